What follows belongs to an exercise in optimizing a design on an open flow for small area, a short achievable clock period and few clock cycles; a production flow would make more cautious choices. Where RTL was checked, it was by simulation tests only, not by an equivalence proof against the original. The runs stand in the order in which they began. Some may have run side by side, so a run need not build on the results above it, and the first need not be the original design. Not every run is shown, and edits may drop behaviour that the tests do not exercise. Only the layout flow was run in runs 2 to 5, 8 to 12, 16, 22, 25 to 27 and 31; the RTL was not checked for function there.

## run.sh

```bash
#!/bin/bash
# synth_recipe.tcl (not shown) runs the flow's synth.tcl, then flattens the netlist and writes it again
# the make line also repeats each setting of config.mk as NAME=value (left out here)
make -C /OpenROAD-flow-scripts/flow DESIGN_CONFIG=/design/flow/config.mk WORK_HOME=/design/flow/orfs CLKGATE_MAP_FILE= SYNTH_SCRIPT=/design/flow/synth_recipe.tcl finish
```

## config.mk

```make
export PLATFORM = sky130hd
export DESIGN_NAME = log_record_deframer_core
export DESIGN_NICKNAME = log_record_deframer_core
export VERILOG_FILES = /design/flow/design.v
export SDC_FILE = /design/flow/constraint.sdc
export NUM_CORES = 4
export LEC_CHECK = 0
export CAP_MARGIN = 20
export CORE_MARGIN = 2
export CORE_UTILIZATION = 40
export SLEW_MARGIN = 20
```

## constraint.sdc

```tcl
create_clock -name core_clock -period 10.0 [get_ports {i_clk}]
set_input_delay 2.0000 -clock core_clock [delete_from_list [all_inputs] [get_ports {i_clk}]]
set_output_delay 2.0000 -clock core_clock [all_outputs]
set_load 0.01 [all_outputs]
```

## design.v

```verilog
package lrd_pkg;
    localparam int unsigned CFG_IDX_W = 2;
    localparam logic [CFG_IDX_W-1:0] CFG_RECORD_MAGIC  = 2'd0;
    localparam logic [CFG_IDX_W-1:0] CFG_MAX_KEY_LEN   = 2'd1;
    localparam logic [CFG_IDX_W-1:0] CFG_MAX_VALUE_LEN = 2'd2;
    localparam logic [31:0] RST_RECORD_MAGIC  = 32'h544B_564C;
    localparam logic [31:0] RST_MAX_KEY_LEN   = 32'h0400_0000;
    localparam logic [31:0] RST_MAX_VALUE_LEN = 32'h1000_0000;
    localparam logic [31:0] FNV_OFFSET = 32'd2166136261;
    localparam logic [31:0] FNV_PRIME  = 32'd16777619;
    localparam logic [4:0] HDR_BYTES = 5'd25;
    localparam logic [4:0] HDR_SEQ   = 5'd4;
    localparam logic [4:0] HDR_TOMB  = 5'd12;
    localparam logic [4:0] HDR_KLEN  = 5'd13;
    localparam logic [4:0] HDR_VLEN  = 5'd17;
    localparam logic [4:0] HDR_HASH  = 5'd21;
    localparam logic [1:0] PH_HEADER  = 2'd0;
    localparam logic [1:0] PH_PAYLOAD = 2'd1;
    localparam logic [1:0] PH_ERROR   = 2'd2;
    localparam logic FUNC_BYTE = 1'b0;
    localparam logic FUNC_END  = 1'b1;
    localparam logic [2:0] K_KEY       = 3'd0;
    localparam logic [2:0] K_VALUE     = 3'd1;
    localparam logic [2:0] K_OK        = 3'd2;
    localparam logic [2:0] K_BAD_MAGIC = 3'd3;
    localparam logic [2:0] K_BAD_SIZE  = 3'd4;
    localparam logic [2:0] K_BAD_CSUM  = 3'd5;
    localparam logic [2:0] K_TORN      = 3'd6;
    typedef struct packed {
        logic [2:0]  kind;
        logic [7:0]  payload_byte;
        logic [63:0] sequence_res;
        logic        tombstone;
        logic [31:0] key_length;
        logic [31:0] value_length;
        logic        last;
    } t_result;
    typedef struct packed {
        logic [1:0] count;
        t_result    res0;
        t_result    res1;
    } t_push;
endpackage
module lrd_parse (
    input  logic                          i_clk,
    input  logic                          i_rst_n,
    input  logic                          i_cfg_wr_en,
    input  logic [lrd_pkg::CFG_IDX_W-1:0] i_cfg_index,
    input  logic [31:0]                   i_cfg_wr_data,
    input  logic                          i_go,
    input  logic                          i_func,
    input  logic [7:0]                    i_byte,
    output lrd_pkg::t_push                o_push
);
    logic [31:0] r_magic_cfg, r_max_key, r_max_value;
    logic [1:0]  r_phase, n_phase;
    logic [4:0]  r_hcount, n_hcount;
    logic [31:0] r_hmagic, n_hmagic;
    logic [63:0] r_seq, n_seq;
    logic        r_tomb, n_tomb;
    logic [31:0] r_klen, n_klen;
    logic [31:0] r_vlen, n_vlen;
    logic [31:0] r_exp, n_exp;
    logic [32:0] r_pcount, n_pcount;
    logic [31:0] r_hash, n_hash;
    logic [4:0]  off;
    logic [32:0] total;
    logic [31:0] hash_step;
    logic        hash_ok;
    lrd_pkg::t_push       push;
    lrd_pkg::t_result     snap;
    always_ff @(posedge i_clk) begin
        if (!i_rst_n) begin
            r_magic_cfg <= lrd_pkg::RST_RECORD_MAGIC;
            r_max_key   <= lrd_pkg::RST_MAX_KEY_LEN;
            r_max_value <= lrd_pkg::RST_MAX_VALUE_LEN;
        end else if (i_cfg_wr_en) begin
            unique case (i_cfg_index)
                lrd_pkg::CFG_RECORD_MAGIC:  r_magic_cfg <= i_cfg_wr_data;
                lrd_pkg::CFG_MAX_KEY_LEN:   r_max_key   <= i_cfg_wr_data;
                lrd_pkg::CFG_MAX_VALUE_LEN: r_max_value <= i_cfg_wr_data;
                default: ;
            endcase
        end
    end
    always_ff @(posedge i_clk) begin
        if (!i_rst_n) begin
            r_phase  <= lrd_pkg::PH_HEADER;
            r_hcount <= '0;
            r_hmagic <= '0;
            r_seq    <= '0;
            r_tomb   <= 1'b0;
            r_klen   <= '0;
            r_vlen   <= '0;
            r_exp    <= '0;
            r_pcount <= '0;
            r_hash   <= lrd_pkg::FNV_OFFSET;
        end else if (i_go) begin
            r_phase  <= n_phase;
            r_hcount <= n_hcount;
            r_hmagic <= n_hmagic;
            r_seq    <= n_seq;
            r_tomb   <= n_tomb;
            r_klen   <= n_klen;
            r_vlen   <= n_vlen;
            r_exp    <= n_exp;
            r_pcount <= n_pcount;
            r_hash   <= n_hash;
        end
    end
    always_comb begin
        off       = '0;
        total     = {1'b0, r_klen} + {1'b0, r_vlen};
        hash_step = (r_hash ^ {24'd0, i_byte}) * lrd_pkg::FNV_PRIME;
        hash_ok   = 1'b0;
        n_phase   = r_phase;
        n_hcount  = r_hcount;
        n_hmagic  = r_hmagic;
        n_seq     = r_seq;
        n_tomb    = r_tomb;
        n_klen    = r_klen;
        n_vlen    = r_vlen;
        n_exp     = r_exp;
        n_pcount  = r_pcount;
        n_hash    = r_hash;
        push      = '0;
        snap      = '0;
        snap.sequence_res = r_seq;
        snap.tombstone    = r_tomb;
        snap.key_length   = r_klen;
        snap.value_length = r_vlen;
        if (i_func == lrd_pkg::FUNC_END) begin
            if (r_phase == lrd_pkg::PH_PAYLOAD || (r_phase == lrd_pkg::PH_HEADER && r_hcount != '0)) begin
                push.count     = 2'd1;
                push.res0      = snap;
                push.res0.kind = lrd_pkg::K_TORN;
                push.res0.last = 1'b1;
            end
            n_phase  = lrd_pkg::PH_HEADER;
            n_hcount = '0;
            n_hmagic = '0;
            n_seq    = '0;
            n_tomb   = 1'b0;
            n_klen   = '0;
            n_vlen   = '0;
            n_exp    = '0;
            n_pcount = '0;
            n_hash   = lrd_pkg::FNV_OFFSET;
        end else if (r_phase == lrd_pkg::PH_HEADER) begin
            if (r_hcount == '0) begin
                n_hmagic = '0;
                n_seq    = '0;
                n_tomb   = 1'b0;
                n_klen   = '0;
                n_vlen   = '0;
                n_exp    = '0;
            end
            if (r_hcount < lrd_pkg::HDR_SEQ) begin
                off      = r_hcount;
                n_hmagic = n_hmagic | ({24'd0, i_byte} << {off[1:0], 3'b000});
            end else if (r_hcount < lrd_pkg::HDR_TOMB) begin
                off   = r_hcount - lrd_pkg::HDR_SEQ;
                n_seq = n_seq | ({56'd0, i_byte} << {off[2:0], 3'b000});
            end else if (r_hcount == lrd_pkg::HDR_TOMB) begin
                n_tomb = (i_byte != 8'd0);
            end else if (r_hcount < lrd_pkg::HDR_VLEN) begin
                off    = r_hcount - lrd_pkg::HDR_KLEN;
                n_klen = n_klen | ({24'd0, i_byte} << {off[1:0], 3'b000});
            end else if (r_hcount < lrd_pkg::HDR_HASH) begin
                off    = r_hcount - lrd_pkg::HDR_VLEN;
                n_vlen = n_vlen | ({24'd0, i_byte} << {off[1:0], 3'b000});
            end else begin
                off   = r_hcount - lrd_pkg::HDR_HASH;
                n_exp = n_exp | ({24'd0, i_byte} << {off[1:0], 3'b000});
            end
            n_hcount = r_hcount + 5'd1;
            snap.sequence_res = n_seq;
            snap.tombstone    = n_tomb;
            snap.key_length   = n_klen;
            snap.value_length = n_vlen;
            if (n_hcount == lrd_pkg::HDR_BYTES) begin
                n_pcount       = '0;
                n_hash         = lrd_pkg::FNV_OFFSET;
                push.count     = 2'd1;
                push.res0      = snap;
                push.res0.last = 1'b1;
                if (n_hmagic != r_magic_cfg) begin
                    push.res0.kind = lrd_pkg::K_BAD_MAGIC;
                    n_phase        = lrd_pkg::PH_ERROR;
                end else if (n_klen > r_max_key || n_vlen > r_max_value) begin
                    push.res0.kind = lrd_pkg::K_BAD_SIZE;
                    n_phase        = lrd_pkg::PH_ERROR;
                end else if (n_klen == '0 && n_vlen == '0) begin
                    if (lrd_pkg::FNV_OFFSET == n_exp) begin
                        push.res0.kind = lrd_pkg::K_OK;
                        n_phase        = lrd_pkg::PH_HEADER;
                        n_hcount       = '0;
                    end else begin
                        push.res0.kind = lrd_pkg::K_BAD_CSUM;
                        n_phase        = lrd_pkg::PH_ERROR;
                    end
                end else begin
                    push.count = 2'd0;
                    n_phase    = lrd_pkg::PH_PAYLOAD;
                end
            end
        end else if (r_phase == lrd_pkg::PH_PAYLOAD) begin
            n_hash                 = hash_step;
            n_pcount               = r_pcount + 33'd1;
            push.count             = 2'd1;
            push.res0              = snap;
            push.res0.kind         = (r_pcount < {1'b0, r_klen}) ? lrd_pkg::K_KEY : lrd_pkg::K_VALUE;
            push.res0.payload_byte = i_byte;
            push.res0.last         = 1'b1;
            if (n_pcount >= total) begin
                hash_ok        = (hash_step == r_exp);
                push.count     = 2'd2;
                push.res0.last = 1'b0;
                push.res1      = snap;
                push.res1.last = 1'b1;
                if (hash_ok) begin
                    push.res1.kind = lrd_pkg::K_OK;
                    n_phase        = lrd_pkg::PH_HEADER;
                    n_hcount       = '0;
                end else begin
                    push.res1.kind = lrd_pkg::K_BAD_CSUM;
                    n_phase        = lrd_pkg::PH_ERROR;
                end
            end
        end
    end
    assign o_push = i_go ? push : '0;
endmodule
module lrd_outq #(
    parameter int unsigned DEPTH = 4
) (
    input  logic             i_clk,
    input  logic             i_rst_n,
    input  lrd_pkg::t_push   i_push,
    input  logic             i_pop,
    output logic             o_room,
    output logic             o_valid,
    output lrd_pkg::t_result o_res
);
    localparam int unsigned PW = (DEPTH > 1) ? $clog2(DEPTH) : 1;
    localparam int unsigned CW = $clog2(DEPTH + 1);
    logic [$bits(o_res)-1:0] r_mem [DEPTH];
    logic [PW-1:0]   r_wp, r_rp, n_wp, n_rp, wp1;
    logic [CW-1:0]   r_count, n_count;
    logic            pop_ok;
    assign pop_ok  = i_pop && (r_count != '0);
    assign wp1     = (r_wp == PW'(DEPTH - 1)) ? '0 : r_wp + PW'(1);
    assign o_valid = (r_count != '0);
    assign o_res   = r_mem[r_rp];
    assign o_room  = (r_count <= CW'(DEPTH - 2));
    always_comb begin
        n_rp = r_rp;
        if (pop_ok) begin
            n_rp = (r_rp == PW'(DEPTH - 1)) ? '0 : r_rp + PW'(1);
        end
        unique case (i_push.count)
            2'd1:    n_wp = wp1;
            2'd2:    n_wp = (wp1 == PW'(DEPTH - 1)) ? '0 : wp1 + PW'(1);
            default: n_wp = r_wp;
        endcase
        n_count = r_count + CW'(i_push.count) - CW'(pop_ok);
    end
    always_ff @(posedge i_clk) begin
        if (!i_rst_n) begin
            r_wp    <= '0;
            r_rp    <= '0;
            r_count <= '0;
        end else begin
            r_wp    <= n_wp;
            r_rp    <= n_rp;
            r_count <= n_count;
        end
    end
    always_ff @(posedge i_clk) begin
        if (i_push.count != 2'd0) begin
            r_mem[r_wp] <= i_push.res0;
        end
        if (i_push.count == 2'd2) begin
            r_mem[wp1] <= i_push.res1;
        end
    end
endmodule
module log_record_deframer_core #(
    parameter int unsigned QDEPTH = 4
) (
    input  logic                          i_clk,
    input  logic                          i_rst_n,
    input  logic                          i_cfg_wr_en,
    input  logic [lrd_pkg::CFG_IDX_W-1:0] i_cfg_index,
    input  logic [31:0]                   i_cfg_wr_data,
    input  logic                          i_valid,
    output logic                          o_stall,
    input  logic                          i_func,
    input  logic [7:0]                    i_log_byte,
    output logic                          o_valid,
    input  logic                          i_stall,
    output logic [2:0]                    o_kind,
    output logic [7:0]                    o_payload_byte,
    output logic [63:0]                   o_sequence_res,
    output logic                          o_tombstone,
    output logic [31:0]                   o_key_length,
    output logic [31:0]                   o_value_length,
    output logic                          o_last
);
    logic       r_in_valid;
    logic       r_in_func;
    logic [7:0] r_in_byte;
    logic       room, go, accept;
    lrd_pkg::t_push      push;
    lrd_pkg::t_result    res;
    assign go      = r_in_valid && room;
    assign o_stall = r_in_valid && !room;
    assign accept  = i_valid && !o_stall;
    always_ff @(posedge i_clk) begin
        if (!i_rst_n) begin
            r_in_valid <= 1'b0;
        end else if (accept) begin
            r_in_valid <= 1'b1;
        end else if (go) begin
            r_in_valid <= 1'b0;
        end
    end
    always_ff @(posedge i_clk) begin
        if (accept) begin
            r_in_func <= i_func;
            r_in_byte <= i_log_byte;
        end
    end
    lrd_parse u_parse (
        .i_clk         (i_clk),
        .i_rst_n       (i_rst_n),
        .i_cfg_wr_en   (i_cfg_wr_en),
        .i_cfg_index   (i_cfg_index),
        .i_cfg_wr_data (i_cfg_wr_data),
        .i_go          (go),
        .i_func        (r_in_func),
        .i_byte        (r_in_byte),
        .o_push        (push)
    );
    lrd_outq #(
        .DEPTH (QDEPTH)
    ) u_outq (
        .i_clk   (i_clk),
        .i_rst_n (i_rst_n),
        .i_push  (push),
        .i_pop   (!i_stall),
        .o_room  (room),
        .o_valid (o_valid),
        .o_res   (res)
    );
    assign o_kind         = res.kind;
    assign o_payload_byte = res.payload_byte;
    assign o_sequence_res = res.sequence_res;
    assign o_tombstone    = res.tombstone;
    assign o_key_length   = res.key_length;
    assign o_value_length = res.value_length;
    assign o_last         = res.last;
endmodule
```

==> summary.md, run 1 <==
| Metric | Value |
|---|---|
| Avg Inst Size Synth | `~11 um2` |
| Post-synth EDFFs | `541` |
| I/O Pins | `191` |
| Final WL | `187400 um` |
| Die height | `approximately 370 um` |
| Final Max Tran Viols | `0` |
| Syn. warnings | `3` |
| Initial antenna violation count | `12` |
| Resized Gates After CTS | `0` |
| Setup WS pre-CTS | `1483 ps` |
| Most frequent cells in the layout | `edfxtp_1, nor2b_1, dfxtp_1` |
| Max Cap Viol | `0` |
| Hold_buf cts | `0` |
| Max Freq | `0.1158 GHz` |
| Fillers | `12500` |
| Total grt overflow | `0` |
| Commonest non-fill, non-tap cell in the layout | `edfxtp_1` |
| Syn nets | `5594` |
| Utilization after layout | `45.62%` |
| Buffers added on ports | `190` |
| Most frequent CP cell | `a21oi_1` |
| Post-synth top flop | `edfxtp_1` |
| Die width | `372.7 um` |
| Relative slew slack | `18.74%` |
| Startpoint Class | `register` |
| Fin crit period | `8634 ps` |
| Vias in the first global route | `40020` |
| Root Buffer | `clkbuf_16` |
| Core outline area | `135100 um2` |
| Post-synth ARST share | `0%` |
| Final hold violation count | `0` |
| Setup tns final | `0 ps` |
| Netlist cell types | `88` |
| Finished Cell Area | `61640 um2` |
| TritonCTS clock tree | `done` |
| Sequential fraction of the synthesis area | `44.71%` |
| RSZ-0062 raised after global routing | `false` |
| Clk Latency, worst-skew pair | `around 760 ps` |
| Number of cell rows | `~140` |
| Total clock buffers created by CTS | `101` |
| DR iter-0 viols | `4738` |
| Layout area overhead | `13.35%` |
| Share of cells above drive strength 1 | `under 10%` |
| First drt pass iteration count | `6` |
| Largest net degree at the start of global routing | `approximately 230` |
| Data arrival time of the critical path | `8990 ps` |
| H-tree depth | `3` |
| Crit Path Max Fanout | `69` |
| Tightest Pin Transition | `approximately 1200 ps` |
| Critical path required time | `10360 ps` |
| Clock buffer depth | `3` |
| Cell Area, Synth | `54380 um2` |
| Starting Density | `40.24%` |
| Final setup margin | `1366 ps` |
| Clock skew | `39.00 ps` |
| GP Congestion | `1.001` |
| Cells after Synth | `roughly 5000` |
| CP Class | `register to register` |
| CP Capture Type | `register` |
| Flops & latches, synth | `944` |
| Hold Path Class | `register to register` |
| Setup violators final | `0` |
| Status | `no timing/DRC/antenna violations` |
| DR WL/cell | `26.77 um` |
| Worst path slowest cell | `inv_6` |
| Total track usage | `between 20% and 30%` |
| DRT antenna net count | `0` |
| # nets final | `5608` |
| Sink Count | `around 940` |
| Setup bufs post-CTS | `0` |
| Clock slew seen by the registers of the worst setup and hold paths | `70 ps` |
| Die area | `approximately 140000 um2` |
| Via count | `41500` |
| Drc violations | `0` |
| Drt via density | `between 5 and 6` |
| DPL Wire Length | `128400 um` |
| Global-route wire length before repair | `274300 um` |
| Critical path's largest stage delay | `between 500 and 600 ps` |
| Post-placement cell area | `58160 um2` |
| Tcrit/Tclk final | `between 80 and 90%` |
[worst paths after layout]
kind,depth (start not counted),slack (ps),end,startpoint
min reg2reg,2,470,u_parse.r_max_key[30],u_parse.r_max_key[30]
min,2,470,u_parse.r_max_key[30],u_parse.r_max_key[30]
max,32,1370,u_outq.r_mem[3][44],u_parse.r_klen[0]
max reg2reg,32,1370,u_outq.r_mem[3][44],u_parse.r_klen[0]
[metal layers]
layer  vias up  global-route usage (%)  wire (um)
met5         -                       0         80
met4        12                   8.797       6473
met3       315                   6.295      17800
met2      1931                   39.81      81670
met1     20650                   36.90      81380
li1      18590                       -          -
[kinds of logic (layout without fill, tap and decap cells)]
family,count (synthesis),after routing,synth area share [%]
buf+inv,763,866,5.313
fa+ha+maj,434,434,11.03
other cells,0,5,0
simple gates,1438,1438,13.89
mux,147,147,5.954
flops,944,944,44.71
xor+xnor,174,174,2.853
compound gates,1212,1212,16.24
[area by class of cell]
type                    instances  area, um2  share of cell area [%]
repair buffers                285       2803                   4.547
clock inverters                65      759.5                   1.232
flip-flops and latches        944      24320                   39.45
diodes                          5      12.51                 0.02030
clock buffers                 127       2685                   4.356
inverters                     389       1480                   2.401
multi-input cells            3405      27350                   44.37
well taps                    1781       2228                   3.615
[state kept, by name (all words and copies together) (netlist names), 5 cells and up, named ones only]
name,cells
u_parse.r_exp,32
u_parse.r_klen,32
u_parse.r_hcount,5
u_parse.r_hmagic,32
u_parse.r_max_key,32
u_parse.r_hash,32
u_parse.r_vlen,32
u_parse.r_pcount,33
u_outq.r_mem,564
u_parse.r_seq,64
u_parse.r_magic_cfg,32
u_parse.r_max_value,32
r_in_byte,8
[Yosys cell counts (30+ instances only)]
cell / count / share of area (%)
nand4_1: 55 / 0.63
and2_1: 51 / 0.59
a32oi_1: 35 / 0.56
ha_1: 358 / 8.2
a22oi_1: 202 / 2.8
dfxtp_1: 403 / 15
mux4_2: 141 / 5.8
a21oi_1: 196 / 1.8
nor2_1: 167 / 1.2
nand3_1: 55 / 0.51
a21o_1: 48 / 0.66
a21boi_0: 87 / 1.2
nor2b_1: 512 / 5.9
xor2_1: 55 / 0.89
buf_1: 63 / 0.43
inv_1: 388 / 2.7
nor3_1: 62 / 0.57
clkbuf_1: 298 / 2.1
nor4_1: 37 / 0.43
o21ai_0: 126 / 1.2
a22o_1: 343 / 5.5
edfxtp_1: 541 / 30
fa_1: 76 / 2.8
o21a_1: 30 / 0.41
xnor2_1: 117 / 1.9
nand2_1: 393 / 2.7
[stage by stage]
step | instances | hold WS (ps)
floorplan | 5112 | 443.1
global placement | 6803 | 454.0
detailed placement | 6803 | 459.6
CTS | 6995 | 468.2
global route | 6997 | 485.3
finish | 7001 | 465.1
[worst max-delay path, delay by kind of cell, from the launching register on]
family	cells	cell delay, ps
compound gates	17	3270
xor+xnor	1	140
buf+inv	4	1360
simple gates	6	1650
flops	1	400
fa+ha+maj	4	1190
Testbench counts, summed over its fixed seeds: cycles 22,717.
Power of run 1 is not shown: the default activity estimate is doubtful for this run.
==> run 2: changes to the inputs <==
==> design.v (replaced) <==
package lrd_pkg;
    localparam int unsigned CFG_IDX_W = 2;
    localparam logic [31:0] RST_RECORD_MAGIC  = 32'h544B_564C;
    localparam logic [31:0] RST_MAX_KEY_LEN   = 32'h0400_0000;
    localparam logic [31:0] RST_MAX_VALUE_LEN = 32'h1000_0000;
    localparam logic [31:0] FNV_OFFSET = 32'd2166136261;
    localparam logic [2:0] K_KEY       = 3'd0;
    localparam logic [2:0] K_VALUE     = 3'd1;
    localparam logic [2:0] K_OK        = 3'd2;
    localparam logic [2:0] K_BAD_MAGIC = 3'd3;
    localparam logic [2:0] K_BAD_SIZE  = 3'd4;
    localparam logic [2:0] K_BAD_CSUM  = 3'd5;
    localparam logic [2:0] K_TORN      = 3'd6;
    localparam logic [2:0] PH_HEADER = 3'd0;
    localparam logic [2:0] PH_KEY    = 3'd1;
    localparam logic [2:0] PH_VALUE  = 3'd2;
    localparam logic [2:0] PH_CHECK  = 3'd3;
    localparam logic [2:0] PH_ERROR  = 3'd4;
endpackage
module lrd_parse (
    input  logic [31:0] i_h,
    input  logic [7:0]  i_b,
    output logic [31:0] o_h
);
    logic [31:0] x;
    assign x   = i_h ^ {24'd0, i_b};
    assign o_h = x + (x << 1) + (x << 4) + (x << 7) + (x << 8) + (x << 24);
endmodule
module lrd_outq #(
    parameter int unsigned DEPTH = 4,
    parameter int unsigned W     = 12
) (
    input  logic         i_clk,
    input  logic         i_rst_n,
    input  logic         i_push,
    input  logic [W-1:0] i_data,
    input  logic         i_pop,
    output logic         o_full,
    output logic         o_empty,
    output logic [W-1:0] o_data
);
    localparam int unsigned PW = (DEPTH > 1) ? $clog2(DEPTH) : 1;
    localparam int unsigned CW = $clog2(DEPTH + 1);
    logic [W-1:0]  r_mem [DEPTH];
    logic [PW-1:0] r_wp, r_rp;
    logic [CW-1:0] r_count;
    logic          pop_ok;
    assign o_empty = (r_count == '0);
    assign o_full  = (r_count == CW'(DEPTH));
    assign pop_ok  = i_pop && !o_empty;
    assign o_data  = r_mem[r_rp];
    always_ff @(posedge i_clk) begin
        if (!i_rst_n) begin
            r_wp    <= '0;
            r_rp    <= '0;
            r_count <= '0;
        end else begin
            if (i_push) r_wp <= (r_wp == PW'(DEPTH - 1)) ? '0 : r_wp + PW'(1);
            if (pop_ok) r_rp <= (r_rp == PW'(DEPTH - 1)) ? '0 : r_rp + PW'(1);
            r_count <= r_count + CW'(i_push) - CW'(pop_ok);
        end
    end
    always_ff @(posedge i_clk) begin
        if (i_push) r_mem[r_wp] <= i_data;
    end
endmodule
module log_record_deframer_core #(
    parameter int unsigned QDEPTH = 4
) (
    input  logic                          i_clk,
    input  logic                          i_rst_n,
    input  logic                          i_cfg_wr_en,
    input  logic [lrd_pkg::CFG_IDX_W-1:0] i_cfg_index,
    input  logic [31:0]                   i_cfg_wr_data,
    input  logic                          i_valid,
    output logic                          o_stall,
    input  logic                          i_func,
    input  logic [7:0]                    i_log_byte,
    output logic                          o_valid,
    input  logic                          i_stall,
    output logic [2:0]                    o_kind,
    output logic [7:0]                    o_payload_byte,
    output logic [63:0]                   o_sequence_res,
    output logic                          o_tombstone,
    output logic [31:0]                   o_key_length,
    output logic [31:0]                   o_value_length,
    output logic                          o_last
);
    logic [31:0] r_magic_cfg, r_max_key, r_max_value;
    always_ff @(posedge i_clk) begin
        if (!i_rst_n) begin
            r_magic_cfg <= lrd_pkg::RST_RECORD_MAGIC;
            r_max_key   <= lrd_pkg::RST_MAX_KEY_LEN;
            r_max_value <= lrd_pkg::RST_MAX_VALUE_LEN;
        end else if (i_cfg_wr_en) begin
            case (i_cfg_index)
                2'd0:    r_magic_cfg <= i_cfg_wr_data;
                2'd1:    r_max_key   <= i_cfg_wr_data;
                2'd2:    r_max_value <= i_cfg_wr_data;
                default: ;
            endcase
        end
    end
    logic       r_in_valid, r_in_func;
    logic [7:0] r_in_byte;
    logic       go, accept;
    assign o_stall = r_in_valid && !go;
    assign accept  = i_valid && !o_stall;
    always_ff @(posedge i_clk) begin
        if (!i_rst_n) begin
            r_in_valid <= 1'b0;
        end else if (accept) begin
            r_in_valid <= 1'b1;
        end else if (go) begin
            r_in_valid <= 1'b0;
        end
    end
    always_ff @(posedge i_clk) begin
        if (accept) begin
            r_in_func <= i_func;
            r_in_byte <= i_log_byte;
        end
    end
    logic [2:0]  r_phase;
    logic [4:0]  r_hcount;
    logic        r_magic_ok, r_gt, r_kover;
    logic [63:0] r_seq;
    logic        r_tomb;
    logic [31:0] r_klen, r_vlen, r_exp, r_hash, r_rem;
    logic        q_full, q_empty, push;
    logic [11:0] push_data, q_data;
    logic        check, hash_ok, check_push;
    logic [2:0]  eph;
    logic        is_end, is_hdr, is_pay, torn, zero_torn;
    logic        need_room, need_empty;
    logic        beat_push;
    logic [2:0]  beat_kind;
    logic        beat_last;
    logic [31:0] hash_step;
    logic        rem_one, kzero, vzero;
    logic [2:0]  sidx;
    logic [7:0]  mbyte, sbyte;
    logic        gt_in, gt_new;
    logic        bank_clr, bank_we;
    lrd_parse u_hash (.i_h(r_hash), .i_b(r_in_byte), .o_h(hash_step));
    assign check   = (r_phase == lrd_pkg::PH_CHECK);
    assign hash_ok = (r_hash == r_exp);
    assign eph     = check ? (hash_ok ? lrd_pkg::PH_HEADER : lrd_pkg::PH_ERROR) : r_phase;
    assign check_push = check && !q_full;
    assign is_end  = r_in_func;
    assign is_hdr  = (eph == lrd_pkg::PH_HEADER);
    assign is_pay  = (eph == lrd_pkg::PH_KEY) || (eph == lrd_pkg::PH_VALUE);
    assign torn    = is_pay || (is_hdr && r_hcount != 5'd0);
    assign zero_torn = is_hdr && (r_hcount != 5'd0) && (r_hcount <= 5'd4);
    assign kzero   = (r_klen == 32'd0);
    assign vzero   = (r_vlen == 32'd0);
    assign rem_one = (r_rem == 32'd1);
    always_comb begin
        need_room  = 1'b0;
        need_empty = 1'b0;
        if (is_end) begin
            need_room  = torn;
            need_empty = zero_torn;
        end else if (is_hdr) begin
            need_room  = (r_hcount == 5'd24);
            need_empty = (r_hcount == 5'd4);
        end else if (is_pay) begin
            need_room  = 1'b1;
        end
    end
    assign go = r_in_valid && !(check && q_full) && !(need_room && q_full) && !(need_empty && !q_empty);
    always_comb begin
        case (r_hcount[1:0])
            2'd0:    mbyte = r_magic_cfg[7:0];
            2'd1:    mbyte = r_magic_cfg[15:8];
            2'd2:    mbyte = r_magic_cfg[23:16];
            default: mbyte = r_magic_cfg[31:24];
        endcase
        sidx = 3'(r_hcount - 5'd13);
        case (sidx)
            3'd0:    sbyte = r_max_key[7:0];
            3'd1:    sbyte = r_max_key[15:8];
            3'd2:    sbyte = r_max_key[23:16];
            3'd3:    sbyte = r_max_key[31:24];
            3'd4:    sbyte = r_max_value[7:0];
            3'd5:    sbyte = r_max_value[15:8];
            3'd6:    sbyte = r_max_value[23:16];
            default: sbyte = r_max_value[31:24];
        endcase
        gt_in  = (sidx[1:0] == 2'd0) ? 1'b0 : r_gt;
        gt_new = (r_in_byte > sbyte) || ((r_in_byte == sbyte) && gt_in);
    end
    always_comb begin
        beat_push = 1'b0;
        beat_kind = lrd_pkg::K_TORN;
        beat_last = 1'b1;
        if (is_end) begin
            beat_push = torn;
        end else if (is_hdr) begin
            if (r_hcount == 5'd24) begin
                if (!r_magic_ok) begin
                    beat_push = 1'b1;
                    beat_kind = lrd_pkg::K_BAD_MAGIC;
                end else if (r_kover || r_gt) begin
                    beat_push = 1'b1;
                    beat_kind = lrd_pkg::K_BAD_SIZE;
                end
            end
        end else if (is_pay) begin
            beat_push = 1'b1;
            beat_kind = (eph == lrd_pkg::PH_KEY) ? lrd_pkg::K_KEY : lrd_pkg::K_VALUE;
            beat_last = !(rem_one && !((eph == lrd_pkg::PH_KEY) && !vzero));
        end
    end
    assign push = check_push || (go && beat_push);
    always_comb begin
        if (check_push)
            push_data = {hash_ok ? lrd_pkg::K_OK : lrd_pkg::K_BAD_CSUM, 8'd0, 1'b1};
        else if (is_end || beat_kind != lrd_pkg::K_KEY && beat_kind != lrd_pkg::K_VALUE)
            push_data = {beat_kind, 8'd0, 1'b1};
        else
            push_data = {beat_kind, r_in_byte, beat_last};
    end
    always_ff @(posedge i_clk) begin
        if (!i_rst_n) begin
            r_phase  <= lrd_pkg::PH_HEADER;
            r_hcount <= '0;
        end else if (go) begin
            if (is_end) begin
                r_phase  <= lrd_pkg::PH_HEADER;
                r_hcount <= '0;
            end else if (is_hdr) begin
                r_hcount <= r_hcount + 5'd1;
                if (r_hcount == 5'd24) begin
                    r_hcount <= '0;
                    if (!r_magic_ok || r_kover || r_gt)
                        r_phase <= lrd_pkg::PH_ERROR;
                    else if (kzero && vzero)
                        r_phase <= lrd_pkg::PH_CHECK;
                    else if (!kzero)
                        r_phase <= lrd_pkg::PH_KEY;
                    else
                        r_phase <= lrd_pkg::PH_VALUE;
                end else begin
                    r_phase <= lrd_pkg::PH_HEADER;
                end
            end else if (is_pay) begin
                if (rem_one) begin
                    if (eph == lrd_pkg::PH_KEY && !vzero)
                        r_phase <= lrd_pkg::PH_VALUE;
                    else
                        r_phase <= lrd_pkg::PH_CHECK;
                end
            end else begin
                r_phase <= lrd_pkg::PH_ERROR;
            end
        end else if (check_push) begin
            r_phase <= hash_ok ? lrd_pkg::PH_HEADER : lrd_pkg::PH_ERROR;
        end
    end
    always_ff @(posedge i_clk) begin
        if (go && !is_end && is_hdr) begin
            if (r_hcount < 5'd4)
                r_magic_ok <= ((r_hcount == 5'd0) || r_magic_ok) && (r_in_byte == mbyte);
            if (r_hcount >= 5'd13 && r_hcount <= 5'd20)
                r_gt <= gt_new;
            if (r_hcount == 5'd16)
                r_kover <= gt_new;
        end
    end
    assign bank_clr = go && ((!is_end && is_hdr && r_hcount == 5'd4) || (is_end && zero_torn));
    assign bank_we  = go && !is_end && is_hdr;
    always_ff @(posedge i_clk) begin
        for (int j = 0; j < 8; j++) begin
            if (bank_clr || (bank_we && r_hcount == 5'(4 + j)))
                r_seq[8*j +: 8] <= (is_end || (j != 0 && r_hcount == 5'd4)) ? 8'd0 : r_in_byte;
        end
        if (bank_clr || (bank_we && r_hcount == 5'd12))
            r_tomb <= !is_end && (r_hcount == 5'd12) && (r_in_byte != 8'd0);
        for (int j = 0; j < 4; j++) begin
            if (bank_clr || (bank_we && r_hcount == 5'(13 + j)))
                r_klen[8*j +: 8] <= (is_end || r_hcount == 5'd4) ? 8'd0 : r_in_byte;
            if (bank_clr || (bank_we && r_hcount == 5'(17 + j)))
                r_vlen[8*j +: 8] <= (is_end || r_hcount == 5'd4) ? 8'd0 : r_in_byte;
        end
    end
    always_ff @(posedge i_clk) begin
        for (int j = 0; j < 4; j++) begin
            if (bank_we && r_hcount == 5'(21 + j))
                r_exp[8*j +: 8] <= r_in_byte;
        end
        if (bank_we && r_hcount == 5'd24) begin
            r_hash <= lrd_pkg::FNV_OFFSET;
            r_rem  <= kzero ? r_vlen : r_klen;
        end else if (go && !is_end && is_pay) begin
            r_hash <= hash_step;
            r_rem  <= (rem_one && eph == lrd_pkg::PH_KEY) ? r_vlen : r_rem - 32'd1;
        end
    end
    lrd_outq #(
        .DEPTH (QDEPTH),
        .W     (12)
    ) u_outq (
        .i_clk   (i_clk),
        .i_rst_n (i_rst_n),
        .i_push  (push),
        .i_data  (push_data),
        .i_pop   (!i_stall),
        .o_full  (q_full),
        .o_empty (q_empty),
        .o_data  (q_data)
    );
    assign o_valid        = !q_empty;
    assign o_kind         = q_data[11:9];
    assign o_payload_byte = q_data[8:1];
    assign o_last         = q_data[0];
    assign o_sequence_res = r_seq;
    assign o_tombstone    = r_tomb;
    assign o_key_length   = r_klen;
    assign o_value_length = r_vlen;
endmodule
==> summary.md, run 2 <==
| Metric | Value |
|---|---|
| Clock buffer depth | `3 (unchanged)` |
| Worst r2r path cells | `11 (was 32)` |
| Root Buffer | `clkbuf_16 (unchanged)` |
| Final Max Tran Viols | `0 (unchanged)` |
| Commonest non-fill, non-tap cell in the layout | `nand2_1 (was edfxtp_1)` |
| Final hold violation count | `0 (unchanged)` |
| Total clock buffers created by CTS | `45 (was 101)` |
| Status | `no timing/DRC/antenna violations (unchanged)` |
| H-tree depth | `2 (was 3)` |
| Top Registers | `r_seq (64), u_outq.r_mem (48) (was u_outq.r_mem (564), u_parse.r_seq (64), u_parse.r_pcount (33))` |
| Drt via density | `5.332 (was 5.928)` |
| # nets final | `2286 (was 5608)` |
| Total track usage | `21.55% (was 26.32%)` |
| I/O Pins | `191 (unchanged)` |
| Finished Cell Area | `24970 um2 (was 61640 um2)` |
| Die height | `231.5 um (was 372.7 um)` |
| Post-synth ARST share | `0% (unchanged)` |
| Main area contributors after synthesis | `edfxtp_1, dfxtp_1, fa_1 (was edfxtp_1, dfxtp_1, ha_1)` |
| Setup violators final | `0 (unchanged)` |
| Sequence of cells on the critical path | `inv_1, ha_1, or3b_2, a2111oi_0, a211o_1, and3_1, clkdlybuf4s50_1` |
| Yosys top cell area share | `36.69% (was 29.87%)` |
| Die area | `53600 um2 (was 138900 um2)` |
| Top-count cell post-synth | `nand2_1 (was edfxtp_1)` |
| Fin crit period | `6080 ps (was 8634 ps)` |
| Hold path cells | `2 (unchanged)` |
| DPL Wire Length | `40910 um (was 128400 um)` |
| Drc violations | `0 (unchanged)` |
| Avg Inst Size Synth | `10.97 um2 (was 10.64 um2)` |
| Share of cells above drive strength 1 | `6.866% (was 8.878%)` |
| CP Class | `register to output pin (was register to register)` |
| Critical path required time | `8000 ps (was 10360 ps)` |
| Tightest Pin Transition | `1093 ps (was 1214 ps)` |
| Post-synth EDFFs | `253 (was 541)` |
| Via count | `14890 (was 41500)` |
| RSZ-0062 raised after global routing | `false (unchanged)` |
| Global-route wire length before repair | `88490 um (was 274300 um)` |
| Flops & latches, synth | `399 (was 944)` |
| Core outline area | `51200 um2 (was 135100 um2)` |
| Startpoint Class | `register (unchanged)` |
| Hold_buf cts | `0 (unchanged)` |
| Clk Latency, worst-skew pair | `590 ps (was 760 ps)` |
| Starting Density | `40.44% (was 40.24%)` |
| Worst path slowest cell | `clkdlybuf4s50_1 (was inv_6)` |
| Setup bufs post-CTS | `0 (unchanged)` |
| Clock slew seen by the registers of the worst setup and hold paths | `60 ps (was 70 ps)` |
| Post-synth top flop | `edfxtp_1 (unchanged)` |
| Crit Path Max Fanout | `16 (was 69)` |
| Clock skew | `21.56 ps (was 39.00 ps)` |
| Setup tns final | `0 ps (unchanged)` |
| CP Capture Type | `output pin (was register)` |
| Layout area overhead | `20.60% (was 13.35%)` |
| DR iter-0 viols | `1117 (was 4738)` |
| Buffers added on ports | `190 (unchanged)` |
| Largest Register | `r_seq (was u_outq.r_mem)` |
| Critical path's largest stage delay | `590 ps (was 520 ps)` |
| Syn nets | `2098 (was 5594)` |
| Sink Count | `399 (was 944)` |
| Tcrit/Tclk final | `60.80% (was 86.34%)` |
| Resized Gates After CTS | `0 (unchanged)` |
| Vias in the first global route | `15110 (was 40020)` |
| Data arrival time of the critical path | `4080 ps (was 8990 ps)` |
| Final hold slack | `462.5 ps (was 465.1 ps)` |
| Fillers | `4630 (was 12500)` |
| Largest net degree at the start of global routing | `116 (was 226)` |
| Max FFs per register | `64 (was 564)` |
| Utilization after layout | `48.77% (was 45.62%)` |
| Sequential fraction of the synthesis area | `50.81% (was 44.71%)` |
| Cells after Synth | `1887 (was 5112)` |
| Relative slew slack | `26.46% (was 18.74%)` |
| Initial antenna violation count | `0 (was 12)` |
| Synth cell count leaders | `nand2_1, edfxtp_1, inv_1, dfxtp_1, nor2_1 (was edfxtp_1, nor2b_1, dfxtp_1, nand2_1, inv_1)` |
| Syn. warnings | `2 (was 3)` |
| Die width | `231.5 um (was 372.7 um)` |
| Cell Area, Synth | `20700 um2 (was 54380 um2)` |
| Max Cap Viol | `0 (unchanged)` |
| TritonCTS clock tree | `done (unchanged)` |
| Number of cell rows | `83 (was 135)` |
| Synth area leader | `edfxtp_1 (unchanged)` |
| DRT antenna net count | `0 (unchanged)` |
| DR WL/cell | `20.60 um (was 26.77 um)` |
| Netlist cell types | `77 (was 88)` |
| Final WL | `57530 um (was 187400 um)` |
| Most frequent cells in the layout | `nand2_1, edfxtp_1, clkdlybuf4s50_1 (was edfxtp_1, nor2b_1, dfxtp_1)` |
| Max Freq | `0.1645 GHz (was 0.1158 GHz)` |
| First drt pass iteration count | `8 (was 6)` |
| Post-placement cell area | `23360 um2 (was 58160 um2)` |
| Total grt overflow | `0 (unchanged)` |
| Hold Path Class | `register to register (unchanged)` |
| GP Congestion | `0.8796 (was 1.001)` |
[run 2: kinds of logic after synthesis]
group	Yosys count	share of synthesized area (%)
AND/OR/NAND/NOR	590	13.25
flip-flops	399	50.81
XOR/XNOR	117	4.949
buffers and inverters	239	4.466
multiplexers	36	2.544
AO/OA/AOI/OAI	342	11.26
adder cells (fa/ha/maj)	164	12.73
[run 2: path summary, 6_finish.rpt]
| check | slack, ps | endpoint | start |
|---|---|---|---|
| worst max-delay path | 3920 | o_stall | r_hcount[0] |
| worst min-delay path | 460 | r_max_value[26] | r_max_value[26] |
| worst min register to register | 460 | r_max_value[26] | r_max_value[26] |
| worst max register to register | 4670 | r_rem[14] | r_hcount[1] |
[run 2: layout make-up]
| class | instances | area, um2 | share of cell area, % |
|---|---|---|---|
| Timing Repair Buffer | 220 | 2122 | 8.498 |
| Clock buffer | 51 | 1190 | 4.765 |
| Multi-Input combinational cell | 1249 | 9269 | 37.12 |
| Clock inverter | 33 | 415.4 | 1.664 |
| Inverter | 160 | 600.6 | 2.405 |
| Tap cell | 680 | 850.8 | 3.407 |
| Antenna cell | 1 | 2.502 | 0.01002 |
| Sequential cell | 399 | 10520 | 42.13 |
[run 2: routing by layer]
metal	vias to the layer above	GRT usage, %	routed length (um)
li1	7001	-	-
met5	-	0	0
met2	482	35.35	27440
met4	0	7.399	1887
met1	7300	28.86	24770
met3	110	3.679	3435
[run 2: worst max-delay path, delay by kind of cell (launching register included)]
family          cells  cell delay [ps]
fa+ha+maj           1              460
simple gates        2              910
flops               1              490
buf+inv             2              760
compound gates      2              880
[run 2: per-stage QoR]
stage | setup slack (ps) | instances
5_1_grt | 3763 | 2792
3_3_place_gp | 4780 | 2708
6_report | 3920 | 2793
3_5_place_dp | 4608 | 2708
4_1_cts | 3966 | 2792
2_1_floorplan | 5643 | 1887
Power of run 2 is not shown: the default activity estimate is doubtful for this run.
==> run 3: changes to the inputs <==
==> design.v (replaced) <==
package lrd_pkg;
    localparam int unsigned CFG_IDX_W = 2;
    localparam logic [31:0] RST_RECORD_MAGIC  = 32'h544B_564C;
    localparam logic [31:0] RST_MAX_KEY_LEN   = 32'h0400_0000;
    localparam logic [31:0] RST_MAX_VALUE_LEN = 32'h1000_0000;
    localparam logic [31:0] FNV_OFFSET = 32'd2166136261;
    localparam logic [2:0] K_KEY       = 3'd0;
    localparam logic [2:0] K_VALUE     = 3'd1;
    localparam logic [2:0] K_OK        = 3'd2;
    localparam logic [2:0] K_BAD_MAGIC = 3'd3;
    localparam logic [2:0] K_BAD_SIZE  = 3'd4;
    localparam logic [2:0] K_BAD_CSUM  = 3'd5;
    localparam logic [2:0] K_TORN      = 3'd6;
    localparam logic [2:0] PH_HEADER = 3'd0;
    localparam logic [2:0] PH_KEY    = 3'd1;
    localparam logic [2:0] PH_VALUE  = 3'd2;
    localparam logic [2:0] PH_CHECK  = 3'd3;
    localparam logic [2:0] PH_ERROR  = 3'd4;
endpackage
module lrd_parse (
    input  logic [31:0] i_h,
    input  logic [7:0]  i_b,
    output logic [31:0] o_h
);
    logic [31:0] x, t0, t1, t2, t3, t4, t5;
    logic [31:0] s1, c1, s2, c2, s3, c3, s4, c4;
    assign x  = i_h ^ {24'd0, i_b};
    assign t0 = x;
    assign t1 = x << 1;
    assign t2 = x << 4;
    assign t3 = x << 7;
    assign t4 = x << 8;
    assign t5 = x << 24;
    assign s1 = t0 ^ t1 ^ t2;
    assign c1 = ((t0 & t1) | (t0 & t2) | (t1 & t2)) << 1;
    assign s2 = t3 ^ t4 ^ t5;
    assign c2 = ((t3 & t4) | (t3 & t5) | (t4 & t5)) << 1;
    assign s3 = s1 ^ c1 ^ s2;
    assign c3 = ((s1 & c1) | (s1 & s2) | (c1 & s2)) << 1;
    assign s4 = s3 ^ c3 ^ c2;
    assign c4 = ((s3 & c3) | (s3 & c2) | (c3 & c2)) << 1;
    assign o_h = s4 + c4;
endmodule
module lrd_outq #(
    parameter int unsigned DEPTH = 3,
    parameter int unsigned W     = 12
) (
    input  logic         i_clk,
    input  logic         i_rst_n,
    input  logic         i_push,
    input  logic [W-1:0] i_data,
    input  logic         i_pop,
    output logic         o_full,
    output logic         o_empty,
    output logic         o_full_next,
    output logic         o_empty_next,
    output logic [W-1:0] o_data
);
    localparam int unsigned CW = $clog2(DEPTH + 1);
    logic [W-1:0]  r_slot [DEPTH];
    logic [CW-1:0] r_count, n_count, wpos;
    logic          r_full, r_empty, pop_ok;
    assign pop_ok       = i_pop && !r_empty;
    assign n_count      = r_count + CW'(i_push) - CW'(pop_ok);
    assign o_full_next  = (n_count == CW'(DEPTH));
    assign o_empty_next = (n_count == '0);
    assign wpos         = r_count - CW'(pop_ok);
    assign o_full       = r_full;
    assign o_empty      = r_empty;
    assign o_data       = r_slot[0];
    always_ff @(posedge i_clk) begin
        if (!i_rst_n) begin
            r_count <= '0;
            r_full  <= 1'b0;
            r_empty <= 1'b1;
        end else begin
            r_count <= n_count;
            r_full  <= o_full_next;
            r_empty <= o_empty_next;
        end
    end
    always_ff @(posedge i_clk) begin
        for (int i = 0; i < DEPTH; i++) begin
            if (i_push && wpos == CW'(i))
                r_slot[i] <= i_data;
            else if (pop_ok && i + 1 < DEPTH)
                r_slot[i] <= r_slot[(i + 1 < DEPTH) ? i + 1 : i];
        end
    end
endmodule
module log_record_deframer_core #(
    parameter int unsigned QDEPTH = 3
) (
    input  logic                          i_clk,
    input  logic                          i_rst_n,
    input  logic                          i_cfg_wr_en,
    input  logic [lrd_pkg::CFG_IDX_W-1:0] i_cfg_index,
    input  logic [31:0]                   i_cfg_wr_data,
    input  logic                          i_valid,
    output logic                          o_stall,
    input  logic                          i_func,
    input  logic [7:0]                    i_log_byte,
    output logic                          o_valid,
    input  logic                          i_stall,
    output logic [2:0]                    o_kind,
    output logic [7:0]                    o_payload_byte,
    output logic [63:0]                   o_sequence_res,
    output logic                          o_tombstone,
    output logic [31:0]                   o_key_length,
    output logic [31:0]                   o_value_length,
    output logic                          o_last
);
    logic [31:0] r_magic_cfg, r_max_key, r_max_value;
    always_ff @(posedge i_clk) begin
        if (!i_rst_n) begin
            r_magic_cfg <= lrd_pkg::RST_RECORD_MAGIC;
            r_max_key   <= lrd_pkg::RST_MAX_KEY_LEN;
            r_max_value <= lrd_pkg::RST_MAX_VALUE_LEN;
        end else if (i_cfg_wr_en) begin
            case (i_cfg_index)
                2'd0:    r_magic_cfg <= i_cfg_wr_data;
                2'd1:    r_max_key   <= i_cfg_wr_data;
                2'd2:    r_max_value <= i_cfg_wr_data;
                default: ;
            endcase
        end
    end
    logic        r_in_valid, r_in_func, r_o_stall;
    logic [7:0]  r_in_byte;
    logic [2:0]  r_phase;
    logic [4:0]  r_hcount;
    logic        r_magic_ok, r_gt, r_kover;
    logic [63:0] r_seq;
    logic        r_tomb;
    logic [31:0] r_klen, r_vlen, r_exp, r_hash, r_rem;
    logic        r_rem_one;
    logic        go, accept;
    logic        q_full, q_empty, q_full_n, q_empty_n, push;
    logic [11:0] push_data, q_data;
    logic        check, hash_ok, chk_push;
    logic [2:0]  eph;
    logic        is_end, is_hdr, is_pay, is_key, torn, zero_torn, h24;
    logic        beat_push;
    logic [2:0]  beat_kind;
    logic        beat_last;
    logic [31:0] hash_step;
    logic        kzero, vzero;
    logic [7:0]  mbyte, sbyte;
    logic        gt_in, gt_new;
    logic        bank_clr, bank_we, to_pay, key_to_val;
    logic [2:0]  n_phase;
    logic [4:0]  n_hcount;
    logic        n_in_valid, n_in_func;
    logic        n_check, n_hdr, n_pay, nr_n, ne_n;
    assign go      = r_in_valid && !r_o_stall;
    assign accept  = i_valid && !r_o_stall;
    assign o_stall = r_o_stall;
    lrd_parse u_hash (.i_h(r_hash), .i_b(r_in_byte), .o_h(hash_step));
    assign check    = (r_phase == lrd_pkg::PH_CHECK);
    assign hash_ok  = (r_hash == r_exp);
    assign chk_push = check && !q_full;
    assign eph      = check ? (hash_ok ? lrd_pkg::PH_HEADER : lrd_pkg::PH_ERROR) : r_phase;
    assign is_end    = r_in_func;
    assign is_hdr    = (eph == lrd_pkg::PH_HEADER);
    assign is_key    = (eph == lrd_pkg::PH_KEY);
    assign is_pay    = is_key || (eph == lrd_pkg::PH_VALUE);
    assign torn      = is_pay || (is_hdr && r_hcount != 5'd0);
    assign zero_torn = (r_phase == lrd_pkg::PH_HEADER) && (r_hcount != 5'd0) && (r_hcount <= 5'd4);
    assign h24       = (r_hcount == 5'd24);
    assign kzero = (r_klen == 32'd0);
    assign vzero = (r_vlen == 32'd0);
    always_comb begin
        case (r_hcount[1:0])
            2'd0:    mbyte = r_magic_cfg[7:0];
            2'd1:    mbyte = r_magic_cfg[15:8];
            2'd2:    mbyte = r_magic_cfg[23:16];
            default: mbyte = r_magic_cfg[31:24];
        endcase
        case (r_hcount[2:0])
            3'd5:    sbyte = r_max_key[7:0];
            3'd6:    sbyte = r_max_key[15:8];
            3'd7:    sbyte = r_max_key[23:16];
            3'd0:    sbyte = r_max_key[31:24];
            3'd1:    sbyte = r_max_value[7:0];
            3'd2:    sbyte = r_max_value[15:8];
            3'd3:    sbyte = r_max_value[23:16];
            default: sbyte = r_max_value[31:24];
        endcase
        gt_in  = (r_hcount == 5'd13 || r_hcount == 5'd17) ? 1'b0 : r_gt;
        gt_new = (r_in_byte > sbyte) || ((r_in_byte == sbyte) && gt_in);
    end
    assign to_pay     = is_hdr && h24 && r_magic_ok && !r_kover && !r_gt && !(kzero && vzero);
    assign key_to_val = is_key && r_rem_one && !vzero;
    always_comb begin
        beat_push = 1'b0;
        beat_kind = lrd_pkg::K_TORN;
        beat_last = 1'b1;
        if (is_end) begin
            beat_push = torn;
        end else if (is_hdr) begin
            if (h24) begin
                if (!r_magic_ok) begin
                    beat_push = 1'b1;
                    beat_kind = lrd_pkg::K_BAD_MAGIC;
                end else if (r_kover || r_gt) begin
                    beat_push = 1'b1;
                    beat_kind = lrd_pkg::K_BAD_SIZE;
                end
            end
        end else if (is_pay) begin
            beat_push = 1'b1;
            beat_kind = is_key ? lrd_pkg::K_KEY : lrd_pkg::K_VALUE;
            beat_last = !(r_rem_one && !key_to_val);
        end
    end
    assign push = chk_push || (go && beat_push);
    always_comb begin
        if (chk_push)
            push_data = {hash_ok ? lrd_pkg::K_OK : lrd_pkg::K_BAD_CSUM, 8'd0, 1'b1};
        else if (is_end || !is_pay)
            push_data = {beat_kind, 8'd0, 1'b1};
        else
            push_data = {beat_kind, r_in_byte, beat_last};
    end
    always_comb begin
        n_phase  = r_phase;
        n_hcount = r_hcount;
        if (go) begin
            if (is_end) begin
                n_phase  = lrd_pkg::PH_HEADER;
                n_hcount = '0;
            end else if (is_hdr) begin
                n_phase  = lrd_pkg::PH_HEADER;
                n_hcount = r_hcount + 5'd1;
                if (h24) begin
                    n_hcount = '0;
                    if (!r_magic_ok || r_kover || r_gt)
                        n_phase = lrd_pkg::PH_ERROR;
                    else if (kzero && vzero)
                        n_phase = lrd_pkg::PH_CHECK;
                    else if (!kzero)
                        n_phase = lrd_pkg::PH_KEY;
                    else
                        n_phase = lrd_pkg::PH_VALUE;
                end
            end else if (is_pay) begin
                if (r_rem_one)
                    n_phase = key_to_val ? lrd_pkg::PH_VALUE : lrd_pkg::PH_CHECK;
                else
                    n_phase = eph;
            end else begin
                n_phase = lrd_pkg::PH_ERROR;
            end
        end else if (chk_push) begin
            n_phase = hash_ok ? lrd_pkg::PH_HEADER : lrd_pkg::PH_ERROR;
        end
    end
    assign n_in_valid = accept || (r_in_valid && !go);
    assign n_in_func  = accept ? i_func : r_in_func;
    assign n_check    = (n_phase == lrd_pkg::PH_CHECK);
    assign n_hdr      = (n_phase == lrd_pkg::PH_HEADER);
    assign n_pay      = (n_phase == lrd_pkg::PH_KEY) || (n_phase == lrd_pkg::PH_VALUE);
    assign nr_n = n_check || n_pay || (n_hdr && (n_in_func ? (n_hcount != 5'd0) : (n_hcount == 5'd24)));
    assign ne_n = n_hdr && (n_in_func ? (n_hcount != 5'd0 && n_hcount <= 5'd4) : (n_hcount == 5'd4));
    always_ff @(posedge i_clk) begin
        if (!i_rst_n) begin
            r_in_valid <= 1'b0;
            r_o_stall  <= 1'b0;
            r_phase    <= lrd_pkg::PH_HEADER;
            r_hcount   <= '0;
        end else begin
            r_in_valid <= n_in_valid;
            r_o_stall  <= n_in_valid && ((nr_n && q_full_n) || (ne_n && !q_empty_n));
            r_phase    <= n_phase;
            r_hcount   <= n_hcount;
        end
    end
    always_ff @(posedge i_clk) begin
        if (accept) begin
            r_in_func <= i_func;
            r_in_byte <= i_log_byte;
        end
    end
    always_ff @(posedge i_clk) begin
        if (go && !is_end && is_hdr) begin
            if (r_hcount < 5'd4)
                r_magic_ok <= ((r_hcount == 5'd0) || r_magic_ok) && (r_in_byte == mbyte);
            if (r_hcount >= 5'd13 && r_hcount <= 5'd20)
                r_gt <= gt_new;
            if (r_hcount == 5'd16)
                r_kover <= gt_new;
        end
    end
    assign bank_clr = go && (r_phase == lrd_pkg::PH_HEADER) &&
                      (is_end ? zero_torn : (r_hcount == 5'd4));
    assign bank_we  = r_in_valid && !is_end && (r_phase == lrd_pkg::PH_HEADER);
    always_ff @(posedge i_clk) begin
        if (bank_clr)
            r_seq[7:0] <= is_end ? 8'd0 : r_in_byte;
        for (int j = 1; j < 8; j++) begin
            if (bank_clr || (bank_we && r_hcount == 5'(4 + j)))
                r_seq[8*j +: 8] <= (r_hcount == 5'd4 || is_end) ? 8'd0 : r_in_byte;
        end
        if (bank_clr || (bank_we && r_hcount == 5'd12))
            r_tomb <= (r_hcount == 5'd12) && (r_in_byte != 8'd0);
        for (int j = 0; j < 4; j++) begin
            if (bank_clr || (bank_we && r_hcount == 5'(13 + j)))
                r_klen[8*j +: 8] <= (r_hcount == 5'd4 || is_end) ? 8'd0 : r_in_byte;
            if (bank_clr || (bank_we && r_hcount == 5'(17 + j)))
                r_vlen[8*j +: 8] <= (r_hcount == 5'd4 || is_end) ? 8'd0 : r_in_byte;
        end
        for (int j = 0; j < 4; j++) begin
            if (bank_we && r_hcount == 5'(21 + j))
                r_exp[8*j +: 8] <= r_in_byte;
        end
    end
    always_ff @(posedge i_clk) begin
        if (go && !is_end && to_pay) begin
            r_hash    <= lrd_pkg::FNV_OFFSET;
            r_rem     <= kzero ? r_vlen : r_klen;
            r_rem_one <= kzero ? (r_vlen == 32'd1) : (r_klen == 32'd1);
        end else if (go && !is_end && is_hdr && h24) begin
            r_hash    <= lrd_pkg::FNV_OFFSET;
        end else if (go && !is_end && is_pay) begin
            r_hash <= hash_step;
            if (key_to_val) begin
                r_rem     <= r_vlen;
                r_rem_one <= (r_vlen == 32'd1);
            end else begin
                r_rem     <= r_rem - 32'd1;
                r_rem_one <= (r_rem == 32'd2);
            end
        end
    end
    lrd_outq #(
        .DEPTH (QDEPTH),
        .W     (12)
    ) u_outq (
        .i_clk        (i_clk),
        .i_rst_n      (i_rst_n),
        .i_push       (push),
        .i_data       (push_data),
        .i_pop        (!i_stall),
        .o_full       (q_full),
        .o_empty      (q_empty),
        .o_full_next  (q_full_n),
        .o_empty_next (q_empty_n),
        .o_data       (q_data)
    );
    assign o_valid        = !q_empty;
    assign o_kind         = q_data[11:9];
    assign o_payload_byte = q_data[8:1];
    assign o_last         = q_data[0];
    assign o_sequence_res = r_seq;
    assign o_tombstone    = r_tomb;
    assign o_key_length   = r_klen;
    assign o_value_length = r_vlen;
endmodule
==> summary.md, run 3 <==
| Metric | Value |
|---|---|
| Sequential fraction of the synthesis area | `50.94% (was 50.81%)` |
| Top-count cell post-synth | `nand2_1 (unchanged)` |
| Total grt overflow | `0 (unchanged)` |
| Avg Inst Size Synth | `10.78 um2 (was 10.97 um2)` |
| Top Registers | `r_seq (64), u_outq.r_slot (36) (was r_seq (64), u_outq.r_mem (48))` |
| TritonCTS clock tree | `done (unchanged)` |
| Crit Path Max Fanout | `11 (was 16)` |
| Largest family of logic cells by synthesized area | `simple AND/OR/NAND/NOR gates (unchanged)` |
| Commonest non-fill, non-tap cell in the layout | `nand2_1 (unchanged)` |
| Clock slew seen by the registers of the worst setup and hold paths | `60 ps (about the same)` |
| # nets final | `2222 (was 2286)` |
| Die width | `226.6 um (was 231.5 um)` |
| Status | `no timing/DRC/antenna violations (unchanged)` |
| Hold Path Class | `register to register (unchanged)` |
| Via count | `14790 (was 14890)` |
| Flops & latches, synth | `384 (was 399)` |
| Initial antenna violation count | `0 (unchanged)` |
| DRT antenna net count | `0 (unchanged)` |
| Worst path slowest cell | `edfxtp_1 (was clkdlybuf4s50_1)` |
| Largest Register | `r_seq (unchanged)` |
| First drt pass iteration count | `5 (was 8)` |
| Inserted Diodes | `0 (was 1)` |
| Worst r2r path cells | `16 (was 11)` |
| Critical path required time | `10450 ps (was 8000 ps)` |
| Clock skew | `19.45 ps (was 21.56 ps)` |
| Final hold violation count | `0 (unchanged)` |
| Clock buffer depth | `3 (unchanged)` |
| Main area contributors after synthesis | `edfxtp_1, dfxtp_1, fa_1 (unchanged)` |
| Tightest Pin Transition | `1128 ps (was 1093 ps)` |
| Fillers | `4423 (was 4630)` |
| Sequential cell area | `10100 um2 (was 10520 um2)` |
| Relative slew slack | `24.77% (was 26.46%)` |
| Netlist cell types | `76 (was 77)` |
| Mux contribution to synthesized area | `1.679% (was 2.544%)` |
| Setup tns final | `0 ps (unchanged)` |
| Final WL | `58520 um (was 57530 um)` |
| DR WL/cell | `21.54 um (was 20.60 um)` |
| Clk Latency, worst-skew pair | `580 ps (was 590 ps)` |
| Cell Area, Synth | `19830 um2 (was 20700 um2)` |
| Setup violators final | `0 (unchanged)` |
| Hold_buf cts | `0 (unchanged)` |
| Global-route wire length before repair | `88170 um (was 88490 um)` |
| Area of the multi-input gates | `8917 um2 (was 9269 um2)` |
| Die height | `226.6 um (was 231.5 um)` |
| RSZ-0062 raised after global routing | `false (unchanged)` |
| Layout area overhead | `19.92% (was 20.60%)` |
| Hold Path Sink | `r_max_value[30] (was r_max_value[26])` |
| Drc violations | `0 (unchanged)` |
| Sink Count | `384 (was 399)` |
| Final Max Tran Viols | `0 (unchanged)` |
| Core outline area | `48950 um2 (was 51200 um2)` |
| Synth area leader | `edfxtp_1 (unchanged)` |
| XOR/XNOR Fraction of Synth Area | `4.771% (was 4.949%)` |
| Max Freq | `0.1939 GHz (was 0.1645 GHz)` |
| Syn. warnings | `3 (was 2)` |
| Share of cells above drive strength 1 | `6.774% (was 6.866%)` |
| Fin crit period | `5157 ps (was 6080 ps)` |
| Syn nets | `2043 (was 2098)` |
| Setup bufs post-CTS | `0 (unchanged)` |
| Data arrival time of the critical path | `5600 ps (was 4080 ps)` |
| FF-to-FF setup slack | `4840 ps (was 4670 ps)` |
| Die area | `51370 um2 (was 53600 um2)` |
| I/O Pins | `191 (unchanged)` |
| Drt via density | `5.444 (was 5.332)` |
| Buffers added on ports | `190 (unchanged)` |
| GP Congestion | `0.9215 (was 0.8796)` |
| Post-synth ARST share | `0% (unchanged)` |
| Cells after Synth | `1839 (was 1887)` |
| R2r startpoint | `r_in_byte[7] (was r_hcount[1])` |
| Root Buffer | `clkbuf_16 (unchanged)` |
| Synth cell count leaders | `nand2_1, edfxtp_1, a21oi_1, dfxtp_1, inv_1 (was nand2_1, edfxtp_1, inv_1, dfxtp_1, nor2_1)` |
| Total track usage | `22.68% (was 21.55%)` |
| Max FFs per register | `64 (unchanged)` |
| Post-synth top flop | `edfxtp_1 (unchanged)` |
| Crit Reg-Reg Endpoint | `r_hash[31] (was r_rem[14])` |
| Tcrit/Tclk final | `51.57% (was 60.80%)` |
| Post-synthesis simple-gate area fraction | `14.30% (was 13.25%)` |
| Vias in the first global route | `14420 (was 15110)` |
| Most frequent cells in the layout | `nand2_1, edfxtp_1, clkdlybuf4s50_1 (unchanged)` |
| Max Cap Viol | `0 (unchanged)` |
| Hold path cells | `2 (unchanged)` |
| Starting Density | `40.51% (was 40.44%)` |
| HP Start | `r_max_value[30] (was r_max_value[26])` |
| Critical path's largest stage delay | `620 ps (was 590 ps)` |
| Adder-cell area share of the yosys netlist | `12.91% (was 12.73%)` |
| DR iter-0 viols | `1395 (was 1117)` |
| Startpoint Class | `register (unchanged)` |
| Yosys top cell area share | `36.50% (was 36.69%)` |
| Total clock buffers created by CTS | `43 (was 45)` |
| CP Capture Type | `register (was output pin)` |
| CP Class | `register to register (was register to output pin)` |
| DPL Wire Length | `42750 um (was 40910 um)` |
| Sequence of cells on the critical path | `xor2_1, inv_1, fa_1, fa_1, fa_1, inv_1, ha_1, a21o_1, a21o_1, a21o_1, a2bb2oi_1, a21oi_1, or3b_1, a41oi_1, xnor2_1, a21oi_1 (was inv_1, ha_1, or3b_2, a2111oi_0, a211o_1, and3_1, clkdlybuf4s50_1)` |
| Resized Gates After CTS | `0 (unchanged)` |
| Post-synthesis compound-gate area fraction | `11.23% (was 11.26%)` |
| H-tree depth | `2 (unchanged)` |
| Largest net degree at the start of global routing | `87 (was 116)` |
| Number of cell rows | `81 (was 83)` |
| Post-synth EDFFs | `241 (was 253)` |
[run 3: critical path, delay by kind of cell, from the launching register on]
kind	cells	cell delay (ps)
AO/OA/AOI/OAI	7	1360
XOR/XNOR	2	570
adder cells (fa/ha/maj)	4	1810
buffers and inverters	2	240
flip-flops	1	620
AND/OR/NAND/NOR	1	420
[run 3: kinds of logic after synthesis]
kind of cell / after synthesis
AOI/OAI and AO/OA: 344
xor gates and xnor gates: 108
buffers and inverters: 214
and+or+nand+nor: 603
adders and majority gates: 156
DFF: 384
muxes: 30
[run 3: area by class of cell]
class,instances,share of cell area (%)
tap,664,3.494
multi-input combinational,1241,37.50
inverter,133,2.100
clock buffer,58,4.889
clock inverter,21,0.7472
sequential,384,42.48
timing repair buffer,215,8.788
[run 3: layer usage]
layer  vias up  routed length, um  GRT usage (%)
met4         0               1436          6.112
li1       6868                  -              -
met1      7239              25780          31.77
met2       578              27740          36.94
met5         -                  0              0
met3       101               3560          3.084
[run 3: metrics by stage]
stage / hold WS, ps / instances / util (%) / area, um2 / setup slack (ps)
finish: 451.8 / 2716 / 48.57 / 23780 / 4843
global placement: 438.2 / 2636 / 45.80 / 22420 / 4941
detailed placement: 444.0 / 2636 / 45.80 / 22420 / 4837
floorplan: 433.2 / 1839 / - / 19830 / 5557
global route: 468.0 / 2716 / 48.57 / 23780 / 4516
CTS: 452.2 / 2715 / 48.54 / 23760 / 4817
[run 3: worst max path at each step]
stage	endpoint	cells after the start	from	slack, ps
floorplan	r_hash[31]	16	r_in_byte[7]	5560
global placement	r_hash[31]	16	r_in_byte[7]	4940
detailed placement	r_hash[31]	16	r_in_byte[7]	4840
CTS	r_hash[31]	16	r_in_byte[7]	4820
global route	r_hash[31]	16	r_in_byte[7]	4520
finish	r_hash[31]	16	r_in_byte[7]	4840
Power of run 3 is not shown: the default activity estimate is doubtful for this run.
==> run 4: changes to the inputs <==
--- a/config.mk
+++ b/config.mk
@@ -7,2 +7,3 @@
 export LEC_CHECK = 0
+export ABC_CLOCK_PERIOD_IN_PS = 3000
 export CAP_MARGIN = 20
@@ -10,2 +11,3 @@
 export CORE_UTILIZATION = 40
+export CTS_BUF_LIST = sky130_fd_sc_hd__clkbuf_4
 export SLEW_MARGIN = 20
==> summary.md, run 4 <==
| Metric | Value |
|---|---|
| Status | `no timing/DRC/antenna violations (unchanged)` |
| Total clock buffers created by CTS | `104 (was 43)` |
| Setup bufs post-CTS | `0 (unchanged)` |
| RSZ-0062 raised after global routing | `false (unchanged)` |
| Netlist cell types | `76 (unchanged)` |
| Data arrival time of the critical path | `5850 ps (was 5600 ps)` |
| Synth cell count leaders | `nand2_1, edfxtp_1, a21oi_1, dfxtp_1, inv_1 (unchanged)` |
| # nets final | `2283 (was 2222)` |
| Final Max Tran Viols | `0 (unchanged)` |
| Relative slew slack | `25.89% (was 24.77%)` |
| Drc violations | `0 (unchanged)` |
| Clock buffer depth | `3 (unchanged)` |
| Post-synth ARST share | `0% (unchanged)` |
| Drt via density | `5.382 (was 5.444)` |
| Worst path depth | `16 (unchanged)` |
| First drt pass iteration count | `5 (unchanged)` |
| Die height | `226.6 um (unchanged)` |
| Top-count cell post-synth | `nand2_1 (unchanged)` |
| Initial antenna violation count | `2 (was 0)` |
| Top Registers | `r_seq (64), u_outq.r_slot (36) (unchanged)` |
| Vias in the first global route | `15000 (was 14420)` |
| Max FFs per register | `64 (unchanged)` |
| Root Buffer | `clkbuf_4 (was clkbuf_16)` |
| DPL Wire Length | `42750 um (unchanged)` |
| Buffers added on ports | `190 (unchanged)` |
| Utilization after layout | `48.66% (was 48.57%)` |
| Most frequent cells in the layout | `nand2_1, edfxtp_1, clkdlybuf4s50_1 (unchanged)` |
| Sink Count | `384 (unchanged)` |
| Startpoint Class | `register (unchanged)` |
| Post-synth EDFFs | `241 (unchanged)` |
| Sequential fraction of the synthesis area | `50.94% (unchanged)` |
| I/O Pins | `191 (unchanged)` |
| Hold_buf cts | `0 (unchanged)` |
| Final WL | `59280 um (was 58520 um)` |
| Clk Latency, worst-skew pair | `830 ps (was 580 ps)` |
| Layout area overhead | `20.12% (was 19.92%)` |
| Synth area leader | `edfxtp_1 (unchanged)` |
| GP Congestion | `0.9215 (unchanged)` |
| Sequence of cells on the critical path | `xor2_1, inv_1, fa_1, fa_1, fa_1, inv_1, ha_1, a21o_1, a21o_1, a21o_1, a2bb2oi_1, a21oi_1, or3b_1, a41oi_1, xnor2_1, a21oi_1 (unchanged)` |
| Yosys top cell area share | `36.50% (unchanged)` |
| CP Class | `register to register (unchanged)` |
| Number of cell rows | `81 (unchanged)` |
| Resized Gates After CTS | `0 (unchanged)` |
| Post-synth top flop | `edfxtp_1 (unchanged)` |
| Clock slew seen by the registers of the worst setup and hold paths | `70 ps (was 60 ps)` |
| Fin crit period | `5179 ps (was 5157 ps)` |
| Critical path's largest stage delay | `630 ps (was 620 ps)` |
| Avg Inst Size Synth | `10.78 um2 (unchanged)` |
| Critical path buffers and inverters | `2 (unchanged)` |
| DR iter-0 viols | `1380 (was 1395)` |
| Commonest non-fill, non-tap cell in the layout | `nand2_1 (unchanged)` |
| Syn nets | `2043 (unchanged)` |
| H-tree depth | `3 (was 2)` |
| Total track usage | `23.07% (was 22.68%)` |
| Die area | `51370 um2 (unchanged)` |
| Starting Density | `40.51% (unchanged)` |
| Cell Area, Synth | `19830 um2 (unchanged)` |
| Syn. warnings | `3 (unchanged)` |
| Worst path slowest cell | `edfxtp_1 (unchanged)` |
| Fillers | `4492 (was 4423)` |
| Hold Path Class | `register to register (unchanged)` |
| Max Freq | `0.1931 GHz (was 0.1939 GHz)` |
| Share of cells above drive strength 1 | `11.46% (was 6.774%)` |
| Final hold violation count | `0 (unchanged)` |
| CP Capture Type | `register (unchanged)` |
| Largest net degree at the start of global routing | `87 (unchanged)` |
| Via count | `15240 (was 14790)` |
| Clock skew | `44.81 ps (was 19.45 ps)` |
| TritonCTS clock tree | `done (unchanged)` |
| Total grt overflow | `0 (unchanged)` |
| Setup tns final | `0 ps (unchanged)` |
| Flops & latches, synth | `384 (unchanged)` |
| Worst r2r path cells | `16 (unchanged)` |
| Critical path required time | `10670 ps (was 10450 ps)` |
| Crit Path Max Fanout | `11 (unchanged)` |
| Main area contributors after synthesis | `edfxtp_1, dfxtp_1, fa_1 (unchanged)` |
| Core outline area | `48950 um2 (unchanged)` |
| Largest Register | `r_seq (unchanged)` |
| Tcrit/Tclk final | `51.79% (was 51.57%)` |
| Cells after Synth | `1839 (unchanged)` |
| Die width | `226.6 um (unchanged)` |
| Max Cap Viol | `0 (unchanged)` |
| CP top delay family | `adder cells (unchanged)` |
| Global-route wire length before repair | `89490 um (was 88170 um)` |
| Tightest Pin Transition | `1112 ps (was 1128 ps)` |
| DR WL/cell | `20.93 um (was 21.54 um)` |
| DRT antenna net count | `0 (unchanged)` |
| Setup violators final | `0 (unchanged)` |
| Hold path cells | `2 (unchanged)` |
==> run 4: changes by cell type in the layout (fill, tap and decap cells not counted), sizes merged <==
cell / before / now
clkinvlp: 6 / 0
inv: 135 / 133
diode: 0 / 4
clkbuf: 58 / 160
clkinv: 12 / 30
==> run 4: per-layer routing <==
metal  vias up  GRT usage (%)  part of all wire [%]
met5         -              0                     0
met4         0          7.301                   2.3
met3       100          4.224                   6.1
met2       586          37.56                    48
met1      7495          31.22                    43
li1       7062              -                     -
==> run 4: cells by family after synthesis <==
logic type | share of synthesized area (%)
buf+inv | 4.177
simple gates | 14.30
mux | 1.679
xor+xnor | 4.771
fa+ha+maj | 12.91
flops | 50.94
compound gates | 11.23
==> run 4: cell type report <==
cell class | instances | area (um2) | area share (%)
Antenna cell | 4 | 10.01 | 0.04203
Clock buffer | 160 | 1201 | 5.043
Clock inverter | 31 | 170.2 | 0.7144
Inverter | 133 | 499.2 | 2.096
Multi-Input combinational cell | 1241 | 8917 | 37.44
Sequential cell | 384 | 10100 | 42.40
Tap cell | 664 | 830.8 | 3.488
Timing Repair Buffer | 215 | 2090 | 8.773
==> run 4: path summary, 6_finish.rpt <==
kind                    from              end  slack [ps]
min reg2reg  r_max_value[30]  r_max_value[30]         450
max reg2reg     r_in_byte[7]       r_hash[31]        4820
max             r_in_byte[7]       r_hash[31]        4820
min          r_max_value[30]  r_max_value[30]         450
==> run 4: metrics by stage <==
stage,cells,area (um2),hold WS (ps),setup slack (ps)
floorplan,1839,19830,433.2,5557
global placement,2636,22420,438.2,4941
detailed placement,2636,22420,444.0,4837
CTS,2827,23790,452.7,4780
global route,2832,23820,468.8,4479
finish,2832,23820,452.4,4821
==> run 4: worst register-to-register path, stage by stage (launching register included) <==
cell and delay (ps):
edfxtp_1 630, xor2_1 420, inv_1 200, fa_1 430, fa_1 490, fa_1 540
inv_1 40, ha_1 350, a21o_1 210, a21o_1 170, a21o_1 210, a2bb2oi_1 300
a21oi_1 170, or3b_1 410, a41oi_1 230, xnor2_1 140, a21oi_1 80
Power of run 4 is not shown: the default activity estimate is doubtful for this run.
==> run 5: changes to the inputs <==
--- a/config.mk
+++ b/config.mk
@@ -12,2 +12,3 @@
 export CTS_BUF_LIST = sky130_fd_sc_hd__clkbuf_4
+export SETUP_SLACK_MARGIN = 5
 export SLEW_MARGIN = 20
==> summary.md, run 5 <==
| Metric | Value |
|---|---|
| Status | `no timing/DRC/antenna violations (unchanged)` |
| Clock skew | `41.20 ps (was 44.81 ps)` |
| Worst path slowest cell | `fa_1 (was edfxtp_1)` |
| Startpoint Class | `register (unchanged)` |
| Number of cell rows | `81 (unchanged)` |
| I/O Pins | `191 (unchanged)` |
| Final hold violation count | `0 (unchanged)` |
| Total grt overflow | `0 (unchanged)` |
| Syn nets | `2043 (unchanged)` |
| Post-synth EDFFs | `241 (unchanged)` |
| Max Freq | `0.2084 GHz (was 0.1931 GHz)` |
| Post-synth ARST share | `0% (unchanged)` |
| Most frequent cells in the layout | `nand2_1, edfxtp_1, clkdlybuf4s50_1 (unchanged)` |
| Top-count cell post-synth | `nand2_1 (unchanged)` |
| Total track usage | `23.09% (was 23.07%)` |
| Vias in the first global route | `15030 (was 15000)` |
| Drc violations | `0 (unchanged)` |
| Setup WS pre-CTS | `4837 ps (unchanged)` |
| Clock buffer depth | `3 (unchanged)` |
| Die width | `226.6 um (unchanged)` |
| Setup violators final | `0 (unchanged)` |
| CP Class | `register to register (unchanged)` |
| Total clock buffers created by CTS | `104 (unchanged)` |
| Fin crit period | `4798 ps (was 5179 ps)` |
| Sequence of cells on the critical path | `inv_1, fa_1, fa_1, inv_1, fa_1, ha_1, a21o_1, a21oi_1, nor3b_1, o2111ai_1, a31oi_1, a21oi_1, xnor2_1, o22ai_1 (was xor2_1, inv_1, fa_1, fa_1, fa_1, inv_1, ha_1, a21o_1, a21o_1, a21o_1, a2bb2oi_1, a21oi_1, or3b_1, a41oi_1, xnor2_1, a21oi_1)` |
| Core outline area | `48950 um2 (unchanged)` |
| Root Buffer | `clkbuf_4 (unchanged)` |
| Max FFs per register | `64 (unchanged)` |
| Buffers added on ports | `190 (unchanged)` |
| Largest Register | `r_seq (unchanged)` |
| DR WL met2 | `28570 um (was 28520 um)` |
| Via count | `15250 (was 15240)` |
| Fillers | `4482 (was 4492)` |
| Sequential fraction of the synthesis area | `50.94% (unchanged)` |
| Hold Path Class | `register to register (unchanged)` |
| Syn. warnings | `3 (unchanged)` |
| Flops & latches, synth | `384 (unchanged)` |
| Critical path required time | `10670 ps (about the same)` |
| Clock slew seen by the registers of the worst setup and hold paths | `60 ps (was 70 ps)` |
| Synth cell count leaders | `nand2_1, edfxtp_1, a21oi_1, dfxtp_1, inv_1 (unchanged)` |
| Post-synth top flop | `edfxtp_1 (unchanged)` |
| Avg Inst Size Synth | `10.78 um2 (unchanged)` |
| Global-route wire length before repair | `89580 um (was 89490 um)` |
| Most frequent CP cell | `fa_1` |
| Drt via density | `5.370 (was 5.382)` |
| CP Capture Type | `register (unchanged)` |
| Sink Count | `384 (unchanged)` |
| First drt pass iteration count | `6 (was 5)` |
| Tcrit/Tclk final | `47.98% (was 51.79%)` |
| DR WL/cell | `20.90 um (was 20.93 um)` |
| Top Layer Used | `met4 (unchanged)` |
| CP top delay family | `adder cells (unchanged)` |
| TritonCTS clock tree | `done (unchanged)` |
| Largest net degree at the start of global routing | `87 (unchanged)` |
| Commonest non-fill, non-tap cell in the layout | `nand2_1 (unchanged)` |
| Setup tns final | `0 ps (unchanged)` |
| DR iter-0 viols | `1314 (was 1380)` |
| Starting Density | `40.51% (unchanged)` |
| Clk Latency, worst-skew pair | `830 ps (about the same)` |
| Cells after Synth | `1839 (unchanged)` |
| Synth area leader | `edfxtp_1 (unchanged)` |
| Share of cells above drive strength 1 | `12.02% (was 11.46%)` |
| GP Congestion | `0.9215 (unchanged)` |
| Tightest Pin Transition | `1110 ps (was 1112 ps)` |
| Relative slew slack | `26.01% (was 25.89%)` |
| Met1 WL | `25690 um (was 25770 um)` |
| Critical path buffers and inverters | `2 (unchanged)` |
| Critical path's largest stage delay | `540 ps (was 630 ps)` |
| Data arrival time of the critical path | `5470 ps (was 5850 ps)` |
| Die height | `226.6 um (unchanged)` |
| Final setup margin | `5202 ps (was 4821 ps)` |
| DRT antenna net count | `0 (unchanged)` |
| Final Max Tran Viols | `0 (unchanged)` |
| Max Cap Viol | `0 (unchanged)` |
| RSZ-0062 raised after global routing | `true (was false)` |
| Met3 wire length | `3675 um (was 3602 um)` |
| Final WL | `59360 um (was 59280 um)` |
| DPL Wire Length | `42750 um (unchanged)` |
| H-tree depth | `3 (unchanged)` |
| Layout area overhead | `20.58% (was 20.12%)` |
| Netlist cell types | `76 (unchanged)` |
| Main area contributors after synthesis | `edfxtp_1, dfxtp_1, fa_1 (unchanged)` |
| Die area | `51370 um2 (unchanged)` |
| Yosys top cell area share | `36.50% (unchanged)` |
| Top Registers | `r_seq (64), u_outq.r_slot (36) (unchanged)` |
| Crit Path Max Fanout | `6 (was 11)` |
| Cell Area, Synth | `19830 um2 (unchanged)` |
| # nets final | `2291 (was 2283)` |
| Initial antenna violation count | `2 (unchanged)` |
## run 5: worst paths after layout
path,start,end,slack (ps),cells after the start
min reg2reg,r_max_value[30],r_max_value[30],450,2
max,r_hash[19],r_hash[30],5200,14
min,r_max_value[30],r_max_value[30],450,2
max reg2reg,r_hash[19],r_hash[30],5200,14
## run 5: per-stage QoR
stage	hold WS, ps	cell area, um2	util, %	instances
5_1_grt	468.8	23910	48.84	2840
2_1_floorplan	433.2	19830	-	1839
3_3_place_gp	438.2	22420	45.80	2636
4_1_cts	452.7	23820	48.66	2831
6_report	452.2	23910	48.84	2840
3_5_place_dp	444.0	22420	45.80	2636
## run 5: what timing repair did
| action | in CTS | in global routing |
|---|---|---|
| pin swaps | 0 | 1 |
| hold buffers | 0 | 0 |
| setup buffers | 4 | 4 |
| endpoints found under the hold margin | 0 | 0 |
| endpoints found under the setup margin | 8 | 16 |
| resized for setup | 0 | 7 |
## run 5: worst min-delay path, delay by kind of cell, from the launching register on
family | cells | cell delay, ps
AND/OR/NAND/NOR | 1 | 50
AO/OA/AOI/OAI | 1 | 50
flip-flops | 1 | 310
## run 5: layout make-up
| cell class | instances | area, um2 | area share [%] |
|---|---|---|---|
| clock inverter | 31 | 170.2 | 0.7117 |
| timing repair buffer | 223 | 2150 | 8.991 |
| tap | 664 | 830.8 | 3.475 |
| multi-input combinational | 1241 | 8946 | 37.42 |
| sequential | 384 | 10100 | 42.25 |
| inverter | 133 | 499.2 | 2.088 |
| clock buffer | 160 | 1201 | 5.024 |
| antenna | 4 | 10.01 | 0.04187 |
## run 5: per-layer routing
layer  vias to the layer above  track usage, %
li1                       7077               -
met1                      7485           31.24
met2                       588           37.58
met3                       100           4.224
met4                         0           7.301
met5                         -               0
## run 5: logic make-up after synthesis
kind of cell,share of synthesized area [%]
and+or+nand+nor,14.30
adders and majority gates,12.91
DFF,50.94
buffers and inverters,4.177
muxes,1.679
AOI/OAI and AO/OA,11.23
xor gates and xnor gates,4.771
Power of run 5 is not shown: the default activity estimate is doubtful for this run.
==> run 6: changes to the inputs <==
--- a/design.v
+++ b/design.v
@@ -91,3 +91,3 @@
 module log_record_deframer_core #(
-    parameter int unsigned QDEPTH = 3
+    parameter int unsigned QDEPTH = 2
 ) (
==> flow/run.sh (new file) <==
#!/bin/bash
# Standard layout, but the port buffers are the smallest buffer cell (buf_1) instead of
# the default pick; every input and output port still gets its own buffer.
set -euo pipefail
export BUFFER_PORTS_ARGS="-buffer_cell sky130_fd_sc_hd__buf_1"
bash standard.sh > standard_flow.log 2>&1
==> standard.sh (new file) <==
#!/bin/bash
# synth_recipe.tcl (not shown) runs the flow's synth.tcl, then flattens the netlist and writes it again
# the make line also repeats each setting of config.mk as NAME=value (left out here)
make -C /OpenROAD-flow-scripts/flow DESIGN_CONFIG=/design/flow/config.mk WORK_HOME=/design/flow/orfs CLKGATE_MAP_FILE= SYNTH_SCRIPT=/design/flow/synth_recipe.tcl "${@:-finish}"
--- a/config.mk
+++ b/config.mk
@@ -7,3 +7,2 @@
 export LEC_CHECK = 0
-export ABC_CLOCK_PERIOD_IN_PS = 3000
 export CAP_MARGIN = 20
@@ -11,3 +10,4 @@
 export CORE_UTILIZATION = 40
-export CTS_BUF_LIST = sky130_fd_sc_hd__clkbuf_4
+export CTS_CLUSTER_DIAMETER = 60
+export CTS_CLUSTER_SIZE = 30
 export SETUP_SLACK_MARGIN = 5
removed: run.sh
==> summary.md, run 6 <==
| Metric | Value |
|---|---|
| Data arrival time of the critical path | `5300 ps (was 5470 ps)` |
| Vias in the first global route | `14020 (was 15030)` |
| Die area | `50280 um2 (was 51370 um2)` |
| Tightest Pin Transition | `1069 ps (was 1110 ps)` |
| Worst path slowest cell | `fa_1 (unchanged)` |
| Tcrit/Tclk final | `48.24% (was 47.98%)` |
| Layout area overhead | `14.23% (was 20.58%)` |
| Flops & latches, synth | `372 (was 384)` |
| Clk Latency, worst-skew pair | `600 ps (was 830 ps)` |
| DR WL/cell | `21.10 um (was 20.90 um)` |
| Buffers added on ports | `190 (unchanged)` |
| Commonest non-fill, non-tap cell in the layout | `nand2_1 (unchanged)` |
| Clock buffer depth | `3 (unchanged)` |
| Sequence of cells on the critical path | `xor2_4, fa_1, inv_1, fa_1, fa_1, inv_1, ha_1, inv_1, nor3_1, a31oi_2, o21ai_2, a31oi_2, o21ai_0, mux2i_1, or4_1, o21a_1 (was inv_1, fa_1, fa_1, inv_1, fa_1, ha_1, a21o_1, a21oi_1, nor3b_1, o2111ai_1, a31oi_1, a21oi_1, xnor2_1, o22ai_1)` |
| Fillers | `4511 (was 4482)` |
| Post-synth EDFFs | `229 (was 241)` |
| Total track usage | `21.84% (was 23.09%)` |
| Sink Count | `372 (was 384)` |
| CP Class | `register to register (unchanged)` |
| Cell Area, Synth | `19400 um2 (was 19830 um2)` |
| Fin crit period | `4824 ps (was 4798 ps)` |
| Most frequent cells in the layout | `nand2_1, edfxtp_1, buf_1 (was nand2_1, edfxtp_1, clkdlybuf4s50_1)` |
| # nets final | `2215 (was 2291)` |
| Inserted Diodes | `0 (was 4)` |
| Largest net degree at the start of global routing | `88 (was 87)` |
| Final hold violation count | `0 (unchanged)` |
| Avg Inst Size Synth | `10.63 um2 (was 10.78 um2)` |
| Clock skew | `31.36 ps (was 41.20 ps)` |
| Final Max Tran Viols | `0 (unchanged)` |
| Number of cell rows | `80 (was 81)` |
| Relative slew slack | `27.76% (was 26.01%)` |
| Share of cells above drive strength 1 | `8.010% (was 12.02%)` |
| Clock slew seen by the registers of the worst setup and hold paths | `90 ps (was 60 ps)` |
| CP top delay family | `adder cells (unchanged)` |
| Syn nets | `2029 (was 2043)` |
| Sequential cell area | `9753 um2 (was 10100 um2)` |
| Max FFs per register | `64 (unchanged)` |
| Total clock buffers created by CTS | `30 (was 104)` |
| Synth area leader | `edfxtp_1 (unchanged)` |
| Die width | `224.2 um (was 226.6 um)` |
| Main area contributors after synthesis | `edfxtp_1, dfxtp_1, fa_1 (unchanged)` |
| Critical path required time | `10480 ps (was 10670 ps)` |
| Starting Density | `40.55% (was 40.51%)` |
| Via count | `14550 (was 15250)` |
| Root Buffer | `clkbuf_16 (was clkbuf_4)` |
| Core outline area | `47850 um2 (was 48950 um2)` |
| Status | `no timing/DRC/antenna violations (unchanged)` |
| Cells after Synth | `1825 (was 1839)` |
| Drt via density | `5.492 (was 5.370)` |
| DRT antenna net count | `0 (unchanged)` |
| GP Congestion | `0.9235 (was 0.9215)` |
| RSZ-0062 raised after global routing | `true (unchanged)` |
| Global-route wire length before repair | `84950 um (was 89580 um)` |
| TritonCTS clock tree | `done (unchanged)` |
| CP Capture Type | `register (unchanged)` |
| Sequential fraction of the synthesis area | `50.20% (was 50.94%)` |
| Hold_buf cts | `0 (unchanged)` |
| Top-count cell post-synth | `nand2_1 (unchanged)` |
| Hold Path Class | `register to register (unchanged)` |
| Yosys top cell area share | `35.44% (was 36.50%)` |
| DR iter-0 viols | `1415 (was 1314)` |
| Max Freq | `0.2073 GHz (was 0.2084 GHz)` |
| Setup violators final | `0 (unchanged)` |
| Netlist cell types | `75 (was 76)` |
| Final WL | `55900 um (was 59360 um)` |
| Crit Path Max Fanout | `4 (was 6)` |
| H-tree depth | `1 (was 3)` |
| Setup tns final | `0 ps (unchanged)` |
| I/O Pins | `191 (unchanged)` |
| Initial antenna violation count | `0 (was 2)` |
| Area of the multi-input gates | `8920 um2 (was 8946 um2)` |
| Syn. warnings | `3 (unchanged)` |
| Total grt overflow | `0 (unchanged)` |
| Drc violations | `0 (unchanged)` |
| Max Cap Viol | `0 (unchanged)` |
| Synth cell count leaders | `nand2_1, edfxtp_1, a21oi_1, dfxtp_1, inv_1 (unchanged)` |
| First drt pass iteration count | `6 (unchanged)` |
| Critical path buffers and inverters | `3 (was 2)` |
| DPL Wire Length | `40480 um (was 42750 um)` |
| Startpoint Class | `register (unchanged)` |
| Critical path's largest stage delay | `540 ps (about the same)` |
| Die height | `224.2 um (was 226.6 um)` |
| Largest Register | `r_seq (unchanged)` |
| Post-synth top flop | `edfxtp_1 (unchanged)` |
| Utilization after layout | `46.32% (was 48.84%)` |
| Post-synth ARST share | `0% (unchanged)` |
==> run 6: worst paths after layout <==
kind,startpoint,depth (start not counted),endpoint,slack (ps)
setup / recovery,r_in_byte[7],16,r_hash[31],5180
hold / removal,r_max_value[31],2,r_max_value[31],450
setup reg to reg,r_in_byte[7],16,r_hash[31],5180
hold reg to reg,r_max_value[31],2,r_max_value[31],450
==> run 6: layout make-up <==
class | count | share of cell area [%]
Timing Repair Buffer | 232 | 4.641
Clock inverter | 22 | 1.541
Tap cell | 615 | 3.472
Clock buffer | 34 | 3.647
Sequential cell | 372 | 44.01
Multi-Input combinational cell | 1234 | 40.25
Inverter | 141 | 2.439
==> run 6: per-layer routing <==
layer	GRT usage, %	up-vias	routed length, um
li1	-	6777	-
met1	30.79	7172	24570
met2	35.46	494	26180
met3	2.286	110	3167
met4	7.114	0	1983
met5	0	-	0
==> run 6: logic make-up after synthesis <==
| logic type | Yosys count | share of synthesized area [%] |
|---|---|---|
| AOI/OAI and AO/OA | 348 | 11.78 |
| xor gates and xnor gates | 106 | 4.785 |
| adders and majority gates | 156 | 13.19 |
| buffers and inverters | 219 | 4.450 |
| DFF | 372 | 50.20 |
| muxes | 18 | 1.019 |
| and+or+nand+nor | 606 | 14.57 |
==> run 6: tightest hold or removal path, cell delays in order (launching register included) <==
cell and delay (ps):
dfxtp_1 310, nand2_1 50, a21oi_1 50
==> run 6: timing repair <==
item | CTS | global route
setup endpoints to repair | 5 | 4
pin swaps | 0 | 2
resized for setup | 8 | 26
setup buffers | 6 | 11
==> run 6: metrics by stage <==
stage	instances	worst slack (ps)	area [um2]	hold WS [ps]
final	2650	5176	22160	454.8
after global routing	2650	4901	22160	473.3
after CTS	2639	4962	21970	457.4
after detailed placement	2577	4539	20740	444.9
after global placement	2577	4584	20740	439.6
after floorplan	1825	5489	19400	433.2
Testbench counts for the RTL of run 6, summed over its fixed seeds: cycles 22,746.
Power of run 6 is not shown: the default activity estimate is doubtful for this run.
==> run 7: changes to the inputs <==
--- a/config.mk
+++ b/config.mk
@@ -10,4 +10,4 @@
 export CORE_UTILIZATION = 40
-export CTS_CLUSTER_DIAMETER = 60
-export CTS_CLUSTER_SIZE = 30
+export CTS_CLUSTER_DIAMETER = 100
+export CTS_CLUSTER_SIZE = 25
 export SETUP_SLACK_MARGIN = 5
==> summary.md, run 7 <==
| Metric | Value |
|---|---|
| Status | `no timing/DRC/antenna violations (unchanged)` |
| Syn. warnings | `3 (unchanged)` |
| Clock buffer depth | `3 (unchanged)` |
| Starting Density | `40.55% (unchanged)` |
| Netlist cell types | `75 (unchanged)` |
| Layout area overhead | `11.03% (was 14.23%)` |
| Tcrit/Tclk final | `47.93% (was 48.24%)` |
| Avg Inst Size Synth | `10.63 um2 (unchanged)` |
| Inserted Diodes | `0 (unchanged)` |
| Main area contributors after synthesis | `edfxtp_1, dfxtp_1, fa_1 (unchanged)` |
| Critical path's largest stage delay | `540 ps (about the same)` |
| Syn nets | `2029 (unchanged)` |
| CP Capture Type | `register (unchanged)` |
| Data arrival time of the critical path | `5260 ps (was 5300 ps)` |
| Setup WS pre-CTS | `4539 ps (unchanged)` |
| Most frequent cells in the layout | `nand2_1, edfxtp_1, buf_1 (unchanged)` |
| DR WL/cell | `21.16 um (was 21.10 um)` |
| Drt via density | `5.492 (about the same)` |
| Die width | `224.2 um (unchanged)` |
| Post-placement cell area | `20740 um2 (unchanged)` |
| Clock skew | `30.27 ps (was 31.36 ps)` |
| Relative slew slack | `28.92% (was 27.76%)` |
| Yosys top cell area share | `35.44% (unchanged)` |
| # nets final | `2200 (was 2215)` |
| Number of cell rows | `80 (unchanged)` |
| Critical path buffers and inverters | `3 (unchanged)` |
| RSZ-0062 raised after global routing | `true (unchanged)` |
| Setup tns final | `0 ps (unchanged)` |
| Initial antenna violation count | `0 (unchanged)` |
| Post-synth EDFFs | `229 (unchanged)` |
| Clock slew seen by the registers of the worst setup and hold paths | `110 ps (was 90 ps)` |
| Worst path slowest cell | `fa_1 (unchanged)` |
| Final hold violation count | `0 (unchanged)` |
| Max FFs per register | `64 (unchanged)` |
| DR iter-0 viols | `1394 (was 1415)` |
| Crit Path Max Fanout | `4 (unchanged)` |
| I/O Pins | `191 (unchanged)` |
| Clk Latency, worst-skew pair | `570 ps (was 600 ps)` |
| Die area | `50280 um2 (unchanged)` |
| Commonest non-fill, non-tap cell in the layout | `nand2_1 (unchanged)` |
| Top-count cell post-synth | `nand2_1 (unchanged)` |
| Sequential cell area | `9752 um2 (was 9753 um2)` |
| Final WL | `55540 um (was 55900 um)` |
| Total clock buffers created by CTS | `19 (was 30)` |
| TritonCTS clock tree | `done (unchanged)` |
| Finished Cell Area | `21540 um2 (was 22160 um2)` |
| Largest Register | `r_seq (unchanged)` |
| Vias in the first global route | `13890 (was 14020)` |
| Fillers | `4576 (was 4511)` |
| Area of the multi-input gates | `8916 um2 (was 8920 um2)` |
| DPL Wire Length | `40480 um (unchanged)` |
| Max Cap Viol | `0 (unchanged)` |
| Synth area leader | `edfxtp_1 (unchanged)` |
| Final Max Tran Viols | `0 (unchanged)` |
| Critical path required time | `10470 ps (was 10480 ps)` |
| Sequential fraction of the synthesis area | `50.20% (unchanged)` |
| Flops & latches, synth | `372 (unchanged)` |
| Total track usage | `21.79% (was 21.84%)` |
| Sink Count | `372 (unchanged)` |
| Core outline area | `47850 um2 (unchanged)` |
| Utilization after layout | `45.02% (was 46.32%)` |
| Tightest Pin Transition | `1055 ps (was 1069 ps)` |
| CP Class | `register to register (unchanged)` |
| Final setup margin | `5207 ps (was 5176 ps)` |
| Total grt overflow | `0 (unchanged)` |
| Fin crit period | `4793 ps (was 4824 ps)` |
| Cell Area, Synth | `19400 um2 (unchanged)` |
| Hold_buf cts | `0 (unchanged)` |
| Post-synth top flop | `edfxtp_1 (unchanged)` |
| Sequence of cells on the critical path | `xor2_4, fa_1, inv_1, fa_1, fa_1, inv_1, ha_1, inv_1, nor3_1, a31oi_2, o21ai_2, a31oi_2, o21ai_0, mux2i_1, or4_1, o21a_1 (unchanged)` |
| Drc violations | `0 (unchanged)` |
| Startpoint Class | `register (unchanged)` |
| First drt pass iteration count | `8 (was 6)` |
| CP top delay family | `adder cells (unchanged)` |
| Largest net degree at the start of global routing | `88 (unchanged)` |
| DRT antenna net count | `0 (unchanged)` |
| Setup violators final | `0 (unchanged)` |
| Buffers added on ports | `190 (unchanged)` |
| H-tree depth | `1 (unchanged)` |
| Hold Path Class | `register to register (unchanged)` |
| Via count | `14410 (was 14550)` |
| Share of cells above drive strength 1 | `6.371% (was 8.010%)` |
| Max Freq | `0.2086 GHz (was 0.2073 GHz)` |
| Synth cell count leaders | `nand2_1, edfxtp_1, a21oi_1, dfxtp_1, inv_1 (unchanged)` |
| Post-synth ARST share | `0% (unchanged)` |
| Cells after Synth | `1825 (unchanged)` |
| Global-route wire length before repair | `84730 um (was 84950 um)` |
| GP Congestion | `0.9235 (unchanged)` |
| Root Buffer | `clkbuf_16 (unchanged)` |
| Die height | `224.2 um (unchanged)` |
==> run 7: cell counts after synthesis <==
No cell type changed its count.
==> run 7: worst paths after layout <==
path,from,endpoint,slack [ps],cells past startpoint
setup / recovery,r_in_byte[7],r_hash[31],5210,16
hold / removal,r_max_value[31],r_max_value[31],460,2
setup reg to reg,r_in_byte[7],r_hash[31],5210,16
hold reg to reg,r_max_value[31],r_max_value[31],460,2
==> run 7: worst reg2reg max path, stage by stage, from the launching register on <==
cell	delay, ps
edfxtp_1	510
xor2_4	250
fa_1	500
inv_1	50
fa_1	500
fa_1	540
inv_1	40
ha_1	340
inv_1	80
nor3_1	300
a31oi_2	180
o21ai_2	270
a31oi_2	160
o21ai_0	330
mux2i_1	140
or4_1	410
o21a_1	120
==> run 7: layout make-up <==
class	count	area share [%]
well taps	615	3.572
clock buffers	29	2.381
multi-input cells	1234	41.39
inverters	141	2.492
flip-flops and latches	372	45.27
repair buffers	228	4.635
clock inverters	5	0.2614
==> run 7: per-stage QoR <==
step | cells | hold WS, ps
4_1_cts | 2617 | 458.2
5_1_grt | 2624 | 476.3
3_5_place_dp | 2577 | 444.9
2_1_floorplan | 1825 | 433.2
6_report | 2624 | 455.2
3_3_place_gp | 2577 | 439.6
==> run 7: kinds of logic after synthesis <==
| logic type | synth area share [%] |
|---|---|
| buffers and inverters | 4.450 |
| adders and majority gates | 13.19 |
| DFF | 50.20 |
| AOI/OAI and AO/OA | 11.78 |
| and+or+nand+nor | 14.57 |
| xor gates and xnor gates | 4.785 |
| muxes | 1.019 |
==> run 7: metal layers <==
layer,GRT usage (%),wire length [um],vias to the layer above
li1,-,-,6727
met1,30.55,24420,7092
met2,35.86,26250,511
met3,2.260,3217,82
met4,6.537,1648,0
met5,0,0,-
==> run 7: timing repair <==
action / in CTS / in global routing
pin swaps: 0 / 2
setup buffers: 6 / 7
setup endpoints to repair: 5 / 4
gates resized for setup: 8 / 25
hold endpoints to repair: 0 / 0
Power of run 7 is not shown: the default activity estimate is doubtful for this run.
==> run 8: changes to the inputs <==
==> design.v (replaced) <==
package lrd_pkg;
    localparam int unsigned CFG_IDX_W = 2;
    localparam logic [31:0] RST_RECORD_MAGIC  = 32'h544B_564C;
    localparam logic [31:0] RST_MAX_KEY_LEN   = 32'h0400_0000;
    localparam logic [31:0] RST_MAX_VALUE_LEN = 32'h1000_0000;
    localparam logic [31:0] FNV_OFFSET = 32'd2166136261;
    localparam logic [31:0] FNV_OFFSET_DIV_PRIME = 32'hB347_DA47;
    localparam logic [2:0] K_KEY       = 3'd0;
    localparam logic [2:0] K_VALUE     = 3'd1;
    localparam logic [2:0] K_OK        = 3'd2;
    localparam logic [2:0] K_BAD_MAGIC = 3'd3;
    localparam logic [2:0] K_BAD_SIZE  = 3'd4;
    localparam logic [2:0] K_BAD_CSUM  = 3'd5;
    localparam logic [2:0] K_TORN      = 3'd6;
endpackage
module lrd_parse (
    input  logic [31:0] i_r,
    input  logic [31:0] i_exp,
    output logic [31:0] o_m,
    output logic        o_match
);
    logic [31:0] t0, t1, t2, t3, t4, t5;
    logic [31:0] s1, c1, s2, c2, s3, c3, s4, c4;
    logic [31:0] e, k;
    assign t0 = i_r;
    assign t1 = i_r << 1;
    assign t2 = i_r << 4;
    assign t3 = i_r << 7;
    assign t4 = i_r << 8;
    assign t5 = i_r << 24;
    assign s1 = t0 ^ t1 ^ t2;
    assign c1 = ((t0 & t1) | (t0 & t2) | (t1 & t2)) << 1;
    assign s2 = t3 ^ t4 ^ t5;
    assign c2 = ((t3 & t4) | (t3 & t5) | (t4 & t5)) << 1;
    assign s3 = s1 ^ c1 ^ s2;
    assign c3 = ((s1 & c1) | (s1 & s2) | (c1 & s2)) << 1;
    assign s4 = s3 ^ c3 ^ c2;
    assign c4 = ((s3 & c3) | (s3 & c2) | (c3 & c2)) << 1;
    assign o_m = s4 + c4;
    assign e       = s4 ^ c4 ^ i_exp;
    assign k       = (s4 & c4) | ((s4 | c4) & ~i_exp);
    assign o_match = (e == {k[30:0], 1'b0});
endmodule
module lrd_outq #(
    parameter int unsigned DEPTH = 3,
    parameter int unsigned W     = 12
) (
    input  logic         i_clk,
    input  logic         i_rst_n,
    input  logic         i_push,
    input  logic [W-1:0] i_data,
    input  logic         i_pop,
    output logic         o_full,
    output logic         o_empty,
    output logic         o_full_next,
    output logic         o_empty_next,
    output logic [W-1:0] o_data
);
    localparam int unsigned CW = $clog2(DEPTH + 1);
    logic [W-1:0]  r_slot [DEPTH];
    logic [CW-1:0] r_count, n_count, wpos;
    logic          r_full, r_empty, pop_ok;
    assign pop_ok       = i_pop && !r_empty;
    assign n_count      = r_count + CW'(i_push) - CW'(pop_ok);
    assign o_full_next  = (n_count == CW'(DEPTH));
    assign o_empty_next = (n_count == '0);
    assign wpos         = r_count - CW'(pop_ok);
    assign o_full       = r_full;
    assign o_empty      = r_empty;
    assign o_data       = r_slot[0];
    always_ff @(posedge i_clk) begin
        if (!i_rst_n) begin
            r_count <= '0;
            r_full  <= 1'b0;
            r_empty <= 1'b1;
        end else begin
            r_count <= n_count;
            r_full  <= o_full_next;
            r_empty <= o_empty_next;
        end
    end
    always_ff @(posedge i_clk) begin
        for (int i = 0; i < DEPTH; i++) begin
            if (i_push && wpos == CW'(i))
                r_slot[i] <= i_data;
            else if (pop_ok && i + 1 < DEPTH)
                r_slot[i] <= r_slot[(i + 1 < DEPTH) ? i + 1 : i];
        end
    end
endmodule
module log_record_deframer_core #(
    parameter int unsigned QDEPTH = 2
) (
    input  logic                          i_clk,
    input  logic                          i_rst_n,
    input  logic                          i_cfg_wr_en,
    input  logic [lrd_pkg::CFG_IDX_W-1:0] i_cfg_index,
    input  logic [31:0]                   i_cfg_wr_data,
    input  logic                          i_valid,
    output logic                          o_stall,
    input  logic                          i_func,
    input  logic [7:0]                    i_log_byte,
    output logic                          o_valid,
    input  logic                          i_stall,
    output logic [2:0]                    o_kind,
    output logic [7:0]                    o_payload_byte,
    output logic [63:0]                   o_sequence_res,
    output logic                          o_tombstone,
    output logic [31:0]                   o_key_length,
    output logic [31:0]                   o_value_length,
    output logic                          o_last
);
    logic [31:0] r_magic_cfg, r_max_key, r_max_value;
    always_ff @(posedge i_clk) begin
        if (!i_rst_n) begin
            r_magic_cfg <= lrd_pkg::RST_RECORD_MAGIC;
            r_max_key   <= lrd_pkg::RST_MAX_KEY_LEN;
            r_max_value <= lrd_pkg::RST_MAX_VALUE_LEN;
        end else if (i_cfg_wr_en) begin
            case (i_cfg_index)
                2'd0:    r_magic_cfg <= i_cfg_wr_data;
                2'd1:    r_max_key   <= i_cfg_wr_data;
                2'd2:    r_max_value <= i_cfg_wr_data;
                default: ;
            endcase
        end
    end
    logic        r_in_valid, r_in_func, r_o_stall;
    logic [7:0]  r_in_byte;
    logic        r_hdr, r_key, r_val, r_fin, r_chk, r_err;
    logic [4:0]  r_hcount;
    logic        r_h0, r_h4, r_h24, r_h1to4;
    logic        r_magic_ok, r_ok;
    logic        r_kz, r_vz, r_k1, r_v1, r_over;
    logic [63:0] r_seq;
    logic        r_tomb;
    logic [31:0] r_klen, r_vlen, r_exp, r_hash, r_rem;
    logic        r_rem_one;
    logic        go, accept, dat;
    logic        q_full, q_empty, q_full_n, q_empty_n, push;
    logic [11:0] push_data, q_data;
    logic        e_hdr, e_pay, chk_push, torn, zero_torn;
    logic        hdr_bad, to_pay, key_to_val;
    logic        beat_push;
    logic [2:0]  beat_kind;
    logic        beat_last;
    logic [31:0] hash_m;
    logic        hash_match;
    logic [7:0]  mbyte;
    logic        bank_clr, bank_we;
    logic        n_hdr, n_key, n_val, n_fin, n_chk, n_err;
    logic [4:0]  n_hcount;
    logic        n_h0, n_h4, n_h24, n_h1to4;
    logic        n_in_valid, n_in_func, nr_n, ne_n;
    assign go      = r_in_valid && !r_o_stall;
    assign accept  = i_valid && !r_o_stall;
    assign dat     = !r_in_func;
    assign o_stall = r_o_stall;
    lrd_parse u_hash (.i_r(r_hash), .i_exp(r_exp), .o_m(hash_m), .o_match(hash_match));
    assign e_hdr     = r_hdr || (r_chk && r_ok);
    assign e_pay     = r_key || r_val;
    assign chk_push  = r_chk && !q_full;
    assign torn      = e_pay || (e_hdr && !r_h0);
    assign zero_torn = r_hdr && r_h1to4;
    assign hdr_bad   = !r_magic_ok || r_over;
    assign to_pay    = e_hdr && r_h24 && !hdr_bad && !(r_kz && r_vz);
    assign key_to_val = r_key && r_rem_one && !r_vz;
    always_comb begin
        case (r_hcount[1:0])
            2'd0:    mbyte = r_magic_cfg[7:0];
            2'd1:    mbyte = r_magic_cfg[15:8];
            2'd2:    mbyte = r_magic_cfg[23:16];
            default: mbyte = r_magic_cfg[31:24];
        endcase
    end
    always_comb begin
        beat_push = 1'b0;
        beat_kind = lrd_pkg::K_TORN;
        beat_last = 1'b1;
        if (!dat) begin
            beat_push = torn;
        end else if (e_hdr) begin
            beat_push = r_h24 && hdr_bad;
            beat_kind = r_magic_ok ? lrd_pkg::K_BAD_SIZE : lrd_pkg::K_BAD_MAGIC;
        end else if (e_pay) begin
            beat_push = 1'b1;
            beat_kind = r_key ? lrd_pkg::K_KEY : lrd_pkg::K_VALUE;
            beat_last = !(r_rem_one && !key_to_val);
        end
    end
    assign push = chk_push || (go && beat_push);
    always_comb begin
        if (chk_push)
            push_data = {r_ok ? lrd_pkg::K_OK : lrd_pkg::K_BAD_CSUM, 8'd0, 1'b1};
        else if (dat && e_pay)
            push_data = {beat_kind, r_in_byte, beat_last};
        else
            push_data = {beat_kind, 8'd0, 1'b1};
    end
    always_comb begin
        n_hdr    = r_hdr;
        n_key    = r_key;
        n_val    = r_val;
        n_fin    = 1'b0;
        n_chk    = r_chk;
        n_err    = r_err;
        n_hcount = r_hcount;
        if (r_fin) begin
            n_chk = 1'b1;
        end else if (go) begin
            {n_hdr, n_key, n_val, n_chk, n_err} = 5'b00000;
            if (!dat) begin
                n_hdr    = 1'b1;
                n_hcount = '0;
            end else if (e_hdr) begin
                n_hcount = r_hcount + 5'd1;
                if (r_h24) begin
                    n_hcount = '0;
                    n_err    = hdr_bad;
                    n_chk    = !hdr_bad && r_kz && r_vz;
                    n_key    = to_pay && !r_kz;
                    n_val    = to_pay && r_kz;
                end else begin
                    n_hdr = 1'b1;
                end
            end else if (e_pay) begin
                n_key = r_key && !r_rem_one;
                n_val = r_val && !r_rem_one || key_to_val;
                n_fin = r_rem_one && !key_to_val;
            end else begin
                n_err = 1'b1;
            end
        end else if (chk_push) begin
            n_chk = 1'b0;
            n_hdr = r_ok;
            n_err = !r_ok;
        end
    end
    assign n_h0    = (n_hcount == 5'd0);
    assign n_h4    = (n_hcount == 5'd4);
    assign n_h24   = (n_hcount == 5'd24);
    assign n_h1to4 = (n_hcount != 5'd0) && (n_hcount <= 5'd4);
    assign n_in_valid = accept || (r_in_valid && !go);
    assign n_in_func  = accept ? i_func : r_in_func;
    assign nr_n = n_chk || n_key || n_val || (n_hdr && (n_in_func ? !n_h0 : n_h24));
    assign ne_n = n_hdr && (n_in_func ? n_h1to4 : n_h4);
    always_ff @(posedge i_clk) begin
        if (!i_rst_n) begin
            r_in_valid <= 1'b0;
            r_o_stall  <= 1'b0;
            {r_hdr, r_key, r_val, r_fin, r_chk, r_err} <= 6'b100000;
            r_hcount   <= '0;
            {r_h0, r_h4, r_h24, r_h1to4} <= 4'b1000;
        end else begin
            r_in_valid <= n_in_valid;
            r_o_stall  <= n_in_valid && (n_fin || (nr_n && q_full_n) || (ne_n && !q_empty_n));
            {r_hdr, r_key, r_val, r_fin, r_chk, r_err} <= {n_hdr, n_key, n_val, n_fin, n_chk, n_err};
            r_hcount   <= n_hcount;
            {r_h0, r_h4, r_h24, r_h1to4} <= {n_h0, n_h4, n_h24, n_h1to4};
        end
    end
    always_ff @(posedge i_clk) begin
        if (accept) begin
            r_in_func <= i_func;
            r_in_byte <= i_log_byte;
        end
    end
    always_ff @(posedge i_clk) begin
        if (go && dat && e_hdr && r_hcount < 5'd4)
            r_magic_ok <= (r_h0 || r_magic_ok) && (r_in_byte == mbyte);
    end
    always_ff @(posedge i_clk) begin
        r_kz   <= (r_klen == 32'd0);
        r_vz   <= (r_vlen == 32'd0);
        r_k1   <= (r_klen == 32'd1);
        r_v1   <= (r_vlen == 32'd1);
        r_over <= (r_klen > r_max_key) || (r_vlen > r_max_value);
    end
    assign bank_clr = go && r_hdr && (dat ? r_h4 : r_h1to4);
    assign bank_we  = r_in_valid && dat && r_hdr;
    always_ff @(posedge i_clk) begin
        if (bank_clr)
            r_seq[7:0] <= dat ? r_in_byte : 8'd0;
        for (int j = 1; j < 8; j++) begin
            if (bank_clr || (bank_we && r_hcount == 5'(4 + j)))
                r_seq[8*j +: 8] <= (r_h4 || !dat) ? 8'd0 : r_in_byte;
        end
        if (bank_clr || (bank_we && r_hcount == 5'd12))
            r_tomb <= (r_hcount == 5'd12) && (r_in_byte != 8'd0);
        for (int j = 0; j < 4; j++) begin
            if (bank_clr || (bank_we && r_hcount == 5'(13 + j)))
                r_klen[8*j +: 8] <= (r_h4 || !dat) ? 8'd0 : r_in_byte;
            if (bank_clr || (bank_we && r_hcount == 5'(17 + j)))
                r_vlen[8*j +: 8] <= (r_h4 || !dat) ? 8'd0 : r_in_byte;
        end
        for (int j = 0; j < 4; j++) begin
            if (bank_we && r_hcount == 5'(21 + j))
                r_exp[8*j +: 8] <= r_in_byte;
        end
    end
    always_ff @(posedge i_clk) begin
        if (go && dat && to_pay) begin
            r_hash    <= lrd_pkg::FNV_OFFSET_DIV_PRIME;
            r_rem     <= r_kz ? r_vlen : r_klen;
            r_rem_one <= r_kz ? r_v1 : r_k1;
        end else if (go && dat && e_pay) begin
            r_hash <= hash_m ^ {24'd0, r_in_byte};
            if (key_to_val) begin
                r_rem     <= r_vlen;
                r_rem_one <= r_v1;
            end else begin
                r_rem     <= r_rem - 32'd1;
                r_rem_one <= (r_rem == 32'd2);
            end
        end
    end
    always_ff @(posedge i_clk) begin
        if (go && dat && e_hdr && r_h24)
            r_ok <= ({r_in_byte, r_exp[23:0]} == lrd_pkg::FNV_OFFSET);
        else if (r_fin)
            r_ok <= hash_match;
    end
    lrd_outq #(
        .DEPTH (QDEPTH),
        .W     (12)
    ) u_outq (
        .i_clk        (i_clk),
        .i_rst_n      (i_rst_n),
        .i_push       (push),
        .i_data       (push_data),
        .i_pop        (!i_stall),
        .o_full       (q_full),
        .o_empty      (q_empty),
        .o_full_next  (q_full_n),
        .o_empty_next (q_empty_n),
        .o_data       (q_data)
    );
    assign o_valid        = !q_empty;
    assign o_kind         = q_data[11:9];
    assign o_payload_byte = q_data[8:1];
    assign o_last         = q_data[0];
    assign o_sequence_res = r_seq;
    assign o_tombstone    = r_tomb;
    assign o_key_length   = r_klen;
    assign o_value_length = r_vlen;
endmodule
==> summary.md, run 8 <==
| Metric | Value |
|---|---|
| Most frequent CP cell | `fa_1` |
| Tightest Pin Transition | `1044 ps (was 1055 ps)` |
| Final setup margin | `5165 ps (was 5207 ps)` |
| Total grt overflow | `0 (unchanged)` |
| Sequential cell area | `9933 um2 (was 9752 um2)` |
| Synth cell count leaders | `nand2_1, edfxtp_1, inv_1, a21oi_1, dfxtp_1 (was nand2_1, edfxtp_1, a21oi_1, dfxtp_1, inv_1)` |
| Hold_buf cts | `0 (unchanged)` |
| Hold Path Class | `register to register (unchanged)` |
| Worst r2r path cells | `13 (was 16)` |
| Commonest non-fill, non-tap cell in the layout | `nand2_1 (unchanged)` |
| Avg Inst Size Synth | `10.52 um2 (was 10.63 um2)` |
| Yosys top cell area share | `32.53% (was 35.44%)` |
| DRT antenna net count | `0 (unchanged)` |
| Crit. Startpoint | `r_hash[13] (was r_in_byte[7])` |
| Post-synth ARST share | `0% (unchanged)` |
| DR WL/cell | `21.46 um (was 21.16 um)` |
| Max FFs per register | `64 (unchanged)` |
| Worst path slowest cell | `or4_1 (was fa_1)` |
| Final hold slack | `460.1 ps (was 455.2 ps)` |
| GP Congestion | `0.8999 (was 0.9235)` |
| Most frequent cells in the layout | `nand2_1, edfxtp_1, inv_1 (was nand2_1, edfxtp_1, buf_1)` |
| CP Class | `register to register (unchanged)` |
| Die width | `233.4 um (was 224.2 um)` |
| Clk Latency, worst-skew pair | `580 ps (was 570 ps)` |
| Core outline area | `52240 um2 (was 47850 um2)` |
| Final hold violation count | `0 (unchanged)` |
| Total clock buffers created by CTS | `20 (was 19)` |
| Tcrit/Tclk final | `48.35% (was 47.93%)` |
| Worst path depth | `13 (was 16)` |
| Fillers | `4959 (was 4576)` |
| Top-count cell post-synth | `nand2_1 (unchanged)` |
| Drt via density | `5.448 (was 5.492)` |
| Data arrival time of the critical path | `5300 ps (was 5260 ps)` |
| First drt pass iteration count | `6 (was 8)` |
| Area of the multi-input gates | `10110 um2 (was 8916 um2)` |
| CP Capture Type | `register (unchanged)` |
| DR iter-0 viols | `1304 (was 1394)` |
| Clock buffer depth | `3 (unchanged)` |
| Startpoint Class | `register (unchanged)` |
| Sequential fraction of the synthesis area | `47.18% (was 50.20%)` |
| Root Buffer | `clkbuf_16 (unchanged)` |
| Max Freq | `0.2068 GHz (was 0.2086 GHz)` |
| Setup violators final | `0 (unchanged)` |
| Initial antenna violation count | `12 (was 0)` |
| Setup WS pre-CTS | `5218 ps (was 4539 ps)` |
| Synth area leader | `edfxtp_1 (unchanged)` |
| Cells after Synth | `2001 (was 1825)` |
| Die area | `54460 um2 (was 50280 um2)` |
| Hold path cells | `2 (unchanged)` |
| R2r startpoint | `r_hash[13] (was r_in_byte[7])` |
| HP Start | `r_max_value[18] (was r_max_value[31])` |
| Max Cap Viol | `0 (unchanged)` |
| Largest Register | `r_seq (unchanged)` |
| Sink Count | `382 (was 372)` |
| Global-route wire length before repair | `92090 um (was 84730 um)` |
| Setup bufs post-CTS | `0 (was 6)` |
| Post-synth top flop | `edfxtp_1 (unchanged)` |
| Sequence of cells on the critical path | `inv_1, fa_1, fa_1, inv_1, fa_1, ha_1, a21oi_1, o21ai_1, or4_1, and4_4, o41a_1, or3_1, a32o_1 (was xor2_4, fa_1, inv_1, fa_1, fa_1, inv_1, ha_1, inv_1, nor3_1, a31oi_2, o21ai_2, a31oi_2, o21ai_0, mux2i_1, or4_1, o21a_1)` |
| Final Max Tran Viols | `0 (unchanged)` |
| H-tree depth | `1 (unchanged)` |
| Utilization after layout | `44.48% (was 45.02%)` |
| Critical path buffers and inverters | `2 (was 3)` |
| Netlist cell types | `64 (was 75)` |
| Status | `no timing/DRC/antenna violations (unchanged)` |
| Crit Path Max Fanout | `6 (was 4)` |
| Syn nets | `2292 (was 2029)` |
| Flops & latches, synth | `382 (was 372)` |
| Via count | `15660 (was 14410)` |
| I/O Pins | `191 (unchanged)` |
| Setup tns final | `0 ps (unchanged)` |
| Clock skew | `46.85 ps (was 30.27 ps)` |
| TritonCTS clock tree | `done (unchanged)` |
| Cell Area, Synth | `21050 um2 (was 19400 um2)` |
| Total track usage | `22.40% (was 21.79%)` |
| # nets final | `2464 (was 2200)` |
| Critical path required time | `10470 ps (about the same)` |
| Critical path's largest stage delay | `600 ps (was 540 ps)` |
| Largest net degree at the start of global routing | `78 (was 88)` |
| Fin crit period | `4835 ps (was 4793 ps)` |
| Post-synth EDFFs | `228 (was 229)` |
| Main area contributors after synthesis | `edfxtp_1, dfxtp_1, fa_1 (unchanged)` |
| CP top delay family | `adder cells (unchanged)` |
| Number of cell rows | `84 (was 80)` |
| Syn. warnings | `3 (unchanged)` |
| Starting Density | `40.29% (was 40.55%)` |
| Share of cells above drive strength 1 | `3.797% (was 6.371%)` |
| Drc violations | `0 (unchanged)` |
| RSZ-0062 raised after global routing | `false (was true)` |
| Die height | `233.4 um (was 224.2 um)` |
| Final WL | `61690 um (was 55540 um)` |
| Layout area overhead | `10.40% (was 11.03%)` |
| Buffers added on ports | `190 (unchanged)` |
| Clock slew seen by the registers of the worst setup and hold paths | `110 ps (about the same)` |
| Relative slew slack | `30.30% (was 28.92%)` |
| Vias in the first global route | `15300 (was 13890)` |
| DPL Wire Length | `47480 um (was 40480 um)` |
-- run 8: cell types whose count changed after synthesis, moves of 20 or more --
cell,previous run,this run
a21o_1,13,42
a221o_1,21,1
fa_1,81,108
ha_1,75,135
inv_1,138,214
nand2_1,292,272
nand4_1,10,34
-- run 8: tightest hold or removal path: cells and delay by family, from the launching register on --
family | cells | cell delay, ps
AOI/OAI and AO/OA | 1 | 50
DFF | 1 | 320
and+or+nand+nor | 1 | 50
-- run 8: final timing paths --
path                          end  slack (ps)
setup / recovery       r_hash[30]        5170
hold reg to reg   r_max_value[18]         460
setup reg to reg       r_hash[30]        5170
hold / removal    r_max_value[18]         460
-- run 8: cell type report --
class | count | share of cell area, %
Tap cell | 688 | 3.705
Multi-Input combinational cell | 1340 | 43.51
Clock inverter | 6 | 0.3985
Sequential cell | 382 | 42.75
Inverter | 215 | 3.474
Clock buffer | 29 | 2.300
Antenna cell | 1 | 0.01077
Timing Repair Buffer | 214 | 3.845
-- run 8: kinds of logic after synthesis --
logic type | count (synthesis) | share of synthesized area [%]
AND/OR/NAND/NOR | 602 | 13.42
XOR/XNOR | 104 | 4.328
flip-flops | 382 | 47.18
buffers and inverters | 279 | 4.976
multiplexers | 21 | 1.076
adder cells (fa/ha/maj) | 243 | 18.30
AO/OA/AOI/OAI | 370 | 10.71
-- run 8: through the flow --
step | cells | instance area (um2)
final | 2875 | 23230
after global routing | 2874 | 23230
after CTS | 2874 | 23220
after detailed placement | 2839 | 22600
after global placement | 2839 | 22600
after floorplan | 2001 | 21050
-- run 8: timing repair --
action	CTS	global route
setup endpoints to repair	0	1
resized for setup	0	3
endpoints found under the hold margin	0	0
-- run 8: layer usage --
metal  vias up  routed length [um]  track usage [%]
met4        18                1675            5.657
met2       540               29230            37.15
li1       7283                   -                -
met3       112                5073            5.005
met5         -                 118                0
met1      7711               25600            29.67
Power of run 8 is not shown: the default activity estimate is doubtful for this run.
==> run 9: changes to the inputs <==
--- a/design.v
+++ b/design.v
@@ -131,5 +131,5 @@
     logic [4:0]  r_hcount;
-    logic        r_h0, r_h4, r_h24, r_h1to4;
+    logic        r_h0, r_h4, r_h24, r_h1to4, r_hsz, r_hs0, r_h16;
     logic        r_magic_ok, r_ok;
-    logic        r_kz, r_vz, r_k1, r_v1, r_over;
+    logic        r_kz, r_vz, r_k1, r_v1, r_gt, r_kover;
     logic [63:0] r_seq;
@@ -148,3 +148,4 @@
     logic        hash_match;
-    logic [7:0]  mbyte;
+    logic [7:0]  mbyte, sbyte;
+    logic        gt_new;
     logic        bank_clr, bank_we;
@@ -152,3 +153,3 @@
     logic [4:0]  n_hcount;
-    logic        n_h0, n_h4, n_h24, n_h1to4;
+    logic        n_h0, n_h4, n_h24, n_h1to4, n_hsz, n_hs0, n_h16;
     logic        n_in_valid, n_in_func, nr_n, ne_n;
@@ -164,3 +165,3 @@
     assign zero_torn = r_hdr && r_h1to4;
-    assign hdr_bad   = !r_magic_ok || r_over;
+    assign hdr_bad   = !r_magic_ok || r_kover || r_gt;
     assign to_pay    = e_hdr && r_h24 && !hdr_bad && !(r_kz && r_vz);
@@ -174,2 +175,13 @@
         endcase
+        case (r_hcount[2:0])
+            3'd5:    sbyte = r_max_key[7:0];
+            3'd6:    sbyte = r_max_key[15:8];
+            3'd7:    sbyte = r_max_key[23:16];
+            3'd0:    sbyte = r_max_key[31:24];
+            3'd1:    sbyte = r_max_value[7:0];
+            3'd2:    sbyte = r_max_value[15:8];
+            3'd3:    sbyte = r_max_value[23:16];
+            default: sbyte = r_max_value[31:24];
+        endcase
+        gt_new = (r_in_byte > sbyte) || ((r_in_byte == sbyte) && !r_hs0 && r_gt);
     end
@@ -242,2 +254,5 @@
     assign n_h1to4 = (n_hcount != 5'd0) && (n_hcount <= 5'd4);
+    assign n_hsz   = (n_hcount >= 5'd13) && (n_hcount <= 5'd20);
+    assign n_hs0   = (n_hcount == 5'd13) || (n_hcount == 5'd17);
+    assign n_h16   = (n_hcount == 5'd16);
     assign n_in_valid = accept || (r_in_valid && !go);
@@ -252,3 +267,3 @@
             r_hcount   <= '0;
-            {r_h0, r_h4, r_h24, r_h1to4} <= 4'b1000;
+            {r_h0, r_h4, r_h24, r_h1to4, r_hsz, r_hs0, r_h16} <= 7'b1000000;
         end else begin
@@ -258,3 +273,4 @@
             r_hcount   <= n_hcount;
-            {r_h0, r_h4, r_h24, r_h1to4} <= {n_h0, n_h4, n_h24, n_h1to4};
+            {r_h0, r_h4, r_h24, r_h1to4, r_hsz, r_hs0, r_h16} <=
+                {n_h0, n_h4, n_h24, n_h1to4, n_hsz, n_hs0, n_h16};
         end
@@ -270,2 +286,6 @@
             r_magic_ok <= (r_h0 || r_magic_ok) && (r_in_byte == mbyte);
+        if (go && dat && e_hdr && r_hsz)
+            r_gt <= gt_new;
+        if (go && dat && e_hdr && r_h16)
+            r_kover <= gt_new;
     end
@@ -276,3 +296,2 @@
         r_v1   <= (r_vlen == 32'd1);
-        r_over <= (r_klen > r_max_key) || (r_vlen > r_max_value);
     end
==> summary.md, run 9 <==
| Metric | Value |
|---|---|
| Status | `no timing/DRC/antenna violations (unchanged)` |
| First drt pass iteration count | `6 (unchanged)` |
| Final hold slack | `468.2 ps (was 460.1 ps)` |
| Cells after Synth | `1890 (was 2001)` |
| Hold Path Class | `register to register (unchanged)` |
| Avg Inst Size Synth | `10.85 um2 (was 10.52 um2)` |
| Final hold violation count | `0 (unchanged)` |
| Share of cells above drive strength 1 | `5.266% (was 3.797%)` |
| Final WL | `57110 um (was 61690 um)` |
| Post-synth top flop | `edfxtp_1 (unchanged)` |
| Die area | `53080 um2 (was 54460 um2)` |
| Top-count cell post-synth | `nand2_1 (unchanged)` |
| Cell total after placement | `2707 (was 2839)` |
| Post-synth ARST share | `0% (unchanged)` |
| Starting Density | `40.70% (was 40.29%)` |
| Root Buffer | `clkbuf_16 (unchanged)` |
| Fin crit period | `4740 ps (was 4835 ps)` |
| Largest Register | `r_seq (unchanged)` |
| Setup tns final | `0 ps (unchanged)` |
| Synth cell count leaders | `nand2_1, edfxtp_1, dfxtp_1, inv_1, fa_1 (was nand2_1, edfxtp_1, inv_1, a21oi_1, dfxtp_1)` |
| Clock slew seen by the registers of the worst setup and hold paths | `100 ps (was 110 ps)` |
| H-tree depth | `1 (unchanged)` |
| Setup violators final | `0 (unchanged)` |
| Layout area overhead | `10.58% (was 10.40%)` |
| Data arrival time of the critical path | `5240 ps (was 5300 ps)` |
| TritonCTS clock tree | `done (unchanged)` |
| Netlist cell types | `73 (was 64)` |
| Clock skew | `26.79 ps (was 46.85 ps)` |
| Total track usage | `21.14% (was 22.40%)` |
| Post-synth EDFFs | `230 (was 228)` |
| Hold path cells | `2 (unchanged)` |
| Tcrit/Tclk final | `47.40% (was 48.35%)` |
| Crit Path Max Fanout | `7 (was 6)` |
| Number of cell rows | `82 (was 84)` |
| Die width | `230.4 um (was 233.4 um)` |
| GP Congestion | `0.9308 (was 0.8999)` |
| Startpoint Class | `register (unchanged)` |
| Relative slew slack | `33.37% (was 30.30%)` |
| Sink Count | `386 (was 382)` |
| CP Capture Type | `register (unchanged)` |
| Total clock buffers created by CTS | `20 (unchanged)` |
| Core outline area | `50380 um2 (was 52240 um2)` |
| # nets final | `2293 (was 2464)` |
| Global-route wire length before repair | `86530 um (was 92090 um)` |
| Drc violations | `0 (unchanged)` |
| DPL Wire Length | `42640 um (was 47480 um)` |
| Setup bufs post-CTS | `0 (unchanged)` |
| Drt via density | `5.375 (was 5.448)` |
| Main area contributors after synthesis | `edfxtp_1, dfxtp_1, fa_1 (unchanged)` |
| Cell Area, Synth | `20500 um2 (was 21050 um2)` |
| Largest net degree at the start of global routing | `113 (was 78)` |
| Clock buffer depth | `3 (unchanged)` |
| Die height | `230.4 um (was 233.4 um)` |
| Max Freq | `0.2110 GHz (was 0.2068 GHz)` |
| DR iter-0 viols | `1159 (was 1304)` |
| Syn nets | `2126 (was 2292)` |
| Inserted Diodes | `0 (was 1)` |
| Vias in the first global route | `14700 (was 15300)` |
| DRT antenna net count | `0 (unchanged)` |
| Tightest Pin Transition | `999.5 ps (was 1044 ps)` |
| RSZ-0062 raised after global routing | `false (unchanged)` |
| Worst r2r path cells | `15 (was 13)` |
| Via count | `14740 (was 15660)` |
| DR WL/cell | `20.83 um (was 21.46 um)` |
| Syn. warnings | `3 (unchanged)` |
| Final std cells w/o fill | `2742 (was 2875)` |
| I/O Pins | `191 (unchanged)` |
| Total grt overflow | `0 (unchanged)` |
| Commonest non-fill, non-tap cell in the layout | `nand2_1 (unchanged)` |
| Yosys top cell area share | `33.69% (was 32.53%)` |
| Buffers added on ports | `190 (unchanged)` |
| Flops & latches, synth | `386 (was 382)` |
| Initial antenna violation count | `6 (was 12)` |
| Critical path required time | `10500 ps (was 10470 ps)` |
| CP Class | `register to register (unchanged)` |
| Synth area leader | `edfxtp_1 (unchanged)` |
| Final Max Tran Viols | `0 (unchanged)` |
| Sequential fraction of the synthesis area | `48.92% (was 47.18%)` |
| Clk Latency, worst-skew pair | `570 ps (was 580 ps)` |
| Max FFs per register | `64 (unchanged)` |
| Most frequent cells in the layout | `nand2_1, edfxtp_1, buf_1 (was nand2_1, edfxtp_1, inv_1)` |
| Max Cap Viol | `0 (unchanged)` |
[run 9: cell types whose count changed after synthesis, sizes merged, moves of 28 or more]
cell	before	now
a21boi	1	83
a21o	42	14
a21oi	161	69
ha	135	80
inv	215	154
nand2	272	302
[run 9: what timing repair did]
item	in CTS	in global routing
setup endpoints to repair	0	3
gates resized for setup	0	2
hold buffers	0	0
[run 9: per-stage QoR]
| stage | worst slack (ps) | instance area [um2] | util (%) |
|---|---|---|---|
| 3_3_place_gp | 4999 | 22010 | 43.69 |
| 6_report | 5260 | 22670 | 45.00 |
| 2_1_floorplan | 5663 | 20500 | - |
| 3_5_place_dp | 5061 | 22020 | 43.72 |
| 4_1_cts | 5016 | 22650 | 44.96 |
| 5_1_grt | 5012 | 22670 | 45.00 |
[run 9: cell type report]
type / instances / area, um2
Tap cell: 672 / 840.8
Clock buffer: 30 / 538.0
Sequential cell: 386 / 10030
Multi-Input combinational cell: 1275 / 9649
Inverter: 154 / 578.1
Clock inverter: 5 / 90.09
Timing Repair Buffer: 220 / 943.4
Fill cell: 4725 / 27710
[run 9: worst paths after layout]
check | from | endpoint | slack, ps
worst min register to register | r_max_value[27] | r_max_value[27] | 470
worst max register to register | r_hash[6] | r_hash[31] | 5260
worst max-delay path | r_hash[6] | r_hash[31] | 5260
worst min-delay path | r_max_value[27] | r_max_value[27] | 470
[run 9: cells by family (layout without fill, tap and decap cells)]
family                   after synthesis  count (layout)  synth area share, %
XOR/XNOR                             106             106                4.529
multiplexers                          26              26                1.416
AO/OA/AOI/OAI                        349             349                11.64
adder cells (fa/ha/maj)              188             188                15.43
buffers and inverters                229             409                4.217
AND/OR/NAND/NOR                      606             606                13.85
flip-flops                           386             386                48.92
[run 9: critical path, cell delays in order, from the launching register on]
cell       delay, ps
dfxtp_1          500
inv_1            130
fa_1             570
fa_1             430
fa_1             500
inv_1             70
ha_1             390
a21o_1           190
o21bai_1         160
o41ai_2          160
a211oi_2         580
a2111oi_2        190
o31ai_1          300
a21oi_1          120
or3_1            310
nand4_1           80
[run 9: metal layers]
| layer | global-route usage [%] | share of wire, % | vias to the layer above | wire length (um) |
|---|---|---|---|---|
| li1 | - | - | 6900 | - |
| met2 | 34.81 | 48 | 477 | 27240 |
| met3 | 2.656 | 5.8 | 92 | 3298 |
| met1 | 29.01 | 43 | 7258 | 24740 |
| met5 | 0 | 0.17 | - | 97 |
| met4 | 6.915 | 3.0 | 12 | 1735 |
Power of run 9 is not shown: the default activity estimate is doubtful for this run.
==> run 10: changes to the inputs <==
==> flow/run.sh (replaced) <==
#!/bin/bash
set -euo pipefail
export BUFFER_PORTS_ARGS="-buffer_cell sky130_fd_sc_hd__buf_1"
export SETUP_SLACK_MARGIN=6.5
bash standard.sh > standard_flow.log 2>&1
--- a/config.mk
+++ b/config.mk
@@ -12,3 +12,2 @@
 export CTS_CLUSTER_SIZE = 25
-export SETUP_SLACK_MARGIN = 5
 export SLEW_MARGIN = 20
==> summary.md, run 10 <==
| Metric | Value |
|---|---|
| Status | `no timing/DRC/antenna violations (unchanged)` |
| Critical path buffers and inverters | `4 (was 2)` |
| TritonCTS clock tree | `done (unchanged)` |
| Largest net degree at the start of global routing | `95 (was 113)` |
| Crit Path Max Fanout | `4 (was 7)` |
| Post-synth EDFFs | `230 (unchanged)` |
| Synth area leader | `edfxtp_1 (unchanged)` |
| Clock buffer depth | `3 (unchanged)` |
| Total clock buffers created by CTS | `23 (was 20)` |
| Cell Area, Synth | `20500 um2 (unchanged)` |
| Tcrit/Tclk final | `42.16% (was 47.40%)` |
| Sequence of cells on the critical path | `inv_4, fa_1, fa_1, inv_2, fa_2, ha_4, o21a_1, o21a_1, a21oi_4, a211oi_4, buf_6, a2111oi_4, o21bai_1, buf_4, xor2_1, nand2_1, a21oi_1 (was inv_1, fa_1, fa_1, fa_1, inv_1, ha_1, a21o_1, o21bai_1, o41ai_2, a211oi_2, a2111oi_2, o31ai_1, a21oi_1, or3_1, nand4_1)` |
| Core outline area | `50380 um2 (unchanged)` |
| CP Class | `register to register (unchanged)` |
| Cells after Synth | `1890 (unchanged)` |
| Tightest Pin Transition | `912.8 ps (was 999.5 ps)` |
| Hold_buf cts | `0 (unchanged)` |
| Critical path required time | `10420 ps (was 10500 ps)` |
| Layout area overhead | `17.60% (was 10.58%)` |
| Netlist cell types | `73 (unchanged)` |
| Synth cell count leaders | `nand2_1, edfxtp_1, dfxtp_1, inv_1, fa_1 (unchanged)` |
| Setup violators final | `0 (unchanged)` |
| CP top delay family | `adder cells (unchanged)` |
| H-tree depth | `1 (unchanged)` |
| Fin crit period | `4216 ps (was 4740 ps)` |
| I/O Pins | `191 (unchanged)` |
| DPL Wire Length | `42550 um (was 42640 um)` |
| Clk Latency, worst-skew pair | `600 ps (was 570 ps)` |
| Root Buffer | `clkbuf_16 (unchanged)` |
| Data arrival time of the critical path | `4630 ps (was 5240 ps)` |
| GP Congestion | `0.9246 (was 0.9308)` |
| Vias in the first global route | `14960 (was 14700)` |
| Die height | `230.4 um (unchanged)` |
| DR iter-0 viols | `1175 (was 1159)` |
| Syn nets | `2126 (unchanged)` |
| Global-route wire length before repair | `88690 um (was 86530 um)` |
| Most frequent cells in the layout | `nand2_1, edfxtp_1, buf_1 (unchanged)` |
| Main area contributors after synthesis | `edfxtp_1, dfxtp_1, fa_1 (unchanged)` |
| Hold Path Class | `register to register (unchanged)` |
| R2r startpoint | `r_hash[11] (was r_hash[6])` |
| Total grt overflow | `0 (unchanged)` |
| Fillers | `4630 (was 4725)` |
| Sink Count | `386 (unchanged)` |
| Post-synth ARST share | `0% (unchanged)` |
| Crit. Startpoint | `r_hash[11] (was r_hash[6])` |
| Worst r2r path cells | `17 (was 15)` |
| Sequential fraction of the synthesis area | `48.92% (unchanged)` |
| Share of cells above drive strength 1 | `14.47% (was 5.266%)` |
| Die area | `53080 um2 (unchanged)` |
| DRT antenna net count | `0 (unchanged)` |
| Final WL | `58510 um (was 57110 um)` |
| Startpoint Class | `register (unchanged)` |
| Worst path depth | `17 (was 15)` |
| DR WL/cell | `20.88 um (was 20.83 um)` |
| Max Freq | `0.2372 GHz (was 0.2110 GHz)` |
| Die width | `230.4 um (unchanged)` |
| Crit Reg-Reg Endpoint | `r_hash[27] (was r_hash[31])` |
| Final hold violation count | `0 (unchanged)` |
| Syn. warnings | `3 (unchanged)` |
| Clock slew seen by the registers of the worst setup and hold paths | `100 ps (about the same)` |
| Buffers added on ports | `190 (unchanged)` |
| Worst path slowest cell | `fa_2 (was a211oi_2)` |
| Via count | `15110 (was 14740)` |
| First drt pass iteration count | `5 (was 6)` |
| Clock skew | `50.99 ps (was 26.79 ps)` |
| Total track usage | `21.59% (was 21.14%)` |
| Top-count cell post-synth | `nand2_1 (unchanged)` |
| Relative slew slack | `38.92% (was 33.37%)` |
| CP Capture Type | `register (unchanged)` |
| Commonest non-fill, non-tap cell in the layout | `nand2_1 (unchanged)` |
| Avg Inst Size Synth | `10.85 um2 (unchanged)` |
| Final Max Tran Viols | `0 (unchanged)` |
| Flops & latches, synth | `386 (unchanged)` |
| Setup tns final | `0 ps (unchanged)` |
| Max Cap Viol | `0 (unchanged)` |
| Max FFs per register | `64 (unchanged)` |
| Critical path's largest stage delay | `580 ps (about the same)` |
| Drt via density | `5.393 (was 5.375)` |
| Starting Density | `40.70% (unchanged)` |
| RSZ-0062 raised after global routing | `true (was false)` |
| Crit path capture | `r_hash[27] (was r_hash[31])` |
| Initial antenna violation count | `4 (was 6)` |
| FF-to-FF setup slack | `5780 ps (was 5260 ps)` |
| # nets final | `2350 (was 2293)` |
| Post-synth top flop | `edfxtp_1 (unchanged)` |
| Largest Register | `r_seq (unchanged)` |
| Drc violations | `0 (unchanged)` |
| Yosys top cell area share | `33.69% (unchanged)` |
| Number of cell rows | `82 (unchanged)` |
[run 10: cell count changes in the layout (fill, tap and decap cells not counted), sizes merged]
cell and change:
buf +53, bufinv -1, clkbuf +2, clkinv -1
diode +1, inv +5, nand2 +1
[run 10: how the worst min path moves through the flow]
stage                     from         endpoint  slack (ps)  cells past startpoint
6_report        r_max_value[5]   r_max_value[5]         470                      2
5_1_grt        r_max_value[26]  r_max_value[26]         490                      2
4_1_cts          r_max_key[10]    r_max_key[10]         470                      2
3_5_place_dp     r_max_key[10]    r_max_key[10]         460                      2
3_3_place_gp   r_magic_cfg[12]  r_magic_cfg[12]         450                      2
2_1_floorplan  r_max_value[28]  r_max_value[28]         440                      2
[run 10: cells by family (layout without fill, tap and decap cells)]
kind of cell	after synthesis	in the layout	synth area share, %
fa+ha+maj	188	188	15.43
simple gates	606	607	13.85
xor+xnor	106	106	4.529
mux	26	26	1.416
flops	386	386	48.92
buf+inv	229	467	4.217
compound gates	349	349	11.64
other cells	0	1	0
[run 10: layout make-up]
cell class | count | area, um2 | share of cell area (%)
multi-input combinational | 1276 | 10410 | 43.17
antenna | 1 | 2.502 | 0.01038
clock buffer | 32 | 609.3 | 2.528
timing repair buffer | 273 | 1421 | 5.896
clock inverter | 8 | 142.6 | 0.5917
sequential | 386 | 10090 | 41.87
inverter | 154 | 590.6 | 2.450
tap | 672 | 840.8 | 3.488
[run 10: through the flow]
stage                     setup slack [ps]  util (%)  cells  cell area [um2]  hold WS, ps
after floorplan                       6146         -   1890            20730        435.4
after global placement                5612     44.05   2700            22190        447.8
after detailed placement              5627     44.11   2701            22220        455.5
after CTS                             5791     46.97   2776            23660        470.5
after global routing                  5711     47.85   2801            24110        490.3
final                                 5784     47.86   2802            24110        468.4
[run 10: layer usage]
metal	vias to the layer above	routed length, um	part of all wire (%)	global-route usage [%]
met3	106	3692	6.3	4.076
met1	7488	25530	44	29.47
li1	7018	-	-	-
met5	-	41	0.070	0
met4	6	2201	3.8	7.480
met2	492	27050	46	34.51
[run 10: worst min-delay path, delay by kind of cell, from the launching register on]
| family | cells | cell delay (ps) |
|---|---|---|
| flops | 1 | 320 |
| compound gates | 1 | 60 |
| simple gates | 1 | 50 |
[run 10: timing repair]
action                     in CTS  in global routing
setup endpoints to repair      28                 25
setup buffers                  35                 24
pin swaps                      67                 50
resized for setup              91                 68
cloned                          0                  1
Power of run 10 is not shown: the default activity estimate is doubtful for this run.
==> run 11: changes to the inputs <==
==> flow/run.sh (replaced) <==
#!/bin/bash
set -euo pipefail
export BUFFER_PORTS_ARGS="-buffer_cell sky130_fd_sc_hd__buf_1"
export SETUP_SLACK_MARGIN=7.5
bash standard.sh > standard_flow.log 2>&1
==> summary.md, run 11 <==
| Metric | Value |
|---|---|
| Synth cell count leaders | `nand2_1, edfxtp_1, dfxtp_1, inv_1, fa_1 (unchanged)` |
| Cells after Synth | `1890 (unchanged)` |
| Max Freq | `0.2444 GHz (was 0.2372 GHz)` |
| Core outline area | `50380 um2 (unchanged)` |
| DRT antenna net count | `0 (unchanged)` |
| Clock slew seen by the registers of the worst setup and hold paths | `90 ps (was 100 ps)` |
| Starting Density | `40.70% (unchanged)` |
| Syn. warnings | `3 (unchanged)` |
| Clock skew | `42.84 ps (was 50.99 ps)` |
| Netlist cell types | `73 (unchanged)` |
| Root Buffer | `clkbuf_16 (unchanged)` |
| Startpoint Class | `register (unchanged)` |
| Via count | `15720 (was 15110)` |
| Post-synth top flop | `edfxtp_1 (unchanged)` |
| Global-route wire length before repair | `93320 um (was 88690 um)` |
| Relative slew slack | `37.76% (was 38.92%)` |
| Total clock buffers created by CTS | `20 (was 23)` |
| Main area contributors after synthesis | `edfxtp_1, dfxtp_1, fa_1 (unchanged)` |
| Final WL | `62350 um (was 58510 um)` |
| Tcrit/Tclk final | `40.92% (was 42.16%)` |
| CP Capture Type | `register (unchanged)` |
| H-tree depth | `1 (unchanged)` |
| Buffers added on ports | `190 (unchanged)` |
| Finished Cell Area | `25890 um2 (was 24110 um2)` |
| Fin crit period | `4092 ps (was 4216 ps)` |
| Largest net degree at the start of global routing | `113 (was 95)` |
| Post-synth ARST share | `0% (unchanged)` |
| Cell Area, Synth | `20500 um2 (unchanged)` |
| RSZ-0062 raised after global routing | `true (unchanged)` |
| Max FFs per register | `64 (unchanged)` |
| Initial antenna violation count | `2 (was 4)` |
| TritonCTS clock tree | `done (unchanged)` |
| CP Class | `register to register (unchanged)` |
| Syn nets | `2126 (unchanged)` |
| Die height | `230.4 um (unchanged)` |
| Drt via density | `5.381 (was 5.393)` |
| DR WL/cell | `21.35 um (was 20.88 um)` |
| Max Cap Viol | `0 (unchanged)` |
| Yosys top cell area share | `33.69% (unchanged)` |
| # nets final | `2472 (was 2350)` |
| First drt pass iteration count | `6 (was 5)` |
| DPL Wire Length | `42650 um (was 42550 um)` |
| Avg Inst Size Synth | `10.85 um2 (unchanged)` |
| GP Congestion | `0.9159 (was 0.9246)` |
| Clk Latency, worst-skew pair | `570 ps (was 600 ps)` |
| Largest Register | `r_seq (unchanged)` |
| Setup violators final | `0 (unchanged)` |
| Hold Path Class | `register to register (unchanged)` |
| Total grt overflow | `0 (unchanged)` |
| Top-count cell post-synth | `nand2_1 (unchanged)` |
| Critical path required time | `10490 ps (was 10420 ps)` |
| Share of cells above drive strength 1 | `29.27% (was 14.47%)` |
| Data arrival time of the critical path | `4580 ps (was 4630 ps)` |
| Synth area leader | `edfxtp_1 (unchanged)` |
| Setup tns final | `0 ps (unchanged)` |
| Final hold slack | `457.0 ps (was 468.4 ps)` |
| Total track usage | `22.83% (was 21.59%)` |
| Status | `no timing/DRC/antenna violations (unchanged)` |
| Final hold violation count | `0 (unchanged)` |
| Sink Count | `386 (unchanged)` |
| Crit Path Max Fanout | `3 (was 4)` |
| Drc violations | `0 (unchanged)` |
| Commonest non-fill, non-tap cell in the layout | `nand2_1 (unchanged)` |
| Vias in the first global route | `15660 (was 14960)` |
| Number of cell rows | `82 (unchanged)` |
| Post-synth EDFFs | `230 (unchanged)` |
| Most frequent cells in the layout | `nand2_1, edfxtp_1, buf_4 (was nand2_1, edfxtp_1, buf_1)` |
| DR iter-0 viols | `1339 (was 1175)` |
| Tightest Pin Transition | `930.2 ps (was 912.8 ps)` |
| Sequential fraction of the synthesis area | `48.92% (unchanged)` |
| Die width | `230.4 um (unchanged)` |
| Die area | `53080 um2 (unchanged)` |
| I/O Pins | `191 (unchanged)` |
| Final Max Tran Viols | `0 (unchanged)` |
| Clock buffer depth | `3 (unchanged)` |
| Fillers | `4445 (was 4630)` |
| Utilization after layout | `51.40% (was 47.86%)` |
| Post-placement cell area | `22570 um2 (was 22220 um2)` |
| Layout area overhead | `26.29% (was 17.60%)` |
| Flops & latches, synth | `386 (unchanged)` |
==> run 11: cell count changes in the layout (fill, tap and decap cells not counted), sizes merged <==
cell / before / now
clkbuf: 33 / 126
buf: 272 / 297
inv: 160 / 156
or3b: 2 / 4
clkinv: 2 / 3
nand2: 303 / 304
o21ai: 58 / 59
==> run 11: area by class of cell <==
type                            count  area, um2  share of cell area, %
Sequential cell                   386      10110                  39.04
Multi-Input combinational cell   1280      11080                  42.78
Clock buffer                       29      534.3                  2.063
Tap cell                          672      840.8                  3.247
Timing Repair Buffer              394       2670                  10.31
Antenna cell                        1      2.502               0.009665
Inverter                          154      598.1                  2.310
Clock inverter                      5      61.31                 0.2368
==> run 11: final timing paths <==
| kind | cells after the start | from | end | slack [ps] |
|---|---|---|---|---|
| min | 2 | r_max_key[3] | r_max_key[3] | 460 |
| max | 18 | r_hash[10] | r_hash[27] | 5910 |
| max reg2reg | 18 | r_hash[10] | r_hash[27] | 5910 |
| min reg2reg | 2 | r_max_key[3] | r_max_key[3] | 460 |
==> run 11: cells by family (layout without fill, tap and decap cells) <==
kind of cell / Yosys count / in the layout / synth area share, %
and+or+nand+nor: 606 / 610 / 13.85
muxes: 26 / 26 / 1.416
AOI/OAI and AO/OA: 349 / 350 / 11.64
other: 0 / 1 / 0
DFF: 386 / 386 / 48.92
adders and majority gates: 188 / 188 / 15.43
buffers and inverters: 229 / 582 / 4.217
xor gates and xnor gates: 106 / 106 / 4.529
==> run 11: stage by stage <==
step / cells / setup WS [ps]
after floorplan: 1890 / 6147
after global placement: 2703 / 5659
after detailed placement: 2703 / 5633
after CTS: 2864 / 5848
after global routing: 2921 / 5758
final: 2921 / 5908
==> run 11: critical path: stages (launching register included) <==
cell and delay, ps:
dfxtp_2 360, inv_4 50, fa_1 590, fa_1 450
fa_1 520, inv_2 60, ha_4 210, a21o_1 210
buf_4 140, o21bai_4 170, o41ai_4 70, a211oi_4 100
buf_6 150, a2111oi_4 330, o21bai_1 140, buf_4 150
xor2_1 110, nand2_1 60, a21oi_1 140
==> run 11: what timing repair did <==
| item | in CTS | in global routing |
|---|---|---|
| gates cloned | 6 | 0 |
| pin swaps | 98 | 82 |
| hold buffers | 0 | 0 |
| endpoints found under the hold margin | 0 | 0 |
| endpoints found under the setup margin | 529 | 400 |
| resized for setup | 181 | 204 |
| setup buffers | 121 | 56 |
==> run 11: routing by layer <==
metal | GRT usage (%) | up-vias | part of all wire (%)
met4 | 6.230 | 2 | 2.9
met2 | 38.98 | 556 | 49
li1 | - | 7266 | -
met5 | 0 | - | 0.016
met1 | 30.91 | 7798 | 43
met3 | 2.483 | 95 | 6.0
Power of run 11 is not shown: the default activity estimate is doubtful for this run.
==> run 12: changes to the inputs <==
--- a/design.v
+++ b/design.v
@@ -6,3 +6,2 @@
     localparam logic [31:0] FNV_OFFSET = 32'd2166136261;
-    localparam logic [31:0] FNV_OFFSET_DIV_PRIME = 32'hB347_DA47;
     localparam logic [2:0] K_KEY       = 3'd0;
@@ -16,27 +15,55 @@
 module lrd_parse (
-    input  logic [31:0] i_r,
+    input  logic [31:0] i_s,
+    input  logic [31:9] i_c,
+    input  logic [7:0]  i_b,
     input  logic [31:0] i_exp,
-    output logic [31:0] o_m,
+    output logic [31:0] o_s,
+    output logic [31:9] o_c,
     output logic        o_match
 );
-    logic [31:0] t0, t1, t2, t3, t4, t5;
-    logic [31:0] s1, c1, s2, c2, s3, c3, s4, c4;
+    logic [7:0]  xl;
+    logic [9:0]  lo;
+    logic [31:0] a, b;
+    logic [31:0] a0, a1, a4, a7, a8, a24, b0, b1, b4, b7, b8;
+    logic [31:0] s1a, k1a, s1b, k1b, s1c, k1c, s2a, k2a, s2b, k2b, s3a, k3a, s3b, k3b, s4a, k4a, k3l, s5a, k5a;
     logic [31:0] e, k;
-    assign t0 = i_r;
-    assign t1 = i_r << 1;
-    assign t2 = i_r << 4;
-    assign t3 = i_r << 7;
-    assign t4 = i_r << 8;
-    assign t5 = i_r << 24;
-    assign s1 = t0 ^ t1 ^ t2;
-    assign c1 = ((t0 & t1) | (t0 & t2) | (t1 & t2)) << 1;
-    assign s2 = t3 ^ t4 ^ t5;
-    assign c2 = ((t3 & t4) | (t3 & t5) | (t4 & t5)) << 1;
-    assign s3 = s1 ^ c1 ^ s2;
-    assign c3 = ((s1 & c1) | (s1 & s2) | (c1 & s2)) << 1;
-    assign s4 = s3 ^ c3 ^ c2;
-    assign c4 = ((s3 & c3) | (s3 & c2) | (c3 & c2)) << 1;
-    assign o_m = s4 + c4;
-    assign e       = s4 ^ c4 ^ i_exp;
-    assign k       = (s4 & c4) | ((s4 | c4) & ~i_exp);
+    assign xl  = i_s[7:0] ^ i_b;
+    assign lo  = {2'b00, xl} + {1'b0, xl[6:0], 1'b0} + {2'b00, xl[3:0], 4'b0000} +
+                 {2'b00, xl[0], 7'b0000000};
+    assign a   = {i_s[31:8], xl};
+    assign b   = {i_c, 9'd0};
+    assign a0  = {a[31:8], 8'd0};
+    assign a1  = {a[30:7], 8'd0};
+    assign a4  = {a[27:4], 8'd0};
+    assign a7  = {a[24:1], 8'd0};
+    assign a8  = a << 8;
+    assign a24 = a << 24;
+    assign b0  = b;
+    assign b1  = b << 1;
+    assign b4  = b << 4;
+    assign b7  = b << 7;
+    assign b8  = b << 8;
+    assign s1a = a0 ^ a1 ^ a4;
+    assign k1a = ((a0 & a1) | (a0 & a4) | (a1 & a4)) << 1;
+    assign s1b = a7 ^ a8 ^ a24;
+    assign k1b = ((a7 & a8) | (a7 & a24) | (a8 & a24)) << 1;
+    assign s1c = b0 ^ b1 ^ b7;
+    assign k1c = ((b0 & b1) | (b0 & b7) | (b1 & b7)) << 1;
+    assign s2a = s1a ^ k1a ^ s1b;
+    assign k2a = ((s1a & k1a) | (s1a & s1b) | (k1a & s1b)) << 1;
+    assign s2b = k1b ^ s1c ^ k1c;
+    assign k2b = ((k1b & s1c) | (k1b & k1c) | (s1c & k1c)) << 1;
+    assign s3a = s2a ^ k2a ^ s2b;
+    assign k3a = ((s2a & k2a) | (s2a & s2b) | (k2a & s2b)) << 1;
+    assign s3b = k2b ^ b8 ^ b4;
+    assign k3b = ((k2b & b8) | (k2b & b4) | (b8 & b4)) << 1;
+    assign s4a = s3a ^ k3a ^ s3b;
+    assign k4a = ((s3a & k3a) | (s3a & s3b) | (k3a & s3b)) << 1;
+    assign k3l = k3b | {22'd0, lo[9:8], 8'd0};
+    assign s5a = s4a ^ k4a ^ k3l;
+    assign k5a = ((s4a & k4a) | (s4a & k3l) | (k4a & k3l)) << 1;
+    assign o_s = {s5a[31:8], lo[7:0]};
+    assign o_c = k5a[31:9];
+    assign e       = i_s ^ b ^ i_exp;
+    assign k       = (i_s & b) | ((i_s | b) & ~i_exp);
     assign o_match = (e == {k[30:0], 1'b0});
@@ -129,6 +156,6 @@
     logic [7:0]  r_in_byte;
-    logic        r_hdr, r_key, r_val, r_fin, r_chk, r_err;
+    logic        r_hdr, r_key, r_val, r_chk, r_err;
     logic [4:0]  r_hcount;
     logic        r_h0, r_h4, r_h24, r_h1to4, r_hsz, r_hs0, r_h16;
-    logic        r_magic_ok, r_ok;
+    logic        r_magic_ok;
     logic        r_kz, r_vz, r_k1, r_v1, r_gt, r_kover;
@@ -136,3 +163,4 @@
     logic        r_tomb;
-    logic [31:0] r_klen, r_vlen, r_exp, r_hash, r_rem;
+    logic [31:0] r_klen, r_vlen, r_exp, r_hs, r_rem;
+    logic [31:9] r_hc;
     logic        r_rem_one;
@@ -146,4 +174,5 @@
     logic        beat_last;
-    logic [31:0] hash_m;
-    logic        hash_match;
+    logic [31:0] hs_step;
+    logic [31:9] hc_step;
+    logic        hash_ok;
     logic [7:0]  mbyte, sbyte;
@@ -151,3 +180,3 @@
     logic        bank_clr, bank_we;
-    logic        n_hdr, n_key, n_val, n_fin, n_chk, n_err;
+    logic        n_hdr, n_key, n_val, n_chk, n_err;
     logic [4:0]  n_hcount;
@@ -159,4 +188,5 @@
     assign o_stall = r_o_stall;
-    lrd_parse u_hash (.i_r(r_hash), .i_exp(r_exp), .o_m(hash_m), .o_match(hash_match));
-    assign e_hdr     = r_hdr || (r_chk && r_ok);
+    lrd_parse u_hash (.i_s(r_hs), .i_c(r_hc), .i_b(r_in_byte), .i_exp(r_exp),
+                      .o_s(hs_step), .o_c(hc_step), .o_match(hash_ok));
+    assign e_hdr     = r_hdr || (r_chk && hash_ok);
     assign e_pay     = r_key || r_val;
@@ -205,3 +235,3 @@
         if (chk_push)
-            push_data = {r_ok ? lrd_pkg::K_OK : lrd_pkg::K_BAD_CSUM, 8'd0, 1'b1};
+            push_data = {hash_ok ? lrd_pkg::K_OK : lrd_pkg::K_BAD_CSUM, 8'd0, 1'b1};
         else if (dat && e_pay)
@@ -215,3 +245,2 @@
         n_val    = r_val;
-        n_fin    = 1'b0;
         n_chk    = r_chk;
@@ -219,5 +248,3 @@
         n_hcount = r_hcount;
-        if (r_fin) begin
-            n_chk = 1'b1;
-        end else if (go) begin
+        if (go) begin
             {n_hdr, n_key, n_val, n_chk, n_err} = 5'b00000;
@@ -240,3 +267,3 @@
                 n_val = r_val && !r_rem_one || key_to_val;
-                n_fin = r_rem_one && !key_to_val;
+                n_chk = r_rem_one && !key_to_val;
             end else begin
@@ -246,4 +273,4 @@
             n_chk = 1'b0;
-            n_hdr = r_ok;
-            n_err = !r_ok;
+            n_hdr = hash_ok;
+            n_err = !hash_ok;
         end
@@ -265,3 +292,3 @@
             r_o_stall  <= 1'b0;
-            {r_hdr, r_key, r_val, r_fin, r_chk, r_err} <= 6'b100000;
+            {r_hdr, r_key, r_val, r_chk, r_err} <= 5'b10000;
             r_hcount   <= '0;
@@ -270,4 +297,4 @@
             r_in_valid <= n_in_valid;
-            r_o_stall  <= n_in_valid && (n_fin || (nr_n && q_full_n) || (ne_n && !q_empty_n));
-            {r_hdr, r_key, r_val, r_fin, r_chk, r_err} <= {n_hdr, n_key, n_val, n_fin, n_chk, n_err};
+            r_o_stall  <= n_in_valid && ((nr_n && q_full_n) || (ne_n && !q_empty_n));
+            {r_hdr, r_key, r_val, r_chk, r_err} <= {n_hdr, n_key, n_val, n_chk, n_err};
             r_hcount   <= n_hcount;
@@ -320,4 +347,10 @@
     always_ff @(posedge i_clk) begin
+        if (go && dat && e_hdr && r_h24) begin
+            r_hs <= lrd_pkg::FNV_OFFSET;
+            r_hc <= '0;
+        end else if (go && dat && e_pay) begin
+            r_hs <= hs_step;
+            r_hc <= hc_step;
+        end
         if (go && dat && to_pay) begin
-            r_hash    <= lrd_pkg::FNV_OFFSET_DIV_PRIME;
             r_rem     <= r_kz ? r_vlen : r_klen;
@@ -325,3 +358,2 @@
         end else if (go && dat && e_pay) begin
-            r_hash <= hash_m ^ {24'd0, r_in_byte};
             if (key_to_val) begin
@@ -335,8 +367,2 @@
     end
-    always_ff @(posedge i_clk) begin
-        if (go && dat && e_hdr && r_h24)
-            r_ok <= ({r_in_byte, r_exp[23:0]} == lrd_pkg::FNV_OFFSET);
-        else if (r_fin)
-            r_ok <= hash_match;
-    end
     lrd_outq #(
==> flow/run.sh (replaced) <==
#!/bin/bash
set -euo pipefail
export BUFFER_PORTS_ARGS="-buffer_cell sky130_fd_sc_hd__buf_1"
export SETUP_SLACK_MARGIN=6.5
bash standard.sh > standard_flow.log 2>&1
==> summary.md, run 12 <==
| Metric | Value |
|---|---|
| Number of cell rows | `86 (was 82)` |
| Hold Path Class | `register to register (unchanged)` |
| Crit Path Max Fanout | `8 (was 3)` |
| Die area | `57580 um2 (was 53080 um2)` |
| Global-route wire length before repair | `97170 um (was 93320 um)` |
| Avg Inst Size Synth | `11.00 um2 (was 10.85 um2)` |
| Yosys top cell area share | `30.88% (was 33.69%)` |
| Drc violations | `0 (unchanged)` |
| Core outline area | `55090 um2 (was 50380 um2)` |
| CP Capture Type | `register (unchanged)` |
| DR iter-0 viols | `1341 (was 1339)` |
| Vias in the first global route | `16300 (was 15660)` |
| Most frequent cells in the layout | `nand2_1, edfxtp_1, inv_1 (was nand2_1, edfxtp_1, buf_4)` |
| Max FFs per register | `64 (unchanged)` |
| Tightest Pin Transition | `1048 ps (was 930.2 ps)` |
| DR WL/cell | `21.45 um (was 21.35 um)` |
| Share of cells above drive strength 1 | `15.66% (was 29.27%)` |
| Initial antenna violation count | `0 (was 2)` |
| Cells after Synth | `2024 (was 1890)` |
| Commonest non-fill, non-tap cell in the layout | `nand2_1 (unchanged)` |
| Setup violators final | `0 (unchanged)` |
| # nets final | `2574 (was 2472)` |
| GP Congestion | `0.9154 (was 0.9159)` |
| Startpoint Class | `register (unchanged)` |
| First drt pass iteration count | `8 (was 6)` |
| Via count | `16140 (was 15720)` |
| Inserted Diodes | `0 (was 1)` |
| Clk Latency, worst-skew pair | `570 ps (about the same)` |
| CP Class | `register to register (unchanged)` |
| Syn. warnings | `3 (unchanged)` |
| Synth area leader | `edfxtp_1 (unchanged)` |
| TritonCTS clock tree | `done (unchanged)` |
| Post-placement cell area | `23940 um2 (was 22570 um2)` |
| Post-synth ARST share | `0% (unchanged)` |
| Netlist cell types | `73 (unchanged)` |
| I/O Pins | `191 (unchanged)` |
| Die width | `240.0 um (was 230.4 um)` |
| Flops & latches, synth | `406 (was 386)` |
| Top-count cell post-synth | `nand2_1 (unchanged)` |
| DPL Wire Length | `45390 um (was 42650 um)` |
| Status | `no timing/DRC/antenna violations (unchanged)` |
| Clock buffer depth | `3 (unchanged)` |
| Finished Cell Area | `26380 um2 (was 25890 um2)` |
| Die height | `240.0 um (was 230.4 um)` |
| Sequential fraction of the synthesis area | `46.79% (was 48.92%)` |
| Setup tns final | `0 ps (unchanged)` |
| Data arrival time of the critical path | `4230 ps (was 4580 ps)` |
| Drt via density | `5.320 (was 5.381)` |
| Largest Register | `r_seq (unchanged)` |
| Sink Count | `406 (was 386)` |
| Clock slew seen by the registers of the worst setup and hold paths | `100 ps (was 90 ps)` |
| Critical path required time | `10320 ps (was 10490 ps)` |
| Total clock buffers created by CTS | `20 (unchanged)` |
| Total track usage | `22.06% (was 22.83%)` |
| Tcrit/Tclk final | `39.15% (was 40.92%)` |
| Root Buffer | `clkbuf_16 (unchanged)` |
| Total grt overflow | `0 (unchanged)` |
| Max Cap Viol | `0 (unchanged)` |
| Final hold violation count | `0 (unchanged)` |
| H-tree depth | `1 (unchanged)` |
| Syn nets | `2326 (was 2126)` |
| Max Freq | `0.2554 GHz (was 0.2444 GHz)` |
| Largest net degree at the start of global routing | `112 (was 113)` |
| Layout area overhead | `18.47% (was 26.29%)` |
| Main area contributors after synthesis | `edfxtp_1, fa_1, dfxtp_1 (was edfxtp_1, dfxtp_1, fa_1)` |
| DRT antenna net count | `0 (unchanged)` |
| Starting Density | `40.42% (was 40.70%)` |
| Post-synth EDFFs | `229 (was 230)` |
| Post-synth top flop | `edfxtp_1 (unchanged)` |
| Clock skew | `26.02 ps (was 42.84 ps)` |
| RSZ-0062 raised after global routing | `true (unchanged)` |
| Fin crit period | `3915 ps (was 4092 ps)` |
| Fillers | `5042 (was 4445)` |
| Final Max Tran Viols | `0 (unchanged)` |
| Synth cell count leaders | `nand2_1, inv_1, edfxtp_1, fa_1, dfxtp_1 (was nand2_1, edfxtp_1, dfxtp_1, inv_1, fa_1)` |
| Cell Area, Synth | `22270 um2 (was 20500 um2)` |
| Buffers added on ports | `190 (unchanged)` |
| Final WL | `65080 um (was 62350 um)` |
| Relative slew slack | `29.48% (was 37.76%)` |
## run 12: critical path: stages (launching register included)
cell	delay [ps]
dfxtp_4	380
fa_1	560
xor2_1	210
nand4_1	180
nor4_4	360
a41oi_4	180
buf_4	180
buf_6	100
buf_6	100
buf_6	120
nor3_4	220
nand3_4	160
buf_6	170
mux2_4	360
a221o_1	370
## run 12: through the flow
| step | utilization (%) | setup WS (ps) | hold slack [ps] | std cells |
|---|---|---|---|---|
| after detailed placement | 43.46 | 5544 | 456.6 | 2908 |
| after global placement | 43.42 | 5691 | 445.3 | 2907 |
| after global routing | 47.89 | 5952 | 491.7 | 3034 |
| after CTS | 46.11 | 6043 | 474.5 | 2989 |
| after floorplan | - | 6262 | 435.2 | 2024 |
| final | 47.89 | 6085 | 472.5 | 3034 |
## run 12: routing by layer
layer  GRT usage (%)  routed length [um]
met4           7.077                2257
met5               0                   0
met2           38.67               33150
met3           2.342                3363
met1           28.65               26310
## run 12: final cells by class
type / instances / area, um2 / share of cell area [%]
clock buffer: 31 / 563.0 / 2.134
clock inverter: 5 / 78.83 / 0.2988
inverter: 238 / 918.4 / 3.481
multi-input combinational: 1302 / 11380 / 43.14
sequential: 406 / 10520 / 39.89
tap: 748 / 935.9 / 3.547
timing repair buffer: 304 / 1981 / 7.507
## run 12: path summary, 6_finish.rpt
kind / from / end / slack (ps) / cells after the start
setup / recovery: r_hs[28] / r_rem[2] / 6090 / 14
hold / removal: r_max_value[8] / r_max_value[8] / 470 / 2
setup reg to reg: r_hs[28] / r_rem[2] / 6090 / 14
hold reg to reg: r_max_value[8] / r_max_value[8] / 470 / 2
## run 12: kinds of logic (layout without fill, tap and decap cells)
| family | after synthesis | after routing | share of synthesized area (%) |
|---|---|---|---|
| xor+xnor | 105 | 105 | 4.129 |
| buf+inv | 318 | 578 | 5.450 |
| flops | 406 | 406 | 46.79 |
| compound gates | 288 | 288 | 9.360 |
| mux | 22 | 22 | 1.101 |
| fa+ha+maj | 254 | 254 | 20.30 |
| simple gates | 631 | 633 | 12.87 |
## run 12: repair_timing
action / CTS / global route
hold buffers: 0 / 0
resized for setup: 129 / 132
setup buffers: 44 / 35
pin swaps: 47 / 89
setup endpoints to repair: 140 / 151
gates cloned: 1 / 10
Power of run 12 is not shown: the default activity estimate is doubtful for this run.
==> run 13: changes to the inputs <==
==> design.v: back to that of run 6 <==
==> summary.md, run 13 <==
| Metric | Value |
|---|---|
| Total track usage | `22.78% (was 22.06%)` |
| Drt via density | `5.551 (was 5.320)` |
| Final WL | `58160 um (was 65080 um)` |
| Final std cells w/o fill | `2670 (was 3034)` |
| DPL Wire Length | `41330 um (was 45390 um)` |
| Initial antenna violation count | `0 (unchanged)` |
| Clock slew seen by the registers of the worst setup and hold paths | `100 ps (about the same)` |
| Critical path required time | `10460 ps (was 10320 ps)` |
| GP Congestion | `0.9015 (was 0.9154)` |
| Core outline area | `47850 um2 (was 55090 um2)` |
| Final Max Tran Viols | `0 (unchanged)` |
| Final hold violation count | `0 (unchanged)` |
| RSZ-0062 raised after global routing | `true (unchanged)` |
| I/O Pins | `191 (unchanged)` |
| Hold Path Class | `register to register (unchanged)` |
| Clk Latency, worst-skew pair | `560 ps (was 570 ps)` |
| Crit Path Max Fanout | `4 (was 8)` |
| Via count | `14820 (was 16140)` |
| Share of cells above drive strength 1 | `14.99% (was 15.66%)` |
| Clock buffer depth | `3 (unchanged)` |
| Fin crit period | `4440 ps (was 3915 ps)` |
| Die area | `50280 um2 (was 57580 um2)` |
| Total clock buffers created by CTS | `20 (unchanged)` |
| Commonest non-fill, non-tap cell in the layout | `nand2_1 (unchanged)` |
| Starting Density | `40.55% (was 40.42%)` |
| Max Freq | `0.2252 GHz (was 0.2554 GHz)` |
| Worst r2r path cells | `17 (was 14)` |
| Hold_buf cts | `0 (unchanged)` |
| Post-synth EDFFs | `229 (unchanged)` |
| Data arrival time of the critical path | `4900 ps (was 4230 ps)` |
| Number of cell rows | `80 (was 86)` |
| Final setup margin | `5560 ps (was 6085 ps)` |
| Cells after Synth | `1825 (was 2024)` |
| Hold path cells | `2 (unchanged)` |
| Synth area leader | `edfxtp_1 (unchanged)` |
| DR iter-0 viols | `1305 (was 1341)` |
| Flops & latches, synth | `372 (was 406)` |
| Vias in the first global route | `14830 (was 16300)` |
| Max FFs per register | `64 (unchanged)` |
| Yosys top cell area share | `35.44% (was 30.88%)` |
| Top-count cell post-synth | `nand2_1 (unchanged)` |
| Total grt overflow | `0 (unchanged)` |
| Post-synth top flop | `edfxtp_1 (unchanged)` |
| Inserted Diodes | `0 (unchanged)` |
| Tightest Pin Transition | `1071 ps (was 1048 ps)` |
| Global-route wire length before repair | `88450 um (was 97170 um)` |
| Synth cell count leaders | `nand2_1, edfxtp_1, a21oi_1, dfxtp_1, inv_1 (was nand2_1, inv_1, edfxtp_1, fa_1, dfxtp_1)` |
| Largest Register | `r_seq (unchanged)` |
| Tcrit/Tclk final | `44.40% (was 39.15%)` |
| CP Class | `register to register (unchanged)` |
| Avg Inst Size Synth | `10.63 um2 (was 11.00 um2)` |
| TritonCTS clock tree | `done (unchanged)` |
| Root Buffer | `clkbuf_16 (unchanged)` |
| Setup WS pre-CTS | `5035 ps (was 5544 ps)` |
| Relative slew slack | `28.49% (was 29.48%)` |
| Cell total after placement | `2573 (was 2908)` |
| Sequential fraction of the synthesis area | `50.20% (was 46.79%)` |
| DR WL/cell | `21.78 um (was 21.45 um)` |
| Cell Area, Synth | `19400 um2 (was 22270 um2)` |
| Post-synth ARST share | `0% (unchanged)` |
| Setup violators final | `0 (unchanged)` |
| H-tree depth | `1 (unchanged)` |
| DRT antenna net count | `0 (unchanged)` |
| Netlist cell types | `75 (was 73)` |
| Clock skew | `29.81 ps (was 26.02 ps)` |
| Max Cap Viol | `0 (unchanged)` |
| # nets final | `2245 (was 2574)` |
| Startpoint Class | `register (unchanged)` |
| Syn nets | `2029 (was 2326)` |
| Sink Count | `372 (was 406)` |
| First drt pass iteration count | `6 (was 8)` |
| Most frequent cells in the layout | `nand2_1, edfxtp_1, buf_1 (was nand2_1, edfxtp_1, inv_1)` |
| Main area contributors after synthesis | `edfxtp_1, dfxtp_1, fa_1 (was edfxtp_1, fa_1, dfxtp_1)` |
| Die height | `224.2 um (was 240.0 um)` |
| Layout area overhead | `17.50% (was 18.47%)` |
| Buffers added on ports | `190 (unchanged)` |
| CP Capture Type | `register (unchanged)` |
| Syn. warnings | `3 (unchanged)` |
| Largest net degree at the start of global routing | `88 (was 112)` |
| Status | `no timing/DRC/antenna violations (unchanged)` |
| Setup tns final | `0 ps (unchanged)` |
| Die width | `224.2 um (was 240.0 um)` |
| Drc violations | `0 (unchanged)` |
run 13: cell types whose count changed in the layout (fill, tap and decap cells not counted), moves of 12 or more:
cell,before,now
buf_12,17,2
a21boi_0,81,0
inv_1,210,106
nand2_1,315,288
fa_1,160,73
and3_1,3,16
a21oi_1,39,131
and2_1,26,13
nor2_1,95,109
o21ai_0,12,24
dfxtp_2,26,8
ha_4,12,25
run 13: routing by layer:
layer	share of wire [%]	vias to the layer above	global-route usage, %
li1	-	6820	-
met3	6.0	103	3.135
met2	49	517	38.48
met5	0	-	0
met4	2.6	0	6.195
met1	43	7381	30.84
run 13: logic make-up after synthesis:
family | count (synthesis) | share of synthesized area (%)
and+or+nand+nor | 606 | 14.57
DFF | 372 | 50.20
AOI/OAI and AO/OA | 348 | 11.78
buffers and inverters | 219 | 4.450
adders and majority gates | 156 | 13.19
xor gates and xnor gates | 106 | 4.785
muxes | 18 | 1.019
run 13: layout make-up:
| type | instances | area (um2) |
|---|---|---|
| Multi-Input combinational cell | 1235 | 9668 |
| Tap cell | 615 | 769.5 |
| Sequential cell | 372 | 9798 |
| Timing Repair Buffer | 271 | 1361 |
| Clock inverter | 3 | 52.55 |
| Fill cell | 4367 | 25050 |
| Inverter | 141 | 555.5 |
| Clock buffer | 33 | 591.8 |
run 13: final timing paths:
check	startpoint	endpoint	slack, ps
min reg2reg	r_max_key[3]	r_max_key[3]	460
min	r_max_key[3]	r_max_key[3]	460
max reg2reg	r_in_byte[6]	r_hash[31]	5560
max	r_in_byte[6]	r_hash[31]	5560
run 13: worst max-delay path, cell delays in order, from the launching register on:
cell and delay [ps]:
edfxtp_1 490, xor2_4 230, fa_1 560, inv_2 40, fa_2 440, fa_2 540
inv_2 50, ha_4 270, inv_4 40, nor3_4 210, a31oi_4 160, o21ai_4 180
buf_4 140, a31oi_4 110, o21ai_2 220, mux2i_1 120, or4_1 410, o21a_1 110
run 13: repair_timing:
action / in CTS / in global routing
setup buffers: 49 / 11
setup endpoints to repair: 123 / 77
pin swaps: 69 / 38
gates resized for setup: 128 / 52
cloned: 1 / 0
run 13: stage by stage:
step | util [%] | cell area, um2 | hold WS, ps
after floorplan | - | 19590 | 433.2
after global placement | 43.69 | 20910 | 439.5
after detailed placement | 43.69 | 20910 | 445.0
after CTS | 47.01 | 22490 | 459.9
after global routing | 47.65 | 22800 | 475.6
final | 47.65 | 22800 | 461.1
Testbench counts for the RTL of run 13, summed over its fixed seeds: cycles 22,746.
Power of run 13 is not shown: the default activity estimate is doubtful for this run.
==> run 14: changes to the inputs <==
--- a/config.mk
+++ b/config.mk
@@ -9,3 +9,3 @@
 export CORE_MARGIN = 2
-export CORE_UTILIZATION = 40
+export CORE_UTILIZATION = 60
 export CTS_CLUSTER_DIAMETER = 100
==> summary.md, run 14 <==
| Metric | Value |
|---|---|
| Met3 global-route usage | `5.765% (was 3.135%)` |
| Drc violations | `0 (unchanged)` |
| Root Buffer | `clkbuf_16 (unchanged)` |
| Layout area overhead | `15.83% (was 17.50%)` |
| Core outline area | `31720 um2 (was 47850 um2)` |
| Crit Reg-Reg Endpoint | `r_hash[31] (unchanged)` |
| Avg Inst Size Synth | `10.63 um2 (unchanged)` |
| Clock skew | `20.66 ps (was 29.81 ps)` |
| Commonest non-fill, non-tap cell in the layout | `nand2_1 (unchanged)` |
| Crit Path Max Fanout | `4 (unchanged)` |
| Post-synth top flop | `edfxtp_1 (unchanged)` |
| R2r startpoint | `r_in_byte[5] (was r_in_byte[6])` |
| Status | `no timing/DRC/antenna violations (unchanged)` |
| Final hold slack | `458.7 ps (was 461.1 ps)` |
| Die height | `183.8 um (was 224.2 um)` |
| Most frequent cells in the layout | `nand2_1, edfxtp_1, buf_1 (unchanged)` |
| Via count | `15300 (was 14820)` |
| Hold Path Sink | `r_max_value[29] (was r_max_key[3])` |
| H-tree depth | `1 (unchanged)` |
| Flops & latches, synth | `372 (unchanged)` |
| CP Class | `register to register (unchanged)` |
| Top-count cell post-synth | `nand2_1 (unchanged)` |
| Largest Register | `r_seq (unchanged)` |
| Total clock buffers created by CTS | `19 (was 20)` |
| Sink Count | `372 (unchanged)` |
| Die width | `183.8 um (was 224.2 um)` |
| Initial antenna violation count | `2 (was 0)` |
| FF-to-FF setup slack | `5390 ps (was 5560 ps)` |
| Syn nets | `2029 (unchanged)` |
| Post-synth EDFFs | `229 (unchanged)` |
| Synth area leader | `edfxtp_1 (unchanged)` |
| M1 GR Usage | `44.62% (was 30.84%)` |
| Tcrit/Tclk final | `46.10% (was 44.40%)` |
| Clock buffer depth | `3 (unchanged)` |
| Setup tns final | `0 ps (unchanged)` |
| RSZ-0062 raised after global routing | `true (unchanged)` |
| DRT antenna net count | `0 (unchanged)` |
| Grt met2 use | `53.74% (was 38.48%)` |
| Hold Path Class | `register to register (unchanged)` |
| Die area | `33790 um2 (was 50280 um2)` |
| Largest net degree at the start of global routing | `88 (unchanged)` |
| Area of the multi-input gates | `9686 um2 (was 9668 um2)` |
| Vias in the first global route | `14610 (was 14830)` |
| Yosys top cell area share | `35.44% (unchanged)` |
| Netlist cell types | `75 (unchanged)` |
| Syn. warnings | `3 (unchanged)` |
| Post-synth ARST share | `0% (unchanged)` |
| First drt pass iteration count | `6 (unchanged)` |
| Sequential cell area | `9801 um2 (was 9798 um2)` |
| Number of cell rows | `65 (was 80)` |
| Data arrival time of the critical path | `5040 ps (was 4900 ps)` |
| DR iter-0 viols | `1741 (was 1305)` |
| Crit. Startpoint | `r_in_byte[5] (was r_in_byte[6])` |
| Cells after Synth | `1825 (unchanged)` |
| I/O Pins | `191 (unchanged)` |
| Critical path required time | `10430 ps (was 10460 ps)` |
| Startpoint Class | `register (unchanged)` |
| TritonCTS clock tree | `done (unchanged)` |
| Drt via density | `6.235 (was 5.551)` |
| Sequential fraction of the synthesis area | `50.20% (unchanged)` |
| Max FFs per register | `64 (unchanged)` |
| Max Cap Viol | `0 (unchanged)` |
| Main area contributors after synthesis | `edfxtp_1, dfxtp_1, fa_1 (unchanged)` |
| Worst r2r path cells | `17 (unchanged)` |
| Relative slew slack | `27.89% (was 28.49%)` |
| Final Max Tran Viols | `0 (unchanged)` |
| Fin crit period | `4610 ps (was 4440 ps)` |
| Total grt overflow | `0 (unchanged)` |
| Clk Latency, worst-skew pair | `540 ps (was 560 ps)` |
| # nets final | `2243 (was 2245)` |
| Hold_buf cts | `0 (unchanged)` |
| GRT busiest layer | `met2 (unchanged)` |
| CP Capture Type | `register (unchanged)` |
| Starting Density | `61.17% (was 40.55%)` |
| Synth cell count leaders | `nand2_1, edfxtp_1, a21oi_1, dfxtp_1, inv_1 (unchanged)` |
| Tightest Pin Transition | `1080 ps (was 1071 ps)` |
| DPL Wire Length | `37920 um (was 41330 um)` |
| Inserted Diodes | `0 (unchanged)` |
| Final hold violation count | `0 (unchanged)` |
| Max Freq | `0.2169 GHz (was 0.2252 GHz)` |
| Cell Area, Synth | `19400 um2 (unchanged)` |
| Fillers | `2298 (was 4367)` |
| Setup violators final | `0 (unchanged)` |
| Hold path cells | `2 (unchanged)` |
| Final WL | `56400 um (was 58160 um)` |
| GP Congestion | `0.9232 (was 0.9015)` |
| Global-route wire length before repair | `83930 um (was 88450 um)` |
| Clock slew seen by the registers of the worst setup and hold paths | `100 ps (about the same)` |
| DR WL/cell | `22.99 um (was 21.78 um)` |
| Share of cells above drive strength 1 | `14.87% (was 14.99%)` |
| Total track usage | `32.53% (was 22.78%)` |
| HP Start | `r_max_value[29] (was r_max_key[3])` |
| Buffers added on ports | `190 (unchanged)` |
-- run 14: repair_timing --
action / 4_1_cts / 5_1_grt
endpoints found under the setup margin: 93 / 129
pin swaps: 61 / 50
setup buffers: 42 / 16
gates resized for setup: 125 / 56
-- run 14: how the worst max path moves through the flow --
stage / endpoint / slack [ps] / cells after the start
after detailed placement: r_hash[25] / 5160 / 16
after global placement: r_hash[30] / 5290 / 17
after CTS: r_hash[25] / 5620 / 16
after floorplan: r_hash[25] / 5810 / 16
after global routing: r_hash[25] / 5260 / 16
final: r_hash[31] / 5390 / 17
-- run 14: cell families (layout without fill, tap and decap cells) --
logic type | after synthesis | count (layout) | synth area share, %
AOI/OAI and AO/OA | 348 | 348 | 11.78
xor gates and xnor gates | 106 | 106 | 4.785
adders and majority gates | 156 | 156 | 13.19
buffers and inverters | 219 | 445 | 4.450
DFF | 372 | 372 | 50.20
muxes | 18 | 18 | 1.019
and+or+nand+nor | 606 | 606 | 14.57
-- run 14: area by class of cell --
| type | instances | area share, % |
|---|---|---|
| Sequential cell | 372 | 43.61 |
| Multi-Input combinational cell | 1234 | 43.10 |
| Timing Repair Buffer | 271 | 6.119 |
| Inverter | 141 | 2.472 |
| Clock buffer | 30 | 2.299 |
| Tap cell | 402 | 2.238 |
| Clock inverter | 3 | 0.1615 |
-- run 14: per-layer routing --
layer  share of wire, %  vias to the layer above
met2                 47                      761
met5              0.021                        -
li1                   -                     6826
met1                 40                     7546
met4                3.5                        2
met3                8.6                      160
-- run 14: per-stage QoR --
step | setup slack (ps) | std cells | util [%] | instance area (um2)
final | 5390 | 2453 | 70.85 | 22470
after CTS | 5615 | 2437 | 69.72 | 22110
after global routing | 5262 | 2453 | 70.85 | 22470
after floorplan | 5807 | 1825 | - | 19590
after detailed placement | 5157 | 2362 | 65.12 | 20650
after global placement | 5294 | 2362 | 65.12 | 20650
-- run 14: worst max-delay path, cell delays in order, from the launching register on --
cell      delay (ps)
edfxtp_1         490
xor2_4           280
inv_2             90
fa_1             560
inv_1             80
ha_4             280
ha_4             200
ha_1             330
a211oi_2         430
o21ai_2          150
a31oi_4          260
o21ai_4          100
buf_4            170
a31oi_4          240
o21ai_2          100
mux2i_1          150
or4_1            490
o21a_1           130
Power of run 14 is not shown: the default activity estimate is doubtful for this run.
==> run 15: changes to the inputs <==
==> flow/run.sh (replaced) <==
#!/bin/bash
set -euo pipefail
export BUFFER_PORTS_ARGS="-buffer_cell sky130_fd_sc_hd__buf_1"
export SETUP_SLACK_MARGIN=7.0
bash standard.sh > standard_flow.log 2>&1
--- a/config.mk
+++ b/config.mk
@@ -9,3 +9,3 @@
 export CORE_MARGIN = 2
-export CORE_UTILIZATION = 60
+export CORE_UTILIZATION = 40
 export CTS_CLUSTER_DIAMETER = 100
==> summary.md, run 15 <==
| Metric | Value |
|---|---|
| Clock buffer depth | `3 (unchanged)` |
| Die height | `224.2 um (was 183.8 um)` |
| Cell Area, Synth | `19400 um2 (unchanged)` |
| Synth area leader | `edfxtp_1 (unchanged)` |
| Yosys top cell area share | `35.44% (unchanged)` |
| Fin crit period | `4325 ps (was 4610 ps)` |
| Clk Latency, worst-skew pair | `560 ps (was 540 ps)` |
| Sink Count | `372 (unchanged)` |
| Core outline area | `47850 um2 (was 31720 um2)` |
| Starting Density | `40.55% (was 61.17%)` |
| Most frequent cells in the layout | `nand2_1, edfxtp_1, buf_4 (was nand2_1, edfxtp_1, buf_1)` |
| Flops & latches, synth | `372 (unchanged)` |
| Worst r2r path cells | `17 (unchanged)` |
| Setup tns final | `0 ps (unchanged)` |
| Hold_buf cts | `0 (unchanged)` |
| Max Freq | `0.2312 GHz (was 0.2169 GHz)` |
| CP Capture Type | `register (unchanged)` |
| Initial antenna violation count | `0 (was 2)` |
| Commonest non-fill, non-tap cell in the layout | `nand2_1 (unchanged)` |
| Largest Register | `r_seq (unchanged)` |
| Mux contribution to synthesized area | `1.019% (unchanged)` |
| H-tree depth | `1 (unchanged)` |
| Post-synth top flop | `edfxtp_1 (unchanged)` |
| I/O Pins | `191 (unchanged)` |
| Largest family of logic cells by synthesized area | `simple AND/OR/NAND/NOR gates (unchanged)` |
| Crit Path Max Fanout | `4 (unchanged)` |
| Utilization after layout | `51.50% (was 70.85%)` |
| Hold Path Class | `register to register (unchanged)` |
| TritonCTS clock tree | `done (unchanged)` |
| Critical path's largest stage delay | `550 ps (was 560 ps)` |
| Drt via density | `5.597 (was 6.235)` |
| Global-route wire length before repair | `93440 um (was 83930 um)` |
| Max FFs per register | `64 (unchanged)` |
| Vias in the first global route | `15610 (was 14610)` |
| Via count | `15740 (was 15300)` |
| Sequence of cells on the critical path | `xor2_4, fa_1, inv_1, fa_2, fa_1, inv_2, ha_4, inv_4, nor3_4, a31oi_4, o21ai_2, buf_4, a31oi_4, o21ai_2, mux2i_1, or4_1, o21a_1 (was xor2_4, inv_2, fa_1, inv_1, ha_4, ha_4, ha_1, a211oi_2, o21ai_2, a31oi_4, o21ai_4, buf_4, a31oi_4, o21ai_2, mux2i_1, or4_1, o21a_1)` |
| Post-synth ARST share | `0% (unchanged)` |
| Total grt overflow | `0 (unchanged)` |
| Final WL | `62650 um (was 56400 um)` |
| R2r startpoint | `r_in_byte[5] (unchanged)` |
| Clock slew seen by the registers of the worst setup and hold paths | `100 ps (about the same)` |
| CP Class | `register to register (unchanged)` |
| Die width | `224.2 um (was 183.8 um)` |
| Main area contributors after synthesis | `edfxtp_1, dfxtp_1, fa_1 (unchanged)` |
| Syn. warnings | `3 (unchanged)` |
| Cells after Synth | `1825 (unchanged)` |
| Post-synthesis simple-gate area fraction | `14.57% (unchanged)` |
| DR WL/cell | `22.27 um (was 22.99 um)` |
| DPL Wire Length | `41660 um (was 37920 um)` |
| Final hold violation count | `0 (unchanged)` |
| Drc violations | `0 (unchanged)` |
| Hold path cells | `2 (unchanged)` |
| Netlist cell types | `75 (unchanged)` |
| Inserted Diodes | `0 (unchanged)` |
| Worst path slowest cell | `fa_1 (unchanged)` |
| Finished Cell Area | `24640 um2 (was 22470 um2)` |
| Share of cells above drive strength 1 | `28.71% (was 14.87%)` |
| Syn nets | `2029 (unchanged)` |
| Post-placement cell area | `21060 um2 (was 20650 um2)` |
| Total track usage | `24.25% (was 32.53%)` |
| Root Buffer | `clkbuf_16 (unchanged)` |
| Clock skew | `30.68 ps (was 20.66 ps)` |
| Setup WS pre-CTS | `5134 ps (was 5157 ps)` |
| Final setup margin | `5675 ps (was 5390 ps)` |
| FF-to-FF setup slack | `5680 ps (was 5390 ps)` |
| Critical path required time | `10460 ps (was 10430 ps)` |
| Relative slew slack | `31.01% (was 27.89%)` |
| Crit Reg-Reg Endpoint | `r_hash[31] (unchanged)` |
| Adder-cell area share of the yosys netlist | `13.19% (unchanged)` |
| GP Congestion | `0.9204 (was 0.9232)` |
| Post-synthesis compound-gate area fraction | `11.78% (unchanged)` |
| Layout area overhead | `27.01% (was 15.83%)` |
| Final Max Tran Viols | `0 (unchanged)` |
| XOR/XNOR Fraction of Synth Area | `4.785% (unchanged)` |
| Tcrit/Tclk final | `43.25% (was 46.10%)` |
| Synth cell count leaders | `nand2_1, edfxtp_1, a21oi_1, dfxtp_1, inv_1 (unchanged)` |
| DR iter-0 viols | `1365 (was 1741)` |
| Startpoint Class | `register (unchanged)` |
| Data arrival time of the critical path | `4780 ps (was 5040 ps)` |
| CP top delay family | `adder cells (was compound AO/OA/AOI/OAI gates)` |
| Sequential fraction of the synthesis area | `50.20% (unchanged)` |
| Buffers added on ports | `190 (unchanged)` |
| First drt pass iteration count | `7 (was 6)` |
| Post-synth EDFFs | `229 (unchanged)` |
| Status | `no timing/DRC/antenna violations (unchanged)` |
| DRT antenna net count | `0 (unchanged)` |
| # nets final | `2388 (was 2243)` |
| Largest net degree at the start of global routing | `81 (was 88)` |
| Die area | `50280 um2 (was 33790 um2)` |
| Critical path buffers and inverters | `4 (was 3)` |
| Number of cell rows | `80 (was 65)` |
| Avg Inst Size Synth | `10.63 um2 (unchanged)` |
| Crit. Startpoint | `r_in_byte[5] (unchanged)` |
| Hold Path Sink | `r_magic_cfg[13] (was r_max_value[29])` |
| Tightest Pin Transition | `1035 ps (was 1080 ps)` |
| RSZ-0062 raised after global routing | `true (unchanged)` |
| Setup violators final | `0 (unchanged)` |
| HP Start | `r_magic_cfg[13] (was r_max_value[29])` |
| Max Cap Viol | `0 (unchanged)` |
| Top-count cell post-synth | `nand2_1 (unchanged)` |
| Total clock buffers created by CTS | `20 (was 19)` |
==> run 15: logic make-up (layout without fill, tap and decap cells) <==
group,count (synthesis),in the layout
buffers and inverters,219,587
and+or+nand+nor,606,611
xor gates and xnor gates,106,106
muxes,18,18
adders and majority gates,156,156
DFF,372,372
AOI/OAI and AO/OA,348,348
==> run 15: worst max-delay path by stage <==
stage / end / slack (ps) / cells past startpoint
after detailed placement: r_hash[30] / 5130 / 17
after global placement: r_hash[30] / 5160 / 17
after floorplan: r_hash[25] / 5810 / 16
after CTS: r_hash[31] / 5670 / 17
final: r_hash[31] / 5680 / 17
after global routing: r_hash[31] / 5510 / 17
==> run 15: through the flow <==
step / cells / hold slack [ps]
floorplan: 1825 / 433.2
global placement: 2573 / 439.8
detailed placement: 2573 / 443.5
CTS: 2773 / 456.9
global route: 2813 / 476.2
finish: 2813 / 458.9
==> run 15: metal layers <==
metal / GRT usage, % / vias up / part of all wire (%)
met5: 0 / - / 0
met2: 40.38 / 709 / 48
met4: 9.784 / 0 / 4.2
met3: 3.331 / 172 / 7.2
met1: 32.09 / 7734 / 41
li1: - / 7129 / -
==> run 15: timing repair <==
item                                    CTS  global route
gates cloned                              6             0
resized for setup                       261           153
pin swaps                                84            52
endpoints found under the setup margin  371           341
setup buffers                           158            40
==> run 15: cell type report <==
type,instances,area (um2)
sequential,372,9808
fill,4168,23200
tap,615,769.5
clock buffer,32,566.8
timing repair buffer,410,2778
clock inverter,4,61.31
multi-input combinational,1239,10090
inverter,141,568.0
==> run 15: worst reg2reg max path, delay by kind of cell, from the launching register on <==
family | cells | cell delay, ps
AOI/OAI and AO/OA | 5 | 700
xor gates and xnor gates | 1 | 260
adders and majority gates | 4 | 1740
buffers and inverters | 4 | 290
DFF | 1 | 510
muxes | 1 | 110
and+or+nand+nor | 2 | 630
Power of run 15 is not shown: the default activity estimate is doubtful for this run.
==> run 16: changes to the inputs <==
--- a/design.v
+++ b/design.v
@@ -6,2 +6,3 @@
     localparam logic [31:0] FNV_OFFSET = 32'd2166136261;
+    localparam logic [31:0] FNV_OFFSET_DIV_PRIME = 32'hB347_DA47;
     localparam logic [2:0] K_KEY       = 3'd0;
@@ -13,22 +14,18 @@
     localparam logic [2:0] K_TORN      = 3'd6;
-    localparam logic [2:0] PH_HEADER = 3'd0;
-    localparam logic [2:0] PH_KEY    = 3'd1;
-    localparam logic [2:0] PH_VALUE  = 3'd2;
-    localparam logic [2:0] PH_CHECK  = 3'd3;
-    localparam logic [2:0] PH_ERROR  = 3'd4;
 endpackage
 module lrd_parse (
-    input  logic [31:0] i_h,
-    input  logic [7:0]  i_b,
-    output logic [31:0] o_h
+    input  logic [31:0] i_r,
+    input  logic [31:0] i_exp,
+    output logic [31:0] o_m,
+    output logic        o_match
 );
-    logic [31:0] x, t0, t1, t2, t3, t4, t5;
+    logic [31:0] t0, t1, t2, t3, t4, t5;
     logic [31:0] s1, c1, s2, c2, s3, c3, s4, c4;
-    assign x  = i_h ^ {24'd0, i_b};
-    assign t0 = x;
-    assign t1 = x << 1;
-    assign t2 = x << 4;
-    assign t3 = x << 7;
-    assign t4 = x << 8;
-    assign t5 = x << 24;
+    logic [31:0] e, k;
+    assign t0 = i_r;
+    assign t1 = i_r << 1;
+    assign t2 = i_r << 4;
+    assign t3 = i_r << 7;
+    assign t4 = i_r << 8;
+    assign t5 = i_r << 24;
     assign s1 = t0 ^ t1 ^ t2;
@@ -41,3 +38,6 @@
     assign c4 = ((s3 & c3) | (s3 & c2) | (c3 & c2)) << 1;
-    assign o_h = s4 + c4;
+    assign o_m = s4 + c4;
+    assign e       = s4 ^ c4 ^ i_exp;
+    assign k       = (s4 & c4) | ((s4 | c4) & ~i_exp);
+    assign o_match = (e == {k[30:0], 1'b0});
 endmodule
@@ -129,5 +129,7 @@
     logic [7:0]  r_in_byte;
-    logic [2:0]  r_phase;
+    logic        r_hdr, r_key, r_val, r_chk, r_err;
     logic [4:0]  r_hcount;
-    logic        r_magic_ok, r_gt, r_kover;
+    logic        r_h0, r_h4, r_h24, r_h1to4, r_hsz, r_hs0, r_h16;
+    logic        r_magic_ok;
+    logic        r_kz, r_vz, r_k1, r_v1, r_gt, r_kover;
     logic [63:0] r_seq;
@@ -136,8 +138,7 @@
     logic        r_rem_one;
-    logic        go, accept;
+    logic        go, accept, dat;
     logic        q_full, q_empty, q_full_n, q_empty_n, push;
     logic [11:0] push_data, q_data;
-    logic        check, hash_ok, chk_push;
-    logic [2:0]  eph;
-    logic        is_end, is_hdr, is_pay, is_key, torn, zero_torn, h24;
+    logic        e_hdr, e_pay, chk_push, torn, zero_torn;
+    logic        hdr_bad, to_pay, key_to_val;
     logic        beat_push;
@@ -145,28 +146,24 @@
     logic        beat_last;
-    logic [31:0] hash_step;
-    logic        kzero, vzero;
+    logic [31:0] hash_m;
+    logic        hash_ok;
     logic [7:0]  mbyte, sbyte;
-    logic        gt_in, gt_new;
-    logic        bank_clr, bank_we, to_pay, key_to_val;
-    logic [2:0]  n_phase;
+    logic        gt_new;
+    logic        bank_clr, bank_we;
+    logic        n_hdr, n_key, n_val, n_chk, n_err;
     logic [4:0]  n_hcount;
-    logic        n_in_valid, n_in_func;
-    logic        n_check, n_hdr, n_pay, nr_n, ne_n;
+    logic        n_h0, n_h4, n_h24, n_h1to4, n_hsz, n_hs0, n_h16;
+    logic        n_in_valid, n_in_func, nr_n, ne_n;
     assign go      = r_in_valid && !r_o_stall;
     assign accept  = i_valid && !r_o_stall;
+    assign dat     = !r_in_func;
     assign o_stall = r_o_stall;
-    lrd_parse u_hash (.i_h(r_hash), .i_b(r_in_byte), .o_h(hash_step));
-    assign check    = (r_phase == lrd_pkg::PH_CHECK);
-    assign hash_ok  = (r_hash == r_exp);
-    assign chk_push = check && !q_full;
-    assign eph      = check ? (hash_ok ? lrd_pkg::PH_HEADER : lrd_pkg::PH_ERROR) : r_phase;
-    assign is_end    = r_in_func;
-    assign is_hdr    = (eph == lrd_pkg::PH_HEADER);
-    assign is_key    = (eph == lrd_pkg::PH_KEY);
-    assign is_pay    = is_key || (eph == lrd_pkg::PH_VALUE);
-    assign torn      = is_pay || (is_hdr && r_hcount != 5'd0);
-    assign zero_torn = (r_phase == lrd_pkg::PH_HEADER) && (r_hcount != 5'd0) && (r_hcount <= 5'd4);
-    assign h24       = (r_hcount == 5'd24);
-    assign kzero = (r_klen == 32'd0);
-    assign vzero = (r_vlen == 32'd0);
+    lrd_parse u_hash (.i_r(r_hash), .i_exp(r_exp), .o_m(hash_m), .o_match(hash_ok));
+    assign e_hdr     = r_hdr || (r_chk && hash_ok);
+    assign e_pay     = r_key || r_val;
+    assign chk_push  = r_chk && !q_full;
+    assign torn      = e_pay || (e_hdr && !r_h0);
+    assign zero_torn = r_hdr && r_h1to4;
+    assign hdr_bad   = !r_magic_ok || r_kover || r_gt;
+    assign to_pay    = e_hdr && r_h24 && !hdr_bad && !(r_kz && r_vz);
+    assign key_to_val = r_key && r_rem_one && !r_vz;
     always_comb begin
@@ -188,7 +185,4 @@
         endcase
-        gt_in  = (r_hcount == 5'd13 || r_hcount == 5'd17) ? 1'b0 : r_gt;
-        gt_new = (r_in_byte > sbyte) || ((r_in_byte == sbyte) && gt_in);
+        gt_new = (r_in_byte > sbyte) || ((r_in_byte == sbyte) && !r_hs0 && r_gt);
     end
-    assign to_pay     = is_hdr && h24 && r_magic_ok && !r_kover && !r_gt && !(kzero && vzero);
-    assign key_to_val = is_key && r_rem_one && !vzero;
     always_comb begin
@@ -197,17 +191,10 @@
         beat_last = 1'b1;
-        if (is_end) begin
+        if (!dat) begin
             beat_push = torn;
-        end else if (is_hdr) begin
-            if (h24) begin
-                if (!r_magic_ok) begin
-                    beat_push = 1'b1;
-                    beat_kind = lrd_pkg::K_BAD_MAGIC;
-                end else if (r_kover || r_gt) begin
-                    beat_push = 1'b1;
-                    beat_kind = lrd_pkg::K_BAD_SIZE;
-                end
-            end
-        end else if (is_pay) begin
+        end else if (e_hdr) begin
+            beat_push = r_h24 && hdr_bad;
+            beat_kind = r_magic_ok ? lrd_pkg::K_BAD_SIZE : lrd_pkg::K_BAD_MAGIC;
+        end else if (e_pay) begin
             beat_push = 1'b1;
-            beat_kind = is_key ? lrd_pkg::K_KEY : lrd_pkg::K_VALUE;
+            beat_kind = r_key ? lrd_pkg::K_KEY : lrd_pkg::K_VALUE;
             beat_last = !(r_rem_one && !key_to_val);
@@ -219,47 +206,54 @@
             push_data = {hash_ok ? lrd_pkg::K_OK : lrd_pkg::K_BAD_CSUM, 8'd0, 1'b1};
-        else if (is_end || !is_pay)
-            push_data = {beat_kind, 8'd0, 1'b1};
-        else
+        else if (dat && e_pay)
             push_data = {beat_kind, r_in_byte, beat_last};
+        else
+            push_data = {beat_kind, 8'd0, 1'b1};
     end
     always_comb begin
-        n_phase  = r_phase;
+        n_hdr    = r_hdr;
+        n_key    = r_key;
+        n_val    = r_val;
+        n_chk    = r_chk;
+        n_err    = r_err;
         n_hcount = r_hcount;
         if (go) begin
-            if (is_end) begin
-                n_phase  = lrd_pkg::PH_HEADER;
+            {n_hdr, n_key, n_val, n_chk, n_err} = 5'b00000;
+            if (!dat) begin
+                n_hdr    = 1'b1;
                 n_hcount = '0;
-            end else if (is_hdr) begin
-                n_phase  = lrd_pkg::PH_HEADER;
+            end else if (e_hdr) begin
                 n_hcount = r_hcount + 5'd1;
-                if (h24) begin
+                if (r_h24) begin
                     n_hcount = '0;
-                    if (!r_magic_ok || r_kover || r_gt)
-                        n_phase = lrd_pkg::PH_ERROR;
-                    else if (kzero && vzero)
-                        n_phase = lrd_pkg::PH_CHECK;
-                    else if (!kzero)
-                        n_phase = lrd_pkg::PH_KEY;
-                    else
-                        n_phase = lrd_pkg::PH_VALUE;
+                    n_err    = hdr_bad;
+                    n_chk    = !hdr_bad && r_kz && r_vz;
+                    n_key    = to_pay && !r_kz;
+                    n_val    = to_pay && r_kz;
+                end else begin
+                    n_hdr = 1'b1;
                 end
-            end else if (is_pay) begin
-                if (r_rem_one)
-                    n_phase = key_to_val ? lrd_pkg::PH_VALUE : lrd_pkg::PH_CHECK;
-                else
-                    n_phase = eph;
+            end else if (e_pay) begin
+                n_key = r_key && !r_rem_one;
+                n_val = r_val && !r_rem_one || key_to_val;
+                n_chk = r_rem_one && !key_to_val;
             end else begin
-                n_phase = lrd_pkg::PH_ERROR;
+                n_err = 1'b1;
             end
         end else if (chk_push) begin
-            n_phase = hash_ok ? lrd_pkg::PH_HEADER : lrd_pkg::PH_ERROR;
+            n_chk = 1'b0;
+            n_hdr = hash_ok;
+            n_err = !hash_ok;
         end
     end
+    assign n_h0    = (n_hcount == 5'd0);
+    assign n_h4    = (n_hcount == 5'd4);
+    assign n_h24   = (n_hcount == 5'd24);
+    assign n_h1to4 = (n_hcount != 5'd0) && (n_hcount <= 5'd4);
+    assign n_hsz   = (n_hcount >= 5'd13) && (n_hcount <= 5'd20);
+    assign n_hs0   = (n_hcount == 5'd13) || (n_hcount == 5'd17);
+    assign n_h16   = (n_hcount == 5'd16);
     assign n_in_valid = accept || (r_in_valid && !go);
     assign n_in_func  = accept ? i_func : r_in_func;
-    assign n_check    = (n_phase == lrd_pkg::PH_CHECK);
-    assign n_hdr      = (n_phase == lrd_pkg::PH_HEADER);
-    assign n_pay      = (n_phase == lrd_pkg::PH_KEY) || (n_phase == lrd_pkg::PH_VALUE);
-    assign nr_n = n_check || n_pay || (n_hdr && (n_in_func ? (n_hcount != 5'd0) : (n_hcount == 5'd24)));
-    assign ne_n = n_hdr && (n_in_func ? (n_hcount != 5'd0 && n_hcount <= 5'd4) : (n_hcount == 5'd4));
+    assign nr_n = n_chk || n_key || n_val || (n_hdr && (n_in_func ? !n_h0 : n_h24));
+    assign ne_n = n_hdr && (n_in_func ? n_h1to4 : n_h4);
     always_ff @(posedge i_clk) begin
@@ -268,4 +262,5 @@
             r_o_stall  <= 1'b0;
-            r_phase    <= lrd_pkg::PH_HEADER;
+            {r_hdr, r_key, r_val, r_chk, r_err} <= 5'b10000;
             r_hcount   <= '0;
+            {r_h0, r_h4, r_h24, r_h1to4, r_hsz, r_hs0, r_h16} <= 7'b1000000;
         end else begin
@@ -273,4 +268,6 @@
             r_o_stall  <= n_in_valid && ((nr_n && q_full_n) || (ne_n && !q_empty_n));
-            r_phase    <= n_phase;
+            {r_hdr, r_key, r_val, r_chk, r_err} <= {n_hdr, n_key, n_val, n_chk, n_err};
             r_hcount   <= n_hcount;
+            {r_h0, r_h4, r_h24, r_h1to4, r_hsz, r_hs0, r_h16} <=
+                {n_h0, n_h4, n_h24, n_h1to4, n_hsz, n_hs0, n_h16};
         end
@@ -284,20 +281,23 @@
     always_ff @(posedge i_clk) begin
-        if (go && !is_end && is_hdr) begin
-            if (r_hcount < 5'd4)
-                r_magic_ok <= ((r_hcount == 5'd0) || r_magic_ok) && (r_in_byte == mbyte);
-            if (r_hcount >= 5'd13 && r_hcount <= 5'd20)
-                r_gt <= gt_new;
-            if (r_hcount == 5'd16)
-                r_kover <= gt_new;
-        end
+        if (go && dat && e_hdr && r_hcount < 5'd4)
+            r_magic_ok <= (r_h0 || r_magic_ok) && (r_in_byte == mbyte);
+        if (go && dat && e_hdr && r_hsz)
+            r_gt <= gt_new;
+        if (go && dat && e_hdr && r_h16)
+            r_kover <= gt_new;
+    end
+    always_ff @(posedge i_clk) begin
+        r_kz   <= (r_klen == 32'd0);
+        r_vz   <= (r_vlen == 32'd0);
+        r_k1   <= (r_klen == 32'd1);
+        r_v1   <= (r_vlen == 32'd1);
     end
-    assign bank_clr = go && (r_phase == lrd_pkg::PH_HEADER) &&
-                      (is_end ? zero_torn : (r_hcount == 5'd4));
-    assign bank_we  = r_in_valid && !is_end && (r_phase == lrd_pkg::PH_HEADER);
+    assign bank_clr = go && r_hdr && (dat ? r_h4 : r_h1to4);
+    assign bank_we  = r_in_valid && dat && r_hdr;
     always_ff @(posedge i_clk) begin
         if (bank_clr)
-            r_seq[7:0] <= is_end ? 8'd0 : r_in_byte;
+            r_seq[7:0] <= dat ? r_in_byte : 8'd0;
         for (int j = 1; j < 8; j++) begin
             if (bank_clr || (bank_we && r_hcount == 5'(4 + j)))
-                r_seq[8*j +: 8] <= (r_hcount == 5'd4 || is_end) ? 8'd0 : r_in_byte;
+                r_seq[8*j +: 8] <= (r_h4 || !dat) ? 8'd0 : r_in_byte;
         end
@@ -307,5 +307,5 @@
             if (bank_clr || (bank_we && r_hcount == 5'(13 + j)))
-                r_klen[8*j +: 8] <= (r_hcount == 5'd4 || is_end) ? 8'd0 : r_in_byte;
+                r_klen[8*j +: 8] <= (r_h4 || !dat) ? 8'd0 : r_in_byte;
             if (bank_clr || (bank_we && r_hcount == 5'(17 + j)))
-                r_vlen[8*j +: 8] <= (r_hcount == 5'd4 || is_end) ? 8'd0 : r_in_byte;
+                r_vlen[8*j +: 8] <= (r_h4 || !dat) ? 8'd0 : r_in_byte;
         end
@@ -317,13 +317,13 @@
     always_ff @(posedge i_clk) begin
-        if (go && !is_end && to_pay) begin
-            r_hash    <= lrd_pkg::FNV_OFFSET;
-            r_rem     <= kzero ? r_vlen : r_klen;
-            r_rem_one <= kzero ? (r_vlen == 32'd1) : (r_klen == 32'd1);
-        end else if (go && !is_end && is_hdr && h24) begin
-            r_hash    <= lrd_pkg::FNV_OFFSET;
-        end else if (go && !is_end && is_pay) begin
-            r_hash <= hash_step;
+        if (go && dat && e_hdr && r_h24)
+            r_hash <= lrd_pkg::FNV_OFFSET_DIV_PRIME;
+        else if (go && dat && e_pay)
+            r_hash <= hash_m ^ {24'd0, r_in_byte};
+        if (go && dat && to_pay) begin
+            r_rem     <= r_kz ? r_vlen : r_klen;
+            r_rem_one <= r_kz ? r_v1 : r_k1;
+        end else if (go && dat && e_pay) begin
             if (key_to_val) begin
                 r_rem     <= r_vlen;
-                r_rem_one <= (r_vlen == 32'd1);
+                r_rem_one <= r_v1;
             end else begin
==> flow/run.sh (replaced) <==
#!/bin/bash
set -euo pipefail
export BUFFER_PORTS_ARGS="-buffer_cell sky130_fd_sc_hd__buf_1"
export SETUP_SLACK_MARGIN=6.5
bash standard.sh > standard_flow.log 2>&1
==> summary.md, run 16 <==
| Metric | Value |
|---|---|
| DR WL/cell | `22.25 um (was 22.27 um)` |
| Drt via density | `5.549 (was 5.597)` |
| Largest net degree at the start of global routing | `112 (was 81)` |
| First drt pass iteration count | `6 (was 7)` |
| Clk Latency, worst-skew pair | `570 ps (was 560 ps)` |
| Synth area leader | `edfxtp_1 (unchanged)` |
| Top-count cell post-synth | `nand2_1 (unchanged)` |
| Adder-cell area share of the yosys netlist | `15.52% (was 13.19%)` |
| Die height | `230.1 um (was 224.2 um)` |
| Largest family of logic cells by synthesized area | `adder cells (was simple AND/OR/NAND/NOR gates)` |
| Post-synth ARST share | `0% (unchanged)` |
| Synth cell count leaders | `nand2_1, edfxtp_1, dfxtp_1, inv_1, fa_1 (was nand2_1, edfxtp_1, a21oi_1, dfxtp_1, inv_1)` |
| CP Capture Type | `register (unchanged)` |
| Fillers | `4567 (was 4168)` |
| Final Max Tran Viols | `0 (unchanged)` |
| Cells after Synth | `1850 (was 1825)` |
| Post-synth top flop | `edfxtp_1 (unchanged)` |
| Mux contribution to synthesized area | `1.706% (was 1.019%)` |
| Flops & latches, synth | `384 (was 372)` |
| Sequential fraction of the synthesis area | `48.78% (was 50.20%)` |
| Crit Path Max Fanout | `3 (was 4)` |
| Max FFs per register | `64 (unchanged)` |
| Inserted Diodes | `0 (unchanged)` |
| Met3 wire length | `3873 um (was 4516 um)` |
| Most frequent CP cell | `buf_6` |
| Post-synth EDFFs | `229 (unchanged)` |
| GP Congestion | `0.9518 (was 0.9204)` |
| Total track usage | `22.65% (was 24.25%)` |
| Tcrit/Tclk final | `55.97% (was 43.25%)` |
| Core outline area | `50270 um2 (was 47850 um2)` |
| DR WL met2 | `30530 um (was 30060 um)` |
| Die area | `52970 um2 (was 50280 um2)` |
| Largest Register | `r_seq (unchanged)` |
| Critical path buffers and inverters | `8 (was 4)` |
| Netlist cell types | `71 (was 75)` |
| Max Cap Viol | `0 (unchanged)` |
| TritonCTS clock tree | `done (unchanged)` |
| Yosys top cell area share | `33.61% (was 35.44%)` |
| Total clock buffers created by CTS | `21 (was 20)` |
| Syn. warnings | `3 (unchanged)` |
| Root Buffer | `clkbuf_16 (unchanged)` |
| XOR/XNOR Fraction of Synth Area | `4.630% (was 4.785%)` |
| DPL Wire Length | `42880 um (was 41660 um)` |
| Final hold violation count | `0 (unchanged)` |
| Top Layer Used | `met5 (was met4)` |
| Hold Path Class | `register to register (unchanged)` |
| Global-route wire length before repair | `92120 um (was 93440 um)` |
| Max Freq | `0.1787 GHz (was 0.2312 GHz)` |
| Buffers added on ports | `190 (unchanged)` |
| I/O Pins | `191 (unchanged)` |
| Syn nets | `2087 (was 2029)` |
| Sink Count | `384 (was 372)` |
| Setup tns final | `0 ps (unchanged)` |
| Critical path required time | `10450 ps (was 10460 ps)` |
| Drc violations | `0 (unchanged)` |
| Relative slew slack | `29.43% (was 31.01%)` |
| Tightest Pin Transition | `1057 ps (was 1035 ps)` |
| Data arrival time of the critical path | `6050 ps (was 4780 ps)` |
| Clock buffer depth | `3 (unchanged)` |
| H-tree depth | `1 (unchanged)` |
| RSZ-0062 raised after global routing | `true (unchanged)` |
| CP top delay family | `adder cells (unchanged)` |
| Total grt overflow | `0 (unchanged)` |
| Post-synthesis compound-gate area fraction | `11.54% (was 11.78%)` |
| # nets final | `2320 (was 2388)` |
| Main area contributors after synthesis | `edfxtp_1, dfxtp_1, fa_1 (unchanged)` |
| Most frequent cells in the layout | `nand2_1, edfxtp_1, buf_1 (was nand2_1, edfxtp_1, buf_4)` |
| CP Class | `register to register (unchanged)` |
| Fin crit period | `5597 ps (was 4325 ps)` |
| Clock skew | `40.63 ps (was 30.68 ps)` |
| Setup violators final | `0 (unchanged)` |
| Final WL | `61630 um (was 62650 um)` |
| Worst path slowest cell | `fa_1 (unchanged)` |
| DR iter-0 viols | `1491 (was 1365)` |
| Share of cells above drive strength 1 | `14.20% (was 28.71%)` |
| Avg Inst Size Synth | `11.06 um2 (was 10.63 um2)` |
| Die width | `230.1 um (was 224.2 um)` |
| Cell Area, Synth | `20460 um2 (was 19400 um2)` |
| Sequence of cells on the critical path | `buf_6, fa_1, inv_2, fa_1, fa_1, inv_2, fa_1, xor2_1, nand4_1, nor4b_2, and4b_2, nor2_4, buf_4, buf_6, buf_6, buf_6, buf_6, mux2i_1, a32o_2, nor3b_1, a21oi_1, or3_1 (was xor2_4, fa_1, inv_1, fa_2, fa_1, inv_2, ha_4, inv_4, nor3_4, a31oi_4, o21ai_2, buf_4, a31oi_4, o21ai_2, mux2i_1, or4_1, o21a_1)` |
| Vias in the first global route | `15170 (was 15610)` |
| Status | `no timing/DRC/antenna violations (unchanged)` |
| DRT antenna net count | `0 (unchanged)` |
| Post-synthesis simple-gate area fraction | `13.58% (was 14.57%)` |
| Clock slew seen by the registers of the worst setup and hold paths | `100 ps (about the same)` |
| Initial antenna violation count | `2 (was 0)` |
| Startpoint Class | `register (unchanged)` |
| Number of cell rows | `82 (was 80)` |
| Commonest non-fill, non-tap cell in the layout | `nand2_1 (unchanged)` |
| Starting Density | `40.69% (was 40.55%)` |
| Layout area overhead | `18.00% (was 27.01%)` |
| Via count | `15370 (was 15740)` |
| Critical path's largest stage delay | `550 ps (about the same)` |
| Met1 WL | `25620 um (was 25440 um)` |
[run 16: cell count changes after synthesis, sizes merged, moves of 18 or more]
| cell | before | now |
|---|---|---|
| fa | 81 | 108 |
| a21boi | 0 | 82 |
| nand2 | 292 | 265 |
| a21oi | 145 | 57 |
| xor2 | 60 | 42 |
[run 16: worst paths after layout]
path	depth (start not counted)	end	slack, ps	startpoint
worst max-delay path	22	r_o_stall	4400	r_hash[6]
worst min-delay path	2	r_max_key[8]	470	r_max_key[8]
worst max register to register	22	r_o_stall	4400	r_hash[6]
worst min register to register	2	r_max_key[8]	470	r_max_key[8]
[run 16: stage by stage]
stage	std cells	instance area, um2	hold WS [ps]	worst slack (ps)	util (%)
floorplan	1850	20630	435.4	4794	-
global placement	2661	22050	444.8	4061	43.87
detailed placement	2661	22050	451.6	4037	43.87
CTS	2755	23730	471.4	4557	47.20
global route	2770	24140	486.4	4302	48.02
finish	2770	24140	467.6	4403	48.02
[run 16: routing by layer]
layer,global-route usage [%],vias up
met5,0,-
met1,30.37,7721
met2,39.05,575
li1,-,6972
met3,2.517,99
met4,5.867,4
[run 16: worst register-to-register path: stages, from the launching register on]
cell and delay (ps):
dfxtp_4 350, buf_6 110, fa_1 530, inv_2 50
fa_1 510, fa_1 540, inv_2 50, fa_1 550
xor2_1 180, nand4_1 150, nor4b_2 220, and4b_2 320
nor2_4 70, buf_4 150, buf_6 100, buf_6 110
buf_6 110, buf_6 120, mux2i_1 120, a32o_2 250
nor3b_1 410, a21oi_1 110, or3_1 370
[run 16: layout make-up]
| cell class | instances | area [um2] | share of cell area [%] |
|---|---|---|---|
| tap | 672 | 840.8 | 3.483 |
| sequential | 384 | 10050 | 41.63 |
| inverter | 147 | 554.3 | 2.296 |
| timing repair buffer | 275 | 1599 | 6.624 |
| multi-input combinational | 1254 | 10440 | 43.26 |
| clock inverter | 6 | 86.33 | 0.3576 |
| clock buffer | 32 | 566.8 | 2.348 |
[run 16: logic make-up after synthesis]
logic type	after synthesis
and+or+nand+nor	596
DFF	384
AOI/OAI and AO/OA	326
buffers and inverters	221
adders and majority gates	189
xor gates and xnor gates	105
muxes	29
[run 16: what timing repair did]
action,CTS,global route
gates cloned,11,1
setup endpoints to repair,164,164
hold buffers,0,0
setup buffers,45,14
pin swaps,68,42
gates resized for setup,114,68
Power of run 16 is not shown: the default activity estimate is doubtful for this run.
==> run 17: changes to the inputs <==
==> design.v: back to that of run 6 <==
==> flow/run.sh (replaced) <==
#!/bin/bash
set -euo pipefail
export BUFFER_PORTS_ARGS="-buffer_cell sky130_fd_sc_hd__buf_1"
export SETUP_SLACK_MARGIN=6.0
bash standard.sh > standard_flow.log 2>&1
==> summary.md, run 17 <==
| Metric | Value |
|---|---|
| Inserted Diodes | `0 (unchanged)` |
| Most frequent cells in the layout | `nand2_1, edfxtp_1, buf_1 (unchanged)` |
| DPL Wire Length | `40910 um (was 42880 um)` |
| Total grt overflow | `0 (unchanged)` |
| Root Buffer | `clkbuf_16 (unchanged)` |
| Worst path slowest cell | `fa_1 (unchanged)` |
| Hold path cells | `2 (unchanged)` |
| Setup WS pre-CTS | `5078 ps (was 4037 ps)` |
| Post-synthesis compound-gate area fraction | `11.78% (was 11.54%)` |
| Total track usage | `22.26% (was 22.65%)` |
| Die area | `50280 um2 (was 52970 um2)` |
| Crit path capture | `r_hash[25] (was r_o_stall)` |
| Post-synth EDFFs | `229 (unchanged)` |
| Drc violations | `0 (unchanged)` |
| # nets final | `2241 (was 2320)` |
| CP Class | `register to register (unchanged)` |
| Clk Latency, worst-skew pair | `580 ps (was 570 ps)` |
| Worst r2r path cells | `17 (was 22)` |
| Drt via density | `5.575 (was 5.549)` |
| Syn nets | `2029 (was 2087)` |
| Max Cap Viol | `0 (unchanged)` |
| XOR/XNOR Fraction of Synth Area | `4.785% (was 4.630%)` |
| Post-synth ARST share | `0% (unchanged)` |
| Core outline area | `47850 um2 (was 50270 um2)` |
| Mux contribution to synthesized area | `1.019% (was 1.706%)` |
| Number of cell rows | `80 (was 82)` |
| First drt pass iteration count | `7 (was 6)` |
| CP Capture Type | `register (unchanged)` |
| Layout area overhead | `16.58% (was 18.00%)` |
| Cells after Synth | `1825 (was 1850)` |
| Sequence of cells on the critical path | `xor2_4, buf_4, ha_4, inv_1, fa_1, fa_1, inv_1, ha_4, a21oi_4, o21ai_4, a31oi_4, o21ai_4, a41o_1, o41a_1, a221oi_2, xor2_1, o21ai_1 (was buf_6, fa_1, inv_2, fa_1, fa_1, inv_2, fa_1, xor2_1, nand4_1, nor4b_2, and4b_2, nor2_4, buf_4, buf_6, buf_6, buf_6, buf_6, mux2i_1, a32o_2, nor3b_1, a21oi_1, or3_1)` |
| Setup tns final | `0 ps (unchanged)` |
| Vias in the first global route | `14500 (was 15170)` |
| Largest Register | `r_seq (unchanged)` |
| Largest family of logic cells by synthesized area | `simple AND/OR/NAND/NOR gates (was adder cells)` |
| Startpoint Class | `register (unchanged)` |
| Flops & latches, synth | `372 (was 384)` |
| Sink Count | `372 (was 384)` |
| DR iter-0 viols | `1469 (was 1491)` |
| Buffers added on ports | `190 (unchanged)` |
| Share of cells above drive strength 1 | `13.66% (was 14.20%)` |
| Status | `no timing/DRC/antenna violations (unchanged)` |
| Sequential fraction of the synthesis area | `50.20% (was 48.78%)` |
| Hold Path Class | `register to register (unchanged)` |
| Max FFs per register | `64 (unchanged)` |
| Top-count cell post-synth | `nand2_1 (unchanged)` |
| Sequential cell area | `9792 um2 (was 10050 um2)` |
| Final setup margin | `5667 ps (was 4403 ps)` |
| Die width | `224.2 um (was 230.1 um)` |
| Global-route wire length before repair | `86460 um (was 92120 um)` |
| Syn. warnings | `3 (unchanged)` |
| Clock buffer depth | `3 (unchanged)` |
| Critical path required time | `10430 ps (was 10450 ps)` |
| Tcrit/Tclk final | `43.33% (was 55.97%)` |
| Crit Path Max Fanout | `4 (was 3)` |
| Max Freq | `0.2308 GHz (was 0.1787 GHz)` |
| Tightest Pin Transition | `1057 ps (about the same)` |
| Initial antenna violation count | `0 (was 2)` |
| Final Max Tran Viols | `0 (unchanged)` |
| Final hold violation count | `0 (unchanged)` |
| Netlist cell types | `75 (was 71)` |
| FF-to-FF setup slack | `5670 ps (was 4400 ps)` |
| Data arrival time of the critical path | `4760 ps (was 6050 ps)` |
| Fillers | `4365 (was 4567)` |
| Avg Inst Size Synth | `10.63 um2 (was 11.06 um2)` |
| Synth cell count leaders | `nand2_1, edfxtp_1, a21oi_1, dfxtp_1, inv_1 (was nand2_1, edfxtp_1, dfxtp_1, inv_1, fa_1)` |
| Clock skew | `31.46 ps (was 40.63 ps)` |
| Post-synth top flop | `edfxtp_1 (unchanged)` |
| Adder-cell area share of the yosys netlist | `13.19% (was 15.52%)` |
| Fin crit period | `4333 ps (was 5597 ps)` |
| Total clock buffers created by CTS | `20 (was 21)` |
| Largest net degree at the start of global routing | `55 (was 112)` |
| RSZ-0062 raised after global routing | `true (unchanged)` |
| GP Congestion | `0.9422 (was 0.9518)` |
| Crit. Startpoint | `r_in_byte[5] (was r_hash[6])` |
| Relative slew slack | `29.46% (was 29.43%)` |
| Yosys top cell area share | `35.44% (was 33.61%)` |
| DR WL/cell | `21.54 um (was 22.25 um)` |
| R2r startpoint | `r_in_byte[5] (was r_hash[6])` |
| Post-synthesis simple-gate area fraction | `14.57% (was 13.58%)` |
| Crit Reg-Reg Endpoint | `r_hash[25] (was r_o_stall)` |
| Setup violators final | `0 (unchanged)` |
| H-tree depth | `1 (unchanged)` |
| TritonCTS clock tree | `done (unchanged)` |
| Die height | `224.2 um (was 230.1 um)` |
| Critical path's largest stage delay | `550 ps (about the same)` |
| Commonest non-fill, non-tap cell in the layout | `nand2_1 (unchanged)` |
| Starting Density | `40.55% (was 40.69%)` |
| Clock slew seen by the registers of the worst setup and hold paths | `90 ps (was 100 ps)` |
| Synth area leader | `edfxtp_1 (unchanged)` |
| Main area contributors after synthesis | `edfxtp_1, dfxtp_1, fa_1 (unchanged)` |
| I/O Pins | `191 (unchanged)` |
| Hold_buf cts | `0 (unchanged)` |
| DRT antenna net count | `0 (unchanged)` |
| Final WL | `57410 um (was 61630 um)` |
| Via count | `14860 (was 15370)` |
| Cell Area, Synth | `19400 um2 (was 20460 um2)` |
| Area of the multi-input gates | `9568 um2 (was 10440 um2)` |
-- run 17: repair_timing --
action                     in CTS  in global routing
hold endpoints to repair        0                  0
pin swaps                      41                 68
gates resized for setup        85                 72
setup buffers                  32                 21
setup endpoints to repair      21                 46
-- run 17: routing by layer --
layer,vias up,part of all wire (%),wire length (um),GRT usage [%]
li1,6803,-,-,-
met1,7416,43,24440,30.79
met2,549,48,27780,36.73
met3,89,6.5,3747,2.926
met4,0,2.5,1440,6.516
met5,-,0,0,0
-- run 17: worst min path at each step --
| stage | from | end | slack, ps |
|---|---|---|---|
| detailed placement | r_max_value[26] | r_max_value[26] | 440 |
| floorplan | r_max_value[25] | r_max_value[25] | 430 |
| global route | r_max_value[21] | r_max_value[21] | 480 |
| global placement | r_max_value[13] | r_max_value[13] | 440 |
| finish | r_max_value[12] | r_max_value[12] | 460 |
| CTS | r_max_value[26] | r_max_value[26] | 460 |
-- run 17: final cells by class --
cell class,instances,share of cell area (%)
clock buffer,28,2.346
clock inverter,7,0.3596
inverter,141,2.440
multi-input combinational,1234,42.30
sequential,372,43.29
tap,615,3.402
timing repair buffer,268,5.858
-- run 17: worst max-delay path: cells and delay by family, from the launching register on --
kind	cells	cell delay, ps
XOR/XNOR	2	450
adder cells (fa/ha/maj)	4	1520
buffers and inverters	3	270
AO/OA/AOI/OAI	8	1460
flip-flops	1	520
-- run 17: per-stage QoR --
step	instances	hold WS [ps]	utilization (%)	instance area [um2]
after floorplan	1825	433.2	-	19530
after global placement	2577	440.8	43.63	20880
after global routing	2665	484.5	47.27	22620
after detailed placement	2577	444.9	43.63	20880
final	2665	458.6	47.27	22620
after CTS	2644	458.8	46.10	22060
-- run 17: cells by family after synthesis --
group	Yosys count
flip-flops	372
AO/OA/AOI/OAI	348
AND/OR/NAND/NOR	606
multiplexers	18
buffers and inverters	219
adder cells (fa/ha/maj)	156
XOR/XNOR	106
Testbench counts for the RTL of run 17, summed over its fixed seeds: cycles 22,746.
Power of run 17 is not shown: the default activity estimate is doubtful for this run.
==> run 18: changes to the inputs <==
--- a/design.v
+++ b/design.v
@@ -21,3 +21,3 @@
     input  logic [31:0] i_h,
-    input  logic [7:0]  i_b,
+    input  logic [7:0]  i_xlo,
     output logic [31:0] o_h
@@ -26,3 +26,3 @@
     logic [31:0] s1, c1, s2, c2, s3, c3, s4, c4;
-    assign x  = i_h ^ {24'd0, i_b};
+    assign x  = {i_h[31:8], i_xlo};
     assign t0 = x;
@@ -146,2 +146,4 @@
     logic [31:0] hash_step;
+    logic [7:0]  r_xlo, hash_lo_n;
+    logic        hash_init, hash_run;
     logic        kzero, vzero;
@@ -157,3 +159,3 @@
     assign o_stall = r_o_stall;
-    lrd_parse u_hash (.i_h(r_hash), .i_b(r_in_byte), .o_h(hash_step));
+    lrd_parse u_hash (.i_h(r_hash), .i_xlo(r_xlo), .o_h(hash_step));
     assign check    = (r_phase == lrd_pkg::PH_CHECK);
@@ -316,11 +318,19 @@
     end
+    assign hash_init = go && !is_end && is_hdr && h24;
+    assign hash_run  = go && !is_end && is_pay;
+    assign hash_lo_n = hash_init ? lrd_pkg::FNV_OFFSET[7:0] :
+                       hash_run  ? hash_step[7:0] : r_hash[7:0];
     always_ff @(posedge i_clk) begin
+        if (accept)
+            r_xlo <= i_log_byte ^ hash_lo_n;
+    end
+    always_ff @(posedge i_clk) begin
+        if (hash_init)
+            r_hash <= lrd_pkg::FNV_OFFSET;
+        else if (hash_run)
+            r_hash <= hash_step;
         if (go && !is_end && to_pay) begin
-            r_hash    <= lrd_pkg::FNV_OFFSET;
             r_rem     <= kzero ? r_vlen : r_klen;
             r_rem_one <= kzero ? (r_vlen == 32'd1) : (r_klen == 32'd1);
-        end else if (go && !is_end && is_hdr && h24) begin
-            r_hash    <= lrd_pkg::FNV_OFFSET;
-        end else if (go && !is_end && is_pay) begin
-            r_hash <= hash_step;
+        end else if (hash_run) begin
             if (key_to_val) begin
==> flow/run.sh (replaced) <==
#!/bin/bash
set -euo pipefail
export BUFFER_PORTS_ARGS="-buffer_cell sky130_fd_sc_hd__buf_1"
export SETUP_SLACK_MARGIN=6.8
bash standard.sh > standard_flow.log 2>&1
==> summary.md, run 18 <==
| Metric | Value |
|---|---|
| Max Cap Viol | `0 (unchanged)` |
| H-tree depth | `1 (unchanged)` |
| Startpoint Class | `register (unchanged)` |
| DPL Wire Length | `42280 um (was 40910 um)` |
| Syn. warnings | `3 (unchanged)` |
| Via count | `15680 (was 14860)` |
| Hold_buf cts | `0 (unchanged)` |
| Largest Register | `r_seq (unchanged)` |
| Flops & latches, synth | `380 (was 372)` |
| Cells after Synth | `1828 (was 1825)` |
| Clock buffer depth | `3 (unchanged)` |
| Finished Cell Area | `24240 um2 (was 22620 um2)` |
| Starting Density | `40.46% (was 40.55%)` |
| Status | `no timing/DRC/antenna violations (unchanged)` |
| Clock skew | `36.22 ps (was 31.46 ps)` |
| Buffers added on ports | `190 (unchanged)` |
| Final hold slack | `468.8 ps (was 458.6 ps)` |
| Total clock buffers created by CTS | `19 (was 20)` |
| Final hold violation count | `0 (unchanged)` |
| Hold path cells | `2 (unchanged)` |
| Core outline area | `48950 um2 (was 47850 um2)` |
| Initial antenna violation count | `6 (was 0)` |
| Cell Area, Synth | `19810 um2 (was 19400 um2)` |
| Post-synth ARST share | `0% (unchanged)` |
| Die area | `51320 um2 (was 50280 um2)` |
| Critical path required time | `10440 ps (was 10430 ps)` |
| Drc violations | `0 (unchanged)` |
| TritonCTS clock tree | `done (unchanged)` |
| # nets final | `2338 (was 2241)` |
| Hold Path Class | `register to register (unchanged)` |
| Max FFs per register | `64 (unchanged)` |
| Avg Inst Size Synth | `10.84 um2 (was 10.63 um2)` |
| Layout area overhead | `22.36% (was 16.58%)` |
| Max Freq | `0.2396 GHz (was 0.2308 GHz)` |
| Share of cells above drive strength 1 | `20.21% (was 13.66%)` |
| Synth area leader | `edfxtp_1 (unchanged)` |
| Fin crit period | `4173 ps (was 4333 ps)` |
| DR iter-0 viols | `1631 (was 1469)` |
| Critical path's largest stage delay | `550 ps (about the same)` |
| Utilization after layout | `49.51% (was 47.27%)` |
| Root Buffer | `clkbuf_16 (unchanged)` |
| GP Congestion | `0.9264 (was 0.9422)` |
| Clock slew seen by the registers of the worst setup and hold paths | `100 ps (was 90 ps)` |
| Yosys top cell area share | `35.93% (was 35.44%)` |
| Post-synth EDFFs | `237 (was 229)` |
| Drt via density | `5.576 (was 5.575)` |
| Crit Path Max Fanout | `5 (was 4)` |
| Tcrit/Tclk final | `41.73% (was 43.33%)` |
| Sequential fraction of the synthesis area | `50.38% (was 50.20%)` |
| Data arrival time of the critical path | `4610 ps (was 4760 ps)` |
| Vias in the first global route | `15250 (was 14500)` |
| Die width | `226.5 um (was 224.2 um)` |
| Final Max Tran Viols | `0 (unchanged)` |
| Worst r2r path cells | `18 (was 17)` |
| DR WL/cell | `21.94 um (was 21.54 um)` |
| Number of cell rows | `81 (was 80)` |
| Sequence of cells on the critical path | `buf_6, buf_6, ha_4, inv_2, fa_1, inv_1, fa_1, ha_4, a21o_1, a21o_1, a32oi_2, o2111ai_2, nand4_1, a31oi_2, buf_4, or4_1, nand2_1, nor2_1 (was xor2_4, buf_4, ha_4, inv_1, fa_1, fa_1, inv_1, ha_4, a21oi_4, o21ai_4, a31oi_4, o21ai_4, a41o_1, o41a_1, a221oi_2, xor2_1, o21ai_1)` |
| Post-synth top flop | `edfxtp_1 (unchanged)` |
| Synth cell count leaders | `nand2_1, edfxtp_1, dfxtp_1, inv_1, nor2_1 (was nand2_1, edfxtp_1, a21oi_1, dfxtp_1, inv_1)` |
| Clk Latency, worst-skew pair | `570 ps (was 580 ps)` |
| CP Capture Type | `register (unchanged)` |
| Sink Count | `380 (was 372)` |
| CP Class | `register to register (unchanged)` |
| Worst path slowest cell | `fa_1 (unchanged)` |
| Total track usage | `23.52% (was 22.26%)` |
| Syn nets | `2032 (was 2029)` |
| Largest net degree at the start of global routing | `108 (was 55)` |
| Main area contributors after synthesis | `edfxtp_1, dfxtp_1, fa_1 (unchanged)` |
| I/O Pins | `191 (unchanged)` |
| Die height | `226.5 um (was 224.2 um)` |
| DRT antenna net count | `0 (unchanged)` |
| Post-placement cell area | `21640 um2 (was 20880 um2)` |
| Setup tns final | `0 ps (unchanged)` |
| Commonest non-fill, non-tap cell in the layout | `nand2_1 (unchanged)` |
| Netlist cell types | `71 (was 75)` |
| Tightest Pin Transition | `1050 ps (was 1057 ps)` |
| Final WL | `61710 um (was 57410 um)` |
| RSZ-0062 raised after global routing | `true (unchanged)` |
| Global-route wire length before repair | `91730 um (was 86460 um)` |
| Top-count cell post-synth | `nand2_1 (unchanged)` |
| Total grt overflow | `0 (unchanged)` |
| Setup violators final | `0 (unchanged)` |
| First drt pass iteration count | `9 (was 7)` |
| Relative slew slack | `29.23% (was 29.46%)` |
| Most frequent cells in the layout | `nand2_1, edfxtp_1, buf_1 (unchanged)` |
run 18: layout make-up:
type                       instances  area (um2)
timing repair buffer             363        2207
multi-input combinational       1247       10060
tap                              664       830.8
inverter                         123       489.2
clock inverter                     3       25.02
clock buffer                      31       563.0
fill                            4387       24710
sequential                       380       10050
antenna                            1       2.502
run 18: cells by family (layout without fill, tap and decap cells):
group | after synthesis | count (layout) | share of synthesized area [%]
XOR/XNOR | 102 | 102 | 4.510
AO/OA/AOI/OAI | 351 | 351 | 12.28
AND/OR/NAND/NOR | 611 | 612 | 14.61
buffers and inverters | 202 | 520 | 3.866
adder cells (fa/ha/maj) | 156 | 156 | 12.92
other | 0 | 1 | 0
multiplexers | 26 | 26 | 1.428
flip-flops | 380 | 380 | 50.38
run 18: worst paths after layout:
kind	slack, ps	from	end
hold reg to reg	470	r_max_value[2]	r_max_value[2]
setup / recovery	5830	r_xlo[7]	r_hash[28]
hold / removal	470	r_max_value[2]	r_max_value[2]
setup reg to reg	5830	r_xlo[7]	r_hash[28]
run 18: metrics by stage:
step / instances / setup WS [ps]
2_1_floorplan: 1828 / 6177
3_3_place_gp: 2631 / 5681
3_5_place_dp: 2631 / 5610
4_1_cts: 2772 / 5854
5_1_grt: 2811 / 5693
6_report: 2812 / 5827
run 18: timing repair:
action                     CTS  global route
resized for setup          108           106
setup buffers              105            38
pin swaps                   55            65
cloned                       2             1
setup endpoints to repair  192            97
run 18: routing by layer:
layer / share of wire, % / GRT usage, % / vias to the layer above
met3: 6.7 / 3.149 / 121
li1: - / - / 7074
met5: 0.078 / 0 / -
met4: 3.5 / 8.128 / 8
met1: 42 / 31.89 / 7838
met2: 48 / 38.78 / 639
run 18: worst max-delay path, delay by kind of cell, from the launching register on:
family | cells | cell delay, ps
and+or+nand+nor | 4 | 690
buffers and inverters | 5 | 500
AOI/OAI and AO/OA | 5 | 900
adders and majority gates | 4 | 1550
DFF | 1 | 430
Testbench counts for the RTL of run 18, summed over its fixed seeds: cycles 22,746.
Power of run 18 is not shown: the default activity estimate is doubtful for this run.
==> run 19: changes to the inputs <==
==> flow/run.sh (replaced) <==
#!/bin/bash
set -euo pipefail
export BUFFER_PORTS_ARGS="-buffer_cell sky130_fd_sc_hd__buf_1"
export SETUP_SLACK_MARGIN=6.0
bash standard.sh > standard_flow.log 2>&1
==> summary.md, run 19 <==
| Metric | Value |
|---|---|
| Status | `no timing/DRC/antenna violations (unchanged)` |
| Relative slew slack | `30.23% (was 29.23%)` |
| Setup tns final | `0 ps (unchanged)` |
| DR WL/cell | `21.52 um (was 21.94 um)` |
| R2r startpoint | `r_xlo[6] (was r_xlo[7])` |
| Crit Reg-Reg Endpoint | `r_hash[28] (unchanged)` |
| TritonCTS clock tree | `done (unchanged)` |
| Max Cap Viol | `0 (unchanged)` |
| DPL Wire Length | `41270 um (was 42280 um)` |
| Largest net degree at the start of global routing | `108 (unchanged)` |
| Top-count cell post-synth | `nand2_1 (unchanged)` |
| CP Class | `register to register (unchanged)` |
| Main area contributors after synthesis | `edfxtp_1, dfxtp_1, fa_1 (unchanged)` |
| HP Start | `r_max_value[2] (unchanged)` |
| Die area | `51320 um2 (unchanged)` |
| GP Congestion | `0.9512 (was 0.9264)` |
| Post-synth ARST share | `0% (unchanged)` |
| I/O Pins | `191 (unchanged)` |
| # nets final | `2247 (was 2338)` |
| Avg Inst Size Synth | `10.84 um2 (unchanged)` |
| Core outline area | `48950 um2 (unchanged)` |
| Commonest non-fill, non-tap cell in the layout | `nand2_1 (unchanged)` |
| Total clock buffers created by CTS | `19 (unchanged)` |
| Setup violators final | `0 (unchanged)` |
| Synth cell count leaders | `nand2_1, edfxtp_1, dfxtp_1, inv_1, nor2_1 (unchanged)` |
| Vias in the first global route | `14490 (was 15250)` |
| RSZ-0062 raised after global routing | `true (unchanged)` |
| Hold path cells | `2 (unchanged)` |
| Drc violations | `0 (unchanged)` |
| Hold Path Class | `register to register (unchanged)` |
| Post-synth top flop | `edfxtp_1 (unchanged)` |
| Layout area overhead | `15.07% (was 22.36%)` |
| Post-synth EDFFs | `237 (unchanged)` |
| Buffers added on ports | `190 (unchanged)` |
| Sink Count | `380 (unchanged)` |
| Clock skew | `36.77 ps (was 36.22 ps)` |
| Hold Path Sink | `r_max_value[2] (unchanged)` |
| Final hold violation count | `0 (unchanged)` |
| Cells after Synth | `1828 (unchanged)` |
| Total track usage | `22.47% (was 23.52%)` |
| Critical path required time | `10450 ps (was 10440 ps)` |
| Share of cells above drive strength 1 | `11.82% (was 20.21%)` |
| H-tree depth | `1 (unchanged)` |
| Crit Path Max Fanout | `4 (was 5)` |
| Root Buffer | `clkbuf_16 (unchanged)` |
| Clock buffer depth | `3 (unchanged)` |
| FF-to-FF setup slack | `5770 ps (was 5830 ps)` |
| Worst r2r path cells | `19 (was 18)` |
| Cell Area, Synth | `19810 um2 (unchanged)` |
| Global-route wire length before repair | `87820 um (was 91730 um)` |
| Max Freq | `0.2363 GHz (was 0.2396 GHz)` |
| CP Capture Type | `register (unchanged)` |
| Data arrival time of the critical path | `4690 ps (was 4610 ps)` |
| First drt pass iteration count | `6 (was 9)` |
| Hold_buf cts | `0 (unchanged)` |
| Final Max Tran Viols | `0 (unchanged)` |
| Clock slew seen by the registers of the worst setup and hold paths | `110 ps (was 100 ps)` |
| Largest Register | `r_seq (unchanged)` |
| Drt via density | `5.511 (was 5.576)` |
| Netlist cell types | `71 (unchanged)` |
| Synth area leader | `edfxtp_1 (unchanged)` |
| DRT antenna net count | `0 (unchanged)` |
| Clk Latency, worst-skew pair | `560 ps (was 570 ps)` |
| Fin crit period | `4231 ps (was 4173 ps)` |
| Final WL | `58540 um (was 61710 um)` |
| Via count | `14990 (was 15680)` |
| Total grt overflow | `0 (unchanged)` |
| Syn nets | `2032 (unchanged)` |
| Startpoint Class | `register (unchanged)` |
| Flops & latches, synth | `380 (unchanged)` |
| Syn. warnings | `3 (unchanged)` |
| Tightest Pin Transition | `1043 ps (was 1050 ps)` |
| DR iter-0 viols | `1641 (was 1631)` |
| Max FFs per register | `64 (unchanged)` |
| Tcrit/Tclk final | `42.31% (was 41.73%)` |
| Die width | `226.5 um (unchanged)` |
| Yosys top cell area share | `35.93% (unchanged)` |
| Die height | `226.5 um (unchanged)` |
| Inserted Diodes | `0 (was 1)` |
| Sequential fraction of the synthesis area | `50.38% (unchanged)` |
| Starting Density | `40.46% (unchanged)` |
| Number of cell rows | `81 (unchanged)` |
| Most frequent cells in the layout | `nand2_1, edfxtp_1, buf_1 (unchanged)` |
| Initial antenna violation count | `1 (was 6)` |
-- run 19: changes by cell type in the layout (fill, tap and decap cells not counted), sizes merged --
cell      previous run  this run
clkbuf              47        33
clkinvlp             0         1
nand2b              15        14
buf                346       272
bufbuf               1         0
inv                125       123
diode                1         0
-- run 19: critical path: stages (launching register included) --
cell and delay [ps]:
edfxtp_1 500, buf_6 170, buf_4 130, ha_4 260, inv_2 40, fa_2 360, inv_1 90, fa_1 460
ha_4 270, a21o_1 180, a21o_1 180, a32oi_2 240, o2111ai_4 200, nand4_1 160, a31oi_4 110, buf_4 150
buf_6 100, or4_4 410, nand2_2 70, nor2_1 40
-- run 19: stage by stage --
step	util [%]	hold slack [ps]	setup slack (ps)	std cells	area, um2
3_5_place_dp	43.56	452.7	5284	2635	21320
5_1_grt	46.56	492.0	5589	2720	22790
4_1_cts	45.99	472.0	5778	2705	22510
2_1_floorplan	-	435.4	6006	1828	19830
6_report	46.56	468.8	5769	2720	22790
3_3_place_gp	43.56	447.2	5440	2635	21320
-- run 19: layout make-up --
cell class,instances,area [um2]
fill,4524,26160
clock inverter,2,28.78
inverter,123,471.7
tap,664,830.8
sequential,380,10040
timing repair buffer,273,1368
multi-input combinational,1246,9528
clock buffer,32,524.3
-- run 19: how the worst max path moves through the flow --
| stage | startpoint | endpoint | slack (ps) | cells after the start |
|---|---|---|---|---|
| finish | r_xlo[6] | r_hash[28] | 5770 | 19 |
| global route | r_xlo[6] | r_hash[30] | 5590 | 15 |
| CTS | r_xlo[6] | r_hash[30] | 5780 | 15 |
| detailed placement | r_hash[8] | r_hash[30] | 5280 | 15 |
| global placement | r_xlo[7] | r_hash[30] | 5440 | 15 |
| floorplan | r_hash[11] | r_hash[30] | 6010 | 15 |
-- run 19: kinds of logic after synthesis --
group | Yosys count | synth area share, %
AOI/OAI and AO/OA | 351 | 12.28
xor gates and xnor gates | 102 | 4.510
adders and majority gates | 156 | 12.92
buffers and inverters | 202 | 3.866
DFF | 380 | 50.38
muxes | 26 | 1.428
and+or+nand+nor | 611 | 14.61
-- run 19: routing by layer --
| layer | vias up | global-route usage [%] | part of all wire [%] |
|---|---|---|---|
| met5 | - | 0 | 0.022 |
| met4 | 2 | 6.876 | 3.0 |
| met3 | 98 | 2.436 | 5.5 |
| met2 | 528 | 36.91 | 48 |
| met1 | 7468 | 31.32 | 44 |
| li1 | 6894 | - | - |
-- run 19: what timing repair did --
item	CTS	global route
resized for setup	100	41
pin swaps	44	41
setup buffers	36	15
endpoints found under the setup margin	22	68
Power of run 19 is not shown: the default activity estimate is doubtful for this run.
==> run 20: changes to the inputs <==
==> flow/run.sh (replaced) <==
#!/bin/bash
set -euo pipefail
export BUFFER_PORTS_ARGS="-buffer_cell sky130_fd_sc_hd__buf_1"
export SETUP_SLACK_MARGIN=5.5
bash standard.sh > standard_flow.log 2>&1
==> summary.md, run 20 <==
| Metric | Value |
|---|---|
| Status | `no timing/DRC/antenna violations (unchanged)` |
| Syn nets | `2032 (unchanged)` |
| Commonest non-fill, non-tap cell in the layout | `nand2_1 (unchanged)` |
| Tightest Pin Transition | `998.0 ps (was 1043 ps)` |
| DPL Wire Length | `41340 um (was 41270 um)` |
| R2r startpoint | `r_hcount[2] (was r_xlo[6])` |
| Top-count cell post-synth | `nand2_1 (unchanged)` |
| Post-synth ARST share | `0% (unchanged)` |
| Vias in the first global route | `14160 (was 14490)` |
| # nets final | `2214 (was 2247)` |
| Max Freq | `0.2272 GHz (was 0.2363 GHz)` |
| Setup violators final | `0 (unchanged)` |
| Syn. warnings | `3 (unchanged)` |
| Synth cell count leaders | `nand2_1, edfxtp_1, dfxtp_1, inv_1, nor2_1 (unchanged)` |
| Tcrit/Tclk final | `44.01% (was 42.31%)` |
| Sink Count | `380 (unchanged)` |
| Die area | `51320 um2 (unchanged)` |
| Share of cells above drive strength 1 | `7.019% (was 11.82%)` |
| Clock skew | `26.97 ps (was 36.77 ps)` |
| Inserted Diodes | `0 (unchanged)` |
| Max FFs per register | `64 (unchanged)` |
| Layout area overhead | `12.00% (was 15.07%)` |
| Startpoint Class | `register (unchanged)` |
| Largest Register | `r_seq (unchanged)` |
| Post-synth top flop | `edfxtp_1 (unchanged)` |
| Via count | `14710 (was 14990)` |
| First drt pass iteration count | `9 (was 6)` |
| Yosys top cell area share | `35.93% (unchanged)` |
| Max Cap Viol | `0 (unchanged)` |
| Starting Density | `40.46% (unchanged)` |
| Flops & latches, synth | `380 (unchanged)` |
| TritonCTS clock tree | `done (unchanged)` |
| Data arrival time of the critical path | `4710 ps (was 4690 ps)` |
| Crit Reg-Reg Endpoint | `r_kover (was r_hash[28])` |
| DR iter-0 viols | `1517 (was 1641)` |
| DR WL/cell | `21.24 um (was 21.52 um)` |
| H-tree depth | `1 (unchanged)` |
| Die height | `226.5 um (unchanged)` |
| FF-to-FF setup slack | `5600 ps (was 5770 ps)` |
| Hold path cells | `2 (unchanged)` |
| Final WL | `57070 um (was 58540 um)` |
| HP Start | `r_max_value[13] (was r_max_value[2])` |
| Hold Path Class | `register to register (unchanged)` |
| Global-route wire length before repair | `86120 um (was 87820 um)` |
| DRT antenna net count | `0 (unchanged)` |
| CP Class | `register to register (unchanged)` |
| Netlist cell types | `71 (unchanged)` |
| RSZ-0062 raised after global routing | `true (unchanged)` |
| I/O Pins | `191 (unchanged)` |
| GP Congestion | `0.9655 (was 0.9512)` |
| Drt via density | `5.476 (was 5.511)` |
| Synth area leader | `edfxtp_1 (unchanged)` |
| Core outline area | `48950 um2 (unchanged)` |
| Clock buffer depth | `3 (unchanged)` |
| Largest net degree at the start of global routing | `108 (unchanged)` |
| Final hold violation count | `0 (unchanged)` |
| Cells after Synth | `1828 (unchanged)` |
| Critical path required time | `10310 ps (was 10450 ps)` |
| Clk Latency, worst-skew pair | `560 ps (about the same)` |
| Buffers added on ports | `190 (unchanged)` |
| Total track usage | `21.94% (was 22.47%)` |
| Cell Area, Synth | `19810 um2 (unchanged)` |
| Fin crit period | `4401 ps (was 4231 ps)` |
| Setup tns final | `0 ps (unchanged)` |
| Die width | `226.5 um (unchanged)` |
| Initial antenna violation count | `1 (unchanged)` |
| Most frequent cells in the layout | `nand2_1, edfxtp_1, buf_1 (unchanged)` |
| Total grt overflow | `0 (unchanged)` |
| Hold Path Sink | `r_max_value[13] (was r_max_value[2])` |
| Final Max Tran Viols | `0 (unchanged)` |
| Worst r2r path cells | `15 (was 19)` |
| Relative slew slack | `33.47% (was 30.23%)` |
| Sequential fraction of the synthesis area | `50.38% (unchanged)` |
| Clock slew seen by the registers of the worst setup and hold paths | `100 ps (was 110 ps)` |
| Main area contributors after synthesis | `edfxtp_1, dfxtp_1, fa_1 (unchanged)` |
| CP Capture Type | `register (unchanged)` |
| Avg Inst Size Synth | `10.84 um2 (unchanged)` |
| Root Buffer | `clkbuf_16 (unchanged)` |
| Total clock buffers created by CTS | `20 (was 19)` |
| Crit Path Max Fanout | `34 (was 4)` |
| Number of cell rows | `81 (unchanged)` |
| Post-synth EDFFs | `237 (unchanged)` |
| Drc violations | `0 (unchanged)` |
run 20: cell counts after synthesis:
No cell type changed its count.
run 20: per-layer routing:
layer / global-route usage, % / vias to the layer above / wire length [um]
met3: 2.566 / 87 / 3580
met2: 35.48 / 555 / 26910
met4: 6.367 / 0 / 1528
met1: 31.07 / 7246 / 25050
li1: - / 6826 / -
met5: 0 / - / 0
run 20: worst max path at each step:
stage,start,end,slack [ps],cells past startpoint
3_5_place_dp,r_hash[9],r_hash[30],5280,15
5_1_grt,r_hash[18],r_hash[31],5420,14
6_report,r_hcount[2],r_kover,5600,15
4_1_cts,r_hash[8],r_hash[30],5510,15
2_1_floorplan,r_hash[9],r_hash[30],5920,15
3_3_place_gp,r_hash[9],r_hash[30],5450,15
run 20: timing repair:
item | 4_1_cts | 5_1_grt
hold buffers | 0 | 0
gates resized for setup | 10 | 33
setup endpoints to repair | 3 | 9
setup buffers | 4 | 11
pin swaps | 1 | 5
run 20: cells by family (layout without fill, tap and decap cells):
| family | after synthesis | after routing | synth area share [%] |
|---|---|---|---|
| AND/OR/NAND/NOR | 611 | 611 | 14.61 |
| flip-flops | 380 | 380 | 50.38 |
| AO/OA/AOI/OAI | 351 | 351 | 12.28 |
| buffers and inverters | 202 | 397 | 3.866 |
| adder cells (fa/ha/maj) | 156 | 156 | 12.92 |
| XOR/XNOR | 102 | 102 | 4.510 |
| multiplexers | 26 | 26 | 1.428 |
run 20: worst max-delay path, stage by stage, from the launching register on:
cell and delay (ps):
dfxtp_1 320, buf_4 380, clkinv_1 540, ha_1 550, a222oi_1 410, o21ai_0 150
a21oi_1 150, nand2_1 60, o21ai_0 150, ha_1 310, nor2b_1 130, o21a_1 150
o21ai_0 160, a31oi_1 160, a211oi_1 390, nor2_1 100
run 20: through the flow:
step,std cells,hold slack [ps],setup slack [ps],utilization [%],cell area [um2]
2_1_floorplan,1828,435.4,5917,-,19810
4_1_cts,2676,471.3,5507,44.93,21990
3_3_place_gp,2637,446.9,5448,43.54,21310
3_5_place_dp,2637,456.6,5284,43.54,21310
5_1_grt,2687,487.8,5417,45.32,22180
6_report,2687,467.3,5599,45.32,22180
run 20: cell type report:
cell class	count	area (um2)
fill	4562	26770
sequential	380	10000
multi-input combinational	1246	9186
timing repair buffer	239	1082
tap	664	830.8
clock buffer	31	563.0
inverter	123	465.4
clock inverter	4	51.30
Power of run 20 is not shown: the default activity estimate is doubtful for this run.
==> run 21: changes to the inputs <==
==> flow/run.sh (replaced) <==
#!/bin/bash
set -euo pipefail
export BUFFER_PORTS_ARGS="-buffer_cell sky130_fd_sc_hd__buf_1"
export SETUP_SLACK_MARGIN=6.0
bash standard.sh > standard_flow.log 2>&1
--- a/config.mk
+++ b/config.mk
@@ -12,2 +12,3 @@
 export CTS_CLUSTER_SIZE = 25
+export PLACE_DENSITY = 0.8
 export SLEW_MARGIN = 20
==> summary.md, run 21 <==
| Metric | Value |
|---|---|
| Number of cell rows | `81 (unchanged)` |
| Worst r2r path cells | `19 (was 15)` |
| Vias in the first global route | `15200 (was 14160)` |
| Max FFs per register | `64 (unchanged)` |
| Final Max Tran Viols | `0 (unchanged)` |
| Cells after Synth | `1828 (unchanged)` |
| Max Cap Viol | `0 (unchanged)` |
| Utilization after layout | `47.05% (was 45.32%)` |
| Crit Path Max Fanout | `4 (was 34)` |
| Synth area leader | `edfxtp_1 (unchanged)` |
| Final WL | `58830 um (was 57070 um)` |
| Die height | `226.5 um (unchanged)` |
| Hold Path Class | `register to register (unchanged)` |
| M1 GR Usage | `28.76% (was 31.07%)` |
| CP Class | `register to register (unchanged)` |
| Starting Density | `40.46% (unchanged)` |
| I/O Pins | `191 (unchanged)` |
| Sequential fraction of the synthesis area | `50.38% (unchanged)` |
| DR iter-0 viols | `1893 (was 1517)` |
| Sink Count | `380 (unchanged)` |
| Total track usage | `22.00% (was 21.94%)` |
| CP top delay family | `adder cells (was compound AO/OA/AOI/OAI gates)` |
| Post-synth EDFFs | `237 (unchanged)` |
| Buffers added on ports | `190 (unchanged)` |
| GRT busiest layer | `met2 (unchanged)` |
| Relative slew slack | `35.40% (was 33.47%)` |
| Top-count cell post-synth | `nand2_1 (unchanged)` |
| Clock buffer depth | `3 (unchanged)` |
| Post-synth top flop | `edfxtp_1 (unchanged)` |
| Sequence of cells on the critical path | `buf_4, buf_6, buf_4, ha_4, inv_2, fa_1, fa_1, inv_1, ha_4, a21o_1, a21o_1, a32oi_2, o2111ai_2, buf_4, a31oi_4, o21ai_2, mux2i_1, nor3_1, o21ai_1 (was buf_4, clkinv_1, ha_1, a222oi_1, o21ai_0, a21oi_1, nand2_1, o21ai_0, ha_1, nor2b_1, o21a_1, o21ai_0, a31oi_1, a211oi_1, nor2_1)` |
| Most frequent cells in the layout | `nand2_1, edfxtp_1, buf_1 (unchanged)` |
| Die area | `51320 um2 (unchanged)` |
| Data arrival time of the critical path | `4590 ps (was 4710 ps)` |
| Critical path required time | `10430 ps (was 10310 ps)` |
| Setup tns final | `0 ps (unchanged)` |
| Clock skew | `54.95 ps (was 26.97 ps)` |
| Root Buffer | `clkbuf_16 (unchanged)` |
| Syn nets | `2032 (unchanged)` |
| Cell total after placement | `2634 (was 2637)` |
| Layout area overhead | `16.28% (was 12.00%)` |
| Avg Inst Size Synth | `10.84 um2 (unchanged)` |
| DRT antenna net count | `0 (unchanged)` |
| Critical path buffers and inverters | `6 (was 2)` |
| Flops & latches, synth | `380 (unchanged)` |
| Final std cells w/o fill | `2739 (was 2687)` |
| Critical path's largest stage delay | `490 ps (was 550 ps)` |
| Post-synth ARST share | `0% (unchanged)` |
| GP Congestion | `0.9995 (was 0.9655)` |
| Area of the multi-input gates | `9575 um2 (was 9186 um2)` |
| CP Capture Type | `register (unchanged)` |
| Drc violations | `0 (unchanged)` |
| Most frequent CP cell | `buf_4 (was o21ai_0)` |
| Syn. warnings | `3 (unchanged)` |
| Initial antenna violation count | `3 (was 1)` |
| Fin crit period | `4156 ps (was 4401 ps)` |
| RSZ-0062 raised after global routing | `true (unchanged)` |
| Drt via density | `5.760 (was 5.476)` |
| Worst path depth | `19 (was 15)` |
| Total clock buffers created by CTS | `20 (unchanged)` |
| Startpoint Class | `register (unchanged)` |
| Total grt overflow | `0 (unchanged)` |
| Largest net degree at the start of global routing | `109 (was 108)` |
| Tcrit/Tclk final | `41.56% (was 44.01%)` |
| DR WL/cell | `21.48 um (was 21.24 um)` |
| Setup violators final | `0 (unchanged)` |
| Via count | `15780 (was 14710)` |
| Final hold violation count | `0 (unchanged)` |
| Core outline area | `48950 um2 (unchanged)` |
| Hold path cells | `2 (unchanged)` |
| TritonCTS clock tree | `done (unchanged)` |
| Cell Area, Synth | `19810 um2 (unchanged)` |
| First drt pass iteration count | `7 (was 9)` |
| Clk Latency, worst-skew pair | `570 ps (was 560 ps)` |
| Clock slew seen by the registers of the worst setup and hold paths | `110 ps (was 100 ps)` |
| Sequential cell area | `10040 um2 (was 10000 um2)` |
| Global-route wire length before repair | `87060 um (was 86120 um)` |
| Netlist cell types | `71 (unchanged)` |
| Synth cell count leaders | `nand2_1, edfxtp_1, dfxtp_1, inv_1, nor2_1 (unchanged)` |
| H-tree depth | `1 (unchanged)` |
| Max Freq | `0.2406 GHz (was 0.2272 GHz)` |
| Tightest Pin Transition | `965.4 ps (was 998.0 ps)` |
| Fillers | `4293 (was 4562)` |
| Yosys top cell area share | `35.93% (unchanged)` |
| Main area contributors after synthesis | `edfxtp_1, dfxtp_1, fa_1 (unchanged)` |
| # nets final | `2264 (was 2214)` |
| Grt met2 use | `35.99% (was 35.48%)` |
| Worst path slowest cell | `fa_1 (was ha_1)` |
| Met3 global-route usage | `3.188% (was 2.566%)` |
| Commonest non-fill, non-tap cell in the layout | `nand2_1 (unchanged)` |
| DPL Wire Length | `40230 um (was 41340 um)` |
| Die width | `226.5 um (unchanged)` |
| Status | `no timing/DRC/antenna violations (unchanged)` |
| Share of cells above drive strength 1 | `13.02% (was 7.019%)` |
| Largest Register | `r_seq (unchanged)` |
| Hold_buf cts | `0 (unchanged)` |
## run 21: area by class of cell
class                   count  share of cell area (%)
multi-input cells        1246                   41.57
inverters                 123                   2.059
well taps                 664                   3.607
clock inverters             4                  0.3096
flip-flops and latches    380                   43.60
repair buffers            289                   6.470
diodes                      1                 0.01086
clock buffers              32                   2.368
## run 21: through the flow
stage / setup slack (ps) / hold slack [ps] / area [um2]
6_report: 5844 / 466.1 / 23030
5_1_grt: 5740 / 491.3 / 23030
4_1_cts: 5803 / 468.8 / 22610
3_5_place_dp: 5469 / 455.4 / 21310
3_3_place_gp: 5594 / 448.8 / 21310
2_1_floorplan: 6006 / 435.4 / 19830
## run 21: worst register-to-register path: stages, from the launching register on
cell       delay (ps)
edfxtp_1          470
buf_4             170
buf_6             110
buf_4             140
ha_4              250
inv_2              30
fa_1              450
fa_1              490
inv_1              70
ha_4              170
a21o_1            170
a21o_1            190
a32oi_2           230
o2111ai_2         200
buf_4             200
a31oi_4           250
o21ai_2            80
mux2i_1           130
nor3_1            170
o21ai_1            80
## run 21: final timing paths
path | start | to | slack [ps]
worst min-delay path | r_max_key[13] | r_max_key[13] | 470
worst min register to register | r_max_key[13] | r_max_key[13] | 470
worst max-delay path | r_xlo[6] | r_hash[24] | 5840
worst max register to register | r_xlo[6] | r_hash[24] | 5840
## run 21: metal layers
metal | wire length (um) | part of all wire, % | up-vias
li1 | - | - | 6933
met1 | 22820 | 39 | 7688
met2 | 27560 | 47 | 948
met3 | 5327 | 9.1 | 206
met4 | 3115 | 5.3 | 2
met5 | 12 | 0.020 | -
## run 21: cell families after synthesis
family	share of synthesized area, %
fa+ha+maj	12.92
mux	1.428
xor+xnor	4.510
flops	50.38
simple gates	14.61
compound gates	12.28
buf+inv	3.866
## run 21: repair_timing
action                     4_1_cts  5_1_grt
setup buffers                   40       27
pin swaps                       34       53
gates resized for setup         93       66
setup endpoints to repair       20       54
Power of run 21 is not shown: the default activity estimate is doubtful for this run.
==> run 22: changes to the inputs <==
--- a/design.v
+++ b/design.v
@@ -26,2 +26,4 @@
     logic [31:0] s1, c1, s2, c2, s3, c3, s4, c4;
+    logic [16:0] lo;
+    logic [15:0] hi0, hi1;
     assign x  = {i_h[31:8], i_xlo};
@@ -41,3 +43,6 @@
     assign c4 = ((s3 & c3) | (s3 & c2) | (c3 & c2)) << 1;
-    assign o_h = s4 + c4;
+    assign lo  = {1'b0, s4[15:0]} + {1'b0, c4[15:0]};
+    assign hi0 = s4[31:16] + c4[31:16];
+    assign hi1 = s4[31:16] + c4[31:16] + 16'd1;
+    assign o_h = {lo[16] ? hi1 : hi0, lo[15:0]};
 endmodule
@@ -128,3 +133,3 @@
     logic        r_in_valid, r_in_func, r_o_stall;
-    logic [7:0]  r_in_byte;
+    logic [7:0]  in_byte;
     logic [2:0]  r_phase;
@@ -191,3 +196,3 @@
         gt_in  = (r_hcount == 5'd13 || r_hcount == 5'd17) ? 1'b0 : r_gt;
-        gt_new = (r_in_byte > sbyte) || ((r_in_byte == sbyte) && gt_in);
+        gt_new = (in_byte > sbyte) || ((in_byte == sbyte) && gt_in);
     end
@@ -224,3 +229,3 @@
         else
-            push_data = {beat_kind, r_in_byte, beat_last};
+            push_data = {beat_kind, in_byte, beat_last};
     end
@@ -280,6 +285,4 @@
     always_ff @(posedge i_clk) begin
-        if (accept) begin
+        if (accept)
             r_in_func <= i_func;
-            r_in_byte <= i_log_byte;
-        end
     end
@@ -288,3 +291,3 @@
             if (r_hcount < 5'd4)
-                r_magic_ok <= ((r_hcount == 5'd0) || r_magic_ok) && (r_in_byte == mbyte);
+                r_magic_ok <= ((r_hcount == 5'd0) || r_magic_ok) && (in_byte == mbyte);
             if (r_hcount >= 5'd13 && r_hcount <= 5'd20)
@@ -300,14 +303,14 @@
         if (bank_clr)
-            r_seq[7:0] <= is_end ? 8'd0 : r_in_byte;
+            r_seq[7:0] <= is_end ? 8'd0 : in_byte;
         for (int j = 1; j < 8; j++) begin
             if (bank_clr || (bank_we && r_hcount == 5'(4 + j)))
-                r_seq[8*j +: 8] <= (r_hcount == 5'd4 || is_end) ? 8'd0 : r_in_byte;
+                r_seq[8*j +: 8] <= (r_hcount == 5'd4 || is_end) ? 8'd0 : in_byte;
         end
         if (bank_clr || (bank_we && r_hcount == 5'd12))
-            r_tomb <= (r_hcount == 5'd12) && (r_in_byte != 8'd0);
+            r_tomb <= (r_hcount == 5'd12) && (in_byte != 8'd0);
         for (int j = 0; j < 4; j++) begin
             if (bank_clr || (bank_we && r_hcount == 5'(13 + j)))
-                r_klen[8*j +: 8] <= (r_hcount == 5'd4 || is_end) ? 8'd0 : r_in_byte;
+                r_klen[8*j +: 8] <= (r_hcount == 5'd4 || is_end) ? 8'd0 : in_byte;
             if (bank_clr || (bank_we && r_hcount == 5'(17 + j)))
-                r_vlen[8*j +: 8] <= (r_hcount == 5'd4 || is_end) ? 8'd0 : r_in_byte;
+                r_vlen[8*j +: 8] <= (r_hcount == 5'd4 || is_end) ? 8'd0 : in_byte;
         end
@@ -315,5 +318,6 @@
             if (bank_we && r_hcount == 5'(21 + j))
-                r_exp[8*j +: 8] <= r_in_byte;
+                r_exp[8*j +: 8] <= in_byte;
         end
     end
+    assign in_byte   = r_xlo ^ r_hash[7:0];
     assign hash_init = go && !is_end && is_hdr && h24;
--- a/config.mk
+++ b/config.mk
@@ -12,3 +12,2 @@
 export CTS_CLUSTER_SIZE = 25
-export PLACE_DENSITY = 0.8
 export SLEW_MARGIN = 20
==> summary.md, run 22 <==
| Metric | Value |
|---|---|
| Status | `no timing/DRC/antenna violations (unchanged)` |
| Drt via density | `5.477 (was 5.760)` |
| Synth cell count leaders | `nand2_1, edfxtp_1, dfxtp_1, nor2_1, a21oi_1 (was nand2_1, edfxtp_1, dfxtp_1, inv_1, nor2_1)` |
| Cells after Synth | `1833 (was 1828)` |
| Total track usage | `21.70% (was 22.00%)` |
| Largest net degree at the start of global routing | `89 (was 109)` |
| Final hold slack | `455.8 ps (was 466.1 ps)` |
| Clk Latency, worst-skew pair | `550 ps (was 570 ps)` |
| Total grt overflow | `0 (unchanged)` |
| Avg Inst Size Synth | `10.65 um2 (was 10.84 um2)` |
| DPL Wire Length | `40020 um (was 40230 um)` |
| Share of cells above drive strength 1 | `9.971% (was 13.02%)` |
| Netlist cell types | `89 (was 71)` |
| Via count | `14690 (was 15780)` |
| Max Cap Viol | `0 (unchanged)` |
| Final hold violation count | `0 (unchanged)` |
| Total clock buffers created by CTS | `18 (was 20)` |
| Initial antenna violation count | `0 (was 3)` |
| Commonest non-fill, non-tap cell in the layout | `nand2_1 (unchanged)` |
| Starting Density | `40.71% (was 40.46%)` |
| Setup tns final | `0 ps (unchanged)` |
| Post-placement cell area | `21030 um2 (was 21310 um2)` |
| RSZ-0062 raised after global routing | `true (unchanged)` |
| Root Buffer | `clkbuf_16 (unchanged)` |
| Number of cell rows | `80 (was 81)` |
| Clock buffer depth | `3 (unchanged)` |
| Hold_buf cts | `0 (unchanged)` |
| Die height | `224.9 um (was 226.5 um)` |
| Post-synth EDFFs | `229 (was 237)` |
| Fillers | `4501 (was 4293)` |
| Tcrit/Tclk final | `46.22% (was 41.56%)` |
| Setup violators final | `0 (unchanged)` |
| First drt pass iteration count | `6 (was 7)` |
| DR iter-0 viols | `1539 (was 1893)` |
| Most frequent CP cell | `fa_1 (was buf_4)` |
| Cell Area, Synth | `19520 um2 (was 19810 um2)` |
| Die width | `224.9 um (was 226.5 um)` |
| CP Class | `register to register (unchanged)` |
| Vias in the first global route | `14450 (was 15200)` |
| Startpoint Class | `register (unchanged)` |
| Global-route wire length before repair | `84990 um (was 87060 um)` |
| Critical path's largest stage delay | `550 ps (was 490 ps)` |
| H-tree depth | `1 (unchanged)` |
| Max Freq | `0.2163 GHz (was 0.2406 GHz)` |
| Final Max Tran Viols | `0 (unchanged)` |
| TritonCTS clock tree | `done (unchanged)` |
| Yosys top cell area share | `35.23% (was 35.93%)` |
| Most frequent cells in the layout | `nand2_1, edfxtp_1, buf_1 (unchanged)` |
| CP Capture Type | `register (unchanged)` |
| DR WL/cell | `20.85 um (was 21.48 um)` |
| Data arrival time of the critical path | `5100 ps (was 4590 ps)` |
| Buffers added on ports | `190 (unchanged)` |
| FF-to-FF setup slack | `5380 ps (was 5840 ps)` |
| DRT antenna net count | `0 (unchanged)` |
| Flops & latches, synth | `372 (was 380)` |
| Sequence of cells on the critical path | `fa_1, fa_1, fa_1, ha_4, fa_2, a211o_1, a21o_1, a2111oi_2, a21oi_1, xor2_1, nand4_1, buf_4, nor4b_4, nand3_1, xor2_1, a211oi_1 (was buf_4, buf_6, buf_4, ha_4, inv_2, fa_1, fa_1, inv_1, ha_4, a21o_1, a21o_1, a32oi_2, o2111ai_2, buf_4, a31oi_4, o21ai_2, mux2i_1, nor3_1, o21ai_1)` |
| Final WL | `55910 um (was 58830 um)` |
| Largest Register | `r_seq (unchanged)` |
| Layout area overhead | `14.37% (was 16.28%)` |
| Relative slew slack | `26.75% (was 35.40%)` |
| Top-count cell post-synth | `nand2_1 (unchanged)` |
| GP Congestion | `0.8937 (was 0.9995)` |
| Sink Count | `372 (was 380)` |
| I/O Pins | `191 (unchanged)` |
| Critical path required time | `10480 ps (was 10430 ps)` |
| Synth area leader | `edfxtp_1 (unchanged)` |
| Max FFs per register | `64 (unchanged)` |
| # nets final | `2260 (was 2264)` |
| Clock skew | `30.16 ps (was 54.95 ps)` |
| Syn. warnings | `3 (unchanged)` |
| Die area | `50580 um2 (was 51320 um2)` |
| Drc violations | `0 (unchanged)` |
| Inserted Diodes | `0 (was 1)` |
| Main area contributors after synthesis | `edfxtp_1, dfxtp_1, fa_1 (unchanged)` |
| Finished Cell Area | `22320 um2 (was 23030 um2)` |
| Clock slew seen by the registers of the worst setup and hold paths | `110 ps (about the same)` |
| Post-synth ARST share | `0% (unchanged)` |
| Post-synth top flop | `edfxtp_1 (unchanged)` |
| Crit Path Max Fanout | `3 (was 4)` |
| Hold Path Class | `register to register (unchanged)` |
| Tightest Pin Transition | `1089 ps (was 965.4 ps)` |
| Syn nets | `2039 (was 2032)` |
| Fin crit period | `4622 ps (was 4156 ps)` |
| Core outline area | `47950 um2 (was 48950 um2)` |
| Worst path slowest cell | `fa_1 (unchanged)` |
| Sequential fraction of the synthesis area | `49.90% (was 50.38%)` |
==> run 22: through the flow <==
stage	cells	setup WS [ps]	util, %
finish	2681	5378	46.56
floorplan	1833	5511	-
global placement	2598	5233	43.86
global route	2681	5206	46.56
CTS	2663	5420	45.98
detailed placement	2598	5116	43.86
==> run 22: area by class of cell <==
cell class	count	area (um2)	area share [%]
clock buffer	31	509.2	2.281
clock inverter	1	16.27	0.07286
inverter	129	494.2	2.214
multi-input combinational	1259	9376	42.00
sequential	372	9784	43.83
tap	615	769.5	3.447
timing repair buffer	274	1374	6.154
==> run 22: metal layers <==
metal / global-route usage [%] / share of wire [%] / vias up
met5: 0 / 0 / -
met4: 3.803 / 1.7 / 0
met3: 2.764 / 5.8 / 57
met2: 35.08 / 47 / 475
met1: 31.63 / 45 / 7311
li1: - / - / 6842
==> run 22: repair_timing <==
| item | in CTS | in global routing |
|---|---|---|
| endpoints found under the setup margin | 41 | 67 |
| gates resized for setup | 50 | 31 |
| setup buffers | 33 | 18 |
| pin swaps | 18 | 17 |
==> run 22: worst paths after layout <==
path                                 startpoint  depth (start not counted)               to
worst max-delay path                 r_hash[16]                         16       r_hash[30]
worst min register to register  r_max_value[13]                          2  r_max_value[13]
worst min-delay path            r_max_value[13]                          2  r_max_value[13]
worst max register to register       r_hash[16]                         16       r_hash[30]
==> run 22: kinds of logic (layout without fill, tap and decap cells) <==
logic type / Yosys count / after routing / synth area share, %
AO/OA/AOI/OAI: 318 / 318 / 10.81
buffers and inverters: 202 / 435 / 3.962
flip-flops: 372 / 372 / 49.90
multiplexers: 30 / 30 / 1.667
XOR/XNOR: 129 / 129 / 5.859
adder cells (fa/ha/maj): 158 / 158 / 13.28
AND/OR/NAND/NOR: 624 / 624 / 14.53
==> run 22: critical path, delay by kind of cell (launching register included) <==
family,cells,cell delay (ps)
adders and majority gates,5,2040
AOI/OAI and AO/OA,5,1070
xor gates and xnor gates,2,370
buffers and inverters,1,190
and+or+nand+nor,3,540
DFF,1,370
Power of run 22 is not shown: the default activity estimate is doubtful for this run.
==> run 23: changes to the inputs <==
--- a/design.v
+++ b/design.v
@@ -26,4 +26,2 @@
     logic [31:0] s1, c1, s2, c2, s3, c3, s4, c4;
-    logic [16:0] lo;
-    logic [15:0] hi0, hi1;
     assign x  = {i_h[31:8], i_xlo};
@@ -43,6 +41,3 @@
     assign c4 = ((s3 & c3) | (s3 & c2) | (c3 & c2)) << 1;
-    assign lo  = {1'b0, s4[15:0]} + {1'b0, c4[15:0]};
-    assign hi0 = s4[31:16] + c4[31:16];
-    assign hi1 = s4[31:16] + c4[31:16] + 16'd1;
-    assign o_h = {lo[16] ? hi1 : hi0, lo[15:0]};
+    assign o_h = s4 + c4;
 endmodule
==> summary.md, run 23 <==
| Metric | Value |
|---|---|
| Die width | `225.0 um (was 224.9 um)` |
| Startpoint Class | `register (unchanged)` |
| Syn. warnings | `3 (unchanged)` |
| Number of cell rows | `80 (unchanged)` |
| Clock slew seen by the registers of the worst setup and hold paths | `100 ps (was 110 ps)` |
| # nets final | `2246 (was 2260)` |
| H-tree depth | `1 (unchanged)` |
| Sequence of cells on the critical path | `buf_4, ha_1, inv_1, fa_1, fa_1, inv_2, ha_4, and4_4, nand2_4, buf_6, o21ai_4, a2111oi_4, o31a_1, o21a_1, o2111ai_2, o21ai_1 (was fa_1, fa_1, fa_1, ha_4, fa_2, a211o_1, a21o_1, a2111oi_2, a21oi_1, xor2_1, nand4_1, buf_4, nor4b_4, nand3_1, xor2_1, a211oi_1)` |
| Setup violators final | `0 (unchanged)` |
| Main area contributors after synthesis | `edfxtp_1, dfxtp_1, fa_1 (unchanged)` |
| Share of cells above drive strength 1 | `12.94% (was 9.971%)` |
| CP Class | `register to register (unchanged)` |
| Clk Latency, worst-skew pair | `570 ps (was 550 ps)` |
| Vias in the first global route | `14280 (was 14450)` |
| Initial antenna violation count | `2 (was 0)` |
| TritonCTS clock tree | `done (unchanged)` |
| Total track usage | `22.58% (was 21.70%)` |
| Most frequent cells in the layout | `nand2_1, edfxtp_1, buf_1 (unchanged)` |
| DPL Wire Length | `42120 um (was 40020 um)` |
| Sink Count | `372 (unchanged)` |
| RSZ-0062 raised after global routing | `true (unchanged)` |
| Fin crit period | `4086 ps (was 4622 ps)` |
| Drc violations | `0 (unchanged)` |
| Cells after Synth | `1816 (was 1833)` |
| Starting Density | `40.76% (was 40.71%)` |
| Critical path's largest stage delay | `510 ps (was 550 ps)` |
| Final std cells w/o fill | `2673 (was 2681)` |
| CP top delay family | `adder cells (unchanged)` |
| Hold Path Class | `register to register (unchanged)` |
| Syn nets | `2020 (was 2039)` |
| Core outline area | `47950 um2 (unchanged)` |
| Setup tns final | `0 ps (unchanged)` |
| Worst path slowest cell | `fa_1 (unchanged)` |
| Flops & latches, synth | `372 (unchanged)` |
| Sequential fraction of the synthesis area | `49.84% (was 49.90%)` |
| DR WL/cell | `21.95 um (was 20.85 um)` |
| Max Cap Viol | `0 (unchanged)` |
| Final hold violation count | `0 (unchanged)` |
| Die height | `225.0 um (was 224.9 um)` |
| I/O Pins | `191 (unchanged)` |
| Cell Area, Synth | `19540 um2 (was 19520 um2)` |
| Final Max Tran Viols | `0 (unchanged)` |
| Commonest non-fill, non-tap cell in the layout | `nand2_1 (unchanged)` |
| Crit Path Max Fanout | `3 (unchanged)` |
| Clock skew | `34.61 ps (was 30.16 ps)` |
| Root Buffer | `clkbuf_16 (unchanged)` |
| Total clock buffers created by CTS | `20 (was 18)` |
| Tcrit/Tclk final | `40.86% (was 46.22%)` |
| DRT antenna net count | `0 (unchanged)` |
| Buffers added on ports | `190 (unchanged)` |
| First drt pass iteration count | `6 (unchanged)` |
| Critical path buffers and inverters | `4 (was 1)` |
| Post-synth top flop | `edfxtp_1 (unchanged)` |
| Data arrival time of the critical path | `4530 ps (was 5100 ps)` |
| Avg Inst Size Synth | `10.76 um2 (was 10.65 um2)` |
| Drt via density | `5.606 (was 5.477)` |
| Post-synth EDFFs | `229 (unchanged)` |
| Max Freq | `0.2447 GHz (was 0.2163 GHz)` |
| Status | `no timing/DRC/antenna violations (unchanged)` |
| Netlist cell types | `78 (was 89)` |
| Final WL | `58670 um (was 55910 um)` |
| CP Capture Type | `register (unchanged)` |
| Top-count cell post-synth | `nand2_1 (unchanged)` |
| Yosys top cell area share | `35.19% (was 35.23%)` |
| Synth cell count leaders | `nand2_1, edfxtp_1, dfxtp_1, nor2_1, inv_1 (was nand2_1, edfxtp_1, dfxtp_1, nor2_1, a21oi_1)` |
| Tightest Pin Transition | `1056 ps (was 1089 ps)` |
| Synth area leader | `edfxtp_1 (unchanged)` |
| Global-route wire length before repair | `87200 um (was 84990 um)` |
| Total grt overflow | `0 (unchanged)` |
| Layout area overhead | `15.90% (was 14.37%)` |
| Hold_buf cts | `0 (unchanged)` |
| Final hold slack | `467.3 ps (was 455.8 ps)` |
| Die area | `50640 um2 (was 50580 um2)` |
| Post-synth ARST share | `0% (unchanged)` |
| Clock buffer depth | `3 (unchanged)` |
| Max FFs per register | `64 (unchanged)` |
| Largest net degree at the start of global routing | `108 (was 89)` |
| Via count | `14980 (was 14690)` |
| GP Congestion | `0.9954 (was 0.8937)` |
| Final setup margin | `5914 ps (was 5378 ps)` |
| Most frequent CP cell | `fa_1 (unchanged)` |
| Relative slew slack | `29.59% (was 26.75%)` |
| Setup WS pre-CTS | `4805 ps (was 5116 ps)` |
| Largest Register | `r_seq (unchanged)` |
| DR iter-0 viols | `1749 (was 1539)` |
| Cell total after placement | `2573 (was 2598)` |
| Critical path required time | `10450 ps (was 10480 ps)` |
==> run 23: cell types whose count changed in the layout (fill, tap and decap cells not counted), moves of 11 or more <==
cell	before	now
xor2_1	73	61
inv_1	122	95
a21oi_1	124	41
a21boi_0	1	84
nor2_1	134	116
ha_1	67	56
buf_4	76	88
inv_2	2	14
==> run 23: cells by family after synthesis <==
group	Yosys count	share of synthesized area [%]
AND/OR/NAND/NOR	612	14.23
flip-flops	372	49.84
adder cells (fa/ha/maj)	156	13.10
multiplexers	21	1.178
XOR/XNOR	111	4.975
AO/OA/AOI/OAI	345	12.55
buffers and inverters	199	4.130
==> run 23: layer usage <==
layer	vias to the layer above	share of wire [%]	GRT usage [%]
li1	6852	-	-
met1	7389	43	32.26
met2	651	47	35.56
met3	92	7.5	3.885
met4	0	2.6	5.853
met5	-	0	0
==> run 23: area by class of cell <==
type | count | area (um2)
fill | 4416 | 25300
sequential | 372 | 9799
multi-input combinational | 1246 | 9524
timing repair buffer | 285 | 1454
tap | 615 | 769.5
clock buffer | 31 | 561.8
inverter | 117 | 462.9
clock inverter | 5 | 72.57
antenna | 2 | 5.005
==> run 23: worst register-to-register path, stage by stage (launching register included) <==
cell	delay, ps
edfxtp_1	470
buf_4	180
ha_1	310
inv_1	70
fa_1	490
fa_1	510
inv_2	50
ha_4	260
and4_4	280
nand2_4	60
buf_6	120
o21ai_4	190
a2111oi_4	130
o31a_1	330
o21a_1	230
o2111ai_2	210
o21ai_1	100
==> run 23: final timing paths <==
check	startpoint	endpoint	slack (ps)	depth (start not counted)
setup reg to reg	r_xlo[2]	r_hash[30]	5910	16
hold reg to reg	r_max_value[28]	r_max_value[28]	470	2
hold / removal	r_max_value[28]	r_max_value[28]	470	2
setup / recovery	r_xlo[2]	r_hash[30]	5910	16
==> run 23: what timing repair did <==
| action | 4_1_cts | 5_1_grt |
|---|---|---|
| pin swaps | 27 | 53 |
| cloned | 1 | 0 |
| endpoints found under the setup margin | 52 | 38 |
| setup buffers | 28 | 33 |
| gates resized for setup | 78 | 66 |
==> run 23: stage by stage <==
step | util (%) | cell area (um2)
2_1_floorplan | - | 19580
3_3_place_gp | 43.73 | 20970
3_5_place_dp | 43.73 | 20970
4_1_cts | 46.18 | 22140
5_1_grt | 47.23 | 22650
6_report | 47.24 | 22650
Testbench counts for the RTL of run 23, summed over its fixed seeds: cycles 22,746.
Power of run 23 is not shown: the default activity estimate is doubtful for this run.
==> run 24: changes to the inputs <==
==> flow/run.sh (replaced) <==
#!/bin/bash
set -euo pipefail
export BUFFER_PORTS_ARGS="-buffer_cell sky130_fd_sc_hd__buf_1"
export SETUP_SLACK_MARGIN=6.3
bash standard.sh > standard_flow.log 2>&1
==> summary.md, run 24 <==
| Metric | Value |
|---|---|
| Starting Density | `40.76% (unchanged)` |
| Most frequent cells in the layout | `nand2_1, edfxtp_1, buf_1 (unchanged)` |
| Most frequent CP cell | `buf_6 (was fa_1)` |
| Sink Count | `372 (unchanged)` |
| Finished Cell Area | `22720 um2 (was 22650 um2)` |
| Global-route wire length before repair | `89780 um (was 87200 um)` |
| DR iter-0 viols | `1382 (was 1749)` |
| Startpoint Class | `register (unchanged)` |
| Core outline area | `47950 um2 (unchanged)` |
| Status | `no timing/DRC/antenna violations (unchanged)` |
| Final Max Tran Viols | `0 (unchanged)` |
| TritonCTS clock tree | `done (unchanged)` |
| RSZ-0062 raised after global routing | `true (unchanged)` |
| GP Congestion | `0.9571 (was 0.9954)` |
| Worst r2r path cells | `17 (was 16)` |
| I/O Pins | `191 (unchanged)` |
| Synth cell count leaders | `nand2_1, edfxtp_1, dfxtp_1, nor2_1, inv_1 (unchanged)` |
| Setup violators final | `0 (unchanged)` |
| Yosys top cell area share | `35.19% (unchanged)` |
| Largest Register | `r_seq (unchanged)` |
| Final hold violation count | `0 (unchanged)` |
| Final WL | `59910 um (was 58670 um)` |
| Tcrit/Tclk final | `40.90% (was 40.86%)` |
| Clock slew seen by the registers of the worst setup and hold paths | `110 ps (was 100 ps)` |
| Largest net degree at the start of global routing | `107 (was 108)` |
| Flops & latches, synth | `372 (unchanged)` |
| Number of cell rows | `80 (unchanged)` |
| FF-to-FF setup slack | `5910 ps (about the same)` |
| Final std cells w/o fill | `2665 (was 2673)` |
| Relative slew slack | `33.24% (was 29.59%)` |
| Synth area leader | `edfxtp_1 (unchanged)` |
| Netlist cell types | `78 (unchanged)` |
| Top-count cell post-synth | `nand2_1 (unchanged)` |
| Cells after Synth | `1816 (unchanged)` |
| Commonest non-fill, non-tap cell in the layout | `nand2_1 (unchanged)` |
| Post-placement cell area | `21040 um2 (was 20970 um2)` |
| Worst path slowest cell | `fa_1 (unchanged)` |
| Max FFs per register | `64 (unchanged)` |
| Total clock buffers created by CTS | `19 (was 20)` |
| Crit. Startpoint | `r_xlo[7] (was r_xlo[2])` |
| DR WL/cell | `22.48 um (was 21.95 um)` |
| Syn. warnings | `3 (unchanged)` |
| Data arrival time of the critical path | `4540 ps (was 4530 ps)` |
| Drt via density | `5.607 (was 5.606)` |
| Share of cells above drive strength 1 | `13.56% (was 12.94%)` |
| DPL Wire Length | `42780 um (was 42120 um)` |
| H-tree depth | `1 (unchanged)` |
| Buffers added on ports | `190 (unchanged)` |
| Tightest Pin Transition | `994.2 ps (was 1056 ps)` |
| Die width | `225.0 um (unchanged)` |
| Fin crit period | `4090 ps (was 4086 ps)` |
| Inserted Diodes | `0 (was 2)` |
| DRT antenna net count | `0 (unchanged)` |
| Max Freq | `0.2445 GHz (was 0.2447 GHz)` |
| Hold Path Class | `register to register (unchanged)` |
| Clk Latency, worst-skew pair | `560 ps (was 570 ps)` |
| Crit path capture | `r_hash[16] (was r_hash[30])` |
| Total track usage | `23.21% (was 22.58%)` |
| Post-synth ARST share | `0% (unchanged)` |
| Initial antenna violation count | `0 (was 2)` |
| Critical path's largest stage delay | `550 ps (was 510 ps)` |
| Vias in the first global route | `14590 (was 14280)` |
| Syn nets | `2020 (unchanged)` |
| # nets final | `2241 (was 2246)` |
| CP Capture Type | `register (unchanged)` |
| CP Class | `register to register (unchanged)` |
| Critical path required time | `10450 ps (about the same)` |
| Hold_buf cts | `0 (unchanged)` |
| Main area contributors after synthesis | `edfxtp_1, dfxtp_1, fa_1 (unchanged)` |
| Avg Inst Size Synth | `10.76 um2 (unchanged)` |
| Clock buffer depth | `3 (unchanged)` |
| Via count | `14940 (was 14980)` |
| Root Buffer | `clkbuf_16 (unchanged)` |
| Post-synth EDFFs | `229 (unchanged)` |
| Setup tns final | `0 ps (unchanged)` |
| Crit Path Max Fanout | `3 (unchanged)` |
| Critical path buffers and inverters | `5 (was 4)` |
| Total grt overflow | `0 (unchanged)` |
| Die height | `225.0 um (unchanged)` |
| Drc violations | `0 (unchanged)` |
| Layout area overhead | `16.28% (was 15.90%)` |
| Sequence of cells on the critical path | `inv_2, fa_2, fa_1, fa_1, inv_2, ha_4, and4_4, nand2_4, buf_6, o21ai_4, buf_6, buf_6, a21o_1, a21o_1, xor2_1, nand2_1, a21oi_1 (was buf_4, ha_1, inv_1, fa_1, fa_1, inv_2, ha_4, and4_4, nand2_4, buf_6, o21ai_4, a2111oi_4, o31a_1, o21a_1, o2111ai_2, o21ai_1)` |
| Post-synth top flop | `edfxtp_1 (unchanged)` |
| Max Cap Viol | `0 (unchanged)` |
| Die area | `50640 um2 (unchanged)` |
| First drt pass iteration count | `5 (was 6)` |
| Clock skew | `34.78 ps (was 34.61 ps)` |
| Cell total after placement | `2573 (unchanged)` |
| Sequential fraction of the synthesis area | `49.84% (unchanged)` |
| R2r startpoint | `r_xlo[7] (was r_xlo[2])` |
| Worst path depth | `17 (was 16)` |
| CP top delay family | `adder cells (unchanged)` |
| Crit Reg-Reg Endpoint | `r_hash[16] (was r_hash[30])` |
| Cell Area, Synth | `19540 um2 (unchanged)` |
run 24: timing repair:
| action | CTS | global route |
|---|---|---|
| resized for setup | 104 | 45 |
| pin swaps | 46 | 49 |
| setup buffers | 47 | 11 |
| cloned | 0 | 0 |
| setup endpoints to repair | 84 | 43 |
run 24: worst register-to-register path, cell delays in order, from the launching register on:
cell and delay, ps:
edfxtp_1 450, inv_2 100, fa_2 450, fa_1 510, fa_1 550, inv_2 50, ha_4 290, and4_4 260
nand2_4 70, buf_6 120, o21ai_4 210, buf_6 130, buf_6 90, a21o_1 110, a21o_1 130, xor2_1 180
nand2_1 120, a21oi_1 180
run 24: stage by stage:
stage                     hold slack (ps)  setup WS, ps  util (%)
after CTS                           471.8          5963     46.76
final                               469.2          5910     47.39
after global routing                487.5          5718     47.39
after detailed placement            455.0          5204     43.89
after floorplan                     435.2          6138         -
after global placement              444.6          5224     43.89
run 24: area by class of cell:
| class | count | area, um2 |
|---|---|---|
| Tap cell | 615 | 769.5 |
| Clock buffer | 30 | 526.8 |
| Timing Repair Buffer | 282 | 1468 |
| Multi-Input combinational cell | 1245 | 9652 |
| Fill cell | 4403 | 25220 |
| Clock inverter | 4 | 63.81 |
| Inverter | 117 | 442.9 |
| Sequential cell | 372 | 9801 |
run 24: worst min path at each step:
stage,startpoint,endpoint,slack (ps),depth (start not counted)
CTS,r_max_value[31],r_max_value[31],470,2
global placement,r_max_value[28],r_max_value[28],440,2
floorplan,r_max_value[28],r_max_value[28],440,2
finish,r_max_value[31],r_max_value[31],470,2
global route,r_max_value[24],r_max_value[24],490,2
detailed placement,r_magic_cfg[12],r_magic_cfg[12],460,2
run 24: metal layers:
layer	track usage [%]	vias to the layer above	wire [um]	part of all wire, %
met2	37.22	580	27780	46
met1	33.55	7463	26590	44
met3	3.585	71	4395	7.3
li1	-	6828	-	-
met5	0	-	0	0
met4	4.315	0	1131	1.9
run 24: kinds of logic after synthesis:
family / synth area share (%)
adders and majority gates: 13.10
and+or+nand+nor: 14.23
buffers and inverters: 4.130
AOI/OAI and AO/OA: 12.55
muxes: 1.178
xor gates and xnor gates: 4.975
DFF: 49.84
Power of run 24 is not shown: the default activity estimate is doubtful for this run.
==> run 25: changes to the inputs <==
--- a/design.v
+++ b/design.v
@@ -21,4 +21,7 @@
     input  logic [31:0] i_h,
+    input  logic        i_c,
     input  logic [7:0]  i_xlo,
-    output logic [31:0] o_h
+    input  logic [7:0]  i_top,
+    output logic [31:0] o_h,
+    output logic        o_c
 );
@@ -26,2 +29,3 @@
     logic [31:0] s1, c1, s2, c2, s3, c3, s4, c4;
+    logic [16:0] lo;
     assign x  = {i_h[31:8], i_xlo};
@@ -32,3 +36,3 @@
     assign t4 = x << 8;
-    assign t5 = x << 24;
+    assign t5 = {i_top, i_c, 2'b00, i_c, 2'b00, i_c, i_c, 16'd0};
     assign s1 = t0 ^ t1 ^ t2;
@@ -41,3 +45,18 @@
     assign c4 = ((s3 & c3) | (s3 & c2) | (c3 & c2)) << 1;
-    assign o_h = s4 + c4;
+    assign lo       = {1'b0, s4[15:0]} + {1'b0, c4[15:0]};
+    assign o_h[15:0]  = lo[15:0];
+    assign o_h[31:16] = s4[31:16] + c4[31:16];
+    assign o_c      = lo[16];
+endmodule
+module lrd_hash_eq (
+    input  logic [31:0] i_h,
+    input  logic        i_c,
+    input  logic [31:0] i_e,
+    output logic        o_eq
+);
+    logic [31:0] b, d, k;
+    assign b    = {15'd0, i_c, 16'd0};
+    assign d    = i_h ^ b ^ i_e;
+    assign k    = (i_h & b) | ((i_h | b) & ~i_e);
+    assign o_eq = (d == {k[30:0], 1'b0});
 endmodule
@@ -146,3 +165,4 @@
     logic [31:0] hash_step;
-    logic [7:0]  r_xlo, hash_lo_n;
+    logic [7:0]  r_xlo, r_top, hash_lo_n, xlo_n;
+    logic        r_hc, hash_c, hash_c_n;
     logic        hash_init, hash_run;
@@ -159,5 +179,6 @@
     assign o_stall = r_o_stall;
-    lrd_parse u_hash (.i_h(r_hash), .i_xlo(r_xlo), .o_h(hash_step));
+    lrd_parse u_hash (.i_h(r_hash), .i_c(r_hc), .i_xlo(r_xlo), .i_top(r_top),
+                      .o_h(hash_step), .o_c(hash_c));
+    lrd_hash_eq u_eq (.i_h(r_hash), .i_c(r_hc), .i_e(r_exp), .o_eq(hash_ok));
     assign check    = (r_phase == lrd_pkg::PH_CHECK);
-    assign hash_ok  = (r_hash == r_exp);
     assign chk_push = check && !q_full;
@@ -321,11 +342,18 @@
                        hash_run  ? hash_step[7:0] : r_hash[7:0];
+    assign hash_c_n  = hash_init ? 1'b0 : hash_run ? hash_c : r_hc;
+    assign xlo_n     = i_log_byte ^ hash_lo_n;
     always_ff @(posedge i_clk) begin
-        if (accept)
-            r_xlo <= i_log_byte ^ hash_lo_n;
+        if (accept) begin
+            r_xlo <= xlo_n;
+            r_top <= hash_c_n ? xlo_n + 8'd1 : xlo_n;
+        end
     end
     always_ff @(posedge i_clk) begin
-        if (hash_init)
+        if (hash_init) begin
             r_hash <= lrd_pkg::FNV_OFFSET;
-        else if (hash_run)
+            r_hc   <= 1'b0;
+        end else if (hash_run) begin
             r_hash <= hash_step;
+            r_hc   <= hash_c;
+        end
         if (go && !is_end && to_pay) begin
==> flow/run.sh (replaced) <==
#!/bin/bash
set -euo pipefail
export BUFFER_PORTS_ARGS="-buffer_cell sky130_fd_sc_hd__buf_1"
export SETUP_SLACK_MARGIN=6.0
bash standard.sh > standard_flow.log 2>&1
==> summary.md, run 25 <==
| Metric | Value |
|---|---|
| Relative slew slack | `33.50% (was 33.24%)` |
| Buffers added on ports | `190 (unchanged)` |
| CP Class | `register to register (unchanged)` |
| Clk Latency, worst-skew pair | `570 ps (was 560 ps)` |
| Core outline area | `50170 um2 (was 47950 um2)` |
| Flops & latches, synth | `381 (was 372)` |
| Die height | `229.6 um (was 225.0 um)` |
| Share of cells above drive strength 1 | `11.83% (was 13.56%)` |
| Top-count cell post-synth | `nand2_1 (unchanged)` |
| Vias in the first global route | `14760 (was 14590)` |
| # nets final | `2361 (was 2241)` |
| Setup violators final | `0 (unchanged)` |
| Number of cell rows | `82 (was 80)` |
| I/O Pins | `191 (unchanged)` |
| Cell total after placement | `2718 (was 2573)` |
| Total track usage | `22.08% (was 23.21%)` |
| Starting Density | `40.57% (was 40.76%)` |
| Final hold violation count | `0 (unchanged)` |
| Global-route wire length before repair | `90160 um (was 89780 um)` |
| Total grt overflow | `0 (unchanged)` |
| Data arrival time of the critical path | `4430 ps (was 4540 ps)` |
| Synth cell count leaders | `nand2_1, edfxtp_1, inv_1, dfxtp_1, a21oi_1 (was nand2_1, edfxtp_1, dfxtp_1, nor2_1, inv_1)` |
| Clock slew seen by the registers of the worst setup and hold paths | `110 ps (about the same)` |
| Final WL | `60010 um (was 59910 um)` |
| Cell Area, Synth | `20360 um2 (was 19540 um2)` |
| Post-synth top flop | `edfxtp_1 (unchanged)` |
| H-tree depth | `1 (unchanged)` |
| Sink Count | `381 (was 372)` |
| RSZ-0062 raised after global routing | `true (unchanged)` |
| Via count | `15400 (was 14940)` |
| Root Buffer | `clkbuf_16 (unchanged)` |
| Die width | `229.6 um (was 225.0 um)` |
| Fin crit period | `4147 ps (was 4090 ps)` |
| Sequential fraction of the synthesis area | `49.12% (was 49.84%)` |
| Tcrit/Tclk final | `41.47% (was 40.90%)` |
| Post-synth ARST share | `0% (unchanged)` |
| Yosys top cell area share | `34.96% (was 35.19%)` |
| Syn. warnings | `3 (unchanged)` |
| Main area contributors after synthesis | `edfxtp_1, dfxtp_1, fa_1 (unchanged)` |
| Layout area overhead | `15.05% (was 16.28%)` |
| Clock buffer depth | `3 (unchanged)` |
| Final Max Tran Viols | `0 (unchanged)` |
| Cells after Synth | `1899 (was 1816)` |
| Final std cells w/o fill | `2810 (was 2665)` |
| CP Capture Type | `register (unchanged)` |
| Drc violations | `0 (unchanged)` |
| Total clock buffers created by CTS | `20 (was 19)` |
| Die area | `52710 um2 (was 50640 um2)` |
| Largest Register | `r_seq (unchanged)` |
| Initial antenna violation count | `1 (was 0)` |
| DRT antenna net count | `0 (unchanged)` |
| DPL Wire Length | `43200 um (was 42780 um)` |
| Hold_buf cts | `0 (unchanged)` |
| Most frequent CP cell | `fa_1 (was buf_6)` |
| Startpoint Class | `register (unchanged)` |
| Max FFs per register | `64 (unchanged)` |
| Inserted Diodes | `0 (unchanged)` |
| Sequence of cells on the critical path | `buf_12, fa_1, fa_1, fa_1, ha_4, o2111ai_2, nand3_2, o41ai_4, o211a_1, nor4_4, nand4_1, buf_4, xor2_2 (was inv_2, fa_2, fa_1, fa_1, inv_2, ha_4, and4_4, nand2_4, buf_6, o21ai_4, buf_6, buf_6, a21o_1, a21o_1, xor2_1, nand2_1, a21oi_1)` |
| Synth area leader | `edfxtp_1 (unchanged)` |
| Clock skew | `35.69 ps (was 34.78 ps)` |
| Post-synth EDFFs | `237 (was 229)` |
| DR WL/cell | `21.35 um (was 22.48 um)` |
| Crit Path Max Fanout | `4 (was 3)` |
| Max Cap Viol | `0 (unchanged)` |
| Largest net degree at the start of global routing | `89 (was 107)` |
| Critical path required time | `10280 ps (was 10450 ps)` |
| Final hold slack | `458.2 ps (was 469.2 ps)` |
| Netlist cell types | `92 (was 78)` |
| Tightest Pin Transition | `993.8 ps (was 994.2 ps)` |
| TritonCTS clock tree | `done (unchanged)` |
| Setup WS pre-CTS | `5235 ps (was 5204 ps)` |
| Final setup margin | `5853 ps (was 5910 ps)` |
| Most frequent cells in the layout | `nand2_1, edfxtp_1, buf_1 (unchanged)` |
| Drt via density | `5.481 (was 5.607)` |
| Commonest non-fill, non-tap cell in the layout | `nand2_1 (unchanged)` |
| Worst path slowest cell | `fa_1 (unchanged)` |
| Status | `no timing/DRC/antenna violations (unchanged)` |
| GP Congestion | `0.9934 (was 0.9571)` |
| Avg Inst Size Synth | `10.72 um2 (was 10.76 um2)` |
| Hold Path Class | `register to register (unchanged)` |
| Setup tns final | `0 ps (unchanged)` |
| Syn nets | `2136 (was 2020)` |
| DR iter-0 viols | `1705 (was 1382)` |
| Max Freq | `0.2411 GHz (was 0.2445 GHz)` |
| First drt pass iteration count | `9 (was 5)` |
| Critical path's largest stage delay | `550 ps (about the same)` |
run 25: cell types whose count changed after synthesis, moves of 11 or more:
cell,before,now
a21boi_0,84,0
ha_1,75,102
a21o_1,14,3
inv_1,116,153
mux2_2,16,5
xnor2_1,50,74
xor2_1,61,44
a21oi_1,52,132
a221o_1,19,4
run 25: layer usage:
layer | track usage, % | part of all wire [%] | vias up
met3 | 2.577 | 6.5 | 67
met1 | 32.21 | 45 | 7602
met2 | 35.61 | 47 | 606
met4 | 4.079 | 1.7 | 2
met5 | 0 | 0.023 | -
li1 | - | - | 7126
run 25: area by class of cell:
cell class | count | area (um2)
inverters | 158 | 599.3
clock inverters | 6 | 63.81
multi-input cells | 1285 | 9881
repair buffers | 278 | 1425
fillers | 4622 | 26750
well taps | 672 | 840.8
clock buffers | 30 | 558.0
flip-flops and latches | 381 | 10050
run 25: cell families after synthesis:
logic type               count (synthesis)  synth area share (%)
AO/OA/AOI/OAI                          332                 10.57
multiplexers                            23                 1.217
XOR/XNOR                               119                 5.157
AND/OR/NAND/NOR                        621                 14.57
adder cells (fa/ha/maj)                189                 14.83
buffers and inverters                  234                 4.536
flip-flops                             381                 49.12
run 25: path summary, 6_finish.rpt:
check | cells after the start | to | startpoint | slack, ps
setup / recovery | 13 | r_top[3] | r_hash[9] | 5850
hold / removal | 2 | r_magic_cfg[29] | r_magic_cfg[29] | 460
setup reg to reg | 13 | r_top[3] | r_hash[9] | 5850
hold reg to reg | 2 | r_magic_cfg[29] | r_magic_cfg[29] | 460
run 25: through the flow:
| step | area [um2] | util [%] |
|---|---|---|
| 2_1_floorplan | 20380 | - |
| 3_3_place_gp | 21860 | 43.58 |
| 3_5_place_dp | 21870 | 43.58 |
| 4_1_cts | 23110 | 46.06 |
| 5_1_grt | 23420 | 46.68 |
| 6_report | 23420 | 46.68 |
run 25: worst max-delay path, delay by kind of cell (launching register included):
| kind | cells | cell delay, ps |
|---|---|---|
| compound gates | 3 | 470 |
| simple gates | 3 | 720 |
| flops | 1 | 380 |
| fa+ha+maj | 4 | 1820 |
| buf+inv | 2 | 350 |
| xor+xnor | 1 | 150 |
run 25: repair_timing:
action / in CTS / in global routing
gates resized for setup: 75 / 44
setup endpoints to repair: 122 / 68
setup buffers: 39 / 16
pin swaps: 48 / 34
gates cloned: 0 / 1
Power of run 25 is not shown: the default activity estimate is doubtful for this run.
==> run 26: changes to the inputs <==
--- a/design.v
+++ b/design.v
@@ -83,4 +83,6 @@
     assign n_count      = r_count + CW'(i_push) - CW'(pop_ok);
-    assign o_full_next  = (n_count == CW'(DEPTH));
-    assign o_empty_next = (n_count == '0);
+    assign o_full_next  = (i_push && !pop_ok) ? (r_count == CW'(DEPTH - 1)) :
+                          (!i_push && pop_ok) ? 1'b0 : r_full;
+    assign o_empty_next = (i_push && !pop_ok) ? 1'b0 :
+                          (!i_push && pop_ok) ? (r_count == CW'(1)) : r_empty;
     assign wpos         = r_count - CW'(pop_ok);
@@ -171,2 +173,4 @@
     logic        gt_in, gt_new;
+    logic        r_h0, r_h3, r_h4, r_h23, r_h24, r_h1to4, r_hle3, r_hsz, r_hs0, r_h16;
+    logic        adv, rst0, hold, n_h0, n_h4, n_h24, n_h1to4;
     logic        bank_clr, bank_we, to_pay, key_to_val;
@@ -189,5 +193,5 @@
     assign is_pay    = is_key || (eph == lrd_pkg::PH_VALUE);
-    assign torn      = is_pay || (is_hdr && r_hcount != 5'd0);
-    assign zero_torn = (r_phase == lrd_pkg::PH_HEADER) && (r_hcount != 5'd0) && (r_hcount <= 5'd4);
-    assign h24       = (r_hcount == 5'd24);
+    assign torn      = is_pay || (is_hdr && !r_h0);
+    assign zero_torn = (r_phase == lrd_pkg::PH_HEADER) && r_h1to4;
+    assign h24       = r_h24;
     assign kzero = (r_klen == 32'd0);
@@ -211,3 +215,3 @@
         endcase
-        gt_in  = (r_hcount == 5'd13 || r_hcount == 5'd17) ? 1'b0 : r_gt;
+        gt_in  = r_hs0 ? 1'b0 : r_gt;
         gt_new = (in_byte > sbyte) || ((in_byte == sbyte) && gt_in);
@@ -285,4 +289,11 @@
     assign n_pay      = (n_phase == lrd_pkg::PH_KEY) || (n_phase == lrd_pkg::PH_VALUE);
-    assign nr_n = n_check || n_pay || (n_hdr && (n_in_func ? (n_hcount != 5'd0) : (n_hcount == 5'd24)));
-    assign ne_n = n_hdr && (n_in_func ? (n_hcount != 5'd0 && n_hcount <= 5'd4) : (n_hcount == 5'd4));
+    assign adv     = go && !is_end && is_hdr && !r_h24;
+    assign rst0    = go && (is_end || (is_hdr && r_h24));
+    assign hold    = !adv && !rst0;
+    assign n_h0    = rst0 || (hold && r_h0);
+    assign n_h4    = (adv && r_h3) || (hold && r_h4);
+    assign n_h24   = (adv && r_h23) || (hold && r_h24);
+    assign n_h1to4 = (adv && r_hle3) || (hold && r_h1to4);
+    assign nr_n = n_check || n_pay || (n_hdr && (n_in_func ? !n_h0 : n_h24));
+    assign ne_n = n_hdr && (n_in_func ? n_h1to4 : n_h4);
     always_ff @(posedge i_clk) begin
@@ -293,2 +304,3 @@
             r_hcount   <= '0;
+            {r_h0, r_h3, r_h4, r_h23, r_h24, r_h1to4, r_hle3, r_hsz, r_hs0, r_h16} <= 10'b1000001000;
         end else begin
@@ -298,2 +310,12 @@
             r_hcount   <= n_hcount;
+            r_h0       <= n_h0;
+            r_h3       <= (n_hcount == 5'd3);
+            r_h4       <= n_h4;
+            r_h23      <= (n_hcount == 5'd23);
+            r_h24      <= n_h24;
+            r_h1to4    <= n_h1to4;
+            r_hle3     <= (n_hcount <= 5'd3);
+            r_hsz      <= (n_hcount >= 5'd13) && (n_hcount <= 5'd20);
+            r_hs0      <= (n_hcount == 5'd13) || (n_hcount == 5'd17);
+            r_h16      <= (n_hcount == 5'd16);
         end
@@ -306,7 +328,7 @@
         if (go && !is_end && is_hdr) begin
-            if (r_hcount < 5'd4)
-                r_magic_ok <= ((r_hcount == 5'd0) || r_magic_ok) && (in_byte == mbyte);
-            if (r_hcount >= 5'd13 && r_hcount <= 5'd20)
+            if (r_hle3)
+                r_magic_ok <= (r_h0 || r_magic_ok) && (in_byte == mbyte);
+            if (r_hsz)
                 r_gt <= gt_new;
-            if (r_hcount == 5'd16)
+            if (r_h16)
                 r_kover <= gt_new;
==> summary.md, run 26 <==
| Metric | Value |
|---|---|
| DR iter-0 viols | `1376 (was 1705)` |
| Hold_buf cts | `0 (unchanged)` |
| Cell Area, Synth | `20710 um2 (was 20360 um2)` |
| Worst path slowest cell | `edfxtp_1 (was fa_1)` |
| CP Capture Type | `register (unchanged)` |
| Status | `no timing/DRC/antenna violations (unchanged)` |
| Inserted Diodes | `0 (unchanged)` |
| Max FFs per register | `64 (unchanged)` |
| GP Congestion | `0.8737 (was 0.9934)` |
| Final Max Tran Viols | `0 (unchanged)` |
| Clock buffer depth | `3 (unchanged)` |
| Sink Count | `391 (was 381)` |
| CP Class | `register to register (unchanged)` |
| Hold Path Class | `register to register (unchanged)` |
| Die area | `53620 um2 (was 52710 um2)` |
| GRT busiest layer | `met2 (unchanged)` |
| # nets final | `2348 (was 2361)` |
| Clock skew | `39.41 ps (was 35.69 ps)` |
| Largest Register | `r_seq (unchanged)` |
| DR WL/cell | `20.73 um (was 21.35 um)` |
| Met3 global-route usage | `2.264% (was 2.577%)` |
| Top-count cell post-synth | `nand2_1 (unchanged)` |
| Number of cell rows | `83 (was 82)` |
| Buffers added on ports | `190 (unchanged)` |
| Starting Density | `40.38% (was 40.57%)` |
| M1 GR Usage | `30.29% (was 32.21%)` |
| Vias in the first global route | `15090 (was 14760)` |
| Via count | `15140 (was 15400)` |
| DPL Wire Length | `41330 um (was 43200 um)` |
| Post-synth top flop | `edfxtp_1 (unchanged)` |
| Root Buffer | `clkbuf_16 (unchanged)` |
| Sequential fraction of the synthesis area | `49.24% (was 49.12%)` |
| Cells after Synth | `1894 (was 1899)` |
| I/O Pins | `191 (unchanged)` |
| Drt via density | `5.400 (was 5.481)` |
| Flops & latches, synth | `391 (was 381)` |
| Core outline area | `51300 um2 (was 50170 um2)` |
| Post-synth ARST share | `0% (unchanged)` |
| Tcrit/Tclk final | `41.75% (was 41.47%)` |
| Max Cap Viol | `0 (unchanged)` |
| Tightest Pin Transition | `1105 ps (was 993.8 ps)` |
| Die width | `231.6 um (was 229.6 um)` |
| Crit Path Max Fanout | `4 (unchanged)` |
| Global-route wire length before repair | `89290 um (was 90160 um)` |
| Drc violations | `0 (unchanged)` |
| Fillers | `4875 (was 4622)` |
| Die height | `231.6 um (was 229.6 um)` |
| Syn. warnings | `3 (unchanged)` |
| Total grt overflow | `0 (unchanged)` |
| Relative slew slack | `25.77% (was 33.50%)` |
| Initial antenna violation count | `0 (was 1)` |
| Final WL | `58120 um (was 60010 um)` |
| Most frequent cells in the layout | `nand2_1, edfxtp_1, buf_1 (unchanged)` |
| Setup violators final | `0 (unchanged)` |
| Area of the multi-input gates | `9910 um2 (was 9881 um2)` |
| Final hold violation count | `0 (unchanged)` |
| Most frequent CP cell | `fa_1 (unchanged)` |
| H-tree depth | `1 (unchanged)` |
| RSZ-0062 raised after global routing | `true (unchanged)` |
| Grt met2 use | `35.48% (was 35.61%)` |
| Sequence of cells on the critical path | `buf_4, fa_1, fa_1, fa_1, ha_4, and3_4, a21oi_4, a31oi_4, a41oi_2, a21oi_2, o2111ai_2, a2111oi_2, nand4_1, xnor2_1 (was buf_12, fa_1, fa_1, fa_1, ha_4, o2111ai_2, nand3_2, o41ai_4, o211a_1, nor4_4, nand4_1, buf_4, xor2_2)` |
| Share of cells above drive strength 1 | `11.02% (was 11.83%)` |
| Largest net degree at the start of global routing | `119 (was 89)` |
| Total clock buffers created by CTS | `20 (unchanged)` |
| Synth area leader | `edfxtp_1 (unchanged)` |
| Netlist cell types | `77 (was 92)` |
| Synth cell count leaders | `nand2_1, edfxtp_1, dfxtp_1, inv_1, ha_1 (was nand2_1, edfxtp_1, inv_1, dfxtp_1, a21oi_1)` |
| DRT antenna net count | `0 (unchanged)` |
| TritonCTS clock tree | `done (unchanged)` |
| Data arrival time of the critical path | `4490 ps (was 4430 ps)` |
| Avg Inst Size Synth | `10.94 um2 (was 10.72 um2)` |
| Commonest non-fill, non-tap cell in the layout | `nand2_1 (unchanged)` |
| Critical path required time | `10320 ps (was 10280 ps)` |
| Startpoint Class | `register (unchanged)` |
| Main area contributors after synthesis | `edfxtp_1, dfxtp_1, fa_1 (unchanged)` |
| Clock slew seen by the registers of the worst setup and hold paths | `100 ps (was 110 ps)` |
| Max Freq | `0.2395 GHz (was 0.2411 GHz)` |
| Post-synth EDFFs | `237 (unchanged)` |
| Total track usage | `21.54% (was 22.08%)` |
| Critical path's largest stage delay | `500 ps (was 550 ps)` |
| Setup tns final | `0 ps (unchanged)` |
| Clk Latency, worst-skew pair | `570 ps (about the same)` |
| Layout area overhead | `13.85% (was 15.05%)` |
| Sequential cell area | `10260 um2 (was 10050 um2)` |
| Yosys top cell area share | `34.36% (was 34.96%)` |
| Syn nets | `2132 (was 2136)` |
| First drt pass iteration count | `5 (was 9)` |
| Fin crit period | `4175 ps (was 4147 ps)` |
## run 26: changes by cell type in the layout (fill, tap and decap cells not counted), sizes merged, moves of 8 or more
cell | previous run | this run
and2 | 7 | 16
o22ai | 21 | 2
a221o | 4 | 32
a22o | 1 | 14
a21oi | 133 | 52
nor2 | 114 | 82
a31oi | 9 | 1
dfxtp | 144 | 154
a21boi | 1 | 83
xnor2 | 74 | 82
a221oi | 11 | 1
## run 26: area by class of cell
cell class | count | area share, %
multi-input combinational | 1266 | 42.02
clock inverter | 5 | 0.2387
inverter | 155 | 2.504
timing repair buffer | 276 | 5.857
tap | 680 | 3.608
sequential | 391 | 43.49
clock buffer | 30 | 2.281
## run 26: cell families after synthesis
group           after synthesis  share of synthesized area, %
flops                       391                         49.24
fa+ha+maj                   190                         14.63
buf+inv                     237                         4.705
compound gates              332                         11.80
mux                          19                        0.9966
simple gates                605                         13.55
xor+xnor                    120                         5.074
## run 26: critical path, delay by kind of cell (launching register included)
| kind | cells | cell delay (ps) |
|---|---|---|
| AOI/OAI and AO/OA | 6 | 1090 |
| xor gates and xnor gates | 1 | 150 |
| adders and majority gates | 4 | 1650 |
| buffers and inverters | 1 | 190 |
| DFF | 1 | 500 |
| and+or+nand+nor | 2 | 340 |
## run 26: repair_timing
item | 4_1_cts | 5_1_grt
setup buffers | 42 | 4
pin swaps | 39 | 16
hold endpoints to repair | 0 | 0
setup endpoints to repair | 71 | 69
gates resized for setup | 77 | 33
## run 26: final timing paths
check / startpoint / to / slack (ps) / depth (start not counted)
max: r_xlo[6] / r_top[7] / 5820 / 14
min: r_max_value[29] / r_max_value[29] / 470 / 2
max reg2reg: r_xlo[6] / r_top[7] / 5820 / 14
min reg2reg: r_max_value[29] / r_max_value[29] / 470 / 2
## run 26: per-layer routing
metal / share of wire [%] / vias up / routed length, um
met5: 0 / - / 0
met4: 2.8 / 0 / 1634
met3: 4.8 / 82 / 2766
met2: 47 / 420 / 27450
met1: 45 / 7556 / 26260
li1: - / 7077 / -
## run 26: through the flow
stage                     hold slack, ps  worst slack (ps)  instance area, um2  util (%)  std cells
final                              468.9              5825               23580     45.97       2803
after global routing               495.9              5664               23580     45.97       2803
after CTS                          471.2              5867               23410     45.63       2799
after detailed placement           453.3              5342               22250     43.37       2722
after global placement             443.4              5297               22220     43.32       2719
after floorplan                    435.2              5916               20760         -       1894
Power of run 26 is not shown: the default activity estimate is doubtful for this run.
==> run 27: changes to the inputs <==
--- a/design.v
+++ b/design.v
@@ -21,7 +21,4 @@
     input  logic [31:0] i_h,
-    input  logic        i_c,
     input  logic [7:0]  i_xlo,
-    input  logic [7:0]  i_top,
-    output logic [31:0] o_h,
-    output logic        o_c
+    output logic [31:0] o_h
 );
@@ -29,3 +26,2 @@
     logic [31:0] s1, c1, s2, c2, s3, c3, s4, c4;
-    logic [16:0] lo;
     assign x  = {i_h[31:8], i_xlo};
@@ -36,3 +32,3 @@
     assign t4 = x << 8;
-    assign t5 = {i_top, i_c, 2'b00, i_c, 2'b00, i_c, i_c, 16'd0};
+    assign t5 = x << 24;
     assign s1 = t0 ^ t1 ^ t2;
@@ -45,18 +41,3 @@
     assign c4 = ((s3 & c3) | (s3 & c2) | (c3 & c2)) << 1;
-    assign lo       = {1'b0, s4[15:0]} + {1'b0, c4[15:0]};
-    assign o_h[15:0]  = lo[15:0];
-    assign o_h[31:16] = s4[31:16] + c4[31:16];
-    assign o_c      = lo[16];
-endmodule
-module lrd_hash_eq (
-    input  logic [31:0] i_h,
-    input  logic        i_c,
-    input  logic [31:0] i_e,
-    output logic        o_eq
-);
-    logic [31:0] b, d, k;
-    assign b    = {15'd0, i_c, 16'd0};
-    assign d    = i_h ^ b ^ i_e;
-    assign k    = (i_h & b) | ((i_h | b) & ~i_e);
-    assign o_eq = (d == {k[30:0], 1'b0});
+    assign o_h = s4 + c4;
 endmodule
@@ -167,4 +148,3 @@
     logic [31:0] hash_step;
-    logic [7:0]  r_xlo, r_top, hash_lo_n, xlo_n;
-    logic        r_hc, hash_c, hash_c_n;
+    logic [7:0]  r_xlo, hash_lo_n;
     logic        hash_init, hash_run;
@@ -183,5 +163,4 @@
     assign o_stall = r_o_stall;
-    lrd_parse u_hash (.i_h(r_hash), .i_c(r_hc), .i_xlo(r_xlo), .i_top(r_top),
-                      .o_h(hash_step), .o_c(hash_c));
-    lrd_hash_eq u_eq (.i_h(r_hash), .i_c(r_hc), .i_e(r_exp), .o_eq(hash_ok));
+    lrd_parse u_hash (.i_h(r_hash), .i_xlo(r_xlo), .o_h(hash_step));
+    assign hash_ok  = (r_hash == r_exp);
     assign check    = (r_phase == lrd_pkg::PH_CHECK);
@@ -364,18 +343,11 @@
                        hash_run  ? hash_step[7:0] : r_hash[7:0];
-    assign hash_c_n  = hash_init ? 1'b0 : hash_run ? hash_c : r_hc;
-    assign xlo_n     = i_log_byte ^ hash_lo_n;
     always_ff @(posedge i_clk) begin
-        if (accept) begin
-            r_xlo <= xlo_n;
-            r_top <= hash_c_n ? xlo_n + 8'd1 : xlo_n;
-        end
+        if (accept)
+            r_xlo <= i_log_byte ^ hash_lo_n;
     end
     always_ff @(posedge i_clk) begin
-        if (hash_init) begin
+        if (hash_init)
             r_hash <= lrd_pkg::FNV_OFFSET;
-            r_hc   <= 1'b0;
-        end else if (hash_run) begin
+        else if (hash_run)
             r_hash <= hash_step;
-            r_hc   <= hash_c;
-        end
         if (go && !is_end && to_pay) begin
==> summary.md, run 27 <==
| Metric | Value |
|---|---|
| Max Cap Viol | `0 (unchanged)` |
| Total track usage | `22.21% (was 21.54%)` |
| GRT busiest layer | `met2 (unchanged)` |
| Total clock buffers created by CTS | `20 (unchanged)` |
| Netlist cell types | `79 (was 77)` |
| Global-route wire length before repair | `86900 um (was 89290 um)` |
| Adder-cell area share of the yosys netlist | `13.02% (was 14.63%)` |
| Startpoint Class | `register (unchanged)` |
| Sink Count | `382 (was 391)` |
| DR iter-0 viols | `1464 (was 1376)` |
| Grt met2 use | `35.02% (was 35.48%)` |
| Cell Area, Synth | `19760 um2 (was 20710 um2)` |
| Post-synth ARST share | `0% (unchanged)` |
| # nets final | `2286 (was 2348)` |
| Relative slew slack | `29.56% (was 25.77%)` |
| Setup WS pre-CTS | `5369 ps (was 5342 ps)` |
| Total grt overflow | `0 (unchanged)` |
| Critical path required time | `10410 ps (was 10320 ps)` |
| TritonCTS clock tree | `done (unchanged)` |
| Clk Latency, worst-skew pair | `560 ps (was 570 ps)` |
| Die area | `51180 um2 (was 53620 um2)` |
| Cells after Synth | `1830 (was 1894)` |
| DPL Wire Length | `40900 um (was 41330 um)` |
| Starting Density | `40.44% (was 40.38%)` |
| Post-synthesis simple-gate area fraction | `13.94% (was 13.55%)` |
| Critical path's largest stage delay | `550 ps (was 500 ps)` |
| XOR/XNOR Fraction of Synth Area | `5.187% (was 5.074%)` |
| Clock slew seen by the registers of the worst setup and hold paths | `110 ps (was 100 ps)` |
| DR WL/cell | `21.32 um (was 20.73 um)` |
| Largest family of logic cells by synthesized area | `simple AND/OR/NAND/NOR gates (was adder cells)` |
| Via count | `15220 (was 15140)` |
| H-tree depth | `1 (unchanged)` |
| Setup violators final | `0 (unchanged)` |
| Buffers added on ports | `190 (unchanged)` |
| Final setup margin | `5697 ps (was 5825 ps)` |
| Area of the multi-input gates | `9707 um2 (was 9910 um2)` |
| Tightest Pin Transition | `1054 ps (was 1105 ps)` |
| CP Capture Type | `register (unchanged)` |
| Commonest non-fill, non-tap cell in the layout | `nand2_1 (unchanged)` |
| Syn nets | `2035 (was 2132)` |
| Flops & latches, synth | `382 (was 391)` |
| Syn. warnings | `3 (unchanged)` |
| Avg Inst Size Synth | `10.80 um2 (was 10.94 um2)` |
| Largest net degree at the start of global routing | `94 (was 119)` |
| Max FFs per register | `64 (unchanged)` |
| Status | `no timing/DRC/antenna violations (unchanged)` |
| Most frequent cells in the layout | `nand2_1, edfxtp_1, buf_1 (unchanged)` |
| Yosys top cell area share | `34.81% (was 34.36%)` |
| Synth area leader | `edfxtp_1 (unchanged)` |
| Die height | `226.2 um (was 231.6 um)` |
| First drt pass iteration count | `8 (was 5)` |
| DRT antenna net count | `0 (unchanged)` |
| Core outline area | `48850 um2 (was 51300 um2)` |
| Inserted Diodes | `0 (unchanged)` |
| Largest Register | `r_seq (unchanged)` |
| Sequential cell area | `10010 um2 (was 10260 um2)` |
| Max Freq | `0.2324 GHz (was 0.2395 GHz)` |
| Final hold slack | `467.6 ps (was 468.9 ps)` |
| Setup tns final | `0 ps (unchanged)` |
| Tcrit/Tclk final | `43.03% (was 41.75%)` |
| Crit Path Max Fanout | `6 (was 4)` |
| M1 GR Usage | `31.65% (was 30.29%)` |
| GP Congestion | `0.8964 (was 0.8737)` |
| Initial antenna violation count | `2 (was 0)` |
| Number of cell rows | `81 (was 83)` |
| Final Max Tran Viols | `0 (unchanged)` |
| Hold_buf cts | `0 (unchanged)` |
| RSZ-0062 raised after global routing | `true (unchanged)` |
| Top-count cell post-synth | `nand2_1 (unchanged)` |
| Sequential fraction of the synthesis area | `50.31% (was 49.24%)` |
| Fillers | `4537 (was 4875)` |
| Drt via density | `5.515 (was 5.400)` |
| Share of cells above drive strength 1 | `14.13% (was 11.02%)` |
| Final WL | `58840 um (was 58120 um)` |
| Post-synth EDFFs | `229 (was 237)` |
| Post-synthesis compound-gate area fraction | `12.80% (was 11.80%)` |
| Clock buffer depth | `3 (unchanged)` |
| Fin crit period | `4303 ps (was 4175 ps)` |
| Post-synth top flop | `edfxtp_1 (unchanged)` |
| Synth cell count leaders | `nand2_1, edfxtp_1, dfxtp_1, nor2_1, inv_1 (was nand2_1, edfxtp_1, dfxtp_1, inv_1, ha_1)` |
| Sequence of cells on the critical path | `buf_6, ha_1, inv_1, fa_1, fa_1, inv_1, ha_4, a21oi_2, o21ai_2, a221o_1, o21a_1, o21a_1, buf_4, buf_6, o21ai_2, nand2b_1, xnor2_2, o211ai_1 (was buf_4, fa_1, fa_1, fa_1, ha_4, and3_4, a21oi_4, a31oi_4, a41oi_2, a21oi_2, o2111ai_2, a2111oi_2, nand4_1, xnor2_1)` |
| Vias in the first global route | `14620 (was 15090)` |
| Worst path slowest cell | `fa_1 (was edfxtp_1)` |
| Die width | `226.2 um (was 231.6 um)` |
| Hold Path Class | `register to register (unchanged)` |
| CP Class | `register to register (unchanged)` |
| Main area contributors after synthesis | `edfxtp_1, dfxtp_1, fa_1 (unchanged)` |
| Met3 global-route usage | `3.331% (was 2.264%)` |
| I/O Pins | `191 (unchanged)` |
| Mux contribution to synthesized area | `0.8930% (was 0.9966%)` |
| Clock skew | `23.37 ps (was 39.41 ps)` |
| Root Buffer | `clkbuf_16 (unchanged)` |
| Drc violations | `0 (unchanged)` |
| Final hold violation count | `0 (unchanged)` |
| Data arrival time of the critical path | `4710 ps (was 4490 ps)` |
| Layout area overhead | `17.84% (was 13.85%)` |
==> run 27: timing repair <==
| item | in CTS | in global routing |
|---|---|---|
| setup buffers | 63 | 21 |
| endpoints found under the setup margin | 16 | 31 |
| cloned | 0 | 1 |
| pin swaps | 67 | 36 |
| gates resized for setup | 89 | 39 |
==> run 27: path summary, 6_finish.rpt <==
| check | end | depth (start not counted) | slack [ps] | from |
|---|---|---|---|---|
| worst max-delay path | r_hash[20] | 18 | 5700 | r_xlo[6] |
| worst min-delay path | r_magic_cfg[25] | 2 | 470 | r_magic_cfg[25] |
| worst max register to register | r_hash[20] | 18 | 5700 | r_xlo[6] |
| worst min register to register | r_magic_cfg[25] | 2 | 470 | r_magic_cfg[25] |
==> run 27: cell families after synthesis <==
group / after synthesis
mux: 16
flops: 382
simple gates: 618
xor+xnor: 117
compound gates: 346
fa+ha+maj: 157
buf+inv: 194
==> run 27: layer usage <==
| layer | share of wire, % | vias to the layer above |
|---|---|---|
| met5 | 0.022 | - |
| met4 | 2.7 | 2 |
| met3 | 6.2 | 90 |
| met2 | 47 | 545 |
| met1 | 44 | 7631 |
| li1 | - | 6949 |
==> run 27: cell type report <==
class / instances / area share, %
Sequential cell: 382 / 42.99
Inverter: 112 / 1.870
Clock buffer: 33 / 2.542
Timing Repair inverter: 1 / 0.02150
Timing Repair Buffer: 310 / 7.116
Clock inverter: 3 / 0.1935
Tap cell: 664 / 3.569
Multi-Input combinational cell: 1254 / 41.70
==> run 27: per-stage QoR <==
| step | util [%] | std cells | instance area, um2 |
|---|---|---|---|
| 2_1_floorplan | - | 1830 | 19910 |
| 3_3_place_gp | 43.80 | 2638 | 21400 |
| 3_5_place_dp | 43.80 | 2638 | 21400 |
| 4_1_cts | 46.88 | 2737 | 22900 |
| 5_1_grt | 47.66 | 2759 | 23280 |
| 6_report | 47.66 | 2759 | 23280 |
==> run 27: critical path, delay by kind of cell (launching register included) <==
kind / cells / cell delay, ps
fa+ha+maj: 4 / 1490
compound gates: 7 / 1270
buf+inv: 5 / 600
flops: 1 / 490
xor+xnor: 1 / 210
simple gates: 1 / 100
Power of run 27 is not shown: the default activity estimate is doubtful for this run.
==> run 28: changes to the inputs <==
==> design.v: back to that of run 23 <==
--- a/config.mk
+++ b/config.mk
@@ -12,2 +12,3 @@
 export CTS_CLUSTER_SIZE = 25
+export GPL_ROUTABILITY_DRIVEN = 0
 export SLEW_MARGIN = 20
==> summary.md, run 28 <==
| Metric | Value |
|---|---|
| Status | `no timing/DRC/antenna violations (unchanged)` |
| CP Capture Type | `register (unchanged)` |
| Crit path capture | `r_hash[23] (was r_hash[20])` |
| H-tree depth | `1 (unchanged)` |
| Commonest non-fill, non-tap cell in the layout | `nand2_1 (unchanged)` |
| Cells after Synth | `1816 (was 1830)` |
| Tcrit/Tclk final | `41.00% (was 43.03%)` |
| DRT antenna net count | `0 (unchanged)` |
| Buffers added on ports | `190 (unchanged)` |
| Die width | `225.0 um (was 226.2 um)` |
| Critical path required time | `10470 ps (was 10410 ps)` |
| Die height | `225.0 um (was 226.2 um)` |
| Max FFs per register | `64 (unchanged)` |
| Total clock buffers created by CTS | `19 (was 20)` |
| Number of cell rows | `80 (was 81)` |
| Avg Inst Size Synth | `10.76 um2 (was 10.80 um2)` |
| Fillers | `4408 (was 4537)` |
| TritonCTS clock tree | `done (unchanged)` |
| RSZ-0062 raised after global routing | `true (unchanged)` |
| Total grt overflow | `0 (unchanged)` |
| Fin crit period | `4100 ps (was 4303 ps)` |
| Finished Cell Area | `22530 um2 (was 23280 um2)` |
| Syn. warnings | `3 (unchanged)` |
| FF-to-FF setup slack | `5900 ps (was 5700 ps)` |
| Total track usage | `22.50% (was 22.21%)` |
| # nets final | `2238 (was 2286)` |
| Largest net degree at the start of global routing | `61 (was 94)` |
| Relative slew slack | `32.45% (was 29.56%)` |
| Clock slew seen by the registers of the worst setup and hold paths | `100 ps (was 110 ps)` |
| Clock buffer depth | `3 (unchanged)` |
| Setup violators final | `0 (unchanged)` |
| Tightest Pin Transition | `1006 ps (was 1054 ps)` |
| Sink Count | `372 (was 382)` |
| Final hold violation count | `0 (unchanged)` |
| Final WL | `58740 um (was 58840 um)` |
| Cell Area, Synth | `19540 um2 (was 19760 um2)` |
| Synth cell count leaders | `nand2_1, edfxtp_1, dfxtp_1, nor2_1, inv_1 (unchanged)` |
| Share of cells above drive strength 1 | `12.27% (was 14.13%)` |
| Core outline area | `47950 um2 (was 48850 um2)` |
| Drc violations | `0 (unchanged)` |
| R2r startpoint | `r_hash[15] (was r_xlo[6])` |
| Post-synth top flop | `edfxtp_1 (unchanged)` |
| Crit. Startpoint | `r_hash[15] (was r_xlo[6])` |
| Via count | `14950 (was 15220)` |
| Max Cap Viol | `0 (unchanged)` |
| Drt via density | `5.619 (was 5.515)` |
| Most frequent cells in the layout | `nand2_1, edfxtp_1, buf_1 (unchanged)` |
| Post-placement cell area | `20970 um2 (was 21400 um2)` |
| Initial antenna violation count | `2 (unchanged)` |
| HP Start | `r_max_value[30] (was r_magic_cfg[25])` |
| DR WL/cell | `22.07 um (was 21.32 um)` |
| Startpoint Class | `register (unchanged)` |
| Layout area overhead | `15.32% (was 17.84%)` |
| Synth area leader | `edfxtp_1 (unchanged)` |
| Yosys top cell area share | `35.19% (was 34.81%)` |
| Netlist cell types | `78 (was 79)` |
| DPL Wire Length | `41770 um (was 40900 um)` |
| Main area contributors after synthesis | `edfxtp_1, dfxtp_1, fa_1 (unchanged)` |
| Final hold slack | `466.1 ps (was 467.6 ps)` |
| Setup tns final | `0 ps (unchanged)` |
| Max Freq | `0.2439 GHz (was 0.2324 GHz)` |
| Clock skew | `17.25 ps (was 23.37 ps)` |
| Global-route wire length before repair | `87180 um (was 86900 um)` |
| Post-synth ARST share | `0% (unchanged)` |
| Hold Path Class | `register to register (unchanged)` |
| Top-count cell post-synth | `nand2_1 (unchanged)` |
| Vias in the first global route | `14290 (was 14620)` |
| Syn nets | `2020 (was 2035)` |
| DR iter-0 viols | `1516 (was 1464)` |
| Data arrival time of the critical path | `4570 ps (was 4710 ps)` |
| Starting Density | `40.76% (was 40.44%)` |
| Inserted Diodes | `0 (unchanged)` |
| Clk Latency, worst-skew pair | `550 ps (was 560 ps)` |
| Die area | `50640 um2 (was 51180 um2)` |
| Flops & latches, synth | `372 (was 382)` |
| Post-synth EDFFs | `229 (unchanged)` |
| Worst r2r path cells | `16 (was 18)` |
| First drt pass iteration count | `6 (was 8)` |
| Crit Path Max Fanout | `5 (was 6)` |
| Sequential fraction of the synthesis area | `49.84% (was 50.31%)` |
| Largest Register | `r_seq (unchanged)` |
| CP Class | `register to register (unchanged)` |
| Crit Reg-Reg Endpoint | `r_hash[23] (was r_hash[20])` |
| I/O Pins | `191 (unchanged)` |
| Final Max Tran Viols | `0 (unchanged)` |
| Root Buffer | `clkbuf_16 (unchanged)` |
==> run 28: cell count changes in the layout (fill, tap and decap cells not counted), sizes merged, moves of 10 or more <==
| cell | previous run | this run |
|---|---|---|
| dfxtp | 153 | 143 |
| buf | 309 | 278 |
| nand2 | 312 | 301 |
| xnor2 | 88 | 50 |
| xor2 | 29 | 61 |
==> run 28: cell families after synthesis <==
logic type | after synthesis | synth area share, %
adders and majority gates | 156 | 13.10
xor gates and xnor gates | 111 | 4.975
and+or+nand+nor | 612 | 14.23
buffers and inverters | 199 | 4.130
DFF | 372 | 49.84
AOI/OAI and AO/OA | 345 | 12.55
muxes | 21 | 1.178
==> run 28: layout make-up <==
cell class              count  area, um2  share of cell area [%]
clock buffers              29      513.0                   2.277
clock inverters             4      45.04                  0.1999
inverters                 117      460.4                   2.043
multi-input cells        1245       9529                   42.29
flip-flops and latches    372       9799                   43.49
well taps                 615      769.5                   3.415
repair buffers            279       1418                   6.291
==> run 28: worst max-delay path, cell delays in order, from the launching register on <==
cell	delay [ps]
dfxtp_4	390
inv_2	80
fa_1	490
fa_1	550
inv_1	50
fa_1	530
ha_4	330
nand3_2	60
o211ai_1	270
buf_4	200
buf_4	110
buf_6	90
a211oi_4	40
o21ai_1	210
a21oi_2	90
or3_1	370
a31oi_1	160
==> run 28: how the worst min path moves through the flow <==
| stage | end | slack [ps] | depth (start not counted) |
|---|---|---|---|
| CTS | r_magic_cfg[11] | 470 | 2 |
| global route | r_max_value[20] | 490 | 2 |
| finish | r_max_value[30] | 470 | 2 |
| global placement | r_max_value[28] | 450 | 2 |
| floorplan | r_max_value[28] | 440 | 2 |
| detailed placement | r_magic_cfg[10] | 460 | 2 |
==> run 28: what timing repair did <==
item                                    CTS  global route
cloned                                    0             0
gates resized for setup                  76            55
endpoints found under the setup margin   51            40
pin swaps                                23            42
setup buffers                            34            21
hold buffers                              0             0
==> run 28: routing by layer <==
metal | track usage (%) | part of all wire [%]
met2 | 36.16 | 47
met5 | 0 | 0
met1 | 32.22 | 43
met3 | 3.520 | 6.9
met4 | 4.743 | 2.3
==> run 28: stage by stage <==
step           cells  util (%)  setup slack, ps
2_1_floorplan   1816         -             6002
3_3_place_gp    2572     43.72             5243
3_5_place_dp    2572     43.73             5287
4_1_cts         2639     46.05             5953
5_1_grt         2661     47.00             5749
6_report        2661     47.00             5900
Testbench counts for the RTL of run 28, summed over its fixed seeds: cycles 22,746.
Power of run 28 is not shown: the default activity estimate is doubtful for this run.
==> run 29: changes to the inputs <==
==> flow/run.sh (replaced) <==
#!/bin/bash
set -euo pipefail
export BUFFER_PORTS_ARGS="-buffer_cell sky130_fd_sc_hd__buf_1"
export SETUP_SLACK_MARGIN=6.5
bash standard.sh > standard_flow.log 2>&1
--- a/config.mk
+++ b/config.mk
@@ -7,2 +7,3 @@
 export LEC_CHECK = 0
+export ABC_AREA = 1
 export CAP_MARGIN = 20
@@ -12,3 +13,2 @@
 export CTS_CLUSTER_SIZE = 25
-export GPL_ROUTABILITY_DRIVEN = 0
 export SLEW_MARGIN = 20
==> summary.md, run 29 <==
| Metric | Value |
|---|---|
| Fin crit period | `3844 ps (was 4100 ps)` |
| TritonCTS clock tree | `done (unchanged)` |
| DR iter-0 viols | `1631 (was 1516)` |
| GP Congestion | `approximately 0.9` |
| Crit Path Max Fanout | `5 (unchanged)` |
| Die width | `227.4 um (was 225.0 um)` |
| Largest Register | `r_seq (unchanged)` |
| Drc violations | `0 (unchanged)` |
| Total clock buffers created by CTS | `21 (was 19)` |
| Cell Area, Synth | `19960 um2 (was 19540 um2)` |
| Clock skew | `31.80 ps (was 17.25 ps)` |
| Relative slew slack | `27.97% (was 32.45%)` |
| Core outline area | `49050 um2 (was 47950 um2)` |
| Vias in the first global route | `15700 (was 14290)` |
| Total grt overflow | `0 (unchanged)` |
| Startpoint Class | `register (unchanged)` |
| Setup tns final | `0 ps (unchanged)` |
| Root Buffer | `clkbuf_16 (unchanged)` |
| Post-synth EDFFs | `229 (unchanged)` |
| Final WL | `63660 um (was 58740 um)` |
| Sequential fraction of the synthesis area | `48.80% (was 49.84%)` |
| Main area contributors after synthesis | `edfxtp_1, dfxtp_1, fa_1 (unchanged)` |
| I/O Pins | `191 (unchanged)` |
| Top-count cell post-synth | `nand2_1 (unchanged)` |
| Max Freq | `0.2601 GHz (was 0.2439 GHz)` |
| DRT antenna net count | `0 (unchanged)` |
| Syn nets | `2333 (was 2020)` |
| Starting Density | `40.69% (was 40.76%)` |
| Syn. warnings | `3 (unchanged)` |
| Netlist cell types | `61 (was 78)` |
| Post-synth top flop | `edfxtp_1 (unchanged)` |
| Drt via density | `5.364 (was 5.619)` |
| Critical path required time | `10440 ps (was 10470 ps)` |
| Setup violators final | `0 (unchanged)` |
| Total track usage | `24.02% (was 22.50%)` |
| Synth cell count leaders | `nand2_1, inv_1, nor2_1, edfxtp_1, o21ai_0 (was nand2_1, edfxtp_1, dfxtp_1, nor2_1, inv_1)` |
| Clock slew seen by the registers of the worst setup and hold paths | `100 ps (about the same)` |
| Avg Inst Size Synth | `9.375 um2 (was 10.76 um2)` |
| Max Cap Viol | `0 (unchanged)` |
| Share of cells above drive strength 1 | `15.98% (was 12.27%)` |
| Tightest Pin Transition | `1069 ps (was 1006 ps)` |
| CP Class | `register to register (unchanged)` |
| Clock buffer depth | `3 (unchanged)` |
| Hold Path Class | `register to register (unchanged)` |
| Flops & latches, synth | `372 (unchanged)` |
| Final Max Tran Viols | `0 (unchanged)` |
| Final hold violation count | `0 (unchanged)` |
| Post-synth ARST share | `0% (unchanged)` |
| Max FFs per register | `64 (unchanged)` |
| Via count | `16420 (was 14950)` |
| Global-route wire length before repair | `94320 um (was 87180 um)` |
| Most frequent cells in the layout | `nand2_1, edfxtp_1, nor2_1 (was nand2_1, edfxtp_1, buf_1)` |
| Largest net degree at the start of global routing | `81 (was 61)` |
| Die area | `51700 um2 (was 50640 um2)` |
| Layout area overhead | `19.24% (was 15.32%)` |
| Initial antenna violation count | `3 (was 2)` |
| Die height | `227.4 um (was 225.0 um)` |
| Number of cell rows | `81 (was 80)` |
| Yosys top cell area share | `34.45% (was 35.19%)` |
| Status | `no timing/DRC/antenna violations (unchanged)` |
| Commonest non-fill, non-tap cell in the layout | `nand2_1 (unchanged)` |
| Clk Latency, worst-skew pair | `570 ps (was 550 ps)` |
| Buffers added on ports | `190 (unchanged)` |
| Synth area leader | `edfxtp_1 (unchanged)` |
| DR WL/cell | `20.79 um (was 22.07 um)` |
| Cells after Synth | `2129 (was 1816)` |
| First drt pass iteration count | `7 (was 6)` |
| RSZ-0062 raised after global routing | `true (unchanged)` |
| Tcrit/Tclk final | `38.44% (was 41.00%)` |
| H-tree depth | `1 (unchanged)` |
| DPL Wire Length | `45160 um (was 41770 um)` |
| # nets final | `2587 (was 2238)` |
| Post-placement cell area | `21580 um2 (was 20970 um2)` |
| Data arrival time of the critical path | `4280 ps (was 4570 ps)` |
| CP Capture Type | `register (unchanged)` |
| Sink Count | `372 (unchanged)` |
| Finished Cell Area | `23800 um2 (was 22530 um2)` |
## run 29: cell types whose count changed after synthesis, moves of 18 or more
| cell | before | now |
|---|---|---|
| a221o_1 | 19 | 0 |
| o21ai_0 | 53 | 173 |
| nand2_1 | 301 | 363 |
| a21boi_0 | 84 | 1 |
| xor2_1 | 61 | 31 |
| inv_2 | 0 | 20 |
| inv_1 | 116 | 244 |
| nand3_1 | 38 | 65 |
| a222oi_1 | 18 | 0 |
| a21oi_1 | 52 | 134 |
| nor2_1 | 119 | 240 |
## run 29: final timing paths
path / from / end / slack (ps) / cells past startpoint
worst max-delay path: r_xlo[6] / r_hash[26] / 6160 / 18
worst min-delay path: r_max_value[7] / r_max_value[7] / 460 / 2
worst max register to register: r_xlo[6] / r_hash[26] / 6160 / 18
worst min register to register: r_max_value[7] / r_max_value[7] / 460 / 2
## run 29: metrics by stage
stage,setup WS [ps],std cells,hold slack (ps),utilization [%]
after global routing,6024,3061,487.4,48.51
after global placement,5776,2948,435.9,43.98
after detailed placement,5723,2949,437.5,43.99
after CTS,6271,3034,458.9,47.18
final,6156,3062,457.2,48.52
after floorplan,6322,2129,423.6,-
## run 29: cell families after synthesis
family                     Yosys count  synth area share (%)
adders and majority gates          156                 12.83
muxes                                2                0.1003
DFF                                372                 48.80
and+or+nand+nor                    776                 16.68
xor gates and xnor gates            81                 3.554
buffers and inverters              333                 6.444
AOI/OAI and AO/OA                  409                 11.60
## run 29: area by class of cell
class / count / area (um2)
Antenna cell: 1 / 2.502
Multi-Input combinational cell: 1425 / 9920
Clock inverter: 6 / 85.08
Clock buffer: 31 / 583.1
Fill cell: 4640 / 25250
Tap cell: 664 / 830.8
Timing Repair Buffer: 293 / 1526
Inverter: 268 / 1033
Timing Repair inverter: 2 / 12.51
Sequential cell: 372 / 9806
## run 29: critical path, stage by stage, from the launching register on
cell and delay [ps]:
edfxtp_1 510, buf_6 170, fa_1 450, fa_1 560
ha_4 230, ha_4 260, a21oi_2 150, nand2_2 80
inv_2 60, o21a_1 190, inv_2 70, nand2_2 70
nand2_4 80, a21oi_4 220, o21bai_4 130, a21oi_2 200
buf_4 150, xor2_2 110, a21oi_1 70
## run 29: routing by layer
metal  global-route usage [%]  vias to the layer above  wire length (um)
li1                         -                     7640                 -
met1                    34.34                     7973             27970
met2                    37.89                      695             29130
met3                    3.498                      112              4717
met4                    7.042                        4              1814
met5                        0                        -                29
## run 29: timing repair
action | CTS | global route
setup buffers | 47 | 25
cloned | 1 | 2
pin swaps | 41 | 52
hold buffers | 0 | 0
endpoints found under the setup margin | 73 | 102
resized for setup | 136 | 90
Power of run 29 is not shown: the default activity estimate is doubtful for this run.
==> run 30: changes to the inputs <==
==> flow/run.sh (replaced) <==
#!/bin/bash
set -euo pipefail
export BUFFER_PORTS_ARGS="-buffer_cell sky130_fd_sc_hd__buf_1"
export SETUP_SLACK_MARGIN=6.0
bash standard.sh > standard_flow.log 2>&1
==> summary.md, run 30 <==
| Metric | Value |
|---|---|
| Setup tns final | `0 ps (unchanged)` |
| Commonest non-fill, non-tap cell in the layout | `nand2_1 (unchanged)` |
| CP Class | `register to register (unchanged)` |
| Clock slew seen by the registers of the worst setup and hold paths | `100 ps (about the same)` |
| Relative slew slack | `30.84% (was 27.97%)` |
| Inserted Diodes | `0 (was 1)` |
| Startpoint Class | `register (unchanged)` |
| Total track usage | `23.03% (was 24.02%)` |
| Flops & latches, synth | `372 (unchanged)` |
| Clock skew | `23.83 ps (was 31.80 ps)` |
| Die height | `227.4 um (unchanged)` |
| First drt pass iteration count | `6 (was 7)` |
| Post-placement cell area | `21470 um2 (was 21580 um2)` |
| Post-synth ARST share | `0% (unchanged)` |
| Max Freq | `0.2568 GHz (was 0.2601 GHz)` |
| Sink Count | `372 (unchanged)` |
| Clock buffer depth | `3 (unchanged)` |
| Total clock buffers created by CTS | `20 (was 21)` |
| Most frequent cells in the layout | `nand2_1, inv_1, nor2_1 (was nand2_1, edfxtp_1, nor2_1)` |
| Yosys top cell area share | `34.45% (unchanged)` |
| Syn. warnings | `3 (unchanged)` |
| Top-count cell post-synth | `nand2_1 (unchanged)` |
| Max FFs per register | `64 (unchanged)` |
| GP Congestion | `0.9248 (was 0.8943)` |
| Clk Latency, worst-skew pair | `560 ps (was 570 ps)` |
| Buffers added on ports | `190 (unchanged)` |
| # nets final | `2536 (was 2587)` |
| H-tree depth | `1 (unchanged)` |
| DR WL/cell | `20.07 um (was 20.79 um)` |
| Number of cell rows | `81 (unchanged)` |
| Tightest Pin Transition | `1027 ps (was 1069 ps)` |
| Hold_buf cts | `0 (unchanged)` |
| Netlist cell types | `61 (unchanged)` |
| Post-synth EDFFs | `229 (unchanged)` |
| Die width | `227.4 um (unchanged)` |
| Core outline area | `49050 um2 (unchanged)` |
| RSZ-0062 raised after global routing | `true (unchanged)` |
| Initial antenna violation count | `1 (was 3)` |
| Share of cells above drive strength 1 | `9.676% (was 15.98%)` |
| Final WL | `60420 um (was 63660 um)` |
| Critical path required time | `10410 ps (was 10440 ps)` |
| Max Cap Viol | `0 (unchanged)` |
| Post-synth top flop | `edfxtp_1 (unchanged)` |
| Die area | `51700 um2 (unchanged)` |
| Synth cell count leaders | `nand2_1, inv_1, nor2_1, edfxtp_1, o21ai_0 (unchanged)` |
| DRT antenna net count | `0 (unchanged)` |
| Status | `no timing/DRC/antenna violations (unchanged)` |
| Hold Path Class | `register to register (unchanged)` |
| Layout area overhead | `13.12% (was 19.24%)` |
| Largest net degree at the start of global routing | `81 (unchanged)` |
| Utilization after layout | `46.03% (was 48.52%)` |
| Sequential fraction of the synthesis area | `48.80% (unchanged)` |
| Global-route wire length before repair | `90810 um (was 94320 um)` |
| FF-to-FF setup slack | `6110 ps (was 6160 ps)` |
| Drt via density | `5.342 (was 5.364)` |
| Setup violators final | `0 (unchanged)` |
| Largest Register | `r_seq (unchanged)` |
| Setup WS pre-CTS | `5681 ps (was 5723 ps)` |
| Synth area leader | `edfxtp_1 (unchanged)` |
| Syn nets | `2333 (unchanged)` |
| Fillers | `4757 (was 4640)` |
| Drc violations | `0 (unchanged)` |
| DR iter-0 viols | `1512 (was 1631)` |
| CP Capture Type | `register (unchanged)` |
| Data arrival time of the critical path | `4310 ps (was 4280 ps)` |
| Cell Area, Synth | `19960 um2 (unchanged)` |
| Via count | `16080 (was 16420)` |
| Total grt overflow | `0 (unchanged)` |
| Final Max Tran Viols | `0 (unchanged)` |
| Fin crit period | `3893 ps (was 3844 ps)` |
| Finished Cell Area | `22580 um2 (was 23800 um2)` |
| Tcrit/Tclk final | `38.93% (was 38.44%)` |
| DPL Wire Length | `44390 um (was 45160 um)` |
| I/O Pins | `191 (unchanged)` |
| Avg Inst Size Synth | `9.375 um2 (unchanged)` |
| Vias in the first global route | `15170 (was 15700)` |
| Final setup margin | `6107 ps (was 6156 ps)` |
| Crit Path Max Fanout | `5 (unchanged)` |
| Starting Density | `40.69% (unchanged)` |
| Main area contributors after synthesis | `edfxtp_1, dfxtp_1, fa_1 (unchanged)` |
| TritonCTS clock tree | `done (unchanged)` |
| Final hold violation count | `0 (unchanged)` |
| Root Buffer | `clkbuf_16 (unchanged)` |
| Cells after Synth | `2129 (unchanged)` |
[run 30: metal layers]
metal	share of wire, %	wire length, um	global-route usage, %
met5	0.022	13	0
met4	2.8	1692	6.072
met3	7.1	4292	2.917
met2	46	27790	36.36
met1	44	26620	33.46
[run 30: cells by family after synthesis]
group | share of synthesized area [%]
fa+ha+maj | 12.83
mux | 0.1003
flops | 48.80
compound gates | 11.60
simple gates | 16.68
xor+xnor | 3.554
buf+inv | 6.444
[run 30: through the flow]
step                cells  hold WS (ps)
floorplan            2129         423.6
global placement     2946         434.2
detailed placement   2946         445.5
CTS                  2994         460.9
global route         3010         485.0
finish               3010         461.4
[run 30: worst paths after layout]
check	depth (start not counted)	endpoint	startpoint
setup / recovery	18	r_hash[28]	r_xlo[6]
hold / removal	2	r_max_value[18]	r_max_value[18]
setup reg to reg	18	r_hash[28]	r_xlo[6]
hold reg to reg	2	r_max_value[18]	r_max_value[18]
[run 30: final cells by class]
cell class	instances	area [um2]	area share, %
flip-flops and latches	372	9784	43.34
multi-input cells	1424	9179	40.65
repair buffers	246	1139	5.043
inverters	268	1008	4.467
well taps	664	830.8	3.680
clock buffers	29	555.5	2.461
clock inverters	7	81.33	0.3602
[run 30: what timing repair did]
action	CTS	global route
setup buffers	12	16
endpoints found under the setup margin	12	19
resized for setup	18	72
pin swaps	0	14
cloned	0	0
[run 30: worst max-delay path: stages (launching register included)]
cell	delay, ps
edfxtp_1	470
buf_4	190
fa_1	530
fa_1	440
ha_1	340
ha_4	240
a21oi_1	160
nand2_2	90
inv_1	60
o21a_1	170
inv_2	60
nand2_2	70
nand2_4	80
a21oi_4	220
o21bai_4	130
a21oi_4	190
o21ai_2	90
xnor2_1	160
a21oi_1	70
Power of run 30 is not shown: the default activity estimate is doubtful for this run.
==> run 31: changes to the inputs <==
==> design.v: back to that of run 27 <==
==> summary.md, run 31 <==
| Metric | Value |
|---|---|
| Vias in the first global route | `16070 (was 15170)` |
| Final WL | `63060 um (was 60420 um)` |
| Fin crit period | `3891 ps (was 3893 ps)` |
| Tightest Pin Transition | `1085 ps (was 1027 ps)` |
| Cell total after placement | `3068 (was 2946)` |
| DRT antenna net count | `0 (unchanged)` |
| Yosys top cell area share | `33.30% (was 34.45%)` |
| Starting Density | `40.34% (was 40.69%)` |
| Die area | `53460 um2 (was 51700 um2)` |
| I/O Pins | `191 (unchanged)` |
| Setup violators final | `0 (unchanged)` |
| Setup tns final | `0 ps (unchanged)` |
| Layout area overhead | `12.42% (was 13.12%)` |
| DPL Wire Length | `47100 um (was 44390 um)` |
| Synth area leader | `edfxtp_1 (unchanged)` |
| DR iter-0 viols | `1458 (was 1512)` |
| Final std cells w/o fill | `3126 (was 3010)` |
| Crit Path Max Fanout | `6 (was 5)` |
| Sequential fraction of the synthesis area | `48.13% (was 48.80%)` |
| Die height | `231.2 um (was 227.4 um)` |
| Clock slew seen by the registers of the worst setup and hold paths | `100 ps (about the same)` |
| Max Freq | `0.2570 GHz (was 0.2568 GHz)` |
| DR WL/cell | `20.17 um (was 20.07 um)` |
| Buffers added on ports | `190 (unchanged)` |
| Main area contributors after synthesis | `edfxtp_1, dfxtp_1, fa_1 (unchanged)` |
| Hold_buf cts | `0 (unchanged)` |
| CP Capture Type | `register (unchanged)` |
| GP Congestion | `0.9163 (was 0.9248)` |
| Syn nets | `2438 (was 2333)` |
| # nets final | `2637 (was 2536)` |
| Relative slew slack | `26.89% (was 30.84%)` |
| Via count | `16690 (was 16080)` |
| Final setup margin | `6109 ps (was 6107 ps)` |
| Final Max Tran Viols | `0 (unchanged)` |
| Startpoint Class | `register (unchanged)` |
| Syn. warnings | `3 (unchanged)` |
| Data arrival time of the critical path | `4330 ps (was 4310 ps)` |
| H-tree depth | `1 (unchanged)` |
| Flops & latches, synth | `382 (was 372)` |
| Status | `no timing/DRC/antenna violations (unchanged)` |
| Total track usage | `23.17% (was 23.03%)` |
| Avg Inst Size Synth | `9.248 um2 (was 9.375 um2)` |
| Max Cap Viol | `0 (unchanged)` |
| Hold Path Class | `register to register (unchanged)` |
| Die width | `231.2 um (was 227.4 um)` |
| Cell Area, Synth | `20650 um2 (was 19960 um2)` |
| First drt pass iteration count | `6 (unchanged)` |
| Top-count cell post-synth | `nand2_1 (unchanged)` |
| Core outline area | `51200 um2 (was 49050 um2)` |
| RSZ-0062 raised after global routing | `true (unchanged)` |
| Netlist cell types | `66 (was 61)` |
| Tcrit/Tclk final | `38.91% (was 38.93%)` |
| Total clock buffers created by CTS | `20 (unchanged)` |
| Number of cell rows | `83 (was 81)` |
| Post-synth ARST share | `0% (unchanged)` |
| Most frequent cells in the layout | `nand2_1, nor2_1, inv_1 (was nand2_1, inv_1, nor2_1)` |
| Largest Register | `r_seq (unchanged)` |
| Post-synth top flop | `edfxtp_1 (unchanged)` |
| Largest net degree at the start of global routing | `93 (was 81)` |
| Root Buffer | `clkbuf_16 (unchanged)` |
| Setup WS pre-CTS | `5672 ps (was 5681 ps)` |
| Global-route wire length before repair | `95590 um (was 90810 um)` |
| Final hold violation count | `0 (unchanged)` |
| Drc violations | `0 (unchanged)` |
| Clock skew | `39.06 ps (was 23.83 ps)` |
| Total grt overflow | `0 (unchanged)` |
| Clock buffer depth | `3 (unchanged)` |
| Inserted Diodes | `0 (unchanged)` |
| CP Class | `register to register (unchanged)` |
| Sink Count | `382 (was 372)` |
| Share of cells above drive strength 1 | `9.321% (was 9.676%)` |
| Post-synth EDFFs | `229 (unchanged)` |
| Synth cell count leaders | `nand2_1, nor2_1, inv_1, edfxtp_1, o21ai_0 (was nand2_1, inv_1, nor2_1, edfxtp_1, o21ai_0)` |
| TritonCTS clock tree | `done (unchanged)` |
| Initial antenna violation count | `1 (unchanged)` |
| Drt via density | `5.339 (was 5.342)` |
| Cells after Synth | `2233 (was 2129)` |
| Critical path required time | `10440 ps (was 10410 ps)` |
| Commonest non-fill, non-tap cell in the layout | `nand2_1 (unchanged)` |
| Max FFs per register | `64 (unchanged)` |
| Clk Latency, worst-skew pair | `570 ps (was 560 ps)` |
[run 31: final cells by class]
class,instances,area (um2)
tap,680,850.8
clock buffer,31,573.1
clock inverter,5,57.56
multi-input combinational,1505,9578
inverter,278,1052
timing repair buffer,245,1127
sequential,382,9977
fill,4933,27980
[run 31: metal layers]
layer,GRT usage [%],wire (um),vias up
met3,2.953,3701,106
met2,37.64,29300,572
met4,7.379,2013,0
met1,32.21,28050,8085
met5,0,0,-
li1,-,-,7927
[run 31: logic make-up (layout without fill, tap and decap cells)]
group	after synthesis	after routing	share of synthesized area [%]
flip-flops	382	382	48.13
adder cells (fa/ha/maj)	157	157	12.46
buffers and inverters	346	559	6.562
multiplexers	1	1	0.05453
XOR/XNOR	65	65	2.757
AO/OA/AOI/OAI	452	452	12.68
AND/OR/NAND/NOR	830	830	17.36
[run 31: metrics by stage]
step	hold slack, ps	utilization [%]	instance area, um2
6_report	458.6	45.35	23220
5_1_grt	476.4	45.35	23220
4_1_cts	461.9	44.82	22950
3_5_place_dp	438.7	43.33	22180
3_3_place_gp	432.9	43.32	22180
2_1_floorplan	423.6	-	20650
[run 31: worst max-delay path: stages (launching register included)]
cell,delay [ps]
dfxtp_4,410
inv_2,80
fa_1,520
fa_1,540
fa_1,570
inv_1,70
ha_4,240
a21oi_1,160
inv_1,100
a21oi_1,130
inv_1,60
a21oi_2,200
o21ai_1,160
a21oi_2,220
xor2_2,240
a21oi_1,90
[run 31: timing repair]
| action | in CTS | in global routing |
|---|---|---|
| endpoints found under the setup margin | 13 | 17 |
| pin swaps | 2 | 12 |
| hold endpoints to repair | 0 | 0 |
| setup buffers | 13 | 9 |
| gates resized for setup | 15 | 56 |
[run 31: worst paths after layout]
check,slack (ps),from,cells past startpoint,to
max,6110,r_hash[8],15,r_hash[21]
min,460,r_max_value[6],2,r_max_value[6]
max reg2reg,6110,r_hash[8],15,r_hash[21]
min reg2reg,460,r_max_value[6],2,r_max_value[6]
Power of run 31 is not shown: the default activity estimate is doubtful for this run.
==> run 32: changes to the inputs <==
==> design.v: back to that of run 23 <==
==> flow/run.sh (replaced) <==
#!/bin/bash
set -euo pipefail
export BUFFER_PORTS_ARGS="-buffer_cell sky130_fd_sc_hd__buf_1"
export SETUP_SLACK_MARGIN=5.5
bash standard.sh > standard_flow.log 2>&1
==> summary.md, run 32 <==
| Metric | Value |
|---|---|
| Status | `no timing/DRC/antenna violations (unchanged)` |
| Netlist cell types | `61 (was 66)` |
| Die height | `227.4 um (was 231.2 um)` |
| Hold Path Class | `register to register (unchanged)` |
| Mux contribution to synthesized area | `0.1003% (was 0.05453%)` |
| Hold path cells | `2 (unchanged)` |
| Clock skew | `24.42 ps (was 39.06 ps)` |
| Flops & latches, synth | `372 (was 382)` |
| Core outline area | `49050 um2 (was 51200 um2)` |
| R2r startpoint | `r_hash[8] (unchanged)` |
| Layout area overhead | `11.39% (was 12.42%)` |
| Sink Count | `372 (was 382)` |
| Relative slew slack | `30.41% (was 26.89%)` |
| Initial antenna violation count | `1 (unchanged)` |
| Final WL | `59970 um (was 63060 um)` |
| CP top delay family | `adder cells (unchanged)` |
| Critical path buffers and inverters | `3 (was 4)` |
| Setup WS pre-CTS | `5681 ps (was 5672 ps)` |
| Number of cell rows | `81 (was 83)` |
| Commonest non-fill, non-tap cell in the layout | `nand2_1 (unchanged)` |
| Buffers added on ports | `190 (unchanged)` |
| Vias in the first global route | `15090 (was 16070)` |
| Crit Path Max Fanout | `5 (was 6)` |
| Crit Reg-Reg Endpoint | `r_hash[24] (was r_hash[21])` |
| Setup tns final | `0 ps (unchanged)` |
| Share of cells above drive strength 1 | `6.309% (was 9.321%)` |
| Starting Density | `40.69% (was 40.34%)` |
| Cell Area, Synth | `19960 um2 (was 20650 um2)` |
| Worst path depth | `18 (was 15)` |
| GP Congestion | `0.9248 (was 0.9163)` |
| Critical path required time | `10400 ps (was 10440 ps)` |
| I/O Pins | `191 (unchanged)` |
| First drt pass iteration count | `6 (unchanged)` |
| Startpoint Class | `register (unchanged)` |
| Total track usage | `22.94% (was 23.17%)` |
| Adder-cell area share of the yosys netlist | `12.83% (was 12.46%)` |
| RSZ-0062 raised after global routing | `false (was true)` |
| Clk Latency, worst-skew pair | `560 ps (was 570 ps)` |
| H-tree depth | `1 (unchanged)` |
| Post-synth EDFFs | `229 (unchanged)` |
| Largest Register | `r_seq (unchanged)` |
| Final setup margin | `5789 ps (was 6109 ps)` |
| Cells after Synth | `2129 (was 2233)` |
| Tcrit/Tclk final | `42.11% (was 38.91%)` |
| Hold_buf cts | `0 (unchanged)` |
| Clock buffer depth | `3 (unchanged)` |
| Final Max Tran Viols | `0 (unchanged)` |
| Total grt overflow | `0 (unchanged)` |
| Via count | `15920 (was 16690)` |
| Syn. warnings | `3 (unchanged)` |
| Data arrival time of the critical path | `4610 ps (was 4330 ps)` |
| Syn nets | `2333 (was 2438)` |
| Sequential fraction of the synthesis area | `48.80% (was 48.13%)` |
| Die area | `51700 um2 (was 53460 um2)` |
| Drc violations | `0 (unchanged)` |
| TritonCTS clock tree | `done (unchanged)` |
| Tightest Pin Transition | `1033 ps (was 1085 ps)` |
| Setup violators final | `0 (unchanged)` |
| Critical path's largest stage delay | `560 ps (was 570 ps)` |
| Clock slew seen by the registers of the worst setup and hold paths | `100 ps (about the same)` |
| Die width | `227.4 um (was 231.2 um)` |
| Final hold violation count | `0 (unchanged)` |
| Max Freq | `0.2374 GHz (was 0.2570 GHz)` |
| Synth cell count leaders | `nand2_1, inv_1, nor2_1, edfxtp_1, o21ai_0 (was nand2_1, nor2_1, inv_1, edfxtp_1, o21ai_0)` |
| Top-count cell post-synth | `nand2_1 (unchanged)` |
| Post-synthesis simple-gate area fraction | `16.68% (was 17.36%)` |
| CP Class | `register to register (unchanged)` |
| HP Start | `r_max_value[13] (was r_max_value[6])` |
| Yosys top cell area share | `34.45% (was 33.30%)` |
| Drt via density | `5.316 (was 5.339)` |
| Max FFs per register | `64 (unchanged)` |
| Hold Path Sink | `r_max_value[13] (was r_max_value[6])` |
| Worst path slowest cell | `fa_1 (unchanged)` |
| DR WL/cell | `20.03 um (was 20.17 um)` |
| DR iter-0 viols | `1612 (was 1458)` |
| Most frequent cells in the layout | `nand2_1, inv_1, nor2_1 (was nand2_1, nor2_1, inv_1)` |
| Fin crit period | `4211 ps (was 3891 ps)` |
| Largest net degree at the start of global routing | `81 (was 93)` |
| # nets final | `2520 (was 2637)` |
| DPL Wire Length | `44390 um (was 47100 um)` |
| Root Buffer | `clkbuf_16 (unchanged)` |
| Total clock buffers created by CTS | `20 (unchanged)` |
| Post-synthesis compound-gate area fraction | `11.60% (was 12.68%)` |
| Post-synth ARST share | `0% (unchanged)` |
| Inserted Diodes | `0 (unchanged)` |
| FF-to-FF setup slack | `5790 ps (was 6110 ps)` |
| Max Cap Viol | `0 (unchanged)` |
| Synth area leader | `edfxtp_1 (unchanged)` |
| CP Capture Type | `register (unchanged)` |
| Largest family of logic cells by synthesized area | `simple AND/OR/NAND/NOR gates (unchanged)` |
| Avg Inst Size Synth | `9.375 um2 (was 9.248 um2)` |
| DRT antenna net count | `0 (unchanged)` |
| XOR/XNOR Fraction of Synth Area | `3.554% (was 2.757%)` |
| Worst r2r path cells | `18 (was 15)` |
| Sequence of cells on the critical path | `inv_2, fa_1, fa_1, fa_1, inv_1, ha_1, nand2_1, o21a_1, inv_1, nand2_1, nand2_2, a21oi_2, o21bai_1, nand3_1, nand2_1, a21oi_1, o21ai_0, o211ai_1 (was inv_2, fa_1, fa_1, fa_1, inv_1, ha_4, a21oi_1, inv_1, a21oi_1, inv_1, a21oi_2, o21ai_1, a21oi_2, xor2_2, a21oi_1)` |
| Post-synth top flop | `edfxtp_1 (unchanged)` |
| Global-route wire length before repair | `90460 um (was 95590 um)` |
| Main area contributors after synthesis | `edfxtp_1, dfxtp_1, fa_1 (unchanged)` |
## run 32: cell count changes after synthesis, moves of 9 or more
cell      delta
o211ai_1     -9
dfxtp_1     -10
nand3_1     -31
nor2_1      -32
a21oi_1     -17
xnor2_1     +16
## run 32: worst max-delay path by stage
stage                  to  startpoint
2_1_floorplan  r_hash[28]    r_xlo[5]
4_1_cts        r_hash[28]    r_xlo[5]
5_1_grt        r_hash[25]  r_hash[13]
6_report       r_hash[24]   r_hash[8]
3_3_place_gp   r_hash[28]    r_xlo[5]
3_5_place_dp   r_hash[28]    r_xlo[5]
## run 32: routing by layer
metal / part of all wire [%] / track usage, % / wire [um] / vias up
li1: - / - / - / 7503
met1: 44 / 33.48 / 26560 / 7668
met2: 46 / 36.16 / 27580 / 652
met3: 7.0 / 2.839 / 4213 / 92
met4: 2.7 / 5.882 / 1604 / 2
met5: 0.022 / 0 / 13 / -
## run 32: final cells by class
class                           instances  area [um2]
Multi-Input combinational cell       1424        9002
Timing Repair Buffer                  230        1015
Fill cell                            4779       26820
Tap cell                              664       830.8
Clock inverter                          7       81.33
Clock buffer                           29       555.5
Inverter                              268        1008
Sequential cell                       372        9739
## run 32: cells by family (layout without fill, tap and decap cells)
group                    count (synthesis)  in the layout
AND/OR/NAND/NOR                        776            776
AO/OA/AOI/OAI                          409            409
flip-flops                             372            372
buffers and inverters                  333            534
adder cells (fa/ha/maj)                156            156
XOR/XNOR                                81             81
multiplexers                             2              2
## run 32: worst reg2reg max path: cells and delay by family (launching register included)
kind,cells,cell delay [ps]
adders and majority gates,4,1950
DFF,1,440
and+or+nand+nor,5,490
AOI/OAI and AO/OA,6,940
buffers and inverters,3,250
## run 32: per-stage QoR
stage | hold WS [ps] | instance area [um2] | std cells | util, %
after floorplan | 423.6 | 19960 | 2129 | -
after global placement | 434.2 | 21470 | 2946 | 43.76
after detailed placement | 445.5 | 21470 | 2946 | 43.76
after CTS | 460.9 | 22100 | 2982 | 45.06
after global routing | 485.0 | 22230 | 2994 | 45.32
final | 461.3 | 22230 | 2994 | 45.32
## run 32: what timing repair did
| action | CTS | global route |
|---|---|---|
| setup buffers | 0 | 12 |
| setup endpoints to repair | 0 | 6 |
| gates resized for setup | 0 | 5 |
Testbench counts for the RTL of run 32, summed over its fixed seeds: cycles 22,746.
Power of run 32 is not shown: the default activity estimate is doubtful for this run.
==> run 33: changes to the inputs <==
==> flow/run.sh (replaced) <==
#!/bin/bash
set -euo pipefail
export BUFFER_PORTS_ARGS="-buffer_cell sky130_fd_sc_hd__buf_1"
export SETUP_SLACK_MARGIN=5.8
bash standard.sh > standard_flow.log 2>&1
==> summary.md, run 33 <==
| Metric | Value |
|---|---|
| First drt pass iteration count | `6 (unchanged)` |
| Syn nets | `2333 (unchanged)` |
| Post-synthesis compound-gate area fraction | `11.60% (unchanged)` |
| CP top delay family | `adder cells (unchanged)` |
| Drc violations | `0 (unchanged)` |
| Final hold violation count | `0 (unchanged)` |
| Drt via density | `5.334 (was 5.316)` |
| Netlist cell types | `61 (unchanged)` |
| GP Congestion | `0.9248 (unchanged)` |
| Post-synthesis simple-gate area fraction | `16.68% (unchanged)` |
| Syn. warnings | `3 (unchanged)` |
| Clock buffer depth | `3 (unchanged)` |
| Initial antenna violation count | `1 (unchanged)` |
| Flops & latches, synth | `372 (unchanged)` |
| Sequential fraction of the synthesis area | `48.80% (unchanged)` |
| Largest Register | `r_seq (unchanged)` |
| Number of cell rows | `81 (unchanged)` |
| Global-route wire length before repair | `90630 um (was 90460 um)` |
| DPL Wire Length | `44390 um (unchanged)` |
| Synth cell count leaders | `nand2_1, inv_1, nor2_1, edfxtp_1, o21ai_0 (unchanged)` |
| Status | `no timing/DRC/antenna violations (unchanged)` |
| Crit. Startpoint | `r_xlo[6] (was r_hash[8])` |
| H-tree depth | `1 (unchanged)` |
| Setup tns final | `0 ps (unchanged)` |
| Max FFs per register | `64 (unchanged)` |
| Die area | `51700 um2 (unchanged)` |
| Adder-cell area share of the yosys netlist | `12.83% (unchanged)` |
| TritonCTS clock tree | `done (unchanged)` |
| Crit Path Max Fanout | `5 (unchanged)` |
| Critical path buffers and inverters | `3 (unchanged)` |
| Critical path required time | `10460 ps (was 10400 ps)` |
| Via count | `15990 (was 15920)` |
| Total clock buffers created by CTS | `20 (unchanged)` |
| Data arrival time of the critical path | `4440 ps (was 4610 ps)` |
| Root Buffer | `clkbuf_16 (unchanged)` |
| I/O Pins | `191 (unchanged)` |
| Layout area overhead | `11.78% (was 11.39%)` |
| Clock slew seen by the registers of the worst setup and hold paths | `110 ps (was 100 ps)` |
| Largest net degree at the start of global routing | `81 (unchanged)` |
| Post-synth ARST share | `0% (unchanged)` |
| Post-synth top flop | `edfxtp_1 (unchanged)` |
| Relative slew slack | `30.56% (was 30.41%)` |
| Commonest non-fill, non-tap cell in the layout | `nand2_1 (unchanged)` |
| Starting Density | `40.69% (unchanged)` |
| Max Cap Viol | `0 (unchanged)` |
| RSZ-0062 raised after global routing | `true (was false)` |
| CP Capture Type | `register (unchanged)` |
| R2r startpoint | `r_xlo[6] (was r_hash[8])` |
| Setup violators final | `0 (unchanged)` |
| Largest family of logic cells by synthesized area | `simple AND/OR/NAND/NOR gates (unchanged)` |
| # nets final | `2523 (was 2520)` |
| Post-synth EDFFs | `229 (unchanged)` |
| Hold Path Class | `register to register (unchanged)` |
| Yosys top cell area share | `34.45% (unchanged)` |
| Die height | `227.4 um (unchanged)` |
| Sink Count | `372 (unchanged)` |
| Startpoint Class | `register (unchanged)` |
| Most frequent cells in the layout | `nand2_1, inv_1, nor2_1 (unchanged)` |
| Top-count cell post-synth | `nand2_1 (unchanged)` |
| Worst path depth | `15 (was 18)` |
| Avg Inst Size Synth | `9.375 um2 (unchanged)` |
| Core outline area | `49050 um2 (unchanged)` |
| Fin crit period | `3976 ps (was 4211 ps)` |
| Worst r2r path cells | `15 (was 18)` |
| DR iter-0 viols | `1574 (was 1612)` |
| Buffers added on ports | `190 (unchanged)` |
| Mux contribution to synthesized area | `0.1003% (unchanged)` |
| Crit path capture | `r_hash[31] (was r_hash[24])` |
| Worst path slowest cell | `fa_1 (unchanged)` |
| Max Freq | `0.2515 GHz (was 0.2374 GHz)` |
| Vias in the first global route | `15140 (was 15090)` |
| Cells after Synth | `2129 (unchanged)` |
| Share of cells above drive strength 1 | `7.158% (was 6.309%)` |
| Inserted Diodes | `0 (unchanged)` |
| Tcrit/Tclk final | `39.76% (was 42.11%)` |
| CP Class | `register to register (unchanged)` |
| Total track usage | `22.99% (was 22.94%)` |
| Tightest Pin Transition | `1031 ps (was 1033 ps)` |
| XOR/XNOR Fraction of Synth Area | `3.554% (unchanged)` |
| Synth area leader | `edfxtp_1 (unchanged)` |
| Crit Reg-Reg Endpoint | `r_hash[31] (was r_hash[24])` |
| Clock skew | `25.81 ps (was 24.42 ps)` |
| DR WL/cell | `20.10 um (was 20.03 um)` |
| Clk Latency, worst-skew pair | `560 ps (about the same)` |
| Die width | `227.4 um (unchanged)` |
| Cell Area, Synth | `19960 um2 (unchanged)` |
| Final WL | `60240 um (was 59970 um)` |
| Final Max Tran Viols | `0 (unchanged)` |
| Total grt overflow | `0 (unchanged)` |
| Critical path's largest stage delay | `550 ps (was 560 ps)` |
| DRT antenna net count | `0 (unchanged)` |
| Main area contributors after synthesis | `edfxtp_1, dfxtp_1, fa_1 (unchanged)` |
| FF-to-FF setup slack | `6020 ps (was 5790 ps)` |
| Sequence of cells on the critical path | `inv_1, fa_1, fa_1, fa_1, inv_1, ha_1, a21oi_1, nand2_1, a21oi_2, inv_1, nand4_1, o2111ai_1, or2_2, nand3_1, nand2_1 (was inv_2, fa_1, fa_1, fa_1, inv_1, ha_1, nand2_1, o21a_1, inv_1, nand2_1, nand2_2, a21oi_2, o21bai_1, nand3_1, nand2_1, a21oi_1, o21ai_0, o211ai_1)` |
-- run 33: cell counts after synthesis --
No cell type changed its count.
-- run 33: final cells by class --
cell class	instances	area (um2)
flip-flops and latches	372	9756
clock buffers	29	555.5
well taps	664	830.8
multi-input cells	1424	9041
inverters	268	1008
fillers	4778	26740
clock inverters	7	81.33
repair buffers	233	1037
-- run 33: layer usage --
layer	wire length (um)	vias up	GRT usage, %	share of wire (%)
li1	-	7512	-	-
met3	3995	91	2.827	6.6
met2	27700	626	36.35	46
met1	26920	7755	33.50	45
met4	1612	2	5.819	2.7
met5	13	-	0	0.022
-- run 33: kinds of logic after synthesis --
family                   Yosys count
AO/OA/AOI/OAI                    409
XOR/XNOR                          81
buffers and inverters            333
flip-flops                       372
AND/OR/NAND/NOR                  776
multiplexers                       2
adder cells (fa/ha/maj)          156
-- run 33: timing repair --
action	CTS	global route
setup buffers	7	8
gates resized for setup	2	27
hold buffers	0	0
pin swaps	0	1
setup endpoints to repair	6	17
-- run 33: how the worst min path moves through the flow --
stage                     from         endpoint  slack, ps  cells past startpoint
4_1_cts         r_max_value[6]   r_max_value[6]        460                      2
5_1_grt        r_max_value[13]  r_max_value[13]        480                      2
2_1_floorplan  r_magic_cfg[26]  r_magic_cfg[26]        420                      2
3_5_place_dp     r_max_key[26]    r_max_key[26]        450                      2
3_3_place_gp   r_magic_cfg[28]  r_magic_cfg[28]        430                      2
6_report        r_max_value[2]   r_max_value[2]        460                      2
-- run 33: through the flow --
| stage | worst slack, ps | hold WS [ps] | utilization, % | area [um2] | instances |
|---|---|---|---|---|---|
| global placement | 5727 | 434.2 | 43.76 | 21470 | 2946 |
| global route | 5757 | 485.0 | 45.48 | 22310 | 2997 |
| detailed placement | 5681 | 445.5 | 43.76 | 21470 | 2946 |
| CTS | 5768 | 460.9 | 45.18 | 22160 | 2989 |
| floorplan | 6179 | 423.6 | - | 19960 | 2129 |
| finish | 6024 | 461.6 | 45.48 | 22310 | 2997 |
-- run 33: worst register-to-register path: stages (launching register included) --
cell	delay, ps
edfxtp_1	490
inv_1	120
fa_1	440
fa_1	540
fa_1	550
inv_1	40
ha_1	350
a21oi_1	160
nand2_1	150
a21oi_2	200
inv_1	130
nand4_1	100
o2111ai_1	200
or2_2	330
nand3_1	70
nand2_1	50
Power of run 33 is not shown: the default activity estimate is doubtful for this run.

==> what the ideal ports hide <==
In the flow no input, the clock included, has a driving cell. The finished layouts below were timed again as built, in two steps. Step 1 assumes that a clkbuf_16 drives the clock port and a buf_2 every other input. Step 2 times the ports against the registers' clock, not the clock port: input delays grow and output delays shrink by t, the midpoint of the rising clock arrivals with the driver on. Three values: ideal ports, drivers, drivers and shift; two values: the first two.
run	t (ns)	slack for setup (ns)	hold WS [ns]	worst register clock-pin slew, ns
run 1	0.817	1.366 / 1.366 / 1.366	0.465 / 0.465 / 0.465	0.07 / 0.07
run 2	0.634	3.920 / 3.862 / 4.496	0.463 / 0.463 / 0.463	0.06 / 0.06
run 3	0.622	4.843 / 4.843 / 4.843	0.452 / 0.452 / 0.452	0.06 / 0.06
run 4	0.869	4.821 / 4.821 / 4.821	0.452 / 0.452 / 0.452	0.07 / 0.07
run 5	0.868	5.202 / 5.202 / 5.202	0.452 / 0.452 / 0.452	0.07 / 0.07
run 6	0.646	5.176 / 5.176 / 5.176	0.455 / 0.455 / 0.455	0.09 / 0.09
run 7	0.609	5.207 / 5.207 / 5.207	0.455 / 0.455 / 0.455	0.11 / 0.11
run 8	0.615	5.165 / 5.165 / 5.165	0.460 / 0.460 / 0.460	0.11 / 0.11
run 9	0.617	5.260 / 5.260 / 5.260	0.468 / 0.468 / 0.468	0.11 / 0.11
run 10	0.631	5.784 / 5.784 / 5.784	0.468 / 0.468 / 0.468	0.11 / 0.11
run 11	0.615	5.908 / 5.908 / 5.908	0.457 / 0.457 / 0.457	0.10 / 0.10
run 12	0.615	6.085 / 6.085 / 6.085	0.473 / 0.473 / 0.473	0.11 / 0.11
run 13	0.603	5.560 / 5.560 / 5.560	0.461 / 0.461 / 0.461	0.11 / 0.11
run 14	0.583	5.390 / 5.390 / 5.390	0.459 / 0.459 / 0.459	0.11 / 0.11
run 15	0.597	5.675 / 5.675 / 5.675	0.459 / 0.459 / 0.459	0.11 / 0.11
run 16	0.612	4.403 / 4.403 / 4.403	0.468 / 0.468 / 0.468	0.11 / 0.11
run 17	0.622	5.667 / 5.667 / 5.667	0.459 / 0.459 / 0.459	0.11 / 0.11
run 18	0.611	5.827 / 5.827 / 5.827	0.469 / 0.469 / 0.469	0.11 / 0.11
run 19	0.601	5.769 / 5.769 / 5.769	0.469 / 0.469 / 0.469	0.11 / 0.11
run 20	0.605	5.599 / 5.599 / 5.599	0.467 / 0.467 / 0.467	0.10 / 0.10
run 21	0.603	5.844 / 5.844 / 5.844	0.466 / 0.466 / 0.466	0.11 / 0.11
run 22	0.592	5.378 / 5.378 / 5.378	0.456 / 0.456 / 0.456	0.11 / 0.11
run 23	0.604	5.914 / 5.914 / 5.908	0.467 / 0.467 / 0.467	0.11 / 0.11
run 24	0.599	5.910 / 5.910 / 5.910	0.469 / 0.469 / 0.469	0.11 / 0.11
run 25	0.605	5.853 / 5.853 / 5.853	0.458 / 0.458 / 0.458	0.11 / 0.11
run 26	0.608	5.825 / 5.825 / 5.774	0.469 / 0.469 / 0.469	0.11 / 0.11
run 27	0.611	5.697 / 5.697 / 5.697	0.468 / 0.468 / 0.468	0.11 / 0.11
run 28	0.601	5.900 / 5.900 / 5.900	0.466 / 0.466 / 0.466	0.10 / 0.10
run 29	0.611	6.156 / 6.156 / 6.055	0.457 / 0.457 / 0.457	0.11 / 0.11
run 30	0.602	6.107 / 6.107 / 5.951	0.461 / 0.461 / 0.461	0.11 / 0.11
run 31	0.609	6.109 / 6.109 / 5.651	0.459 / 0.459 / 0.459	0.10 / 0.10
run 32	0.601	5.789 / 5.789 / 5.789	0.461 / 0.461 / 0.461	0.11 / 0.11
run 33	0.602	6.024 / 6.024 / 5.960	0.462 / 0.462 / 0.462	0.11 / 0.11
After both steps setup and hold are still met in every run listed. The setup slack of run 31, which loses most, moves by 0.000 ns with the drivers and by -0.458 ns with both steps.
